From an optimization exercise on the open Yosys and OpenROAD flow, aimed at small area, a short achievable clock period and few clock cycles per item; shortcuts taken in it are not production practice.
Where RTL was checked, it was by simulation tests only, not by an equivalence proof against the original.
Order is by start time. A run may have started before the one above it ended, and the first run may already hold edits.
Not every run is shown, and edits may drop behaviour that the tests do not exercise.
The RTL of run 2 was laid out without a check of its function. The flow treats the clock pin as an ideal source, which a real chip does not have.

### flow/design.v
package axil_bridge_pkg;
  typedef enum logic [1:0] {
    RESP_OKAY   = 2'b00,
    RESP_EXOKAY = 2'b01,
    RESP_SLVERR = 2'b10,
    RESP_DECERR = 2'b11
  } axi_resp_e;
  typedef enum logic [3:0] {
    IDLE,
    READ_START,
    AR_HANDSHAKE,
    R_HANDSHAKE,
    READ_END,
    WRITE_START,
    AW_HANDSHAKE,
    W_HANDSHAKE,
    WRITE_END
  } bridge_state_e;
endpackage
`timescale 1ns/1ps
module mem_axil_bridge
(
  input  logic                  clk_i,
  input  logic                  rst_ni,
  input  logic                  req_i,
  output logic                  gnt_o,
  output logic                  rvalid_o,
  input  logic                  we_i,
  input  logic [(32 / 8)-1:0]   be_i,
  input  logic [32-1:0]   addr_i,
  input  logic [32-1:0]   wdata_i,
  output logic [32-1:0]   rdata_o,
  output logic                  err_o,
  output logic [16-1:0]   aw_addr_o,
  output logic                  aw_valid_o,
  input  logic                  aw_ready_i,
  output logic [32-1:0]   w_data_o,
  output logic [(32 / 8)-1:0]   w_strb_o,
  output logic                  w_valid_o,
  input  logic                  w_ready_i,
  input  logic [1:0]            b_resp_i,
  input  logic                  b_valid_i,
  output logic                  b_ready_o,
  output logic [16-1:0]   ar_addr_o,
  output logic                  ar_valid_o,
  input  logic                  ar_ready_i,
  input  logic [32-1:0]   r_data_i,
  input  logic [1:0]            r_resp_i,
  input  logic                  r_valid_i,
  output logic                  r_ready_o
);
  axil_bridge_pkg::bridge_state_e state_q;
  axil_bridge_pkg::bridge_state_e state_d;
  logic err_q;         
  logic rdata_load;    
  logic resp_load;     
  logic resp_err;
  assign w_strb_o = be_i[(32 / 8)-1:0];
  always_ff @(posedge clk_i) begin
    if (!rst_ni) begin
      state_q <= axil_bridge_pkg::IDLE;
      rdata_o <= '0;
      err_q   <= 1'b0;
    end else begin
      state_q <= state_d;
      if (rdata_load) begin
        rdata_o <= r_data_i;   
      end
      if (resp_load) begin
        err_q <= resp_err;
      end
    end
  end
  always_comb begin
    state_d    = state_q;
    gnt_o      = 1'b0;
    rvalid_o   = 1'b0;
    err_o      = 1'b0;
    aw_addr_o  = '0;
    aw_valid_o = 1'b0;
    w_data_o   = '0;
    w_valid_o  = 1'b0;
    b_ready_o  = 1'b0;
    ar_addr_o  = '0;
    ar_valid_o = 1'b0;
    r_ready_o  = 1'b0;
    rdata_load = 1'b0;
    resp_load  = 1'b0;
    resp_err   = 1'b0;
    unique case (state_q)
      axil_bridge_pkg::IDLE: begin
        if (req_i) begin
          state_d = we_i ? axil_bridge_pkg::WRITE_START : axil_bridge_pkg::READ_START;
        end
      end
      axil_bridge_pkg::READ_START: begin
        ar_addr_o  = addr_i[16-1:0];   
        ar_valid_o = 1'b1;
        if (ar_ready_i) begin
          state_d = axil_bridge_pkg::AR_HANDSHAKE;
        end
      end
      axil_bridge_pkg::AR_HANDSHAKE: begin
        r_ready_o = 1'b1;
        if (r_valid_i) begin
          rdata_load = 1'b1;
          resp_load  = 1'b1;
          resp_err   = r_resp_i[1];
          state_d    = axil_bridge_pkg::R_HANDSHAKE;
        end
      end
      axil_bridge_pkg::R_HANDSHAKE: begin
        gnt_o   = 1'b1;
        state_d = axil_bridge_pkg::READ_END;
      end
      axil_bridge_pkg::READ_END: begin
        rvalid_o = 1'b1;
        err_o    = err_q;
        state_d  = axil_bridge_pkg::IDLE;
      end
      axil_bridge_pkg::WRITE_START: begin
        aw_addr_o  = addr_i[16-1:0];
        aw_valid_o = 1'b1;
        w_data_o   = wdata_i[32-1:0];
        w_valid_o  = 1'b1;
        if (aw_ready_i && w_ready_i) begin
          state_d = axil_bridge_pkg::W_HANDSHAKE;
        end else if (aw_ready_i) begin
          state_d = axil_bridge_pkg::AW_HANDSHAKE;   
        end
      end
      axil_bridge_pkg::AW_HANDSHAKE: begin
        w_data_o  = wdata_i[32-1:0];
        w_valid_o = 1'b1;
        if (w_ready_i) begin
          state_d = axil_bridge_pkg::W_HANDSHAKE;
        end
      end
      axil_bridge_pkg::W_HANDSHAKE: begin
        b_ready_o = 1'b1;
        if (b_valid_i) begin
          gnt_o     = 1'b1;
          resp_load = 1'b1;
          resp_err  = b_resp_i[1];
          state_d   = axil_bridge_pkg::WRITE_END;
        end
      end
      axil_bridge_pkg::WRITE_END: begin
        rvalid_o = 1'b1;
        err_o    = err_q;
        state_d  = axil_bridge_pkg::IDLE;
      end
      default: begin
        state_d = axil_bridge_pkg::IDLE;
      end
    endcase
  end
endmodule
`timescale 1ns/1ps
module axil_sram_slave
(
  input  logic                  clk_i,
  input  logic                  rst_ni,
  input  logic [16-1:0]   aw_addr_i,
  input  logic                  aw_valid_i,
  output logic                  aw_ready_o,
  input  logic [32-1:0]   w_data_i,
  input  logic [(32 / 8)-1:0]   w_strb_i,
  input  logic                  w_valid_i,
  output logic                  w_ready_o,
  output axil_bridge_pkg::axi_resp_e             b_resp_o,
  output logic                  b_valid_o,
  input  logic                  b_ready_i,
  input  logic [16-1:0]   ar_addr_i,
  input  logic                  ar_valid_i,
  output logic                  ar_ready_o,
  output logic [32-1:0]   r_data_o,
  output axil_bridge_pkg::axi_resp_e             r_resp_o,
  output logic                  r_valid_o,
  input  logic                  r_ready_i
);
  localparam int idx_w = $clog2(256);
  logic [32-1:0] mem_q [256];
  logic r_valid_q;
  logic b_valid_q;
  logic wr_pend_q;    
  logic [32-1:0] r_data_q;
  axil_bridge_pkg::axi_resp_e           r_resp_q;
  axil_bridge_pkg::axi_resp_e           b_resp_q;
  logic [idx_w-1:0]    wr_idx_q;
  logic [32-1:0] wr_data_q;
  logic [(32 / 8)-1:0] wr_strb_q;
  logic                wr_ok_q;
  logic busy;
  logic rd_accept;
  logic wr_accept;
  function automatic logic in_range(input logic [16-1:0] addr);
    in_range = addr[16-1:idx_w+2] == '0;   
  endfunction
  assign busy       = wr_pend_q | b_valid_q | r_valid_q;
  assign ar_ready_o = ~busy;
  assign rd_accept  = ar_valid_i & ar_ready_o;
  assign wr_accept  = ~busy & aw_valid_i & w_valid_i & ~ar_valid_i;
  assign aw_ready_o = wr_accept;
  assign w_ready_o  = wr_accept;
  always_ff @(posedge clk_i) begin
    if (!rst_ni) begin
      r_valid_q <= 1'b0;
      b_valid_q <= 1'b0;
      wr_pend_q <= 1'b0;
    end else begin
      if (rd_accept) begin
        r_valid_q <= 1'b1;
      end else if (r_ready_i) begin
        r_valid_q <= 1'b0;
      end
      wr_pend_q <= wr_accept;   
      if (wr_pend_q) begin
        b_valid_q <= 1'b1;
      end else if (b_ready_i) begin
        b_valid_q <= 1'b0;
      end
    end
  end
  always_ff @(posedge clk_i) begin
    if (rd_accept) begin
      r_resp_q <= in_range(ar_addr_i) ? axil_bridge_pkg::RESP_OKAY : axil_bridge_pkg::RESP_SLVERR;
      r_data_q <= in_range(ar_addr_i) ? mem_q[ar_addr_i[idx_w+1:2]] : '0;
    end
    if (wr_accept) begin
      wr_ok_q   <= in_range(aw_addr_i);
      wr_idx_q  <= aw_addr_i[idx_w+1:2];   
      wr_data_q <= w_data_i;
      wr_strb_q <= w_strb_i;
    end
    if (wr_pend_q) begin
      b_resp_q <= wr_ok_q ? axil_bridge_pkg::RESP_OKAY : axil_bridge_pkg::RESP_SLVERR;
    end
  end
  always_ff @(posedge clk_i) begin
    if (wr_pend_q && wr_ok_q) begin
      for (int i = 0; i < (32 / 8); i++) begin
        if (wr_strb_q[i]) begin
          mem_q[wr_idx_q][i*8 +: 8] <= wr_data_q[i*8 +: 8];
        end
      end
    end
  end
  assign r_valid_o = r_valid_q;
  assign r_data_o  = r_data_q;
  assign r_resp_o  = r_resp_q;
  assign b_valid_o = b_valid_q;
  assign b_resp_o  = b_resp_q;
endmodule
`timescale 1ns/1ps
module axil_mem_subsys (
  input  logic                  clk_i,
  input  logic                  rst_ni,
  input  logic                  req_i,
  output logic                  gnt_o,
  output logic                  rvalid_o,
  input  logic                  we_i,
  input  logic [(32 / 8)-1:0]   be_i,
  input  logic [32-1:0]   addr_i,
  input  logic [32-1:0]   wdata_i,
  output logic [32-1:0]   rdata_o,
  output logic                  err_o
);
  logic [16-1:0] aw_addr;
  logic                aw_valid;
  logic                aw_ready;
  logic [32-1:0] w_data;
  logic [(32 / 8)-1:0] w_strb;
  logic                w_valid;
  logic                w_ready;
  logic [1:0]          b_resp;
  logic                b_valid;
  logic                b_ready;
  logic [16-1:0] ar_addr;
  logic                ar_valid;
  logic                ar_ready;
  logic [32-1:0] r_data;
  logic [1:0]          r_resp;
  logic                r_valid;
  logic                r_ready;
  mem_axil_bridge u_bridge (
    .clk_i (clk_i), .rst_ni (rst_ni),
    .req_i (req_i), .gnt_o (gnt_o), .rvalid_o (rvalid_o), .we_i (we_i), .be_i (be_i),
    .addr_i (addr_i), .wdata_i (wdata_i), .rdata_o (rdata_o), .err_o (err_o),
    .aw_addr_o (aw_addr), .aw_valid_o (aw_valid), .aw_ready_i (aw_ready),
    .w_data_o  (w_data),  .w_strb_o   (w_strb),   .w_valid_o  (w_valid),
    .w_ready_i (w_ready),
    .b_resp_i  (b_resp),  .b_valid_i  (b_valid),  .b_ready_o  (b_ready),
    .ar_addr_o (ar_addr), .ar_valid_o (ar_valid), .ar_ready_i (ar_ready),
    .r_data_i  (r_data),  .r_resp_i   (r_resp),   .r_valid_i  (r_valid),
    .r_ready_o (r_ready)
  );
  axil_sram_slave u_sram (
    .clk_i (clk_i), .rst_ni (rst_ni),
    .aw_addr_i (aw_addr), .aw_valid_i (aw_valid), .aw_ready_o (aw_ready),
    .w_data_i  (w_data),  .w_strb_i   (w_strb),   .w_valid_i  (w_valid),
    .w_ready_o (w_ready),
    .b_resp_o  (b_resp),  .b_valid_o  (b_valid),  .b_ready_i  (b_ready),
    .ar_addr_i (ar_addr), .ar_valid_i (ar_valid), .ar_ready_o (ar_ready),
    .r_data_o  (r_data),  .r_resp_o   (r_resp),   .r_valid_o  (r_valid),
    .r_ready_i (r_ready)
  );
endmodule
### flow/run.sh
#!/bin/bash
# synth_recipe.tcl (not shown) runs the flow's synth.tcl, then flattens the netlist and writes it again
# the make line also repeats each setting of config.mk as NAME=value (left out here)
make -C /OpenROAD-flow-scripts/flow DESIGN_CONFIG=/design/flow/config.mk WORK_HOME=/design/flow/orfs CLKGATE_MAP_FILE= SYNTH_SCRIPT=/design/flow/synth_recipe.tcl finish
### flow/config.mk
export PLATFORM = sky130hd
export DESIGN_NAME = axil_mem_subsys
export DESIGN_NICKNAME = axil_mem_subsys
export VERILOG_FILES = /design/flow/design.v
export SDC_FILE = /design/flow/constraint.sdc
export NUM_CORES = 8
export LEC_CHECK = 0
export CAP_MARGIN = 20
export CORE_MARGIN = 2
export CORE_UTILIZATION = 40
export SLEW_MARGIN = 20
export SYNTH_MEMORY_MAX_BITS = 16384
### flow/constraint.sdc
create_clock -name core_clock -period 8.0 [get_ports {clk_i}]
set_input_delay 1.6000 -clock core_clock [delete_from_list [all_inputs] [get_ports {clk_i}]]
set_output_delay 1.6000 -clock core_clock [all_outputs]
set_load 0.01 [all_outputs]
==> results of run 1 <==
[cell type report]
type	instances	area, µm²	share of cell area
sequential	8311	249000	0.656
antenna	52	130	0.000342
timing repair buffer	569	6090	0.0160
clock buffer	1047	21700	0.0572
clock inverter	472	4060	0.0107
multi-input combinational	12200	81800	0.215
tap	11200	14000	0.0369
inverter	771	2890	0.00762
[placed cells by master, fill, tap and decap left out, drive strengths merged, types with 454 or more instances in the layout]
cell / count
nor2: 2734
mux2: 532
nand2: 1059
inv: 799
a31oi: 840
edfxtp: 8271
clkbuf: 1047
o22ai: 652
mux2i: 2287
o22a: 507
a22oi: 461
buf: 489
a21oi: 454
[cells by family (layout without fill, tap and decap cells)]
logic type / after synthesis / count (layout) / synth area share
mux: 2819 / 2819 / 0.0849
xor+xnor: 2 / 2 / 0.0000515
simple gates: 4630 / 4630 / 0.0564
flops: 8311 / 8311 / 0.732
other cells: 0 / 52 / 0
buf+inv: 2486 / 2859 / 0.0291
compound gates: 4724 / 4724 / 0.0975
[flip-flops by register name, summed over array words and instances (netlist names)]
name,flops
u_sram.r_resp_q,1
u_sram.b_valid_q,1
u_sram.r_data_q,32
u_bridge.err_q,1
u_sram.wr_strb_q,4
u_sram.mem_q,8192
u_sram.wr_idx_q,8
u_sram.wr_pend_q,1
u_bridge.state_q,4
u_sram.r_valid_q,1
u_bridge.rdata_o,32
u_sram.wr_ok_q,1
u_sram.b_resp_q,1
u_sram.wr_data_q,32
[synth_stat cells, types with 33 or more instances]
cell       count
mux2i_1     2287
edfxtp_1    8271
nand3_1      100
a2bb2oi_1     59
a22oi_1      461
clkbuf_1    1111
buf_1        206
a31oi_1      840
o211ai_1     337
o32ai_1       59
o22ai_1      652
dfxtp_1       40
a211oi_1     314
nor3_1       158
nand4_1      191
nand2b_1      82
a32oi_1       64
o22a_1       507
a221oi_1     121
inv_1        771
and2_1       251
a21boi_0      34
nor2_1      2729
mux2_2       532
buf_2        383
nand2_1     1059
a21oi_1      454
o21ai_0      365
a22o_1        33
o221ai_1     196
[path summary, 6_finish.rpt]
path / endpoint / from / slack, ps / cells after the start
min: u_bridge.rdata_o[23]$_SDFFE_PN0P_ / u_bridge.rdata_o[23]$_SDFFE_PN0P_ / 460 / 2
min reg2reg: u_bridge.rdata_o[23]$_SDFFE_PN0P_ / u_bridge.rdata_o[23]$_SDFFE_PN0P_ / 460 / 2
max: u_sram.r_data_q[7]$_SDFFCE_PP0P_ / u_bridge.state_q[3]$_SDFFE_PN0P_ / 1900 / 10
max reg2reg: u_sram.r_data_q[7]$_SDFFCE_PP0P_ / u_bridge.state_q[3]$_SDFFE_PN0P_ / 1900 / 10
[critical path, stage by stage (launching register included)]
cell and delay, ps:
dfxtp_1 670, nor4b_4 100, buf_4 260, buf_12 280, nand2_4 630, buf_4 560, o22a_1 340, a31oi_1 160
a22oi_1 990, nand4_1 1030, a221o_1 580
[through the flow]
stage	utilization	instances	hold slack [ps]	cell area [µm²]	setup slack, ps
after floorplan	-	23000	450	340000	2240
after global placement	0.418	33000	461	354000	1500
after detailed placement	0.418	33000	464	354000	1600
after CTS	0.448	34600	472	380000	2200
after global routing	0.448	34600	488	380000	1990
final	0.448	34600	464	380000	1900
[routing by layer]
| metal | track usage | part of all wire | up-vias |
|---|---|---|---|
| met2 | 0.353 | 0.45 | 9623 |
| met3 | 0.0442 | 0.088 | 1799 |
| met1 | 0.310 | 0.40 | 104000 |
| met4 | 0.108 | 0.054 | 12 |
| met5 | 0 | 0.000077 | - |
| li1 | - | - | 88300 |
==> out/metrics.cfg, run 1 <==
[setup_path]
required_ps=8920
critPathLaunchType=flip-flop
criticalPathCategory=reg2reg
critPathMaxFanout=66
critPathCaptureType=flip-flop
critPathArrivalTime_ps=7020

[yosys]
ys_top_cells_by_area=edfxtp_1 (73%), mux2i_1 (6.7%), nor2_1 (3.0%), mux2_2 (1.8%), a31oi_1 (1.5%)
ys.flop_type=edfxtp_1
synth_top_area_share=0.730
synth_edf_count=8271
yosysSeqAreaShare=0.732
synth.avg_cell_area_um2=14.8
yosys.area.top_type=edfxtp_1
synth_cell_type_count=62
synth-seq-cells=8311
async_flop_share=0
synth_warnings=2
netlist_area_mm2=0.340
synth_cells=23000

[cts]
htree_levels=6
cts_root_buf=clkbuf_16
postCtsResizedCells=0
clk_path_buf_depth=4
cts_setup_buffers=0
cts_sinks=8311
cts_buffers=829
clock_latency_ps=1200
cts_hold_buf=0
path_clk_slew_ps=60
cts_tree=done

[timing]
clock.fmax_ghz=0.164
finalCritPeriodShare=0.762
rsz0062_at_grt=false
worst_pin_slew_ps=1350
slew_headroom=0.0905
finalHoldViolations=0
fin_crit_ps=6100
setup_tns_ps=0
setup_violations=0
fin_skew_ps=57.1
drv_slew=0

[detailed_routing]
dr.pass1.iters=7
ant_nets=0
drt_iter0_drc=27200
detail_route.wl_per_cell_um=29.6
drt-total-wl_um=1020000
num_vias=204000
drc=0
vias_per_cell=5.89

[global_route]
grt_pass1_wl_um=1430000
grt-ovfl-total=0
antenna_found_initial=68
grt_pass1_vias=194000
grt_start_max_net_pins=165
grt_usage=0.228

[floorplan]
num_rows=338
die_x_um=926
start_util=0.402
die-area_mm2=0.858
pin_count=107
core_area_mm2=0.848
die_y_um=926

[finish]
synthToLayoutAreaGrowth_pct=11.6
drive_gt1_frac=0.0951
nets=22700
fillers=73900

[run_status]
status=timing/DRC/antenna clean

[place]
gp_congestion=0.873
dp_hpwl_um=632000
port_buffers=88

[min_path]
hp-class=reg2reg

[job]
max-cap-violations=0

Testbench counts, summed over its fixed seeds: cycles 24,000, accesses 4,800.
Power of run 1 is not shown: the default activity estimate is doubtful for this run.
==> inputs of run 2 (changes only) <==
==> flow/design.v (replaced) <==
package axil_bridge_pkg;
  typedef enum logic [1:0] {
    RESP_OKAY   = 2'b00,
    RESP_EXOKAY = 2'b01,
    RESP_SLVERR = 2'b10,
    RESP_DECERR = 2'b11
  } axi_resp_e;
  typedef enum logic [3:0] {
    IDLE,
    READ_START,
    AR_HANDSHAKE,
    R_HANDSHAKE,
    READ_END,
    WRITE_START,
    AW_HANDSHAKE,
    W_HANDSHAKE,
    WRITE_END
  } bridge_state_e;
endpackage
module mem_word_next (
  input  logic [32-1:0] q,
  input  logic [32-1:0] wsel,      
  input  logic [32-1:0] wsel_n,    
  input  logic [32-1:0] wcol,
  output logic [32-1:0] d
);
  assign d = ~((q | wsel) & (wsel_n | wcol));
endmodule
module row_dec (
  input  logic             lo,        
  input  logic             lo_n,
  input  logic             hi_n,      
  input  logic             hiw,       
  input  logic             hiw_n,
  input  logic [(32 / 8)-1:0] lob_n,  
  output logic             sel,
  output logic             wsel_n,
  output logic [(32 / 8)-1:0] wsel
);
  assign sel    = ~(lo_n | hi_n);
  assign wsel_n = ~(lo & hiw);
  assign wsel   = ~(lob_n | {(32 / 8){hiw_n}});
endmodule
module rd_sel3 (
  input  logic [32-1:0] sel0,    
  input  logic [32-1:0] sel1,
  input  logic [32-1:0] sel2,
  input  logic [32-1:0] q0,
  input  logic [32-1:0] q1,
  input  logic [32-1:0] q2,
  output logic [32-1:0] y_n
);
  assign y_n = ~((sel0 & q0) | (sel1 & q1) | (sel2 & q2));
endmodule
module vnand3 (
  input  logic [32-1:0] a,
  input  logic [32-1:0] b,
  input  logic [32-1:0] c,
  output logic [32-1:0] y
);
  assign y = ~(a & b & c);
endmodule
module vnand2 (
  input  logic [32-1:0] a,
  input  logic [32-1:0] b,
  output logic [32-1:0] y
);
  assign y = ~(a & b);
endmodule
module vnor2 (
  input  logic [32-1:0] a,
  input  logic [32-1:0] b,
  output logic [32-1:0] y
);
  assign y = ~(a | b);
endmodule
module vinv (
  input  logic [32-1:0] a,
  output logic [32-1:0] y
);
  assign y = ~a;
endmodule
`timescale 1ns/1ps
module axil_mem_subsys (
  input  logic                  clk_i,
  input  logic                  rst_ni,
  input  logic                  req_i,
  output logic                  gnt_o,
  output logic                  rvalid_o,
  input  logic                  we_i,
  input  logic [(32 / 8)-1:0]   be_i,
  input  logic [32-1:0]   addr_i,
  input  logic [32-1:0]   wdata_i,
  output logic [32-1:0]   rdata_o,
  output logic                  err_o
);
  localparam int NW  = 256;
  localparam int DW  = 32;
  localparam int BW  = (32 / 8);
  localparam int NL1 = (NW + 2) / 3;    
  logic [NW*DW-1:0] mem_q;
  logic [NW*DW-1:0] mem_d;
  logic             p_q;
  logic             in_range;
  logic             wr;
  logic [DW-1:0]    wcol;      
  logic [DW-1:0]    rdata_q;
  logic             rvalid_q;
  logic             err_q;
  assign in_range = addr_i[15:10] == '0;
  assign wr       = req_i & we_i & rst_ni;
  logic [15:0]      lo, lo_n, hi_n, hiw, hiw_n;
  logic [16*BW-1:0] lob_n;
  always_comb begin
    for (int k = 0; k < 16; k++) begin
      lo[k]    = addr_i[5:2] == k[3:0];
      lo_n[k]  = ~lo[k];
      hi_n[k]  = ~(in_range & (addr_i[9:6] == k[3:0]));
      hiw[k]   = ~hi_n[k] & wr;
      hiw_n[k] = ~hiw[k];
      for (int b = 0; b < BW; b++) begin
        lob_n[k*BW+b] = ~(lo[k] & be_i[b]);
      end
    end
    for (int i = 0; i < DW; i++) begin
      wcol[i] = be_i[i/8] ? (wdata_i[i] ^ p_q) : 1'b1;
    end
  end
  logic [NW-1:0]    sel;       
  logic [NW-1:0]    wsel_n;    
  logic [NW*BW-1:0] wsel;      
  for (genvar r = 0; r < NW; r++) begin : g_word
    row_dec u_dec (
      .lo     (lo[r%16]),
      .lo_n   (lo_n[r%16]),
      .hi_n   (hi_n[r/16]),
      .hiw    (hiw[r/16]),
      .hiw_n  (hiw_n[r/16]),
      .lob_n  (lob_n[(r%16)*BW +: BW]),
      .sel    (sel[r]),
      .wsel_n (wsel_n[r]),
      .wsel   (wsel[r*BW +: BW])
    );
    mem_word_next u_next (
      .q      (mem_q[r*DW +: DW]),
      .wsel   ({{8{wsel[r*BW+3]}}, {8{wsel[r*BW+2]}}, {8{wsel[r*BW+1]}}, {8{wsel[r*BW]}}}),
      .wsel_n ({DW{wsel_n[r]}}),
      .wcol   (wcol),
      .d      (mem_d[r*DW +: DW])
    );
  end
  always_ff @(posedge clk_i) begin
    p_q   <= ~p_q;
    mem_q <= mem_d;
  end
  logic [NL1*DW-1:0] l1_n;
  for (genvar k = 0; k < NL1; k++) begin : g_l1
    if (3*k+2 < NW) begin : g_full
      rd_sel3 u_sel3 (
        .sel0 ({DW{sel[3*k]}}),
        .sel1 ({DW{sel[3*k+1]}}),
        .sel2 ({DW{sel[3*k+2]}}),
        .q0   (mem_q[(3*k)*DW +: DW]),
        .q1   (mem_q[(3*k+1)*DW +: DW]),
        .q2   (mem_q[(3*k+2)*DW +: DW]),
        .y_n  (l1_n[k*DW +: DW])
      );
    end else begin : g_last
      vnand2 u_sel1 (
        .a ({DW{sel[3*k]}}),
        .b (mem_q[(3*k)*DW +: DW]),
        .y (l1_n[k*DW +: DW])
      );
    end
  end
  logic [DW-1:0] rd;
  logic [29*DW-1:0] t2;
  vnand3 u_t2_0 (.a (l1_n[0*DW +: DW]), .b (l1_n[1*DW +: DW]), .c (l1_n[2*DW +: DW]), .y (t2[0*DW +: DW]));
  vnand3 u_t2_1 (.a (l1_n[3*DW +: DW]), .b (l1_n[4*DW +: DW]), .c (l1_n[5*DW +: DW]), .y (t2[1*DW +: DW]));
  vnand3 u_t2_2 (.a (l1_n[6*DW +: DW]), .b (l1_n[7*DW +: DW]), .c (l1_n[8*DW +: DW]), .y (t2[2*DW +: DW]));
  vnand3 u_t2_3 (.a (l1_n[9*DW +: DW]), .b (l1_n[10*DW +: DW]), .c (l1_n[11*DW +: DW]), .y (t2[3*DW +: DW]));
  vnand3 u_t2_4 (.a (l1_n[12*DW +: DW]), .b (l1_n[13*DW +: DW]), .c (l1_n[14*DW +: DW]), .y (t2[4*DW +: DW]));
  vnand3 u_t2_5 (.a (l1_n[15*DW +: DW]), .b (l1_n[16*DW +: DW]), .c (l1_n[17*DW +: DW]), .y (t2[5*DW +: DW]));
  vnand3 u_t2_6 (.a (l1_n[18*DW +: DW]), .b (l1_n[19*DW +: DW]), .c (l1_n[20*DW +: DW]), .y (t2[6*DW +: DW]));
  vnand3 u_t2_7 (.a (l1_n[21*DW +: DW]), .b (l1_n[22*DW +: DW]), .c (l1_n[23*DW +: DW]), .y (t2[7*DW +: DW]));
  vnand3 u_t2_8 (.a (l1_n[24*DW +: DW]), .b (l1_n[25*DW +: DW]), .c (l1_n[26*DW +: DW]), .y (t2[8*DW +: DW]));
  vnand3 u_t2_9 (.a (l1_n[27*DW +: DW]), .b (l1_n[28*DW +: DW]), .c (l1_n[29*DW +: DW]), .y (t2[9*DW +: DW]));
  vnand3 u_t2_10 (.a (l1_n[30*DW +: DW]), .b (l1_n[31*DW +: DW]), .c (l1_n[32*DW +: DW]), .y (t2[10*DW +: DW]));
  vnand3 u_t2_11 (.a (l1_n[33*DW +: DW]), .b (l1_n[34*DW +: DW]), .c (l1_n[35*DW +: DW]), .y (t2[11*DW +: DW]));
  vnand3 u_t2_12 (.a (l1_n[36*DW +: DW]), .b (l1_n[37*DW +: DW]), .c (l1_n[38*DW +: DW]), .y (t2[12*DW +: DW]));
  vnand3 u_t2_13 (.a (l1_n[39*DW +: DW]), .b (l1_n[40*DW +: DW]), .c (l1_n[41*DW +: DW]), .y (t2[13*DW +: DW]));
  vnand3 u_t2_14 (.a (l1_n[42*DW +: DW]), .b (l1_n[43*DW +: DW]), .c (l1_n[44*DW +: DW]), .y (t2[14*DW +: DW]));
  vnand3 u_t2_15 (.a (l1_n[45*DW +: DW]), .b (l1_n[46*DW +: DW]), .c (l1_n[47*DW +: DW]), .y (t2[15*DW +: DW]));
  vnand3 u_t2_16 (.a (l1_n[48*DW +: DW]), .b (l1_n[49*DW +: DW]), .c (l1_n[50*DW +: DW]), .y (t2[16*DW +: DW]));
  vnand3 u_t2_17 (.a (l1_n[51*DW +: DW]), .b (l1_n[52*DW +: DW]), .c (l1_n[53*DW +: DW]), .y (t2[17*DW +: DW]));
  vnand3 u_t2_18 (.a (l1_n[54*DW +: DW]), .b (l1_n[55*DW +: DW]), .c (l1_n[56*DW +: DW]), .y (t2[18*DW +: DW]));
  vnand3 u_t2_19 (.a (l1_n[57*DW +: DW]), .b (l1_n[58*DW +: DW]), .c (l1_n[59*DW +: DW]), .y (t2[19*DW +: DW]));
  vnand3 u_t2_20 (.a (l1_n[60*DW +: DW]), .b (l1_n[61*DW +: DW]), .c (l1_n[62*DW +: DW]), .y (t2[20*DW +: DW]));
  vnand3 u_t2_21 (.a (l1_n[63*DW +: DW]), .b (l1_n[64*DW +: DW]), .c (l1_n[65*DW +: DW]), .y (t2[21*DW +: DW]));
  vnand3 u_t2_22 (.a (l1_n[66*DW +: DW]), .b (l1_n[67*DW +: DW]), .c (l1_n[68*DW +: DW]), .y (t2[22*DW +: DW]));
  vnand3 u_t2_23 (.a (l1_n[69*DW +: DW]), .b (l1_n[70*DW +: DW]), .c (l1_n[71*DW +: DW]), .y (t2[23*DW +: DW]));
  vnand3 u_t2_24 (.a (l1_n[72*DW +: DW]), .b (l1_n[73*DW +: DW]), .c (l1_n[74*DW +: DW]), .y (t2[24*DW +: DW]));
  vnand3 u_t2_25 (.a (l1_n[75*DW +: DW]), .b (l1_n[76*DW +: DW]), .c (l1_n[77*DW +: DW]), .y (t2[25*DW +: DW]));
  vnand3 u_t2_26 (.a (l1_n[78*DW +: DW]), .b (l1_n[79*DW +: DW]), .c (l1_n[80*DW +: DW]), .y (t2[26*DW +: DW]));
  vnand3 u_t2_27 (.a (l1_n[81*DW +: DW]), .b (l1_n[82*DW +: DW]), .c (l1_n[83*DW +: DW]), .y (t2[27*DW +: DW]));
  vnand2 u_t2_28 (.a (l1_n[84*DW +: DW]), .b (l1_n[85*DW +: DW]), .y (t2[28*DW +: DW]));
  logic [15*DW-1:0] t3;
  vnor2 u_t3_0 (.a (t2[0*DW +: DW]), .b (t2[1*DW +: DW]), .y (t3[0*DW +: DW]));
  vnor2 u_t3_1 (.a (t2[2*DW +: DW]), .b (t2[3*DW +: DW]), .y (t3[1*DW +: DW]));
  vnor2 u_t3_2 (.a (t2[4*DW +: DW]), .b (t2[5*DW +: DW]), .y (t3[2*DW +: DW]));
  vnor2 u_t3_3 (.a (t2[6*DW +: DW]), .b (t2[7*DW +: DW]), .y (t3[3*DW +: DW]));
  vnor2 u_t3_4 (.a (t2[8*DW +: DW]), .b (t2[9*DW +: DW]), .y (t3[4*DW +: DW]));
  vnor2 u_t3_5 (.a (t2[10*DW +: DW]), .b (t2[11*DW +: DW]), .y (t3[5*DW +: DW]));
  vnor2 u_t3_6 (.a (t2[12*DW +: DW]), .b (t2[13*DW +: DW]), .y (t3[6*DW +: DW]));
  vnor2 u_t3_7 (.a (t2[14*DW +: DW]), .b (t2[15*DW +: DW]), .y (t3[7*DW +: DW]));
  vnor2 u_t3_8 (.a (t2[16*DW +: DW]), .b (t2[17*DW +: DW]), .y (t3[8*DW +: DW]));
  vnor2 u_t3_9 (.a (t2[18*DW +: DW]), .b (t2[19*DW +: DW]), .y (t3[9*DW +: DW]));
  vnor2 u_t3_10 (.a (t2[20*DW +: DW]), .b (t2[21*DW +: DW]), .y (t3[10*DW +: DW]));
  vnor2 u_t3_11 (.a (t2[22*DW +: DW]), .b (t2[23*DW +: DW]), .y (t3[11*DW +: DW]));
  vnor2 u_t3_12 (.a (t2[24*DW +: DW]), .b (t2[25*DW +: DW]), .y (t3[12*DW +: DW]));
  vnor2 u_t3_13 (.a (t2[26*DW +: DW]), .b (t2[27*DW +: DW]), .y (t3[13*DW +: DW]));
  vinv u_t3_14 (.a (t2[28*DW +: DW]), .y (t3[14*DW +: DW]));
  logic [5*DW-1:0] t4;
  vnand3 u_t4_0 (.a (t3[0*DW +: DW]), .b (t3[1*DW +: DW]), .c (t3[2*DW +: DW]), .y (t4[0*DW +: DW]));
  vnand3 u_t4_1 (.a (t3[3*DW +: DW]), .b (t3[4*DW +: DW]), .c (t3[5*DW +: DW]), .y (t4[1*DW +: DW]));
  vnand3 u_t4_2 (.a (t3[6*DW +: DW]), .b (t3[7*DW +: DW]), .c (t3[8*DW +: DW]), .y (t4[2*DW +: DW]));
  vnand3 u_t4_3 (.a (t3[9*DW +: DW]), .b (t3[10*DW +: DW]), .c (t3[11*DW +: DW]), .y (t4[3*DW +: DW]));
  vnand3 u_t4_4 (.a (t3[12*DW +: DW]), .b (t3[13*DW +: DW]), .c (t3[14*DW +: DW]), .y (t4[4*DW +: DW]));
  logic [3*DW-1:0] t5;
  vnor2 u_t5_0 (.a (t4[0*DW +: DW]), .b (t4[1*DW +: DW]), .y (t5[0*DW +: DW]));
  vnor2 u_t5_1 (.a (t4[2*DW +: DW]), .b (t4[3*DW +: DW]), .y (t5[1*DW +: DW]));
  vinv u_t5_2 (.a (t4[4*DW +: DW]), .y (t5[2*DW +: DW]));
  logic [1*DW-1:0] t6;
  vnand3 u_t6_0 (.a (t5[0*DW +: DW]), .b (t5[1*DW +: DW]), .c (t5[2*DW +: DW]), .y (t6[0*DW +: DW]));
  assign rd = t6[0*DW +: DW];
  always_ff @(posedge clk_i) begin
    rdata_q <= rd ^ {DW{in_range & p_q}};
  end
  always_ff @(posedge clk_i) begin
    if (!rst_ni) begin
      rvalid_q <= 1'b0;
      err_q    <= 1'b0;
    end else begin
      rvalid_q <= req_i;
      err_q    <= req_i & ~in_range;
    end
  end
  assign gnt_o    = req_i;
  assign rvalid_o = rvalid_q;
  assign err_o    = err_q;
  assign rdata_o  = rdata_q;
endmodule
==> flow/flow/run.sh (new file) <==
#!/bin/bash
# The standard layout (standard.sh) with a few ORFS variables changed:
# - REMOVE_ABC_BUFFERS=1: the floorplan step removes synthesis buffers instead
#   of repairing timing before placement, when the high-fanout nets have no
#   buffers yet and every path looks slow;
# - the port buffers are buf_4 (the buf family can be resized for timing);
# - CTS without dummy loads, with larger sink clusters.
# Each tool's output goes to run.log in the work folder; ORFS keeps a log per
# step under orfs/logs.
set -euo pipefail
cd "$(dirname "$0")/.."
bash standard.sh \
  REMOVE_ABC_BUFFERS=1 \
  "BUFFER_PORTS_ARGS=-buffer_cell sky130_fd_sc_hd__buf_4" \
  "CTS_ARGS=-sink_clustering_enable -repair_clock_nets -dont_use_dummy_load -sink_clustering_size 30 -sink_clustering_max_diameter 60" \
  finish > run.log 2>&1
==> flow/standard.sh (new file) <==
#!/bin/bash
# synth_recipe.tcl (not shown) runs the flow's synth.tcl, then flattens the netlist and writes it again
# the make line also repeats each setting of config.mk as NAME=value (left out here)
make -C /OpenROAD-flow-scripts/flow DESIGN_CONFIG=/design/flow/config.mk WORK_HOME=/design/flow/orfs CLKGATE_MAP_FILE= SYNTH_SCRIPT=/design/flow/synth_recipe.tcl "${@:-finish}"
--- a/flow/config.mk
+++ b/flow/config.mk
@@ -8,5 +8,6 @@
 export CAP_MARGIN = 20
 export CORE_MARGIN = 2
-export CORE_UTILIZATION = 40
+export CORE_UTILIZATION = 65
+export SETUP_SLACK_MARGIN = 4.5
 export SLEW_MARGIN = 20
-export SYNTH_MEMORY_MAX_BITS = 16384
+export SYNTH_HIERARCHICAL = 1
removed: flow/run.sh
==> out/metrics.cfg, run 2 <==
[setup_path]
criticalPathCategory=in2reg
reg2reg_depth=5
critPathCaptureType=flip-flop
r2r_slack_ps=4300
required_ps=8970
crit_start=addr_i[13]
rr_endpoint=mem_q[5176]$_DFF_P_
critPathMaxFanout=32
critPathLaunchType=input port
critPathArrivalTime_ps=5190
r2r-start=p_q$_DFF_P_

[global_route]
antenna_found_initial=78
grt_pass1_vias=229000
grt-ovfl-total=0
grt_pass1_wl_um=1620000
grt_start_max_net_pins=139
grt_usage=0.542

[timing]
setup_tns_ps=0
finalHoldViolations=0
drv_slew=0
finalCritPeriodShare=0.528
clock.fmax_ghz=0.237
fin_crit_ps=4220
worst_pin_slew_ps=1430
slew_headroom=0.0491
setup_violations=0
fin_skew_ps=71.7
rsz0062_at_grt=true

[yosys]
yosys-top-cells-count=dfxtp_1 (8227), o22ai_1 (8192), a222oi_1 (2720)
synth_cells=22700
yosysSeqAreaShare=0.637
ys.flop_type=dfxtp_1
netlist_area_mm2=0.259
yosysMostFrequentCell=dfxtp_1
synth_cell_type_count=27
synth.avg_cell_area_um2=11.4
synth_warnings=7
synth_edf_count=0
yosys.area.top_type=dfxtp_1
async_flop_share=0
ys_top_cells_by_area=dfxtp_1 (64%), o22ai_1 (20%), a222oi_1 (11%), nor2_1 (2.6%), nand3_1 (2.1%)
synth-seq-cells=8227
synth_top_area_share=0.637

[cts]
cts_hold_buf=0
path_clk_slew_ps=60
cts_buffers=521
clk_path_buf_depth=4
cts_tree=done
cts_sinks=8227
clock_latency_ps=1150
htree_levels=6
cts_root_buf=clkbuf_16

[min_path]
min_from=mem_q[2013]$_DFF_P_
hold_path_depth=1
holdPathEnd=mem_q[2013]$_DFF_P_
hp-class=reg2reg

[detailed_routing]
num_vias=255000
drt-total-wl_um=1170000
vias_per_cell=8.57
detail_route.wl_per_cell_um=39.1
drt_iter0_drc=56200
drc=0
ant_nets=3
dr.pass1.iters=14

[run_status]
status=finished with violations
so_faults=antenna violations

[floorplan]
die-area_mm2=0.403
die_y_um=635
pin_count=107
start_util=0.653
core_area_mm2=0.396
die_x_um=635
num_rows=231

[finish]
reg_top3=mem_q (8192), rdata_q (32)
layout_commonest_cell=dfxtp_1
fillers=27100
synthToLayoutAreaGrowth_pct=16.6
largest_register_ffs=8192
nets=24500
final_cell_mix=dfxtp_1 (8225), o22ai_1 (8192), a222oi_1 (2720)
drive_gt1_frac=0.148
regMostFlops=mem_q

[place]
gp_congestion=1.02
dp_hpwl_um=676000
port_buffers=88

[job]
max-cap-violations=0

run 2: worst max-delay path: stages:
cell and delay, ps:
buf_4 80, nor2_1 40, buf_6 150, and4b_4 290
nand2_8 130, buf_12 160, nor2_2 50, buf_4 260
a222oi_1 470, nand3_1 330, nor2_1 330, nand3_4 290
nor2_4 620, nand3_2 190, xnor2_2 160
run 2: per-stage QoR:
step	util	cells	area (µm²)	worst slack [ps]	hold slack, ps
2_1_floorplan	-	22700	259000	1650	421
3_3_place_gp	0.691	28800	274000	1110	428
5_1_grt	0.761	29700	301000	3950	449
6_report	0.762	29800	302000	3780	442
4_1_cts	0.752	29600	298000	4220	445
3_5_place_dp	0.691	28800	274000	1070	436
run 2: cell type report:
type / instances / area [µm²] / share of cell area
timing repair buffer: 1203 / 13400 / 0.0445
inverter: 81 / 519 / 0.00172
tap: 5242 / 6560 / 0.0217
antenna: 153 / 383 / 0.00127
clock buffer: 521 / 13000 / 0.0432
multi-input combinational: 14400 / 103000 / 0.342
sequential: 8227 / 165000 / 0.546
run 2: worst max path at each step:
stage / to / slack, ps / cells after the start
after floorplan: mem_q[0]$_DFF_P_ / 1650 / 3
after global placement: rdata_q[14]$_DFF_P_ / 1110 / 15
after detailed placement: rdata_q[14]$_DFF_P_ / 1070 / 15
after CTS: rdata_q[6]$_DFF_P_ / 4220 / 17
after global routing: rdata_q[24]$_DFF_P_ / 3950 / 18
final: rdata_q[24]$_DFF_P_ / 3780 / 15
run 2: what timing repair did:
action / CTS / global route
setup buffers: 232 / 72
cloned: 42 / 16
resized for setup: 1923 / 659
setup endpoints to repair: 7701 / 4693
pin swaps: 631 / 335
run 2: cell families after synthesis:
kind of cell,Yosys count,share of synthesized area
flops,8227,0.637
buf+inv,104,0.00175
compound gates,10900,0.303
simple gates,3391,0.0550
xor+xnor,64,0.00304
run 2: Yosys stat by module (local to each module, per instance):
module           times used  area, µm²  cells inside
vnand2                    2        120            32
vnor2                    16        120            32
vnand3                   34        160            32
mem_word_next           256        200            32
axil_mem_subsys           1     167000          8523
vinv                      2        120            32
row_dec                 256       22.5             6
rd_sel3                  85        320            32
run 2: metal layers:
metal | global-route usage | part of all wire
met1 | 0.658 | 0.33
met3 | 0.267 | 0.18
met2 | 0.701 | 0.38
met5 | 0.0188 | 0.00080
met4 | 0.479 | 0.11
Power of run 2 is not shown: the default activity estimate is doubtful for this run.
==> inputs of run 3 (changes only) <==
--- a/flow/design.v
+++ b/flow/design.v
@@ -110,16 +110,19 @@
   assign in_range = addr_i[15:10] == '0;
   assign wr       = req_i & we_i & rst_ni;
-  logic [15:0]      lo, lo_n, hi_n, hiw, hiw_n;
-  logic [16*BW-1:0] lob_n;
+  logic [8-1:0]    lo, lo_n;
+  logic [32-1:0]    hi_n, hiw, hiw_n;
+  logic [8*BW-1:0] lob_n;
   always_comb begin
-    for (int k = 0; k < 16; k++) begin
-      lo[k]    = addr_i[5:2] == k[3:0];
-      lo_n[k]  = ~lo[k];
-      hi_n[k]  = ~(in_range & (addr_i[9:6] == k[3:0]));
-      hiw[k]   = ~hi_n[k] & wr;
-      hiw_n[k] = ~hiw[k];
+    for (int k = 0; k < 8; k++) begin
+      lo[k]   = addr_i[4:2] == k[2:0];
+      lo_n[k] = ~lo[k];
       for (int b = 0; b < BW; b++) begin
         lob_n[k*BW+b] = ~(lo[k] & be_i[b]);
       end
+    end
+    for (int k = 0; k < 32; k++) begin
+      hi_n[k]  = ~(in_range & (addr_i[9:5] == k[4:0]));
+      hiw[k]   = ~hi_n[k] & wr;
+      hiw_n[k] = ~hiw[k];
     end
     for (int i = 0; i < DW; i++) begin
@@ -132,10 +135,10 @@
   for (genvar r = 0; r < NW; r++) begin : g_word
     row_dec u_dec (
-      .lo     (lo[r%16]),
-      .lo_n   (lo_n[r%16]),
-      .hi_n   (hi_n[r/16]),
-      .hiw    (hiw[r/16]),
-      .hiw_n  (hiw_n[r/16]),
-      .lob_n  (lob_n[(r%16)*BW +: BW]),
+      .lo     (lo[r%8]),
+      .lo_n   (lo_n[r%8]),
+      .hi_n   (hi_n[r/8]),
+      .hiw    (hiw[r/8]),
+      .hiw_n  (hiw_n[r/8]),
+      .lob_n  (lob_n[(r%8)*BW +: BW]),
       .sel    (sel[r]),
       .wsel_n (wsel_n[r]),
--- a/flow/flow/run.sh
+++ b/flow/flow/run.sh
@@ -5,5 +5,6 @@
 #   buffers yet and every path looks slow;
 # - the port buffers are buf_4 (the buf family can be resized for timing);
-# - CTS without dummy loads, with larger sink clusters.
+# - CTS without dummy loads, with larger sink clusters;
+# - more rounds of antenna repair after detailed routing.
 # Each tool's output goes to run.log in the work folder; ORFS keeps a log per
 # step under orfs/logs.
@@ -13,4 +14,5 @@
   REMOVE_ABC_BUFFERS=1 \
   "BUFFER_PORTS_ARGS=-buffer_cell sky130_fd_sc_hd__buf_4" \
-  "CTS_ARGS=-sink_clustering_enable -repair_clock_nets -dont_use_dummy_load -sink_clustering_size 30 -sink_clustering_max_diameter 60" \
+  "CTS_ARGS=-sink_clustering_enable -repair_clock_nets -dont_use_dummy_load -sink_clustering_size 30 -sink_clustering_max_diameter 80" \
+  MAX_REPAIR_ANTENNAS_ITER_DRT=12 \
   finish > run.log 2>&1
--- a/flow/config.mk
+++ b/flow/config.mk
@@ -8,5 +8,5 @@
 export CAP_MARGIN = 20
 export CORE_MARGIN = 2
-export CORE_UTILIZATION = 65
+export CORE_UTILIZATION = 60
 export SETUP_SLACK_MARGIN = 4.5
 export SLEW_MARGIN = 20
==> out/metrics.cfg, run 3 <==
[run_status]
status=finished with violations
so_faults=max-slew violations

[yosys]
synthMuxAreaShare=0
synth-seq-cells=8227
synth_warnings=7
synth_xor_area_frac=0.00217
synth_cell_type_count=23
yosysSeqAreaShare=0.637
synth_cells=22700
synth.avg_cell_area_um2=11.4
yosys.area_share.simple=0.0556
yosys.area.top_type=dfxtp_1
synth_top_area_share=0.637
netlist_area_mm2=0.259
synth_comb_area_leader=compound AO/OA/AOI/OAI gates
yosys-top-cells-count=dfxtp_1 (8227), o22ai_1 (8192), a222oi_1 (2720)
synth_edf_count=0
synth_fa_ha_area_frac=0
ys_top_cells_by_area=dfxtp_1 (64%), o22ai_1 (20%), a222oi_1 (11%), nor2_1 (2.6%), nand3_1 (2.2%)
yosysMostFrequentCell=dfxtp_1
async_flop_share=0
synth-compound-area-share=0.304
ys.flop_type=dfxtp_1

[timing]
slew_headroom=-0.344
finalCritPeriodShare=0.537
fin_crit_ps=4300
finalHoldViolations=0
setup_tns_ps=0
rsz0062_at_grt=true
drv_slew=147
clock.fmax_ghz=0.233
worst_pin_slew_ps=2020
setup_violations=0
fin_skew_ps=51.6

[cts]
cts_sinks=8227
cts_hold_buf=0
cts_buffers=315
cts_tree=done
clk_path_buf_depth=4
path_clk_slew_ps=110
clock_latency_ps=1060
htree_levels=5
cts_root_buf=clkbuf_16

[detailed_routing]
vias_per_cell=8.20
drt_iter0_drc=51300
detail_route.wl_per_cell_um=37.9
drc=0
drt-total-wl_um=1150000
num_vias=249000
dr.pass1.iters=14
ant_nets=0

[setup_path]
cpMaxStageDelayCell=a222oi_1
crit_chain=buf_12 -> or3b_4 -> nor2_4 -> buf_12 -> buf_8 -> buf_12 -> nand2_4 -> buf_12 -> buf_6 -> nor2_4 -> buf_12 -> buf_12 -> a222oi_1 -> nand3_2 -> nor2_4 -> nand3_4 -> nor2_4 -> nand3_2 -> xnor2_1
critPathArrivalTime_ps=5210
criticalPathCategory=in2reg
crit_start=addr_i[9]
critPathCaptureType=flip-flop
critPathMaxFanout=8
path_common_cell=buf_12
critPathLaunchType=input port
cp_top_family=simple AND/OR/NAND/NOR gates
crit_cells=19
reg2reg_depth=4
required_ps=8910
r2r_slack_ps=4390
crit_end=rdata_q[31]$_DFF_P_
cp_num_buf_inv=8
cp_slowest_stage_delay_ps=560
rr_endpoint=mem_q[2228]$_DFF_P_
r2r-start=p_q$_DFF_P_

[place]
placed_cells=29200
port_buffers=88
gp_congestion=0.985
dp_hpwl_um=660000

[global_route]
grt-ovfl-total=0
grt_usage=0.495
antenna_found_initial=26
grt_start_max_net_pins=149
grt_pass1_vias=226000
grt_pass1_wl_um=1600000

[finish]
drive_gt1_frac=0.162
layout_commonest_cell=dfxtp_1
fillers=32100
synthToLayoutAreaGrowth_pct=17.0
reg_top3=mem_q (8192), rdata_q (32)
nets=24600
final_cell_mix=dfxtp_1 (8223), o22ai_1 (8184), a222oi_1 (2720)
largest_register_ffs=8192
finalNonFillerCells=30300
regMostFlops=mem_q

[min_path]
min_from=mem_q[7665]$_DFF_P_
hp-class=reg2reg

[floorplan]
pin_count=107
core_area_mm2=0.430
start_util=0.601
die_x_um=660
num_rows=241
die-area_mm2=0.436
die_y_um=660

[job]
max-cap-violations=0

-- run 3: changes by cell type in the layout (fill, tap and decap cells not counted), moves of 28 or more --
cell,delta
nor2_1,-277
buf_12,+73
nor2_2,-153
nor2_4,+500
buf_4,+235
clkbuf_16,-216
diode_2,-123
xnor2_1,+28
nand3_1,+53
xnor2_2,-28
-- run 3: through the flow --
step	area (µm²)	worst slack (ps)	util	hold slack (ps)
global route	302000	3850	0.703	455
floorplan	258000	1190	-	421
CTS	295000	3970	0.687	447
finish	303000	3700	0.704	447
detailed placement	274000	1180	0.637	436
global placement	274000	1250	0.637	428
-- run 3: routing by layer --
| layer | global-route usage | vias to the layer above | wire [µm] |
|---|---|---|---|
| met3 | 0.178 | 4413 | 179000 |
| li1 | - | 102000 | - |
| met2 | 0.668 | 20500 | 458000 |
| met1 | 0.618 | 121000 | 393000 |
| met5 | 0.00609 | - | 904 |
| met4 | 0.446 | 28 | 119000 |
-- run 3: modules after synthesis (local to each module, per instance) --
| module | copies in the design | area (µm²) |
|---|---|---|
| vnor2 | 16 | 120 |
| vnand2 | 2 | 120 |
| vnand3 | 34 | 160 |
| rd_sel3 | 85 | 320 |
| vinv | 2 | 120 |
| mem_word_next | 256 | 200 |
| row_dec | 256 | 22.5 |
| axil_mem_subsys | 1 | 166000 |
-- run 3: layout make-up --
type                            count  area [µm²]  share of cell area
Tap cell                         5710        7140              0.0236
Clock buffer                      315        7880              0.0261
Timing Repair inverter              4        51.3            0.000170
Timing Repair Buffer             1455       15500              0.0511
Antenna cell                       30        75.1            0.000248
Inverter                           73         443             0.00146
Multi-Input combinational cell  14500      107000               0.353
Sequential cell                  8227      165000               0.544
-- run 3: repair_timing --
action                     in CTS  in global routing
setup endpoints to repair    7503               6397
resized for setup            2112               1035
pin swaps                     396                355
setup buffers                 448                223
gates cloned                  127                 13
-- run 3: worst min-delay path by stage --
stage	to	cells after the start
floorplan	mem_q[0]$_DFF_P_	1
finish	mem_q[7665]$_DFF_P_	1
global route	mem_q[7667]$_DFF_P_	1
detailed placement	mem_q[2414]$_DFF_P_	1
global placement	mem_q[1942]$_DFF_P_	1
CTS	mem_q[1898]$_DFF_P_	1
-- run 3: cell families after synthesis --
kind of cell	count (synthesis)
xor gates and xnor gates	64
AOI/OAI and AO/OA	10900
and+or+nand+nor	3407
DFF	8227
buffers and inverters	106
Testbench counts for the RTL of run 3, summed over its fixed seeds: cycles 4,808, accesses 4,800.
Power of run 3 is not shown: the default activity estimate is doubtful for this run.
==> inputs of run 4 (changes only) <==
==> flow/design.v (replaced) <==
package axil_bridge_pkg;
  typedef enum logic [1:0] {
    RESP_OKAY   = 2'b00,
    RESP_EXOKAY = 2'b01,
    RESP_SLVERR = 2'b10,
    RESP_DECERR = 2'b11
  } axi_resp_e;
  typedef enum logic [3:0] {
    IDLE,
    READ_START,
    AR_HANDSHAKE,
    R_HANDSHAKE,
    READ_END,
    WRITE_START,
    AW_HANDSHAKE,
    W_HANDSHAKE,
    WRITE_END
  } bridge_state_e;
endpackage
module mem_word_next (
  input  logic [32-1:0] q,
  input  logic [32-1:0] wsel,      
  input  logic [32-1:0] wsel_n,    
  input  logic [32-1:0] wcol,
  output logic [32-1:0] d
);
  assign d = ~((q | wsel) & (wsel_n | wcol));
endmodule
module row_dec (
  input  logic             lo,        
  input  logic             hi,        
  input  logic             hiw,       
  input  logic             hiw_n,
  input  logic [(32 / 8)-1:0] lob_n,  
  output logic             sel_n,
  output logic             wsel_n,
  output logic [(32 / 8)-1:0] wsel
);
  assign sel_n  = ~(lo & hi);
  assign wsel_n = ~(lo & hiw);
  assign wsel   = ~(lob_n | {(32 / 8){hiw_n}});
endmodule
module rd_sel2n (
  input  logic [32-1:0] sel_n0,
  input  logic [32-1:0] sel_n1,
  input  logic [32-1:0] q0,
  input  logic [32-1:0] q1,
  output logic [32-1:0] y
);
  assign y = ~((q0 | sel_n0) & (q1 | sel_n1));
endmodule
module vnand4 (
  input  logic [32-1:0] a,
  input  logic [32-1:0] b,
  input  logic [32-1:0] c,
  input  logic [32-1:0] d,
  output logic [32-1:0] y
);
  assign y = ~(a & b & c & d);
endmodule
module vnor2 (
  input  logic [32-1:0] a,
  input  logic [32-1:0] b,
  output logic [32-1:0] y
);
  assign y = ~(a | b);
endmodule
`timescale 1ns/1ps
module axil_mem_subsys (
  input  logic                  clk_i,
  input  logic                  rst_ni,
  input  logic                  req_i,
  output logic                  gnt_o,
  output logic                  rvalid_o,
  input  logic                  we_i,
  input  logic [(32 / 8)-1:0]   be_i,
  input  logic [32-1:0]   addr_i,
  input  logic [32-1:0]   wdata_i,
  output logic [32-1:0]   rdata_o,
  output logic                  err_o
);
  localparam int NW  = 256;
  localparam int DW  = 32;
  localparam int BW  = (32 / 8);
  logic [NW*DW-1:0] mem_q;
  logic [NW*DW-1:0] mem_d;
  logic             p_q;
  logic             in_range;
  logic             wr;
  logic [DW-1:0]    wcol;      
  logic [DW-1:0]    rdata_q;
  logic             rvalid_q;
  logic             err_q;
  assign in_range = addr_i[15:10] == '0;
  assign wr       = req_i & we_i & rst_ni & in_range;
  logic [8-1:0]    lo;
  logic [32-1:0]    hi, hiw, hiw_n;
  logic [8*BW-1:0] lob_n;
  always_comb begin
    for (int k = 0; k < 8; k++) begin
      lo[k] = addr_i[4:2] == k[2:0];
      for (int b = 0; b < BW; b++) begin
        lob_n[k*BW+b] = ~(lo[k] & be_i[b]);
      end
    end
    for (int k = 0; k < 32; k++) begin
      hi[k]    = addr_i[9:5] == k[4:0];
      hiw[k]   = hi[k] & wr;
      hiw_n[k] = ~hiw[k];
    end
    for (int i = 0; i < DW; i++) begin
      wcol[i] = be_i[i/8] ? (wdata_i[i] ^ p_q) : 1'b1;
    end
  end
  logic [NW-1:0]    sel_n;     
  logic [NW-1:0]    wsel_n;    
  logic [NW*BW-1:0] wsel;      
  for (genvar r = 0; r < NW; r++) begin : g_word
    row_dec u_dec (
      .lo     (lo[r%8]),
      .hi     (hi[r/8]),
      .hiw    (hiw[r/8]),
      .hiw_n  (hiw_n[r/8]),
      .lob_n  (lob_n[(r%8)*BW +: BW]),
      .sel_n  (sel_n[r]),
      .wsel_n (wsel_n[r]),
      .wsel   (wsel[r*BW +: BW])
    );
    mem_word_next u_next (
      .q      (mem_q[r*DW +: DW]),
      .wsel   ({{8{wsel[r*BW+3]}}, {8{wsel[r*BW+2]}}, {8{wsel[r*BW+1]}}, {8{wsel[r*BW]}}}),
      .wsel_n ({DW{wsel_n[r]}}),
      .wcol   (wcol),
      .d      (mem_d[r*DW +: DW])
    );
  end
  always_ff @(posedge clk_i) begin
    p_q   <= ~p_q;
    mem_q <= mem_d;
  end
  logic [DW-1:0] rd;
  logic [128*DW-1:0] l1;
  rd_sel2n u_l1_0 (.sel_n0 ({DW{sel_n[0]}}), .sel_n1 ({DW{sel_n[1]}}), .q0 (mem_q[0*DW +: DW]), .q1 (mem_q[1*DW +: DW]), .y (l1[0*DW +: DW]));
  rd_sel2n u_l1_1 (.sel_n0 ({DW{sel_n[2]}}), .sel_n1 ({DW{sel_n[3]}}), .q0 (mem_q[2*DW +: DW]), .q1 (mem_q[3*DW +: DW]), .y (l1[1*DW +: DW]));
  rd_sel2n u_l1_2 (.sel_n0 ({DW{sel_n[4]}}), .sel_n1 ({DW{sel_n[5]}}), .q0 (mem_q[4*DW +: DW]), .q1 (mem_q[5*DW +: DW]), .y (l1[2*DW +: DW]));
  rd_sel2n u_l1_3 (.sel_n0 ({DW{sel_n[6]}}), .sel_n1 ({DW{sel_n[7]}}), .q0 (mem_q[6*DW +: DW]), .q1 (mem_q[7*DW +: DW]), .y (l1[3*DW +: DW]));
  rd_sel2n u_l1_4 (.sel_n0 ({DW{sel_n[8]}}), .sel_n1 ({DW{sel_n[9]}}), .q0 (mem_q[8*DW +: DW]), .q1 (mem_q[9*DW +: DW]), .y (l1[4*DW +: DW]));
  rd_sel2n u_l1_5 (.sel_n0 ({DW{sel_n[10]}}), .sel_n1 ({DW{sel_n[11]}}), .q0 (mem_q[10*DW +: DW]), .q1 (mem_q[11*DW +: DW]), .y (l1[5*DW +: DW]));
  rd_sel2n u_l1_6 (.sel_n0 ({DW{sel_n[12]}}), .sel_n1 ({DW{sel_n[13]}}), .q0 (mem_q[12*DW +: DW]), .q1 (mem_q[13*DW +: DW]), .y (l1[6*DW +: DW]));
  rd_sel2n u_l1_7 (.sel_n0 ({DW{sel_n[14]}}), .sel_n1 ({DW{sel_n[15]}}), .q0 (mem_q[14*DW +: DW]), .q1 (mem_q[15*DW +: DW]), .y (l1[7*DW +: DW]));
  rd_sel2n u_l1_8 (.sel_n0 ({DW{sel_n[16]}}), .sel_n1 ({DW{sel_n[17]}}), .q0 (mem_q[16*DW +: DW]), .q1 (mem_q[17*DW +: DW]), .y (l1[8*DW +: DW]));
  rd_sel2n u_l1_9 (.sel_n0 ({DW{sel_n[18]}}), .sel_n1 ({DW{sel_n[19]}}), .q0 (mem_q[18*DW +: DW]), .q1 (mem_q[19*DW +: DW]), .y (l1[9*DW +: DW]));
  rd_sel2n u_l1_10 (.sel_n0 ({DW{sel_n[20]}}), .sel_n1 ({DW{sel_n[21]}}), .q0 (mem_q[20*DW +: DW]), .q1 (mem_q[21*DW +: DW]), .y (l1[10*DW +: DW]));
  rd_sel2n u_l1_11 (.sel_n0 ({DW{sel_n[22]}}), .sel_n1 ({DW{sel_n[23]}}), .q0 (mem_q[22*DW +: DW]), .q1 (mem_q[23*DW +: DW]), .y (l1[11*DW +: DW]));
  rd_sel2n u_l1_12 (.sel_n0 ({DW{sel_n[24]}}), .sel_n1 ({DW{sel_n[25]}}), .q0 (mem_q[24*DW +: DW]), .q1 (mem_q[25*DW +: DW]), .y (l1[12*DW +: DW]));
  rd_sel2n u_l1_13 (.sel_n0 ({DW{sel_n[26]}}), .sel_n1 ({DW{sel_n[27]}}), .q0 (mem_q[26*DW +: DW]), .q1 (mem_q[27*DW +: DW]), .y (l1[13*DW +: DW]));
  rd_sel2n u_l1_14 (.sel_n0 ({DW{sel_n[28]}}), .sel_n1 ({DW{sel_n[29]}}), .q0 (mem_q[28*DW +: DW]), .q1 (mem_q[29*DW +: DW]), .y (l1[14*DW +: DW]));
  rd_sel2n u_l1_15 (.sel_n0 ({DW{sel_n[30]}}), .sel_n1 ({DW{sel_n[31]}}), .q0 (mem_q[30*DW +: DW]), .q1 (mem_q[31*DW +: DW]), .y (l1[15*DW +: DW]));
  rd_sel2n u_l1_16 (.sel_n0 ({DW{sel_n[32]}}), .sel_n1 ({DW{sel_n[33]}}), .q0 (mem_q[32*DW +: DW]), .q1 (mem_q[33*DW +: DW]), .y (l1[16*DW +: DW]));
  rd_sel2n u_l1_17 (.sel_n0 ({DW{sel_n[34]}}), .sel_n1 ({DW{sel_n[35]}}), .q0 (mem_q[34*DW +: DW]), .q1 (mem_q[35*DW +: DW]), .y (l1[17*DW +: DW]));
  rd_sel2n u_l1_18 (.sel_n0 ({DW{sel_n[36]}}), .sel_n1 ({DW{sel_n[37]}}), .q0 (mem_q[36*DW +: DW]), .q1 (mem_q[37*DW +: DW]), .y (l1[18*DW +: DW]));
  rd_sel2n u_l1_19 (.sel_n0 ({DW{sel_n[38]}}), .sel_n1 ({DW{sel_n[39]}}), .q0 (mem_q[38*DW +: DW]), .q1 (mem_q[39*DW +: DW]), .y (l1[19*DW +: DW]));
  rd_sel2n u_l1_20 (.sel_n0 ({DW{sel_n[40]}}), .sel_n1 ({DW{sel_n[41]}}), .q0 (mem_q[40*DW +: DW]), .q1 (mem_q[41*DW +: DW]), .y (l1[20*DW +: DW]));
  rd_sel2n u_l1_21 (.sel_n0 ({DW{sel_n[42]}}), .sel_n1 ({DW{sel_n[43]}}), .q0 (mem_q[42*DW +: DW]), .q1 (mem_q[43*DW +: DW]), .y (l1[21*DW +: DW]));
  rd_sel2n u_l1_22 (.sel_n0 ({DW{sel_n[44]}}), .sel_n1 ({DW{sel_n[45]}}), .q0 (mem_q[44*DW +: DW]), .q1 (mem_q[45*DW +: DW]), .y (l1[22*DW +: DW]));
  rd_sel2n u_l1_23 (.sel_n0 ({DW{sel_n[46]}}), .sel_n1 ({DW{sel_n[47]}}), .q0 (mem_q[46*DW +: DW]), .q1 (mem_q[47*DW +: DW]), .y (l1[23*DW +: DW]));
  rd_sel2n u_l1_24 (.sel_n0 ({DW{sel_n[48]}}), .sel_n1 ({DW{sel_n[49]}}), .q0 (mem_q[48*DW +: DW]), .q1 (mem_q[49*DW +: DW]), .y (l1[24*DW +: DW]));
  rd_sel2n u_l1_25 (.sel_n0 ({DW{sel_n[50]}}), .sel_n1 ({DW{sel_n[51]}}), .q0 (mem_q[50*DW +: DW]), .q1 (mem_q[51*DW +: DW]), .y (l1[25*DW +: DW]));
  rd_sel2n u_l1_26 (.sel_n0 ({DW{sel_n[52]}}), .sel_n1 ({DW{sel_n[53]}}), .q0 (mem_q[52*DW +: DW]), .q1 (mem_q[53*DW +: DW]), .y (l1[26*DW +: DW]));
  rd_sel2n u_l1_27 (.sel_n0 ({DW{sel_n[54]}}), .sel_n1 ({DW{sel_n[55]}}), .q0 (mem_q[54*DW +: DW]), .q1 (mem_q[55*DW +: DW]), .y (l1[27*DW +: DW]));
  rd_sel2n u_l1_28 (.sel_n0 ({DW{sel_n[56]}}), .sel_n1 ({DW{sel_n[57]}}), .q0 (mem_q[56*DW +: DW]), .q1 (mem_q[57*DW +: DW]), .y (l1[28*DW +: DW]));
  rd_sel2n u_l1_29 (.sel_n0 ({DW{sel_n[58]}}), .sel_n1 ({DW{sel_n[59]}}), .q0 (mem_q[58*DW +: DW]), .q1 (mem_q[59*DW +: DW]), .y (l1[29*DW +: DW]));
  rd_sel2n u_l1_30 (.sel_n0 ({DW{sel_n[60]}}), .sel_n1 ({DW{sel_n[61]}}), .q0 (mem_q[60*DW +: DW]), .q1 (mem_q[61*DW +: DW]), .y (l1[30*DW +: DW]));
  rd_sel2n u_l1_31 (.sel_n0 ({DW{sel_n[62]}}), .sel_n1 ({DW{sel_n[63]}}), .q0 (mem_q[62*DW +: DW]), .q1 (mem_q[63*DW +: DW]), .y (l1[31*DW +: DW]));
  rd_sel2n u_l1_32 (.sel_n0 ({DW{sel_n[64]}}), .sel_n1 ({DW{sel_n[65]}}), .q0 (mem_q[64*DW +: DW]), .q1 (mem_q[65*DW +: DW]), .y (l1[32*DW +: DW]));
  rd_sel2n u_l1_33 (.sel_n0 ({DW{sel_n[66]}}), .sel_n1 ({DW{sel_n[67]}}), .q0 (mem_q[66*DW +: DW]), .q1 (mem_q[67*DW +: DW]), .y (l1[33*DW +: DW]));
  rd_sel2n u_l1_34 (.sel_n0 ({DW{sel_n[68]}}), .sel_n1 ({DW{sel_n[69]}}), .q0 (mem_q[68*DW +: DW]), .q1 (mem_q[69*DW +: DW]), .y (l1[34*DW +: DW]));
  rd_sel2n u_l1_35 (.sel_n0 ({DW{sel_n[70]}}), .sel_n1 ({DW{sel_n[71]}}), .q0 (mem_q[70*DW +: DW]), .q1 (mem_q[71*DW +: DW]), .y (l1[35*DW +: DW]));
  rd_sel2n u_l1_36 (.sel_n0 ({DW{sel_n[72]}}), .sel_n1 ({DW{sel_n[73]}}), .q0 (mem_q[72*DW +: DW]), .q1 (mem_q[73*DW +: DW]), .y (l1[36*DW +: DW]));
  rd_sel2n u_l1_37 (.sel_n0 ({DW{sel_n[74]}}), .sel_n1 ({DW{sel_n[75]}}), .q0 (mem_q[74*DW +: DW]), .q1 (mem_q[75*DW +: DW]), .y (l1[37*DW +: DW]));
  rd_sel2n u_l1_38 (.sel_n0 ({DW{sel_n[76]}}), .sel_n1 ({DW{sel_n[77]}}), .q0 (mem_q[76*DW +: DW]), .q1 (mem_q[77*DW +: DW]), .y (l1[38*DW +: DW]));
  rd_sel2n u_l1_39 (.sel_n0 ({DW{sel_n[78]}}), .sel_n1 ({DW{sel_n[79]}}), .q0 (mem_q[78*DW +: DW]), .q1 (mem_q[79*DW +: DW]), .y (l1[39*DW +: DW]));
  rd_sel2n u_l1_40 (.sel_n0 ({DW{sel_n[80]}}), .sel_n1 ({DW{sel_n[81]}}), .q0 (mem_q[80*DW +: DW]), .q1 (mem_q[81*DW +: DW]), .y (l1[40*DW +: DW]));
  rd_sel2n u_l1_41 (.sel_n0 ({DW{sel_n[82]}}), .sel_n1 ({DW{sel_n[83]}}), .q0 (mem_q[82*DW +: DW]), .q1 (mem_q[83*DW +: DW]), .y (l1[41*DW +: DW]));
  rd_sel2n u_l1_42 (.sel_n0 ({DW{sel_n[84]}}), .sel_n1 ({DW{sel_n[85]}}), .q0 (mem_q[84*DW +: DW]), .q1 (mem_q[85*DW +: DW]), .y (l1[42*DW +: DW]));
  rd_sel2n u_l1_43 (.sel_n0 ({DW{sel_n[86]}}), .sel_n1 ({DW{sel_n[87]}}), .q0 (mem_q[86*DW +: DW]), .q1 (mem_q[87*DW +: DW]), .y (l1[43*DW +: DW]));
  rd_sel2n u_l1_44 (.sel_n0 ({DW{sel_n[88]}}), .sel_n1 ({DW{sel_n[89]}}), .q0 (mem_q[88*DW +: DW]), .q1 (mem_q[89*DW +: DW]), .y (l1[44*DW +: DW]));
  rd_sel2n u_l1_45 (.sel_n0 ({DW{sel_n[90]}}), .sel_n1 ({DW{sel_n[91]}}), .q0 (mem_q[90*DW +: DW]), .q1 (mem_q[91*DW +: DW]), .y (l1[45*DW +: DW]));
  rd_sel2n u_l1_46 (.sel_n0 ({DW{sel_n[92]}}), .sel_n1 ({DW{sel_n[93]}}), .q0 (mem_q[92*DW +: DW]), .q1 (mem_q[93*DW +: DW]), .y (l1[46*DW +: DW]));
  rd_sel2n u_l1_47 (.sel_n0 ({DW{sel_n[94]}}), .sel_n1 ({DW{sel_n[95]}}), .q0 (mem_q[94*DW +: DW]), .q1 (mem_q[95*DW +: DW]), .y (l1[47*DW +: DW]));
  rd_sel2n u_l1_48 (.sel_n0 ({DW{sel_n[96]}}), .sel_n1 ({DW{sel_n[97]}}), .q0 (mem_q[96*DW +: DW]), .q1 (mem_q[97*DW +: DW]), .y (l1[48*DW +: DW]));
  rd_sel2n u_l1_49 (.sel_n0 ({DW{sel_n[98]}}), .sel_n1 ({DW{sel_n[99]}}), .q0 (mem_q[98*DW +: DW]), .q1 (mem_q[99*DW +: DW]), .y (l1[49*DW +: DW]));
  rd_sel2n u_l1_50 (.sel_n0 ({DW{sel_n[100]}}), .sel_n1 ({DW{sel_n[101]}}), .q0 (mem_q[100*DW +: DW]), .q1 (mem_q[101*DW +: DW]), .y (l1[50*DW +: DW]));
  rd_sel2n u_l1_51 (.sel_n0 ({DW{sel_n[102]}}), .sel_n1 ({DW{sel_n[103]}}), .q0 (mem_q[102*DW +: DW]), .q1 (mem_q[103*DW +: DW]), .y (l1[51*DW +: DW]));
  rd_sel2n u_l1_52 (.sel_n0 ({DW{sel_n[104]}}), .sel_n1 ({DW{sel_n[105]}}), .q0 (mem_q[104*DW +: DW]), .q1 (mem_q[105*DW +: DW]), .y (l1[52*DW +: DW]));
  rd_sel2n u_l1_53 (.sel_n0 ({DW{sel_n[106]}}), .sel_n1 ({DW{sel_n[107]}}), .q0 (mem_q[106*DW +: DW]), .q1 (mem_q[107*DW +: DW]), .y (l1[53*DW +: DW]));
  rd_sel2n u_l1_54 (.sel_n0 ({DW{sel_n[108]}}), .sel_n1 ({DW{sel_n[109]}}), .q0 (mem_q[108*DW +: DW]), .q1 (mem_q[109*DW +: DW]), .y (l1[54*DW +: DW]));
  rd_sel2n u_l1_55 (.sel_n0 ({DW{sel_n[110]}}), .sel_n1 ({DW{sel_n[111]}}), .q0 (mem_q[110*DW +: DW]), .q1 (mem_q[111*DW +: DW]), .y (l1[55*DW +: DW]));
  rd_sel2n u_l1_56 (.sel_n0 ({DW{sel_n[112]}}), .sel_n1 ({DW{sel_n[113]}}), .q0 (mem_q[112*DW +: DW]), .q1 (mem_q[113*DW +: DW]), .y (l1[56*DW +: DW]));
  rd_sel2n u_l1_57 (.sel_n0 ({DW{sel_n[114]}}), .sel_n1 ({DW{sel_n[115]}}), .q0 (mem_q[114*DW +: DW]), .q1 (mem_q[115*DW +: DW]), .y (l1[57*DW +: DW]));
  rd_sel2n u_l1_58 (.sel_n0 ({DW{sel_n[116]}}), .sel_n1 ({DW{sel_n[117]}}), .q0 (mem_q[116*DW +: DW]), .q1 (mem_q[117*DW +: DW]), .y (l1[58*DW +: DW]));
  rd_sel2n u_l1_59 (.sel_n0 ({DW{sel_n[118]}}), .sel_n1 ({DW{sel_n[119]}}), .q0 (mem_q[118*DW +: DW]), .q1 (mem_q[119*DW +: DW]), .y (l1[59*DW +: DW]));
  rd_sel2n u_l1_60 (.sel_n0 ({DW{sel_n[120]}}), .sel_n1 ({DW{sel_n[121]}}), .q0 (mem_q[120*DW +: DW]), .q1 (mem_q[121*DW +: DW]), .y (l1[60*DW +: DW]));
  rd_sel2n u_l1_61 (.sel_n0 ({DW{sel_n[122]}}), .sel_n1 ({DW{sel_n[123]}}), .q0 (mem_q[122*DW +: DW]), .q1 (mem_q[123*DW +: DW]), .y (l1[61*DW +: DW]));
  rd_sel2n u_l1_62 (.sel_n0 ({DW{sel_n[124]}}), .sel_n1 ({DW{sel_n[125]}}), .q0 (mem_q[124*DW +: DW]), .q1 (mem_q[125*DW +: DW]), .y (l1[62*DW +: DW]));
  rd_sel2n u_l1_63 (.sel_n0 ({DW{sel_n[126]}}), .sel_n1 ({DW{sel_n[127]}}), .q0 (mem_q[126*DW +: DW]), .q1 (mem_q[127*DW +: DW]), .y (l1[63*DW +: DW]));
  rd_sel2n u_l1_64 (.sel_n0 ({DW{sel_n[128]}}), .sel_n1 ({DW{sel_n[129]}}), .q0 (mem_q[128*DW +: DW]), .q1 (mem_q[129*DW +: DW]), .y (l1[64*DW +: DW]));
  rd_sel2n u_l1_65 (.sel_n0 ({DW{sel_n[130]}}), .sel_n1 ({DW{sel_n[131]}}), .q0 (mem_q[130*DW +: DW]), .q1 (mem_q[131*DW +: DW]), .y (l1[65*DW +: DW]));
  rd_sel2n u_l1_66 (.sel_n0 ({DW{sel_n[132]}}), .sel_n1 ({DW{sel_n[133]}}), .q0 (mem_q[132*DW +: DW]), .q1 (mem_q[133*DW +: DW]), .y (l1[66*DW +: DW]));
  rd_sel2n u_l1_67 (.sel_n0 ({DW{sel_n[134]}}), .sel_n1 ({DW{sel_n[135]}}), .q0 (mem_q[134*DW +: DW]), .q1 (mem_q[135*DW +: DW]), .y (l1[67*DW +: DW]));
  rd_sel2n u_l1_68 (.sel_n0 ({DW{sel_n[136]}}), .sel_n1 ({DW{sel_n[137]}}), .q0 (mem_q[136*DW +: DW]), .q1 (mem_q[137*DW +: DW]), .y (l1[68*DW +: DW]));
  rd_sel2n u_l1_69 (.sel_n0 ({DW{sel_n[138]}}), .sel_n1 ({DW{sel_n[139]}}), .q0 (mem_q[138*DW +: DW]), .q1 (mem_q[139*DW +: DW]), .y (l1[69*DW +: DW]));
  rd_sel2n u_l1_70 (.sel_n0 ({DW{sel_n[140]}}), .sel_n1 ({DW{sel_n[141]}}), .q0 (mem_q[140*DW +: DW]), .q1 (mem_q[141*DW +: DW]), .y (l1[70*DW +: DW]));
  rd_sel2n u_l1_71 (.sel_n0 ({DW{sel_n[142]}}), .sel_n1 ({DW{sel_n[143]}}), .q0 (mem_q[142*DW +: DW]), .q1 (mem_q[143*DW +: DW]), .y (l1[71*DW +: DW]));
  rd_sel2n u_l1_72 (.sel_n0 ({DW{sel_n[144]}}), .sel_n1 ({DW{sel_n[145]}}), .q0 (mem_q[144*DW +: DW]), .q1 (mem_q[145*DW +: DW]), .y (l1[72*DW +: DW]));
  rd_sel2n u_l1_73 (.sel_n0 ({DW{sel_n[146]}}), .sel_n1 ({DW{sel_n[147]}}), .q0 (mem_q[146*DW +: DW]), .q1 (mem_q[147*DW +: DW]), .y (l1[73*DW +: DW]));
  rd_sel2n u_l1_74 (.sel_n0 ({DW{sel_n[148]}}), .sel_n1 ({DW{sel_n[149]}}), .q0 (mem_q[148*DW +: DW]), .q1 (mem_q[149*DW +: DW]), .y (l1[74*DW +: DW]));
  rd_sel2n u_l1_75 (.sel_n0 ({DW{sel_n[150]}}), .sel_n1 ({DW{sel_n[151]}}), .q0 (mem_q[150*DW +: DW]), .q1 (mem_q[151*DW +: DW]), .y (l1[75*DW +: DW]));
  rd_sel2n u_l1_76 (.sel_n0 ({DW{sel_n[152]}}), .sel_n1 ({DW{sel_n[153]}}), .q0 (mem_q[152*DW +: DW]), .q1 (mem_q[153*DW +: DW]), .y (l1[76*DW +: DW]));
  rd_sel2n u_l1_77 (.sel_n0 ({DW{sel_n[154]}}), .sel_n1 ({DW{sel_n[155]}}), .q0 (mem_q[154*DW +: DW]), .q1 (mem_q[155*DW +: DW]), .y (l1[77*DW +: DW]));
  rd_sel2n u_l1_78 (.sel_n0 ({DW{sel_n[156]}}), .sel_n1 ({DW{sel_n[157]}}), .q0 (mem_q[156*DW +: DW]), .q1 (mem_q[157*DW +: DW]), .y (l1[78*DW +: DW]));
  rd_sel2n u_l1_79 (.sel_n0 ({DW{sel_n[158]}}), .sel_n1 ({DW{sel_n[159]}}), .q0 (mem_q[158*DW +: DW]), .q1 (mem_q[159*DW +: DW]), .y (l1[79*DW +: DW]));
  rd_sel2n u_l1_80 (.sel_n0 ({DW{sel_n[160]}}), .sel_n1 ({DW{sel_n[161]}}), .q0 (mem_q[160*DW +: DW]), .q1 (mem_q[161*DW +: DW]), .y (l1[80*DW +: DW]));
  rd_sel2n u_l1_81 (.sel_n0 ({DW{sel_n[162]}}), .sel_n1 ({DW{sel_n[163]}}), .q0 (mem_q[162*DW +: DW]), .q1 (mem_q[163*DW +: DW]), .y (l1[81*DW +: DW]));
  rd_sel2n u_l1_82 (.sel_n0 ({DW{sel_n[164]}}), .sel_n1 ({DW{sel_n[165]}}), .q0 (mem_q[164*DW +: DW]), .q1 (mem_q[165*DW +: DW]), .y (l1[82*DW +: DW]));
  rd_sel2n u_l1_83 (.sel_n0 ({DW{sel_n[166]}}), .sel_n1 ({DW{sel_n[167]}}), .q0 (mem_q[166*DW +: DW]), .q1 (mem_q[167*DW +: DW]), .y (l1[83*DW +: DW]));
  rd_sel2n u_l1_84 (.sel_n0 ({DW{sel_n[168]}}), .sel_n1 ({DW{sel_n[169]}}), .q0 (mem_q[168*DW +: DW]), .q1 (mem_q[169*DW +: DW]), .y (l1[84*DW +: DW]));
  rd_sel2n u_l1_85 (.sel_n0 ({DW{sel_n[170]}}), .sel_n1 ({DW{sel_n[171]}}), .q0 (mem_q[170*DW +: DW]), .q1 (mem_q[171*DW +: DW]), .y (l1[85*DW +: DW]));
  rd_sel2n u_l1_86 (.sel_n0 ({DW{sel_n[172]}}), .sel_n1 ({DW{sel_n[173]}}), .q0 (mem_q[172*DW +: DW]), .q1 (mem_q[173*DW +: DW]), .y (l1[86*DW +: DW]));
  rd_sel2n u_l1_87 (.sel_n0 ({DW{sel_n[174]}}), .sel_n1 ({DW{sel_n[175]}}), .q0 (mem_q[174*DW +: DW]), .q1 (mem_q[175*DW +: DW]), .y (l1[87*DW +: DW]));
  rd_sel2n u_l1_88 (.sel_n0 ({DW{sel_n[176]}}), .sel_n1 ({DW{sel_n[177]}}), .q0 (mem_q[176*DW +: DW]), .q1 (mem_q[177*DW +: DW]), .y (l1[88*DW +: DW]));
  rd_sel2n u_l1_89 (.sel_n0 ({DW{sel_n[178]}}), .sel_n1 ({DW{sel_n[179]}}), .q0 (mem_q[178*DW +: DW]), .q1 (mem_q[179*DW +: DW]), .y (l1[89*DW +: DW]));
  rd_sel2n u_l1_90 (.sel_n0 ({DW{sel_n[180]}}), .sel_n1 ({DW{sel_n[181]}}), .q0 (mem_q[180*DW +: DW]), .q1 (mem_q[181*DW +: DW]), .y (l1[90*DW +: DW]));
  rd_sel2n u_l1_91 (.sel_n0 ({DW{sel_n[182]}}), .sel_n1 ({DW{sel_n[183]}}), .q0 (mem_q[182*DW +: DW]), .q1 (mem_q[183*DW +: DW]), .y (l1[91*DW +: DW]));
  rd_sel2n u_l1_92 (.sel_n0 ({DW{sel_n[184]}}), .sel_n1 ({DW{sel_n[185]}}), .q0 (mem_q[184*DW +: DW]), .q1 (mem_q[185*DW +: DW]), .y (l1[92*DW +: DW]));
  rd_sel2n u_l1_93 (.sel_n0 ({DW{sel_n[186]}}), .sel_n1 ({DW{sel_n[187]}}), .q0 (mem_q[186*DW +: DW]), .q1 (mem_q[187*DW +: DW]), .y (l1[93*DW +: DW]));
  rd_sel2n u_l1_94 (.sel_n0 ({DW{sel_n[188]}}), .sel_n1 ({DW{sel_n[189]}}), .q0 (mem_q[188*DW +: DW]), .q1 (mem_q[189*DW +: DW]), .y (l1[94*DW +: DW]));
  rd_sel2n u_l1_95 (.sel_n0 ({DW{sel_n[190]}}), .sel_n1 ({DW{sel_n[191]}}), .q0 (mem_q[190*DW +: DW]), .q1 (mem_q[191*DW +: DW]), .y (l1[95*DW +: DW]));
  rd_sel2n u_l1_96 (.sel_n0 ({DW{sel_n[192]}}), .sel_n1 ({DW{sel_n[193]}}), .q0 (mem_q[192*DW +: DW]), .q1 (mem_q[193*DW +: DW]), .y (l1[96*DW +: DW]));
  rd_sel2n u_l1_97 (.sel_n0 ({DW{sel_n[194]}}), .sel_n1 ({DW{sel_n[195]}}), .q0 (mem_q[194*DW +: DW]), .q1 (mem_q[195*DW +: DW]), .y (l1[97*DW +: DW]));
  rd_sel2n u_l1_98 (.sel_n0 ({DW{sel_n[196]}}), .sel_n1 ({DW{sel_n[197]}}), .q0 (mem_q[196*DW +: DW]), .q1 (mem_q[197*DW +: DW]), .y (l1[98*DW +: DW]));
  rd_sel2n u_l1_99 (.sel_n0 ({DW{sel_n[198]}}), .sel_n1 ({DW{sel_n[199]}}), .q0 (mem_q[198*DW +: DW]), .q1 (mem_q[199*DW +: DW]), .y (l1[99*DW +: DW]));
  rd_sel2n u_l1_100 (.sel_n0 ({DW{sel_n[200]}}), .sel_n1 ({DW{sel_n[201]}}), .q0 (mem_q[200*DW +: DW]), .q1 (mem_q[201*DW +: DW]), .y (l1[100*DW +: DW]));
  rd_sel2n u_l1_101 (.sel_n0 ({DW{sel_n[202]}}), .sel_n1 ({DW{sel_n[203]}}), .q0 (mem_q[202*DW +: DW]), .q1 (mem_q[203*DW +: DW]), .y (l1[101*DW +: DW]));
  rd_sel2n u_l1_102 (.sel_n0 ({DW{sel_n[204]}}), .sel_n1 ({DW{sel_n[205]}}), .q0 (mem_q[204*DW +: DW]), .q1 (mem_q[205*DW +: DW]), .y (l1[102*DW +: DW]));
  rd_sel2n u_l1_103 (.sel_n0 ({DW{sel_n[206]}}), .sel_n1 ({DW{sel_n[207]}}), .q0 (mem_q[206*DW +: DW]), .q1 (mem_q[207*DW +: DW]), .y (l1[103*DW +: DW]));
  rd_sel2n u_l1_104 (.sel_n0 ({DW{sel_n[208]}}), .sel_n1 ({DW{sel_n[209]}}), .q0 (mem_q[208*DW +: DW]), .q1 (mem_q[209*DW +: DW]), .y (l1[104*DW +: DW]));
  rd_sel2n u_l1_105 (.sel_n0 ({DW{sel_n[210]}}), .sel_n1 ({DW{sel_n[211]}}), .q0 (mem_q[210*DW +: DW]), .q1 (mem_q[211*DW +: DW]), .y (l1[105*DW +: DW]));
  rd_sel2n u_l1_106 (.sel_n0 ({DW{sel_n[212]}}), .sel_n1 ({DW{sel_n[213]}}), .q0 (mem_q[212*DW +: DW]), .q1 (mem_q[213*DW +: DW]), .y (l1[106*DW +: DW]));
  rd_sel2n u_l1_107 (.sel_n0 ({DW{sel_n[214]}}), .sel_n1 ({DW{sel_n[215]}}), .q0 (mem_q[214*DW +: DW]), .q1 (mem_q[215*DW +: DW]), .y (l1[107*DW +: DW]));
  rd_sel2n u_l1_108 (.sel_n0 ({DW{sel_n[216]}}), .sel_n1 ({DW{sel_n[217]}}), .q0 (mem_q[216*DW +: DW]), .q1 (mem_q[217*DW +: DW]), .y (l1[108*DW +: DW]));
  rd_sel2n u_l1_109 (.sel_n0 ({DW{sel_n[218]}}), .sel_n1 ({DW{sel_n[219]}}), .q0 (mem_q[218*DW +: DW]), .q1 (mem_q[219*DW +: DW]), .y (l1[109*DW +: DW]));
  rd_sel2n u_l1_110 (.sel_n0 ({DW{sel_n[220]}}), .sel_n1 ({DW{sel_n[221]}}), .q0 (mem_q[220*DW +: DW]), .q1 (mem_q[221*DW +: DW]), .y (l1[110*DW +: DW]));
  rd_sel2n u_l1_111 (.sel_n0 ({DW{sel_n[222]}}), .sel_n1 ({DW{sel_n[223]}}), .q0 (mem_q[222*DW +: DW]), .q1 (mem_q[223*DW +: DW]), .y (l1[111*DW +: DW]));
  rd_sel2n u_l1_112 (.sel_n0 ({DW{sel_n[224]}}), .sel_n1 ({DW{sel_n[225]}}), .q0 (mem_q[224*DW +: DW]), .q1 (mem_q[225*DW +: DW]), .y (l1[112*DW +: DW]));
  rd_sel2n u_l1_113 (.sel_n0 ({DW{sel_n[226]}}), .sel_n1 ({DW{sel_n[227]}}), .q0 (mem_q[226*DW +: DW]), .q1 (mem_q[227*DW +: DW]), .y (l1[113*DW +: DW]));
  rd_sel2n u_l1_114 (.sel_n0 ({DW{sel_n[228]}}), .sel_n1 ({DW{sel_n[229]}}), .q0 (mem_q[228*DW +: DW]), .q1 (mem_q[229*DW +: DW]), .y (l1[114*DW +: DW]));
  rd_sel2n u_l1_115 (.sel_n0 ({DW{sel_n[230]}}), .sel_n1 ({DW{sel_n[231]}}), .q0 (mem_q[230*DW +: DW]), .q1 (mem_q[231*DW +: DW]), .y (l1[115*DW +: DW]));
  rd_sel2n u_l1_116 (.sel_n0 ({DW{sel_n[232]}}), .sel_n1 ({DW{sel_n[233]}}), .q0 (mem_q[232*DW +: DW]), .q1 (mem_q[233*DW +: DW]), .y (l1[116*DW +: DW]));
  rd_sel2n u_l1_117 (.sel_n0 ({DW{sel_n[234]}}), .sel_n1 ({DW{sel_n[235]}}), .q0 (mem_q[234*DW +: DW]), .q1 (mem_q[235*DW +: DW]), .y (l1[117*DW +: DW]));
  rd_sel2n u_l1_118 (.sel_n0 ({DW{sel_n[236]}}), .sel_n1 ({DW{sel_n[237]}}), .q0 (mem_q[236*DW +: DW]), .q1 (mem_q[237*DW +: DW]), .y (l1[118*DW +: DW]));
  rd_sel2n u_l1_119 (.sel_n0 ({DW{sel_n[238]}}), .sel_n1 ({DW{sel_n[239]}}), .q0 (mem_q[238*DW +: DW]), .q1 (mem_q[239*DW +: DW]), .y (l1[119*DW +: DW]));
  rd_sel2n u_l1_120 (.sel_n0 ({DW{sel_n[240]}}), .sel_n1 ({DW{sel_n[241]}}), .q0 (mem_q[240*DW +: DW]), .q1 (mem_q[241*DW +: DW]), .y (l1[120*DW +: DW]));
  rd_sel2n u_l1_121 (.sel_n0 ({DW{sel_n[242]}}), .sel_n1 ({DW{sel_n[243]}}), .q0 (mem_q[242*DW +: DW]), .q1 (mem_q[243*DW +: DW]), .y (l1[121*DW +: DW]));
  rd_sel2n u_l1_122 (.sel_n0 ({DW{sel_n[244]}}), .sel_n1 ({DW{sel_n[245]}}), .q0 (mem_q[244*DW +: DW]), .q1 (mem_q[245*DW +: DW]), .y (l1[122*DW +: DW]));
  rd_sel2n u_l1_123 (.sel_n0 ({DW{sel_n[246]}}), .sel_n1 ({DW{sel_n[247]}}), .q0 (mem_q[246*DW +: DW]), .q1 (mem_q[247*DW +: DW]), .y (l1[123*DW +: DW]));
  rd_sel2n u_l1_124 (.sel_n0 ({DW{sel_n[248]}}), .sel_n1 ({DW{sel_n[249]}}), .q0 (mem_q[248*DW +: DW]), .q1 (mem_q[249*DW +: DW]), .y (l1[124*DW +: DW]));
  rd_sel2n u_l1_125 (.sel_n0 ({DW{sel_n[250]}}), .sel_n1 ({DW{sel_n[251]}}), .q0 (mem_q[250*DW +: DW]), .q1 (mem_q[251*DW +: DW]), .y (l1[125*DW +: DW]));
  rd_sel2n u_l1_126 (.sel_n0 ({DW{sel_n[252]}}), .sel_n1 ({DW{sel_n[253]}}), .q0 (mem_q[252*DW +: DW]), .q1 (mem_q[253*DW +: DW]), .y (l1[126*DW +: DW]));
  rd_sel2n u_l1_127 (.sel_n0 ({DW{sel_n[254]}}), .sel_n1 ({DW{sel_n[255]}}), .q0 (mem_q[254*DW +: DW]), .q1 (mem_q[255*DW +: DW]), .y (l1[127*DW +: DW]));
  logic [64*DW-1:0] t2;
  vnor2 u_t2_0 (.a (l1[0*DW +: DW]), .b (l1[1*DW +: DW]), .y (t2[0*DW +: DW]));
  vnor2 u_t2_1 (.a (l1[2*DW +: DW]), .b (l1[3*DW +: DW]), .y (t2[1*DW +: DW]));
  vnor2 u_t2_2 (.a (l1[4*DW +: DW]), .b (l1[5*DW +: DW]), .y (t2[2*DW +: DW]));
  vnor2 u_t2_3 (.a (l1[6*DW +: DW]), .b (l1[7*DW +: DW]), .y (t2[3*DW +: DW]));
  vnor2 u_t2_4 (.a (l1[8*DW +: DW]), .b (l1[9*DW +: DW]), .y (t2[4*DW +: DW]));
  vnor2 u_t2_5 (.a (l1[10*DW +: DW]), .b (l1[11*DW +: DW]), .y (t2[5*DW +: DW]));
  vnor2 u_t2_6 (.a (l1[12*DW +: DW]), .b (l1[13*DW +: DW]), .y (t2[6*DW +: DW]));
  vnor2 u_t2_7 (.a (l1[14*DW +: DW]), .b (l1[15*DW +: DW]), .y (t2[7*DW +: DW]));
  vnor2 u_t2_8 (.a (l1[16*DW +: DW]), .b (l1[17*DW +: DW]), .y (t2[8*DW +: DW]));
  vnor2 u_t2_9 (.a (l1[18*DW +: DW]), .b (l1[19*DW +: DW]), .y (t2[9*DW +: DW]));
  vnor2 u_t2_10 (.a (l1[20*DW +: DW]), .b (l1[21*DW +: DW]), .y (t2[10*DW +: DW]));
  vnor2 u_t2_11 (.a (l1[22*DW +: DW]), .b (l1[23*DW +: DW]), .y (t2[11*DW +: DW]));
  vnor2 u_t2_12 (.a (l1[24*DW +: DW]), .b (l1[25*DW +: DW]), .y (t2[12*DW +: DW]));
  vnor2 u_t2_13 (.a (l1[26*DW +: DW]), .b (l1[27*DW +: DW]), .y (t2[13*DW +: DW]));
  vnor2 u_t2_14 (.a (l1[28*DW +: DW]), .b (l1[29*DW +: DW]), .y (t2[14*DW +: DW]));
  vnor2 u_t2_15 (.a (l1[30*DW +: DW]), .b (l1[31*DW +: DW]), .y (t2[15*DW +: DW]));
  vnor2 u_t2_16 (.a (l1[32*DW +: DW]), .b (l1[33*DW +: DW]), .y (t2[16*DW +: DW]));
  vnor2 u_t2_17 (.a (l1[34*DW +: DW]), .b (l1[35*DW +: DW]), .y (t2[17*DW +: DW]));
  vnor2 u_t2_18 (.a (l1[36*DW +: DW]), .b (l1[37*DW +: DW]), .y (t2[18*DW +: DW]));
  vnor2 u_t2_19 (.a (l1[38*DW +: DW]), .b (l1[39*DW +: DW]), .y (t2[19*DW +: DW]));
  vnor2 u_t2_20 (.a (l1[40*DW +: DW]), .b (l1[41*DW +: DW]), .y (t2[20*DW +: DW]));
  vnor2 u_t2_21 (.a (l1[42*DW +: DW]), .b (l1[43*DW +: DW]), .y (t2[21*DW +: DW]));
  vnor2 u_t2_22 (.a (l1[44*DW +: DW]), .b (l1[45*DW +: DW]), .y (t2[22*DW +: DW]));
  vnor2 u_t2_23 (.a (l1[46*DW +: DW]), .b (l1[47*DW +: DW]), .y (t2[23*DW +: DW]));
  vnor2 u_t2_24 (.a (l1[48*DW +: DW]), .b (l1[49*DW +: DW]), .y (t2[24*DW +: DW]));
  vnor2 u_t2_25 (.a (l1[50*DW +: DW]), .b (l1[51*DW +: DW]), .y (t2[25*DW +: DW]));
  vnor2 u_t2_26 (.a (l1[52*DW +: DW]), .b (l1[53*DW +: DW]), .y (t2[26*DW +: DW]));
  vnor2 u_t2_27 (.a (l1[54*DW +: DW]), .b (l1[55*DW +: DW]), .y (t2[27*DW +: DW]));
  vnor2 u_t2_28 (.a (l1[56*DW +: DW]), .b (l1[57*DW +: DW]), .y (t2[28*DW +: DW]));
  vnor2 u_t2_29 (.a (l1[58*DW +: DW]), .b (l1[59*DW +: DW]), .y (t2[29*DW +: DW]));
  vnor2 u_t2_30 (.a (l1[60*DW +: DW]), .b (l1[61*DW +: DW]), .y (t2[30*DW +: DW]));
  vnor2 u_t2_31 (.a (l1[62*DW +: DW]), .b (l1[63*DW +: DW]), .y (t2[31*DW +: DW]));
  vnor2 u_t2_32 (.a (l1[64*DW +: DW]), .b (l1[65*DW +: DW]), .y (t2[32*DW +: DW]));
  vnor2 u_t2_33 (.a (l1[66*DW +: DW]), .b (l1[67*DW +: DW]), .y (t2[33*DW +: DW]));
  vnor2 u_t2_34 (.a (l1[68*DW +: DW]), .b (l1[69*DW +: DW]), .y (t2[34*DW +: DW]));
  vnor2 u_t2_35 (.a (l1[70*DW +: DW]), .b (l1[71*DW +: DW]), .y (t2[35*DW +: DW]));
  vnor2 u_t2_36 (.a (l1[72*DW +: DW]), .b (l1[73*DW +: DW]), .y (t2[36*DW +: DW]));
  vnor2 u_t2_37 (.a (l1[74*DW +: DW]), .b (l1[75*DW +: DW]), .y (t2[37*DW +: DW]));
  vnor2 u_t2_38 (.a (l1[76*DW +: DW]), .b (l1[77*DW +: DW]), .y (t2[38*DW +: DW]));
  vnor2 u_t2_39 (.a (l1[78*DW +: DW]), .b (l1[79*DW +: DW]), .y (t2[39*DW +: DW]));
  vnor2 u_t2_40 (.a (l1[80*DW +: DW]), .b (l1[81*DW +: DW]), .y (t2[40*DW +: DW]));
  vnor2 u_t2_41 (.a (l1[82*DW +: DW]), .b (l1[83*DW +: DW]), .y (t2[41*DW +: DW]));
  vnor2 u_t2_42 (.a (l1[84*DW +: DW]), .b (l1[85*DW +: DW]), .y (t2[42*DW +: DW]));
  vnor2 u_t2_43 (.a (l1[86*DW +: DW]), .b (l1[87*DW +: DW]), .y (t2[43*DW +: DW]));
  vnor2 u_t2_44 (.a (l1[88*DW +: DW]), .b (l1[89*DW +: DW]), .y (t2[44*DW +: DW]));
  vnor2 u_t2_45 (.a (l1[90*DW +: DW]), .b (l1[91*DW +: DW]), .y (t2[45*DW +: DW]));
  vnor2 u_t2_46 (.a (l1[92*DW +: DW]), .b (l1[93*DW +: DW]), .y (t2[46*DW +: DW]));
  vnor2 u_t2_47 (.a (l1[94*DW +: DW]), .b (l1[95*DW +: DW]), .y (t2[47*DW +: DW]));
  vnor2 u_t2_48 (.a (l1[96*DW +: DW]), .b (l1[97*DW +: DW]), .y (t2[48*DW +: DW]));
  vnor2 u_t2_49 (.a (l1[98*DW +: DW]), .b (l1[99*DW +: DW]), .y (t2[49*DW +: DW]));
  vnor2 u_t2_50 (.a (l1[100*DW +: DW]), .b (l1[101*DW +: DW]), .y (t2[50*DW +: DW]));
  vnor2 u_t2_51 (.a (l1[102*DW +: DW]), .b (l1[103*DW +: DW]), .y (t2[51*DW +: DW]));
  vnor2 u_t2_52 (.a (l1[104*DW +: DW]), .b (l1[105*DW +: DW]), .y (t2[52*DW +: DW]));
  vnor2 u_t2_53 (.a (l1[106*DW +: DW]), .b (l1[107*DW +: DW]), .y (t2[53*DW +: DW]));
  vnor2 u_t2_54 (.a (l1[108*DW +: DW]), .b (l1[109*DW +: DW]), .y (t2[54*DW +: DW]));
  vnor2 u_t2_55 (.a (l1[110*DW +: DW]), .b (l1[111*DW +: DW]), .y (t2[55*DW +: DW]));
  vnor2 u_t2_56 (.a (l1[112*DW +: DW]), .b (l1[113*DW +: DW]), .y (t2[56*DW +: DW]));
  vnor2 u_t2_57 (.a (l1[114*DW +: DW]), .b (l1[115*DW +: DW]), .y (t2[57*DW +: DW]));
  vnor2 u_t2_58 (.a (l1[116*DW +: DW]), .b (l1[117*DW +: DW]), .y (t2[58*DW +: DW]));
  vnor2 u_t2_59 (.a (l1[118*DW +: DW]), .b (l1[119*DW +: DW]), .y (t2[59*DW +: DW]));
  vnor2 u_t2_60 (.a (l1[120*DW +: DW]), .b (l1[121*DW +: DW]), .y (t2[60*DW +: DW]));
  vnor2 u_t2_61 (.a (l1[122*DW +: DW]), .b (l1[123*DW +: DW]), .y (t2[61*DW +: DW]));
  vnor2 u_t2_62 (.a (l1[124*DW +: DW]), .b (l1[125*DW +: DW]), .y (t2[62*DW +: DW]));
  vnor2 u_t2_63 (.a (l1[126*DW +: DW]), .b (l1[127*DW +: DW]), .y (t2[63*DW +: DW]));
  logic [16*DW-1:0] t3;
  vnand4 u_t3_0 (.a (t2[0*DW +: DW]), .b (t2[1*DW +: DW]), .c (t2[2*DW +: DW]), .d (t2[3*DW +: DW]), .y (t3[0*DW +: DW]));
  vnand4 u_t3_1 (.a (t2[4*DW +: DW]), .b (t2[5*DW +: DW]), .c (t2[6*DW +: DW]), .d (t2[7*DW +: DW]), .y (t3[1*DW +: DW]));
  vnand4 u_t3_2 (.a (t2[8*DW +: DW]), .b (t2[9*DW +: DW]), .c (t2[10*DW +: DW]), .d (t2[11*DW +: DW]), .y (t3[2*DW +: DW]));
  vnand4 u_t3_3 (.a (t2[12*DW +: DW]), .b (t2[13*DW +: DW]), .c (t2[14*DW +: DW]), .d (t2[15*DW +: DW]), .y (t3[3*DW +: DW]));
  vnand4 u_t3_4 (.a (t2[16*DW +: DW]), .b (t2[17*DW +: DW]), .c (t2[18*DW +: DW]), .d (t2[19*DW +: DW]), .y (t3[4*DW +: DW]));
  vnand4 u_t3_5 (.a (t2[20*DW +: DW]), .b (t2[21*DW +: DW]), .c (t2[22*DW +: DW]), .d (t2[23*DW +: DW]), .y (t3[5*DW +: DW]));
  vnand4 u_t3_6 (.a (t2[24*DW +: DW]), .b (t2[25*DW +: DW]), .c (t2[26*DW +: DW]), .d (t2[27*DW +: DW]), .y (t3[6*DW +: DW]));
  vnand4 u_t3_7 (.a (t2[28*DW +: DW]), .b (t2[29*DW +: DW]), .c (t2[30*DW +: DW]), .d (t2[31*DW +: DW]), .y (t3[7*DW +: DW]));
  vnand4 u_t3_8 (.a (t2[32*DW +: DW]), .b (t2[33*DW +: DW]), .c (t2[34*DW +: DW]), .d (t2[35*DW +: DW]), .y (t3[8*DW +: DW]));
  vnand4 u_t3_9 (.a (t2[36*DW +: DW]), .b (t2[37*DW +: DW]), .c (t2[38*DW +: DW]), .d (t2[39*DW +: DW]), .y (t3[9*DW +: DW]));
  vnand4 u_t3_10 (.a (t2[40*DW +: DW]), .b (t2[41*DW +: DW]), .c (t2[42*DW +: DW]), .d (t2[43*DW +: DW]), .y (t3[10*DW +: DW]));
  vnand4 u_t3_11 (.a (t2[44*DW +: DW]), .b (t2[45*DW +: DW]), .c (t2[46*DW +: DW]), .d (t2[47*DW +: DW]), .y (t3[11*DW +: DW]));
  vnand4 u_t3_12 (.a (t2[48*DW +: DW]), .b (t2[49*DW +: DW]), .c (t2[50*DW +: DW]), .d (t2[51*DW +: DW]), .y (t3[12*DW +: DW]));
  vnand4 u_t3_13 (.a (t2[52*DW +: DW]), .b (t2[53*DW +: DW]), .c (t2[54*DW +: DW]), .d (t2[55*DW +: DW]), .y (t3[13*DW +: DW]));
  vnand4 u_t3_14 (.a (t2[56*DW +: DW]), .b (t2[57*DW +: DW]), .c (t2[58*DW +: DW]), .d (t2[59*DW +: DW]), .y (t3[14*DW +: DW]));
  vnand4 u_t3_15 (.a (t2[60*DW +: DW]), .b (t2[61*DW +: DW]), .c (t2[62*DW +: DW]), .d (t2[63*DW +: DW]), .y (t3[15*DW +: DW]));
  logic [8*DW-1:0] t4;
  vnor2 u_t4_0 (.a (t3[0*DW +: DW]), .b (t3[1*DW +: DW]), .y (t4[0*DW +: DW]));
  vnor2 u_t4_1 (.a (t3[2*DW +: DW]), .b (t3[3*DW +: DW]), .y (t4[1*DW +: DW]));
  vnor2 u_t4_2 (.a (t3[4*DW +: DW]), .b (t3[5*DW +: DW]), .y (t4[2*DW +: DW]));
  vnor2 u_t4_3 (.a (t3[6*DW +: DW]), .b (t3[7*DW +: DW]), .y (t4[3*DW +: DW]));
  vnor2 u_t4_4 (.a (t3[8*DW +: DW]), .b (t3[9*DW +: DW]), .y (t4[4*DW +: DW]));
  vnor2 u_t4_5 (.a (t3[10*DW +: DW]), .b (t3[11*DW +: DW]), .y (t4[5*DW +: DW]));
  vnor2 u_t4_6 (.a (t3[12*DW +: DW]), .b (t3[13*DW +: DW]), .y (t4[6*DW +: DW]));
  vnor2 u_t4_7 (.a (t3[14*DW +: DW]), .b (t3[15*DW +: DW]), .y (t4[7*DW +: DW]));
  logic [2*DW-1:0] t5;
  vnand4 u_t5_0 (.a (t4[0*DW +: DW]), .b (t4[1*DW +: DW]), .c (t4[2*DW +: DW]), .d (t4[3*DW +: DW]), .y (t5[0*DW +: DW]));
  vnand4 u_t5_1 (.a (t4[4*DW +: DW]), .b (t4[5*DW +: DW]), .c (t4[6*DW +: DW]), .d (t4[7*DW +: DW]), .y (t5[1*DW +: DW]));
  logic [1*DW-1:0] t6;
  vnor2 u_t6_0 (.a (t5[0*DW +: DW]), .b (t5[1*DW +: DW]), .y (t6[0*DW +: DW]));
  assign rd = ~t6[0*DW +: DW];
  always_ff @(posedge clk_i) begin
    rdata_q <= in_range ? (rd ^ {DW{~p_q}}) : '0;
  end
  always_ff @(posedge clk_i) begin
    if (!rst_ni) begin
      rvalid_q <= 1'b0;
      err_q    <= 1'b0;
    end else begin
      rvalid_q <= req_i;
      err_q    <= req_i & ~in_range;
    end
  end
  assign gnt_o    = req_i;
  assign rvalid_o = rvalid_q;
  assign err_o    = err_q;
  assign rdata_o  = rdata_q;
endmodule
==> out/metrics.cfg, run 4 <==
[yosys]
synth_top_area_share=0.629
ys.flop_type=dfxtp_1
synth_cell_type_count=26
ys_top_cells_by_area=dfxtp_1 (63%), o22ai_1 (29%), nor2_1 (4.9%), nand4_1 (1.4%), nand2_1 (0.85%)
synth-seq-cells=8227
yosysSeqAreaShare=0.629
synth_edf_count=0
synth.avg_cell_area_um2=10.3
yosys-top-cells-count=o22ai_1 (12300), dfxtp_1 (8227), nor2_1 (3418)
async_flop_share=0
synth_cells=25300
yosys.area.top_type=dfxtp_1
synth_warnings=7
yosysMostFrequentCell=o22ai_1
netlist_area_mm2=0.262

[detailed_routing]
ant_nets=0
dr.pass1.iters=12
drc=0
drt_iter0_drc=38500
drt-total-wl_um=1130000
detail_route.wl_per_cell_um=34.9
vias_per_cell=7.77
num_vias=252000

[floorplan]
die_x_um=664
core_area_mm2=0.434
num_rows=242
pin_count=107
die_y_um=664
start_util=0.603
die-area_mm2=0.441

[cts]
cts_sinks=8227
cts_root_buf=clkbuf_16
cts_buffers=316
path_clk_slew_ps=110
htree_levels=5
clk_path_buf_depth=4
clock_latency_ps=1050
cts_tree=done

[global_route]
grt_start_max_net_pins=139
antenna_found_initial=72
grt-ovfl-total=0
grt_pass1_wl_um=1590000
grt_pass1_vias=227000
grt_usage=0.485

[timing]
setup_violations=0
setup_tns_ps=0
worst_pin_slew_ps=1390
clock.fmax_ghz=0.222
whs_ps=447
finalCritPeriodShare=0.562
fin_crit_ps=4500
fin_skew_ps=58.9
rsz0062_at_grt=true
slew_headroom=0.0710
drv_slew=0
finalHoldViolations=0

[min_path]
hp-class=reg2reg
hold_path_depth=1

[place]
placed_cells=31900
gp_congestion=1.06
port_buffers=88
dp_hpwl_um=713000

[setup_path]
cp_slowest_stage_delay_ps=680
critPathCaptureType=flip-flop
cpMaxStageDelayCell=nand4_1
reg2reg_depth=6
criticalPathCategory=in2reg
crit_cells=16
crit_chain=buf_16 -> and2b_1 -> buf_6 -> and3_4 -> buf_12 -> nand2_8 -> buf_12 -> buf_4 -> o22ai_4 -> nor2_4 -> nand4_1 -> nor2_2 -> nand4_1 -> nor2_1 -> xnor2_1 -> nor2_1
critPathArrivalTime_ps=5430
cp_top_family=simple AND/OR/NAND/NOR gates
r2r_slack_ps=4500
cp_num_buf_inv=5
critPathLaunchType=input port
critPathMaxFanout=8
required_ps=8940

[finish]
reg_top3=mem_q (8192), rdata_q (32)
fin_util=0.679
nets=26800
layout_commonest_cell=o22ai_1
regMostFlops=mem_q
largest_register_ffs=8192
fillers=34600
synthToLayoutAreaGrowth_pct=12.6
drive_gt1_frac=0.104
final_cell_mix=o22ai_1 (12200), dfxtp_1 (8209), nor2_1 (2441)
finalNonFillerCells=32500

[run_status]
status=timing/DRC/antenna clean

[job]
max-cap-violations=0

==> run 4: per-stage QoR <==
stage	cell area (µm²)	setup slack (ps)
floorplan	261000	34.4
global placement	276000	1260
detailed placement	277000	1420
CTS	292000	4050
global route	295000	3830
finish	295000	3500
==> run 4: per-module statistics from Yosys, one instance, submodules excluded <==
module | times used | area (µm²) | flops+latches | cells
row_dec | 256 | 22.5 | 0 | 6
mem_word_next | 256 | 200 | 0 | 32
vnand4 | 18 | 200 | 0 | 32
axil_mem_subsys | 1 | 167000 | 8227 | 8587
vnor2 | 73 | 120 | 0 | 32
rd_sel2n | 128 | 200 | 0 | 32
==> run 4: cell type report <==
| class | count | area (µm²) | area share |
|---|---|---|---|
| Inverter | 2 | 8.76 | 0.0000297 |
| Clock buffer | 316 | 7910 | 0.0268 |
| Multi-Input combinational cell | 17100 | 104000 | 0.354 |
| Antenna cell | 60 | 150 | 0.000510 |
| Sequential cell | 8227 | 165000 | 0.559 |
| Tap cell | 5734 | 7170 | 0.0243 |
| Timing Repair Buffer | 1067 | 10400 | 0.0354 |
==> run 4: kinds of logic after synthesis <==
group,count (synthesis),share of synthesized area
buffers and inverters,46,0.000746
AO/OA/AOI/OAI,12300,0.294
AND/OR/NAND/NOR,4698,0.0738
XOR/XNOR,64,0.00214
flip-flops,8227,0.629
==> run 4: final timing paths <==
kind                                     startpoint                endpoint
worst max-delay path                      addr_i[8]  rdata_q[13]$_SDFF_PP0_
worst min-delay path            mem_q[2269]$_DFF_P_     mem_q[2269]$_DFF_P_
worst max register to register          p_q$_DFF_P_     mem_q[1283]$_DFF_P_
worst min register to register  mem_q[2269]$_DFF_P_     mem_q[2269]$_DFF_P_
==> run 4: worst register-to-register path, cell delays in order, from the launching register on <==
cell and delay, ps:
dfxtp_4 610, buf_6 520, xnor2_1 300, nand2_8 350
buf_6 590, buf_12 490, o22ai_1 490
==> run 4: repair_timing <==
item	in CTS	in global routing
pin swaps	301	179
setup buffers	95	75
setup endpoints to repair	7386	4814
hold buffers	0	0
cloned	21	15
gates resized for setup	1654	423
==> run 4: metal layers <==
metal / part of all wire / GRT usage / vias to the layer above / wire length, µm
met2: 0.40 / 0.653 / 18600 / 452000
li1: - / - / 106000 / -
met4: 0.10 / 0.431 / 48 / 117000
met5: 0.00047 / 0.00184 / - / 536
met1: 0.36 / 0.616 / 123000 / 406000
met3: 0.14 / 0.160 / 3946 / 158000
Testbench counts for the RTL of run 4, summed over its fixed seeds: cycles 4,808, accesses 4,800.
Power of run 4 is not shown: the default activity estimate is doubtful for this run.
==> inputs of run 5 (changes only) <==
--- a/flow/config.mk
+++ b/flow/config.mk
@@ -6,8 +6,8 @@
 export NUM_CORES = 8
 export LEC_CHECK = 0
-export CAP_MARGIN = 20
+export CAP_MARGIN = 40
 export CORE_MARGIN = 2
 export CORE_UTILIZATION = 60
 export SETUP_SLACK_MARGIN = 4.5
-export SLEW_MARGIN = 20
+export SLEW_MARGIN = 50
 export SYNTH_HIERARCHICAL = 1
==> out/metrics.cfg, run 5 <==
[yosys]
synth_cell_type_count=26
synth.avg_cell_area_um2=10.3
yosys-top-cells-count=o22ai_1 (12300), dfxtp_1 (8227), nor2_1 (3418)
synth-seq-cells=8227
synth_cells=25300
ys.flop_type=dfxtp_1
ys_top_cells_by_area=dfxtp_1 (63%), o22ai_1 (29%), nor2_1 (4.9%), nand4_1 (1.4%), nand2_1 (0.85%)
async_flop_share=0
synth_top_area_share=0.629
synth_warnings=7
yosys.area.top_type=dfxtp_1
netlist_area_mm2=0.262
yosysSeqAreaShare=0.629
synth_edf_count=0
yosysMostFrequentCell=o22ai_1

[global_route]
grt-ovfl-total=0
grt_start_max_net_pins=107
grt_usage=0.484
grt_pass1_vias=227000
grt_pass1_wl_um=1590000
antenna_found_initial=75

[cts]
cts_tree=done
cts_buffers=315
path_clk_slew_ps=120
cts_sinks=8227
clk_path_buf_depth=4
clock_latency_ps=1050
cts_root_buf=clkbuf_16
htree_levels=5
cts_hold_buf=0

[timing]
setup_tns_ps=0
slew_headroom=0.371
clock.fmax_ghz=0.223
finalCritPeriodShare=0.560
fin_crit_ps=4480
setup_violations=0
finalHoldViolations=0
rsz0062_at_grt=true
worst_pin_slew_ps=944
fin_skew_ps=46.9
drv_slew=0

[run_status]
status=timing/DRC/antenna clean

[setup_path]
criticalPathCategory=in2reg
critPathMaxFanout=8
critPathLaunchType=input port
critPathArrivalTime_ps=5400
critPathCaptureType=flip-flop
required_ps=8920

[floorplan]
die_y_um=664
pin_count=107
die_x_um=664
num_rows=242
die-area_mm2=0.441
start_util=0.603
core_area_mm2=0.434

[finish]
final_cell_mix=o22ai_1 (12200), dfxtp_1 (8210), nor2_1 (2568)
largest_register_ffs=8192
nets=26900
synthToLayoutAreaGrowth_pct=13.3
regMostFlops=mem_q
reg_top3=mem_q (8192), rdata_q (32)
layout_commonest_cell=o22ai_1
drive_gt1_frac=0.104

[detailed_routing]
ant_nets=0
vias_per_cell=7.74
num_vias=252000
dr.pass1.iters=9
drc=0
drt-total-wl_um=1140000
drt_iter0_drc=39100
detail_route.wl_per_cell_um=34.9

[min_path]
hp-class=reg2reg

[place]
dp_hpwl_um=724000
gp_congestion=1.06
port_buffers=88

[job]
max-cap-violations=0

==> run 5: worst max-delay path: stages <==
cell and delay (ps):
buf_16 130, and2b_1 170, buf_6 130, and3_4 260
buf_12 190, nand2_8 110, buf_6 140, o22ai_4 60
nor2_2 130, nand4_1 690, nor2_2 490, nand4_1 690
nor2_1 350, xnor2_1 150, nor2_1 50
==> run 5: layout make-up <==
cell class                 instances  area [µm²]
antenna                           59         148
tap                             5734        7170
inverter                           2        8.76
fill                           34200      138000
clock buffer                     315        7880
timing repair buffer            1155       12100
multi-input combinational      17100      104000
sequential                      8227      165000
==> run 5: Yosys stat by module (local to each module, per instance) <==
module | flip-flops and latches | cells inside | cell area (µm²)
mem_word_next | 0 | 32 | 200
axil_mem_subsys | 8227 | 8587 | 167000
vnor2 | 0 | 32 | 120
rd_sel2n | 0 | 32 | 200
vnand4 | 0 | 32 | 200
row_dec | 0 | 6 | 22.5
==> run 5: worst paths after layout <==
check / slack [ps] / startpoint / to / cells past startpoint
worst max-delay path: 3520 / addr_i[7] / rdata_q[13]$_SDFF_PP0_ / 15
worst min-delay path: 450 / mem_q[5092]$_DFF_P_ / mem_q[5092]$_DFF_P_ / 1
worst max register to register: 4520 / p_q$_DFF_P_ / mem_q[1283]$_DFF_P_ / 6
worst min register to register: 450 / mem_q[5092]$_DFF_P_ / mem_q[5092]$_DFF_P_ / 1
==> run 5: repair_timing <==
action                                  4_1_cts  5_1_grt
resized for setup                          1143      561
gates cloned                                 21       18
setup buffers                                88      132
endpoints found under the setup margin     4958     4650
pin swaps                                   211      288
==> run 5: cell families (layout without fill, tap and decap cells) <==
family | count (synthesis) | count (layout) | synth area share
other | 0 | 59 | 0
buffers and inverters | 46 | 1472 | 0.000746
AOI/OAI and AO/OA | 12300 | 12300 | 0.294
DFF | 8227 | 8227 | 0.629
and+or+nand+nor | 4698 | 4725 | 0.0738
xor gates and xnor gates | 64 | 64 | 0.00214
==> run 5: per-stage QoR <==
step	worst slack, ps	instances	utilization	hold slack [ps]	area [µm²]
2_1_floorplan	34.4	25300	-	422	261000
4_1_cts	4010	32300	0.672	449	292000
5_1_grt	3840	32500	0.682	458	296000
6_report	3520	32600	0.683	448	296000
3_3_place_gp	1260	31900	0.637	429	276000
3_5_place_dp	1720	31900	0.642	438	279000
==> run 5: metal layers <==
layer | global-route usage | up-vias | wire length, µm
met2 | 0.649 | 18700 | 451000
met4 | 0.432 | 52 | 119000
met1 | 0.617 | 123000 | 403000
met5 | 0.00260 | - | 757
met3 | 0.161 | 3845 | 164000
li1 | - | 107000 | -
Power of run 5 is not shown: the default activity estimate is doubtful for this run.
==> inputs of run 6 (changes only) <==
--- a/flow/design.v
+++ b/flow/design.v
@@ -50,4 +50,11 @@
   assign y = ~((q0 | sel_n0) & (q1 | sel_n1));
 endmodule
+module vnand2 (
+  input  logic [32-1:0] a,
+  input  logic [32-1:0] b,
+  output logic [32-1:0] y
+);
+  assign y = ~(a & b);
+endmodule
 module vnand4 (
   input  logic [32-1:0] a,
@@ -89,9 +96,11 @@
   logic             wr;
   logic [DW-1:0]    wcol;      
-  logic [DW-1:0]    rdata_q;
+  logic [2*DW-1:0] part_d;    
+  logic [2*DW-1:0] part_q;
+  logic             inv_q;      
   logic             rvalid_q;
   logic             err_q;
   assign in_range = addr_i[15:10] == '0;
-  assign wr       = req_i & we_i & rst_ni & in_range;
+  assign wr       = req_i & we_i & rst_ni;
   logic [8-1:0]    lo;
   logic [32-1:0]    hi, hiw, hiw_n;
@@ -105,5 +114,5 @@
     end
     for (int k = 0; k < 32; k++) begin
-      hi[k]    = addr_i[9:5] == k[4:0];
+      hi[k]    = in_range & (addr_i[9:5] == k[4:0]);
       hiw[k]   = hi[k] & wr;
       hiw_n[k] = ~hiw[k];
@@ -360,12 +369,17 @@
   vnor2 u_t4_6 (.a (t3[12*DW +: DW]), .b (t3[13*DW +: DW]), .y (t4[6*DW +: DW]));
   vnor2 u_t4_7 (.a (t3[14*DW +: DW]), .b (t3[15*DW +: DW]), .y (t4[7*DW +: DW]));
-  logic [2*DW-1:0] t5;
-  vnand4 u_t5_0 (.a (t4[0*DW +: DW]), .b (t4[1*DW +: DW]), .c (t4[2*DW +: DW]), .d (t4[3*DW +: DW]), .y (t5[0*DW +: DW]));
-  vnand4 u_t5_1 (.a (t4[4*DW +: DW]), .b (t4[5*DW +: DW]), .c (t4[6*DW +: DW]), .d (t4[7*DW +: DW]), .y (t5[1*DW +: DW]));
-  logic [1*DW-1:0] t6;
+  logic [4*DW-1:0] t5;
+  vnand2 u_t5_0 (.a (t4[0*DW +: DW]), .b (t4[1*DW +: DW]), .y (t5[0*DW +: DW]));
+  vnand2 u_t5_1 (.a (t4[2*DW +: DW]), .b (t4[3*DW +: DW]), .y (t5[1*DW +: DW]));
+  vnand2 u_t5_2 (.a (t4[4*DW +: DW]), .b (t4[5*DW +: DW]), .y (t5[2*DW +: DW]));
+  vnand2 u_t5_3 (.a (t4[6*DW +: DW]), .b (t4[7*DW +: DW]), .y (t5[3*DW +: DW]));
+  logic [2*DW-1:0] t6;
   vnor2 u_t6_0 (.a (t5[0*DW +: DW]), .b (t5[1*DW +: DW]), .y (t6[0*DW +: DW]));
-  assign rd = ~t6[0*DW +: DW];
+  vnor2 u_t6_1 (.a (t5[2*DW +: DW]), .b (t5[3*DW +: DW]), .y (t6[1*DW +: DW]));
+  assign part_d = {t6[1*DW +: DW], t6[0*DW +: DW]};
+  assign rd = ~(part_q[0*DW +: DW] & part_q[1*DW +: DW]);
   always_ff @(posedge clk_i) begin
-    rdata_q <= in_range ? (rd ^ {DW{~p_q}}) : '0;
+    part_q <= part_d;
+    inv_q  <= in_range & ~p_q;
   end
   always_ff @(posedge clk_i) begin
@@ -381,4 +395,4 @@
   assign rvalid_o = rvalid_q;
   assign err_o    = err_q;
-  assign rdata_o  = rdata_q;
+  assign rdata_o  = rd ^ {DW{inv_q}};
 endmodule
--- a/flow/flow/run.sh
+++ b/flow/flow/run.sh
@@ -14,5 +14,5 @@
   REMOVE_ABC_BUFFERS=1 \
   "BUFFER_PORTS_ARGS=-buffer_cell sky130_fd_sc_hd__buf_4" \
-  "CTS_ARGS=-sink_clustering_enable -repair_clock_nets -dont_use_dummy_load -sink_clustering_size 30 -sink_clustering_max_diameter 80" \
+  "CTS_ARGS=-sink_clustering_enable -repair_clock_nets -dont_use_dummy_load -sink_clustering_size 30 -sink_clustering_max_diameter 70" \
   MAX_REPAIR_ANTENNAS_ITER_DRT=12 \
   finish > run.log 2>&1
==> out/metrics.cfg, run 6 <==
[yosys]
yosysSeqAreaShare=0.629
yosysMostFrequentCell=o22ai_1
ys.flop_type=dfxtp_1
synth_top_area_share=0.629
netlist_area_mm2=0.263
synth_xor_area_frac=0.00213
synth_fa_ha_area_frac=0
synth_warnings=7
yosys.area_share.simple=0.0750
synth.avg_cell_area_um2=10.3
synthMuxAreaShare=0
synth_edf_count=0
yosys-top-cells-count=o22ai_1 (12300), dfxtp_1 (8260), nor2_1 (3393)
yosys.area.top_type=dfxtp_1
ys_top_cells_by_area=dfxtp_1 (63%), o22ai_1 (29%), nor2_1 (4.8%), nand4_1 (1.3%), nand2_1 (1.1%)
async_flop_share=0
synth_cells=25500
synth_cell_type_count=36
synth-compound-area-share=0.293
synth_comb_area_leader=compound AO/OA/AOI/OAI gates
synth-seq-cells=8260

[cts]
cts_hold_buf=0
clk_path_buf_depth=4
cts_root_buf=clkbuf_16
path_clk_slew_ps=80
cts_tree=done
htree_levels=5
clock_latency_ps=1080
cts_sinks=8260
cts_buffers=406

[job]
max-cap-violations=0

[finish]
layout_commonest_cell=o22ai_1
nets=27100
finalNonFillerCells=32800
final_cell_mix=o22ai_1 (12000), dfxtp_1 (8223), nor2_1 (2577)
regMostFlops=mem_q
largest_register_ffs=8192
synthToLayoutAreaGrowth_pct=15.9
drive_gt1_frac=0.118
reg_top3=mem_q (8192), part_q (64)

[detailed_routing]
ant_nets=0
drt_iter0_drc=41100
detail_route.wl_per_cell_um=35.5
drc=0
num_vias=258000
vias_per_cell=7.85
dr.pass1.iters=10
drt-total-wl_um=1160000

[timing]
rsz0062_at_grt=true
setup_violations=0
setup_tns_ps=0
finalCritPeriodShare=0.486
worst_pin_slew_ps=968
clock.fmax_ghz=0.257
slew_headroom=0.354
fin_crit_ps=3880
finalHoldViolations=0
drv_slew=0
fin_skew_ps=89.9

[min_path]
hp-class=reg2reg
hold_path_depth=1
holdPathEnd=mem_q[3596]$_DFF_P_
min_from=mem_q[3596]$_DFF_P_

[setup_path]
required_ps=8960
criticalPathCategory=in2reg
critPathArrivalTime_ps=4840
reg2reg_depth=6
critPathLaunchType=input port
rr_endpoint=mem_q[2925]$_DFF_P_
critPathMaxFanout=26
r2r-start=p_q$_DFF_P_
critPathCaptureType=flip-flop
r2r_slack_ps=4470

[global_route]
grt_start_max_net_pins=105
antenna_found_initial=76
grt_pass1_wl_um=1590000
grt_usage=0.482
grt-ovfl-total=0
grt_pass1_vias=229000

[place]
placed_cells=32000
gp_congestion=1.00
dp_hpwl_um=699000
port_buffers=88

[floorplan]
core_area_mm2=0.437
die-area_mm2=0.443
die_y_um=666
die_x_um=666
pin_count=107
num_rows=243
start_util=0.601

[run_status]
status=timing/DRC/antenna clean

## run 6: cell type report
type | count | area (µm²)
inverters | 1 | 3.75
multi-input cells | 17100 | 106000
well taps | 5757 | 7200
clock buffers | 406 | 10200
flip-flops and latches | 8260 | 165000
diodes | 61 | 153
fillers | 33500 | 132000
repair buffers | 1165 | 15100
## run 6: worst max-delay path: stages
cell	delay, ps
buf_8	160
and3_4	300
buf_4	210
buf_12	200
nand2_4	230
buf_12	180
o22ai_1	100
nor2_1	280
nand4_1	570
nor2_4	530
nand2_4	150
nor2_1	160
## run 6: logic make-up after synthesis
kind of cell,after synthesis
AND/OR/NAND/NOR,4787
XOR/XNOR,64
AO/OA/AOI/OAI,12300
buffers and inverters,56
flip-flops,8260
## run 6: stage by stage
step,hold WS [ps],area [µm²],setup WS [ps],util
final,444,304000,4120,0.697
after detailed placement,438,279000,2260,0.638
after floorplan,422,262000,34.4,-
after global placement,429,277000,1870,0.634
after global routing,453,304000,4150,0.697
after CTS,446,294000,4120,0.673
## run 6: worst max path at each step
| stage | startpoint | endpoint | slack, ps |
|---|---|---|---|
| after floorplan | addr_i[4] | mem_q[1056]$_DFF_P_ | 30 |
| after global placement | addr_i[5] | part_q[26]$_DFF_P_ | 1870 |
| after detailed placement | addr_i[5] | part_q[19]$_DFF_P_ | 2260 |
| after CTS | inv_q$_DFF_P_ | rdata_o[1] | 4120 |
| after global routing | inv_q$_DFF_P_ | rdata_o[2] | 4150 |
| final | addr_i[3] | part_q[19]$_DFF_P_ | 4120 |
## run 6: Yosys stat by module (local to each module, per instance)
module | times used | cell area, µm² | cells
vnor2 | 74 | 120 | 32
row_dec | 256 | 22.5 | 6
vnand2 | 4 | 120 | 32
vnand4 | 16 | 200 | 32
mem_word_next | 256 | 200 | 32
rd_sel2n | 128 | 200 | 32
axil_mem_subsys | 1 | 168000 | 8624
## run 6: repair_timing
item | 4_1_cts | 5_1_grt
pin swaps | 165 | 388
resized for setup | 1002 | 1438
setup buffers | 70 | 132
cloned | 23 | 105
setup endpoints to repair | 4030 | 3709
endpoints found under the hold margin | 0 | 0
## run 6: routing by layer
layer	GRT usage	vias up	part of all wire
met5	0.00217	-	0.00031
met4	0.357	56	0.088
met3	0.180	4377	0.16
met2	0.651	20700	0.40
met1	0.625	125000	0.36
li1	-	107000	-
Testbench counts for the RTL of run 6, summed over its fixed seeds: cycles 4,808, accesses 4,800.
Power of run 6 is not shown: the default activity estimate is doubtful for this run.
==> inputs of run 7 (changes only) <==
==> flow/design.v (replaced) <==
package axil_bridge_pkg;
  typedef enum logic [1:0] {
    RESP_OKAY   = 2'b00,
    RESP_EXOKAY = 2'b01,
    RESP_SLVERR = 2'b10,
    RESP_DECERR = 2'b11
  } axi_resp_e;
  typedef enum logic [3:0] {
    IDLE,
    READ_START,
    AR_HANDSHAKE,
    R_HANDSHAKE,
    READ_END,
    WRITE_START,
    AW_HANDSHAKE,
    W_HANDSHAKE,
    WRITE_END
  } bridge_state_e;
endpackage
module predec (
  input  logic [15:2]    addr,
  input  logic           wr,       
  output logic [16-1:0] lo,
  output logic [16-1:0] low,
  output logic [16-1:0] low_n,
  output logic [16-1:0] hi
);
  logic in_range;
  assign in_range = addr[15:10] == '0;
  always_comb begin
    for (int k = 0; k < 16; k++) begin
      lo[k]    = addr[5:2] == k[3:0];
      low[k]   = lo[k] & wr;
      low_n[k] = ~low[k];
    end
    for (int k = 0; k < 16; k++) begin
      hi[k] = in_range & (addr[9:6] == k[3:0]);
    end
  end
endmodule
module hi_wr (
  input  logic [16-1:0] hi,
  output logic [16-1:0] hiw_n
);
  assign hiw_n = ~hi;
endmodule
module row_dec (
  input  logic lo,
  input  logic hi,
  input  logic low,
  input  logic low_n,
  input  logic hi_n,
  output logic sel_n,
  output logic wsel,
  output logic wsel_n
);
  assign sel_n  = ~(lo & hi);
  assign wsel   = ~(low_n | hi_n);
  assign wsel_n = ~(low & hi);
endmodule
module mem_next (
  input  logic [8-1:0] q,
  input  logic [8-1:0] wsel,      
  input  logic [8-1:0] wsel_n,
  input  logic [8-1:0] wcol,
  output logic [8-1:0] d
);
  assign d = ~((q | wsel) & (wsel_n | wcol));
endmodule
module rd_sel2n (
  input  logic [8-1:0] sel_n0,    
  input  logic [8-1:0] sel_n1,
  input  logic [8-1:0] q0,
  input  logic [8-1:0] q1,
  output logic [8-1:0] y
);
  assign y = ~((q0 | sel_n0) & (q1 | sel_n1));
endmodule
module vnand2 (
  input  logic [8-1:0] a,
  input  logic [8-1:0] b,
  output logic [8-1:0] y
);
  assign y = ~(a & b);
endmodule
module vnand4 (
  input  logic [8-1:0] a,
  input  logic [8-1:0] b,
  input  logic [8-1:0] c,
  input  logic [8-1:0] d,
  output logic [8-1:0] y
);
  assign y = ~(a & b & c & d);
endmodule
module vnor2 (
  input  logic [8-1:0] a,
  input  logic [8-1:0] b,
  output logic [8-1:0] y
);
  assign y = ~(a | b);
endmodule
`timescale 1ns/1ps
module axil_mem_subsys (
  input  logic                  clk_i,
  input  logic                  rst_ni,
  input  logic                  req_i,
  output logic                  gnt_o,
  output logic                  rvalid_o,
  input  logic                  we_i,
  input  logic [(32 / 8)-1:0]   be_i,
  input  logic [32-1:0]   addr_i,
  input  logic [32-1:0]   wdata_i,
  output logic [32-1:0]   rdata_o,
  output logic                  err_o
);
  localparam int NW  = 256;
  localparam int DW  = 32;
  localparam int BW  = (32 / 8);
  localparam int NS  = 4;          
  localparam int SW  = DW / NS;       
  logic [NW*DW-1:0] mem_q;
  logic [NW*DW-1:0] mem_d;
  logic             p_q;
  logic             in_range;
  logic             wr;
  logic [DW-1:0]    wcol;      
  logic [NS*2*SW-1:0] part_d;    
  logic [NS*2*SW-1:0] part_q;
  logic [NS-1:0]    inv_q;     
  logic [DW-1:0]    rd;
  logic             rvalid_q;
  logic             err_q;
  assign in_range = addr_i[15:10] == '0;
  assign wr       = req_i & we_i & rst_ni;
  always_comb begin
    for (int i = 0; i < DW; i++) begin
      wcol[i] = wdata_i[i] ^ p_q;
    end
  end
  always_ff @(posedge clk_i) begin
    p_q   <= ~p_q;
    mem_q <= mem_d;
  end
  for (genvar s = 0; s < NS; s++) begin : g_slice
    logic [16-1:0] lo, low, low_n;
    logic [16-1:0] hi, hi_n;
    logic [NW-1:0]  sel_n;     
    logic [NW-1:0]  wsel;      
    logic [NW-1:0]  wsel_n;
    predec u_pre (
      .addr  (addr_i[15:2]),
      .wr    (wr & (|be_i[s*1 +: 1])),
      .lo    (lo),
      .low   (low),
      .low_n (low_n),
      .hi    (hi)
    );
    hi_wr u_hin (.hi (hi), .hiw_n (hi_n));
    for (genvar r = 0; r < NW; r++) begin : g_word
      row_dec u_dec (
        .lo     (lo[r%16]),
        .hi     (hi[r/16]),
        .low    (low[r%16]),
        .low_n  (low_n[r%16]),
        .hi_n   (hi_n[r/16]),
        .sel_n  (sel_n[r]),
        .wsel   (wsel[r]),
        .wsel_n (wsel_n[r])
      );
      mem_next u_next (
        .q      (mem_q[r*DW + s*SW +: SW]),
        .wsel   ({SW{wsel[r]}}),
        .wsel_n ({SW{wsel_n[r]}}),
        .wcol   (wcol[s*SW +: SW]),
        .d      (mem_d[r*DW + s*SW +: SW])
      );
    end
    logic [128*SW-1:0] l1;
    rd_sel2n u_l1_0 (.sel_n0 ({SW{sel_n[0]}}), .sel_n1 ({SW{sel_n[1]}}), .q0 (mem_q[(0*DW + s*SW) +: SW]), .q1 (mem_q[(1*DW + s*SW) +: SW]), .y (l1[0*SW +: SW]));
    rd_sel2n u_l1_1 (.sel_n0 ({SW{sel_n[2]}}), .sel_n1 ({SW{sel_n[3]}}), .q0 (mem_q[(2*DW + s*SW) +: SW]), .q1 (mem_q[(3*DW + s*SW) +: SW]), .y (l1[1*SW +: SW]));
    rd_sel2n u_l1_2 (.sel_n0 ({SW{sel_n[4]}}), .sel_n1 ({SW{sel_n[5]}}), .q0 (mem_q[(4*DW + s*SW) +: SW]), .q1 (mem_q[(5*DW + s*SW) +: SW]), .y (l1[2*SW +: SW]));
    rd_sel2n u_l1_3 (.sel_n0 ({SW{sel_n[6]}}), .sel_n1 ({SW{sel_n[7]}}), .q0 (mem_q[(6*DW + s*SW) +: SW]), .q1 (mem_q[(7*DW + s*SW) +: SW]), .y (l1[3*SW +: SW]));
    rd_sel2n u_l1_4 (.sel_n0 ({SW{sel_n[8]}}), .sel_n1 ({SW{sel_n[9]}}), .q0 (mem_q[(8*DW + s*SW) +: SW]), .q1 (mem_q[(9*DW + s*SW) +: SW]), .y (l1[4*SW +: SW]));
    rd_sel2n u_l1_5 (.sel_n0 ({SW{sel_n[10]}}), .sel_n1 ({SW{sel_n[11]}}), .q0 (mem_q[(10*DW + s*SW) +: SW]), .q1 (mem_q[(11*DW + s*SW) +: SW]), .y (l1[5*SW +: SW]));
    rd_sel2n u_l1_6 (.sel_n0 ({SW{sel_n[12]}}), .sel_n1 ({SW{sel_n[13]}}), .q0 (mem_q[(12*DW + s*SW) +: SW]), .q1 (mem_q[(13*DW + s*SW) +: SW]), .y (l1[6*SW +: SW]));
    rd_sel2n u_l1_7 (.sel_n0 ({SW{sel_n[14]}}), .sel_n1 ({SW{sel_n[15]}}), .q0 (mem_q[(14*DW + s*SW) +: SW]), .q1 (mem_q[(15*DW + s*SW) +: SW]), .y (l1[7*SW +: SW]));
    rd_sel2n u_l1_8 (.sel_n0 ({SW{sel_n[16]}}), .sel_n1 ({SW{sel_n[17]}}), .q0 (mem_q[(16*DW + s*SW) +: SW]), .q1 (mem_q[(17*DW + s*SW) +: SW]), .y (l1[8*SW +: SW]));
    rd_sel2n u_l1_9 (.sel_n0 ({SW{sel_n[18]}}), .sel_n1 ({SW{sel_n[19]}}), .q0 (mem_q[(18*DW + s*SW) +: SW]), .q1 (mem_q[(19*DW + s*SW) +: SW]), .y (l1[9*SW +: SW]));
    rd_sel2n u_l1_10 (.sel_n0 ({SW{sel_n[20]}}), .sel_n1 ({SW{sel_n[21]}}), .q0 (mem_q[(20*DW + s*SW) +: SW]), .q1 (mem_q[(21*DW + s*SW) +: SW]), .y (l1[10*SW +: SW]));
    rd_sel2n u_l1_11 (.sel_n0 ({SW{sel_n[22]}}), .sel_n1 ({SW{sel_n[23]}}), .q0 (mem_q[(22*DW + s*SW) +: SW]), .q1 (mem_q[(23*DW + s*SW) +: SW]), .y (l1[11*SW +: SW]));
    rd_sel2n u_l1_12 (.sel_n0 ({SW{sel_n[24]}}), .sel_n1 ({SW{sel_n[25]}}), .q0 (mem_q[(24*DW + s*SW) +: SW]), .q1 (mem_q[(25*DW + s*SW) +: SW]), .y (l1[12*SW +: SW]));
    rd_sel2n u_l1_13 (.sel_n0 ({SW{sel_n[26]}}), .sel_n1 ({SW{sel_n[27]}}), .q0 (mem_q[(26*DW + s*SW) +: SW]), .q1 (mem_q[(27*DW + s*SW) +: SW]), .y (l1[13*SW +: SW]));
    rd_sel2n u_l1_14 (.sel_n0 ({SW{sel_n[28]}}), .sel_n1 ({SW{sel_n[29]}}), .q0 (mem_q[(28*DW + s*SW) +: SW]), .q1 (mem_q[(29*DW + s*SW) +: SW]), .y (l1[14*SW +: SW]));
    rd_sel2n u_l1_15 (.sel_n0 ({SW{sel_n[30]}}), .sel_n1 ({SW{sel_n[31]}}), .q0 (mem_q[(30*DW + s*SW) +: SW]), .q1 (mem_q[(31*DW + s*SW) +: SW]), .y (l1[15*SW +: SW]));
    rd_sel2n u_l1_16 (.sel_n0 ({SW{sel_n[32]}}), .sel_n1 ({SW{sel_n[33]}}), .q0 (mem_q[(32*DW + s*SW) +: SW]), .q1 (mem_q[(33*DW + s*SW) +: SW]), .y (l1[16*SW +: SW]));
    rd_sel2n u_l1_17 (.sel_n0 ({SW{sel_n[34]}}), .sel_n1 ({SW{sel_n[35]}}), .q0 (mem_q[(34*DW + s*SW) +: SW]), .q1 (mem_q[(35*DW + s*SW) +: SW]), .y (l1[17*SW +: SW]));
    rd_sel2n u_l1_18 (.sel_n0 ({SW{sel_n[36]}}), .sel_n1 ({SW{sel_n[37]}}), .q0 (mem_q[(36*DW + s*SW) +: SW]), .q1 (mem_q[(37*DW + s*SW) +: SW]), .y (l1[18*SW +: SW]));
    rd_sel2n u_l1_19 (.sel_n0 ({SW{sel_n[38]}}), .sel_n1 ({SW{sel_n[39]}}), .q0 (mem_q[(38*DW + s*SW) +: SW]), .q1 (mem_q[(39*DW + s*SW) +: SW]), .y (l1[19*SW +: SW]));
    rd_sel2n u_l1_20 (.sel_n0 ({SW{sel_n[40]}}), .sel_n1 ({SW{sel_n[41]}}), .q0 (mem_q[(40*DW + s*SW) +: SW]), .q1 (mem_q[(41*DW + s*SW) +: SW]), .y (l1[20*SW +: SW]));
    rd_sel2n u_l1_21 (.sel_n0 ({SW{sel_n[42]}}), .sel_n1 ({SW{sel_n[43]}}), .q0 (mem_q[(42*DW + s*SW) +: SW]), .q1 (mem_q[(43*DW + s*SW) +: SW]), .y (l1[21*SW +: SW]));
    rd_sel2n u_l1_22 (.sel_n0 ({SW{sel_n[44]}}), .sel_n1 ({SW{sel_n[45]}}), .q0 (mem_q[(44*DW + s*SW) +: SW]), .q1 (mem_q[(45*DW + s*SW) +: SW]), .y (l1[22*SW +: SW]));
    rd_sel2n u_l1_23 (.sel_n0 ({SW{sel_n[46]}}), .sel_n1 ({SW{sel_n[47]}}), .q0 (mem_q[(46*DW + s*SW) +: SW]), .q1 (mem_q[(47*DW + s*SW) +: SW]), .y (l1[23*SW +: SW]));
    rd_sel2n u_l1_24 (.sel_n0 ({SW{sel_n[48]}}), .sel_n1 ({SW{sel_n[49]}}), .q0 (mem_q[(48*DW + s*SW) +: SW]), .q1 (mem_q[(49*DW + s*SW) +: SW]), .y (l1[24*SW +: SW]));
    rd_sel2n u_l1_25 (.sel_n0 ({SW{sel_n[50]}}), .sel_n1 ({SW{sel_n[51]}}), .q0 (mem_q[(50*DW + s*SW) +: SW]), .q1 (mem_q[(51*DW + s*SW) +: SW]), .y (l1[25*SW +: SW]));
    rd_sel2n u_l1_26 (.sel_n0 ({SW{sel_n[52]}}), .sel_n1 ({SW{sel_n[53]}}), .q0 (mem_q[(52*DW + s*SW) +: SW]), .q1 (mem_q[(53*DW + s*SW) +: SW]), .y (l1[26*SW +: SW]));
    rd_sel2n u_l1_27 (.sel_n0 ({SW{sel_n[54]}}), .sel_n1 ({SW{sel_n[55]}}), .q0 (mem_q[(54*DW + s*SW) +: SW]), .q1 (mem_q[(55*DW + s*SW) +: SW]), .y (l1[27*SW +: SW]));
    rd_sel2n u_l1_28 (.sel_n0 ({SW{sel_n[56]}}), .sel_n1 ({SW{sel_n[57]}}), .q0 (mem_q[(56*DW + s*SW) +: SW]), .q1 (mem_q[(57*DW + s*SW) +: SW]), .y (l1[28*SW +: SW]));
    rd_sel2n u_l1_29 (.sel_n0 ({SW{sel_n[58]}}), .sel_n1 ({SW{sel_n[59]}}), .q0 (mem_q[(58*DW + s*SW) +: SW]), .q1 (mem_q[(59*DW + s*SW) +: SW]), .y (l1[29*SW +: SW]));
    rd_sel2n u_l1_30 (.sel_n0 ({SW{sel_n[60]}}), .sel_n1 ({SW{sel_n[61]}}), .q0 (mem_q[(60*DW + s*SW) +: SW]), .q1 (mem_q[(61*DW + s*SW) +: SW]), .y (l1[30*SW +: SW]));
    rd_sel2n u_l1_31 (.sel_n0 ({SW{sel_n[62]}}), .sel_n1 ({SW{sel_n[63]}}), .q0 (mem_q[(62*DW + s*SW) +: SW]), .q1 (mem_q[(63*DW + s*SW) +: SW]), .y (l1[31*SW +: SW]));
    rd_sel2n u_l1_32 (.sel_n0 ({SW{sel_n[64]}}), .sel_n1 ({SW{sel_n[65]}}), .q0 (mem_q[(64*DW + s*SW) +: SW]), .q1 (mem_q[(65*DW + s*SW) +: SW]), .y (l1[32*SW +: SW]));
    rd_sel2n u_l1_33 (.sel_n0 ({SW{sel_n[66]}}), .sel_n1 ({SW{sel_n[67]}}), .q0 (mem_q[(66*DW + s*SW) +: SW]), .q1 (mem_q[(67*DW + s*SW) +: SW]), .y (l1[33*SW +: SW]));
    rd_sel2n u_l1_34 (.sel_n0 ({SW{sel_n[68]}}), .sel_n1 ({SW{sel_n[69]}}), .q0 (mem_q[(68*DW + s*SW) +: SW]), .q1 (mem_q[(69*DW + s*SW) +: SW]), .y (l1[34*SW +: SW]));
    rd_sel2n u_l1_35 (.sel_n0 ({SW{sel_n[70]}}), .sel_n1 ({SW{sel_n[71]}}), .q0 (mem_q[(70*DW + s*SW) +: SW]), .q1 (mem_q[(71*DW + s*SW) +: SW]), .y (l1[35*SW +: SW]));
    rd_sel2n u_l1_36 (.sel_n0 ({SW{sel_n[72]}}), .sel_n1 ({SW{sel_n[73]}}), .q0 (mem_q[(72*DW + s*SW) +: SW]), .q1 (mem_q[(73*DW + s*SW) +: SW]), .y (l1[36*SW +: SW]));
    rd_sel2n u_l1_37 (.sel_n0 ({SW{sel_n[74]}}), .sel_n1 ({SW{sel_n[75]}}), .q0 (mem_q[(74*DW + s*SW) +: SW]), .q1 (mem_q[(75*DW + s*SW) +: SW]), .y (l1[37*SW +: SW]));
    rd_sel2n u_l1_38 (.sel_n0 ({SW{sel_n[76]}}), .sel_n1 ({SW{sel_n[77]}}), .q0 (mem_q[(76*DW + s*SW) +: SW]), .q1 (mem_q[(77*DW + s*SW) +: SW]), .y (l1[38*SW +: SW]));
    rd_sel2n u_l1_39 (.sel_n0 ({SW{sel_n[78]}}), .sel_n1 ({SW{sel_n[79]}}), .q0 (mem_q[(78*DW + s*SW) +: SW]), .q1 (mem_q[(79*DW + s*SW) +: SW]), .y (l1[39*SW +: SW]));
    rd_sel2n u_l1_40 (.sel_n0 ({SW{sel_n[80]}}), .sel_n1 ({SW{sel_n[81]}}), .q0 (mem_q[(80*DW + s*SW) +: SW]), .q1 (mem_q[(81*DW + s*SW) +: SW]), .y (l1[40*SW +: SW]));
    rd_sel2n u_l1_41 (.sel_n0 ({SW{sel_n[82]}}), .sel_n1 ({SW{sel_n[83]}}), .q0 (mem_q[(82*DW + s*SW) +: SW]), .q1 (mem_q[(83*DW + s*SW) +: SW]), .y (l1[41*SW +: SW]));
    rd_sel2n u_l1_42 (.sel_n0 ({SW{sel_n[84]}}), .sel_n1 ({SW{sel_n[85]}}), .q0 (mem_q[(84*DW + s*SW) +: SW]), .q1 (mem_q[(85*DW + s*SW) +: SW]), .y (l1[42*SW +: SW]));
    rd_sel2n u_l1_43 (.sel_n0 ({SW{sel_n[86]}}), .sel_n1 ({SW{sel_n[87]}}), .q0 (mem_q[(86*DW + s*SW) +: SW]), .q1 (mem_q[(87*DW + s*SW) +: SW]), .y (l1[43*SW +: SW]));
    rd_sel2n u_l1_44 (.sel_n0 ({SW{sel_n[88]}}), .sel_n1 ({SW{sel_n[89]}}), .q0 (mem_q[(88*DW + s*SW) +: SW]), .q1 (mem_q[(89*DW + s*SW) +: SW]), .y (l1[44*SW +: SW]));
    rd_sel2n u_l1_45 (.sel_n0 ({SW{sel_n[90]}}), .sel_n1 ({SW{sel_n[91]}}), .q0 (mem_q[(90*DW + s*SW) +: SW]), .q1 (mem_q[(91*DW + s*SW) +: SW]), .y (l1[45*SW +: SW]));
    rd_sel2n u_l1_46 (.sel_n0 ({SW{sel_n[92]}}), .sel_n1 ({SW{sel_n[93]}}), .q0 (mem_q[(92*DW + s*SW) +: SW]), .q1 (mem_q[(93*DW + s*SW) +: SW]), .y (l1[46*SW +: SW]));
    rd_sel2n u_l1_47 (.sel_n0 ({SW{sel_n[94]}}), .sel_n1 ({SW{sel_n[95]}}), .q0 (mem_q[(94*DW + s*SW) +: SW]), .q1 (mem_q[(95*DW + s*SW) +: SW]), .y (l1[47*SW +: SW]));
    rd_sel2n u_l1_48 (.sel_n0 ({SW{sel_n[96]}}), .sel_n1 ({SW{sel_n[97]}}), .q0 (mem_q[(96*DW + s*SW) +: SW]), .q1 (mem_q[(97*DW + s*SW) +: SW]), .y (l1[48*SW +: SW]));
    rd_sel2n u_l1_49 (.sel_n0 ({SW{sel_n[98]}}), .sel_n1 ({SW{sel_n[99]}}), .q0 (mem_q[(98*DW + s*SW) +: SW]), .q1 (mem_q[(99*DW + s*SW) +: SW]), .y (l1[49*SW +: SW]));
    rd_sel2n u_l1_50 (.sel_n0 ({SW{sel_n[100]}}), .sel_n1 ({SW{sel_n[101]}}), .q0 (mem_q[(100*DW + s*SW) +: SW]), .q1 (mem_q[(101*DW + s*SW) +: SW]), .y (l1[50*SW +: SW]));
    rd_sel2n u_l1_51 (.sel_n0 ({SW{sel_n[102]}}), .sel_n1 ({SW{sel_n[103]}}), .q0 (mem_q[(102*DW + s*SW) +: SW]), .q1 (mem_q[(103*DW + s*SW) +: SW]), .y (l1[51*SW +: SW]));
    rd_sel2n u_l1_52 (.sel_n0 ({SW{sel_n[104]}}), .sel_n1 ({SW{sel_n[105]}}), .q0 (mem_q[(104*DW + s*SW) +: SW]), .q1 (mem_q[(105*DW + s*SW) +: SW]), .y (l1[52*SW +: SW]));
    rd_sel2n u_l1_53 (.sel_n0 ({SW{sel_n[106]}}), .sel_n1 ({SW{sel_n[107]}}), .q0 (mem_q[(106*DW + s*SW) +: SW]), .q1 (mem_q[(107*DW + s*SW) +: SW]), .y (l1[53*SW +: SW]));
    rd_sel2n u_l1_54 (.sel_n0 ({SW{sel_n[108]}}), .sel_n1 ({SW{sel_n[109]}}), .q0 (mem_q[(108*DW + s*SW) +: SW]), .q1 (mem_q[(109*DW + s*SW) +: SW]), .y (l1[54*SW +: SW]));
    rd_sel2n u_l1_55 (.sel_n0 ({SW{sel_n[110]}}), .sel_n1 ({SW{sel_n[111]}}), .q0 (mem_q[(110*DW + s*SW) +: SW]), .q1 (mem_q[(111*DW + s*SW) +: SW]), .y (l1[55*SW +: SW]));
    rd_sel2n u_l1_56 (.sel_n0 ({SW{sel_n[112]}}), .sel_n1 ({SW{sel_n[113]}}), .q0 (mem_q[(112*DW + s*SW) +: SW]), .q1 (mem_q[(113*DW + s*SW) +: SW]), .y (l1[56*SW +: SW]));
    rd_sel2n u_l1_57 (.sel_n0 ({SW{sel_n[114]}}), .sel_n1 ({SW{sel_n[115]}}), .q0 (mem_q[(114*DW + s*SW) +: SW]), .q1 (mem_q[(115*DW + s*SW) +: SW]), .y (l1[57*SW +: SW]));
    rd_sel2n u_l1_58 (.sel_n0 ({SW{sel_n[116]}}), .sel_n1 ({SW{sel_n[117]}}), .q0 (mem_q[(116*DW + s*SW) +: SW]), .q1 (mem_q[(117*DW + s*SW) +: SW]), .y (l1[58*SW +: SW]));
    rd_sel2n u_l1_59 (.sel_n0 ({SW{sel_n[118]}}), .sel_n1 ({SW{sel_n[119]}}), .q0 (mem_q[(118*DW + s*SW) +: SW]), .q1 (mem_q[(119*DW + s*SW) +: SW]), .y (l1[59*SW +: SW]));
    rd_sel2n u_l1_60 (.sel_n0 ({SW{sel_n[120]}}), .sel_n1 ({SW{sel_n[121]}}), .q0 (mem_q[(120*DW + s*SW) +: SW]), .q1 (mem_q[(121*DW + s*SW) +: SW]), .y (l1[60*SW +: SW]));
    rd_sel2n u_l1_61 (.sel_n0 ({SW{sel_n[122]}}), .sel_n1 ({SW{sel_n[123]}}), .q0 (mem_q[(122*DW + s*SW) +: SW]), .q1 (mem_q[(123*DW + s*SW) +: SW]), .y (l1[61*SW +: SW]));
    rd_sel2n u_l1_62 (.sel_n0 ({SW{sel_n[124]}}), .sel_n1 ({SW{sel_n[125]}}), .q0 (mem_q[(124*DW + s*SW) +: SW]), .q1 (mem_q[(125*DW + s*SW) +: SW]), .y (l1[62*SW +: SW]));
    rd_sel2n u_l1_63 (.sel_n0 ({SW{sel_n[126]}}), .sel_n1 ({SW{sel_n[127]}}), .q0 (mem_q[(126*DW + s*SW) +: SW]), .q1 (mem_q[(127*DW + s*SW) +: SW]), .y (l1[63*SW +: SW]));
    rd_sel2n u_l1_64 (.sel_n0 ({SW{sel_n[128]}}), .sel_n1 ({SW{sel_n[129]}}), .q0 (mem_q[(128*DW + s*SW) +: SW]), .q1 (mem_q[(129*DW + s*SW) +: SW]), .y (l1[64*SW +: SW]));
    rd_sel2n u_l1_65 (.sel_n0 ({SW{sel_n[130]}}), .sel_n1 ({SW{sel_n[131]}}), .q0 (mem_q[(130*DW + s*SW) +: SW]), .q1 (mem_q[(131*DW + s*SW) +: SW]), .y (l1[65*SW +: SW]));
    rd_sel2n u_l1_66 (.sel_n0 ({SW{sel_n[132]}}), .sel_n1 ({SW{sel_n[133]}}), .q0 (mem_q[(132*DW + s*SW) +: SW]), .q1 (mem_q[(133*DW + s*SW) +: SW]), .y (l1[66*SW +: SW]));
    rd_sel2n u_l1_67 (.sel_n0 ({SW{sel_n[134]}}), .sel_n1 ({SW{sel_n[135]}}), .q0 (mem_q[(134*DW + s*SW) +: SW]), .q1 (mem_q[(135*DW + s*SW) +: SW]), .y (l1[67*SW +: SW]));
    rd_sel2n u_l1_68 (.sel_n0 ({SW{sel_n[136]}}), .sel_n1 ({SW{sel_n[137]}}), .q0 (mem_q[(136*DW + s*SW) +: SW]), .q1 (mem_q[(137*DW + s*SW) +: SW]), .y (l1[68*SW +: SW]));
    rd_sel2n u_l1_69 (.sel_n0 ({SW{sel_n[138]}}), .sel_n1 ({SW{sel_n[139]}}), .q0 (mem_q[(138*DW + s*SW) +: SW]), .q1 (mem_q[(139*DW + s*SW) +: SW]), .y (l1[69*SW +: SW]));
    rd_sel2n u_l1_70 (.sel_n0 ({SW{sel_n[140]}}), .sel_n1 ({SW{sel_n[141]}}), .q0 (mem_q[(140*DW + s*SW) +: SW]), .q1 (mem_q[(141*DW + s*SW) +: SW]), .y (l1[70*SW +: SW]));
    rd_sel2n u_l1_71 (.sel_n0 ({SW{sel_n[142]}}), .sel_n1 ({SW{sel_n[143]}}), .q0 (mem_q[(142*DW + s*SW) +: SW]), .q1 (mem_q[(143*DW + s*SW) +: SW]), .y (l1[71*SW +: SW]));
    rd_sel2n u_l1_72 (.sel_n0 ({SW{sel_n[144]}}), .sel_n1 ({SW{sel_n[145]}}), .q0 (mem_q[(144*DW + s*SW) +: SW]), .q1 (mem_q[(145*DW + s*SW) +: SW]), .y (l1[72*SW +: SW]));
    rd_sel2n u_l1_73 (.sel_n0 ({SW{sel_n[146]}}), .sel_n1 ({SW{sel_n[147]}}), .q0 (mem_q[(146*DW + s*SW) +: SW]), .q1 (mem_q[(147*DW + s*SW) +: SW]), .y (l1[73*SW +: SW]));
    rd_sel2n u_l1_74 (.sel_n0 ({SW{sel_n[148]}}), .sel_n1 ({SW{sel_n[149]}}), .q0 (mem_q[(148*DW + s*SW) +: SW]), .q1 (mem_q[(149*DW + s*SW) +: SW]), .y (l1[74*SW +: SW]));
    rd_sel2n u_l1_75 (.sel_n0 ({SW{sel_n[150]}}), .sel_n1 ({SW{sel_n[151]}}), .q0 (mem_q[(150*DW + s*SW) +: SW]), .q1 (mem_q[(151*DW + s*SW) +: SW]), .y (l1[75*SW +: SW]));
    rd_sel2n u_l1_76 (.sel_n0 ({SW{sel_n[152]}}), .sel_n1 ({SW{sel_n[153]}}), .q0 (mem_q[(152*DW + s*SW) +: SW]), .q1 (mem_q[(153*DW + s*SW) +: SW]), .y (l1[76*SW +: SW]));
    rd_sel2n u_l1_77 (.sel_n0 ({SW{sel_n[154]}}), .sel_n1 ({SW{sel_n[155]}}), .q0 (mem_q[(154*DW + s*SW) +: SW]), .q1 (mem_q[(155*DW + s*SW) +: SW]), .y (l1[77*SW +: SW]));
    rd_sel2n u_l1_78 (.sel_n0 ({SW{sel_n[156]}}), .sel_n1 ({SW{sel_n[157]}}), .q0 (mem_q[(156*DW + s*SW) +: SW]), .q1 (mem_q[(157*DW + s*SW) +: SW]), .y (l1[78*SW +: SW]));
    rd_sel2n u_l1_79 (.sel_n0 ({SW{sel_n[158]}}), .sel_n1 ({SW{sel_n[159]}}), .q0 (mem_q[(158*DW + s*SW) +: SW]), .q1 (mem_q[(159*DW + s*SW) +: SW]), .y (l1[79*SW +: SW]));
    rd_sel2n u_l1_80 (.sel_n0 ({SW{sel_n[160]}}), .sel_n1 ({SW{sel_n[161]}}), .q0 (mem_q[(160*DW + s*SW) +: SW]), .q1 (mem_q[(161*DW + s*SW) +: SW]), .y (l1[80*SW +: SW]));
    rd_sel2n u_l1_81 (.sel_n0 ({SW{sel_n[162]}}), .sel_n1 ({SW{sel_n[163]}}), .q0 (mem_q[(162*DW + s*SW) +: SW]), .q1 (mem_q[(163*DW + s*SW) +: SW]), .y (l1[81*SW +: SW]));
    rd_sel2n u_l1_82 (.sel_n0 ({SW{sel_n[164]}}), .sel_n1 ({SW{sel_n[165]}}), .q0 (mem_q[(164*DW + s*SW) +: SW]), .q1 (mem_q[(165*DW + s*SW) +: SW]), .y (l1[82*SW +: SW]));
    rd_sel2n u_l1_83 (.sel_n0 ({SW{sel_n[166]}}), .sel_n1 ({SW{sel_n[167]}}), .q0 (mem_q[(166*DW + s*SW) +: SW]), .q1 (mem_q[(167*DW + s*SW) +: SW]), .y (l1[83*SW +: SW]));
    rd_sel2n u_l1_84 (.sel_n0 ({SW{sel_n[168]}}), .sel_n1 ({SW{sel_n[169]}}), .q0 (mem_q[(168*DW + s*SW) +: SW]), .q1 (mem_q[(169*DW + s*SW) +: SW]), .y (l1[84*SW +: SW]));
    rd_sel2n u_l1_85 (.sel_n0 ({SW{sel_n[170]}}), .sel_n1 ({SW{sel_n[171]}}), .q0 (mem_q[(170*DW + s*SW) +: SW]), .q1 (mem_q[(171*DW + s*SW) +: SW]), .y (l1[85*SW +: SW]));
    rd_sel2n u_l1_86 (.sel_n0 ({SW{sel_n[172]}}), .sel_n1 ({SW{sel_n[173]}}), .q0 (mem_q[(172*DW + s*SW) +: SW]), .q1 (mem_q[(173*DW + s*SW) +: SW]), .y (l1[86*SW +: SW]));
    rd_sel2n u_l1_87 (.sel_n0 ({SW{sel_n[174]}}), .sel_n1 ({SW{sel_n[175]}}), .q0 (mem_q[(174*DW + s*SW) +: SW]), .q1 (mem_q[(175*DW + s*SW) +: SW]), .y (l1[87*SW +: SW]));
    rd_sel2n u_l1_88 (.sel_n0 ({SW{sel_n[176]}}), .sel_n1 ({SW{sel_n[177]}}), .q0 (mem_q[(176*DW + s*SW) +: SW]), .q1 (mem_q[(177*DW + s*SW) +: SW]), .y (l1[88*SW +: SW]));
    rd_sel2n u_l1_89 (.sel_n0 ({SW{sel_n[178]}}), .sel_n1 ({SW{sel_n[179]}}), .q0 (mem_q[(178*DW + s*SW) +: SW]), .q1 (mem_q[(179*DW + s*SW) +: SW]), .y (l1[89*SW +: SW]));
    rd_sel2n u_l1_90 (.sel_n0 ({SW{sel_n[180]}}), .sel_n1 ({SW{sel_n[181]}}), .q0 (mem_q[(180*DW + s*SW) +: SW]), .q1 (mem_q[(181*DW + s*SW) +: SW]), .y (l1[90*SW +: SW]));
    rd_sel2n u_l1_91 (.sel_n0 ({SW{sel_n[182]}}), .sel_n1 ({SW{sel_n[183]}}), .q0 (mem_q[(182*DW + s*SW) +: SW]), .q1 (mem_q[(183*DW + s*SW) +: SW]), .y (l1[91*SW +: SW]));
    rd_sel2n u_l1_92 (.sel_n0 ({SW{sel_n[184]}}), .sel_n1 ({SW{sel_n[185]}}), .q0 (mem_q[(184*DW + s*SW) +: SW]), .q1 (mem_q[(185*DW + s*SW) +: SW]), .y (l1[92*SW +: SW]));
    rd_sel2n u_l1_93 (.sel_n0 ({SW{sel_n[186]}}), .sel_n1 ({SW{sel_n[187]}}), .q0 (mem_q[(186*DW + s*SW) +: SW]), .q1 (mem_q[(187*DW + s*SW) +: SW]), .y (l1[93*SW +: SW]));
    rd_sel2n u_l1_94 (.sel_n0 ({SW{sel_n[188]}}), .sel_n1 ({SW{sel_n[189]}}), .q0 (mem_q[(188*DW + s*SW) +: SW]), .q1 (mem_q[(189*DW + s*SW) +: SW]), .y (l1[94*SW +: SW]));
    rd_sel2n u_l1_95 (.sel_n0 ({SW{sel_n[190]}}), .sel_n1 ({SW{sel_n[191]}}), .q0 (mem_q[(190*DW + s*SW) +: SW]), .q1 (mem_q[(191*DW + s*SW) +: SW]), .y (l1[95*SW +: SW]));
    rd_sel2n u_l1_96 (.sel_n0 ({SW{sel_n[192]}}), .sel_n1 ({SW{sel_n[193]}}), .q0 (mem_q[(192*DW + s*SW) +: SW]), .q1 (mem_q[(193*DW + s*SW) +: SW]), .y (l1[96*SW +: SW]));
    rd_sel2n u_l1_97 (.sel_n0 ({SW{sel_n[194]}}), .sel_n1 ({SW{sel_n[195]}}), .q0 (mem_q[(194*DW + s*SW) +: SW]), .q1 (mem_q[(195*DW + s*SW) +: SW]), .y (l1[97*SW +: SW]));
    rd_sel2n u_l1_98 (.sel_n0 ({SW{sel_n[196]}}), .sel_n1 ({SW{sel_n[197]}}), .q0 (mem_q[(196*DW + s*SW) +: SW]), .q1 (mem_q[(197*DW + s*SW) +: SW]), .y (l1[98*SW +: SW]));
    rd_sel2n u_l1_99 (.sel_n0 ({SW{sel_n[198]}}), .sel_n1 ({SW{sel_n[199]}}), .q0 (mem_q[(198*DW + s*SW) +: SW]), .q1 (mem_q[(199*DW + s*SW) +: SW]), .y (l1[99*SW +: SW]));
    rd_sel2n u_l1_100 (.sel_n0 ({SW{sel_n[200]}}), .sel_n1 ({SW{sel_n[201]}}), .q0 (mem_q[(200*DW + s*SW) +: SW]), .q1 (mem_q[(201*DW + s*SW) +: SW]), .y (l1[100*SW +: SW]));
    rd_sel2n u_l1_101 (.sel_n0 ({SW{sel_n[202]}}), .sel_n1 ({SW{sel_n[203]}}), .q0 (mem_q[(202*DW + s*SW) +: SW]), .q1 (mem_q[(203*DW + s*SW) +: SW]), .y (l1[101*SW +: SW]));
    rd_sel2n u_l1_102 (.sel_n0 ({SW{sel_n[204]}}), .sel_n1 ({SW{sel_n[205]}}), .q0 (mem_q[(204*DW + s*SW) +: SW]), .q1 (mem_q[(205*DW + s*SW) +: SW]), .y (l1[102*SW +: SW]));
    rd_sel2n u_l1_103 (.sel_n0 ({SW{sel_n[206]}}), .sel_n1 ({SW{sel_n[207]}}), .q0 (mem_q[(206*DW + s*SW) +: SW]), .q1 (mem_q[(207*DW + s*SW) +: SW]), .y (l1[103*SW +: SW]));
    rd_sel2n u_l1_104 (.sel_n0 ({SW{sel_n[208]}}), .sel_n1 ({SW{sel_n[209]}}), .q0 (mem_q[(208*DW + s*SW) +: SW]), .q1 (mem_q[(209*DW + s*SW) +: SW]), .y (l1[104*SW +: SW]));
    rd_sel2n u_l1_105 (.sel_n0 ({SW{sel_n[210]}}), .sel_n1 ({SW{sel_n[211]}}), .q0 (mem_q[(210*DW + s*SW) +: SW]), .q1 (mem_q[(211*DW + s*SW) +: SW]), .y (l1[105*SW +: SW]));
    rd_sel2n u_l1_106 (.sel_n0 ({SW{sel_n[212]}}), .sel_n1 ({SW{sel_n[213]}}), .q0 (mem_q[(212*DW + s*SW) +: SW]), .q1 (mem_q[(213*DW + s*SW) +: SW]), .y (l1[106*SW +: SW]));
    rd_sel2n u_l1_107 (.sel_n0 ({SW{sel_n[214]}}), .sel_n1 ({SW{sel_n[215]}}), .q0 (mem_q[(214*DW + s*SW) +: SW]), .q1 (mem_q[(215*DW + s*SW) +: SW]), .y (l1[107*SW +: SW]));
    rd_sel2n u_l1_108 (.sel_n0 ({SW{sel_n[216]}}), .sel_n1 ({SW{sel_n[217]}}), .q0 (mem_q[(216*DW + s*SW) +: SW]), .q1 (mem_q[(217*DW + s*SW) +: SW]), .y (l1[108*SW +: SW]));
    rd_sel2n u_l1_109 (.sel_n0 ({SW{sel_n[218]}}), .sel_n1 ({SW{sel_n[219]}}), .q0 (mem_q[(218*DW + s*SW) +: SW]), .q1 (mem_q[(219*DW + s*SW) +: SW]), .y (l1[109*SW +: SW]));
    rd_sel2n u_l1_110 (.sel_n0 ({SW{sel_n[220]}}), .sel_n1 ({SW{sel_n[221]}}), .q0 (mem_q[(220*DW + s*SW) +: SW]), .q1 (mem_q[(221*DW + s*SW) +: SW]), .y (l1[110*SW +: SW]));
    rd_sel2n u_l1_111 (.sel_n0 ({SW{sel_n[222]}}), .sel_n1 ({SW{sel_n[223]}}), .q0 (mem_q[(222*DW + s*SW) +: SW]), .q1 (mem_q[(223*DW + s*SW) +: SW]), .y (l1[111*SW +: SW]));
    rd_sel2n u_l1_112 (.sel_n0 ({SW{sel_n[224]}}), .sel_n1 ({SW{sel_n[225]}}), .q0 (mem_q[(224*DW + s*SW) +: SW]), .q1 (mem_q[(225*DW + s*SW) +: SW]), .y (l1[112*SW +: SW]));
    rd_sel2n u_l1_113 (.sel_n0 ({SW{sel_n[226]}}), .sel_n1 ({SW{sel_n[227]}}), .q0 (mem_q[(226*DW + s*SW) +: SW]), .q1 (mem_q[(227*DW + s*SW) +: SW]), .y (l1[113*SW +: SW]));
    rd_sel2n u_l1_114 (.sel_n0 ({SW{sel_n[228]}}), .sel_n1 ({SW{sel_n[229]}}), .q0 (mem_q[(228*DW + s*SW) +: SW]), .q1 (mem_q[(229*DW + s*SW) +: SW]), .y (l1[114*SW +: SW]));
    rd_sel2n u_l1_115 (.sel_n0 ({SW{sel_n[230]}}), .sel_n1 ({SW{sel_n[231]}}), .q0 (mem_q[(230*DW + s*SW) +: SW]), .q1 (mem_q[(231*DW + s*SW) +: SW]), .y (l1[115*SW +: SW]));
    rd_sel2n u_l1_116 (.sel_n0 ({SW{sel_n[232]}}), .sel_n1 ({SW{sel_n[233]}}), .q0 (mem_q[(232*DW + s*SW) +: SW]), .q1 (mem_q[(233*DW + s*SW) +: SW]), .y (l1[116*SW +: SW]));
    rd_sel2n u_l1_117 (.sel_n0 ({SW{sel_n[234]}}), .sel_n1 ({SW{sel_n[235]}}), .q0 (mem_q[(234*DW + s*SW) +: SW]), .q1 (mem_q[(235*DW + s*SW) +: SW]), .y (l1[117*SW +: SW]));
    rd_sel2n u_l1_118 (.sel_n0 ({SW{sel_n[236]}}), .sel_n1 ({SW{sel_n[237]}}), .q0 (mem_q[(236*DW + s*SW) +: SW]), .q1 (mem_q[(237*DW + s*SW) +: SW]), .y (l1[118*SW +: SW]));
    rd_sel2n u_l1_119 (.sel_n0 ({SW{sel_n[238]}}), .sel_n1 ({SW{sel_n[239]}}), .q0 (mem_q[(238*DW + s*SW) +: SW]), .q1 (mem_q[(239*DW + s*SW) +: SW]), .y (l1[119*SW +: SW]));
    rd_sel2n u_l1_120 (.sel_n0 ({SW{sel_n[240]}}), .sel_n1 ({SW{sel_n[241]}}), .q0 (mem_q[(240*DW + s*SW) +: SW]), .q1 (mem_q[(241*DW + s*SW) +: SW]), .y (l1[120*SW +: SW]));
    rd_sel2n u_l1_121 (.sel_n0 ({SW{sel_n[242]}}), .sel_n1 ({SW{sel_n[243]}}), .q0 (mem_q[(242*DW + s*SW) +: SW]), .q1 (mem_q[(243*DW + s*SW) +: SW]), .y (l1[121*SW +: SW]));
    rd_sel2n u_l1_122 (.sel_n0 ({SW{sel_n[244]}}), .sel_n1 ({SW{sel_n[245]}}), .q0 (mem_q[(244*DW + s*SW) +: SW]), .q1 (mem_q[(245*DW + s*SW) +: SW]), .y (l1[122*SW +: SW]));
    rd_sel2n u_l1_123 (.sel_n0 ({SW{sel_n[246]}}), .sel_n1 ({SW{sel_n[247]}}), .q0 (mem_q[(246*DW + s*SW) +: SW]), .q1 (mem_q[(247*DW + s*SW) +: SW]), .y (l1[123*SW +: SW]));
    rd_sel2n u_l1_124 (.sel_n0 ({SW{sel_n[248]}}), .sel_n1 ({SW{sel_n[249]}}), .q0 (mem_q[(248*DW + s*SW) +: SW]), .q1 (mem_q[(249*DW + s*SW) +: SW]), .y (l1[124*SW +: SW]));
    rd_sel2n u_l1_125 (.sel_n0 ({SW{sel_n[250]}}), .sel_n1 ({SW{sel_n[251]}}), .q0 (mem_q[(250*DW + s*SW) +: SW]), .q1 (mem_q[(251*DW + s*SW) +: SW]), .y (l1[125*SW +: SW]));
    rd_sel2n u_l1_126 (.sel_n0 ({SW{sel_n[252]}}), .sel_n1 ({SW{sel_n[253]}}), .q0 (mem_q[(252*DW + s*SW) +: SW]), .q1 (mem_q[(253*DW + s*SW) +: SW]), .y (l1[126*SW +: SW]));
    rd_sel2n u_l1_127 (.sel_n0 ({SW{sel_n[254]}}), .sel_n1 ({SW{sel_n[255]}}), .q0 (mem_q[(254*DW + s*SW) +: SW]), .q1 (mem_q[(255*DW + s*SW) +: SW]), .y (l1[127*SW +: SW]));
    logic [64*SW-1:0] t2;
    vnor2 u_t2_0 (.a (l1[0*SW +: SW]), .b (l1[1*SW +: SW]), .y (t2[0*SW +: SW]));
    vnor2 u_t2_1 (.a (l1[2*SW +: SW]), .b (l1[3*SW +: SW]), .y (t2[1*SW +: SW]));
    vnor2 u_t2_2 (.a (l1[4*SW +: SW]), .b (l1[5*SW +: SW]), .y (t2[2*SW +: SW]));
    vnor2 u_t2_3 (.a (l1[6*SW +: SW]), .b (l1[7*SW +: SW]), .y (t2[3*SW +: SW]));
    vnor2 u_t2_4 (.a (l1[8*SW +: SW]), .b (l1[9*SW +: SW]), .y (t2[4*SW +: SW]));
    vnor2 u_t2_5 (.a (l1[10*SW +: SW]), .b (l1[11*SW +: SW]), .y (t2[5*SW +: SW]));
    vnor2 u_t2_6 (.a (l1[12*SW +: SW]), .b (l1[13*SW +: SW]), .y (t2[6*SW +: SW]));
    vnor2 u_t2_7 (.a (l1[14*SW +: SW]), .b (l1[15*SW +: SW]), .y (t2[7*SW +: SW]));
    vnor2 u_t2_8 (.a (l1[16*SW +: SW]), .b (l1[17*SW +: SW]), .y (t2[8*SW +: SW]));
    vnor2 u_t2_9 (.a (l1[18*SW +: SW]), .b (l1[19*SW +: SW]), .y (t2[9*SW +: SW]));
    vnor2 u_t2_10 (.a (l1[20*SW +: SW]), .b (l1[21*SW +: SW]), .y (t2[10*SW +: SW]));
    vnor2 u_t2_11 (.a (l1[22*SW +: SW]), .b (l1[23*SW +: SW]), .y (t2[11*SW +: SW]));
    vnor2 u_t2_12 (.a (l1[24*SW +: SW]), .b (l1[25*SW +: SW]), .y (t2[12*SW +: SW]));
    vnor2 u_t2_13 (.a (l1[26*SW +: SW]), .b (l1[27*SW +: SW]), .y (t2[13*SW +: SW]));
    vnor2 u_t2_14 (.a (l1[28*SW +: SW]), .b (l1[29*SW +: SW]), .y (t2[14*SW +: SW]));
    vnor2 u_t2_15 (.a (l1[30*SW +: SW]), .b (l1[31*SW +: SW]), .y (t2[15*SW +: SW]));
    vnor2 u_t2_16 (.a (l1[32*SW +: SW]), .b (l1[33*SW +: SW]), .y (t2[16*SW +: SW]));
    vnor2 u_t2_17 (.a (l1[34*SW +: SW]), .b (l1[35*SW +: SW]), .y (t2[17*SW +: SW]));
    vnor2 u_t2_18 (.a (l1[36*SW +: SW]), .b (l1[37*SW +: SW]), .y (t2[18*SW +: SW]));
    vnor2 u_t2_19 (.a (l1[38*SW +: SW]), .b (l1[39*SW +: SW]), .y (t2[19*SW +: SW]));
    vnor2 u_t2_20 (.a (l1[40*SW +: SW]), .b (l1[41*SW +: SW]), .y (t2[20*SW +: SW]));
    vnor2 u_t2_21 (.a (l1[42*SW +: SW]), .b (l1[43*SW +: SW]), .y (t2[21*SW +: SW]));
    vnor2 u_t2_22 (.a (l1[44*SW +: SW]), .b (l1[45*SW +: SW]), .y (t2[22*SW +: SW]));
    vnor2 u_t2_23 (.a (l1[46*SW +: SW]), .b (l1[47*SW +: SW]), .y (t2[23*SW +: SW]));
    vnor2 u_t2_24 (.a (l1[48*SW +: SW]), .b (l1[49*SW +: SW]), .y (t2[24*SW +: SW]));
    vnor2 u_t2_25 (.a (l1[50*SW +: SW]), .b (l1[51*SW +: SW]), .y (t2[25*SW +: SW]));
    vnor2 u_t2_26 (.a (l1[52*SW +: SW]), .b (l1[53*SW +: SW]), .y (t2[26*SW +: SW]));
    vnor2 u_t2_27 (.a (l1[54*SW +: SW]), .b (l1[55*SW +: SW]), .y (t2[27*SW +: SW]));
    vnor2 u_t2_28 (.a (l1[56*SW +: SW]), .b (l1[57*SW +: SW]), .y (t2[28*SW +: SW]));
    vnor2 u_t2_29 (.a (l1[58*SW +: SW]), .b (l1[59*SW +: SW]), .y (t2[29*SW +: SW]));
    vnor2 u_t2_30 (.a (l1[60*SW +: SW]), .b (l1[61*SW +: SW]), .y (t2[30*SW +: SW]));
    vnor2 u_t2_31 (.a (l1[62*SW +: SW]), .b (l1[63*SW +: SW]), .y (t2[31*SW +: SW]));
    vnor2 u_t2_32 (.a (l1[64*SW +: SW]), .b (l1[65*SW +: SW]), .y (t2[32*SW +: SW]));
    vnor2 u_t2_33 (.a (l1[66*SW +: SW]), .b (l1[67*SW +: SW]), .y (t2[33*SW +: SW]));
    vnor2 u_t2_34 (.a (l1[68*SW +: SW]), .b (l1[69*SW +: SW]), .y (t2[34*SW +: SW]));
    vnor2 u_t2_35 (.a (l1[70*SW +: SW]), .b (l1[71*SW +: SW]), .y (t2[35*SW +: SW]));
    vnor2 u_t2_36 (.a (l1[72*SW +: SW]), .b (l1[73*SW +: SW]), .y (t2[36*SW +: SW]));
    vnor2 u_t2_37 (.a (l1[74*SW +: SW]), .b (l1[75*SW +: SW]), .y (t2[37*SW +: SW]));
    vnor2 u_t2_38 (.a (l1[76*SW +: SW]), .b (l1[77*SW +: SW]), .y (t2[38*SW +: SW]));
    vnor2 u_t2_39 (.a (l1[78*SW +: SW]), .b (l1[79*SW +: SW]), .y (t2[39*SW +: SW]));
    vnor2 u_t2_40 (.a (l1[80*SW +: SW]), .b (l1[81*SW +: SW]), .y (t2[40*SW +: SW]));
    vnor2 u_t2_41 (.a (l1[82*SW +: SW]), .b (l1[83*SW +: SW]), .y (t2[41*SW +: SW]));
    vnor2 u_t2_42 (.a (l1[84*SW +: SW]), .b (l1[85*SW +: SW]), .y (t2[42*SW +: SW]));
    vnor2 u_t2_43 (.a (l1[86*SW +: SW]), .b (l1[87*SW +: SW]), .y (t2[43*SW +: SW]));
    vnor2 u_t2_44 (.a (l1[88*SW +: SW]), .b (l1[89*SW +: SW]), .y (t2[44*SW +: SW]));
    vnor2 u_t2_45 (.a (l1[90*SW +: SW]), .b (l1[91*SW +: SW]), .y (t2[45*SW +: SW]));
    vnor2 u_t2_46 (.a (l1[92*SW +: SW]), .b (l1[93*SW +: SW]), .y (t2[46*SW +: SW]));
    vnor2 u_t2_47 (.a (l1[94*SW +: SW]), .b (l1[95*SW +: SW]), .y (t2[47*SW +: SW]));
    vnor2 u_t2_48 (.a (l1[96*SW +: SW]), .b (l1[97*SW +: SW]), .y (t2[48*SW +: SW]));
    vnor2 u_t2_49 (.a (l1[98*SW +: SW]), .b (l1[99*SW +: SW]), .y (t2[49*SW +: SW]));
    vnor2 u_t2_50 (.a (l1[100*SW +: SW]), .b (l1[101*SW +: SW]), .y (t2[50*SW +: SW]));
    vnor2 u_t2_51 (.a (l1[102*SW +: SW]), .b (l1[103*SW +: SW]), .y (t2[51*SW +: SW]));
    vnor2 u_t2_52 (.a (l1[104*SW +: SW]), .b (l1[105*SW +: SW]), .y (t2[52*SW +: SW]));
    vnor2 u_t2_53 (.a (l1[106*SW +: SW]), .b (l1[107*SW +: SW]), .y (t2[53*SW +: SW]));
    vnor2 u_t2_54 (.a (l1[108*SW +: SW]), .b (l1[109*SW +: SW]), .y (t2[54*SW +: SW]));
    vnor2 u_t2_55 (.a (l1[110*SW +: SW]), .b (l1[111*SW +: SW]), .y (t2[55*SW +: SW]));
    vnor2 u_t2_56 (.a (l1[112*SW +: SW]), .b (l1[113*SW +: SW]), .y (t2[56*SW +: SW]));
    vnor2 u_t2_57 (.a (l1[114*SW +: SW]), .b (l1[115*SW +: SW]), .y (t2[57*SW +: SW]));
    vnor2 u_t2_58 (.a (l1[116*SW +: SW]), .b (l1[117*SW +: SW]), .y (t2[58*SW +: SW]));
    vnor2 u_t2_59 (.a (l1[118*SW +: SW]), .b (l1[119*SW +: SW]), .y (t2[59*SW +: SW]));
    vnor2 u_t2_60 (.a (l1[120*SW +: SW]), .b (l1[121*SW +: SW]), .y (t2[60*SW +: SW]));
    vnor2 u_t2_61 (.a (l1[122*SW +: SW]), .b (l1[123*SW +: SW]), .y (t2[61*SW +: SW]));
    vnor2 u_t2_62 (.a (l1[124*SW +: SW]), .b (l1[125*SW +: SW]), .y (t2[62*SW +: SW]));
    vnor2 u_t2_63 (.a (l1[126*SW +: SW]), .b (l1[127*SW +: SW]), .y (t2[63*SW +: SW]));
    logic [16*SW-1:0] t3;
    vnand4 u_t3_0 (.a (t2[0*SW +: SW]), .b (t2[1*SW +: SW]), .c (t2[2*SW +: SW]), .d (t2[3*SW +: SW]), .y (t3[0*SW +: SW]));
    vnand4 u_t3_1 (.a (t2[4*SW +: SW]), .b (t2[5*SW +: SW]), .c (t2[6*SW +: SW]), .d (t2[7*SW +: SW]), .y (t3[1*SW +: SW]));
    vnand4 u_t3_2 (.a (t2[8*SW +: SW]), .b (t2[9*SW +: SW]), .c (t2[10*SW +: SW]), .d (t2[11*SW +: SW]), .y (t3[2*SW +: SW]));
    vnand4 u_t3_3 (.a (t2[12*SW +: SW]), .b (t2[13*SW +: SW]), .c (t2[14*SW +: SW]), .d (t2[15*SW +: SW]), .y (t3[3*SW +: SW]));
    vnand4 u_t3_4 (.a (t2[16*SW +: SW]), .b (t2[17*SW +: SW]), .c (t2[18*SW +: SW]), .d (t2[19*SW +: SW]), .y (t3[4*SW +: SW]));
    vnand4 u_t3_5 (.a (t2[20*SW +: SW]), .b (t2[21*SW +: SW]), .c (t2[22*SW +: SW]), .d (t2[23*SW +: SW]), .y (t3[5*SW +: SW]));
    vnand4 u_t3_6 (.a (t2[24*SW +: SW]), .b (t2[25*SW +: SW]), .c (t2[26*SW +: SW]), .d (t2[27*SW +: SW]), .y (t3[6*SW +: SW]));
    vnand4 u_t3_7 (.a (t2[28*SW +: SW]), .b (t2[29*SW +: SW]), .c (t2[30*SW +: SW]), .d (t2[31*SW +: SW]), .y (t3[7*SW +: SW]));
    vnand4 u_t3_8 (.a (t2[32*SW +: SW]), .b (t2[33*SW +: SW]), .c (t2[34*SW +: SW]), .d (t2[35*SW +: SW]), .y (t3[8*SW +: SW]));
    vnand4 u_t3_9 (.a (t2[36*SW +: SW]), .b (t2[37*SW +: SW]), .c (t2[38*SW +: SW]), .d (t2[39*SW +: SW]), .y (t3[9*SW +: SW]));
    vnand4 u_t3_10 (.a (t2[40*SW +: SW]), .b (t2[41*SW +: SW]), .c (t2[42*SW +: SW]), .d (t2[43*SW +: SW]), .y (t3[10*SW +: SW]));
    vnand4 u_t3_11 (.a (t2[44*SW +: SW]), .b (t2[45*SW +: SW]), .c (t2[46*SW +: SW]), .d (t2[47*SW +: SW]), .y (t3[11*SW +: SW]));
    vnand4 u_t3_12 (.a (t2[48*SW +: SW]), .b (t2[49*SW +: SW]), .c (t2[50*SW +: SW]), .d (t2[51*SW +: SW]), .y (t3[12*SW +: SW]));
    vnand4 u_t3_13 (.a (t2[52*SW +: SW]), .b (t2[53*SW +: SW]), .c (t2[54*SW +: SW]), .d (t2[55*SW +: SW]), .y (t3[13*SW +: SW]));
    vnand4 u_t3_14 (.a (t2[56*SW +: SW]), .b (t2[57*SW +: SW]), .c (t2[58*SW +: SW]), .d (t2[59*SW +: SW]), .y (t3[14*SW +: SW]));
    vnand4 u_t3_15 (.a (t2[60*SW +: SW]), .b (t2[61*SW +: SW]), .c (t2[62*SW +: SW]), .d (t2[63*SW +: SW]), .y (t3[15*SW +: SW]));
    logic [8*SW-1:0] t4;
    vnor2 u_t4_0 (.a (t3[0*SW +: SW]), .b (t3[1*SW +: SW]), .y (t4[0*SW +: SW]));
    vnor2 u_t4_1 (.a (t3[2*SW +: SW]), .b (t3[3*SW +: SW]), .y (t4[1*SW +: SW]));
    vnor2 u_t4_2 (.a (t3[4*SW +: SW]), .b (t3[5*SW +: SW]), .y (t4[2*SW +: SW]));
    vnor2 u_t4_3 (.a (t3[6*SW +: SW]), .b (t3[7*SW +: SW]), .y (t4[3*SW +: SW]));
    vnor2 u_t4_4 (.a (t3[8*SW +: SW]), .b (t3[9*SW +: SW]), .y (t4[4*SW +: SW]));
    vnor2 u_t4_5 (.a (t3[10*SW +: SW]), .b (t3[11*SW +: SW]), .y (t4[5*SW +: SW]));
    vnor2 u_t4_6 (.a (t3[12*SW +: SW]), .b (t3[13*SW +: SW]), .y (t4[6*SW +: SW]));
    vnor2 u_t4_7 (.a (t3[14*SW +: SW]), .b (t3[15*SW +: SW]), .y (t4[7*SW +: SW]));
    logic [4*SW-1:0] t5;
    vnand2 u_t5_0 (.a (t4[0*SW +: SW]), .b (t4[1*SW +: SW]), .y (t5[0*SW +: SW]));
    vnand2 u_t5_1 (.a (t4[2*SW +: SW]), .b (t4[3*SW +: SW]), .y (t5[1*SW +: SW]));
    vnand2 u_t5_2 (.a (t4[4*SW +: SW]), .b (t4[5*SW +: SW]), .y (t5[2*SW +: SW]));
    vnand2 u_t5_3 (.a (t4[6*SW +: SW]), .b (t4[7*SW +: SW]), .y (t5[3*SW +: SW]));
    logic [2*SW-1:0] t6;
    vnor2 u_t6_0 (.a (t5[0*SW +: SW]), .b (t5[1*SW +: SW]), .y (t6[0*SW +: SW]));
    vnor2 u_t6_1 (.a (t5[2*SW +: SW]), .b (t5[3*SW +: SW]), .y (t6[1*SW +: SW]));
    assign part_d[s*2*SW +: 2*SW] = {t6[1*SW +: SW], t6[0*SW +: SW]};
    assign rd[s*SW +: SW] = ~(part_q[(s*2 + 0)*SW +: SW] & part_q[(s*2 + 1)*SW +: SW]);
    always_ff @(posedge clk_i) begin
      inv_q[s] <= in_range & ~p_q;
    end
    assign rdata_o[s*SW +: SW] = rd[s*SW +: SW] ^ {SW{inv_q[s]}};
  end
  always_ff @(posedge clk_i) begin
    part_q <= part_d;
  end
  always_ff @(posedge clk_i) begin
    if (!rst_ni) begin
      rvalid_q <= 1'b0;
      err_q    <= 1'b0;
    end else begin
      rvalid_q <= req_i;
      err_q    <= req_i & ~in_range;
    end
  end
  assign gnt_o    = req_i;
  assign rvalid_o = rvalid_q;
  assign err_o    = err_q;
endmodule
==> out/metrics.cfg, run 7 <==
[yosys]
yosys.area.top_type=dfxtp_1
synth.avg_cell_area_um2=9.90
synth_edf_count=0
synth_cells=27200
synth_top_area_share=0.614
async_flop_share=0
synth-seq-cells=8260
synth_warnings=8
ys.flop_type=dfxtp_1
netlist_area_mm2=0.269
ys_top_cells_by_area=dfxtp_1 (61%), o22ai_1 (29%), nor2_1 (4.9%), nand2_1 (3.2%), nand4_1 (1.2%)
synth_cell_type_count=29
yosysMostFrequentCell=o22ai_1
yosysSeqAreaShare=0.614
yosys-top-cells-count=o22ai_1 (12300), dfxtp_1 (8260), nor2_1 (3508)

[setup_path]
r2r-start=p_q$_DFF_P_
critPathArrivalTime_ps=2250
critPathLaunchType=flip-flop
r2r_slack_ps=4840
crit_start=inv_q[0]$_DFF_P_
required_ps=6400
critPathCaptureType=primary output
reg2reg_depth=7
cpMaxStageDelayCell=dfxtp_4
crit_chain=buf_12 -> xor2_2 -> buf_4
rr_endpoint=mem_q[7909]$_DFF_P_
criticalPathCategory=reg2out
critPathMaxFanout=16
cp_slowest_stage_delay_ps=400
crit_end=rdata_o[5]

[min_path]
hold_path_depth=1
hp-class=reg2reg

[detailed_routing]
ant_nets=0
drc=0
detail_route.wl_per_cell_um=29.5
num_vias=251000
drt-total-wl_um=1010000
dr.pass1.iters=7
drt_iter0_drc=33300
vias_per_cell=7.32

[place]
port_buffers=88
gp_congestion=0.968
dp_hpwl_um=631000
placed_cells=33600

[floorplan]
num_rows=246
core_area_mm2=0.448
pin_count=107
die_y_um=674
die_x_um=674
die-area_mm2=0.454
start_util=0.601

[global_route]
grt_usage=0.418
grt_pass1_vias=229000
grt_pass1_wl_um=1460000
grt_start_max_net_pins=122
antenna_found_initial=37
grt-ovfl-total=0

[finish]
fin_util=0.669
seq_area_mm2=0.165
nets=28300
layout_commonest_cell=o22ai_1
drive_gt1_frac=0.0794
fillers=36500
largest_register_ffs=8192
synthToLayoutAreaGrowth_pct=11.3
multi_input_area_mm2=0.108
final_cell_mix=o22ai_1 (12300), dfxtp_1 (8257), nor2_1 (2675)
finalNonFillerCells=34200
regMostFlops=mem_q
reg_top3=mem_q (8192), part_q (64)

[cts]
cts_sinks=8260
path_clk_slew_ps=90
cts_tree=done
clk_path_buf_depth=4
cts_root_buf=clkbuf_16
htree_levels=5
clock_latency_ps=1050
cts_buffers=428
cts_hold_buf=0

[timing]
clock.fmax_ghz=0.260
setup_violations=0
setup_tns_ps=0
finalHoldViolations=0
fin_skew_ps=74.1
fin_crit_ps=3850
worst_pin_slew_ps=993
rsz0062_at_grt=true
whs_ps=444
drv_slew=0
finalCritPeriodShare=0.481
slew_headroom=0.338

[run_status]
status=timing/DRC/antenna clean

[job]
max-cap-violations=0

## run 7: changes by cell type in the layout (fill, tap and decap cells not counted), moves of 65 or more
cell / before / now
o22ai_2: 232 / 0
nor2_1: 2577 / 2675
o22ai_1: 11982 / 12288
buf_6: 177 / 112
buf_12: 204 / 66
buf_4: 594 / 386
clkbuf_16: 494 / 428
nand2_4: 146 / 30
nor2_4: 194 / 115
nor2_2: 622 / 718
nand2_8: 86 / 0
nand2_1: 390 / 2176
o22ai_4: 74 / 0
## run 7: kinds of logic after synthesis
kind of cell	synth area share
xor+xnor	0.00208
buf+inv	0.00186
flops	0.614
simple gates	0.0969
compound gates	0.285
## run 7: critical path: cells and delay by family (launching register included)
kind                      cells  cell delay [ps]
xor gates and xnor gates      1              270
buffers and inverters         2              450
DFF                           1              400
## run 7: metal layers
metal | track usage | share of wire | vias up | routed length, µm
met5 | 0.000850 | 0.00025 | - | 251
met4 | 0.230 | 0.060 | 36 | 60500
met3 | 0.110 | 0.13 | 2974 | 127000
met2 | 0.598 | 0.42 | 15500 | 419000
met1 | 0.577 | 0.40 | 121000 | 401000
li1 | - | - | 111000 | -
## run 7: how the worst min path moves through the flow
stage / from / endpoint / slack (ps)
floorplan: mem_q[1000]$_DFF_P_ / mem_q[1000]$_DFF_P_ / 420
global placement: mem_q[5441]$_DFF_P_ / mem_q[5441]$_DFF_P_ / 430
detailed placement: mem_q[124]$_DFF_P_ / mem_q[124]$_DFF_P_ / 440
CTS: mem_q[4261]$_DFF_P_ / mem_q[4261]$_DFF_P_ / 450
global route: mem_q[8161]$_DFF_P_ / mem_q[8161]$_DFF_P_ / 450
finish: mem_q[1612]$_DFF_P_ / mem_q[1612]$_DFF_P_ / 440
## run 7: metrics by stage
step                setup WS (ps)  cell area, µm²
floorplan                   -3300          269000
global placement             2510          282000
detailed placement           2530          284000
CTS                          4110          297000
global route                 4140          300000
finish                       4150          300000
## run 7: what timing repair did
| action | in CTS | in global routing |
|---|---|---|
| pin swaps | 49 | 32 |
| cloned | 0 | 5 |
| resized for setup | 358 | 662 |
| endpoints found under the setup margin | 6881 | 6180 |
| setup buffers | 80 | 60 |
## run 7: Yosys stat by module (local to each module, per instance)
module	flops+latches	copies in the design	area, µm²	cells
axil_mem_subsys	8260	1	166000	8375
hi_wr	0	4	60.1	16
mem_next	0	1024	50.0	8
predec	0	4	509	99
rd_sel2n	0	512	50.0	8
row_dec	0	1024	11.3	3
vnand2	0	16	30.0	8
vnand4	0	64	50.0	8
vnor2	0	296	30.0	8
## run 7: layout make-up
cell class              count  share of cell area
well taps                5952              0.0248
inverters                  65             0.00108
clock buffers             428              0.0357
multi-input cells       18800               0.362
diodes                     38            0.000317
flip-flops and latches   8260               0.552
repair buffers            654              0.0244
Testbench counts for the RTL of run 7, summed over its fixed seeds: cycles 4,808, accesses 4,800.
Power of run 7 is not shown: the default activity estimate is doubtful for this run.
==> inputs of run 8 (changes only) <==
--- a/flow/design.v
+++ b/flow/design.v
@@ -77,11 +77,4 @@
   assign y = ~((q0 | sel_n0) & (q1 | sel_n1));
 endmodule
-module vnand2 (
-  input  logic [8-1:0] a,
-  input  logic [8-1:0] b,
-  output logic [8-1:0] y
-);
-  assign y = ~(a & b);
-endmodule
 module vnand4 (
   input  logic [8-1:0] a,
@@ -121,5 +114,5 @@
   logic [NW*DW-1:0] mem_q;
   logic [NW*DW-1:0] mem_d;
-  logic             p_q;
+  logic [DW-1:0]    p_q;       
   logic             in_range;
   logic             wr;
@@ -127,5 +120,5 @@
   logic [NS*2*SW-1:0] part_d;    
   logic [NS*2*SW-1:0] part_q;
-  logic [NS-1:0]    inv_q;     
+  logic [DW-1:0]    inv_q;     
   logic [DW-1:0]    rd;
   logic             rvalid_q;
@@ -135,5 +128,5 @@
   always_comb begin
     for (int i = 0; i < DW; i++) begin
-      wcol[i] = wdata_i[i] ^ p_q;
+      wcol[i] = wdata_i[i] ^ p_q[i];
     end
   end
@@ -396,18 +389,13 @@
     vnor2 u_t4_6 (.a (t3[12*SW +: SW]), .b (t3[13*SW +: SW]), .y (t4[6*SW +: SW]));
     vnor2 u_t4_7 (.a (t3[14*SW +: SW]), .b (t3[15*SW +: SW]), .y (t4[7*SW +: SW]));
-    logic [4*SW-1:0] t5;
-    vnand2 u_t5_0 (.a (t4[0*SW +: SW]), .b (t4[1*SW +: SW]), .y (t5[0*SW +: SW]));
-    vnand2 u_t5_1 (.a (t4[2*SW +: SW]), .b (t4[3*SW +: SW]), .y (t5[1*SW +: SW]));
-    vnand2 u_t5_2 (.a (t4[4*SW +: SW]), .b (t4[5*SW +: SW]), .y (t5[2*SW +: SW]));
-    vnand2 u_t5_3 (.a (t4[6*SW +: SW]), .b (t4[7*SW +: SW]), .y (t5[3*SW +: SW]));
-    logic [2*SW-1:0] t6;
-    vnor2 u_t6_0 (.a (t5[0*SW +: SW]), .b (t5[1*SW +: SW]), .y (t6[0*SW +: SW]));
-    vnor2 u_t6_1 (.a (t5[2*SW +: SW]), .b (t5[3*SW +: SW]), .y (t6[1*SW +: SW]));
-    assign part_d[s*2*SW +: 2*SW] = {t6[1*SW +: SW], t6[0*SW +: SW]};
-    assign rd[s*SW +: SW] = ~(part_q[(s*2 + 0)*SW +: SW] & part_q[(s*2 + 1)*SW +: SW]);
+    logic [2*SW-1:0] t5;
+    vnand4 u_t5_0 (.a (t4[0*SW +: SW]), .b (t4[1*SW +: SW]), .c (t4[2*SW +: SW]), .d (t4[3*SW +: SW]), .y (t5[0*SW +: SW]));
+    vnand4 u_t5_1 (.a (t4[4*SW +: SW]), .b (t4[5*SW +: SW]), .c (t4[6*SW +: SW]), .d (t4[7*SW +: SW]), .y (t5[1*SW +: SW]));
+    assign part_d[s*2*SW +: 2*SW] = {t5[1*SW +: SW], t5[0*SW +: SW]};
+    assign rd[s*SW +: SW] = (part_q[(s*2 + 0)*SW +: SW] | part_q[(s*2 + 1)*SW +: SW]);
     always_ff @(posedge clk_i) begin
-      inv_q[s] <= in_range & ~p_q;
+      inv_q[s*SW +: SW] <= {SW{in_range}} & ~p_q[s*SW +: SW];
     end
-    assign rdata_o[s*SW +: SW] = rd[s*SW +: SW] ^ {SW{inv_q[s]}};
+    assign rdata_o[s*SW +: SW] = rd[s*SW +: SW] ^ inv_q[s*SW +: SW];
   end
   always_ff @(posedge clk_i) begin
==> out/metrics.cfg, run 8 <==
[finish]
layout_commonest_cell=o22ai_1
final_cell_mix=o22ai_1 (12300), dfxtp_1 (8277), nor2_1 (2577)
drive_gt1_frac=0.0841
synthToLayoutAreaGrowth_pct=11.2
largest_register_ffs=8192
regMostFlops=mem_q
nets=28300
reg_top3=mem_q (8192), part_q (64)

[timing]
fin_skew_ps=78.9
rsz0062_at_grt=true
slew_headroom=0.351
worst_slack_ps=4220
finalHoldViolations=0
clock.fmax_ghz=0.265
fin_crit_ps=3780
setup_tns_ps=0
drv_slew=0
finalCritPeriodShare=0.472
setup_violations=0
worst_pin_slew_ps=973

[yosys]
yosys-top-cells-count=o22ai_1 (12300), dfxtp_1 (8322), nor2_1 (3476)
synth_cell_type_count=33
synth_cells=27200
synth-seq-cells=8322
async_flop_share=0
yosys.area.top_type=dfxtp_1
netlist_area_mm2=0.271
synth.avg_cell_area_um2=9.96
synth_edf_count=0
yosysMostFrequentCell=o22ai_1
ys.flop_type=dfxtp_1
yosysSeqAreaShare=0.615
ys_top_cells_by_area=dfxtp_1 (62%), o22ai_1 (28%), nor2_1 (4.8%), nand2_1 (2.9%), nand4_1 (1.3%)
synth_warnings=8
synth_top_area_share=0.615

[detailed_routing]
drc=0
drt_iter0_drc=33800
detail_route.wl_per_cell_um=29.3
dr.pass1.iters=7
ant_nets=0
vias_per_cell=7.34
num_vias=251000
drt-total-wl_um=1000000

[run_status]
status=timing/DRC/antenna clean

[min_path]
hold_path_depth=1
hp-class=reg2reg
holdPathEnd=mem_q[3836]$_DFF_P_
min_from=mem_q[3836]$_DFF_P_

[setup_path]
critPathCaptureType=flip-flop
critPathLaunchType=input port
critPathArrivalTime_ps=4680
required_ps=8900
criticalPathCategory=in2reg
r2r-start=p_q[6]$_DFF_P_
critPathMaxFanout=11
rr_endpoint=mem_q[6150]$_DFF_P_
r2r_slack_ps=5270
reg2reg_depth=4

[cts]
cts_tree=done
clock_latency_ps=1070
cts_root_buf=clkbuf_16
cts_buffers=419
cts_sinks=8322
cts_hold_buf=0
path_clk_slew_ps=80
clk_path_buf_depth=4
htree_levels=5

[floorplan]
die_x_um=676
die-area_mm2=0.457
start_util=0.603
num_rows=246
pin_count=107
core_area_mm2=0.449
die_y_um=676

[global_route]
grt_start_max_net_pins=122
grt_pass1_vias=230000
grt-ovfl-total=0
grt_pass1_wl_um=1460000
antenna_found_initial=47
grt_usage=0.414

[place]
port_buffers=88
gp_congestion=0.967
dp_hpwl_um=631000
pre_cts_ws_ps=2660

[job]
max-cap-violations=0

[run 8: how the worst max path moves through the flow]
stage / from / end / slack (ps) / cells after the start
2_1_floorplan: wdata_i[23] / mem_q[1015]$_DFF_P_ / -3300 / 2
4_1_cts: addr_i[7] / mem_q[3462]$_DFF_P_ / 4360 / 7
6_report: req_i / mem_q[7375]$_DFF_P_ / 4220 / 9
3_5_place_dp: addr_i[3] / part_q[17]$_DFF_P_ / 2660 / 11
5_1_grt: addr_i[11] / mem_q[145]$_DFF_P_ / 4340 / 7
3_3_place_gp: req_i / mem_q[7274]$_DFF_P_ / 2070 / 8
[run 8: layout make-up]
cell class	instances	area (µm²)
Inverter	96	499
Clock buffer	419	10500
Fill cell	36100	148000
Sequential cell	8322	167000
Antenna cell	57	143
Multi-Input combinational cell	18700	109000
Tap cell	5952	7450
Timing Repair Buffer	660	7310
[run 8: cells by family (layout without fill, tap and decap cells)]
family / after synthesis / in the layout / synth area share
AOI/OAI and AO/OA: 12300 / 12300 / 0.284
DFF: 8322 / 8322 / 0.615
and+or+nand+nor: 6384 / 6384 / 0.0964
buffers and inverters: 141 / 1175 / 0.00247
xor gates and xnor gates: 64 / 64 / 0.00207
other: 0 / 57 / 0
[run 8: through the flow]
stage | hold slack [ps] | utilization | instances | cell area [µm²]
4_1_cts | 445 | 0.664 | 34100 | 298000
3_3_place_gp | 429 | 0.632 | 33500 | 284000
6_report | 443 | 0.671 | 34200 | 301000
3_5_place_dp | 438 | 0.637 | 33600 | 286000
5_1_grt | 452 | 0.670 | 34200 | 301000
2_1_floorplan | 378 | - | 27200 | 270000
[run 8: timing repair]
action | 4_1_cts | 5_1_grt
pin swaps | 46 | 43
gates resized for setup | 502 | 628
gates cloned | 0 | 1
setup buffers | 50 | 92
endpoints found under the setup margin | 6000 | 6133
[run 8: Yosys stat by module, one instance, submodules excluded, excerpt]
module,cell area [µm²],flip-flops and latches,times used
axil_mem_subsys,168000,8322,1
hi_wr,60.1,0,4
mem_next,50.0,0,1024
predec,509,0,4
rd_sel2n,50.0,0,512
vnand4,50.0,0,72
[run 8: worst max-delay path, stage by stage]
cell	delay (ps)
buf_4	90
and3_4	360
buf_4	210
and2_1	290
and3b_1	490
nand2_2	430
buf_4	470
nor2_1	490
o22ai_1	170
[run 8: per-layer routing]
| metal | GRT usage | up-vias | part of all wire |
|---|---|---|---|
| met5 | 0 | - | 0.00035 |
| met4 | 0.244 | 52 | 0.063 |
| met3 | 0.107 | 3287 | 0.12 |
| met2 | 0.595 | 15600 | 0.42 |
| met1 | 0.562 | 121000 | 0.40 |
| li1 | - | 112000 | - |
Testbench counts for the RTL of run 8, summed over its fixed seeds: cycles 4,808, accesses 4,800.
Power of run 8 is not shown: the default activity estimate is doubtful for this run.
==> inputs of run 9 (changes only) <==
--- a/flow/flow/run.sh
+++ b/flow/flow/run.sh
@@ -14,5 +14,5 @@
   REMOVE_ABC_BUFFERS=1 \
   "BUFFER_PORTS_ARGS=-buffer_cell sky130_fd_sc_hd__buf_4" \
-  "CTS_ARGS=-sink_clustering_enable -repair_clock_nets -dont_use_dummy_load -sink_clustering_size 30 -sink_clustering_max_diameter 70" \
+  "CTS_ARGS=-sink_clustering_enable -repair_clock_nets -dont_use_dummy_load -sink_clustering_size 30 -sink_clustering_max_diameter 80" \
   MAX_REPAIR_ANTENNAS_ITER_DRT=12 \
   finish > run.log 2>&1
==> out/metrics.cfg, run 9 <==
[detailed_routing]
dr.pass1.iters=7
drt-total-wl_um=1000000
drt_iter0_drc=34400
drc=0
vias_per_cell=7.32
ant_nets=0
detail_route.wl_per_cell_um=29.3
num_vias=250000

[floorplan]
start_util=0.603
die-area_mm2=0.457
core_area_mm2=0.449
pin_count=107
num_rows=246
die_y_um=676
die_x_um=676

[cts]
cts_root_buf=clkbuf_16
cts_sinks=8322
path_clk_slew_ps=110
cts_hold_buf=0
clk_path_buf_depth=4
cts_tree=done
htree_levels=5
clock_latency_ps=1040
cts_buffers=325

[setup_path]
r2r_slack_ps=5250
critPathLaunchType=input port
critPathCaptureType=flip-flop
criticalPathCategory=in2reg
r2r-start=p_q[6]$_DFF_P_
reg2reg_depth=4
required_ps=8950
crit_start=addr_i[2]
critPathMaxFanout=44
critPathArrivalTime_ps=4640
rr_endpoint=mem_q[6246]$_DFF_P_

[timing]
fin_skew_ps=59.2
whs_ps=447
worst_pin_slew_ps=973
slew_headroom=0.351
rsz0062_at_grt=true
clock.fmax_ghz=0.271
setup_violations=0
finalCritPeriodShare=0.461
fin_crit_ps=3690
drv_slew=0
worst_slack_ps=4310
setup_tns_ps=0
finalHoldViolations=0

[finish]
synthToLayoutAreaGrowth_pct=10.4
layout_commonest_cell=o22ai_1
final_cell_mix=o22ai_1 (12300), dfxtp_1 (8279), nor2_1 (2559)
drive_gt1_frac=0.0832
nets=28200
reg_top3=mem_q (8192), part_q (64)
regMostFlops=mem_q
fillers=36400
largest_register_ffs=8192
finalNonFillerCells=34100

[global_route]
grt_pass1_vias=229000
antenna_found_initial=42
grt_pass1_wl_um=1450000
grt_usage=0.413
grt-ovfl-total=0
grt_start_max_net_pins=122

[yosys]
synth_edf_count=0
synth_warnings=8
ys.flop_type=dfxtp_1
synth_cell_type_count=33
synth_cells=27200
synth-seq-cells=8322
yosys.area.top_type=dfxtp_1
yosys-top-cells-count=o22ai_1 (12300), dfxtp_1 (8322), nor2_1 (3476)
synth.avg_cell_area_um2=9.96
yosysSeqAreaShare=0.615
yosysMostFrequentCell=o22ai_1
ys_top_cells_by_area=dfxtp_1 (62%), o22ai_1 (28%), nor2_1 (4.8%), nand2_1 (2.9%), nand4_1 (1.3%)
netlist_area_mm2=0.271
async_flop_share=0
synth_top_area_share=0.615

[place]
placed_cells=33600
port_buffers=88
gp_congestion=0.967
dp_hpwl_um=631000
pre_cts_ws_ps=2660

[run_status]
status=timing/DRC/antenna clean

[job]
max-cap-violations=0

[min_path]
hold_path_depth=1
holdPathEnd=mem_q[1145]$_DFF_P_
min_from=mem_q[1145]$_DFF_P_
hp-class=reg2reg

run 9: cell type report:
| class | count | area [µm²] | area share |
|---|---|---|---|
| antenna | 34 | 85.1 | 0.000284 |
| sequential | 8322 | 167000 | 0.557 |
| timing repair buffer | 683 | 7450 | 0.0249 |
| tap | 5952 | 7450 | 0.0249 |
| clock buffer | 325 | 8130 | 0.0272 |
| inverter | 96 | 522 | 0.00174 |
| multi-input combinational | 18700 | 109000 | 0.364 |
run 9: how the worst max path moves through the flow:
stage | to | slack [ps] | cells past startpoint
after global placement | mem_q[7274]$_DFF_P_ | 2070 | 8
final | part_q[17]$_DFF_P_ | 4310 | 10
after detailed placement | part_q[17]$_DFF_P_ | 2660 | 11
after floorplan | mem_q[1015]$_DFF_P_ | -3300 | 2
after CTS | mem_q[1346]$_DFF_P_ | 4370 | 7
after global routing | mem_q[7867]$_DFF_P_ | 4330 | 7
run 9: routing by layer:
metal | routed length, µm | global-route usage | vias up
li1 | - | - | 111000
met1 | 397000 | 0.563 | 120000
met2 | 419000 | 0.594 | 15300
met3 | 120000 | 0.102 | 3178
met4 | 63500 | 0.241 | 48
met5 | 476 | 0.00379 | -
run 9: worst max-delay path: stages:
cell and delay [ps]:
buf_12 270, nand2b_2 400, nor2_4 550, buf_4 530
nand2_1 300, o22ai_1 200, nor2_1 70, nand4_1 210
nor2_1 150, nand4_1 110
run 9: timing repair:
action	CTS	global route
gates resized for setup	583	594
gates cloned	0	3
setup buffers	68	94
pin swaps	45	30
setup endpoints to repair	6566	6256
run 9: per-stage QoR:
step                utilization  cell area, µm²
global route              0.666          299000
global placement          0.632          284000
floorplan                     -          270000
detailed placement        0.637          286000
finish                    0.666          299000
CTS                       0.660          296000
run 9: modules after synthesis, one instance, submodules excluded:
module	copies in the design	area, µm²	cells
vnor2	288	30.0	8
vnand4	72	50.0	8
predec	4	509	99
axil_mem_subsys	1	168000	8500
hi_wr	4	60.1	16
mem_next	1024	50.0	8
rd_sel2n	512	50.0	8
row_dec	1024	11.3	3
run 9: cell families after synthesis:
logic type | count (synthesis) | share of synthesized area
xor+xnor | 64 | 0.00207
flops | 8322 | 0.615
compound gates | 12300 | 0.284
simple gates | 6384 | 0.0964
buf+inv | 141 | 0.00247
Power of run 9 is not shown: the default activity estimate is doubtful for this run.
==> inputs of run 10 (changes only) <==
==> flow/design.v (replaced) <==
package axil_bridge_pkg;
  typedef enum logic [1:0] {
    RESP_OKAY   = 2'b00,
    RESP_EXOKAY = 2'b01,
    RESP_SLVERR = 2'b10,
    RESP_DECERR = 2'b11
  } axi_resp_e;
  typedef enum logic [3:0] {
    IDLE,
    READ_START,
    AR_HANDSHAKE,
    R_HANDSHAKE,
    READ_END,
    WRITE_START,
    AW_HANDSHAKE,
    W_HANDSHAKE,
    WRITE_END
  } bridge_state_e;
endpackage
module predec (
  input  logic [15:2]    addr,
  input  logic           wr,       
  output logic [16-1:0] lo_n,
  output logic [16-1:0] low,
  output logic [16-1:0] hi
);
  logic in_range;
  assign in_range = addr[15:10] == '0;
  always_comb begin
    for (int k = 0; k < 16; k++) begin
      lo_n[k]  = addr[5:2] != k[3:0];
      low[k]   = ~lo_n[k] & wr;
    end
    for (int k = 0; k < 16; k++) begin
      hi[k] = in_range & (addr[9:6] == k[3:0]);
    end
  end
endmodule
module row_dec (
  input  logic low,
  input  logic hi,
  output logic wsel,
  output logic wsel_n
);
  assign wsel_n = ~(low & hi);
  assign wsel   = ~wsel_n;
endmodule
module rd_hsel2 (
  input  logic [8-1:0] h0,    
  input  logic [8-1:0] h1,
  input  logic [8-1:0] g0,
  input  logic [8-1:0] g1,
  output logic [8-1:0] y_n
);
  assign y_n = ~((h0 & g0) | (h1 & g1));
endmodule
module mem_next (
  input  logic [8-1:0] q,
  input  logic [8-1:0] wsel,      
  input  logic [8-1:0] wsel_n,
  input  logic [8-1:0] wcol,
  output logic [8-1:0] d
);
  assign d = ~((q | wsel) & (wsel_n | wcol));
endmodule
module rd_sel2n (
  input  logic [8-1:0] sel_n0,    
  input  logic [8-1:0] sel_n1,
  input  logic [8-1:0] q0,
  input  logic [8-1:0] q1,
  output logic [8-1:0] y
);
  assign y = ~((q0 | sel_n0) & (q1 | sel_n1));
endmodule
module vnand4 (
  input  logic [8-1:0] a,
  input  logic [8-1:0] b,
  input  logic [8-1:0] c,
  input  logic [8-1:0] d,
  output logic [8-1:0] y
);
  assign y = ~(a & b & c & d);
endmodule
module vnor2 (
  input  logic [8-1:0] a,
  input  logic [8-1:0] b,
  output logic [8-1:0] y
);
  assign y = ~(a | b);
endmodule
`timescale 1ns/1ps
module axil_mem_subsys (
  input  logic                  clk_i,
  input  logic                  rst_ni,
  input  logic                  req_i,
  output logic                  gnt_o,
  output logic                  rvalid_o,
  input  logic                  we_i,
  input  logic [(32 / 8)-1:0]   be_i,
  input  logic [32-1:0]   addr_i,
  input  logic [32-1:0]   wdata_i,
  output logic [32-1:0]   rdata_o,
  output logic                  err_o
);
  localparam int NW  = 256;
  localparam int DW  = 32;
  localparam int BW  = (32 / 8);
  localparam int NS  = 4;          
  localparam int SW  = DW / NS;       
  logic [NW*DW-1:0] mem_q;
  logic [NW*DW-1:0] mem_d;
  logic [DW-1:0]    p_q;       
  logic             in_range;
  logic             wr;
  logic [DW-1:0]    wcol;      
  logic [NS*2*SW-1:0] part_d;    
  logic [NS*2*SW-1:0] part_q;
  logic [DW-1:0]    inv_q;     
  logic [DW-1:0]    rd;
  logic             rvalid_q;
  logic             err_q;
  assign in_range = addr_i[15:10] == '0;
  assign wr       = req_i & we_i & rst_ni;
  always_comb begin
    for (int i = 0; i < DW; i++) begin
      wcol[i] = wdata_i[i] ^ p_q[i];
    end
  end
  always_ff @(posedge clk_i) begin
    p_q   <= ~p_q;
    mem_q <= mem_d;
  end
  for (genvar s = 0; s < NS; s++) begin : g_slice
    logic [16-1:0] lo_n, low;
    logic [16-1:0] hi;
    logic [NW-1:0]  wsel;      
    logic [NW-1:0]  wsel_n;
    predec u_pre (
      .addr  (addr_i[15:2]),
      .wr    (wr & (|be_i[s*1 +: 1])),
      .lo_n  (lo_n),
      .low   (low),
      .hi    (hi)
    );
    for (genvar r = 0; r < NW; r++) begin : g_word
      row_dec u_dec (
        .low    (low[r%16]),
        .hi     (hi[r/16]),
        .wsel   (wsel[r]),
        .wsel_n (wsel_n[r])
      );
      mem_next u_next (
        .q      (mem_q[r*DW + s*SW +: SW]),
        .wsel   ({SW{wsel[r]}}),
        .wsel_n ({SW{wsel_n[r]}}),
        .wcol   (wcol[s*SW +: SW]),
        .d      (mem_d[r*DW + s*SW +: SW])
      );
    end
    logic [128*SW-1:0] l1;
    rd_sel2n u_l1_0 (.sel_n0 ({SW{lo_n[0]}}), .sel_n1 ({SW{lo_n[1]}}), .q0 (mem_q[(0*DW + s*SW) +: SW]), .q1 (mem_q[(1*DW + s*SW) +: SW]), .y (l1[0*SW +: SW]));
    rd_sel2n u_l1_1 (.sel_n0 ({SW{lo_n[2]}}), .sel_n1 ({SW{lo_n[3]}}), .q0 (mem_q[(2*DW + s*SW) +: SW]), .q1 (mem_q[(3*DW + s*SW) +: SW]), .y (l1[1*SW +: SW]));
    rd_sel2n u_l1_2 (.sel_n0 ({SW{lo_n[4]}}), .sel_n1 ({SW{lo_n[5]}}), .q0 (mem_q[(4*DW + s*SW) +: SW]), .q1 (mem_q[(5*DW + s*SW) +: SW]), .y (l1[2*SW +: SW]));
    rd_sel2n u_l1_3 (.sel_n0 ({SW{lo_n[6]}}), .sel_n1 ({SW{lo_n[7]}}), .q0 (mem_q[(6*DW + s*SW) +: SW]), .q1 (mem_q[(7*DW + s*SW) +: SW]), .y (l1[3*SW +: SW]));
    rd_sel2n u_l1_4 (.sel_n0 ({SW{lo_n[8]}}), .sel_n1 ({SW{lo_n[9]}}), .q0 (mem_q[(8*DW + s*SW) +: SW]), .q1 (mem_q[(9*DW + s*SW) +: SW]), .y (l1[4*SW +: SW]));
    rd_sel2n u_l1_5 (.sel_n0 ({SW{lo_n[10]}}), .sel_n1 ({SW{lo_n[11]}}), .q0 (mem_q[(10*DW + s*SW) +: SW]), .q1 (mem_q[(11*DW + s*SW) +: SW]), .y (l1[5*SW +: SW]));
    rd_sel2n u_l1_6 (.sel_n0 ({SW{lo_n[12]}}), .sel_n1 ({SW{lo_n[13]}}), .q0 (mem_q[(12*DW + s*SW) +: SW]), .q1 (mem_q[(13*DW + s*SW) +: SW]), .y (l1[6*SW +: SW]));
    rd_sel2n u_l1_7 (.sel_n0 ({SW{lo_n[14]}}), .sel_n1 ({SW{lo_n[15]}}), .q0 (mem_q[(14*DW + s*SW) +: SW]), .q1 (mem_q[(15*DW + s*SW) +: SW]), .y (l1[7*SW +: SW]));
    rd_sel2n u_l1_8 (.sel_n0 ({SW{lo_n[0]}}), .sel_n1 ({SW{lo_n[1]}}), .q0 (mem_q[(16*DW + s*SW) +: SW]), .q1 (mem_q[(17*DW + s*SW) +: SW]), .y (l1[8*SW +: SW]));
    rd_sel2n u_l1_9 (.sel_n0 ({SW{lo_n[2]}}), .sel_n1 ({SW{lo_n[3]}}), .q0 (mem_q[(18*DW + s*SW) +: SW]), .q1 (mem_q[(19*DW + s*SW) +: SW]), .y (l1[9*SW +: SW]));
    rd_sel2n u_l1_10 (.sel_n0 ({SW{lo_n[4]}}), .sel_n1 ({SW{lo_n[5]}}), .q0 (mem_q[(20*DW + s*SW) +: SW]), .q1 (mem_q[(21*DW + s*SW) +: SW]), .y (l1[10*SW +: SW]));
    rd_sel2n u_l1_11 (.sel_n0 ({SW{lo_n[6]}}), .sel_n1 ({SW{lo_n[7]}}), .q0 (mem_q[(22*DW + s*SW) +: SW]), .q1 (mem_q[(23*DW + s*SW) +: SW]), .y (l1[11*SW +: SW]));
    rd_sel2n u_l1_12 (.sel_n0 ({SW{lo_n[8]}}), .sel_n1 ({SW{lo_n[9]}}), .q0 (mem_q[(24*DW + s*SW) +: SW]), .q1 (mem_q[(25*DW + s*SW) +: SW]), .y (l1[12*SW +: SW]));
    rd_sel2n u_l1_13 (.sel_n0 ({SW{lo_n[10]}}), .sel_n1 ({SW{lo_n[11]}}), .q0 (mem_q[(26*DW + s*SW) +: SW]), .q1 (mem_q[(27*DW + s*SW) +: SW]), .y (l1[13*SW +: SW]));
    rd_sel2n u_l1_14 (.sel_n0 ({SW{lo_n[12]}}), .sel_n1 ({SW{lo_n[13]}}), .q0 (mem_q[(28*DW + s*SW) +: SW]), .q1 (mem_q[(29*DW + s*SW) +: SW]), .y (l1[14*SW +: SW]));
    rd_sel2n u_l1_15 (.sel_n0 ({SW{lo_n[14]}}), .sel_n1 ({SW{lo_n[15]}}), .q0 (mem_q[(30*DW + s*SW) +: SW]), .q1 (mem_q[(31*DW + s*SW) +: SW]), .y (l1[15*SW +: SW]));
    rd_sel2n u_l1_16 (.sel_n0 ({SW{lo_n[0]}}), .sel_n1 ({SW{lo_n[1]}}), .q0 (mem_q[(32*DW + s*SW) +: SW]), .q1 (mem_q[(33*DW + s*SW) +: SW]), .y (l1[16*SW +: SW]));
    rd_sel2n u_l1_17 (.sel_n0 ({SW{lo_n[2]}}), .sel_n1 ({SW{lo_n[3]}}), .q0 (mem_q[(34*DW + s*SW) +: SW]), .q1 (mem_q[(35*DW + s*SW) +: SW]), .y (l1[17*SW +: SW]));
    rd_sel2n u_l1_18 (.sel_n0 ({SW{lo_n[4]}}), .sel_n1 ({SW{lo_n[5]}}), .q0 (mem_q[(36*DW + s*SW) +: SW]), .q1 (mem_q[(37*DW + s*SW) +: SW]), .y (l1[18*SW +: SW]));
    rd_sel2n u_l1_19 (.sel_n0 ({SW{lo_n[6]}}), .sel_n1 ({SW{lo_n[7]}}), .q0 (mem_q[(38*DW + s*SW) +: SW]), .q1 (mem_q[(39*DW + s*SW) +: SW]), .y (l1[19*SW +: SW]));
    rd_sel2n u_l1_20 (.sel_n0 ({SW{lo_n[8]}}), .sel_n1 ({SW{lo_n[9]}}), .q0 (mem_q[(40*DW + s*SW) +: SW]), .q1 (mem_q[(41*DW + s*SW) +: SW]), .y (l1[20*SW +: SW]));
    rd_sel2n u_l1_21 (.sel_n0 ({SW{lo_n[10]}}), .sel_n1 ({SW{lo_n[11]}}), .q0 (mem_q[(42*DW + s*SW) +: SW]), .q1 (mem_q[(43*DW + s*SW) +: SW]), .y (l1[21*SW +: SW]));
    rd_sel2n u_l1_22 (.sel_n0 ({SW{lo_n[12]}}), .sel_n1 ({SW{lo_n[13]}}), .q0 (mem_q[(44*DW + s*SW) +: SW]), .q1 (mem_q[(45*DW + s*SW) +: SW]), .y (l1[22*SW +: SW]));
    rd_sel2n u_l1_23 (.sel_n0 ({SW{lo_n[14]}}), .sel_n1 ({SW{lo_n[15]}}), .q0 (mem_q[(46*DW + s*SW) +: SW]), .q1 (mem_q[(47*DW + s*SW) +: SW]), .y (l1[23*SW +: SW]));
    rd_sel2n u_l1_24 (.sel_n0 ({SW{lo_n[0]}}), .sel_n1 ({SW{lo_n[1]}}), .q0 (mem_q[(48*DW + s*SW) +: SW]), .q1 (mem_q[(49*DW + s*SW) +: SW]), .y (l1[24*SW +: SW]));
    rd_sel2n u_l1_25 (.sel_n0 ({SW{lo_n[2]}}), .sel_n1 ({SW{lo_n[3]}}), .q0 (mem_q[(50*DW + s*SW) +: SW]), .q1 (mem_q[(51*DW + s*SW) +: SW]), .y (l1[25*SW +: SW]));
    rd_sel2n u_l1_26 (.sel_n0 ({SW{lo_n[4]}}), .sel_n1 ({SW{lo_n[5]}}), .q0 (mem_q[(52*DW + s*SW) +: SW]), .q1 (mem_q[(53*DW + s*SW) +: SW]), .y (l1[26*SW +: SW]));
    rd_sel2n u_l1_27 (.sel_n0 ({SW{lo_n[6]}}), .sel_n1 ({SW{lo_n[7]}}), .q0 (mem_q[(54*DW + s*SW) +: SW]), .q1 (mem_q[(55*DW + s*SW) +: SW]), .y (l1[27*SW +: SW]));
    rd_sel2n u_l1_28 (.sel_n0 ({SW{lo_n[8]}}), .sel_n1 ({SW{lo_n[9]}}), .q0 (mem_q[(56*DW + s*SW) +: SW]), .q1 (mem_q[(57*DW + s*SW) +: SW]), .y (l1[28*SW +: SW]));
    rd_sel2n u_l1_29 (.sel_n0 ({SW{lo_n[10]}}), .sel_n1 ({SW{lo_n[11]}}), .q0 (mem_q[(58*DW + s*SW) +: SW]), .q1 (mem_q[(59*DW + s*SW) +: SW]), .y (l1[29*SW +: SW]));
    rd_sel2n u_l1_30 (.sel_n0 ({SW{lo_n[12]}}), .sel_n1 ({SW{lo_n[13]}}), .q0 (mem_q[(60*DW + s*SW) +: SW]), .q1 (mem_q[(61*DW + s*SW) +: SW]), .y (l1[30*SW +: SW]));
    rd_sel2n u_l1_31 (.sel_n0 ({SW{lo_n[14]}}), .sel_n1 ({SW{lo_n[15]}}), .q0 (mem_q[(62*DW + s*SW) +: SW]), .q1 (mem_q[(63*DW + s*SW) +: SW]), .y (l1[31*SW +: SW]));
    rd_sel2n u_l1_32 (.sel_n0 ({SW{lo_n[0]}}), .sel_n1 ({SW{lo_n[1]}}), .q0 (mem_q[(64*DW + s*SW) +: SW]), .q1 (mem_q[(65*DW + s*SW) +: SW]), .y (l1[32*SW +: SW]));
    rd_sel2n u_l1_33 (.sel_n0 ({SW{lo_n[2]}}), .sel_n1 ({SW{lo_n[3]}}), .q0 (mem_q[(66*DW + s*SW) +: SW]), .q1 (mem_q[(67*DW + s*SW) +: SW]), .y (l1[33*SW +: SW]));
    rd_sel2n u_l1_34 (.sel_n0 ({SW{lo_n[4]}}), .sel_n1 ({SW{lo_n[5]}}), .q0 (mem_q[(68*DW + s*SW) +: SW]), .q1 (mem_q[(69*DW + s*SW) +: SW]), .y (l1[34*SW +: SW]));
    rd_sel2n u_l1_35 (.sel_n0 ({SW{lo_n[6]}}), .sel_n1 ({SW{lo_n[7]}}), .q0 (mem_q[(70*DW + s*SW) +: SW]), .q1 (mem_q[(71*DW + s*SW) +: SW]), .y (l1[35*SW +: SW]));
    rd_sel2n u_l1_36 (.sel_n0 ({SW{lo_n[8]}}), .sel_n1 ({SW{lo_n[9]}}), .q0 (mem_q[(72*DW + s*SW) +: SW]), .q1 (mem_q[(73*DW + s*SW) +: SW]), .y (l1[36*SW +: SW]));
    rd_sel2n u_l1_37 (.sel_n0 ({SW{lo_n[10]}}), .sel_n1 ({SW{lo_n[11]}}), .q0 (mem_q[(74*DW + s*SW) +: SW]), .q1 (mem_q[(75*DW + s*SW) +: SW]), .y (l1[37*SW +: SW]));
    rd_sel2n u_l1_38 (.sel_n0 ({SW{lo_n[12]}}), .sel_n1 ({SW{lo_n[13]}}), .q0 (mem_q[(76*DW + s*SW) +: SW]), .q1 (mem_q[(77*DW + s*SW) +: SW]), .y (l1[38*SW +: SW]));
    rd_sel2n u_l1_39 (.sel_n0 ({SW{lo_n[14]}}), .sel_n1 ({SW{lo_n[15]}}), .q0 (mem_q[(78*DW + s*SW) +: SW]), .q1 (mem_q[(79*DW + s*SW) +: SW]), .y (l1[39*SW +: SW]));
    rd_sel2n u_l1_40 (.sel_n0 ({SW{lo_n[0]}}), .sel_n1 ({SW{lo_n[1]}}), .q0 (mem_q[(80*DW + s*SW) +: SW]), .q1 (mem_q[(81*DW + s*SW) +: SW]), .y (l1[40*SW +: SW]));
    rd_sel2n u_l1_41 (.sel_n0 ({SW{lo_n[2]}}), .sel_n1 ({SW{lo_n[3]}}), .q0 (mem_q[(82*DW + s*SW) +: SW]), .q1 (mem_q[(83*DW + s*SW) +: SW]), .y (l1[41*SW +: SW]));
    rd_sel2n u_l1_42 (.sel_n0 ({SW{lo_n[4]}}), .sel_n1 ({SW{lo_n[5]}}), .q0 (mem_q[(84*DW + s*SW) +: SW]), .q1 (mem_q[(85*DW + s*SW) +: SW]), .y (l1[42*SW +: SW]));
    rd_sel2n u_l1_43 (.sel_n0 ({SW{lo_n[6]}}), .sel_n1 ({SW{lo_n[7]}}), .q0 (mem_q[(86*DW + s*SW) +: SW]), .q1 (mem_q[(87*DW + s*SW) +: SW]), .y (l1[43*SW +: SW]));
    rd_sel2n u_l1_44 (.sel_n0 ({SW{lo_n[8]}}), .sel_n1 ({SW{lo_n[9]}}), .q0 (mem_q[(88*DW + s*SW) +: SW]), .q1 (mem_q[(89*DW + s*SW) +: SW]), .y (l1[44*SW +: SW]));
    rd_sel2n u_l1_45 (.sel_n0 ({SW{lo_n[10]}}), .sel_n1 ({SW{lo_n[11]}}), .q0 (mem_q[(90*DW + s*SW) +: SW]), .q1 (mem_q[(91*DW + s*SW) +: SW]), .y (l1[45*SW +: SW]));
    rd_sel2n u_l1_46 (.sel_n0 ({SW{lo_n[12]}}), .sel_n1 ({SW{lo_n[13]}}), .q0 (mem_q[(92*DW + s*SW) +: SW]), .q1 (mem_q[(93*DW + s*SW) +: SW]), .y (l1[46*SW +: SW]));
    rd_sel2n u_l1_47 (.sel_n0 ({SW{lo_n[14]}}), .sel_n1 ({SW{lo_n[15]}}), .q0 (mem_q[(94*DW + s*SW) +: SW]), .q1 (mem_q[(95*DW + s*SW) +: SW]), .y (l1[47*SW +: SW]));
    rd_sel2n u_l1_48 (.sel_n0 ({SW{lo_n[0]}}), .sel_n1 ({SW{lo_n[1]}}), .q0 (mem_q[(96*DW + s*SW) +: SW]), .q1 (mem_q[(97*DW + s*SW) +: SW]), .y (l1[48*SW +: SW]));
    rd_sel2n u_l1_49 (.sel_n0 ({SW{lo_n[2]}}), .sel_n1 ({SW{lo_n[3]}}), .q0 (mem_q[(98*DW + s*SW) +: SW]), .q1 (mem_q[(99*DW + s*SW) +: SW]), .y (l1[49*SW +: SW]));
    rd_sel2n u_l1_50 (.sel_n0 ({SW{lo_n[4]}}), .sel_n1 ({SW{lo_n[5]}}), .q0 (mem_q[(100*DW + s*SW) +: SW]), .q1 (mem_q[(101*DW + s*SW) +: SW]), .y (l1[50*SW +: SW]));
    rd_sel2n u_l1_51 (.sel_n0 ({SW{lo_n[6]}}), .sel_n1 ({SW{lo_n[7]}}), .q0 (mem_q[(102*DW + s*SW) +: SW]), .q1 (mem_q[(103*DW + s*SW) +: SW]), .y (l1[51*SW +: SW]));
    rd_sel2n u_l1_52 (.sel_n0 ({SW{lo_n[8]}}), .sel_n1 ({SW{lo_n[9]}}), .q0 (mem_q[(104*DW + s*SW) +: SW]), .q1 (mem_q[(105*DW + s*SW) +: SW]), .y (l1[52*SW +: SW]));
    rd_sel2n u_l1_53 (.sel_n0 ({SW{lo_n[10]}}), .sel_n1 ({SW{lo_n[11]}}), .q0 (mem_q[(106*DW + s*SW) +: SW]), .q1 (mem_q[(107*DW + s*SW) +: SW]), .y (l1[53*SW +: SW]));
    rd_sel2n u_l1_54 (.sel_n0 ({SW{lo_n[12]}}), .sel_n1 ({SW{lo_n[13]}}), .q0 (mem_q[(108*DW + s*SW) +: SW]), .q1 (mem_q[(109*DW + s*SW) +: SW]), .y (l1[54*SW +: SW]));
    rd_sel2n u_l1_55 (.sel_n0 ({SW{lo_n[14]}}), .sel_n1 ({SW{lo_n[15]}}), .q0 (mem_q[(110*DW + s*SW) +: SW]), .q1 (mem_q[(111*DW + s*SW) +: SW]), .y (l1[55*SW +: SW]));
    rd_sel2n u_l1_56 (.sel_n0 ({SW{lo_n[0]}}), .sel_n1 ({SW{lo_n[1]}}), .q0 (mem_q[(112*DW + s*SW) +: SW]), .q1 (mem_q[(113*DW + s*SW) +: SW]), .y (l1[56*SW +: SW]));
    rd_sel2n u_l1_57 (.sel_n0 ({SW{lo_n[2]}}), .sel_n1 ({SW{lo_n[3]}}), .q0 (mem_q[(114*DW + s*SW) +: SW]), .q1 (mem_q[(115*DW + s*SW) +: SW]), .y (l1[57*SW +: SW]));
    rd_sel2n u_l1_58 (.sel_n0 ({SW{lo_n[4]}}), .sel_n1 ({SW{lo_n[5]}}), .q0 (mem_q[(116*DW + s*SW) +: SW]), .q1 (mem_q[(117*DW + s*SW) +: SW]), .y (l1[58*SW +: SW]));
    rd_sel2n u_l1_59 (.sel_n0 ({SW{lo_n[6]}}), .sel_n1 ({SW{lo_n[7]}}), .q0 (mem_q[(118*DW + s*SW) +: SW]), .q1 (mem_q[(119*DW + s*SW) +: SW]), .y (l1[59*SW +: SW]));
    rd_sel2n u_l1_60 (.sel_n0 ({SW{lo_n[8]}}), .sel_n1 ({SW{lo_n[9]}}), .q0 (mem_q[(120*DW + s*SW) +: SW]), .q1 (mem_q[(121*DW + s*SW) +: SW]), .y (l1[60*SW +: SW]));
    rd_sel2n u_l1_61 (.sel_n0 ({SW{lo_n[10]}}), .sel_n1 ({SW{lo_n[11]}}), .q0 (mem_q[(122*DW + s*SW) +: SW]), .q1 (mem_q[(123*DW + s*SW) +: SW]), .y (l1[61*SW +: SW]));
    rd_sel2n u_l1_62 (.sel_n0 ({SW{lo_n[12]}}), .sel_n1 ({SW{lo_n[13]}}), .q0 (mem_q[(124*DW + s*SW) +: SW]), .q1 (mem_q[(125*DW + s*SW) +: SW]), .y (l1[62*SW +: SW]));
    rd_sel2n u_l1_63 (.sel_n0 ({SW{lo_n[14]}}), .sel_n1 ({SW{lo_n[15]}}), .q0 (mem_q[(126*DW + s*SW) +: SW]), .q1 (mem_q[(127*DW + s*SW) +: SW]), .y (l1[63*SW +: SW]));
    rd_sel2n u_l1_64 (.sel_n0 ({SW{lo_n[0]}}), .sel_n1 ({SW{lo_n[1]}}), .q0 (mem_q[(128*DW + s*SW) +: SW]), .q1 (mem_q[(129*DW + s*SW) +: SW]), .y (l1[64*SW +: SW]));
    rd_sel2n u_l1_65 (.sel_n0 ({SW{lo_n[2]}}), .sel_n1 ({SW{lo_n[3]}}), .q0 (mem_q[(130*DW + s*SW) +: SW]), .q1 (mem_q[(131*DW + s*SW) +: SW]), .y (l1[65*SW +: SW]));
    rd_sel2n u_l1_66 (.sel_n0 ({SW{lo_n[4]}}), .sel_n1 ({SW{lo_n[5]}}), .q0 (mem_q[(132*DW + s*SW) +: SW]), .q1 (mem_q[(133*DW + s*SW) +: SW]), .y (l1[66*SW +: SW]));
    rd_sel2n u_l1_67 (.sel_n0 ({SW{lo_n[6]}}), .sel_n1 ({SW{lo_n[7]}}), .q0 (mem_q[(134*DW + s*SW) +: SW]), .q1 (mem_q[(135*DW + s*SW) +: SW]), .y (l1[67*SW +: SW]));
    rd_sel2n u_l1_68 (.sel_n0 ({SW{lo_n[8]}}), .sel_n1 ({SW{lo_n[9]}}), .q0 (mem_q[(136*DW + s*SW) +: SW]), .q1 (mem_q[(137*DW + s*SW) +: SW]), .y (l1[68*SW +: SW]));
    rd_sel2n u_l1_69 (.sel_n0 ({SW{lo_n[10]}}), .sel_n1 ({SW{lo_n[11]}}), .q0 (mem_q[(138*DW + s*SW) +: SW]), .q1 (mem_q[(139*DW + s*SW) +: SW]), .y (l1[69*SW +: SW]));
    rd_sel2n u_l1_70 (.sel_n0 ({SW{lo_n[12]}}), .sel_n1 ({SW{lo_n[13]}}), .q0 (mem_q[(140*DW + s*SW) +: SW]), .q1 (mem_q[(141*DW + s*SW) +: SW]), .y (l1[70*SW +: SW]));
    rd_sel2n u_l1_71 (.sel_n0 ({SW{lo_n[14]}}), .sel_n1 ({SW{lo_n[15]}}), .q0 (mem_q[(142*DW + s*SW) +: SW]), .q1 (mem_q[(143*DW + s*SW) +: SW]), .y (l1[71*SW +: SW]));
    rd_sel2n u_l1_72 (.sel_n0 ({SW{lo_n[0]}}), .sel_n1 ({SW{lo_n[1]}}), .q0 (mem_q[(144*DW + s*SW) +: SW]), .q1 (mem_q[(145*DW + s*SW) +: SW]), .y (l1[72*SW +: SW]));
    rd_sel2n u_l1_73 (.sel_n0 ({SW{lo_n[2]}}), .sel_n1 ({SW{lo_n[3]}}), .q0 (mem_q[(146*DW + s*SW) +: SW]), .q1 (mem_q[(147*DW + s*SW) +: SW]), .y (l1[73*SW +: SW]));
    rd_sel2n u_l1_74 (.sel_n0 ({SW{lo_n[4]}}), .sel_n1 ({SW{lo_n[5]}}), .q0 (mem_q[(148*DW + s*SW) +: SW]), .q1 (mem_q[(149*DW + s*SW) +: SW]), .y (l1[74*SW +: SW]));
    rd_sel2n u_l1_75 (.sel_n0 ({SW{lo_n[6]}}), .sel_n1 ({SW{lo_n[7]}}), .q0 (mem_q[(150*DW + s*SW) +: SW]), .q1 (mem_q[(151*DW + s*SW) +: SW]), .y (l1[75*SW +: SW]));
    rd_sel2n u_l1_76 (.sel_n0 ({SW{lo_n[8]}}), .sel_n1 ({SW{lo_n[9]}}), .q0 (mem_q[(152*DW + s*SW) +: SW]), .q1 (mem_q[(153*DW + s*SW) +: SW]), .y (l1[76*SW +: SW]));
    rd_sel2n u_l1_77 (.sel_n0 ({SW{lo_n[10]}}), .sel_n1 ({SW{lo_n[11]}}), .q0 (mem_q[(154*DW + s*SW) +: SW]), .q1 (mem_q[(155*DW + s*SW) +: SW]), .y (l1[77*SW +: SW]));
    rd_sel2n u_l1_78 (.sel_n0 ({SW{lo_n[12]}}), .sel_n1 ({SW{lo_n[13]}}), .q0 (mem_q[(156*DW + s*SW) +: SW]), .q1 (mem_q[(157*DW + s*SW) +: SW]), .y (l1[78*SW +: SW]));
    rd_sel2n u_l1_79 (.sel_n0 ({SW{lo_n[14]}}), .sel_n1 ({SW{lo_n[15]}}), .q0 (mem_q[(158*DW + s*SW) +: SW]), .q1 (mem_q[(159*DW + s*SW) +: SW]), .y (l1[79*SW +: SW]));
    rd_sel2n u_l1_80 (.sel_n0 ({SW{lo_n[0]}}), .sel_n1 ({SW{lo_n[1]}}), .q0 (mem_q[(160*DW + s*SW) +: SW]), .q1 (mem_q[(161*DW + s*SW) +: SW]), .y (l1[80*SW +: SW]));
    rd_sel2n u_l1_81 (.sel_n0 ({SW{lo_n[2]}}), .sel_n1 ({SW{lo_n[3]}}), .q0 (mem_q[(162*DW + s*SW) +: SW]), .q1 (mem_q[(163*DW + s*SW) +: SW]), .y (l1[81*SW +: SW]));
    rd_sel2n u_l1_82 (.sel_n0 ({SW{lo_n[4]}}), .sel_n1 ({SW{lo_n[5]}}), .q0 (mem_q[(164*DW + s*SW) +: SW]), .q1 (mem_q[(165*DW + s*SW) +: SW]), .y (l1[82*SW +: SW]));
    rd_sel2n u_l1_83 (.sel_n0 ({SW{lo_n[6]}}), .sel_n1 ({SW{lo_n[7]}}), .q0 (mem_q[(166*DW + s*SW) +: SW]), .q1 (mem_q[(167*DW + s*SW) +: SW]), .y (l1[83*SW +: SW]));
    rd_sel2n u_l1_84 (.sel_n0 ({SW{lo_n[8]}}), .sel_n1 ({SW{lo_n[9]}}), .q0 (mem_q[(168*DW + s*SW) +: SW]), .q1 (mem_q[(169*DW + s*SW) +: SW]), .y (l1[84*SW +: SW]));
    rd_sel2n u_l1_85 (.sel_n0 ({SW{lo_n[10]}}), .sel_n1 ({SW{lo_n[11]}}), .q0 (mem_q[(170*DW + s*SW) +: SW]), .q1 (mem_q[(171*DW + s*SW) +: SW]), .y (l1[85*SW +: SW]));
    rd_sel2n u_l1_86 (.sel_n0 ({SW{lo_n[12]}}), .sel_n1 ({SW{lo_n[13]}}), .q0 (mem_q[(172*DW + s*SW) +: SW]), .q1 (mem_q[(173*DW + s*SW) +: SW]), .y (l1[86*SW +: SW]));
    rd_sel2n u_l1_87 (.sel_n0 ({SW{lo_n[14]}}), .sel_n1 ({SW{lo_n[15]}}), .q0 (mem_q[(174*DW + s*SW) +: SW]), .q1 (mem_q[(175*DW + s*SW) +: SW]), .y (l1[87*SW +: SW]));
    rd_sel2n u_l1_88 (.sel_n0 ({SW{lo_n[0]}}), .sel_n1 ({SW{lo_n[1]}}), .q0 (mem_q[(176*DW + s*SW) +: SW]), .q1 (mem_q[(177*DW + s*SW) +: SW]), .y (l1[88*SW +: SW]));
    rd_sel2n u_l1_89 (.sel_n0 ({SW{lo_n[2]}}), .sel_n1 ({SW{lo_n[3]}}), .q0 (mem_q[(178*DW + s*SW) +: SW]), .q1 (mem_q[(179*DW + s*SW) +: SW]), .y (l1[89*SW +: SW]));
    rd_sel2n u_l1_90 (.sel_n0 ({SW{lo_n[4]}}), .sel_n1 ({SW{lo_n[5]}}), .q0 (mem_q[(180*DW + s*SW) +: SW]), .q1 (mem_q[(181*DW + s*SW) +: SW]), .y (l1[90*SW +: SW]));
    rd_sel2n u_l1_91 (.sel_n0 ({SW{lo_n[6]}}), .sel_n1 ({SW{lo_n[7]}}), .q0 (mem_q[(182*DW + s*SW) +: SW]), .q1 (mem_q[(183*DW + s*SW) +: SW]), .y (l1[91*SW +: SW]));
    rd_sel2n u_l1_92 (.sel_n0 ({SW{lo_n[8]}}), .sel_n1 ({SW{lo_n[9]}}), .q0 (mem_q[(184*DW + s*SW) +: SW]), .q1 (mem_q[(185*DW + s*SW) +: SW]), .y (l1[92*SW +: SW]));
    rd_sel2n u_l1_93 (.sel_n0 ({SW{lo_n[10]}}), .sel_n1 ({SW{lo_n[11]}}), .q0 (mem_q[(186*DW + s*SW) +: SW]), .q1 (mem_q[(187*DW + s*SW) +: SW]), .y (l1[93*SW +: SW]));
    rd_sel2n u_l1_94 (.sel_n0 ({SW{lo_n[12]}}), .sel_n1 ({SW{lo_n[13]}}), .q0 (mem_q[(188*DW + s*SW) +: SW]), .q1 (mem_q[(189*DW + s*SW) +: SW]), .y (l1[94*SW +: SW]));
    rd_sel2n u_l1_95 (.sel_n0 ({SW{lo_n[14]}}), .sel_n1 ({SW{lo_n[15]}}), .q0 (mem_q[(190*DW + s*SW) +: SW]), .q1 (mem_q[(191*DW + s*SW) +: SW]), .y (l1[95*SW +: SW]));
    rd_sel2n u_l1_96 (.sel_n0 ({SW{lo_n[0]}}), .sel_n1 ({SW{lo_n[1]}}), .q0 (mem_q[(192*DW + s*SW) +: SW]), .q1 (mem_q[(193*DW + s*SW) +: SW]), .y (l1[96*SW +: SW]));
    rd_sel2n u_l1_97 (.sel_n0 ({SW{lo_n[2]}}), .sel_n1 ({SW{lo_n[3]}}), .q0 (mem_q[(194*DW + s*SW) +: SW]), .q1 (mem_q[(195*DW + s*SW) +: SW]), .y (l1[97*SW +: SW]));
    rd_sel2n u_l1_98 (.sel_n0 ({SW{lo_n[4]}}), .sel_n1 ({SW{lo_n[5]}}), .q0 (mem_q[(196*DW + s*SW) +: SW]), .q1 (mem_q[(197*DW + s*SW) +: SW]), .y (l1[98*SW +: SW]));
    rd_sel2n u_l1_99 (.sel_n0 ({SW{lo_n[6]}}), .sel_n1 ({SW{lo_n[7]}}), .q0 (mem_q[(198*DW + s*SW) +: SW]), .q1 (mem_q[(199*DW + s*SW) +: SW]), .y (l1[99*SW +: SW]));
    rd_sel2n u_l1_100 (.sel_n0 ({SW{lo_n[8]}}), .sel_n1 ({SW{lo_n[9]}}), .q0 (mem_q[(200*DW + s*SW) +: SW]), .q1 (mem_q[(201*DW + s*SW) +: SW]), .y (l1[100*SW +: SW]));
    rd_sel2n u_l1_101 (.sel_n0 ({SW{lo_n[10]}}), .sel_n1 ({SW{lo_n[11]}}), .q0 (mem_q[(202*DW + s*SW) +: SW]), .q1 (mem_q[(203*DW + s*SW) +: SW]), .y (l1[101*SW +: SW]));
    rd_sel2n u_l1_102 (.sel_n0 ({SW{lo_n[12]}}), .sel_n1 ({SW{lo_n[13]}}), .q0 (mem_q[(204*DW + s*SW) +: SW]), .q1 (mem_q[(205*DW + s*SW) +: SW]), .y (l1[102*SW +: SW]));
    rd_sel2n u_l1_103 (.sel_n0 ({SW{lo_n[14]}}), .sel_n1 ({SW{lo_n[15]}}), .q0 (mem_q[(206*DW + s*SW) +: SW]), .q1 (mem_q[(207*DW + s*SW) +: SW]), .y (l1[103*SW +: SW]));
    rd_sel2n u_l1_104 (.sel_n0 ({SW{lo_n[0]}}), .sel_n1 ({SW{lo_n[1]}}), .q0 (mem_q[(208*DW + s*SW) +: SW]), .q1 (mem_q[(209*DW + s*SW) +: SW]), .y (l1[104*SW +: SW]));
    rd_sel2n u_l1_105 (.sel_n0 ({SW{lo_n[2]}}), .sel_n1 ({SW{lo_n[3]}}), .q0 (mem_q[(210*DW + s*SW) +: SW]), .q1 (mem_q[(211*DW + s*SW) +: SW]), .y (l1[105*SW +: SW]));
    rd_sel2n u_l1_106 (.sel_n0 ({SW{lo_n[4]}}), .sel_n1 ({SW{lo_n[5]}}), .q0 (mem_q[(212*DW + s*SW) +: SW]), .q1 (mem_q[(213*DW + s*SW) +: SW]), .y (l1[106*SW +: SW]));
    rd_sel2n u_l1_107 (.sel_n0 ({SW{lo_n[6]}}), .sel_n1 ({SW{lo_n[7]}}), .q0 (mem_q[(214*DW + s*SW) +: SW]), .q1 (mem_q[(215*DW + s*SW) +: SW]), .y (l1[107*SW +: SW]));
    rd_sel2n u_l1_108 (.sel_n0 ({SW{lo_n[8]}}), .sel_n1 ({SW{lo_n[9]}}), .q0 (mem_q[(216*DW + s*SW) +: SW]), .q1 (mem_q[(217*DW + s*SW) +: SW]), .y (l1[108*SW +: SW]));
    rd_sel2n u_l1_109 (.sel_n0 ({SW{lo_n[10]}}), .sel_n1 ({SW{lo_n[11]}}), .q0 (mem_q[(218*DW + s*SW) +: SW]), .q1 (mem_q[(219*DW + s*SW) +: SW]), .y (l1[109*SW +: SW]));
    rd_sel2n u_l1_110 (.sel_n0 ({SW{lo_n[12]}}), .sel_n1 ({SW{lo_n[13]}}), .q0 (mem_q[(220*DW + s*SW) +: SW]), .q1 (mem_q[(221*DW + s*SW) +: SW]), .y (l1[110*SW +: SW]));
    rd_sel2n u_l1_111 (.sel_n0 ({SW{lo_n[14]}}), .sel_n1 ({SW{lo_n[15]}}), .q0 (mem_q[(222*DW + s*SW) +: SW]), .q1 (mem_q[(223*DW + s*SW) +: SW]), .y (l1[111*SW +: SW]));
    rd_sel2n u_l1_112 (.sel_n0 ({SW{lo_n[0]}}), .sel_n1 ({SW{lo_n[1]}}), .q0 (mem_q[(224*DW + s*SW) +: SW]), .q1 (mem_q[(225*DW + s*SW) +: SW]), .y (l1[112*SW +: SW]));
    rd_sel2n u_l1_113 (.sel_n0 ({SW{lo_n[2]}}), .sel_n1 ({SW{lo_n[3]}}), .q0 (mem_q[(226*DW + s*SW) +: SW]), .q1 (mem_q[(227*DW + s*SW) +: SW]), .y (l1[113*SW +: SW]));
    rd_sel2n u_l1_114 (.sel_n0 ({SW{lo_n[4]}}), .sel_n1 ({SW{lo_n[5]}}), .q0 (mem_q[(228*DW + s*SW) +: SW]), .q1 (mem_q[(229*DW + s*SW) +: SW]), .y (l1[114*SW +: SW]));
    rd_sel2n u_l1_115 (.sel_n0 ({SW{lo_n[6]}}), .sel_n1 ({SW{lo_n[7]}}), .q0 (mem_q[(230*DW + s*SW) +: SW]), .q1 (mem_q[(231*DW + s*SW) +: SW]), .y (l1[115*SW +: SW]));
    rd_sel2n u_l1_116 (.sel_n0 ({SW{lo_n[8]}}), .sel_n1 ({SW{lo_n[9]}}), .q0 (mem_q[(232*DW + s*SW) +: SW]), .q1 (mem_q[(233*DW + s*SW) +: SW]), .y (l1[116*SW +: SW]));
    rd_sel2n u_l1_117 (.sel_n0 ({SW{lo_n[10]}}), .sel_n1 ({SW{lo_n[11]}}), .q0 (mem_q[(234*DW + s*SW) +: SW]), .q1 (mem_q[(235*DW + s*SW) +: SW]), .y (l1[117*SW +: SW]));
    rd_sel2n u_l1_118 (.sel_n0 ({SW{lo_n[12]}}), .sel_n1 ({SW{lo_n[13]}}), .q0 (mem_q[(236*DW + s*SW) +: SW]), .q1 (mem_q[(237*DW + s*SW) +: SW]), .y (l1[118*SW +: SW]));
    rd_sel2n u_l1_119 (.sel_n0 ({SW{lo_n[14]}}), .sel_n1 ({SW{lo_n[15]}}), .q0 (mem_q[(238*DW + s*SW) +: SW]), .q1 (mem_q[(239*DW + s*SW) +: SW]), .y (l1[119*SW +: SW]));
    rd_sel2n u_l1_120 (.sel_n0 ({SW{lo_n[0]}}), .sel_n1 ({SW{lo_n[1]}}), .q0 (mem_q[(240*DW + s*SW) +: SW]), .q1 (mem_q[(241*DW + s*SW) +: SW]), .y (l1[120*SW +: SW]));
    rd_sel2n u_l1_121 (.sel_n0 ({SW{lo_n[2]}}), .sel_n1 ({SW{lo_n[3]}}), .q0 (mem_q[(242*DW + s*SW) +: SW]), .q1 (mem_q[(243*DW + s*SW) +: SW]), .y (l1[121*SW +: SW]));
    rd_sel2n u_l1_122 (.sel_n0 ({SW{lo_n[4]}}), .sel_n1 ({SW{lo_n[5]}}), .q0 (mem_q[(244*DW + s*SW) +: SW]), .q1 (mem_q[(245*DW + s*SW) +: SW]), .y (l1[122*SW +: SW]));
    rd_sel2n u_l1_123 (.sel_n0 ({SW{lo_n[6]}}), .sel_n1 ({SW{lo_n[7]}}), .q0 (mem_q[(246*DW + s*SW) +: SW]), .q1 (mem_q[(247*DW + s*SW) +: SW]), .y (l1[123*SW +: SW]));
    rd_sel2n u_l1_124 (.sel_n0 ({SW{lo_n[8]}}), .sel_n1 ({SW{lo_n[9]}}), .q0 (mem_q[(248*DW + s*SW) +: SW]), .q1 (mem_q[(249*DW + s*SW) +: SW]), .y (l1[124*SW +: SW]));
    rd_sel2n u_l1_125 (.sel_n0 ({SW{lo_n[10]}}), .sel_n1 ({SW{lo_n[11]}}), .q0 (mem_q[(250*DW + s*SW) +: SW]), .q1 (mem_q[(251*DW + s*SW) +: SW]), .y (l1[125*SW +: SW]));
    rd_sel2n u_l1_126 (.sel_n0 ({SW{lo_n[12]}}), .sel_n1 ({SW{lo_n[13]}}), .q0 (mem_q[(252*DW + s*SW) +: SW]), .q1 (mem_q[(253*DW + s*SW) +: SW]), .y (l1[126*SW +: SW]));
    rd_sel2n u_l1_127 (.sel_n0 ({SW{lo_n[14]}}), .sel_n1 ({SW{lo_n[15]}}), .q0 (mem_q[(254*DW + s*SW) +: SW]), .q1 (mem_q[(255*DW + s*SW) +: SW]), .y (l1[127*SW +: SW]));
    logic [64*SW-1:0] t2;
    vnor2 u_t2_0 (.a (l1[0*SW +: SW]), .b (l1[1*SW +: SW]), .y (t2[0*SW +: SW]));
    vnor2 u_t2_1 (.a (l1[2*SW +: SW]), .b (l1[3*SW +: SW]), .y (t2[1*SW +: SW]));
    vnor2 u_t2_2 (.a (l1[4*SW +: SW]), .b (l1[5*SW +: SW]), .y (t2[2*SW +: SW]));
    vnor2 u_t2_3 (.a (l1[6*SW +: SW]), .b (l1[7*SW +: SW]), .y (t2[3*SW +: SW]));
    vnor2 u_t2_4 (.a (l1[8*SW +: SW]), .b (l1[9*SW +: SW]), .y (t2[4*SW +: SW]));
    vnor2 u_t2_5 (.a (l1[10*SW +: SW]), .b (l1[11*SW +: SW]), .y (t2[5*SW +: SW]));
    vnor2 u_t2_6 (.a (l1[12*SW +: SW]), .b (l1[13*SW +: SW]), .y (t2[6*SW +: SW]));
    vnor2 u_t2_7 (.a (l1[14*SW +: SW]), .b (l1[15*SW +: SW]), .y (t2[7*SW +: SW]));
    vnor2 u_t2_8 (.a (l1[16*SW +: SW]), .b (l1[17*SW +: SW]), .y (t2[8*SW +: SW]));
    vnor2 u_t2_9 (.a (l1[18*SW +: SW]), .b (l1[19*SW +: SW]), .y (t2[9*SW +: SW]));
    vnor2 u_t2_10 (.a (l1[20*SW +: SW]), .b (l1[21*SW +: SW]), .y (t2[10*SW +: SW]));
    vnor2 u_t2_11 (.a (l1[22*SW +: SW]), .b (l1[23*SW +: SW]), .y (t2[11*SW +: SW]));
    vnor2 u_t2_12 (.a (l1[24*SW +: SW]), .b (l1[25*SW +: SW]), .y (t2[12*SW +: SW]));
    vnor2 u_t2_13 (.a (l1[26*SW +: SW]), .b (l1[27*SW +: SW]), .y (t2[13*SW +: SW]));
    vnor2 u_t2_14 (.a (l1[28*SW +: SW]), .b (l1[29*SW +: SW]), .y (t2[14*SW +: SW]));
    vnor2 u_t2_15 (.a (l1[30*SW +: SW]), .b (l1[31*SW +: SW]), .y (t2[15*SW +: SW]));
    vnor2 u_t2_16 (.a (l1[32*SW +: SW]), .b (l1[33*SW +: SW]), .y (t2[16*SW +: SW]));
    vnor2 u_t2_17 (.a (l1[34*SW +: SW]), .b (l1[35*SW +: SW]), .y (t2[17*SW +: SW]));
    vnor2 u_t2_18 (.a (l1[36*SW +: SW]), .b (l1[37*SW +: SW]), .y (t2[18*SW +: SW]));
    vnor2 u_t2_19 (.a (l1[38*SW +: SW]), .b (l1[39*SW +: SW]), .y (t2[19*SW +: SW]));
    vnor2 u_t2_20 (.a (l1[40*SW +: SW]), .b (l1[41*SW +: SW]), .y (t2[20*SW +: SW]));
    vnor2 u_t2_21 (.a (l1[42*SW +: SW]), .b (l1[43*SW +: SW]), .y (t2[21*SW +: SW]));
    vnor2 u_t2_22 (.a (l1[44*SW +: SW]), .b (l1[45*SW +: SW]), .y (t2[22*SW +: SW]));
    vnor2 u_t2_23 (.a (l1[46*SW +: SW]), .b (l1[47*SW +: SW]), .y (t2[23*SW +: SW]));
    vnor2 u_t2_24 (.a (l1[48*SW +: SW]), .b (l1[49*SW +: SW]), .y (t2[24*SW +: SW]));
    vnor2 u_t2_25 (.a (l1[50*SW +: SW]), .b (l1[51*SW +: SW]), .y (t2[25*SW +: SW]));
    vnor2 u_t2_26 (.a (l1[52*SW +: SW]), .b (l1[53*SW +: SW]), .y (t2[26*SW +: SW]));
    vnor2 u_t2_27 (.a (l1[54*SW +: SW]), .b (l1[55*SW +: SW]), .y (t2[27*SW +: SW]));
    vnor2 u_t2_28 (.a (l1[56*SW +: SW]), .b (l1[57*SW +: SW]), .y (t2[28*SW +: SW]));
    vnor2 u_t2_29 (.a (l1[58*SW +: SW]), .b (l1[59*SW +: SW]), .y (t2[29*SW +: SW]));
    vnor2 u_t2_30 (.a (l1[60*SW +: SW]), .b (l1[61*SW +: SW]), .y (t2[30*SW +: SW]));
    vnor2 u_t2_31 (.a (l1[62*SW +: SW]), .b (l1[63*SW +: SW]), .y (t2[31*SW +: SW]));
    vnor2 u_t2_32 (.a (l1[64*SW +: SW]), .b (l1[65*SW +: SW]), .y (t2[32*SW +: SW]));
    vnor2 u_t2_33 (.a (l1[66*SW +: SW]), .b (l1[67*SW +: SW]), .y (t2[33*SW +: SW]));
    vnor2 u_t2_34 (.a (l1[68*SW +: SW]), .b (l1[69*SW +: SW]), .y (t2[34*SW +: SW]));
    vnor2 u_t2_35 (.a (l1[70*SW +: SW]), .b (l1[71*SW +: SW]), .y (t2[35*SW +: SW]));
    vnor2 u_t2_36 (.a (l1[72*SW +: SW]), .b (l1[73*SW +: SW]), .y (t2[36*SW +: SW]));
    vnor2 u_t2_37 (.a (l1[74*SW +: SW]), .b (l1[75*SW +: SW]), .y (t2[37*SW +: SW]));
    vnor2 u_t2_38 (.a (l1[76*SW +: SW]), .b (l1[77*SW +: SW]), .y (t2[38*SW +: SW]));
    vnor2 u_t2_39 (.a (l1[78*SW +: SW]), .b (l1[79*SW +: SW]), .y (t2[39*SW +: SW]));
    vnor2 u_t2_40 (.a (l1[80*SW +: SW]), .b (l1[81*SW +: SW]), .y (t2[40*SW +: SW]));
    vnor2 u_t2_41 (.a (l1[82*SW +: SW]), .b (l1[83*SW +: SW]), .y (t2[41*SW +: SW]));
    vnor2 u_t2_42 (.a (l1[84*SW +: SW]), .b (l1[85*SW +: SW]), .y (t2[42*SW +: SW]));
    vnor2 u_t2_43 (.a (l1[86*SW +: SW]), .b (l1[87*SW +: SW]), .y (t2[43*SW +: SW]));
    vnor2 u_t2_44 (.a (l1[88*SW +: SW]), .b (l1[89*SW +: SW]), .y (t2[44*SW +: SW]));
    vnor2 u_t2_45 (.a (l1[90*SW +: SW]), .b (l1[91*SW +: SW]), .y (t2[45*SW +: SW]));
    vnor2 u_t2_46 (.a (l1[92*SW +: SW]), .b (l1[93*SW +: SW]), .y (t2[46*SW +: SW]));
    vnor2 u_t2_47 (.a (l1[94*SW +: SW]), .b (l1[95*SW +: SW]), .y (t2[47*SW +: SW]));
    vnor2 u_t2_48 (.a (l1[96*SW +: SW]), .b (l1[97*SW +: SW]), .y (t2[48*SW +: SW]));
    vnor2 u_t2_49 (.a (l1[98*SW +: SW]), .b (l1[99*SW +: SW]), .y (t2[49*SW +: SW]));
    vnor2 u_t2_50 (.a (l1[100*SW +: SW]), .b (l1[101*SW +: SW]), .y (t2[50*SW +: SW]));
    vnor2 u_t2_51 (.a (l1[102*SW +: SW]), .b (l1[103*SW +: SW]), .y (t2[51*SW +: SW]));
    vnor2 u_t2_52 (.a (l1[104*SW +: SW]), .b (l1[105*SW +: SW]), .y (t2[52*SW +: SW]));
    vnor2 u_t2_53 (.a (l1[106*SW +: SW]), .b (l1[107*SW +: SW]), .y (t2[53*SW +: SW]));
    vnor2 u_t2_54 (.a (l1[108*SW +: SW]), .b (l1[109*SW +: SW]), .y (t2[54*SW +: SW]));
    vnor2 u_t2_55 (.a (l1[110*SW +: SW]), .b (l1[111*SW +: SW]), .y (t2[55*SW +: SW]));
    vnor2 u_t2_56 (.a (l1[112*SW +: SW]), .b (l1[113*SW +: SW]), .y (t2[56*SW +: SW]));
    vnor2 u_t2_57 (.a (l1[114*SW +: SW]), .b (l1[115*SW +: SW]), .y (t2[57*SW +: SW]));
    vnor2 u_t2_58 (.a (l1[116*SW +: SW]), .b (l1[117*SW +: SW]), .y (t2[58*SW +: SW]));
    vnor2 u_t2_59 (.a (l1[118*SW +: SW]), .b (l1[119*SW +: SW]), .y (t2[59*SW +: SW]));
    vnor2 u_t2_60 (.a (l1[120*SW +: SW]), .b (l1[121*SW +: SW]), .y (t2[60*SW +: SW]));
    vnor2 u_t2_61 (.a (l1[122*SW +: SW]), .b (l1[123*SW +: SW]), .y (t2[61*SW +: SW]));
    vnor2 u_t2_62 (.a (l1[124*SW +: SW]), .b (l1[125*SW +: SW]), .y (t2[62*SW +: SW]));
    vnor2 u_t2_63 (.a (l1[126*SW +: SW]), .b (l1[127*SW +: SW]), .y (t2[63*SW +: SW]));
    logic [16*SW-1:0] t3;
    vnand4 u_t3_0 (.a (t2[0*SW +: SW]), .b (t2[1*SW +: SW]), .c (t2[2*SW +: SW]), .d (t2[3*SW +: SW]), .y (t3[0*SW +: SW]));
    vnand4 u_t3_1 (.a (t2[4*SW +: SW]), .b (t2[5*SW +: SW]), .c (t2[6*SW +: SW]), .d (t2[7*SW +: SW]), .y (t3[1*SW +: SW]));
    vnand4 u_t3_2 (.a (t2[8*SW +: SW]), .b (t2[9*SW +: SW]), .c (t2[10*SW +: SW]), .d (t2[11*SW +: SW]), .y (t3[2*SW +: SW]));
    vnand4 u_t3_3 (.a (t2[12*SW +: SW]), .b (t2[13*SW +: SW]), .c (t2[14*SW +: SW]), .d (t2[15*SW +: SW]), .y (t3[3*SW +: SW]));
    vnand4 u_t3_4 (.a (t2[16*SW +: SW]), .b (t2[17*SW +: SW]), .c (t2[18*SW +: SW]), .d (t2[19*SW +: SW]), .y (t3[4*SW +: SW]));
    vnand4 u_t3_5 (.a (t2[20*SW +: SW]), .b (t2[21*SW +: SW]), .c (t2[22*SW +: SW]), .d (t2[23*SW +: SW]), .y (t3[5*SW +: SW]));
    vnand4 u_t3_6 (.a (t2[24*SW +: SW]), .b (t2[25*SW +: SW]), .c (t2[26*SW +: SW]), .d (t2[27*SW +: SW]), .y (t3[6*SW +: SW]));
    vnand4 u_t3_7 (.a (t2[28*SW +: SW]), .b (t2[29*SW +: SW]), .c (t2[30*SW +: SW]), .d (t2[31*SW +: SW]), .y (t3[7*SW +: SW]));
    vnand4 u_t3_8 (.a (t2[32*SW +: SW]), .b (t2[33*SW +: SW]), .c (t2[34*SW +: SW]), .d (t2[35*SW +: SW]), .y (t3[8*SW +: SW]));
    vnand4 u_t3_9 (.a (t2[36*SW +: SW]), .b (t2[37*SW +: SW]), .c (t2[38*SW +: SW]), .d (t2[39*SW +: SW]), .y (t3[9*SW +: SW]));
    vnand4 u_t3_10 (.a (t2[40*SW +: SW]), .b (t2[41*SW +: SW]), .c (t2[42*SW +: SW]), .d (t2[43*SW +: SW]), .y (t3[10*SW +: SW]));
    vnand4 u_t3_11 (.a (t2[44*SW +: SW]), .b (t2[45*SW +: SW]), .c (t2[46*SW +: SW]), .d (t2[47*SW +: SW]), .y (t3[11*SW +: SW]));
    vnand4 u_t3_12 (.a (t2[48*SW +: SW]), .b (t2[49*SW +: SW]), .c (t2[50*SW +: SW]), .d (t2[51*SW +: SW]), .y (t3[12*SW +: SW]));
    vnand4 u_t3_13 (.a (t2[52*SW +: SW]), .b (t2[53*SW +: SW]), .c (t2[54*SW +: SW]), .d (t2[55*SW +: SW]), .y (t3[13*SW +: SW]));
    vnand4 u_t3_14 (.a (t2[56*SW +: SW]), .b (t2[57*SW +: SW]), .c (t2[58*SW +: SW]), .d (t2[59*SW +: SW]), .y (t3[14*SW +: SW]));
    vnand4 u_t3_15 (.a (t2[60*SW +: SW]), .b (t2[61*SW +: SW]), .c (t2[62*SW +: SW]), .d (t2[63*SW +: SW]), .y (t3[15*SW +: SW]));
    logic [8*SW-1:0] t4;
    rd_hsel2 u_t4_0 (.h0 ({SW{hi[0]}}), .h1 ({SW{hi[1]}}), .g0 (t3[0*SW +: SW]), .g1 (t3[1*SW +: SW]), .y_n (t4[0*SW +: SW]));
    rd_hsel2 u_t4_1 (.h0 ({SW{hi[2]}}), .h1 ({SW{hi[3]}}), .g0 (t3[2*SW +: SW]), .g1 (t3[3*SW +: SW]), .y_n (t4[1*SW +: SW]));
    rd_hsel2 u_t4_2 (.h0 ({SW{hi[4]}}), .h1 ({SW{hi[5]}}), .g0 (t3[4*SW +: SW]), .g1 (t3[5*SW +: SW]), .y_n (t4[2*SW +: SW]));
    rd_hsel2 u_t4_3 (.h0 ({SW{hi[6]}}), .h1 ({SW{hi[7]}}), .g0 (t3[6*SW +: SW]), .g1 (t3[7*SW +: SW]), .y_n (t4[3*SW +: SW]));
    rd_hsel2 u_t4_4 (.h0 ({SW{hi[8]}}), .h1 ({SW{hi[9]}}), .g0 (t3[8*SW +: SW]), .g1 (t3[9*SW +: SW]), .y_n (t4[4*SW +: SW]));
    rd_hsel2 u_t4_5 (.h0 ({SW{hi[10]}}), .h1 ({SW{hi[11]}}), .g0 (t3[10*SW +: SW]), .g1 (t3[11*SW +: SW]), .y_n (t4[5*SW +: SW]));
    rd_hsel2 u_t4_6 (.h0 ({SW{hi[12]}}), .h1 ({SW{hi[13]}}), .g0 (t3[12*SW +: SW]), .g1 (t3[13*SW +: SW]), .y_n (t4[6*SW +: SW]));
    rd_hsel2 u_t4_7 (.h0 ({SW{hi[14]}}), .h1 ({SW{hi[15]}}), .g0 (t3[14*SW +: SW]), .g1 (t3[15*SW +: SW]), .y_n (t4[7*SW +: SW]));
    logic [2*SW-1:0] t5;
    vnand4 u_t5_0 (.a (t4[0*SW +: SW]), .b (t4[1*SW +: SW]), .c (t4[2*SW +: SW]), .d (t4[3*SW +: SW]), .y (t5[0*SW +: SW]));
    vnand4 u_t5_1 (.a (t4[4*SW +: SW]), .b (t4[5*SW +: SW]), .c (t4[6*SW +: SW]), .d (t4[7*SW +: SW]), .y (t5[1*SW +: SW]));
    assign part_d[s*2*SW +: 2*SW] = t5;
    assign rd[s*SW +: SW] = part_q[(s*2 + 0)*SW +: SW] | part_q[(s*2 + 1)*SW +: SW];
    always_ff @(posedge clk_i) begin
      inv_q[s*SW +: SW] <= {SW{in_range}} & ~p_q[s*SW +: SW];
    end
    assign rdata_o[s*SW +: SW] = rd[s*SW +: SW] ^ inv_q[s*SW +: SW];
  end
  always_ff @(posedge clk_i) begin
    part_q <= part_d;
  end
  always_ff @(posedge clk_i) begin
    if (!rst_ni) begin
      rvalid_q <= 1'b0;
      err_q    <= 1'b0;
    end else begin
      rvalid_q <= req_i;
      err_q    <= req_i & ~in_range;
    end
  end
  assign gnt_o    = req_i;
  assign rvalid_o = rvalid_q;
  assign err_o    = err_q;
endmodule
==> out/metrics.cfg, run 10 <==
[timing]
fin_crit_ps=3630
finalCritPeriodShare=0.453
rsz0062_at_grt=true
setup_tns_ps=0
setup_violations=0
drv_slew=0
fin_skew_ps=41.4
finalHoldViolations=0
slew_headroom=0.452
worst_pin_slew_ps=821
clock.fmax_ghz=0.276

[job]
max-cap-violations=0

[setup_path]
path_common_cell=nand4_1
criticalPathCategory=in2reg
cp_slowest_stage_delay_ps=580
critPathArrivalTime_ps=4560
crit_chain=buf_16 -> nor2b_2 -> nand3_4 -> buf_6 -> buf_4 -> o22ai_1 -> nor2_1 -> nand4_1 -> a22oi_2 -> nand4_1
r2r_slack_ps=5280
critPathMaxFanout=40
cpMaxStageDelayCell=nor2b_2
required_ps=8930
critPathLaunchType=input port
critPathCaptureType=flip-flop

[cts]
clk_path_buf_depth=4
htree_levels=5
cts_buffers=322
cts_hold_buf=0
path_clk_slew_ps=110
cts_tree=done
cts_root_buf=clkbuf_16
clock_latency_ps=1010
cts_sinks=8322

[place]
port_buffers=88
gp_congestion=0.879
dp_hpwl_um=566000

[global_route]
grt_pass1_vias=224000
grt-ovfl-total=0
grt_usage=0.383
grt_pass1_wl_um=1380000
grt_start_max_net_pins=131
antenna_found_initial=30

[yosys]
synth-seq-cells=8322
yosys-top-cells-count=o22ai_1 (12300), dfxtp_1 (8322), nor2_1 (2136)
yosysSeqAreaShare=0.615
synth_cells=26000
synth_edf_count=0
synth_cell_type_count=31
synth.avg_cell_area_um2=10.4
ys_top_cells_by_area=dfxtp_1 (61%), o22ai_1 (28%), nor2_1 (3.0%), and2_1 (2.4%), nand2_1 (1.5%)
netlist_area_mm2=0.271
async_flop_share=0
yosys.area.top_type=dfxtp_1
synth_top_area_share=0.615
synth_warnings=8
yosysMostFrequentCell=o22ai_1
ys.flop_type=dfxtp_1

[finish]
final_cell_mix=o22ai_1 (12300), dfxtp_1 (8284), nor2_1 (2047)
drive_gt1_frac=0.0577
fin_util=0.660
largest_register_ffs=8192
regMostFlops=mem_q
layout_commonest_cell=o22ai_1
reg_top3=mem_q (8192), part_q (64)
nets=27000
synthToLayoutAreaGrowth_pct=9.47

[detailed_routing]
drt_iter0_drc=28900
drt-total-wl_um=933000
drc=0
num_vias=242000
ant_nets=0
vias_per_cell=7.35
detail_route.wl_per_cell_um=28.4
dr.pass1.iters=7

[floorplan]
die-area_mm2=0.457
pin_count=107
num_rows=246
die_y_um=676
die_x_um=676
core_area_mm2=0.449
start_util=0.603

[min_path]
hp-class=reg2reg

[run_status]
status=timing/DRC/antenna clean

## run 10: cell count changes in the layout (fill, tap and decap cells not counted), moves of 14 or more
cell        previous run  this run
nand2_2               71         1
nor2_2               743         6
clkinvlp_4            43         0
nand2_4               38        10
nor2_4               174        83
a22oi_2                0       256
buf_6                 79        93
nand2_1             1999      1031
and2_1                 5      1028
nand2_8                0        31
buf_4                449       317
nor2_1              2559      2047
buf_12                56        92
## run 10: worst paths after layout
| kind | start | to | cells after the start |
|---|---|---|---|
| max reg2reg | p_q[29]$_DFF_P_ | mem_q[1373]$_DFF_P_ | 6 |
| min | mem_q[5972]$_DFF_P_ | mem_q[5972]$_DFF_P_ | 1 |
| min reg2reg | mem_q[5972]$_DFF_P_ | mem_q[5972]$_DFF_P_ | 1 |
| max | addr_i[4] | part_q[43]$_DFF_P_ | 10 |
## run 10: final cells by class
| class | instances | area [µm²] |
|---|---|---|
| sequential | 8322 | 167000 |
| clock buffer | 322 | 8060 |
| timing repair buffer | 597 | 7460 |
| multi-input combinational | 17600 | 107000 |
| inverter | 32 | 120 |
| fill | 36500 | 153000 |
| antenna | 28 | 70.1 |
| tap | 5952 | 7450 |
## run 10: metrics by stage
step                      setup WS, ps  area (µm²)  hold WS [ps]  std cells
after detailed placement          2640      287000           438      32500
after global routing              4420      297000           458      32900
after floorplan                  -3300      271000           378      26000
final                             4370      297000           446      32900
after global placement            2450      284000           430      32400
after CTS                         4390      296000           448      32800
## run 10: routing by layer
metal / up-vias / global-route usage / wire [µm]
met3: 2027 / 0.0596 / 86600
met2: 12400 / 0.589 / 414000
met1: 119000 / 0.534 / 387000
li1: 108000 / - / -
met4: 12 / 0.173 / 45400
met5: - / 0 / 83
## run 10: what timing repair did
| action | 4_1_cts | 5_1_grt |
|---|---|---|
| cloned | 9 | 8 |
| setup buffers | 15 | 40 |
| gates resized for setup | 179 | 48 |
| pin swaps | 30 | 26 |
| endpoints found under the setup margin | 1702 | 1210 |
## run 10: critical path: cells and delay by family
kind / cells / cell delay, ps
AOI/OAI and AO/OA: 2 / 330
buffers and inverters: 3 / 960
and+or+nand+nor: 5 / 1570
## run 10: cell families (layout without fill, tap and decap cells)
logic type,after synthesis,after routing,synth area share
xor+xnor,64,64,0.00207
compound gates,12500,12500,0.295
other cells,0,28,0
buf+inv,65,951,0.00141
flops,8322,8322,0.615
simple gates,5020,5031,0.0866
## run 10: modules after synthesis (local to each module, per instance)
module	cell area (µm²)	times used	cells	flops+latches
mem_next	50.0	1024	8	0
row_dec	10.0	1024	2	0
vnand4	50.0	72	8	0
predec	405	4	75	0
axil_mem_subsys	168000	1	8500	8322
rd_hsel2	100	32	8	0
rd_sel2n	50.0	512	8	0
vnor2	30.0	256	8	0
Testbench counts for the RTL of run 10, summed over its fixed seeds: cycles 4,808, accesses 4,800.
Power of run 10 is not shown: the default activity estimate is doubtful for this run.
==> inputs of run 11 (changes only) <==
--- a/flow/design.v
+++ b/flow/design.v
@@ -40,9 +40,13 @@
   input  logic low,
   input  logic hi,
-  output logic wsel,
   output logic wsel_n
 );
   assign wsel_n = ~(low & hi);
-  assign wsel   = ~wsel_n;
+endmodule
+module vinv1 (
+  input  logic a,
+  output logic y
+);
+  assign y = ~a;
 endmodule
 module rd_hsel2 (
@@ -147,7 +151,7 @@
         .low    (low[r%16]),
         .hi     (hi[r/16]),
-        .wsel   (wsel[r]),
         .wsel_n (wsel_n[r])
       );
+      vinv1 u_wsel (.a (wsel_n[r]), .y (wsel[r]));
       mem_next u_next (
         .q      (mem_q[r*DW + s*SW +: SW]),
==> out/metrics.cfg, run 11 <==
[global_route]
grt_pass1_wl_um=1360000
grt_start_max_net_pins=131
grt_pass1_vias=220000
grt-ovfl-total=0
grt_usage=0.382
antenna_found_initial=23

[timing]
fin_crit_ps=3630
fin_skew_ps=68.3
slew_headroom=0.465
finalCritPeriodShare=0.454
rsz0062_at_grt=true
finalHoldViolations=0
drv_slew=0
setup_tns_ps=0
setup_violations=0
worst_pin_slew_ps=800
clock.fmax_ghz=0.275

[min_path]
hp-class=reg2reg

[cts]
cts_root_buf=clkbuf_16
cts_buffers=323
path_clk_slew_ps=110
clk_path_buf_depth=4
cts_sinks=8322
cts_tree=done
cts_hold_buf=0
htree_levels=5
clock_latency_ps=1020

[detailed_routing]
num_vias=240000
ant_nets=0
drt_iter0_drc=29900
detail_route.wl_per_cell_um=28.3
dr.pass1.iters=8
drt-total-wl_um=932000
drc=0
vias_per_cell=7.30

[yosys]
synth_cells=26000
synth_top_area_share=0.620
yosys.area.top_type=dfxtp_1
synth.avg_cell_area_um2=10.3
yosysMostFrequentCell=o22ai_1
synth_cell_type_count=31
synth_warnings=8
yosysSeqAreaShare=0.620
yosys-top-cells-count=o22ai_1 (12300), dfxtp_1 (8322), nor2_1 (2136)
ys_top_cells_by_area=dfxtp_1 (62%), o22ai_1 (29%), nor2_1 (3.0%), nand2_1 (1.5%), inv_1 (1.5%)
ys.flop_type=dfxtp_1
netlist_area_mm2=0.269
async_flop_share=0
synth-seq-cells=8322
synth_edf_count=0

[floorplan]
pin_count=107
core_area_mm2=0.445
die_x_um=673
die_y_um=673
die-area_mm2=0.453
start_util=0.603
num_rows=245

[finish]
layout_commonest_cell=o22ai_1
largest_register_ffs=8192
synthToLayoutAreaGrowth_pct=9.87
final_cell_mix=o22ai_1 (12300), dfxtp_1 (8285), nor2_1 (2048)
finalNonFillerCells=32900
stdcell_area_mm2=0.295
reg_top3=mem_q (8192), part_q (64)
nets=27000
fillers=36000
regMostFlops=mem_q
drive_gt1_frac=0.0660

[place]
placed_area_mm2=0.284
placed_cells=32400
dp_hpwl_um=554000
port_buffers=88
gp_congestion=0.884

[setup_path]
cpMaxStageDelayCell=a22oi_2
criticalPathCategory=in2reg
critPathLaunchType=input port
cp_top_family=simple AND/OR/NAND/NOR gates
critPathMaxFanout=80
critPathCaptureType=flip-flop
cp_slowest_stage_delay_ps=430
path_common_cell=nand4_1
critPathArrivalTime_ps=4500
cp_num_buf_inv=2
required_ps=8870
crit_chain=buf_16 -> nor2b_4 -> nand3_4 -> buf_12 -> o22ai_1 -> nor2_1 -> nand4_1 -> a22oi_2 -> nand4_1

[run_status]
status=timing/DRC/antenna clean

[job]
max-cap-violations=0

[run 11: final timing paths]
check                      startpoint                   to  slack [ps]  cells after the start
setup / recovery            addr_i[2]    part_q[8]$_DFF_P_        4370                      9
hold / removal    mem_q[7660]$_DFF_P_  mem_q[7660]$_DFF_P_         440                      1
setup reg to reg      p_q[21]$_DFF_P_  mem_q[3285]$_DFF_P_        5030                      6
hold reg to reg   mem_q[7660]$_DFF_P_  mem_q[7660]$_DFF_P_         440                      1
[run 11: routing by layer]
metal  GRT usage  vias to the layer above  share of wire
met2       0.576                    12800           0.44
met1       0.545                   118000           0.41
met5           0                        -       0.000067
met4       0.166                       10          0.049
li1            -                   107000              -
met3      0.0591                     2023           0.10
[run 11: timing repair]
action | CTS | global route
cloned | 19 | 22
setup endpoints to repair | 4522 | 4849
hold endpoints to repair | 0 | 0
pin swaps | 47 | 31
setup buffers | 37 | 48
resized for setup | 204 | 259
[run 11: Yosys stat by module (local to each module, per instance)]
module           area (µm²)  copies in the design  flip-flops and latches
row_dec                3.75                  1024                       0
rd_hsel2                100                    32                       0
mem_next               50.0                  1024                       0
vnor2                  30.0                   256                       0
vnand4                 50.0                    72                       0
predec                  405                     4                       0
vinv1                  3.75                  1024                       0
axil_mem_subsys      168000                     1                    8322
rd_sel2n               50.0                   512                       0
[run 11: worst register-to-register path, delay by kind of cell, from the launching register on]
family	cells	cell delay, ps
AOI/OAI and AO/OA	1	270
xor gates and xnor gates	1	550
buffers and inverters	4	1520
DFF	1	490
[run 11: stage by stage]
step	setup slack (ps)	hold WS, ps	util
2_1_floorplan	-3300	378	-
3_3_place_gp	2280	429	0.633
3_5_place_dp	2470	438	0.638
4_1_cts	4420	446	0.659
5_1_grt	4450	454	0.662
6_report	4370	444	0.662
[run 11: area by class of cell]
| type | count | area (µm²) | area share |
|---|---|---|---|
| clock buffer | 323 | 8080 | 0.0274 |
| antenna | 15 | 37.5 | 0.000127 |
| tap | 5928 | 7420 | 0.0251 |
| timing repair buffer | 619 | 7900 | 0.0268 |
| sequential | 8322 | 167000 | 0.565 |
| inverter | 1056 | 3960 | 0.0134 |
| multi-input combinational | 16600 | 101000 | 0.342 |
[run 11: cell families after synthesis]
kind of cell    Yosys count  synth area share
compound gates        12500             0.298
xor+xnor                 64           0.00209
buf+inv                1089            0.0157
flops                  8322             0.620
simple gates           3996            0.0636
Testbench counts for the RTL of run 11, summed over its fixed seeds: cycles 4,808, accesses 4,800.
Power of run 11 is not shown: the default activity estimate is doubtful for this run.
==> inputs of run 12 (changes only) <==
--- a/flow/flow/run.sh
+++ b/flow/flow/run.sh
@@ -14,5 +14,5 @@
   REMOVE_ABC_BUFFERS=1 \
   "BUFFER_PORTS_ARGS=-buffer_cell sky130_fd_sc_hd__buf_4" \
-  "CTS_ARGS=-sink_clustering_enable -repair_clock_nets -dont_use_dummy_load -sink_clustering_size 30 -sink_clustering_max_diameter 80" \
+  "CTS_ARGS=-sink_clustering_enable -repair_clock_nets -dont_use_dummy_load -sink_clustering_size 30 -sink_clustering_max_diameter 90" \
   MAX_REPAIR_ANTENNAS_ITER_DRT=12 \
   finish > run.log 2>&1
==> out/metrics.cfg, run 12 <==
[setup_path]
critPathArrivalTime_ps=4490
required_ps=8870
reg2reg_depth=6
cpMaxStageDelayCell=a22oi_2
cp_top_family=simple AND/OR/NAND/NOR gates
cp_slowest_stage_delay_ps=410
critPathLaunchType=input port
r2r_slack_ps=5050
r2r-start=p_q[21]$_DFF_P_
criticalPathCategory=in2reg
rr_endpoint=mem_q[3285]$_DFF_P_
critPathCaptureType=flip-flop
critPathMaxFanout=35
crit_chain=buf_12 -> buf_16 -> nor2b_4 -> nand3_4 -> buf_12 -> buf_6 -> o22ai_1 -> nor2_1 -> nand4_1 -> a22oi_2 -> nand4_1
cp_num_buf_inv=4

[yosys]
yosys-top-cells-count=o22ai_1 (12300), dfxtp_1 (8322), nor2_1 (2136)
synth.avg_cell_area_um2=10.3
synth-seq-cells=8322
synth_cell_type_count=31
netlist_area_mm2=0.269
synth_edf_count=0
yosys.area.top_type=dfxtp_1
yosysMostFrequentCell=o22ai_1
ys.flop_type=dfxtp_1
async_flop_share=0
yosysSeqAreaShare=0.620
synth_cells=26000
synth_warnings=8
ys_top_cells_by_area=dfxtp_1 (62%), o22ai_1 (29%), nor2_1 (3.0%), nand2_1 (1.5%), inv_1 (1.5%)
synth_top_area_share=0.620

[floorplan]
start_util=0.603
die-area_mm2=0.453
num_rows=245
die_y_um=673
core_area_mm2=0.445
die_x_um=673
pin_count=107

[run_status]
status=timing/DRC/antenna clean

[place]
dp_hpwl_um=554000
port_buffers=88
gp_congestion=0.884

[cts]
cts_sinks=8322
path_clk_slew_ps=110
cts_tree=done
cts_root_buf=clkbuf_16
cts_buffers=315
cts_hold_buf=0
htree_levels=5
clk_path_buf_depth=4
clock_latency_ps=1030

[finish]
fillers=36100
largest_register_ffs=8192
layout_commonest_cell=o22ai_1
reg_top3=mem_q (8192), part_q (64)
drive_gt1_frac=0.0665
fin_util=0.662
synthToLayoutAreaGrowth_pct=9.72
regMostFlops=mem_q
nets=27000
final_cell_mix=o22ai_1 (12300), dfxtp_1 (8284), nor2_1 (2048)

[detailed_routing]
ant_nets=0
detail_route.wl_per_cell_um=28.2
drt-total-wl_um=927000
vias_per_cell=7.29
drt_iter0_drc=29000
drc=0
dr.pass1.iters=9
num_vias=240000

[job]
max-cap-violations=0

[min_path]
holdPathEnd=mem_q[8089]$_DFF_P_
hold_path_depth=1
min_from=mem_q[8089]$_DFF_P_
hp-class=reg2reg

[global_route]
grt-ovfl-total=0
grt_pass1_wl_um=1360000
grt_pass1_vias=220000
grt_usage=0.383
grt_start_max_net_pins=131
antenna_found_initial=28

[timing]
setup_violations=0
finalCritPeriodShare=0.453
slew_headroom=0.485
finalHoldViolations=0
rsz0062_at_grt=true
clock.fmax_ghz=0.276
fin_crit_ps=3620
fin_skew_ps=48.3
setup_tns_ps=0
worst_pin_slew_ps=772
drv_slew=0

[run 12: cell counts after synthesis]
Identical to the previous run, type by type.
[run 12: timing repair]
| item | in CTS | in global routing |
|---|---|---|
| gates cloned | 24 | 11 |
| pin swaps | 53 | 28 |
| setup buffers | 45 | 33 |
| gates resized for setup | 216 | 272 |
| endpoints found under the setup margin | 4553 | 4948 |
[run 12: modules after synthesis, one instance, submodules excluded, excerpt]
module | cells | copies in the design | flops+latches | cell area, µm²
predec | 75 | 4 | 0 | 405
rd_hsel2 | 8 | 32 | 0 | 100
vnand4 | 8 | 72 | 0 | 50.0
mem_next | 8 | 1024 | 0 | 50.0
vnor2 | 8 | 256 | 0 | 30.0
row_dec | 1 | 1024 | 0 | 3.75
vinv1 | 1 | 1024 | 0 | 3.75
[run 12: metrics by stage]
stage | setup slack (ps) | std cells | instance area (µm²) | hold WS [ps]
floorplan | -3300 | 26000 | 268000 | 378
global placement | 2280 | 32300 | 282000 | 429
detailed placement | 2470 | 32400 | 284000 | 438
CTS | 4420 | 32800 | 294000 | 452
global route | 4470 | 32900 | 295000 | 457
finish | 4380 | 32900 | 295000 | 448
[run 12: worst reg2reg max path, stage by stage (launching register included)]
cell and delay [ps]:
dfxtp_1 490, xor2_4 550, buf_4 530, buf_12 280, buf_16 300, buf_16 410
o22ai_1 240
[run 12: layout make-up]
cell class | instances | area [µm²] | share of cell area
Tap cell | 5928 | 7420 | 0.0252
Multi-Input combinational cell | 16600 | 101000 | 0.343
Sequential cell | 8322 | 167000 | 0.566
Clock buffer | 315 | 7880 | 0.0268
Inverter | 1056 | 3960 | 0.0135
Timing Repair Buffer | 612 | 7760 | 0.0263
Antenna cell | 15 | 37.5 | 0.000127
[run 12: cells by family (layout without fill, tap and decap cells)]
| logic type | Yosys count | after routing | synth area share |
|---|---|---|---|
| AOI/OAI and AO/OA | 12500 | 12500 | 0.298 |
| DFF | 8322 | 8322 | 0.620 |
| and+or+nand+nor | 3996 | 4023 | 0.0636 |
| buffers and inverters | 1089 | 1983 | 0.0157 |
| xor gates and xnor gates | 64 | 64 | 0.00209 |
| other | 0 | 15 | 0 |
[run 12: worst max-delay path by stage]
stage | from | cells after the start | endpoint
2_1_floorplan | wdata_i[23] | 2 | mem_q[1015]$_DFF_P_
3_3_place_gp | req_i | 10 | mem_q[3592]$_DFF_P_
3_5_place_dp | addr_i[4] | 10 | part_q[14]$_DFF_P_
4_1_cts | part_q[52]$_DFF_P_ | 3 | rdata_o[28]
5_1_grt | part_q[0]$_DFF_P_ | 3 | rdata_o[0]
6_report | addr_i[4] | 11 | part_q[9]$_DFF_P_
[run 12: routing by layer]
layer / up-vias / wire length [µm] / GRT usage
li1: 107000 / - / -
met1: 118000 / 381000 / 0.546
met2: 12600 / 406000 / 0.575
met3: 2070 / 94000 / 0.0628
met4: 31 / 45700 / 0.167
met5: - / 246 / 0
Power of run 12 is not shown: the default activity estimate is doubtful for this run.
==> inputs of run 13 (changes only) <==
--- a/flow/flow/run.sh
+++ b/flow/flow/run.sh
@@ -6,5 +6,6 @@
 # - the port buffers are buf_4 (the buf family can be resized for timing);
 # - CTS without dummy loads, with larger sink clusters;
-# - more rounds of antenna repair after detailed routing.
+# - more rounds of antenna repair after detailed routing;
+# - flow/upsize_predec.tcl after global placement: larger predecoder gates.
 # Each tool's output goes to run.log in the work folder; ORFS keeps a log per
 # step under orfs/logs.
@@ -14,5 +15,6 @@
   REMOVE_ABC_BUFFERS=1 \
   "BUFFER_PORTS_ARGS=-buffer_cell sky130_fd_sc_hd__buf_4" \
-  "CTS_ARGS=-sink_clustering_enable -repair_clock_nets -dont_use_dummy_load -sink_clustering_size 30 -sink_clustering_max_diameter 90" \
+  "CTS_ARGS=-sink_clustering_enable -repair_clock_nets -dont_use_dummy_load -sink_clustering_size 30 -sink_clustering_max_diameter 80" \
   MAX_REPAIR_ANTENNAS_ITER_DRT=12 \
+  "POST_GLOBAL_PLACE_TCL=$(pwd)/flow/upsize_predec.tcl" \
   finish > run.log 2>&1
==> flow/flow/upsize_predec.tcl (new file) <==
# Run after global placement: size up the drivers of the address predecoder
# lines (and the two gate levels feeding them) of every slice; those lines
# cross a whole slice, and the repair steps tend to leave them small.
# upsize the drivers of the predecoder lines and the gates feeding them
proc bigger {master} {
  # sky130_fd_sc_hd__xxx_N -> largest sensible size
  if {![regexp {^(sky130_fd_sc_hd__[a-z0-9]+)_([0-9]+)$} $master -> base n]} { return "" }
  foreach sz {4 8 2} {
    if {$sz > $n && [llength [get_lib_cells -quiet */${base}_$sz]]} { return ${base}_$sz }
  }
  return ""
}
set done 0
set seen [dict create]
foreach pat {*lo_n* *low* *.hi*} {
  foreach net [get_nets -quiet -hierarchical g_slice*$pat] {
    set frontier [list $net]
    for {set lvl 0} {$lvl < 3} {incr lvl} {
      set next {}
      foreach n $frontier {
        foreach d [get_pins -quiet -of_objects $n -filter "direction==output"] {
          set inst [get_cells -of_objects $d]
          set iname [get_full_name $inst]
          if {[dict exists $seen $iname]} continue
          dict set seen $iname 1
          set m [get_property $inst ref_name]
          if {[string match *dfxtp* $m] || [string match *buf* $m]} continue
          set b [bigger $m]
          if {$b ne ""} { replace_cell $iname $b; incr done }
          foreach ip [get_pins -quiet -of_objects $inst -filter "direction==input"] {
            lappend next [get_nets -of_objects $ip]
          }
        }
      }
      set frontier $next
    }
  }
}
puts "upsized $done predecoder cells"
==> out/metrics.cfg, run 13 <==
[run_status]
status=timing/DRC/antenna clean

[finish]
reg_top3=mem_q (8192), part_q (64)
final_cell_mix=o22ai_1 (12300), dfxtp_1 (8284), nor2_1 (2048)
finalNonFillerCells=32800
stdcell_area_mm2=0.296
synthToLayoutAreaGrowth_pct=10.1
layout_commonest_cell=o22ai_1
nets=27000
largest_register_ffs=8192
regMostFlops=mem_q
drive_gt1_frac=0.0593

[floorplan]
pin_count=107
die_x_um=673
die-area_mm2=0.453
start_util=0.603
die_y_um=673
core_area_mm2=0.445
num_rows=245

[detailed_routing]
vias_per_cell=7.27
ant_nets=0
dr.pass1.iters=8
drc=0
detail_route.wl_per_cell_um=28.1
drt-total-wl_um=924000
drt_iter0_drc=28900
num_vias=239000

[yosys]
ys.flop_type=dfxtp_1
synth_edf_count=0
netlist_area_mm2=0.269
synth.avg_cell_area_um2=10.3
synth_cells=26000
synth_top_area_share=0.620
yosys.area.top_type=dfxtp_1
ys_top_cells_by_area=dfxtp_1 (62%), o22ai_1 (29%), nor2_1 (3.0%), nand2_1 (1.5%), inv_1 (1.5%)
synth_cell_type_count=31
yosys-top-cells-count=o22ai_1 (12300), dfxtp_1 (8322), nor2_1 (2136)
yosysMostFrequentCell=o22ai_1
yosysSeqAreaShare=0.620
synth-seq-cells=8322
synth_warnings=8
async_flop_share=0

[setup_path]
cp_num_buf_inv=4
r2r_slack_ps=5000
crit_cells=11
crit_chain=buf_16 -> buf_16 -> nor2b_4 -> nand3_4 -> buf_12 -> buf_6 -> o22ai_1 -> nor2_1 -> nand4_1 -> a22oi_2 -> nand4_1
critPathCaptureType=flip-flop
r2r-start=p_q[21]$_DFF_P_
critPathArrivalTime_ps=4560
reg2reg_depth=6
crit_end=part_q[9]$_DFF_P_
crit_start=addr_i[5]
cp_slowest_stage_delay_ps=400
cpMaxStageDelayCell=a22oi_2
cp_top_family=buffers and inverters
rr_endpoint=mem_q[4085]$_DFF_P_
required_ps=8900
criticalPathCategory=in2reg
critPathMaxFanout=38
critPathLaunchType=input port

[cts]
clk_path_buf_depth=4
cts_tree=done
clock_latency_ps=1030
cts_sinks=8322
cts_root_buf=clkbuf_16
cts_buffers=320
htree_levels=5
path_clk_slew_ps=110
cts_hold_buf=0

[min_path]
hp-class=reg2reg
min_from=mem_q[7345]$_DFF_P_

[global_route]
grt_pass1_wl_um=1360000
grt_pass1_vias=221000
grt-ovfl-total=0
grt_usage=0.382
antenna_found_initial=26
grt_start_max_net_pins=131

[place]
placed_cells=32400
placed_area_mm2=0.286
port_buffers=88
dp_hpwl_um=554000
pre_cts_ws_ps=2440

[timing]
worst_slack_ps=4330
fin_skew_ps=63.4
worst_pin_slew_ps=802
finalHoldViolations=0
clock.fmax_ghz=0.273
finalCritPeriodShare=0.458
fin_crit_ps=3670
rsz0062_at_grt=true
drv_slew=0
setup_violations=0
slew_headroom=0.465
setup_tns_ps=0

[job]
max-cap-violations=0

-- run 13: cell families after synthesis --
logic type	share of synthesized area
buf+inv	0.0157
xor+xnor	0.00209
flops	0.620
simple gates	0.0636
compound gates	0.298
-- run 13: repair_timing --
| item | CTS | global route |
|---|---|---|
| pin swaps | 25 | 17 |
| endpoints found under the hold margin | 0 | 0 |
| gates cloned | 19 | 9 |
| resized for setup | 176 | 58 |
| endpoints found under the setup margin | 2801 | 434 |
| setup buffers | 14 | 16 |
-- run 13: stage by stage --
| step | util | hold slack (ps) |
|---|---|---|
| 2_1_floorplan | - | 378 |
| 3_3_place_gp | 0.633 | 429 |
| 3_5_place_dp | 0.642 | 438 |
| 4_1_cts | 0.662 | 447 |
| 5_1_grt | 0.664 | 458 |
| 6_report | 0.664 | 445 |
-- run 13: routing by layer --
metal	vias to the layer above	part of all wire	GRT usage
li1	107000	-	-
met2	12200	0.44	0.577
met5	-	0.00011	0
met4	16	0.049	0.167
met1	117000	0.41	0.543
met3	1908	0.099	0.0602
-- run 13: worst min path at each step --
stage	end	slack [ps]	cells past startpoint
2_1_floorplan	p_q[23]$_DFF_P_	380	1
3_3_place_gp	mem_q[2159]$_DFF_P_	430	1
3_5_place_dp	mem_q[2598]$_DFF_P_	440	1
4_1_cts	mem_q[2515]$_DFF_P_	450	1
5_1_grt	mem_q[6054]$_DFF_P_	460	1
6_report	mem_q[7345]$_DFF_P_	450	1
-- run 13: layout make-up --
| cell class | instances | area (µm²) |
|---|---|---|
| well taps | 5928 | 7420 |
| inverters | 1056 | 3960 |
| flip-flops and latches | 8322 | 167000 |
| repair buffers | 563 | 7370 |
| clock buffers | 320 | 8010 |
| multi-input cells | 16600 | 102000 |
| fillers | 35900 | 150000 |
| diodes | 13 | 32.5 |
-- run 13: Yosys stat by module, one instance, submodules excluded --
module	cells	cell area, µm²
vnand4	8	50.0
axil_mem_subsys	8500	168000
vinv1	1	3.75
mem_next	8	50.0
vnor2	8	30.0
rd_hsel2	8	100
rd_sel2n	8	50.0
predec	75	405
row_dec	1	3.75
Power of run 13 is not shown: the default activity estimate is doubtful for this run.
==> inputs of run 14 (changes only) <==
--- a/flow/flow/run.sh
+++ b/flow/flow/run.sh
@@ -6,6 +6,5 @@
 # - the port buffers are buf_4 (the buf family can be resized for timing);
 # - CTS without dummy loads, with larger sink clusters;
-# - more rounds of antenna repair after detailed routing;
-# - flow/upsize_predec.tcl after global placement: larger predecoder gates.
+# - more rounds of antenna repair after detailed routing.
 # Each tool's output goes to run.log in the work folder; ORFS keeps a log per
 # step under orfs/logs.
@@ -17,4 +16,3 @@
   "CTS_ARGS=-sink_clustering_enable -repair_clock_nets -dont_use_dummy_load -sink_clustering_size 30 -sink_clustering_max_diameter 80" \
   MAX_REPAIR_ANTENNAS_ITER_DRT=12 \
-  "POST_GLOBAL_PLACE_TCL=$(pwd)/flow/upsize_predec.tcl" \
   finish > run.log 2>&1
--- a/flow/config.mk
+++ b/flow/config.mk
@@ -9,5 +9,5 @@
 export CORE_MARGIN = 2
 export CORE_UTILIZATION = 60
-export SETUP_SLACK_MARGIN = 4.5
+export SETUP_SLACK_MARGIN = 4.3
 export SLEW_MARGIN = 50
 export SYNTH_HIERARCHICAL = 1
removed: flow/flow/upsize_predec.tcl
==> out/metrics.cfg, run 14 <==
[run_status]
status=timing/DRC/antenna clean

[cts]
path_clk_slew_ps=110
cts_root_buf=clkbuf_16
htree_levels=5
cts_tree=done
cts_buffers=323
cts_hold_buf=0
cts_sinks=8322
clock_latency_ps=1010
clk_path_buf_depth=4

[finish]
layout_commonest_cell=o22ai_1
regMostFlops=mem_q
reg_top3=mem_q (8192), part_q (64)
fillers=36200
largest_register_ffs=8192
nets=27000
drive_gt1_frac=0.0545
synthToLayoutAreaGrowth_pct=9.22
final_cell_mix=o22ai_1 (12300), dfxtp_1 (8321), nor2_1 (2066)

[floorplan]
die_y_um=673
die-area_mm2=0.453
pin_count=107
start_util=0.603
die_x_um=673
core_area_mm2=0.445
num_rows=245

[yosys]
synth.avg_cell_area_um2=10.3
synth_warnings=8
yosysMostFrequentCell=o22ai_1
ys.flop_type=dfxtp_1
synth_cells=26000
synth_cell_type_count=31
ys_top_cells_by_area=dfxtp_1 (62%), o22ai_1 (29%), nor2_1 (3.0%), nand2_1 (1.5%), inv_1 (1.5%)
yosysSeqAreaShare=0.620
netlist_area_mm2=0.269
synth-seq-cells=8322
async_flop_share=0
synth_top_area_share=0.620
yosys.area.top_type=dfxtp_1
yosys-top-cells-count=o22ai_1 (12300), dfxtp_1 (8322), nor2_1 (2136)
synth_edf_count=0

[setup_path]
required_ps=8860
critPathMaxFanout=41
reg2reg_depth=6
criticalPathCategory=in2reg
critPathArrivalTime_ps=4660
critPathLaunchType=input port
critPathCaptureType=flip-flop

[timing]
fin_skew_ps=67.5
setup_violations=0
worst_pin_slew_ps=834
setup_tns_ps=0
whs_ps=443
finalCritPeriodShare=0.475
fin_crit_ps=3800
drv_slew=0
finalHoldViolations=0
slew_headroom=0.444
rsz0062_at_grt=true
clock.fmax_ghz=0.263

[place]
gp_congestion=0.884
port_buffers=88
dp_hpwl_um=554000

[min_path]
hp-class=reg2reg
hold_path_depth=1

[global_route]
grt_pass1_wl_um=1350000
grt-ovfl-total=0
antenna_found_initial=24
grt_usage=0.378
grt_pass1_vias=220000
grt_start_max_net_pins=131

[detailed_routing]
drt-total-wl_um=911000
vias_per_cell=7.27
drt_iter0_drc=28500
ant_nets=0
drc=0
dr.pass1.iters=9
num_vias=239000
detail_route.wl_per_cell_um=27.8

[job]
max-cap-violations=0

-- run 14: repair_timing --
action	CTS	global route
setup buffers	19	21
setup endpoints to repair	2617	1163
resized for setup	59	38
cloned	4	6
pin swaps	23	15
-- run 14: final cells by class --
| cell class | instances | area, µm² | area share |
|---|---|---|---|
| flip-flops and latches | 8322 | 167000 | 0.568 |
| multi-input cells | 16600 | 100000 | 0.342 |
| clock buffers | 323 | 8080 | 0.0276 |
| well taps | 5928 | 7420 | 0.0253 |
| repair buffers | 564 | 6860 | 0.0234 |
| inverters | 1056 | 3960 | 0.0135 |
| diodes | 23 | 57.6 | 0.000196 |
-- run 14: Yosys stat by module (local to each module, per instance) --
module	cell area [µm²]	times used	cells	flops+latches
vinv1	3.75	1024	1	0
axil_mem_subsys	168000	1	8500	8322
vnand4	50.0	72	8	0
rd_hsel2	100	32	8	0
mem_next	50.0	1024	8	0
predec	405	4	75	0
vnor2	30.0	256	8	0
rd_sel2n	50.0	512	8	0
row_dec	3.75	1024	1	0
-- run 14: critical path, cell delays in order --
cell and delay (ps):
buf_6 300, buf_12 310, nor2_4 220, nand2_8 330, buf_6 420, o22ai_1 190, nor2_1 210, nand4_1 290
a22oi_2 410, nand4_1 150
-- run 14: metal layers --
metal / global-route usage / wire length (µm) / vias up
li1: - / - / 107000
met1: 0.539 / 380000 / 118000
met2: 0.572 / 402000 / 12100
met5: 0 / 76 / -
met3: 0.0571 / 86900 / 1903
met4: 0.160 / 42300 / 12
-- run 14: path summary, 6_finish.rpt --
kind | from | endpoint | slack, ps
worst max-delay path | addr_i[4] | part_q[8]$_DFF_P_ | 4200
worst min-delay path | mem_q[7660]$_DFF_P_ | mem_q[7660]$_DFF_P_ | 440
worst max register to register | p_q[21]$_DFF_P_ | mem_q[3285]$_DFF_P_ | 5030
worst min register to register | mem_q[7660]$_DFF_P_ | mem_q[7660]$_DFF_P_ | 440
-- run 14: through the flow --
stage | utilization | instances | area [µm²] | setup WS (ps)
after detailed placement | 0.638 | 32400 | 284000 | 2470
after global placement | 0.633 | 32300 | 282000 | 2280
after global routing | 0.658 | 32800 | 293000 | 4200
after floorplan | - | 26000 | 268000 | -3300
after CTS | 0.657 | 32800 | 293000 | 4300
final | 0.659 | 32800 | 293000 | 4200
-- run 14: kinds of logic after synthesis --
| family | after synthesis | share of synthesized area |
|---|---|---|
| compound gates | 12500 | 0.298 |
| buf+inv | 1089 | 0.0157 |
| flops | 8322 | 0.620 |
| xor+xnor | 64 | 0.00209 |
| simple gates | 3996 | 0.0636 |
Power of run 14 is not shown: the default activity estimate is doubtful for this run.
==> inputs of run 15 (changes only) <==
--- a/flow/config.mk
+++ b/flow/config.mk
@@ -9,5 +9,5 @@
 export CORE_MARGIN = 2
 export CORE_UTILIZATION = 60
-export SETUP_SLACK_MARGIN = 4.3
+export SETUP_SLACK_MARGIN = 5.0
 export SLEW_MARGIN = 50
 export SYNTH_HIERARCHICAL = 1
==> out/metrics.cfg, run 15 <==
[setup_path]
critPathMaxFanout=1
critPathArrivalTime_ps=1930
reg2reg_depth=4
crit_chain=nor2_4 -> xnor2_1 -> buf_4
cpMaxStageDelayCell=dfxtp_2
r2r_slack_ps=5310
required_ps=6400
criticalPathCategory=reg2out
rr_endpoint=mem_q[3883]$_DFF_P_
cp_slowest_stage_delay_ps=380
r2r-start=p_q[11]$_DFF_P_
critPathLaunchType=flip-flop
critPathCaptureType=primary output

[yosys]
yosysSeqAreaShare=0.620
ys.flop_type=dfxtp_1
async_flop_share=0
synth_warnings=8
ys_top_cells_by_area=dfxtp_1 (62%), o22ai_1 (29%), nor2_1 (3.0%), nand2_1 (1.5%), inv_1 (1.5%)
synth_cell_type_count=31
yosys-top-cells-count=o22ai_1 (12300), dfxtp_1 (8322), nor2_1 (2136)
synth_top_area_share=0.620
synth_edf_count=0
synth.avg_cell_area_um2=10.3
yosysMostFrequentCell=o22ai_1
synth-seq-cells=8322
synth_cells=26000
netlist_area_mm2=0.269
yosys.area.top_type=dfxtp_1

[global_route]
antenna_found_initial=34
grt_start_max_net_pins=131
use_met1=0.575
grt_usage=0.414
grt_pass1_vias=225000
grt_pass1_wl_um=1450000
top_usage_layer=met2
use_met2=0.606
met3_usage=0.0855
grt-ovfl-total=0

[floorplan]
start_util=0.603
die_y_um=673
num_rows=245
die_x_um=673
core_area_mm2=0.445
pin_count=107
die-area_mm2=0.453

[timing]
fin_skew_ps=67.2
fin_crit_ps=3530
slew_headroom=0.470
worst_pin_slew_ps=796
rsz0062_at_grt=true
worst_slack_ps=4470
drv_slew=0
setup_tns_ps=0
setup_violations=0
finalCritPeriodShare=0.441
finalHoldViolations=0
clock.fmax_ghz=0.283

[finish]
reg_top3=mem_q (8192), part_q (64)
final_cell_mix=o22ai_1 (12300), dfxtp_1 (8274), nor2_1 (2015)
synthToLayoutAreaGrowth_pct=14.6
fillers=34400
nets=27500
finalNonFillerCells=33400
regMostFlops=mem_q
drive_gt1_frac=0.152
largest_register_ffs=8192
fin_util=0.691
layout_commonest_cell=o22ai_1

[detailed_routing]
vias_per_cell=7.46
dr.pass1.iters=9
ant_nets=0
drt-total-wl_um=1030000
detail_route.wl_per_cell_um=31.0
num_vias=249000
drt_iter0_drc=34000
drc=0

[min_path]
hold_path_depth=1
holdPathEnd=mem_q[7220]$_DFF_P_
min_from=mem_q[7220]$_DFF_P_
hp-class=reg2reg

[cts]
cts_buffers=323
clock_latency_ps=1030
cts_root_buf=clkbuf_16
clk_path_buf_depth=4
cts_sinks=8322
htree_levels=5
cts_tree=done
path_clk_slew_ps=110

[job]
max-cap-violations=0

[run_status]
status=timing/DRC/antenna clean

[place]
port_buffers=88
placed_cells=32400
pre_cts_ws_ps=2470
gp_congestion=0.884
dp_hpwl_um=554000

-- run 15: cell counts after synthesis --
No cell type changed its count.
-- run 15: logic make-up after synthesis --
family,Yosys count,share of synthesized area
compound gates,12500,0.298
flops,8322,0.620
simple gates,3996,0.0636
buf+inv,1089,0.0157
xor+xnor,64,0.00209
-- run 15: area by class of cell --
class                      instances  area [µm²]  area share
antenna                           25        62.6    0.000203
timing repair buffer            1062       16000      0.0519
tap                             5928        7420      0.0241
clock buffer                     323        8080      0.0263
multi-input combinational      16700      105000       0.342
sequential                      8322      167000       0.542
inverter                        1056        4320      0.0141
-- run 15: metal layers --
layer | vias up | routed length [µm]
met3 | 2963 | 128000
met2 | 15800 | 439000
li1 | 109000 | -
met1 | 122000 | 399000
met5 | - | 138
met4 | 20 | 67900
-- run 15: what timing repair did --
item	CTS	global route
endpoints found under the setup margin	8291	7525
pin swaps	150	206
cloned	133	79
setup buffers	247	164
hold buffers	0	0
gates resized for setup	1634	1516
-- run 15: worst max path at each step --
stage                                     end                from  depth (start not counted)  slack, ps
final                             rdata_o[28]  part_q[52]$_DFF_P_                          3       4470
after floorplan           mem_q[1015]$_DFF_P_         wdata_i[23]                          2      -3300
after global routing              rdata_o[22]  part_q[38]$_DFF_P_                          3       4450
after CTS                         rdata_o[28]  part_q[52]$_DFF_P_                          3       4420
after detailed placement   part_q[14]$_DFF_P_           addr_i[4]                         10       2470
after global placement    mem_q[3592]$_DFF_P_               req_i                         10       2280
-- run 15: Yosys stat by module, one instance, submodules excluded --
module | flip-flops and latches | times used | area, µm²
mem_next | 0 | 1024 | 50.0
rd_hsel2 | 0 | 32 | 100
vnand4 | 0 | 72 | 50.0
vinv1 | 0 | 1024 | 3.75
predec | 0 | 4 | 405
axil_mem_subsys | 8322 | 1 | 168000
rd_sel2n | 0 | 512 | 50.0
vnor2 | 0 | 256 | 30.0
row_dec | 0 | 1024 | 3.75
-- run 15: metrics by stage --
| step | hold WS (ps) | cell area (µm²) |
|---|---|---|
| final | 446 | 308000 |
| after detailed placement | 438 | 284000 |
| after global placement | 429 | 282000 |
| after floorplan | 378 | 268000 |
| after global routing | 454 | 308000 |
| after CTS | 446 | 300000 |
-- run 15: worst max-delay path, delay by kind of cell (launching register included) --
| kind | cells | cell delay, ps |
|---|---|---|
| flops | 1 | 380 |
| simple gates | 1 | 210 |
| xor+xnor | 1 | 150 |
| buf+inv | 1 | 140 |
Power of run 15 is not shown: the default activity estimate is doubtful for this run.
==> inputs of run 16 (changes only) <==
--- a/flow/config.mk
+++ b/flow/config.mk
@@ -9,5 +9,5 @@
 export CORE_MARGIN = 2
 export CORE_UTILIZATION = 60
-export SETUP_SLACK_MARGIN = 5.0
+export SETUP_SLACK_MARGIN = 4.8
 export SLEW_MARGIN = 50
 export SYNTH_HIERARCHICAL = 1
==> out/metrics.cfg, run 16 <==
[finish]
reg_top3=mem_q (8192), part_q (64)
nets=27200
synthToLayoutAreaGrowth_pct=11.4
largest_register_ffs=8192
layout_commonest_cell=o22ai_1
drive_gt1_frac=0.0971
final_cell_mix=o22ai_1 (12300), dfxtp_1 (8277), nor2_1 (2045)
fillers=35500
regMostFlops=mem_q
seq_area_mm2=0.167
multi_input_area_mm2=0.102

[setup_path]
rr_endpoint=mem_q[3285]$_DFF_P_
cp_slowest_stage_delay_ps=380
critPathMaxFanout=1
cpMaxStageDelayCell=dfxtp_2
required_ps=6400
critPathLaunchType=flip-flop
critPathArrivalTime_ps=1930
cp_num_buf_inv=1
critPathCaptureType=primary output
r2r-start=p_q[21]$_DFF_P_
criticalPathCategory=reg2out
r2r_slack_ps=5150
reg2reg_depth=6
crit_chain=nor2_4 -> xnor2_1 -> buf_4
cp_top_family=flip-flops

[run_status]
status=timing/DRC/antenna clean

[min_path]
holdPathEnd=mem_q[7660]$_DFF_P_
hp-class=reg2reg
min_from=mem_q[7660]$_DFF_P_
hold_path_depth=1

[detailed_routing]
num_vias=244000
drt_iter0_drc=32200
detail_route.wl_per_cell_um=29.6
drt-total-wl_um=979000
drc=0
dr.pass1.iters=7
vias_per_cell=7.37
ant_nets=0

[timing]
clock.fmax_ghz=0.283
worst_pin_slew_ps=824
finalCritPeriodShare=0.442
setup_tns_ps=0
drv_slew=0
slew_headroom=0.451
finalHoldViolations=0
fin_crit_ps=3530
fin_skew_ps=67.3
rsz0062_at_grt=true
setup_violations=0

[yosys]
synth-seq-cells=8322
synth.avg_cell_area_um2=10.3
synth_comb_area_leader=compound AO/OA/AOI/OAI gates
synthMuxAreaShare=0
synth_xor_area_frac=0.00209
synth_edf_count=0
synth_fa_ha_area_frac=0
ys.flop_type=dfxtp_1
yosys-top-cells-count=o22ai_1 (12300), dfxtp_1 (8322), nor2_1 (2136)
ys_top_cells_by_area=dfxtp_1 (62%), o22ai_1 (29%), nor2_1 (3.0%), nand2_1 (1.5%), inv_1 (1.5%)
yosysMostFrequentCell=o22ai_1
synth_cell_type_count=31
synth_cells=26000
synth-compound-area-share=0.298
yosysSeqAreaShare=0.620
yosys.area.top_type=dfxtp_1
synth_top_area_share=0.620
netlist_area_mm2=0.269
async_flop_share=0
yosys.area_share.simple=0.0636
synth_warnings=8

[cts]
cts_hold_buf=0
cts_tree=done
path_clk_slew_ps=120
clk_path_buf_depth=4
cts_buffers=323
clock_latency_ps=1020
cts_sinks=8322
cts_root_buf=clkbuf_16
htree_levels=5

[global_route]
grt_pass1_vias=221000
grt_pass1_wl_um=1400000
grt_usage=0.395
antenna_found_initial=26
grt_start_max_net_pins=131
grt-ovfl-total=0

[floorplan]
num_rows=245
start_util=0.603
pin_count=107
die_x_um=673
die_y_um=673
core_area_mm2=0.445
die-area_mm2=0.453

[job]
max-cap-violations=0

[place]
port_buffers=88
dp_hpwl_um=554000
gp_congestion=0.884

run 16: cell counts after synthesis:
No cell type changed its count.
run 16: worst register-to-register path, stage by stage, from the launching register on:
cell	delay (ps)
dfxtp_1	490
xor2_4	590
buf_6	400
buf_12	270
buf_16	290
buf_16	410
o22ai_1	270
run 16: kinds of logic (layout without fill, tap and decap cells):
| family | count (synthesis) | after routing |
|---|---|---|
| compound gates | 12500 | 12500 |
| flops | 8322 | 8322 |
| simple gates | 3996 | 4058 |
| buf+inv | 1089 | 2154 |
| xor+xnor | 64 | 64 |
| other cells | 0 | 20 |
run 16: metal layers:
| layer | share of wire | global-route usage |
|---|---|---|
| met3 | 0.11 | 0.0667 |
| met4 | 0.053 | 0.186 |
| met2 | 0.43 | 0.587 |
| met1 | 0.40 | 0.560 |
| met5 | 0.00012 | 0 |
run 16: layout make-up:
cell class,count,area share
Inverter,1056,0.0133
Multi-Input combinational cell,16700,0.341
Antenna cell,20,0.000167
Clock buffer,323,0.0270
Timing Repair Buffer,775,0.0363
Sequential cell,8322,0.557
Tap cell,5928,0.0248
run 16: worst max path at each step:
stage | start | to | slack, ps | cells past startpoint
floorplan | wdata_i[23] | mem_q[1015]$_DFF_P_ | -3300 | 2
global placement | req_i | mem_q[3592]$_DFF_P_ | 2280 | 10
detailed placement | addr_i[4] | part_q[14]$_DFF_P_ | 2470 | 10
CTS | part_q[52]$_DFF_P_ | rdata_o[28] | 4420 | 3
global route | part_q[38]$_DFF_P_ | rdata_o[22] | 4460 | 3
finish | part_q[52]$_DFF_P_ | rdata_o[28] | 4470 | 3
run 16: per-stage QoR:
step | hold WS [ps] | utilization | instances | worst slack [ps] | instance area (µm²)
finish | 442 | 0.672 | 33100 | 4470 | 299000
global route | 454 | 0.671 | 33100 | 4460 | 299000
CTS | 446 | 0.664 | 32900 | 4420 | 296000
detailed placement | 438 | 0.638 | 32400 | 2470 | 284000
global placement | 429 | 0.633 | 32300 | 2280 | 282000
floorplan | 378 | - | 26000 | -3300 | 268000
run 16: what timing repair did:
| action | CTS | global route |
|---|---|---|
| setup buffers | 105 | 98 |
| setup endpoints to repair | 8235 | 7333 |
| resized for setup | 433 | 931 |
| cloned | 61 | 51 |
| pin swaps | 92 | 69 |
run 16: per-module statistics from Yosys, one instance, submodules excluded, excerpt:
module	copies in the design	cell area (µm²)
vnor2	256	30.0
rd_sel2n	512	50.0
vnand4	72	50.0
row_dec	1024	3.75
axil_mem_subsys	1	168000
predec	4	405
Power of run 16 is not shown: the default activity estimate is doubtful for this run.
==> inputs of run 17 (changes only) <==
--- a/flow/config.mk
+++ b/flow/config.mk
@@ -9,5 +9,5 @@
 export CORE_MARGIN = 2
 export CORE_UTILIZATION = 60
-export SETUP_SLACK_MARGIN = 4.8
+export SETUP_SLACK_MARGIN = 4.65
 export SLEW_MARGIN = 50
 export SYNTH_HIERARCHICAL = 1
==> out/metrics.cfg, run 17 <==
[timing]
fin_skew_ps=67.7
slew_headroom=0.468
setup_tns_ps=0
rsz0062_at_grt=true
setup_violations=0
finalHoldViolations=0
drv_slew=0
finalCritPeriodShare=0.441
clock.fmax_ghz=0.283
worst_pin_slew_ps=798
fin_crit_ps=3530

[floorplan]
die_x_um=673
die-area_mm2=0.453
num_rows=245
die_y_um=673
pin_count=107
start_util=0.603
core_area_mm2=0.445

[yosys]
yosys.area.top_type=dfxtp_1
synth_cells=26000
async_flop_share=0
ys_top_cells_by_area=dfxtp_1 (62%), o22ai_1 (29%), nor2_1 (3.0%), nand2_1 (1.5%), inv_1 (1.5%)
yosysSeqAreaShare=0.620
netlist_area_mm2=0.269
synth_warnings=8
synth_edf_count=0
yosys-top-cells-count=o22ai_1 (12300), dfxtp_1 (8322), nor2_1 (2136)
synth_cell_type_count=31
synth-seq-cells=8322
yosysMostFrequentCell=o22ai_1
synth.avg_cell_area_um2=10.3
synth_top_area_share=0.620
ys.flop_type=dfxtp_1

[cts]
cts_root_buf=clkbuf_16
clk_path_buf_depth=4
htree_levels=5
path_clk_slew_ps=120
cts_buffers=323
cts_tree=done
cts_sinks=8322
clock_latency_ps=1020

[finish]
largest_register_ffs=8192
final_cell_mix=o22ai_1 (12300), dfxtp_1 (8276), nor2_1 (2048)
stdcell_area_mm2=0.296
synthToLayoutAreaGrowth_pct=10.2
layout_commonest_cell=o22ai_1
nets=27100
regMostFlops=mem_q
reg_top3=mem_q (8192), part_q (64)
drive_gt1_frac=0.0735

[min_path]
min_from=mem_q[7220]$_DFF_P_
holdPathEnd=mem_q[7220]$_DFF_P_
hold_path_depth=1
hp-class=reg2reg

[global_route]
grt_usage=0.389
grt_pass1_vias=221000
grt-ovfl-total=0
grt_start_max_net_pins=131
antenna_found_initial=26
grt_pass1_wl_um=1380000

[setup_path]
critPathMaxFanout=1
required_ps=6400
critPathArrivalTime_ps=1930
critPathLaunchType=flip-flop
cp_num_buf_inv=1
r2r_slack_ps=5040
cp_slowest_stage_delay_ps=380
criticalPathCategory=reg2out
crit_chain=nor2_4 -> xnor2_1 -> buf_4
rr_endpoint=mem_q[3285]$_DFF_P_
crit_cells=3
critPathCaptureType=primary output
r2r-start=p_q[21]$_DFF_P_
reg2reg_depth=6
cpMaxStageDelayCell=dfxtp_2
cp_top_family=flip-flops

[detailed_routing]
detail_route.wl_per_cell_um=28.6
dr.pass1.iters=6
drt_iter0_drc=30000
vias_per_cell=7.31
drt-total-wl_um=942000
ant_nets=0
num_vias=241000
drc=0

[place]
port_buffers=88
gp_congestion=0.884
placed_area_mm2=0.284
dp_hpwl_um=554000

[run_status]
status=timing/DRC/antenna clean

[job]
max-cap-violations=0

-- run 17: cell types whose count changed in the layout (fill, tap and decap cells not counted), sizes merged --
| cell | previous run | this run |
|---|---|---|
| nand2 | 1113 | 1092 |
| buf | 722 | 618 |
| nand3 | 45 | 41 |
| diode | 20 | 14 |
| clkbuf | 357 | 335 |
| bufbuf | 19 | 9 |
-- run 17: cell type report --
class | instances | area, µm²
tap | 5928 | 7420
sequential | 8322 | 167000
fill | 35900 | 149000
timing repair buffer | 639 | 8470
multi-input combinational | 16600 | 101000
clock buffer | 323 | 8080
antenna | 14 | 35.0
inverter | 1056 | 3970
-- run 17: kinds of logic (layout without fill, tap and decap cells) --
logic type	after synthesis	in the layout	synth area share
AOI/OAI and AO/OA	12500	12500	0.298
DFF	8322	8322	0.620
and+or+nand+nor	3996	4033	0.0636
xor gates and xnor gates	64	64	0.00209
buffers and inverters	1089	2018	0.0157
other	0	14	0
-- run 17: per-stage QoR --
step                      hold slack [ps]  utilization  std cells  setup WS (ps)
after detailed placement              438        0.638      32400           2470
after global routing                  454        0.664      32900           4460
final                                 445        0.664      32900           4470
after floorplan                       378            -      26000          -3300
after CTS                             446        0.662      32900           4420
after global placement                429        0.633      32300           2280
-- run 17: how the worst max path moves through the flow --
| stage | startpoint | end | slack [ps] |
|---|---|---|---|
| finish | part_q[52]$_DFF_P_ | rdata_o[28] | 4470 |
| global route | part_q[38]$_DFF_P_ | rdata_o[22] | 4460 |
| CTS | part_q[52]$_DFF_P_ | rdata_o[28] | 4420 |
| detailed placement | addr_i[4] | part_q[14]$_DFF_P_ | 2470 |
| global placement | req_i | mem_q[3592]$_DFF_P_ | 2280 |
| floorplan | wdata_i[23] | mem_q[1015]$_DFF_P_ | -3300 |
-- run 17: per-module statistics from Yosys, one instance, submodules excluded, a selection --
module           times used  cell area (µm²)  flip-flops and latches  cells
axil_mem_subsys           1           168000                    8322   8500
predec                    4              405                       0     75
rd_hsel2                 32              100                       0      8
mem_next               1024             50.0                       0      8
vnand4                   72             50.0                       0      8
rd_sel2n                512             50.0                       0      8
-- run 17: timing repair --
item                                    4_1_cts  5_1_grt
endpoints found under the setup margin     7400     5164
pin swaps                                    78       28
gates resized for setup                     313      414
hold buffers                                  0        0
setup buffers                                83       16
cloned                                       41       11
-- run 17: layer usage --
metal  wire length (µm)  vias to the layer above  GRT usage
li1                   -                   107000          -
met5                106                        -          0
met2             411000                    12900      0.583
met4              48900                       16      0.176
met1             385000                   118000      0.555
met3              96800                     2043     0.0606
Power of run 17 is not shown: the default activity estimate is doubtful for this run.
==> inputs of run 18 (changes only) <==
--- a/flow/flow/run.sh
+++ b/flow/flow/run.sh
@@ -6,5 +6,7 @@
 # - the port buffers are buf_4 (the buf family can be resized for timing);
 # - CTS without dummy loads, with larger sink clusters;
-# - more rounds of antenna repair after detailed routing.
+# - more rounds of antenna repair after detailed routing;
+# - flow/small_a22oi.tcl after the floorplan: the read mux's a22oi gates start
+#   at the smallest size.
 # Each tool's output goes to run.log in the work folder; ORFS keeps a log per
 # step under orfs/logs.
@@ -16,3 +18,4 @@
   "CTS_ARGS=-sink_clustering_enable -repair_clock_nets -dont_use_dummy_load -sink_clustering_size 30 -sink_clustering_max_diameter 80" \
   MAX_REPAIR_ANTENNAS_ITER_DRT=12 \
+  "POST_FLOORPLAN_TCL=$(pwd)/flow/small_a22oi.tcl" \
   finish > run.log 2>&1
==> flow/flow/small_a22oi.tcl (new file) <==
# Run after the floorplan: synthesis maps the read mux's and-or-invert gates
# (module rd_hsel2) to a22oi_2; start them at a22oi_1 and let the timing
# repair size up the ones that need it.
set n 0
foreach inst [get_cells -hierarchical *] {
  if {[get_property $inst ref_name] eq "sky130_fd_sc_hd__a22oi_2"} {
    replace_cell [get_full_name $inst] sky130_fd_sc_hd__a22oi_1
    incr n
  }
}
puts "a22oi_2 -> a22oi_1: $n"
--- a/flow/config.mk
+++ b/flow/config.mk
@@ -9,5 +9,5 @@
 export CORE_MARGIN = 2
 export CORE_UTILIZATION = 60
-export SETUP_SLACK_MARGIN = 4.65
+export SETUP_SLACK_MARGIN = 4.8
 export SLEW_MARGIN = 50
 export SYNTH_HIERARCHICAL = 1
==> out/metrics.cfg, run 18 <==
[run_status]
status=timing/DRC/antenna clean

[timing]
finalCritPeriodShare=0.441
setup_violations=0
drv_slew=0
setup_tns_ps=0
fin_skew_ps=56.7
clock.fmax_ghz=0.284
finalHoldViolations=0
worst_pin_slew_ps=789
rsz0062_at_grt=true
fin_crit_ps=3530
slew_headroom=0.474

[detailed_routing]
num_vias=245000
vias_per_cell=7.38
detail_route.wl_per_cell_um=29.9
top_layer=met5
drc=0
drt_iter0_drc=32600
drt-total-wl_um=992000
wl_met2_um=426000
ant_nets=0
wl_met1_um=397000
dr_wl_met3_um=116000
dr.pass1.iters=8

[global_route]
grt-ovfl-total=0
grt_start_max_net_pins=121
antenna_found_initial=35
grt_pass1_wl_um=1410000
grt_pass1_vias=222000
grt_usage=0.399

[cts]
cts_tree=done
clk_path_buf_depth=4
cts_hold_buf=0
cts_root_buf=clkbuf_16
htree_levels=5
clock_latency_ps=1020
cts_buffers=322
path_clk_slew_ps=110
cts_sinks=8322

[yosys]
ys_top_cells_by_area=dfxtp_1 (62%), o22ai_1 (29%), nor2_1 (3.0%), nand2_1 (1.5%), inv_1 (1.5%)
synth_edf_count=0
netlist_area_mm2=0.269
synth_top_area_share=0.620
yosysSeqAreaShare=0.620
synth-seq-cells=8322
yosys.area.top_type=dfxtp_1
yosysMostFrequentCell=o22ai_1
synth_warnings=8
synth_cell_type_count=31
yosys-top-cells-count=o22ai_1 (12300), dfxtp_1 (8322), nor2_1 (2136)
ys.flop_type=dfxtp_1
synth_cells=26000
async_flop_share=0
synth.avg_cell_area_um2=10.3

[finish]
synthToLayoutAreaGrowth_pct=11.7
final_cell_mix=o22ai_1 (12300), dfxtp_1 (8281), nor2_1 (2036)
fillers=35500
largest_register_ffs=8192
drive_gt1_frac=0.0879
regMostFlops=mem_q
reg_top3=mem_q (8192), part_q (64)
layout_commonest_cell=o22ai_1
nets=27300

[floorplan]
die_y_um=673
die_x_um=673
die-area_mm2=0.453
pin_count=107
num_rows=245
core_area_mm2=0.445
start_util=0.603

[setup_path]
critPathArrivalTime_ps=1930
criticalPathCategory=reg2out
critPathCaptureType=primary output
required_ps=6400
critPathMaxFanout=1
critPathLaunchType=flip-flop

[place]
port_buffers=88
dp_hpwl_um=564000
gp_congestion=0.892

[min_path]
hp-class=reg2reg

[job]
max-cap-violations=0

run 18: changes by cell type in the layout (fill, tap and decap cells not counted), moves of 24 or more:
cell	previous run	this run
inv_2	261	420
inv_1	794	636
buf_4	281	396
a22oi_1	0	99
a22oi_2	256	157
nand2_1	954	879
nand2_2	78	153
buf_16	72	110
clkbuf_16	329	353
run 18: critical path: stages, from the launching register on:
cell and delay [ps]:
dfxtp_4 410, nor2_4 200, xnor2_2 140, buf_4 140
run 18: final cells by class:
cell class | count | area [µm²] | area share
inverter | 1056 | 3960 | 0.0132
antenna | 37 | 92.6 | 0.000309
multi-input combinational | 16700 | 102000 | 0.339
clock buffer | 322 | 8060 | 0.0269
sequential | 8322 | 167000 | 0.556
tap | 5928 | 7420 | 0.0247
timing repair buffer | 864 | 12100 | 0.0403
run 18: timing repair:
action,CTS,global route
gates resized for setup,541,700
setup endpoints to repair,7190,6139
pin swaps,109,90
cloned,84,55
setup buffers,136,106
run 18: path summary, 6_finish.rpt:
check	from	endpoint	slack, ps	cells after the start
worst max register to register	p_q[31]$_DFF_P_	mem_q[3583]$_DFF_P_	5370	5
worst max-delay path	part_q[53]$_DFF_P_	rdata_o[29]	4470	3
worst min-delay path	mem_q[760]$_DFF_P_	mem_q[760]$_DFF_P_	440	1
worst min register to register	mem_q[760]$_DFF_P_	mem_q[760]$_DFF_P_	440	1
run 18: modules after synthesis (local to each module, per instance):
module           cell area (µm²)  copies in the design
row_dec                     3.75                  1024
axil_mem_subsys           168000                     1
vnor2                       30.0                   256
vinv1                       3.75                  1024
vnand4                      50.0                    72
rd_hsel2                     100                    32
rd_sel2n                    50.0                   512
predec                       405                     4
mem_next                    50.0                  1024
run 18: cell families (layout without fill, tap and decap cells):
| family | after synthesis | count (layout) | share of synthesized area |
|---|---|---|---|
| AOI/OAI and AO/OA | 12500 | 12500 | 0.298 |
| and+or+nand+nor | 3996 | 4073 | 0.0636 |
| DFF | 8322 | 8322 | 0.620 |
| xor gates and xnor gates | 64 | 64 | 0.00209 |
| buffers and inverters | 1089 | 2242 | 0.0157 |
| other | 0 | 37 | 0 |
run 18: through the flow:
stage,utilization,setup WS [ps],hold WS (ps),cell area (µm²),instances
after floorplan,-,-3300,378,268000,26000
after detailed placement,0.636,2250,438,283000,32500
after global placement,0.630,2270,429,281000,32400
after global routing,0.673,4470,457,300000,33200
after CTS,0.665,4440,447,296000,33000
final,0.673,4470,444,300000,33200
run 18: metal layers:
layer / GRT usage / vias to the layer above
met5: 0 / -
met1: 0.570 / 120000
met4: 0.182 / 24
li1: - / 108000
met2: 0.588 / 14300
met3: 0.0745 / 2473
Power of run 18 is not shown: the default activity estimate is doubtful for this run.
==> inputs of run 19 (changes only) <==
--- a/flow/design.v
+++ b/flow/design.v
@@ -77,4 +77,11 @@
   assign y = ~((q0 | sel_n0) & (q1 | sel_n1));
 endmodule
+module vnand2 (
+  input  logic [8-1:0] a,
+  input  logic [8-1:0] b,
+  output logic [8-1:0] y
+);
+  assign y = ~(a & b);
+endmodule
 module vnand4 (
   input  logic [8-1:0] a,
@@ -86,10 +93,12 @@
   assign y = ~(a & b & c & d);
 endmodule
-module vnor2 (
+module vnor4 (
   input  logic [8-1:0] a,
   input  logic [8-1:0] b,
+  input  logic [8-1:0] c,
+  input  logic [8-1:0] d,
   output logic [8-1:0] y
 );
-  assign y = ~(a | b);
+  assign y = ~(a | b | c | d);
 endmodule
 `timescale 1ns/1ps
@@ -291,86 +300,54 @@
     rd_sel2n u_l1_126 (.sel_n0 ({SW{lo_n[12]}}), .sel_n1 ({SW{lo_n[13]}}), .q0 (mem_q[(252*DW + s*SW) +: SW]), .q1 (mem_q[(253*DW + s*SW) +: SW]), .y (l1[126*SW +: SW]));
     rd_sel2n u_l1_127 (.sel_n0 ({SW{lo_n[14]}}), .sel_n1 ({SW{lo_n[15]}}), .q0 (mem_q[(254*DW + s*SW) +: SW]), .q1 (mem_q[(255*DW + s*SW) +: SW]), .y (l1[127*SW +: SW]));
-    logic [64*SW-1:0] t2;
-    vnor2 u_t2_0 (.a (l1[0*SW +: SW]), .b (l1[1*SW +: SW]), .y (t2[0*SW +: SW]));
-    vnor2 u_t2_1 (.a (l1[2*SW +: SW]), .b (l1[3*SW +: SW]), .y (t2[1*SW +: SW]));
-    vnor2 u_t2_2 (.a (l1[4*SW +: SW]), .b (l1[5*SW +: SW]), .y (t2[2*SW +: SW]));
-    vnor2 u_t2_3 (.a (l1[6*SW +: SW]), .b (l1[7*SW +: SW]), .y (t2[3*SW +: SW]));
-    vnor2 u_t2_4 (.a (l1[8*SW +: SW]), .b (l1[9*SW +: SW]), .y (t2[4*SW +: SW]));
-    vnor2 u_t2_5 (.a (l1[10*SW +: SW]), .b (l1[11*SW +: SW]), .y (t2[5*SW +: SW]));
-    vnor2 u_t2_6 (.a (l1[12*SW +: SW]), .b (l1[13*SW +: SW]), .y (t2[6*SW +: SW]));
-    vnor2 u_t2_7 (.a (l1[14*SW +: SW]), .b (l1[15*SW +: SW]), .y (t2[7*SW +: SW]));
-    vnor2 u_t2_8 (.a (l1[16*SW +: SW]), .b (l1[17*SW +: SW]), .y (t2[8*SW +: SW]));
-    vnor2 u_t2_9 (.a (l1[18*SW +: SW]), .b (l1[19*SW +: SW]), .y (t2[9*SW +: SW]));
-    vnor2 u_t2_10 (.a (l1[20*SW +: SW]), .b (l1[21*SW +: SW]), .y (t2[10*SW +: SW]));
-    vnor2 u_t2_11 (.a (l1[22*SW +: SW]), .b (l1[23*SW +: SW]), .y (t2[11*SW +: SW]));
-    vnor2 u_t2_12 (.a (l1[24*SW +: SW]), .b (l1[25*SW +: SW]), .y (t2[12*SW +: SW]));
-    vnor2 u_t2_13 (.a (l1[26*SW +: SW]), .b (l1[27*SW +: SW]), .y (t2[13*SW +: SW]));
-    vnor2 u_t2_14 (.a (l1[28*SW +: SW]), .b (l1[29*SW +: SW]), .y (t2[14*SW +: SW]));
-    vnor2 u_t2_15 (.a (l1[30*SW +: SW]), .b (l1[31*SW +: SW]), .y (t2[15*SW +: SW]));
-    vnor2 u_t2_16 (.a (l1[32*SW +: SW]), .b (l1[33*SW +: SW]), .y (t2[16*SW +: SW]));
-    vnor2 u_t2_17 (.a (l1[34*SW +: SW]), .b (l1[35*SW +: SW]), .y (t2[17*SW +: SW]));
-    vnor2 u_t2_18 (.a (l1[36*SW +: SW]), .b (l1[37*SW +: SW]), .y (t2[18*SW +: SW]));
-    vnor2 u_t2_19 (.a (l1[38*SW +: SW]), .b (l1[39*SW +: SW]), .y (t2[19*SW +: SW]));
-    vnor2 u_t2_20 (.a (l1[40*SW +: SW]), .b (l1[41*SW +: SW]), .y (t2[20*SW +: SW]));
-    vnor2 u_t2_21 (.a (l1[42*SW +: SW]), .b (l1[43*SW +: SW]), .y (t2[21*SW +: SW]));
-    vnor2 u_t2_22 (.a (l1[44*SW +: SW]), .b (l1[45*SW +: SW]), .y (t2[22*SW +: SW]));
-    vnor2 u_t2_23 (.a (l1[46*SW +: SW]), .b (l1[47*SW +: SW]), .y (t2[23*SW +: SW]));
-    vnor2 u_t2_24 (.a (l1[48*SW +: SW]), .b (l1[49*SW +: SW]), .y (t2[24*SW +: SW]));
-    vnor2 u_t2_25 (.a (l1[50*SW +: SW]), .b (l1[51*SW +: SW]), .y (t2[25*SW +: SW]));
-    vnor2 u_t2_26 (.a (l1[52*SW +: SW]), .b (l1[53*SW +: SW]), .y (t2[26*SW +: SW]));
-    vnor2 u_t2_27 (.a (l1[54*SW +: SW]), .b (l1[55*SW +: SW]), .y (t2[27*SW +: SW]));
-    vnor2 u_t2_28 (.a (l1[56*SW +: SW]), .b (l1[57*SW +: SW]), .y (t2[28*SW +: SW]));
-    vnor2 u_t2_29 (.a (l1[58*SW +: SW]), .b (l1[59*SW +: SW]), .y (t2[29*SW +: SW]));
-    vnor2 u_t2_30 (.a (l1[60*SW +: SW]), .b (l1[61*SW +: SW]), .y (t2[30*SW +: SW]));
-    vnor2 u_t2_31 (.a (l1[62*SW +: SW]), .b (l1[63*SW +: SW]), .y (t2[31*SW +: SW]));
-    vnor2 u_t2_32 (.a (l1[64*SW +: SW]), .b (l1[65*SW +: SW]), .y (t2[32*SW +: SW]));
-    vnor2 u_t2_33 (.a (l1[66*SW +: SW]), .b (l1[67*SW +: SW]), .y (t2[33*SW +: SW]));
-    vnor2 u_t2_34 (.a (l1[68*SW +: SW]), .b (l1[69*SW +: SW]), .y (t2[34*SW +: SW]));
-    vnor2 u_t2_35 (.a (l1[70*SW +: SW]), .b (l1[71*SW +: SW]), .y (t2[35*SW +: SW]));
-    vnor2 u_t2_36 (.a (l1[72*SW +: SW]), .b (l1[73*SW +: SW]), .y (t2[36*SW +: SW]));
-    vnor2 u_t2_37 (.a (l1[74*SW +: SW]), .b (l1[75*SW +: SW]), .y (t2[37*SW +: SW]));
-    vnor2 u_t2_38 (.a (l1[76*SW +: SW]), .b (l1[77*SW +: SW]), .y (t2[38*SW +: SW]));
-    vnor2 u_t2_39 (.a (l1[78*SW +: SW]), .b (l1[79*SW +: SW]), .y (t2[39*SW +: SW]));
-    vnor2 u_t2_40 (.a (l1[80*SW +: SW]), .b (l1[81*SW +: SW]), .y (t2[40*SW +: SW]));
-    vnor2 u_t2_41 (.a (l1[82*SW +: SW]), .b (l1[83*SW +: SW]), .y (t2[41*SW +: SW]));
-    vnor2 u_t2_42 (.a (l1[84*SW +: SW]), .b (l1[85*SW +: SW]), .y (t2[42*SW +: SW]));
-    vnor2 u_t2_43 (.a (l1[86*SW +: SW]), .b (l1[87*SW +: SW]), .y (t2[43*SW +: SW]));
-    vnor2 u_t2_44 (.a (l1[88*SW +: SW]), .b (l1[89*SW +: SW]), .y (t2[44*SW +: SW]));
-    vnor2 u_t2_45 (.a (l1[90*SW +: SW]), .b (l1[91*SW +: SW]), .y (t2[45*SW +: SW]));
-    vnor2 u_t2_46 (.a (l1[92*SW +: SW]), .b (l1[93*SW +: SW]), .y (t2[46*SW +: SW]));
-    vnor2 u_t2_47 (.a (l1[94*SW +: SW]), .b (l1[95*SW +: SW]), .y (t2[47*SW +: SW]));
-    vnor2 u_t2_48 (.a (l1[96*SW +: SW]), .b (l1[97*SW +: SW]), .y (t2[48*SW +: SW]));
-    vnor2 u_t2_49 (.a (l1[98*SW +: SW]), .b (l1[99*SW +: SW]), .y (t2[49*SW +: SW]));
-    vnor2 u_t2_50 (.a (l1[100*SW +: SW]), .b (l1[101*SW +: SW]), .y (t2[50*SW +: SW]));
-    vnor2 u_t2_51 (.a (l1[102*SW +: SW]), .b (l1[103*SW +: SW]), .y (t2[51*SW +: SW]));
-    vnor2 u_t2_52 (.a (l1[104*SW +: SW]), .b (l1[105*SW +: SW]), .y (t2[52*SW +: SW]));
-    vnor2 u_t2_53 (.a (l1[106*SW +: SW]), .b (l1[107*SW +: SW]), .y (t2[53*SW +: SW]));
-    vnor2 u_t2_54 (.a (l1[108*SW +: SW]), .b (l1[109*SW +: SW]), .y (t2[54*SW +: SW]));
-    vnor2 u_t2_55 (.a (l1[110*SW +: SW]), .b (l1[111*SW +: SW]), .y (t2[55*SW +: SW]));
-    vnor2 u_t2_56 (.a (l1[112*SW +: SW]), .b (l1[113*SW +: SW]), .y (t2[56*SW +: SW]));
-    vnor2 u_t2_57 (.a (l1[114*SW +: SW]), .b (l1[115*SW +: SW]), .y (t2[57*SW +: SW]));
-    vnor2 u_t2_58 (.a (l1[116*SW +: SW]), .b (l1[117*SW +: SW]), .y (t2[58*SW +: SW]));
-    vnor2 u_t2_59 (.a (l1[118*SW +: SW]), .b (l1[119*SW +: SW]), .y (t2[59*SW +: SW]));
-    vnor2 u_t2_60 (.a (l1[120*SW +: SW]), .b (l1[121*SW +: SW]), .y (t2[60*SW +: SW]));
-    vnor2 u_t2_61 (.a (l1[122*SW +: SW]), .b (l1[123*SW +: SW]), .y (t2[61*SW +: SW]));
-    vnor2 u_t2_62 (.a (l1[124*SW +: SW]), .b (l1[125*SW +: SW]), .y (t2[62*SW +: SW]));
-    vnor2 u_t2_63 (.a (l1[126*SW +: SW]), .b (l1[127*SW +: SW]), .y (t2[63*SW +: SW]));
+    logic [32*SW-1:0] t2;
+    vnor4 u_t2_0 (.a (l1[0*SW +: SW]), .b (l1[1*SW +: SW]), .c (l1[2*SW +: SW]), .d (l1[3*SW +: SW]), .y (t2[0*SW +: SW]));
+    vnor4 u_t2_1 (.a (l1[4*SW +: SW]), .b (l1[5*SW +: SW]), .c (l1[6*SW +: SW]), .d (l1[7*SW +: SW]), .y (t2[1*SW +: SW]));
+    vnor4 u_t2_2 (.a (l1[8*SW +: SW]), .b (l1[9*SW +: SW]), .c (l1[10*SW +: SW]), .d (l1[11*SW +: SW]), .y (t2[2*SW +: SW]));
+    vnor4 u_t2_3 (.a (l1[12*SW +: SW]), .b (l1[13*SW +: SW]), .c (l1[14*SW +: SW]), .d (l1[15*SW +: SW]), .y (t2[3*SW +: SW]));
+    vnor4 u_t2_4 (.a (l1[16*SW +: SW]), .b (l1[17*SW +: SW]), .c (l1[18*SW +: SW]), .d (l1[19*SW +: SW]), .y (t2[4*SW +: SW]));
+    vnor4 u_t2_5 (.a (l1[20*SW +: SW]), .b (l1[21*SW +: SW]), .c (l1[22*SW +: SW]), .d (l1[23*SW +: SW]), .y (t2[5*SW +: SW]));
+    vnor4 u_t2_6 (.a (l1[24*SW +: SW]), .b (l1[25*SW +: SW]), .c (l1[26*SW +: SW]), .d (l1[27*SW +: SW]), .y (t2[6*SW +: SW]));
+    vnor4 u_t2_7 (.a (l1[28*SW +: SW]), .b (l1[29*SW +: SW]), .c (l1[30*SW +: SW]), .d (l1[31*SW +: SW]), .y (t2[7*SW +: SW]));
+    vnor4 u_t2_8 (.a (l1[32*SW +: SW]), .b (l1[33*SW +: SW]), .c (l1[34*SW +: SW]), .d (l1[35*SW +: SW]), .y (t2[8*SW +: SW]));
+    vnor4 u_t2_9 (.a (l1[36*SW +: SW]), .b (l1[37*SW +: SW]), .c (l1[38*SW +: SW]), .d (l1[39*SW +: SW]), .y (t2[9*SW +: SW]));
+    vnor4 u_t2_10 (.a (l1[40*SW +: SW]), .b (l1[41*SW +: SW]), .c (l1[42*SW +: SW]), .d (l1[43*SW +: SW]), .y (t2[10*SW +: SW]));
+    vnor4 u_t2_11 (.a (l1[44*SW +: SW]), .b (l1[45*SW +: SW]), .c (l1[46*SW +: SW]), .d (l1[47*SW +: SW]), .y (t2[11*SW +: SW]));
+    vnor4 u_t2_12 (.a (l1[48*SW +: SW]), .b (l1[49*SW +: SW]), .c (l1[50*SW +: SW]), .d (l1[51*SW +: SW]), .y (t2[12*SW +: SW]));
+    vnor4 u_t2_13 (.a (l1[52*SW +: SW]), .b (l1[53*SW +: SW]), .c (l1[54*SW +: SW]), .d (l1[55*SW +: SW]), .y (t2[13*SW +: SW]));
+    vnor4 u_t2_14 (.a (l1[56*SW +: SW]), .b (l1[57*SW +: SW]), .c (l1[58*SW +: SW]), .d (l1[59*SW +: SW]), .y (t2[14*SW +: SW]));
+    vnor4 u_t2_15 (.a (l1[60*SW +: SW]), .b (l1[61*SW +: SW]), .c (l1[62*SW +: SW]), .d (l1[63*SW +: SW]), .y (t2[15*SW +: SW]));
+    vnor4 u_t2_16 (.a (l1[64*SW +: SW]), .b (l1[65*SW +: SW]), .c (l1[66*SW +: SW]), .d (l1[67*SW +: SW]), .y (t2[16*SW +: SW]));
+    vnor4 u_t2_17 (.a (l1[68*SW +: SW]), .b (l1[69*SW +: SW]), .c (l1[70*SW +: SW]), .d (l1[71*SW +: SW]), .y (t2[17*SW +: SW]));
+    vnor4 u_t2_18 (.a (l1[72*SW +: SW]), .b (l1[73*SW +: SW]), .c (l1[74*SW +: SW]), .d (l1[75*SW +: SW]), .y (t2[18*SW +: SW]));
+    vnor4 u_t2_19 (.a (l1[76*SW +: SW]), .b (l1[77*SW +: SW]), .c (l1[78*SW +: SW]), .d (l1[79*SW +: SW]), .y (t2[19*SW +: SW]));
+    vnor4 u_t2_20 (.a (l1[80*SW +: SW]), .b (l1[81*SW +: SW]), .c (l1[82*SW +: SW]), .d (l1[83*SW +: SW]), .y (t2[20*SW +: SW]));
+    vnor4 u_t2_21 (.a (l1[84*SW +: SW]), .b (l1[85*SW +: SW]), .c (l1[86*SW +: SW]), .d (l1[87*SW +: SW]), .y (t2[21*SW +: SW]));
+    vnor4 u_t2_22 (.a (l1[88*SW +: SW]), .b (l1[89*SW +: SW]), .c (l1[90*SW +: SW]), .d (l1[91*SW +: SW]), .y (t2[22*SW +: SW]));
+    vnor4 u_t2_23 (.a (l1[92*SW +: SW]), .b (l1[93*SW +: SW]), .c (l1[94*SW +: SW]), .d (l1[95*SW +: SW]), .y (t2[23*SW +: SW]));
+    vnor4 u_t2_24 (.a (l1[96*SW +: SW]), .b (l1[97*SW +: SW]), .c (l1[98*SW +: SW]), .d (l1[99*SW +: SW]), .y (t2[24*SW +: SW]));
+    vnor4 u_t2_25 (.a (l1[100*SW +: SW]), .b (l1[101*SW +: SW]), .c (l1[102*SW +: SW]), .d (l1[103*SW +: SW]), .y (t2[25*SW +: SW]));
+    vnor4 u_t2_26 (.a (l1[104*SW +: SW]), .b (l1[105*SW +: SW]), .c (l1[106*SW +: SW]), .d (l1[107*SW +: SW]), .y (t2[26*SW +: SW]));
+    vnor4 u_t2_27 (.a (l1[108*SW +: SW]), .b (l1[109*SW +: SW]), .c (l1[110*SW +: SW]), .d (l1[111*SW +: SW]), .y (t2[27*SW +: SW]));
+    vnor4 u_t2_28 (.a (l1[112*SW +: SW]), .b (l1[113*SW +: SW]), .c (l1[114*SW +: SW]), .d (l1[115*SW +: SW]), .y (t2[28*SW +: SW]));
+    vnor4 u_t2_29 (.a (l1[116*SW +: SW]), .b (l1[117*SW +: SW]), .c (l1[118*SW +: SW]), .d (l1[119*SW +: SW]), .y (t2[29*SW +: SW]));
+    vnor4 u_t2_30 (.a (l1[120*SW +: SW]), .b (l1[121*SW +: SW]), .c (l1[122*SW +: SW]), .d (l1[123*SW +: SW]), .y (t2[30*SW +: SW]));
+    vnor4 u_t2_31 (.a (l1[124*SW +: SW]), .b (l1[125*SW +: SW]), .c (l1[126*SW +: SW]), .d (l1[127*SW +: SW]), .y (t2[31*SW +: SW]));
     logic [16*SW-1:0] t3;
-    vnand4 u_t3_0 (.a (t2[0*SW +: SW]), .b (t2[1*SW +: SW]), .c (t2[2*SW +: SW]), .d (t2[3*SW +: SW]), .y (t3[0*SW +: SW]));
-    vnand4 u_t3_1 (.a (t2[4*SW +: SW]), .b (t2[5*SW +: SW]), .c (t2[6*SW +: SW]), .d (t2[7*SW +: SW]), .y (t3[1*SW +: SW]));
-    vnand4 u_t3_2 (.a (t2[8*SW +: SW]), .b (t2[9*SW +: SW]), .c (t2[10*SW +: SW]), .d (t2[11*SW +: SW]), .y (t3[2*SW +: SW]));
-    vnand4 u_t3_3 (.a (t2[12*SW +: SW]), .b (t2[13*SW +: SW]), .c (t2[14*SW +: SW]), .d (t2[15*SW +: SW]), .y (t3[3*SW +: SW]));
-    vnand4 u_t3_4 (.a (t2[16*SW +: SW]), .b (t2[17*SW +: SW]), .c (t2[18*SW +: SW]), .d (t2[19*SW +: SW]), .y (t3[4*SW +: SW]));
-    vnand4 u_t3_5 (.a (t2[20*SW +: SW]), .b (t2[21*SW +: SW]), .c (t2[22*SW +: SW]), .d (t2[23*SW +: SW]), .y (t3[5*SW +: SW]));
-    vnand4 u_t3_6 (.a (t2[24*SW +: SW]), .b (t2[25*SW +: SW]), .c (t2[26*SW +: SW]), .d (t2[27*SW +: SW]), .y (t3[6*SW +: SW]));
-    vnand4 u_t3_7 (.a (t2[28*SW +: SW]), .b (t2[29*SW +: SW]), .c (t2[30*SW +: SW]), .d (t2[31*SW +: SW]), .y (t3[7*SW +: SW]));
-    vnand4 u_t3_8 (.a (t2[32*SW +: SW]), .b (t2[33*SW +: SW]), .c (t2[34*SW +: SW]), .d (t2[35*SW +: SW]), .y (t3[8*SW +: SW]));
-    vnand4 u_t3_9 (.a (t2[36*SW +: SW]), .b (t2[37*SW +: SW]), .c (t2[38*SW +: SW]), .d (t2[39*SW +: SW]), .y (t3[9*SW +: SW]));
-    vnand4 u_t3_10 (.a (t2[40*SW +: SW]), .b (t2[41*SW +: SW]), .c (t2[42*SW +: SW]), .d (t2[43*SW +: SW]), .y (t3[10*SW +: SW]));
-    vnand4 u_t3_11 (.a (t2[44*SW +: SW]), .b (t2[45*SW +: SW]), .c (t2[46*SW +: SW]), .d (t2[47*SW +: SW]), .y (t3[11*SW +: SW]));
-    vnand4 u_t3_12 (.a (t2[48*SW +: SW]), .b (t2[49*SW +: SW]), .c (t2[50*SW +: SW]), .d (t2[51*SW +: SW]), .y (t3[12*SW +: SW]));
-    vnand4 u_t3_13 (.a (t2[52*SW +: SW]), .b (t2[53*SW +: SW]), .c (t2[54*SW +: SW]), .d (t2[55*SW +: SW]), .y (t3[13*SW +: SW]));
-    vnand4 u_t3_14 (.a (t2[56*SW +: SW]), .b (t2[57*SW +: SW]), .c (t2[58*SW +: SW]), .d (t2[59*SW +: SW]), .y (t3[14*SW +: SW]));
-    vnand4 u_t3_15 (.a (t2[60*SW +: SW]), .b (t2[61*SW +: SW]), .c (t2[62*SW +: SW]), .d (t2[63*SW +: SW]), .y (t3[15*SW +: SW]));
+    vnand2 u_t3_0 (.a (t2[0*SW +: SW]), .b (t2[1*SW +: SW]), .y (t3[0*SW +: SW]));
+    vnand2 u_t3_1 (.a (t2[2*SW +: SW]), .b (t2[3*SW +: SW]), .y (t3[1*SW +: SW]));
+    vnand2 u_t3_2 (.a (t2[4*SW +: SW]), .b (t2[5*SW +: SW]), .y (t3[2*SW +: SW]));
+    vnand2 u_t3_3 (.a (t2[6*SW +: SW]), .b (t2[7*SW +: SW]), .y (t3[3*SW +: SW]));
+    vnand2 u_t3_4 (.a (t2[8*SW +: SW]), .b (t2[9*SW +: SW]), .y (t3[4*SW +: SW]));
+    vnand2 u_t3_5 (.a (t2[10*SW +: SW]), .b (t2[11*SW +: SW]), .y (t3[5*SW +: SW]));
+    vnand2 u_t3_6 (.a (t2[12*SW +: SW]), .b (t2[13*SW +: SW]), .y (t3[6*SW +: SW]));
+    vnand2 u_t3_7 (.a (t2[14*SW +: SW]), .b (t2[15*SW +: SW]), .y (t3[7*SW +: SW]));
+    vnand2 u_t3_8 (.a (t2[16*SW +: SW]), .b (t2[17*SW +: SW]), .y (t3[8*SW +: SW]));
+    vnand2 u_t3_9 (.a (t2[18*SW +: SW]), .b (t2[19*SW +: SW]), .y (t3[9*SW +: SW]));
+    vnand2 u_t3_10 (.a (t2[20*SW +: SW]), .b (t2[21*SW +: SW]), .y (t3[10*SW +: SW]));
+    vnand2 u_t3_11 (.a (t2[22*SW +: SW]), .b (t2[23*SW +: SW]), .y (t3[11*SW +: SW]));
+    vnand2 u_t3_12 (.a (t2[24*SW +: SW]), .b (t2[25*SW +: SW]), .y (t3[12*SW +: SW]));
+    vnand2 u_t3_13 (.a (t2[26*SW +: SW]), .b (t2[27*SW +: SW]), .y (t3[13*SW +: SW]));
+    vnand2 u_t3_14 (.a (t2[28*SW +: SW]), .b (t2[29*SW +: SW]), .y (t3[14*SW +: SW]));
+    vnand2 u_t3_15 (.a (t2[30*SW +: SW]), .b (t2[31*SW +: SW]), .y (t3[15*SW +: SW]));
     logic [8*SW-1:0] t4;
     rd_hsel2 u_t4_0 (.h0 ({SW{hi[0]}}), .h1 ({SW{hi[1]}}), .g0 (t3[0*SW +: SW]), .g1 (t3[1*SW +: SW]), .y_n (t4[0*SW +: SW]));
--- a/flow/flow/run.sh
+++ b/flow/flow/run.sh
@@ -6,7 +6,5 @@
 # - the port buffers are buf_4 (the buf family can be resized for timing);
 # - CTS without dummy loads, with larger sink clusters;
-# - more rounds of antenna repair after detailed routing;
-# - flow/small_a22oi.tcl after the floorplan: the read mux's a22oi gates start
-#   at the smallest size.
+# - more rounds of antenna repair after detailed routing.
 # Each tool's output goes to run.log in the work folder; ORFS keeps a log per
 # step under orfs/logs.
@@ -18,4 +16,3 @@
   "CTS_ARGS=-sink_clustering_enable -repair_clock_nets -dont_use_dummy_load -sink_clustering_size 30 -sink_clustering_max_diameter 80" \
   MAX_REPAIR_ANTENNAS_ITER_DRT=12 \
-  "POST_FLOORPLAN_TCL=$(pwd)/flow/small_a22oi.tcl" \
   finish > run.log 2>&1
removed: flow/flow/small_a22oi.tcl
==> out/metrics.cfg, run 19 <==
[cts]
cts_buffers=326
clock_latency_ps=1030
cts_sinks=8322
cts_root_buf=clkbuf_16
htree_levels=5
clk_path_buf_depth=4
cts_tree=done
cts_hold_buf=0
path_clk_slew_ps=110

[detailed_routing]
drt-total-wl_um=990000
num_vias=241000
ant_nets=0
detail_route.wl_per_cell_um=30.7
drt_iter0_drc=30100
drc=0
dr.pass1.iters=7
vias_per_cell=7.47

[finish]
nets=26300
largest_register_ffs=8192
synthToLayoutAreaGrowth_pct=11.8
fillers=35500
stdcell_area_mm2=0.305
regMostFlops=mem_q
layout_commonest_cell=o22ai_1
reg_top3=mem_q (8192), part_q (64)
final_cell_mix=o22ai_1 (12300), dfxtp_1 (8274), nand2_1 (1411)
drive_gt1_frac=0.132

[yosys]
synth_top_area_share=0.612
synth_edf_count=0
ys.flop_type=dfxtp_1
synth_cell_type_count=32
yosys.area.top_type=dfxtp_1
synth_cells=25000
async_flop_share=0
synth_warnings=8
ys_top_cells_by_area=dfxtp_1 (61%), o22ai_1 (28%), nor4_2 (4.7%), nand2_1 (2.2%), inv_1 (1.5%)
synth.avg_cell_area_um2=10.9
netlist_area_mm2=0.272
synth-seq-cells=8322
yosys-top-cells-count=o22ai_1 (12300), dfxtp_1 (8322), nand2_1 (1580)
yosysSeqAreaShare=0.612
yosysMostFrequentCell=o22ai_1

[setup_path]
critPathLaunchType=flip-flop
critPathMaxFanout=1
critPathArrivalTime_ps=1930
criticalPathCategory=reg2out
required_ps=6400
critPathCaptureType=primary output

[min_path]
hp-class=reg2reg

[floorplan]
die_y_um=678
start_util=0.602
die_x_um=678
die-area_mm2=0.459
num_rows=247
core_area_mm2=0.452
pin_count=107

[global_route]
grt_pass1_vias=221000
grt_usage=0.394
antenna_found_initial=35
grt_start_max_net_pins=133
grt_pass1_wl_um=1420000
grt-ovfl-total=0

[place]
port_buffers=88
dp_hpwl_um=559000
gp_congestion=0.862
placed_area_mm2=0.288

[timing]
rsz0062_at_grt=true
clock.fmax_ghz=0.284
worst_pin_slew_ps=791
fin_skew_ps=65.4
setup_tns_ps=0
finalCritPeriodShare=0.441
finalHoldViolations=0
setup_violations=0
fin_crit_ps=3530
drv_slew=0
slew_headroom=0.473

[run_status]
status=timing/DRC/antenna clean

[job]
max-cap-violations=0

[run 19: area by class of cell]
type                    count  area (µm²)  share of cell area
flip-flops and latches   8322      167000               0.547
multi-input cells       15700      106000               0.348
repair buffers            855       12400              0.0406
clock buffers             326        8160              0.0268
well taps                5976        7480              0.0245
inverters                1056        3960              0.0130
diodes                     35        87.6            0.000288
[run 19: final timing paths]
kind,slack (ps),startpoint,to,cells past startpoint
max,4470,part_q[22]$_DFF_P_,rdata_o[14],3
min,450,mem_q[5775]$_DFF_P_,mem_q[5775]$_DFF_P_,1
max reg2reg,5000,p_q[23]$_DFF_P_,mem_q[4151]$_DFF_P_,5
min reg2reg,450,mem_q[5775]$_DFF_P_,mem_q[5775]$_DFF_P_,1
[run 19: stage by stage]
step / hold WS [ps] / utilization / worst slack, ps / cells
4_1_cts: 447 / 0.666 / 4450 / 32000
3_5_place_dp: 438 / 0.636 / 2670 / 31500
5_1_grt: 456 / 0.673 / 4450 / 32200
6_report: 446 / 0.673 / 4470 / 32200
3_3_place_gp: 430 / 0.632 / 2340 / 31400
2_1_floorplan: 378 / - / -3300 / 25000
[run 19: timing repair]
| action | CTS | global route |
|---|---|---|
| cloned | 90 | 49 |
| setup buffers | 153 | 103 |
| pin swaps | 108 | 94 |
| endpoints found under the setup margin | 7866 | 6140 |
| gates resized for setup | 417 | 673 |
| endpoints found under the hold margin | 0 | 0 |
[run 19: critical path: stages (launching register included)]
cell and delay (ps):
dfxtp_2 360, nor2_4 220, xnor2_1 150, buf_4 140
[run 19: logic make-up after synthesis]
kind of cell / count (synthesis) / share of synthesized area
AOI/OAI and AO/OA: 12500 / 0.294
DFF: 8322 / 0.612
and+or+nand+nor: 2972 / 0.0768
buffers and inverters: 1089 / 0.0155
xor gates and xnor gates: 64 / 0.00206
[run 19: modules after synthesis, one instance, submodules excluded]
| module | copies in the design | flops+latches | cells | cell area (µm²) |
|---|---|---|---|---|
| vnand4 | 8 | 0 | 8 | 50.0 |
| axil_mem_subsys | 1 | 8322 | 8500 | 168000 |
| vnand2 | 64 | 0 | 8 | 30.0 |
| vinv1 | 1024 | 0 | 1 | 3.75 |
| vnor4 | 128 | 0 | 8 | 100 |
| row_dec | 1024 | 0 | 1 | 3.75 |
| mem_next | 1024 | 0 | 8 | 50.0 |
| rd_sel2n | 512 | 0 | 8 | 50.0 |
| predec | 4 | 0 | 75 | 405 |
| rd_hsel2 | 32 | 0 | 8 | 100 |
[run 19: layer usage]
metal | share of wire | global-route usage | wire, µm
met5 | 0.00025 | 0.00167 | 248
met3 | 0.11 | 0.0695 | 105000
met4 | 0.059 | 0.194 | 58700
met2 | 0.43 | 0.590 | 431000
met1 | 0.40 | 0.552 | 396000
Testbench counts for the RTL of run 19, summed over its fixed seeds: cycles 4,808, accesses 4,800.
Power of run 19 is not shown: the default activity estimate is doubtful for this run.
==> inputs of run 20 (changes only) <==
==> flow/design.v: back to that of run 11 <==
--- a/flow/flow/run.sh
+++ b/flow/flow/run.sh
@@ -14,5 +14,5 @@
   REMOVE_ABC_BUFFERS=1 \
   "BUFFER_PORTS_ARGS=-buffer_cell sky130_fd_sc_hd__buf_4" \
-  "CTS_ARGS=-sink_clustering_enable -repair_clock_nets -dont_use_dummy_load -sink_clustering_size 30 -sink_clustering_max_diameter 80" \
+  "CTS_ARGS=-sink_clustering_enable -repair_clock_nets -dont_use_dummy_load -sink_clustering_size 30 -sink_clustering_max_diameter 90" \
   MAX_REPAIR_ANTENNAS_ITER_DRT=12 \
   finish > run.log 2>&1
--- a/flow/config.mk
+++ b/flow/config.mk
@@ -6,8 +6,8 @@
 export NUM_CORES = 8
 export LEC_CHECK = 0
-export CAP_MARGIN = 40
+export CAP_MARGIN = 30
 export CORE_MARGIN = 2
 export CORE_UTILIZATION = 60
 export SETUP_SLACK_MARGIN = 4.8
-export SLEW_MARGIN = 50
+export SLEW_MARGIN = 35
 export SYNTH_HIERARCHICAL = 1
==> out/metrics.cfg, run 20 <==
[run_status]
status=timing/DRC/antenna clean

[setup_path]
reg2reg_depth=5
critPathCaptureType=primary output
rr_endpoint=mem_q[533]$_DFF_P_
r2r_slack_ps=5090
critPathLaunchType=flip-flop
required_ps=6400
critPathArrivalTime_ps=1930
critPathMaxFanout=1
r2r-start=p_q[21]$_DFF_P_
crit_start=part_q[28]$_DFF_P_
criticalPathCategory=reg2out

[floorplan]
die_x_um=673
start_util=0.603
core_area_mm2=0.445
num_rows=245
die_y_um=673
pin_count=107
die-area_mm2=0.453

[global_route]
grt_pass1_vias=222000
antenna_found_initial=27
grt_start_max_net_pins=169
grt_pass1_wl_um=1410000
grt_usage=0.400
grt-ovfl-total=0

[place]
dp_hpwl_um=541000
gp_congestion=0.884
port_buffers=88
placed_area_mm2=0.282
pre_cts_ws_ps=2290

[yosys]
yosys.area.top_type=dfxtp_1
synth-seq-cells=8322
yosysSeqAreaShare=0.620
synth.avg_cell_area_um2=10.3
yosys-top-cells-count=o22ai_1 (12300), dfxtp_1 (8322), nor2_1 (2136)
synth_cell_type_count=31
synth_edf_count=0
synth_cells=26000
synth_warnings=8
ys.flop_type=dfxtp_1
yosysMostFrequentCell=o22ai_1
ys_top_cells_by_area=dfxtp_1 (62%), o22ai_1 (29%), nor2_1 (3.0%), nand2_1 (1.5%), inv_1 (1.5%)
synth_top_area_share=0.620
netlist_area_mm2=0.269
async_flop_share=0

[timing]
worst_pin_slew_ps=1130
setup_violations=0
slew_headroom=0.248
fin_crit_ps=3530
fin_skew_ps=41.7
worst_slack_ps=4470
setup_tns_ps=0
whs_ps=445
clock.fmax_ghz=0.283
finalCritPeriodShare=0.442
finalHoldViolations=0
drv_slew=0
rsz0062_at_grt=true

[detailed_routing]
dr.pass1.iters=9
drc=0
drt-total-wl_um=987000
detail_route.wl_per_cell_um=29.9
drt_iter0_drc=31900
num_vias=244000
ant_nets=0
vias_per_cell=7.39

[min_path]
hp-class=reg2reg
holdPathEnd=mem_q[7564]$_DFF_P_
min_from=mem_q[7564]$_DFF_P_
hold_path_depth=1

[finish]
drive_gt1_frac=0.102
final_cell_mix=o22ai_1 (12300), dfxtp_1 (8279), nor2_1 (2048)
layout_commonest_cell=o22ai_1
largest_register_ffs=8192
synthToLayoutAreaGrowth_pct=10.8
regMostFlops=mem_q
reg_top3=mem_q (8192), part_q (64)
nets=27200
stdcell_area_mm2=0.298

[cts]
path_clk_slew_ps=110
cts_buffers=315
cts_root_buf=clkbuf_16
htree_levels=5
clk_path_buf_depth=4
cts_tree=done
cts_sinks=8322
clock_latency_ps=1020
cts_hold_buf=0

[job]
max-cap-violations=0

-- run 20: changes by cell type after synthesis, sizes merged --
cell	delta
nor2	+2048
nor4	-1024
nand2	-512
nand4	+512
-- run 20: worst max path at each step --
| stage | end | cells after the start |
|---|---|---|
| detailed placement | part_q[5]$_DFF_P_ | 10 |
| global route | rdata_o[12] | 3 |
| floorplan | mem_q[1015]$_DFF_P_ | 2 |
| global placement | mem_q[3592]$_DFF_P_ | 10 |
| finish | rdata_o[12] | 3 |
| CTS | rdata_o[28] | 3 |
-- run 20: cell type report --
type / count / area [µm²]
Antenna cell: 26 / 65.1
Clock buffer: 315 / 7880
Fill cell: 35800 / 148000
Inverter: 1056 / 3980
Multi-Input combinational cell: 16700 / 102000
Sequential cell: 8322 / 167000
Tap cell: 5928 / 7420
Timing Repair Buffer: 701 / 9320
-- run 20: worst max-delay path, stage by stage (launching register included) --
cell     delay, ps
dfxtp_2        350
nor2_4         250
xnor2_2        170
buf_4          150
-- run 20: logic make-up (layout without fill, tap and decap cells) --
| kind of cell | count (synthesis) | in the layout | synth area share |
|---|---|---|---|
| DFF | 8322 | 8322 | 0.620 |
| and+or+nand+nor | 3996 | 4077 | 0.0636 |
| other | 0 | 26 | 0 |
| AOI/OAI and AO/OA | 12500 | 12500 | 0.298 |
| buffers and inverters | 1089 | 2072 | 0.0157 |
| xor gates and xnor gates | 64 | 64 | 0.00209 |
-- run 20: through the flow --
step / std cells / utilization
2_1_floorplan: 26000 / -
3_3_place_gp: 32300 / 0.633
3_5_place_dp: 32400 / 0.634
4_1_cts: 32900 / 0.661
5_1_grt: 33000 / 0.668
6_report: 33000 / 0.668
-- run 20: per-layer routing --
metal | up-vias | track usage | routed length [µm]
met5 | - | 0 | 115
met3 | 2544 | 0.0756 | 113000
met1 | 120000 | 0.562 | 392000
met4 | 13 | 0.197 | 57300
li1 | 108000 | - | -
met2 | 14200 | 0.594 | 425000
-- run 20: timing repair --
action / in CTS / in global routing
pin swaps: 102 / 55
setup buffers: 135 / 57
resized for setup: 512 / 1085
endpoints found under the setup margin: 8289 / 8116
gates cloned: 84 / 44
-- run 20: modules after synthesis (local to each module, per instance) --
| module | cell area, µm² | flops+latches | cells | times used |
|---|---|---|---|---|
| axil_mem_subsys | 168000 | 8322 | 8500 | 1 |
| predec | 405 | 0 | 75 | 4 |
| rd_hsel2 | 100 | 0 | 8 | 32 |
| mem_next | 50.0 | 0 | 8 | 1024 |
| rd_sel2n | 50.0 | 0 | 8 | 512 |
| vnand4 | 50.0 | 0 | 8 | 72 |
| vnor2 | 30.0 | 0 | 8 | 256 |
| row_dec | 3.75 | 0 | 1 | 1024 |
| vinv1 | 3.75 | 0 | 1 | 1024 |
Testbench counts for the RTL of run 20, summed over its fixed seeds: cycles 4,808, accesses 4,800.
Power of run 20 is not shown: the default activity estimate is doubtful for this run.
==> inputs of run 21 (changes only) <==
--- a/flow/config.mk
+++ b/flow/config.mk
@@ -9,4 +9,5 @@
 export CORE_MARGIN = 2
 export CORE_UTILIZATION = 60
+export PLACE_DENSITY = 0.72
 export SETUP_SLACK_MARGIN = 4.8
 export SLEW_MARGIN = 35
==> out/metrics.cfg, run 21 <==
[run_status]
status=timing/DRC/antenna clean

[setup_path]
crit_chain=nor2_4 -> xnor2_4 -> buf_6
critPathCaptureType=primary output
cp_slowest_stage_delay_ps=410
crit_start=part_q[4]$_DFF_P_
criticalPathCategory=reg2out
cpMaxStageDelayCell=dfxtp_4
critPathArrivalTime_ps=1980
r2r-start=p_q[10]$_DFF_P_
critPathMaxFanout=1
required_ps=6400
critPathLaunchType=flip-flop

[job]
max-cap-violations=0

[global_route]
antenna_found_initial=29
grt_start_max_net_pins=177
grt_pass1_wl_um=1410000
grt_usage=0.398
grt_pass1_vias=227000
grt-ovfl-total=0

[finish]
nets=27200
drive_gt1_frac=0.0923
regMostFlops=mem_q
fillers=34900
reg_top3=mem_q (8192), part_q (64)
synthToLayoutAreaGrowth_pct=10.7
layout_commonest_cell=o22ai_1
largest_register_ffs=8192
final_cell_mix=o22ai_1 (12300), dfxtp_1 (8278), nor2_1 (2046)

[floorplan]
num_rows=245
die_x_um=673
die_y_um=673
die-area_mm2=0.453
start_util=0.603
pin_count=107
core_area_mm2=0.445

[timing]
clock.fmax_ghz=0.279
finalHoldViolations=0
rsz0062_at_grt=true
fin_crit_ps=3580
slew_headroom=0.239
fin_skew_ps=66.8
finalCritPeriodShare=0.448
setup_tns_ps=0
setup_violations=0
worst_pin_slew_ps=1140
drv_slew=0

[cts]
path_clk_slew_ps=110
cts_root_buf=clkbuf_16
htree_levels=5
clock_latency_ps=1050
cts_tree=done
cts_hold_buf=0
cts_buffers=316
cts_sinks=8322
clk_path_buf_depth=4

[yosys]
yosysSeqAreaShare=0.620
synth_cells=26000
yosysMostFrequentCell=o22ai_1
synth_cell_type_count=31
synth_top_area_share=0.620
synth.avg_cell_area_um2=10.3
ys.flop_type=dfxtp_1
ys_top_cells_by_area=dfxtp_1 (62%), o22ai_1 (29%), nor2_1 (3.0%), nand2_1 (1.5%), inv_1 (1.5%)
async_flop_share=0
yosys-top-cells-count=o22ai_1 (12300), dfxtp_1 (8322), nor2_1 (2136)
synth_edf_count=0
synth_warnings=8
netlist_area_mm2=0.269
yosys.area.top_type=dfxtp_1
synth-seq-cells=8322

[place]
gp_congestion=0.898
port_buffers=88
dp_hpwl_um=536000

[min_path]
min_from=mem_q[7576]$_DFF_P_
hp-class=reg2reg

[detailed_routing]
drt_iter0_drc=33900
detail_route.wl_per_cell_um=29.4
vias_per_cell=7.44
ant_nets=0
drt-total-wl_um=972000
num_vias=246000
drc=0
dr.pass1.iters=8

run 21: cell counts after synthesis:
Identical to the previous run, type by type.
run 21: path summary, 6_finish.rpt:
check	to	slack, ps	cells after the start
setup reg to reg	mem_q[5930]$_DFF_P_	5090	4
hold / removal	mem_q[7576]$_DFF_P_	450	1
hold reg to reg	mem_q[7576]$_DFF_P_	450	1
setup / recovery	rdata_o[4]	4420	3
run 21: logic make-up (layout without fill, tap and decap cells):
family	Yosys count	in the layout	synth area share
AND/OR/NAND/NOR	3996	4077	0.0636
AO/OA/AOI/OAI	12500	12500	0.298
XOR/XNOR	64	64	0.00209
buffers and inverters	1089	2078	0.0157
other	0	33	0
flip-flops	8322	8322	0.620
run 21: repair_timing:
item                                     CTS  global route
setup buffers                            142            69
endpoints found under the setup margin  7578          6912
gates cloned                              93            30
endpoints found under the hold margin      0             0
pin swaps                                107            48
gates resized for setup                  610           680
run 21: per-layer routing:
| metal | part of all wire | GRT usage | vias up | wire (µm) |
|---|---|---|---|---|
| met5 | 0.00014 | 0 | - | 134 |
| met4 | 0.064 | 0.220 | 18 | 61700 |
| met3 | 0.13 | 0.0912 | 3019 | 124000 |
| met2 | 0.42 | 0.583 | 15700 | 412000 |
| met1 | 0.38 | 0.545 | 119000 | 374000 |
| li1 | - | - | 108000 | - |
run 21: Yosys stat by module, one instance, submodules excluded:
module / copies in the design / cell area (µm²) / cells
vinv1: 1024 / 3.75 / 1
axil_mem_subsys: 1 / 168000 / 8500
mem_next: 1024 / 50.0 / 8
vnor2: 256 / 30.0 / 8
rd_sel2n: 512 / 50.0 / 8
rd_hsel2: 32 / 100 / 8
vnand4: 72 / 50.0 / 8
predec: 4 / 405 / 75
row_dec: 1024 / 3.75 / 1
run 21: critical path, delay by kind of cell (launching register included):
family	cells	cell delay, ps
XOR/XNOR	1	320
buffers and inverters	1	160
flip-flops	1	410
AND/OR/NAND/NOR	1	60
run 21: area by class of cell:
cell class              instances  area, µm²  share of cell area
diodes                         33       82.6            0.000278
clock buffers                 316       7910              0.0266
inverters                    1056       3970              0.0133
multi-input cells           16700     102000               0.344
flip-flops and latches       8322     167000               0.561
well taps                    5928       7420              0.0249
repair buffers                706       9100              0.0306
run 21: per-stage QoR:
step	instance area (µm²)	worst slack (ps)	hold WS, ps	cells	util
3_5_place_dp	282000	2520	438	32400	0.634
5_1_grt	297000	4390	458	33000	0.667
2_1_floorplan	268000	-3300	378	26000	-
3_3_place_gp	282000	2430	429	32300	0.633
4_1_cts	295000	4360	448	32900	0.662
6_report	297000	4420	446	33000	0.668
Power of run 21 is not shown: the default activity estimate is doubtful for this run.
==> inputs of run 22 (changes only) <==
--- a/flow/config.mk
+++ b/flow/config.mk
@@ -9,5 +9,5 @@
 export CORE_MARGIN = 2
 export CORE_UTILIZATION = 60
-export PLACE_DENSITY = 0.72
+export PLACE_DENSITY = 0.66
 export SETUP_SLACK_MARGIN = 4.8
 export SLEW_MARGIN = 35
==> out/metrics.cfg, run 22 <==
[finish]
reg_top3=mem_q (8192), part_q (64)
final_cell_mix=o22ai_1 (12300), dfxtp_1 (8279), nor2_1 (2048)
largest_register_ffs=8192
fin_util=0.668
layout_commonest_cell=o22ai_1
nets=27200
regMostFlops=mem_q
drive_gt1_frac=0.102
synthToLayoutAreaGrowth_pct=10.8
finalNonFillerCells=33000

[global_route]
antenna_found_initial=27
grt_pass1_wl_um=1410000
use_met2=0.594
grt_pass1_vias=222000
met3_usage=0.0756
use_met1=0.562
grt_start_max_net_pins=169
top_usage_layer=met2
grt-ovfl-total=0
grt_usage=0.400

[setup_path]
criticalPathCategory=reg2out
critPathLaunchType=flip-flop
critPathArrivalTime_ps=1930
reg2reg_depth=5
critPathCaptureType=primary output
critPathMaxFanout=1
required_ps=6400

[cts]
cts_buffers=315
cts_tree=done
cts_hold_buf=0
htree_levels=5
path_clk_slew_ps=110
cts_root_buf=clkbuf_16
cts_sinks=8322
clock_latency_ps=1020
clk_path_buf_depth=4

[yosys]
synth.avg_cell_area_um2=10.3
netlist_area_mm2=0.269
ys_top_cells_by_area=dfxtp_1 (62%), o22ai_1 (29%), nor2_1 (3.0%), nand2_1 (1.5%), inv_1 (1.5%)
synth-seq-cells=8322
synth_cells=26000
synth_edf_count=0
synth_top_area_share=0.620
yosysSeqAreaShare=0.620
async_flop_share=0
synth_cell_type_count=31
yosys-top-cells-count=o22ai_1 (12300), dfxtp_1 (8322), nor2_1 (2136)
synth_warnings=8
yosysMostFrequentCell=o22ai_1
yosys.area.top_type=dfxtp_1
ys.flop_type=dfxtp_1

[detailed_routing]
ant_nets=0
dr.pass1.iters=9
num_vias=244000
drt_iter0_drc=31900
drc=0
vias_per_cell=7.39
detail_route.wl_per_cell_um=29.9
drt-total-wl_um=987000

[timing]
fin_skew_ps=41.7
clock.fmax_ghz=0.283
worst_pin_slew_ps=1130
setup_violations=0
drv_slew=0
finalCritPeriodShare=0.442
slew_headroom=0.248
rsz0062_at_grt=true
fin_crit_ps=3530
finalHoldViolations=0
setup_tns_ps=0

[place]
gp_congestion=0.884
port_buffers=88
placed_cells=32400
dp_hpwl_um=541000

[floorplan]
die_y_um=673
core_area_mm2=0.445
num_rows=245
die_x_um=673
die-area_mm2=0.453
pin_count=107
start_util=0.603

[run_status]
status=timing/DRC/antenna clean

[job]
max-cap-violations=0

[min_path]
hold_path_depth=1
hp-class=reg2reg

run 22: cell counts after synthesis:
Identical to the previous run, type by type.
run 22: metal layers:
| layer | up-vias | share of wire |
|---|---|---|
| li1 | 108000 | - |
| met1 | 120000 | 0.40 |
| met2 | 14200 | 0.43 |
| met3 | 2544 | 0.11 |
| met4 | 13 | 0.058 |
| met5 | - | 0.00012 |
run 22: per-module statistics from Yosys (local to each module, per instance):
module           copies in the design  cells inside  area (µm²)
row_dec                          1024             1        3.75
vinv1                            1024             1        3.75
mem_next                         1024             8        50.0
rd_sel2n                          512             8        50.0
vnor2                             256             8        30.0
vnand4                             72             8        50.0
predec                              4            75         405
rd_hsel2                           32             8         100
axil_mem_subsys                     1          8500      168000
run 22: what timing repair did:
action / 4_1_cts / 5_1_grt
resized for setup: 512 / 1085
gates cloned: 84 / 44
setup endpoints to repair: 8289 / 8116
pin swaps: 102 / 55
setup buffers: 135 / 57
run 22: worst paths after layout:
| path | from | end | slack [ps] |
|---|---|---|---|
| worst min register to register | mem_q[7564]$_DFF_P_ | mem_q[7564]$_DFF_P_ | 440 |
| worst max-delay path | part_q[28]$_DFF_P_ | rdata_o[12] | 4470 |
| worst max register to register | p_q[21]$_DFF_P_ | mem_q[533]$_DFF_P_ | 5090 |
| worst min-delay path | mem_q[7564]$_DFF_P_ | mem_q[7564]$_DFF_P_ | 440 |
run 22: logic make-up (layout without fill, tap and decap cells):
| logic type | after synthesis | in the layout | share of synthesized area |
|---|---|---|---|
| AOI/OAI and AO/OA | 12500 | 12500 | 0.298 |
| xor gates and xnor gates | 64 | 64 | 0.00209 |
| buffers and inverters | 1089 | 2072 | 0.0157 |
| DFF | 8322 | 8322 | 0.620 |
| other | 0 | 26 | 0 |
| and+or+nand+nor | 3996 | 4077 | 0.0636 |
run 22: worst max-delay path, cell delays in order, from the launching register on:
cell	delay [ps]
dfxtp_2	350
nor2_4	250
xnor2_2	170
buf_4	150
run 22: final cells by class:
cell class | instances | area, µm²
Tap cell | 5928 | 7420
Fill cell | 35800 | 148000
Antenna cell | 26 | 65.1
Timing Repair Buffer | 701 | 9320
Sequential cell | 8322 | 167000
Clock buffer | 315 | 7880
Multi-Input combinational cell | 16700 | 102000
Inverter | 1056 | 3980
run 22: stage by stage:
stage          worst slack, ps  hold WS, ps  area, µm²
2_1_floorplan            -3300          378     268000
3_3_place_gp              2280          429     282000
3_5_place_dp              2290          438     282000
4_1_cts                   4440          448     295000
5_1_grt                   4470          459     298000
6_report                  4470          445     298000
Power of run 22 is not shown: the default activity estimate is doubtful for this run.
==> inputs of run 23 (changes only) <==
--- a/flow/config.mk
+++ b/flow/config.mk
@@ -8,6 +8,5 @@
 export CAP_MARGIN = 30
 export CORE_MARGIN = 2
-export CORE_UTILIZATION = 60
-export PLACE_DENSITY = 0.66
+export CORE_UTILIZATION = 64
 export SETUP_SLACK_MARGIN = 4.8
 export SLEW_MARGIN = 35
==> out/metrics.cfg, run 23 <==
[run_status]
status=timing/DRC/antenna clean

[finish]
seq_area_mm2=0.167
multi_input_area_mm2=0.102
largest_register_ffs=8192
stdcell_area_mm2=0.296
fillers=31400
final_cell_mix=o22ai_1 (12300), dfxtp_1 (8279), nor2_1 (2045)
regMostFlops=mem_q
fin_util=0.711
layout_commonest_cell=o22ai_1
drive_gt1_frac=0.0905
synthToLayoutAreaGrowth_pct=10.4
nets=27100
reg_top3=mem_q (8192), part_q (64)

[min_path]
min_from=mem_q[7565]$_DFF_P_
hp-class=reg2reg
hold_path_depth=1

[cts]
htree_levels=5
cts_hold_buf=0
path_clk_slew_ps=110
cts_root_buf=clkbuf_16
clk_path_buf_depth=4
cts_sinks=8322
cts_buffers=315
clock_latency_ps=1030
cts_tree=done

[yosys]
yosysSeqAreaShare=0.620
yosys-top-cells-count=o22ai_1 (12300), dfxtp_1 (8322), nor2_1 (2136)
yosysMostFrequentCell=o22ai_1
synth_fa_ha_area_frac=0
ys.flop_type=dfxtp_1
synth-compound-area-share=0.298
synthMuxAreaShare=0
synth_warnings=8
synth_top_area_share=0.620
ys_top_cells_by_area=dfxtp_1 (62%), o22ai_1 (29%), nor2_1 (3.0%), nand2_1 (1.5%), inv_1 (1.5%)
yosys.area.top_type=dfxtp_1
synth_edf_count=0
synth_xor_area_frac=0.00209
async_flop_share=0
netlist_area_mm2=0.269
synth.avg_cell_area_um2=10.3
synth-seq-cells=8322
synth_cells=26000
synth_cell_type_count=31
synth_comb_area_leader=compound AO/OA/AOI/OAI gates
yosys.area_share.simple=0.0636

[timing]
finalHoldViolations=0
finalCritPeriodShare=0.447
clock.fmax_ghz=0.280
drv_slew=0
worst_pin_slew_ps=1070
whs_ps=446
setup_violations=0
slew_headroom=0.286
setup_tns_ps=0
fin_crit_ps=3580
rsz0062_at_grt=true
fin_skew_ps=45.6

[setup_path]
criticalPathCategory=reg2out
critPathCaptureType=primary output
critPathMaxFanout=1
critPathArrivalTime_ps=1980
reg2reg_depth=4
cp_slowest_stage_delay_ps=420
crit_start=part_q[34]$_DFF_P_
required_ps=6400
critPathLaunchType=flip-flop
cpMaxStageDelayCell=dfxtp_4
r2r-start=p_q[17]$_DFF_P_
crit_chain=nor2_4 -> xnor2_4 -> buf_6

[detailed_routing]
ant_nets=0
dr.pass1.iters=7
drt_iter0_drc=33400
drc=0
drt-total-wl_um=963000
num_vias=245000
detail_route.wl_per_cell_um=29.6
vias_per_cell=7.52

[place]
placed_area_mm2=0.282
dp_hpwl_um=539000
port_buffers=88
gp_congestion=0.911

[global_route]
antenna_found_initial=42
grt_start_max_net_pins=177
grt-ovfl-total=0
grt_pass1_vias=225000
grt_usage=0.415
grt_pass1_wl_um=1380000

[floorplan]
num_rows=237
pin_count=107
die-area_mm2=0.425
start_util=0.644
core_area_mm2=0.417
die_x_um=652
die_y_um=652

[job]
max-cap-violations=0

run 23: cell counts after synthesis:
No cell type changed its count.
run 23: stage by stage:
stage / std cells / setup WS (ps)
5_1_grt: 32600 / 4400
6_report: 32600 / 4420
2_1_floorplan: 26000 / -3300
4_1_cts: 32400 / 4360
3_3_place_gp: 31900 / 2240
3_5_place_dp: 31900 / 2240
run 23: path summary, 6_finish.rpt:
check | to | slack (ps)
max reg2reg | mem_q[3825]$_DFF_P_ | 4980
min reg2reg | mem_q[7565]$_DFF_P_ | 450
max | rdata_o[18] | 4420
min | mem_q[7565]$_DFF_P_ | 450
run 23: modules after synthesis, one instance, submodules excluded:
module | area (µm²) | cells inside | flops+latches
axil_mem_subsys | 168000 | 8500 | 8322
mem_next | 50.0 | 8 | 0
vinv1 | 3.75 | 1 | 0
row_dec | 3.75 | 1 | 0
vnor2 | 30.0 | 8 | 0
vnand4 | 50.0 | 8 | 0
rd_sel2n | 50.0 | 8 | 0
predec | 405 | 75 | 0
rd_hsel2 | 100 | 8 | 0
run 23: cell families after synthesis:
logic type	Yosys count
AO/OA/AOI/OAI	12500
AND/OR/NAND/NOR	3996
buffers and inverters	1089
flip-flops	8322
XOR/XNOR	64
run 23: layer usage:
layer	GRT usage	share of wire	wire length (µm)
met1	0.565	0.39	372000
met2	0.621	0.43	415000
met3	0.0859	0.12	116000
met4	0.225	0.061	59200
met5	0	0.00035	333
run 23: area by class of cell:
class                      count  share of cell area
multi-input combinational  16700               0.344
tap                         5497              0.0232
antenna                       42            0.000354
sequential                  8322               0.562
inverter                    1056              0.0134
clock buffer                 315              0.0266
timing repair buffer         672              0.0304
run 23: what timing repair did:
action,CTS,global route
resized for setup,599,753
cloned,67,45
setup buffers,106,54
endpoints found under the setup margin,7210,7134
pin swaps,97,48
run 23: worst max-delay path, delay by kind of cell (launching register included):
| family | cells | cell delay, ps |
|---|---|---|
| DFF | 1 | 420 |
| and+or+nand+nor | 1 | 60 |
| xor gates and xnor gates | 1 | 300 |
| buffers and inverters | 1 | 160 |
Power of run 23 is not shown: the default activity estimate is doubtful for this run.
==> inputs of run 24 (changes only) <==
--- a/flow/config.mk
+++ b/flow/config.mk
@@ -8,6 +8,6 @@
 export CAP_MARGIN = 30
 export CORE_MARGIN = 2
-export CORE_UTILIZATION = 64
-export SETUP_SLACK_MARGIN = 4.8
+export CORE_UTILIZATION = 60
+export SETUP_SLACK_MARGIN = 4.9
 export SLEW_MARGIN = 35
 export SYNTH_HIERARCHICAL = 1
==> out/metrics.cfg, run 24 <==
[run_status]
status=timing/DRC/antenna clean

[floorplan]
start_util=0.603
core_area_mm2=0.445
num_rows=245
die-area_mm2=0.453
pin_count=107
die_y_um=673
die_x_um=673

[cts]
cts_root_buf=clkbuf_16
cts_hold_buf=0
htree_levels=5
cts_sinks=8322
clk_path_buf_depth=4
cts_buffers=315
clock_latency_ps=1060
path_clk_slew_ps=110
cts_tree=done

[yosys]
synth.avg_cell_area_um2=10.3
yosys.area.top_type=dfxtp_1
yosys-top-cells-count=o22ai_1 (12300), dfxtp_1 (8322), nor2_1 (2136)
yosysMostFrequentCell=o22ai_1
synth_warnings=8
yosysSeqAreaShare=0.620
netlist_area_mm2=0.269
synth_top_area_share=0.620
ys_top_cells_by_area=dfxtp_1 (62%), o22ai_1 (29%), nor2_1 (3.0%), nand2_1 (1.5%), inv_1 (1.5%)
synth_cells=26000
synth-seq-cells=8322
synth_edf_count=0
async_flop_share=0
ys.flop_type=dfxtp_1
synth_cell_type_count=31

[timing]
worst_pin_slew_ps=1190
finalCritPeriodShare=0.438
setup_violations=0
rsz0062_at_grt=true
setup_tns_ps=0
worst_slack_ps=4500
drv_slew=0
fin_skew_ps=45.1
clock.fmax_ghz=0.285
slew_headroom=0.206
finalHoldViolations=0
fin_crit_ps=3500

[detailed_routing]
num_vias=246000
drt-total-wl_um=1010000
drc=0
ant_nets=0
vias_per_cell=7.42
drt_iter0_drc=32500
dr.pass1.iters=8
detail_route.wl_per_cell_um=30.4

[setup_path]
required_ps=6400
cp_slowest_stage_delay_ps=350
critPathCaptureType=primary output
critPathLaunchType=flip-flop
r2r_slack_ps=5080
critPathArrivalTime_ps=1900
critPathMaxFanout=1
crit_chain=nor2_4 -> xnor2_2 -> buf_4
cpMaxStageDelayCell=dfxtp_2
criticalPathCategory=reg2out

[place]
pre_cts_ws_ps=2290
placed_cells=32400
port_buffers=88
dp_hpwl_um=541000
gp_congestion=0.884

[finish]
finalNonFillerCells=33100
drive_gt1_frac=0.134
reg_top3=mem_q (8192), part_q (64)
largest_register_ffs=8192
nets=27300
synthToLayoutAreaGrowth_pct=12.2
layout_commonest_cell=o22ai_1
regMostFlops=mem_q
final_cell_mix=o22ai_1 (12300), dfxtp_1 (8277), nor2_1 (2045)

[job]
max-cap-violations=0

[global_route]
grt_pass1_wl_um=1440000
grt_usage=0.409
antenna_found_initial=29
grt_start_max_net_pins=169
grt_pass1_vias=223000
grt-ovfl-total=0

[min_path]
hp-class=reg2reg

## run 24: cell count changes in the layout (fill, tap and decap cells not counted), sizes merged
cell and delta:
clkbuf +26, nand2 +3, clkinvlp +3, diode -16
inv -3, buf +93, bufbuf +11, nand3 +12
## run 24: cell type report
cell class / count / area [µm²]
inverters: 1056 / 4010
repair buffers: 802 / 11200
fillers: 35300 / 144000
diodes: 26 / 65.1
well taps: 5928 / 7420
flip-flops and latches: 8322 / 167000
clock buffers: 315 / 7880
multi-input cells: 16700 / 104000
## run 24: cell families after synthesis
group	Yosys count	synth area share
XOR/XNOR	64	0.00209
AO/OA/AOI/OAI	12500	0.298
buffers and inverters	1089	0.0157
flip-flops	8322	0.620
AND/OR/NAND/NOR	3996	0.0636
## run 24: repair_timing
item | CTS | global route
endpoints found under the setup margin | 8300 | 7913
setup buffers | 179 | 77
gates cloned | 121 | 48
pin swaps | 126 | 70
resized for setup | 1255 | 1290
## run 24: worst max-delay path: cells and delay by family, from the launching register on
family                    cells  cell delay (ps)
DFF                           1              350
and+or+nand+nor               1              230
buffers and inverters         1              150
xor gates and xnor gates      1              160
## run 24: final timing paths
kind	start	end	cells past startpoint
min reg2reg	mem_q[7564]$_DFF_P_	mem_q[7564]$_DFF_P_	1
max reg2reg	p_q[11]$_DFF_P_	mem_q[3883]$_DFF_P_	4
min	mem_q[7564]$_DFF_P_	mem_q[7564]$_DFF_P_	1
max	part_q[28]$_DFF_P_	rdata_o[12]	3
## run 24: per-stage QoR
stage / hold WS, ps / utilization / cell area [µm²]
6_report: 445 / 0.676 / 301000
5_1_grt: 459 / 0.676 / 301000
2_1_floorplan: 378 / - / 268000
3_5_place_dp: 438 / 0.634 / 282000
4_1_cts: 448 / 0.666 / 296000
3_3_place_gp: 429 / 0.633 / 282000
## run 24: metal layers
| metal | wire length [µm] | global-route usage | vias up |
|---|---|---|---|
| met2 | 433000 | 0.602 | 14800 |
| met3 | 118000 | 0.0816 | 2717 |
| met1 | 397000 | 0.572 | 120000 |
| met5 | 147 | 0 | - |
| li1 | - | - | 108000 |
| met4 | 60500 | 0.214 | 22 |
## run 24: Yosys stat by module (local to each module, per instance), excerpt
module	cell area, µm²	flops+latches	copies in the design	cells inside
axil_mem_subsys	168000	8322	1	8500
rd_hsel2	100	0	32	8
vnand4	50.0	0	72	8
mem_next	50.0	0	1024	8
rd_sel2n	50.0	0	512	8
vnor2	30.0	0	256	8
row_dec	3.75	0	1024	1
Power of run 24 is not shown: the default activity estimate is doubtful for this run.
==> inputs of run 25 (changes only) <==
--- a/flow/config.mk
+++ b/flow/config.mk
@@ -6,8 +6,8 @@
 export NUM_CORES = 8
 export LEC_CHECK = 0
-export CAP_MARGIN = 30
+export CAP_MARGIN = 20
 export CORE_MARGIN = 2
 export CORE_UTILIZATION = 60
-export SETUP_SLACK_MARGIN = 4.9
-export SLEW_MARGIN = 35
+export SETUP_SLACK_MARGIN = 4.8
+export SLEW_MARGIN = 25
 export SYNTH_HIERARCHICAL = 1
==> out/metrics.cfg, run 25 <==
[cts]
cts_sinks=8322
cts_buffers=315
cts_hold_buf=0
cts_root_buf=clkbuf_16
path_clk_slew_ps=110
clk_path_buf_depth=4
htree_levels=5
clock_latency_ps=1030
cts_tree=done

[place]
gp_congestion=0.884
port_buffers=88
dp_hpwl_um=538000
pre_cts_ws_ps=2320
placed_cells=32300

[setup_path]
required_ps=6400
crit_chain=nor2_4 -> xnor2_1 -> buf_4
critPathLaunchType=flip-flop
critPathMaxFanout=1
criticalPathCategory=reg2out
critPathCaptureType=primary output
cp_slowest_stage_delay_ps=370
reg2reg_depth=4
critPathArrivalTime_ps=1930
cpMaxStageDelayCell=dfxtp_2

[finish]
largest_register_ffs=8192
reg_top3=mem_q (8192), part_q (64)
fin_util=0.666
final_cell_mix=o22ai_1 (12300), dfxtp_1 (8278), nor2_1 (2047)
regMostFlops=mem_q
seq_area_mm2=0.167
drive_gt1_frac=0.100
nets=27100
layout_commonest_cell=o22ai_1
finalNonFillerCells=33000
multi_input_area_mm2=0.102
fillers=35800
synthToLayoutAreaGrowth_pct=10.5

[timing]
drv_slew=0
fin_crit_ps=3530
slew_headroom=0.0922
setup_tns_ps=0
worst_slack_ps=4470
worst_pin_slew_ps=1360
clock.fmax_ghz=0.284
finalCritPeriodShare=0.441
finalHoldViolations=0
setup_violations=0
rsz0062_at_grt=true
fin_skew_ps=44.2

[run_status]
status=timing/DRC/antenna clean

[yosys]
netlist_area_mm2=0.269
yosysSeqAreaShare=0.620
yosys-top-cells-count=o22ai_1 (12300), dfxtp_1 (8322), nor2_1 (2136)
synth_cell_type_count=31
synth-seq-cells=8322
ys_top_cells_by_area=dfxtp_1 (62%), o22ai_1 (29%), nor2_1 (3.0%), nand2_1 (1.5%), inv_1 (1.5%)
synth.avg_cell_area_um2=10.3
yosysMostFrequentCell=o22ai_1
synth_top_area_share=0.620
synth_cells=26000
ys.flop_type=dfxtp_1
synth_warnings=8
synth_edf_count=0
async_flop_share=0
yosys.area.top_type=dfxtp_1

[min_path]
hp-class=reg2reg
hold_path_depth=1

[floorplan]
pin_count=107
die_x_um=673
start_util=0.603
die-area_mm2=0.453
core_area_mm2=0.445
die_y_um=673
num_rows=245

[global_route]
grt_start_max_net_pins=194
grt_pass1_vias=221000
antenna_found_initial=32
grt-ovfl-total=0
grt_pass1_wl_um=1410000
grt_usage=0.400

[detailed_routing]
drc=0
dr.pass1.iters=6
vias_per_cell=7.38
ant_nets=0
detail_route.wl_per_cell_um=29.6
num_vias=243000
drt-total-wl_um=978000
drt_iter0_drc=30600

[job]
max-cap-violations=0

[run 25: cell count changes in the layout (fill, tap and decap cells not counted), sizes merged]
cell      delta
diode       +11
nand2       -11
buf        -120
clkbuf      -22
clkinvlp     -3
bufbuf       -4
inv          +3
nand3        -3
[run 25: logic make-up (layout without fill, tap and decap cells)]
group,Yosys count,count (layout),share of synthesized area
AND/OR/NAND/NOR,3996,4069,0.0636
flip-flops,8322,8322,0.620
buffers and inverters,1089,2027,0.0157
AO/OA/AOI/OAI,12500,12500,0.298
XOR/XNOR,64,64,0.00209
other,0,37,0
[run 25: final timing paths]
check / startpoint / endpoint / slack (ps)
setup / recovery: part_q[52]$_DFF_P_ / rdata_o[28] / 4470
setup reg to reg: p_q[21]$_DFF_P_ / mem_q[3285]$_DFF_P_ / 5110
hold / removal: mem_q[7567]$_DFF_P_ / mem_q[7567]$_DFF_P_ / 450
hold reg to reg: mem_q[7567]$_DFF_P_ / mem_q[7567]$_DFF_P_ / 450
[run 25: critical path, delay by kind of cell (launching register included)]
family / cells / cell delay, ps
xor+xnor: 1 / 160
buf+inv: 1 / 140
flops: 1 / 370
simple gates: 1 / 220
[run 25: stage by stage]
| stage | hold slack (ps) | area [µm²] |
|---|---|---|
| 2_1_floorplan | 378 | 268000 |
| 3_3_place_gp | 429 | 282000 |
| 3_5_place_dp | 438 | 282000 |
| 4_1_cts | 450 | 294000 |
| 5_1_grt | 459 | 297000 |
| 6_report | 446 | 297000 |
[run 25: metal layers]
layer	track usage	vias up	wire length, µm
li1	-	108000	-
met1	0.562	119000	392000
met2	0.590	14000	422000
met3	0.0749	2379	109000
met4	0.201	10	55100
met5	0	-	69
[run 25: final cells by class]
class	instances	share of cell area
diodes	37	0.000312
clock buffers	315	0.0266
inverters	1056	0.0134
multi-input cells	16700	0.345
flip-flops and latches	8322	0.562
well taps	5928	0.0250
repair buffers	656	0.0282
[run 25: repair_timing]
| action | CTS | global route |
|---|---|---|
| gates cloned | 84 | 30 |
| setup buffers | 136 | 43 |
| endpoints found under the setup margin | 8289 | 8013 |
| gates resized for setup | 541 | 1063 |
| pin swaps | 109 | 59 |
[run 25: modules after synthesis (local to each module, per instance)]
module,flops+latches,times used
vnor2,0,256
vinv1,0,1024
rd_hsel2,0,32
mem_next,0,1024
predec,0,4
axil_mem_subsys,8322,1
rd_sel2n,0,512
vnand4,0,72
row_dec,0,1024
Power of run 25 is not shown: the default activity estimate is doubtful for this run.
==> inputs of run 26 (changes only) <==
--- a/flow/config.mk
+++ b/flow/config.mk
@@ -6,8 +6,8 @@
 export NUM_CORES = 8
 export LEC_CHECK = 0
-export CAP_MARGIN = 20
+export CAP_MARGIN = 30
 export CORE_MARGIN = 2
-export CORE_UTILIZATION = 60
-export SETUP_SLACK_MARGIN = 4.8
-export SLEW_MARGIN = 25
+export CORE_UTILIZATION = 64
+export SETUP_SLACK_MARGIN = 4.85
+export SLEW_MARGIN = 35
 export SYNTH_HIERARCHICAL = 1
==> out/metrics.cfg, run 26 <==
[run_status]
status=timing/DRC/antenna clean

[detailed_routing]
drt_iter0_drc=34000
vias_per_cell=7.55
drc=0
drt-total-wl_um=980000
ant_nets=0
detail_route.wl_per_cell_um=30.0
num_vias=247000
dr.pass1.iters=11

[setup_path]
critPathMaxFanout=1
reg2reg_depth=4
r2r_slack_ps=4950
critPathLaunchType=flip-flop
critPathArrivalTime_ps=1980
required_ps=6400
criticalPathCategory=reg2out
r2r-start=p_q[17]$_DFF_P_
rr_endpoint=mem_q[3825]$_DFF_P_
critPathCaptureType=primary output

[yosys]
yosys-top-cells-count=o22ai_1 (12300), dfxtp_1 (8322), nor2_1 (2136)
synth_warnings=8
async_flop_share=0
yosysMostFrequentCell=o22ai_1
ys.flop_type=dfxtp_1
synth_top_area_share=0.620
netlist_area_mm2=0.269
yosysSeqAreaShare=0.620
synth.avg_cell_area_um2=10.3
synth_edf_count=0
synth_cells=26000
ys_top_cells_by_area=dfxtp_1 (62%), o22ai_1 (29%), nor2_1 (3.0%), nand2_1 (1.5%), inv_1 (1.5%)
yosys.area.top_type=dfxtp_1
synth-seq-cells=8322
synth_cell_type_count=31

[finish]
reg_top3=mem_q (8192), part_q (64)
drive_gt1_frac=0.102
multi_input_area_mm2=0.102
regMostFlops=mem_q
fillers=31100
seq_area_mm2=0.167
final_cell_mix=o22ai_1 (12300), dfxtp_1 (8279), nor2_1 (2039)
synthToLayoutAreaGrowth_pct=11.1
layout_commonest_cell=o22ai_1
largest_register_ffs=8192
nets=27200

[cts]
path_clk_slew_ps=110
cts_root_buf=clkbuf_16
clock_latency_ps=1050
clk_path_buf_depth=4
cts_hold_buf=0
cts_tree=done
cts_sinks=8322
cts_buffers=315
htree_levels=5

[place]
gp_congestion=0.911
dp_hpwl_um=539000
port_buffers=88

[global_route]
antenna_found_initial=42
grt_usage=0.416
grt_start_max_net_pins=177
grt_pass1_vias=225000
grt_pass1_wl_um=1390000
grt-ovfl-total=0

[floorplan]
die_y_um=652
die-area_mm2=0.425
core_area_mm2=0.417
pin_count=107
num_rows=237
start_util=0.644
die_x_um=652

[timing]
finalCritPeriodShare=0.447
setup_tns_ps=0
drv_slew=0
fin_crit_ps=3580
rsz0062_at_grt=true
clock.fmax_ghz=0.280
fin_skew_ps=44.9
finalHoldViolations=0
worst_pin_slew_ps=1250
slew_headroom=0.168
setup_violations=0

[min_path]
hold_path_depth=1
min_from=mem_q[7565]$_DFF_P_
holdPathEnd=mem_q[7565]$_DFF_P_
hp-class=reg2reg

[job]
max-cap-violations=0

## run 26: metrics by stage
step,instances,setup slack (ps),cell area (µm²),utilization,hold WS [ps]
after floorplan,26000,-3300,268000,-,378
after global placement,31900,2240,281000,0.674,429
after detailed placement,31900,2240,282000,0.676,438
after CTS,32400,4360,294000,0.705,447
after global routing,32600,4400,298000,0.715,458
final,32700,4420,298000,0.715,445
## run 26: logic make-up (layout without fill, tap and decap cells)
family          count (synthesis)  in the layout  synth area share
compound gates              12500          12500             0.298
xor+xnor                       64             64           0.00209
buf+inv                      1089           2115            0.0157
flops                        8322           8322             0.620
other cells                     0             37                 0
simple gates                 3996           4074            0.0636
## run 26: repair_timing
action | 4_1_cts | 5_1_grt
gates cloned | 69 | 75
resized for setup | 687 | 971
setup endpoints to repair | 7614 | 6917
pin swaps | 93 | 86
setup buffers | 117 | 89
## run 26: worst max-delay path, cell delays in order, from the launching register on
cell	delay (ps)
dfxtp_4	420
nor2_4	60
xnor2_4	310
buf_6	160
## run 26: worst max path at each step
stage | start | cells after the start | end | slack (ps)
final | part_q[34]$_DFF_P_ | 3 | rdata_o[18] | 4420
after global routing | part_q[34]$_DFF_P_ | 3 | rdata_o[18] | 4400
after CTS | part_q[34]$_DFF_P_ | 3 | rdata_o[18] | 4360
after detailed placement | addr_i[5] | 11 | part_q[33]$_DFF_P_ | 2240
after global placement | addr_i[5] | 11 | part_q[43]$_DFF_P_ | 2240
after floorplan | wdata_i[23] | 2 | mem_q[1015]$_DFF_P_ | -3300
## run 26: per-layer routing
layer	track usage	vias to the layer above	wire, µm
li1	-	108000	-
met3	0.0852	3154	122000
met2	0.620	15800	420000
met4	0.230	34	64000
met1	0.567	120000	374000
met5	0	-	228
## run 26: area by class of cell
| cell class | instances | share of cell area |
|---|---|---|
| multi-input combinational | 16700 | 0.343 |
| antenna | 37 | 0.000310 |
| sequential | 8322 | 0.559 |
| inverter | 1056 | 0.0133 |
| tap | 5497 | 0.0231 |
| clock buffer | 315 | 0.0264 |
| timing repair buffer | 744 | 0.0350 |
## run 26: Yosys stat by module (local to each module, per instance)
module,flip-flops and latches,cells inside,area [µm²],copies in the design
rd_hsel2,0,8,100,32
row_dec,0,1,3.75,1024
vinv1,0,1,3.75,1024
axil_mem_subsys,8322,8500,168000,1
mem_next,0,8,50.0,1024
vnand4,0,8,50.0,72
vnor2,0,8,30.0,256
predec,0,75,405,4
rd_sel2n,0,8,50.0,512
Power of run 26 is not shown: the default activity estimate is doubtful for this run.
==> inputs of run 27 (changes only) <==
--- a/flow/config.mk
+++ b/flow/config.mk
@@ -6,8 +6,9 @@
 export NUM_CORES = 8
 export LEC_CHECK = 0
-export CAP_MARGIN = 30
+export CAP_MARGIN = 20
 export CORE_MARGIN = 2
-export CORE_UTILIZATION = 64
-export SETUP_SLACK_MARGIN = 4.85
-export SLEW_MARGIN = 35
+export CORE_UTILIZATION = 60
+export SETUP_SLACK_MARGIN = 4.8
+export SLEW_MARGIN = 25
 export SYNTH_HIERARCHICAL = 1
+export TNS_END_PERCENT = 20
==> out/metrics.cfg, run 27 <==
[floorplan]
die_y_um=673
core_area_mm2=0.445
start_util=0.603
die_x_um=673
pin_count=107
die-area_mm2=0.453
num_rows=245

[yosys]
synthMuxAreaShare=0
async_flop_share=0
ys_top_cells_by_area=dfxtp_1 (62%), o22ai_1 (29%), nor2_1 (3.0%), nand2_1 (1.5%), inv_1 (1.5%)
synth_warnings=8
synth_comb_area_leader=compound AO/OA/AOI/OAI gates
synth.avg_cell_area_um2=10.3
netlist_area_mm2=0.269
synth-seq-cells=8322
synth_cell_type_count=31
yosys.area_share.simple=0.0636
yosys.area.top_type=dfxtp_1
synth_cells=26000
yosysSeqAreaShare=0.620
yosys-top-cells-count=o22ai_1 (12300), dfxtp_1 (8322), nor2_1 (2136)
synth_xor_area_frac=0.00209
ys.flop_type=dfxtp_1
synth_fa_ha_area_frac=0
yosysMostFrequentCell=o22ai_1
synth_edf_count=0
synth-compound-area-share=0.298
synth_top_area_share=0.620

[place]
port_buffers=88
gp_congestion=0.884
placed_area_mm2=0.282
dp_hpwl_um=538000

[global_route]
grt_pass1_vias=221000
grt_start_max_net_pins=194
grt-ovfl-total=0
grt_pass1_wl_um=1410000
antenna_found_initial=37
grt_usage=0.400

[timing]
drv_slew=0
setup_tns_ps=0
fin_skew_ps=51.4
clock.fmax_ghz=0.283
setup_violations=0
whs_ps=447
rsz0062_at_grt=true
fin_crit_ps=3530
finalCritPeriodShare=0.441
slew_headroom=0.171
worst_pin_slew_ps=1240
finalHoldViolations=0

[finish]
synthToLayoutAreaGrowth_pct=10.0
seq_area_mm2=0.167
stdcell_area_mm2=0.296
nets=27100
drive_gt1_frac=0.0722
regMostFlops=mem_q
reg_top3=mem_q (8192), part_q (64)
layout_commonest_cell=o22ai_1
fillers=35900
final_cell_mix=o22ai_1 (12300), dfxtp_1 (8282), nor2_1 (2048)
multi_input_area_mm2=0.102
largest_register_ffs=8192

[cts]
cts_buffers=315
clk_path_buf_depth=4
cts_root_buf=clkbuf_16
cts_sinks=8322
cts_tree=done
htree_levels=5
cts_hold_buf=0
path_clk_slew_ps=110
clock_latency_ps=1040

[detailed_routing]
dr.pass1.iters=7
vias_per_cell=7.34
num_vias=242000
detail_route.wl_per_cell_um=29.3
ant_nets=0
drc=0
drt_iter0_drc=30400
drt-total-wl_um=967000

[run_status]
status=timing/DRC/antenna clean

[setup_path]
critPathLaunchType=flip-flop
critPathCaptureType=primary output
criticalPathCategory=reg2out
required_ps=6400
critPathArrivalTime_ps=1930
critPathMaxFanout=1

[min_path]
hp-class=reg2reg

[job]
max-cap-violations=0

-- run 27: changes by cell type in the layout (fill, tap and decap cells not counted), sizes merged --
cell | before | now
bufbuf | 22 | 24
nand2 | 1117 | 1099
buf | 676 | 590
diode | 37 | 29
nand3 | 57 | 60
clkbuf | 361 | 328
-- run 27: what timing repair did --
action / CTS / global route
pin swaps: 84 / 39
setup buffers: 127 / 31
endpoints found under the setup margin: 8289 / 7894
gates cloned: 84 / 13
gates resized for setup: 398 / 411
-- run 27: cell type report --
class	instances	area share
well taps	5928	0.0251
flip-flops and latches	8322	0.564
repair buffers	627	0.0264
diodes	29	0.000246
multi-input cells	16700	0.344
clock buffers	315	0.0267
inverters	1056	0.0134
-- run 27: path summary, 6_finish.rpt --
check	start	to	slack, ps	depth (start not counted)
max reg2reg	p_q[0]$_DFF_P_	mem_q[1120]$_DFF_P_	4950	4
min reg2reg	mem_q[7567]$_DFF_P_	mem_q[7567]$_DFF_P_	450	1
max	part_q[52]$_DFF_P_	rdata_o[28]	4470	3
min	mem_q[7567]$_DFF_P_	mem_q[7567]$_DFF_P_	450	1
-- run 27: kinds of logic (layout without fill, tap and decap cells) --
group / Yosys count / in the layout
DFF: 8322 / 8322
AOI/OAI and AO/OA: 12500 / 12500
xor gates and xnor gates: 64 / 64
other: 0 / 29
and+or+nand+nor: 3996 / 4059
buffers and inverters: 1089 / 1998
-- run 27: critical path, cell delays in order (launching register included) --
cell and delay, ps:
dfxtp_2 380, nor2_4 220, xnor2_1 150, buf_4 140
-- run 27: through the flow --
step	util	worst slack [ps]	instances
global route	0.663	4470	32900
CTS	0.660	4410	32900
global placement	0.633	2280	32300
detailed placement	0.633	2320	32300
finish	0.663	4470	32900
floorplan	-	-3300	26000
-- run 27: per-layer routing --
layer / global-route usage / share of wire / up-vias
li1: - / - / 107000
met1: 0.563 / 0.40 / 119000
met2: 0.590 / 0.43 / 13600
met3: 0.0742 / 0.11 / 2260
met4: 0.199 / 0.055 / 14
met5: 0 / 0.000097 / -
-- run 27: Yosys stat by module, one instance, submodules excluded, excerpt --
module           cells  cell area, µm²
mem_next             8            50.0
vinv1                1            3.75
axil_mem_subsys   8500          168000
rd_sel2n             8            50.0
vnand4               8            50.0
row_dec              1            3.75
predec              75             405
vnor2                8            30.0
Power of run 27 is not shown: the default activity estimate is doubtful for this run.
==> inputs of run 28 (changes only) <==
--- a/flow/config.mk
+++ b/flow/config.mk
@@ -6,9 +6,8 @@
 export NUM_CORES = 8
 export LEC_CHECK = 0
-export CAP_MARGIN = 20
+export CAP_MARGIN = 10
 export CORE_MARGIN = 2
 export CORE_UTILIZATION = 60
 export SETUP_SLACK_MARGIN = 4.8
-export SLEW_MARGIN = 25
+export SLEW_MARGIN = 20
 export SYNTH_HIERARCHICAL = 1
-export TNS_END_PERCENT = 20
==> out/metrics.cfg, run 28 <==
[global_route]
antenna_found_initial=16
grt_usage=0.401
grt_pass1_vias=222000
grt-ovfl-total=0
grt_start_max_net_pins=194
grt_pass1_wl_um=1410000

[detailed_routing]
detail_route.wl_per_cell_um=29.8
dr.pass1.iters=6
drt_iter0_drc=31400
drt-total-wl_um=982000
ant_nets=0
vias_per_cell=7.36
drc=0
num_vias=243000

[place]
port_buffers=88
dp_hpwl_um=537000
gp_congestion=0.884

[floorplan]
start_util=0.603
die-area_mm2=0.453
num_rows=245
pin_count=107
die_x_um=673
die_y_um=673
core_area_mm2=0.445

[finish]
drive_gt1_frac=0.0959
largest_register_ffs=8192
regMostFlops=mem_q
layout_commonest_cell=o22ai_1
synthToLayoutAreaGrowth_pct=10.4
nets=27100
fillers=35900
seq_area_mm2=0.167
final_cell_mix=o22ai_1 (12300), dfxtp_1 (8277), nor2_1 (2047)
multi_input_area_mm2=0.102
reg_top3=mem_q (8192), part_q (64)

[yosys]
synth.avg_cell_area_um2=10.3
yosys.area.top_type=dfxtp_1
synth_warnings=8
yosysMostFrequentCell=o22ai_1
synth_top_area_share=0.620
synth_edf_count=0
synth-seq-cells=8322
yosys-top-cells-count=o22ai_1 (12300), dfxtp_1 (8322), nor2_1 (2136)
synth_cells=26000
yosysSeqAreaShare=0.620
async_flop_share=0
ys_top_cells_by_area=dfxtp_1 (62%), o22ai_1 (29%), nor2_1 (3.0%), nand2_1 (1.5%), inv_1 (1.5%)
synth_cell_type_count=31
netlist_area_mm2=0.269
ys.flop_type=dfxtp_1

[timing]
clock.fmax_ghz=0.285
slew_headroom=0.0951
drv_slew=0
finalHoldViolations=0
setup_violations=0
fin_skew_ps=47.5
rsz0062_at_grt=true
setup_tns_ps=0
whs_ps=449
fin_crit_ps=3510
worst_pin_slew_ps=1360
finalCritPeriodShare=0.439

[cts]
clk_path_buf_depth=4
clock_latency_ps=1030
cts_root_buf=clkbuf_16
htree_levels=5
cts_buffers=315
cts_sinks=8322
path_clk_slew_ps=110
cts_hold_buf=0
cts_tree=done

[setup_path]
required_ps=6400
r2r_slack_ps=4960
r2r-start=p_q[0]$_DFF_P_
criticalPathCategory=reg2out
critPathLaunchType=flip-flop
reg2reg_depth=4
crit_start=part_q[50]$_DFF_P_
critPathMaxFanout=1
crit_end=rdata_o[26]
rr_endpoint=mem_q[1472]$_DFF_P_
critPathCaptureType=primary output
critPathArrivalTime_ps=1910

[run_status]
status=timing/DRC/antenna clean

[min_path]
hp-class=reg2reg
min_from=mem_q[1300]$_DFF_P_

[job]
max-cap-violations=0

[run 28: final cells by class]
| class | count | area share |
|---|---|---|
| Antenna cell | 23 | 0.000194 |
| Clock buffer | 315 | 0.0266 |
| Inverter | 1056 | 0.0134 |
| Multi-Input combinational cell | 16700 | 0.344 |
| Sequential cell | 8322 | 0.562 |
| Tap cell | 5928 | 0.0250 |
| Timing Repair Buffer | 662 | 0.0286 |
[run 28: timing repair]
item	CTS	global route
gates resized for setup	530	924
pin swaps	104	46
setup buffers	128	61
endpoints found under the hold margin	0	0
setup endpoints to repair	8289	7783
gates cloned	87	32
[run 28: through the flow]
stage	util	cells	setup WS (ps)	instance area, µm²
final	0.666	33000	4490	297000
after global routing	0.666	33000	4470	297000
after CTS	0.661	32900	4440	294000
after detailed placement	0.633	32300	2250	282000
after global placement	0.633	32300	2280	282000
after floorplan	-	26000	-3300	268000
[run 28: per-layer routing]
layer | wire length, µm | vias to the layer above | GRT usage
li1 | - | 108000 | -
met1 | 394000 | 119000 | 0.564
met2 | 424000 | 13800 | 0.596
met3 | 111000 | 2337 | 0.0768
met4 | 53400 | 6 | 0.192
met5 | 44 | - | 0
[run 28: modules after synthesis (local to each module, per instance)]
| module | flops+latches | area, µm² | copies in the design | cells |
|---|---|---|---|---|
| axil_mem_subsys | 8322 | 168000 | 1 | 8500 |
| predec | 0 | 405 | 4 | 75 |
| rd_hsel2 | 0 | 100 | 32 | 8 |
| mem_next | 0 | 50.0 | 1024 | 8 |
| rd_sel2n | 0 | 50.0 | 512 | 8 |
| vnand4 | 0 | 50.0 | 72 | 8 |
| vnor2 | 0 | 30.0 | 256 | 8 |
| row_dec | 0 | 3.75 | 1024 | 1 |
| vinv1 | 0 | 3.75 | 1024 | 1 |
[run 28: logic make-up after synthesis]
group | synth area share
flops | 0.620
compound gates | 0.298
xor+xnor | 0.00209
simple gates | 0.0636
buf+inv | 0.0157
[run 28: worst max-delay path, cell delays in order, from the launching register on]
cell	delay, ps
dfxtp_4	420
nor2_4	60
xnor2_4	250
buf_6	150
[run 28: how the worst min path moves through the flow]
| stage | cells after the start | endpoint |
|---|---|---|
| floorplan | 1 | p_q[23]$_DFF_P_ |
| global placement | 1 | mem_q[2159]$_DFF_P_ |
| detailed placement | 1 | mem_q[1196]$_DFF_P_ |
| CTS | 1 | mem_q[7628]$_DFF_P_ |
| global route | 1 | mem_q[1212]$_DFF_P_ |
| finish | 1 | mem_q[1300]$_DFF_P_ |
Power of run 28 is not shown: the default activity estimate is doubtful for this run.
==> inputs of run 29 (changes only) <==
--- a/flow/config.mk
+++ b/flow/config.mk
@@ -9,4 +9,5 @@
 export CORE_MARGIN = 2
 export CORE_UTILIZATION = 60
+export PLACE_DENSITY = 0.7
 export SETUP_SLACK_MARGIN = 4.8
 export SLEW_MARGIN = 20
==> out/metrics.cfg, run 29 <==
[global_route]
antenna_found_initial=29
grt-ovfl-total=0
grt_pass1_vias=225000
grt_pass1_wl_um=1410000
grt_usage=0.398
grt_start_max_net_pins=177

[detailed_routing]
detail_route.wl_per_cell_um=29.7
drc=0
vias_per_cell=7.42
dr.pass1.iters=9
num_vias=245000
drt_iter0_drc=32600
drt-total-wl_um=981000
ant_nets=0

[cts]
path_clk_slew_ps=110
cts_hold_buf=0
cts_buffers=315
cts_tree=done
clk_path_buf_depth=4
cts_root_buf=clkbuf_16
cts_sinks=8322
clock_latency_ps=1020
htree_levels=5

[finish]
synthToLayoutAreaGrowth_pct=10.5
largest_register_ffs=8192
drive_gt1_frac=0.0868
nets=27100
final_cell_mix=o22ai_1 (12300), dfxtp_1 (8279), nor2_1 (2046)
fillers=35400
reg_top3=mem_q (8192), part_q (64)
regMostFlops=mem_q
layout_commonest_cell=o22ai_1

[setup_path]
cp_top_family=flip-flops
rr_endpoint=mem_q[1564]$_DFF_P_
required_ps=6400
r2r-start=p_q[28]$_DFF_P_
critPathCaptureType=primary output
cp_num_buf_inv=1
crit_start=part_q[57]$_DFF_P_
reg2reg_depth=4
crit_chain=nor2_4 -> xnor2_2 -> buf_4
r2r_slack_ps=4920
cpMaxStageDelayCell=dfxtp_4
criticalPathCategory=reg2out
critPathMaxFanout=1
cp_slowest_stage_delay_ps=400
critPathArrivalTime_ps=1930
critPathLaunchType=flip-flop

[job]
max-cap-violations=0

[place]
dp_hpwl_um=539000
gp_congestion=0.897
pre_cts_ws_ps=2240
port_buffers=88

[yosys]
async_flop_share=0
yosys.area.top_type=dfxtp_1
synth_top_area_share=0.620
synth_edf_count=0
synth_warnings=8
netlist_area_mm2=0.269
synth-seq-cells=8322
yosysSeqAreaShare=0.620
synth_cell_type_count=31
ys.flop_type=dfxtp_1
yosysMostFrequentCell=o22ai_1
yosys-top-cells-count=o22ai_1 (12300), dfxtp_1 (8322), nor2_1 (2136)
synth_cells=26000
synth.avg_cell_area_um2=10.3
ys_top_cells_by_area=dfxtp_1 (62%), o22ai_1 (29%), nor2_1 (3.0%), nand2_1 (1.5%), inv_1 (1.5%)

[timing]
worst_slack_ps=4470
finalHoldViolations=0
drv_slew=0
fin_crit_ps=3530
fin_skew_ps=51.7
setup_violations=0
finalCritPeriodShare=0.441
clock.fmax_ghz=0.283
setup_tns_ps=0
whs_ps=445
slew_headroom=0.169
rsz0062_at_grt=true
worst_pin_slew_ps=1250

[floorplan]
die-area_mm2=0.453
die_y_um=673
core_area_mm2=0.445
num_rows=245
pin_count=107
start_util=0.603
die_x_um=673

[min_path]
min_from=mem_q[5605]$_DFF_P_
hold_path_depth=1
hp-class=reg2reg
holdPathEnd=mem_q[5605]$_DFF_P_

[run_status]
status=timing/DRC/antenna clean

## run 29: area by class of cell
cell class / count / area, µm² / area share
Antenna cell: 35 / 87.6 / 0.000295
Clock buffer: 315 / 7880 / 0.0266
Inverter: 1056 / 3980 / 0.0134
Multi-Input combinational cell: 16700 / 102000 / 0.344
Sequential cell: 8322 / 167000 / 0.562
Tap cell: 5928 / 7420 / 0.0250
Timing Repair Buffer: 673 / 8680 / 0.0292
## run 29: worst max-delay path by stage
stage,end,slack [ps],cells past startpoint
floorplan,mem_q[1015]$_DFF_P_,-3300,2
detailed placement,mem_q[1026]$_DFF_P_,2240,9
CTS,rdata_o[25],4440,3
global route,rdata_o[17],4450,3
global placement,mem_q[4098]$_DFF_P_,2300,9
finish,rdata_o[25],4470,3
## run 29: metrics by stage
step / utilization / std cells / instance area, µm²
floorplan: - / 26000 / 268000
global placement: 0.633 / 32300 / 282000
detailed placement: 0.633 / 32300 / 282000
CTS: 0.660 / 32900 / 294000
global route: 0.666 / 33000 / 297000
finish: 0.666 / 33000 / 297000
## run 29: per-module statistics from Yosys (local to each module, per instance)
module           flip-flops and latches  copies in the design  cells inside
rd_sel2n                              0                   512             8
mem_next                              0                  1024             8
rd_hsel2                              0                    32             8
predec                                0                     4            75
vnor2                                 0                   256             8
vnand4                                0                    72             8
row_dec                               0                  1024             1
vinv1                                 0                  1024             1
axil_mem_subsys                    8322                     1          8500
## run 29: logic make-up after synthesis
group | after synthesis | synth area share
compound gates | 12500 | 0.298
flops | 8322 | 0.620
simple gates | 3996 | 0.0636
buf+inv | 1089 | 0.0157
xor+xnor | 64 | 0.00209
## run 29: layer usage
layer	wire (µm)	vias to the layer above	global-route usage
li1	-	108000	-
met1	383000	120000	0.551
met2	419000	14800	0.590
met3	119000	2838	0.0829
met4	59900	30	0.204
met5	228	-	0
## run 29: timing repair
action | 4_1_cts | 5_1_grt
pin swaps | 86 | 65
gates cloned | 72 | 47
setup buffers | 116 | 75
setup endpoints to repair | 8280 | 6707
gates resized for setup | 601 | 670
## run 29: worst register-to-register path, delay by kind of cell (launching register included)
kind	cells	cell delay, ps
AOI/OAI and AO/OA	1	290
buffers and inverters	2	1360
xor gates and xnor gates	1	720
DFF	1	530
Power of run 29 is not shown: the default activity estimate is doubtful for this run.
==> inputs of run 30 (changes only) <==
--- a/flow/config.mk
+++ b/flow/config.mk
@@ -8,6 +8,5 @@
 export CAP_MARGIN = 10
 export CORE_MARGIN = 2
-export CORE_UTILIZATION = 60
-export PLACE_DENSITY = 0.7
+export CORE_UTILIZATION = 56
 export SETUP_SLACK_MARGIN = 4.8
 export SLEW_MARGIN = 20
==> out/metrics.cfg, run 30 <==
[yosys]
synth-seq-cells=8322
yosys.area.top_type=dfxtp_1
synth_cells=26000
synth_warnings=8
synth_cell_type_count=31
synth.avg_cell_area_um2=10.3
yosysSeqAreaShare=0.620
netlist_area_mm2=0.269
synth_edf_count=0
yosys-top-cells-count=o22ai_1 (12300), dfxtp_1 (8322), nor2_1 (2136)
synth_top_area_share=0.620
async_flop_share=0
ys_top_cells_by_area=dfxtp_1 (62%), o22ai_1 (29%), nor2_1 (3.0%), nand2_1 (1.5%), inv_1 (1.5%)
yosysMostFrequentCell=o22ai_1
ys.flop_type=dfxtp_1

[global_route]
grt_pass1_vias=221000
grt_start_max_net_pins=184
antenna_found_initial=27
grt_pass1_wl_um=1440000
grt-ovfl-total=0
grt_usage=0.384

[detailed_routing]
ant_nets=0
num_vias=242000
drt-total-wl_um=1000000
vias_per_cell=7.22
detail_route.wl_per_cell_um=29.9
drc=0
drt_iter0_drc=30100
dr.pass1.iters=9

[timing]
finalHoldViolations=0
clock.fmax_ghz=0.284
drv_slew=0
fin_crit_ps=3530
fin_skew_ps=47.6
slew_headroom=0.145
finalCritPeriodShare=0.441
worst_pin_slew_ps=1280
rsz0062_at_grt=true
worst_slack_ps=4470
setup_violations=0
setup_tns_ps=0
whs_ps=448

[finish]
stdcell_area_mm2=0.299
regMostFlops=mem_q
largest_register_ffs=8192
final_cell_mix=o22ai_1 (12300), dfxtp_1 (8279), nor2_1 (2035)
layout_commonest_cell=o22ai_1
nets=27200
fillers=40200
synthToLayoutAreaGrowth_pct=11.3
drive_gt1_frac=0.104
reg_top3=mem_q (8192), part_q (64)

[place]
pre_cts_ws_ps=2220
gp_congestion=0.871
port_buffers=88
placed_area_mm2=0.283
dp_hpwl_um=560000

[setup_path]
criticalPathCategory=reg2out
critPathArrivalTime_ps=1930
critPathLaunchType=flip-flop
r2r_slack_ps=5020
critPathCaptureType=primary output
required_ps=6400
critPathMaxFanout=1

[floorplan]
die_y_um=696
die-area_mm2=0.485
start_util=0.562
core_area_mm2=0.478
pin_count=107
num_rows=254
die_x_um=696

[min_path]
hp-class=reg2reg

[cts]
htree_levels=5
cts_tree=done
cts_sinks=8322
cts_root_buf=clkbuf_16
path_clk_slew_ps=120
cts_buffers=315
clk_path_buf_depth=4
clock_latency_ps=1050

[run_status]
status=timing/DRC/antenna clean

[job]
max-cap-violations=0

==> run 30: worst max-delay path, cell delays in order (launching register included) <==
cell and delay [ps]:
dfxtp_4 400, nor2_4 200, xnor2_2 150, buf_4 140
==> run 30: cells by family after synthesis <==
family                 after synthesis  share of synthesized area
buffers and inverters             1089                     0.0157
flip-flops                        8322                      0.620
AO/OA/AOI/OAI                    12500                      0.298
AND/OR/NAND/NOR                   3996                     0.0636
XOR/XNOR                            64                    0.00209
==> run 30: worst paths after layout <==
| check | startpoint | to | cells past startpoint |
|---|---|---|---|
| worst max-delay path | part_q[49]$_DFF_P_ | rdata_o[25] | 3 |
| worst min-delay path | mem_q[2861]$_DFF_P_ | mem_q[2861]$_DFF_P_ | 1 |
| worst max register to register | p_q[18]$_DFF_P_ | mem_q[5458]$_DFF_P_ | 4 |
| worst min register to register | mem_q[2861]$_DFF_P_ | mem_q[2861]$_DFF_P_ | 1 |
==> run 30: cell type report <==
cell class / instances / area, µm² / area share
Clock buffer: 315 / 7880 / 0.0264
Inverter: 1056 / 3990 / 0.0133
Antenna cell: 29 / 72.6 / 0.000243
Tap cell: 6400 / 8010 / 0.0268
Timing Repair Buffer: 760 / 9600 / 0.0321
Multi-Input combinational cell: 16700 / 103000 / 0.343
Sequential cell: 8322 / 167000 / 0.558
==> run 30: metal layers <==
metal | part of all wire | track usage | vias up
met1 | 0.41 | 0.549 | 120000
met4 | 0.048 | 0.164 | 8
met5 | 0.000057 | 0 | -
met3 | 0.10 | 0.0678 | 2091
li1 | - | - | 108000
met2 | 0.43 | 0.571 | 12500
==> run 30: metrics by stage <==
stage          cells   util
2_1_floorplan  26000      -
3_3_place_gp   32800  0.591
3_5_place_dp   32800  0.591
4_1_cts        33400  0.619
5_1_grt        33500  0.625
6_report       33600  0.625
==> run 30: Yosys stat by module (local to each module, per instance) <==
module / cell area [µm²] / copies in the design / cells
rd_hsel2: 100 / 32 / 8
rd_sel2n: 50.0 / 512 / 8
predec: 405 / 4 / 75
axil_mem_subsys: 168000 / 1 / 8500
row_dec: 3.75 / 1024 / 1
vnand4: 50.0 / 72 / 8
mem_next: 50.0 / 1024 / 8
vnor2: 30.0 / 256 / 8
vinv1: 3.75 / 1024 / 1
==> run 30: what timing repair did <==
item	4_1_cts	5_1_grt
endpoints found under the setup margin	8202	7013
pin swaps	143	78
setup buffers	185	73
gates resized for setup	643	1034
hold buffers	0	0
gates cloned	89	32
Power of run 30 is not shown: the default activity estimate is doubtful for this run.

-- re-timing with driven ports --
No port has a modelled driver above. Below, the same layouts with a new extraction and two added sets of constraints.
Step 1: set_driving_cell puts a clkbuf_16 on clk_i and a buf_2 on each other input, an assumption about the parent block.
Step 2 moves the port delays by t, midway between the first and last clock arrival at a register: inputs arrive t later, outputs are due t later. That takes back most of the time a late clock gives input paths.
Three values: ideal ports, drivers, drivers and shift; two values: the first two.
run | t (ns) | setup slack, ns | hold WS [ns] | latest minus earliest clock arrival (ns)
run 1 | 1.307 | 1.902 / 1.902 / 1.026 | 0.464 / 0.464 / 0.464 | 0.069 / 0.068
run 2 | 1.238 | 3.777 / 3.682 / 2.444 | 0.442 / 0.442 / 0.442 | 0.092 / 0.092
run 3 | 1.178 | 3.702 / 3.786 / 2.608 | 0.447 / 0.447 / 0.447 | 0.065 / 0.064
run 4 | 1.144 | 3.502 / 3.402 / 2.258 | 0.447 / 0.447 / 0.447 | 0.066 / 0.066
run 5 | 1.151 | 3.520 / 3.417 / 2.266 | 0.448 / 0.448 / 0.448 | 0.057 / 0.057
run 6 | 1.158 | 4.116 / 3.992 / 2.907 | 0.444 / 0.444 / 0.444 | 0.097 / 0.096
run 7 | 1.133 | 4.151 / 4.034 / 3.055 | 0.444 / 0.444 / 0.444 | 0.106 / 0.106
run 8 | 1.159 | 4.223 / 4.262 / 3.103 | 0.443 / 0.443 / 0.443 | 0.102 / 0.101
run 9 | 1.127 | 4.314 / 4.287 / 3.160 | 0.447 / 0.447 / 0.447 | 0.063 / 0.063
run 10 | 1.112 | 4.373 / 4.198 / 3.086 | 0.446 / 0.446 / 0.446 | 0.062 / 0.062
run 11 | 1.110 | 4.369 / 4.302 / 3.192 | 0.444 / 0.444 / 0.444 | 0.092 / 0.092
run 12 | 1.121 | 4.376 / 4.329 / 3.208 | 0.448 / 0.448 / 0.448 | 0.052 / 0.052
run 13 | 1.138 | 4.333 / 4.271 / 3.134 | 0.445 / 0.445 / 0.445 | 0.075 / 0.075
run 14 | 1.103 | 4.198 / 4.175 / 3.072 | 0.443 / 0.443 / 0.443 | 0.088 / 0.088
run 15 | 1.140 | 4.472 / 4.338 / 3.462 | 0.446 / 0.446 / 0.446 | 0.081 / 0.082
run 16 | 1.111 | 4.467 / 4.351 / 3.313 | 0.442 / 0.442 / 0.442 | 0.086 / 0.086
run 17 | 1.108 | 4.472 / 4.296 / 3.188 | 0.445 / 0.445 / 0.445 | 0.092 / 0.092
run 18 | 1.135 | 4.474 / 4.346 / 3.368 | 0.444 / 0.444 / 0.444 | 0.082 / 0.083
run 19 | 1.135 | 4.474 / 4.344 / 3.279 | 0.446 / 0.446 / 0.446 | 0.084 / 0.084
run 20 | 1.131 | 4.466 / 4.351 / 3.311 | 0.445 / 0.445 / 0.445 | 0.068 / 0.068
run 21 | 1.127 | 4.419 / 4.310 / 3.295 | 0.446 / 0.446 / 0.446 | 0.078 / 0.078
run 22 | 1.131 | 4.466 / 4.351 / 3.311 | 0.445 / 0.445 / 0.445 | 0.068 / 0.068
run 23 | 1.139 | 4.423 / 4.300 / 3.333 | 0.446 / 0.446 / 0.446 | 0.070 / 0.071
run 24 | 1.167 | 4.495 / 4.352 / 3.410 | 0.445 / 0.445 / 0.445 | 0.070 / 0.070
run 25 | 1.132 | 4.475 / 4.352 / 3.334 | 0.446 / 0.446 / 0.446 | 0.059 / 0.059
run 26 | 1.143 | 4.422 / 4.299 / 3.321 | 0.445 / 0.445 / 0.445 | 0.068 / 0.067
run 27 | 1.132 | 4.469 / 4.315 / 3.183 | 0.447 / 0.447 / 0.447 | 0.056 / 0.055
run 28 | 1.123 | 4.489 / 4.372 / 3.282 | 0.449 / 0.449 / 0.449 | 0.058 / 0.059
run 29 | 1.119 | 4.472 / 4.357 / 3.349 | 0.445 / 0.445 / 0.445 | 0.074 / 0.074
run 30 | 1.158 | 4.473 / 4.337 / 3.307 | 0.448 / 0.448 / 0.448 | 0.054 / 0.054
For run 2, which loses most, drivers alone change the setup slack by -0.095 ns; drivers and shift together by -1.333 ns.
